What follows belongs to an exercise in optimizing a design on an open flow for small area; a production flow would make more cautious choices. Where RTL was checked, it was by simulation tests only, not by an equivalence proof against the original. Runs are listed by start time; runs that overlapped did not see each other's results, and the first one shown may already differ from the original design. The series may have gaps, and a smaller design here may also do less where the tests do not look. No functional check of the RTL was part of runs 4, 9, 10 and 16 to 19. The clock port is modelled as an ideal driver; clocking choices that lean on that would not hold on a real chip. Power is estimated from default activity; no workload was simulated.

[design/flow/config.mk]
export PLATFORM = sky130hd
export DESIGN_NAME = pixel_compositor
export DESIGN_NICKNAME = pixel_compositor
export VERILOG_FILES = /design/flow/design.v
export SDC_FILE = /design/flow/constraint.sdc
export NUM_CORES = 4
export LEC_CHECK = 0
export CAP_MARGIN = 20
export CORE_MARGIN = 2
export CORE_UTILIZATION = 40
export SLEW_MARGIN = 20
[design/flow/constraint.sdc]
create_clock -name core_clock -period 12.0 [get_ports {Clk}]
set_input_delay 2.4000 -clock core_clock [delete_from_list [all_inputs] [get_ports {Clk}]]
set_output_delay 2.4000 -clock core_clock [all_outputs]
set_load 0.01 [all_outputs]
[design/flow/design.v]
module pixel_compositor (
    input  logic        Clk,
    input  logic        Reset,
    input  logic        frame_start,
    input  logic        de,
    input  logic [9:0]  DrawX,
    input  logic [9:0]  DrawY,
    input  logic [9:0]  X,
    input  logic [9:0]  Y,
    input  logic [9:0]  size,
    input  logic [7:0]  x_vec,
    input  logic [7:0]  y_vec,
    input  logic        map_en,
    input  logic        wall_on,
    input  logic [11:0] wall_color,
    input  logic [11:0] memdata,
    output logic [3:0]  Red,
    output logic [3:0]  Green,
    output logic [3:0]  Blue,
    output logic        out_valid,
    output logic        dots_ready
);
    logic [9:0] x_lat, y_lat, s_lat;
    logic [7:0] xv_lat, yv_lat;
    logic [9:0] x_dot, y_dot;
    logic [7:0] xv_dot, yv_dot;
    logic [3:0] cnt;
    logic       rdy;
    always_ff @(posedge Clk) begin
        if (Reset) begin
            x_lat <= '0; y_lat <= '0; s_lat <= '0; xv_lat <= '0; yv_lat <= '0;
            x_dot <= '0; y_dot <= '0; xv_dot <= '0; yv_dot <= '0;
            cnt <= '0; rdy <= 1'b0;
        end else if (frame_start) begin
            x_lat <= X; y_lat <= Y; s_lat <= size; xv_lat <= x_vec; yv_lat <= y_vec;
            cnt <= 4'd1; rdy <= 1'b0;
        end else if (cnt == 4'd10) begin
            x_dot <= x_lat; y_dot <= y_lat; xv_dot <= xv_lat; yv_dot <= yv_lat;
            cnt <= '0; rdy <= 1'b1;
        end else if (cnt != 4'd0) begin
            cnt <= cnt + 4'd1;
        end
    end
    function automatic logic [8:0] axis_hit(input logic [7:0] d, input logic [9:0] p,
                                            input logic [7:0] v);
        logic signed [8:0]  z, zm;
        logic signed [11:0] m [9];
        logic signed [6:0]  h;
        logic [1:0] l, r, df;
        logic A, B;
        z  = $signed({1'b0, d}) - $signed({1'b0, p[9:2]});
        zm = z - 9'sd1;
        m[0] = '0;
        m[1] = {{4{v[7]}}, v};
        m[2] = m[1] <<< 1;
        m[4] = m[1] <<< 2;
        m[8] = m[1] <<< 3;
        m[3] = m[1] + m[2];
        m[5] = m[1] + m[4];
        m[7] = m[8] - m[1];
        m[6] = m[3] <<< 1;
        r = ~p[1:0];
        for (int k = 0; k < 9; k++) begin
            h = m[k][11:5];
            l = m[k][4:3];
            df = l - r;
            A = (l >= r) && (df != 2'd3);
            B = (l < r) && (df >= 2'd1) && (df <= 2'd2) ;
            axis_hit[k] = (A && (zm == $signed({{2{h[6]}}, h}))) || (B && (z == $signed({{2{h[6]}}, h})));
        end
    endfunction
    logic [8:0] hx, hy;
    logic       dot_hit;
    assign hx = axis_hit(DrawX[7:0], x_dot, xv_dot);
    assign hy = axis_hit(DrawY[7:0], y_dot, yv_dot);
        assign dot_hit = |(hx & hy);
    logic signed [10:0] ddx, ddy;
    logic               player_hit;
    assign ddx = $signed({1'b0, DrawX[7:0], 2'b00}) - $signed({1'b0, x_lat});
    assign ddy = $signed({1'b0, DrawY[7:0], 2'b00}) - $signed({1'b0, y_lat});
    logic disc_in;
    disc_le u_disc (.dx(ddx), .dy(ddy), .s(s_lat), .le(disc_in));
        assign player_hit = disc_in;
    logic above, below, in_map;
    assign above = ({1'b0, DrawY} + {2'b0, memdata[7:0], 1'b0}) < 11'd240;
    assign below = {1'b0, DrawY} > (11'd240 + {2'b0, memdata[7:0], 1'b0});
    assign in_map = map_en && (DrawX <= 10'd160) && (DrawY <= 10'd120);
    logic [11:0] rgb1, rgb2;
    logic        v1, v2;
    logic [11:0] col;
    always_comb begin
        if (in_map) begin
            if (dot_hit)         col = 12'hFFF;
            else if (player_hit) col = 12'hF70;
            else if (wall_on)    col = wall_color;
            else                 col = 12'h004;
        end else begin
            if (above)           col = 12'h337;
            else if (below)      col = 12'h733;
            else                 col = {3{memdata[11:8]}};
        end
    end
    always_ff @(posedge Clk) begin
        if (Reset) begin
            rgb1 <= '0; v1 <= 1'b0; rgb2 <= '0; v2 <= 1'b0;
        end else begin
            rgb1 <= de ? col : 12'h000;
            v1   <= de;
            rgb2 <= rgb1;
            v2   <= v1;
        end
    end
    assign {Red, Green, Blue} = rgb2;
    assign out_valid  = v2;
    assign dots_ready = rdy;
endmodule
module disc_le (input logic [10:0] dx, input logic [10:0] dy, input logic [9:0] s, output logic le);
    wire t0 = dx[0];
    wire t1 = dy[0];
    wire t2 = ~(s[0]);
    wire t3 = dx[1];
    wire t4 = (dx[0] & dx[1]);
    wire t5 = dy[1];
    wire t6 = (dy[0] & dy[1]);
    wire t7 = ~(s[1]);
    wire t8 = ~(s[0] & s[1]);
    wire t9 = (dx[0] & dx[2]);
    wire t10 = (dy[0] & dy[2]);
    wire t11 = ~(s[0] & s[2]);
    wire t12 = dx[2];
    wire t13 = (dx[0] & dx[3]);
    wire t14 = (dx[1] & dx[2]);
    wire t15 = dy[2];
    wire t16 = (dy[0] & dy[3]);
    wire t17 = (dy[1] & dy[2]);
    wire t18 = ~(s[2]);
    wire t19 = ~(s[0] & s[3]);
    wire t20 = ~(s[1] & s[2]);
    wire t21 = (dx[0] & dx[4]);
    wire t22 = (dx[1] & dx[3]);
    wire t23 = (dy[0] & dy[4]);
    wire t24 = (dy[1] & dy[3]);
    wire t25 = ~(s[0] & s[4]);
    wire t26 = ~(s[1] & s[3]);
    wire t27 = dx[3];
    wire t28 = (dx[0] & dx[5]);
    wire t29 = (dx[1] & dx[4]);
    wire t30 = (dx[2] & dx[3]);
    wire t31 = dy[3];
    wire t32 = (dy[0] & dy[5]);
    wire t33 = (dy[1] & dy[4]);
    wire t34 = (dy[2] & dy[3]);
    wire t35 = ~(s[3]);
    wire t36 = ~(s[0] & s[5]);
    wire t37 = ~(s[1] & s[4]);
    wire t38 = ~(s[2] & s[3]);
    wire t39 = (dx[0] & dx[6]);
    wire t40 = (dx[1] & dx[5]);
    wire t41 = (dx[2] & dx[4]);
    wire t42 = (dy[0] & dy[6]);
    wire t43 = (dy[1] & dy[5]);
    wire t44 = (dy[2] & dy[4]);
    wire t45 = ~(s[0] & s[6]);
    wire t46 = ~(s[1] & s[5]);
    wire t47 = ~(s[2] & s[4]);
    wire t48 = dx[4];
    wire t49 = (dx[0] & dx[7]);
    wire t50 = (dx[1] & dx[6]);
    wire t51 = (dx[2] & dx[5]);
    wire t52 = (dx[3] & dx[4]);
    wire t53 = dy[4];
    wire t54 = (dy[0] & dy[7]);
    wire t55 = (dy[1] & dy[6]);
    wire t56 = (dy[2] & dy[5]);
    wire t57 = (dy[3] & dy[4]);
    wire t58 = ~(s[4]);
    wire t59 = ~(s[0] & s[7]);
    wire t60 = ~(s[1] & s[6]);
    wire t61 = ~(s[2] & s[5]);
    wire t62 = ~(s[3] & s[4]);
    wire t63 = (dx[0] & dx[8]);
    wire t64 = (dx[1] & dx[7]);
    wire t65 = (dx[2] & dx[6]);
    wire t66 = (dx[3] & dx[5]);
    wire t67 = (dy[0] & dy[8]);
    wire t68 = (dy[1] & dy[7]);
    wire t69 = (dy[2] & dy[6]);
    wire t70 = (dy[3] & dy[5]);
    wire t71 = ~(s[0] & s[8]);
    wire t72 = ~(s[1] & s[7]);
    wire t73 = ~(s[2] & s[6]);
    wire t74 = ~(s[3] & s[5]);
    wire t75 = dx[5];
    wire t76 = (dx[0] & dx[9]);
    wire t77 = (dx[1] & dx[8]);
    wire t78 = (dx[2] & dx[7]);
    wire t79 = (dx[3] & dx[6]);
    wire t80 = (dx[4] & dx[5]);
    wire t81 = dy[5];
    wire t82 = (dy[0] & dy[9]);
    wire t83 = (dy[1] & dy[8]);
    wire t84 = (dy[2] & dy[7]);
    wire t85 = (dy[3] & dy[6]);
    wire t86 = (dy[4] & dy[5]);
    wire t87 = ~(s[5]);
    wire t88 = ~(s[0] & s[9]);
    wire t89 = ~(s[1] & s[8]);
    wire t90 = ~(s[2] & s[7]);
    wire t91 = ~(s[3] & s[6]);
    wire t92 = ~(s[4] & s[5]);
    wire t93 = ~(dx[0] & dx[10]);
    wire t94 = (dx[1] & dx[9]);
    wire t95 = (dx[2] & dx[8]);
    wire t96 = (dx[3] & dx[7]);
    wire t97 = (dx[4] & dx[6]);
    wire t98 = ~(dy[0] & dy[10]);
    wire t99 = (dy[1] & dy[9]);
    wire t100 = (dy[2] & dy[8]);
    wire t101 = (dy[3] & dy[7]);
    wire t102 = (dy[4] & dy[6]);
    wire t103 = ~(s[1] & s[9]);
    wire t104 = ~(s[2] & s[8]);
    wire t105 = ~(s[3] & s[7]);
    wire t106 = ~(s[4] & s[6]);
    wire t107 = dx[6];
    wire t108 = ~(dx[1] & dx[10]);
    wire t109 = (dx[2] & dx[9]);
    wire t110 = (dx[3] & dx[8]);
    wire t111 = (dx[4] & dx[7]);
    wire t112 = (dx[5] & dx[6]);
    wire t113 = dy[6];
    wire t114 = ~(dy[1] & dy[10]);
    wire t115 = (dy[2] & dy[9]);
    wire t116 = (dy[3] & dy[8]);
    wire t117 = (dy[4] & dy[7]);
    wire t118 = (dy[5] & dy[6]);
    wire t119 = ~(s[6]);
    wire t120 = ~(s[2] & s[9]);
    wire t121 = ~(s[3] & s[8]);
    wire t122 = ~(s[4] & s[7]);
    wire t123 = ~(s[5] & s[6]);
    wire t124 = ~(dx[2] & dx[10]);
    wire t125 = (dx[3] & dx[9]);
    wire t126 = (dx[4] & dx[8]);
    wire t127 = (dx[5] & dx[7]);
    wire t128 = ~(dy[2] & dy[10]);
    wire t129 = (dy[3] & dy[9]);
    wire t130 = (dy[4] & dy[8]);
    wire t131 = (dy[5] & dy[7]);
    wire t132 = ~(s[3] & s[9]);
    wire t133 = ~(s[4] & s[8]);
    wire t134 = ~(s[5] & s[7]);
    wire t135 = dx[7];
    wire t136 = ~(dx[3] & dx[10]);
    wire t137 = (dx[4] & dx[9]);
    wire t138 = (dx[5] & dx[8]);
    wire t139 = (dx[6] & dx[7]);
    wire t140 = dy[7];
    wire t141 = ~(dy[3] & dy[10]);
    wire t142 = (dy[4] & dy[9]);
    wire t143 = (dy[5] & dy[8]);
    wire t144 = (dy[6] & dy[7]);
    wire t145 = ~(s[7]);
    wire t146 = ~(s[4] & s[9]);
    wire t147 = ~(s[5] & s[8]);
    wire t148 = ~(s[6] & s[7]);
    wire t149 = ~(dx[4] & dx[10]);
    wire t150 = (dx[5] & dx[9]);
    wire t151 = (dx[6] & dx[8]);
    wire t152 = ~(dy[4] & dy[10]);
    wire t153 = (dy[5] & dy[9]);
    wire t154 = (dy[6] & dy[8]);
    wire t155 = ~(s[5] & s[9]);
    wire t156 = ~(s[6] & s[8]);
    wire t157 = dx[8];
    wire t158 = ~(dx[5] & dx[10]);
    wire t159 = (dx[6] & dx[9]);
    wire t160 = (dx[7] & dx[8]);
    wire t161 = dy[8];
    wire t162 = ~(dy[5] & dy[10]);
    wire t163 = (dy[6] & dy[9]);
    wire t164 = (dy[7] & dy[8]);
    wire t165 = ~(s[8]);
    wire t166 = ~(s[6] & s[9]);
    wire t167 = ~(s[7] & s[8]);
    wire t168 = ~(dx[6] & dx[10]);
    wire t169 = (dx[7] & dx[9]);
    wire t170 = ~(dy[6] & dy[10]);
    wire t171 = (dy[7] & dy[9]);
    wire t172 = ~(s[7] & s[9]);
    wire t173 = dx[9];
    wire t174 = ~(dx[7] & dx[10]);
    wire t175 = (dx[8] & dx[9]);
    wire t176 = dy[9];
    wire t177 = ~(dy[7] & dy[10]);
    wire t178 = (dy[8] & dy[9]);
    wire t179 = ~(s[9]);
    wire t180 = ~(s[8] & s[9]);
    wire t181 = ~(dx[8] & dx[10]);
    wire t182 = ~(dy[8] & dy[10]);
    wire t183 = dx[10];
    wire t184 = ~(dx[9] & dx[10]);
    wire t185 = dy[10];
    wire t186 = ~(dy[9] & dy[10]);
    wire t187 = t48 ^ t49 ^ t50;
    wire t188 = (t48 & t49) | (t48 & t50) | (t49 & t50);
    wire t189 = t51 ^ t52;
    wire t190 = t51 & t52;
    wire t191 = t63 ^ t64 ^ t65;
    wire t192 = (t63 & t64) | (t63 & t65) | (t64 & t65);
    wire t193 = t75 ^ t76 ^ t77;
    wire t194 = (t75 & t76) | (t75 & t77) | (t76 & t77);
    wire t195 = t78 ^ t79 ^ t80;
    wire t196 = (t78 & t79) | (t78 & t80) | (t79 & t80);
    wire t197 = t81 ^ t82 ^ t83;
    wire t198 = (t81 & t82) | (t81 & t83) | (t82 & t83);
    wire t199 = t84 ^ t85;
    wire t200 = t84 & t85;
    wire t201 = t93 ^ t94 ^ t95;
    wire t202 = (t93 & t94) | (t93 & t95) | (t94 & t95);
    wire t203 = t96 ^ t97 ^ t98;
    wire t204 = (t96 & t97) | (t96 & t98) | (t97 & t98);
    wire t205 = t99 ^ t100;
    wire t206 = t99 & t100;
    wire t207 = t107 ^ t108 ^ t109;
    wire t208 = (t107 & t108) | (t107 & t109) | (t108 & t109);
    wire t209 = t110 ^ t111 ^ t112;
    wire t210 = (t110 & t111) | (t110 & t112) | (t111 & t112);
    wire t211 = t113 ^ t114 ^ t115;
    wire t212 = (t113 & t114) | (t113 & t115) | (t114 & t115);
    wire t213 = t116 ^ t117 ^ t118;
    wire t214 = (t116 & t117) | (t116 & t118) | (t117 & t118);
    wire t215 = t124 ^ t125 ^ t126;
    wire t216 = (t124 & t125) | (t124 & t126) | (t125 & t126);
    wire t217 = t135 ^ t136 ^ t137;
    wire t218 = (t135 & t136) | (t135 & t137) | (t136 & t137);
    wire t219 = t12 ^ t13;
    wire t220 = t12 & t13;
    wire t221 = t27 ^ t28 ^ t29;
    wire t222 = (t27 & t28) | (t27 & t29) | (t28 & t29);
    wire t223 = t30 ^ t31 ^ t32;
    wire t224 = (t30 & t31) | (t30 & t32) | (t31 & t32);
    wire t225 = t39 ^ t40 ^ t41;
    wire t226 = (t39 & t40) | (t39 & t41) | (t40 & t41);
    wire t227 = t42 ^ t43;
    wire t228 = t42 & t43;
    wire t229 = t53 ^ t54 ^ t55;
    wire t230 = (t53 & t54) | (t53 & t55) | (t54 & t55);
    wire t231 = t56 ^ t57 ^ t58;
    wire t232 = (t56 & t57) | (t56 & t58) | (t57 & t58);
    wire t233 = t59 ^ t60 ^ t61;
    wire t234 = (t59 & t60) | (t59 & t61) | (t60 & t61);
    wire t235 = t66 ^ t67 ^ t68;
    wire t236 = (t66 & t67) | (t66 & t68) | (t67 & t68);
    wire t237 = t69 ^ t70 ^ t71;
    wire t238 = (t69 & t70) | (t69 & t71) | (t70 & t71);
    wire t239 = t72 ^ t73 ^ t74;
    wire t240 = (t72 & t73) | (t72 & t74) | (t73 & t74);
    wire t241 = 1'b1 ^ t188;
    wire t242 = 1'b1 & t188;
    wire t243 = t86 ^ t87 ^ t88;
    wire t244 = (t86 & t87) | (t86 & t88) | (t87 & t88);
    wire t245 = t89 ^ t90 ^ t91;
    wire t246 = (t89 & t90) | (t89 & t91) | (t90 & t91);
    wire t247 = t92 ^ 1'b1 ^ t192;
    wire t248 = (t92 & 1'b1) | (t92 & t192) | (1'b1 & t192);
    wire t249 = t193 ^ t195 ^ t197;
    wire t250 = (t193 & t195) | (t193 & t197) | (t195 & t197);
    wire t251 = t101 ^ t102 ^ t103;
    wire t252 = (t101 & t102) | (t101 & t103) | (t102 & t103);
    wire t253 = t104 ^ t105 ^ t106;
    wire t254 = (t104 & t105) | (t104 & t106) | (t105 & t106);
    wire t255 = t194 ^ t196 ^ t198;
    wire t256 = (t194 & t196) | (t194 & t198) | (t196 & t198);
    wire t257 = t200 ^ t201 ^ t203;
    wire t258 = (t200 & t201) | (t200 & t203) | (t201 & t203);
    wire t259 = t119 ^ t120 ^ t121;
    wire t260 = (t119 & t120) | (t119 & t121) | (t120 & t121);
    wire t261 = t122 ^ t123 ^ 1'b1;
    wire t262 = (t122 & t123) | (t122 & 1'b1) | (t123 & 1'b1);
    wire t263 = t202 ^ t204 ^ t206;
    wire t264 = (t202 & t204) | (t202 & t206) | (t204 & t206);
    wire t265 = t207 ^ t209 ^ t211;
    wire t266 = (t207 & t209) | (t207 & t211) | (t209 & t211);
    wire t267 = t127 ^ t128 ^ t129;
    wire t268 = (t127 & t128) | (t127 & t129) | (t128 & t129);
    wire t269 = t130 ^ t131 ^ t132;
    wire t270 = (t130 & t131) | (t130 & t132) | (t131 & t132);
    wire t271 = t133 ^ t134 ^ t208;
    wire t272 = (t133 & t134) | (t133 & t208) | (t134 & t208);
    wire t273 = t210 ^ t212 ^ t214;
    wire t274 = (t210 & t212) | (t210 & t214) | (t212 & t214);
    wire t275 = t138 ^ t139 ^ t140;
    wire t276 = (t138 & t139) | (t138 & t140) | (t139 & t140);
    wire t277 = t141 ^ t142 ^ t143;
    wire t278 = (t141 & t142) | (t141 & t143) | (t142 & t143);
    wire t279 = t144 ^ t145 ^ t146;
    wire t280 = (t144 & t145) | (t144 & t146) | (t145 & t146);
    wire t281 = t147 ^ t148 ^ t216;
    wire t282 = (t147 & t148) | (t147 & t216) | (t148 & t216);
    wire t283 = t149 ^ t150 ^ t151;
    wire t284 = (t149 & t150) | (t149 & t151) | (t150 & t151);
    wire t285 = t152 ^ t153 ^ t154;
    wire t286 = (t152 & t153) | (t152 & t154) | (t153 & t154);
    wire t287 = t157 ^ t158 ^ t159;
    wire t288 = (t157 & t158) | (t157 & t159) | (t158 & t159);
    wire t289 = t160 ^ t161 ^ t162;
    wire t290 = (t160 & t161) | (t160 & t162) | (t161 & t162);
    wire t291 = t3 ^ t4;
    wire t292 = t3 & t4;
    wire t293 = t14 ^ t15 ^ t16;
    wire t294 = (t14 & t15) | (t14 & t16) | (t15 & t16);
    wire t295 = t17 ^ t18;
    wire t296 = t17 & t18;
    wire t297 = t21 ^ t22 ^ t23;
    wire t298 = (t21 & t22) | (t21 & t23) | (t22 & t23);
    wire t299 = t24 ^ t25 ^ t26;
    wire t300 = (t24 & t25) | (t24 & t26) | (t25 & t26);
    wire t301 = t33 ^ t34 ^ t35;
    wire t302 = (t33 & t34) | (t33 & t35) | (t34 & t35);
    wire t303 = t36 ^ t37 ^ t38;
    wire t304 = (t36 & t37) | (t36 & t38) | (t37 & t38);
    wire t305 = 1'b1 ^ t221;
    wire t306 = 1'b1 & t221;
    wire t307 = t44 ^ t45 ^ t46;
    wire t308 = (t44 & t45) | (t44 & t46) | (t45 & t46);
    wire t309 = t47 ^ 1'b1 ^ t222;
    wire t310 = (t47 & 1'b1) | (t47 & t222) | (1'b1 & t222);
    wire t311 = t224 ^ t225 ^ t227;
    wire t312 = (t224 & t225) | (t224 & t227) | (t225 & t227);
    wire t313 = t62 ^ 1'b1 ^ t187;
    wire t314 = (t62 & 1'b1) | (t62 & t187) | (1'b1 & t187);
    wire t315 = t189 ^ t226 ^ t228;
    wire t316 = (t189 & t226) | (t189 & t228) | (t226 & t228);
    wire t317 = t229 ^ t231 ^ t233;
    wire t318 = (t229 & t231) | (t229 & t233) | (t231 & t233);
    wire t319 = t190 ^ t191 ^ t230;
    wire t320 = (t190 & t191) | (t190 & t230) | (t191 & t230);
    wire t321 = t232 ^ t234 ^ t235;
    wire t322 = (t232 & t234) | (t232 & t235) | (t234 & t235);
    wire t323 = t237 ^ t239 ^ t241;
    wire t324 = (t237 & t239) | (t237 & t241) | (t239 & t241);
    wire t325 = t199 ^ t236 ^ t238;
    wire t326 = (t199 & t236) | (t199 & t238) | (t236 & t238);
    wire t327 = t240 ^ t242 ^ t243;
    wire t328 = (t240 & t242) | (t240 & t243) | (t242 & t243);
    wire t329 = t245 ^ t247 ^ t249;
    wire t330 = (t245 & t247) | (t245 & t249) | (t247 & t249);
    wire t331 = t205 ^ t244 ^ t246;
    wire t332 = (t205 & t244) | (t205 & t246) | (t244 & t246);
    wire t333 = t248 ^ t250 ^ t251;
    wire t334 = (t248 & t250) | (t248 & t251) | (t250 & t251);
    wire t335 = t253 ^ t255 ^ t257;
    wire t336 = (t253 & t255) | (t253 & t257) | (t255 & t257);
    wire t337 = t213 ^ t252 ^ t254;
    wire t338 = (t213 & t252) | (t213 & t254) | (t252 & t254);
    wire t339 = t256 ^ t258 ^ t259;
    wire t340 = (t256 & t258) | (t256 & t259) | (t258 & t259);
    wire t341 = t261 ^ t263 ^ t265;
    wire t342 = (t261 & t263) | (t261 & t265) | (t263 & t265);
    wire t343 = t215 ^ t260 ^ t262;
    wire t344 = (t215 & t260) | (t215 & t262) | (t260 & t262);
    wire t345 = t264 ^ t266 ^ t267;
    wire t346 = (t264 & t266) | (t264 & t267) | (t266 & t267);
    wire t347 = t269 ^ t271 ^ t273;
    wire t348 = (t269 & t271) | (t269 & t273) | (t271 & t273);
    wire t349 = t217 ^ t268 ^ t270;
    wire t350 = (t217 & t268) | (t217 & t270) | (t268 & t270);
    wire t351 = t272 ^ t274 ^ t275;
    wire t352 = (t272 & t274) | (t272 & t275) | (t274 & t275);
    wire t353 = t277 ^ t279 ^ t281;
    wire t354 = (t277 & t279) | (t277 & t281) | (t279 & t281);
    wire t355 = t155 ^ t156 ^ t218;
    wire t356 = (t155 & t156) | (t155 & t218) | (t156 & t218);
    wire t357 = t276 ^ t278 ^ t280;
    wire t358 = (t276 & t278) | (t276 & t280) | (t278 & t280);
    wire t359 = t282 ^ t283 ^ t285;
    wire t360 = (t282 & t283) | (t282 & t285) | (t283 & t285);
    wire t361 = t163 ^ t164 ^ t165;
    wire t362 = (t163 & t164) | (t163 & t165) | (t164 & t165);
    wire t363 = t166 ^ t167 ^ t284;
    wire t364 = (t166 & t167) | (t166 & t284) | (t167 & t284);
    wire t365 = t286 ^ t287 ^ t289;
    wire t366 = (t286 & t287) | (t286 & t289) | (t287 & t289);
    wire t367 = t168 ^ t169 ^ t170;
    wire t368 = (t168 & t169) | (t168 & t170) | (t169 & t170);
    wire t369 = t171 ^ t172 ^ t288;
    wire t370 = (t171 & t172) | (t171 & t288) | (t172 & t288);
    wire t371 = t173 ^ t174 ^ t175;
    wire t372 = (t173 & t174) | (t173 & t175) | (t174 & t175);
    wire t373 = t176 ^ t177 ^ t178;
    wire t374 = (t176 & t177) | (t176 & t178) | (t177 & t178);
    wire t375 = t5 ^ t6 ^ t7;
    wire t376 = (t5 & t6) | (t5 & t7) | (t6 & t7);
    wire t377 = t9 ^ t10 ^ t11;
    wire t378 = (t9 & t10) | (t9 & t11) | (t10 & t11);
    wire t379 = t19 ^ t20 ^ 1'b1;
    wire t380 = (t19 & t20) | (t19 & 1'b1) | (t20 & 1'b1);
    wire t381 = t219 ^ t293;
    wire t382 = t219 & t293;
    wire t383 = 1'b1 ^ t220 ^ t294;
    wire t384 = (1'b1 & t220) | (1'b1 & t294) | (t220 & t294);
    wire t385 = t296 ^ t297 ^ t299;
    wire t386 = (t296 & t297) | (t296 & t299) | (t297 & t299);
    wire t387 = t223 ^ t298 ^ t300;
    wire t388 = (t223 & t298) | (t223 & t300) | (t298 & t300);
    wire t389 = t301 ^ t303 ^ t305;
    wire t390 = (t301 & t303) | (t301 & t305) | (t303 & t305);
    wire t391 = t302 ^ t304 ^ t306;
    wire t392 = (t302 & t304) | (t302 & t306) | (t304 & t306);
    wire t393 = t307 ^ t309 ^ t311;
    wire t394 = (t307 & t309) | (t307 & t311) | (t309 & t311);
    wire t395 = t308 ^ t310 ^ t312;
    wire t396 = (t308 & t310) | (t308 & t312) | (t310 & t312);
    wire t397 = t313 ^ t315 ^ t317;
    wire t398 = (t313 & t315) | (t313 & t317) | (t315 & t317);
    wire t399 = t314 ^ t316 ^ t318;
    wire t400 = (t314 & t316) | (t314 & t318) | (t316 & t318);
    wire t401 = t319 ^ t321 ^ t323;
    wire t402 = (t319 & t321) | (t319 & t323) | (t321 & t323);
    wire t403 = t320 ^ t322 ^ t324;
    wire t404 = (t320 & t322) | (t320 & t324) | (t322 & t324);
    wire t405 = t325 ^ t327 ^ t329;
    wire t406 = (t325 & t327) | (t325 & t329) | (t327 & t329);
    wire t407 = t326 ^ t328 ^ t330;
    wire t408 = (t326 & t328) | (t326 & t330) | (t328 & t330);
    wire t409 = t331 ^ t333 ^ t335;
    wire t410 = (t331 & t333) | (t331 & t335) | (t333 & t335);
    wire t411 = t332 ^ t334 ^ t336;
    wire t412 = (t332 & t334) | (t332 & t336) | (t334 & t336);
    wire t413 = t337 ^ t339 ^ t341;
    wire t414 = (t337 & t339) | (t337 & t341) | (t339 & t341);
    wire t415 = t338 ^ t340 ^ t342;
    wire t416 = (t338 & t340) | (t338 & t342) | (t340 & t342);
    wire t417 = t343 ^ t345 ^ t347;
    wire t418 = (t343 & t345) | (t343 & t347) | (t345 & t347);
    wire t419 = t344 ^ t346 ^ t348;
    wire t420 = (t344 & t346) | (t344 & t348) | (t346 & t348);
    wire t421 = t349 ^ t351 ^ t353;
    wire t422 = (t349 & t351) | (t349 & t353) | (t351 & t353);
    wire t423 = t350 ^ t352 ^ t354;
    wire t424 = (t350 & t352) | (t350 & t354) | (t352 & t354);
    wire t425 = t355 ^ t357 ^ t359;
    wire t426 = (t355 & t357) | (t355 & t359) | (t357 & t359);
    wire t427 = t356 ^ t358 ^ t360;
    wire t428 = (t356 & t358) | (t356 & t360) | (t358 & t360);
    wire t429 = t361 ^ t363 ^ t365;
    wire t430 = (t361 & t363) | (t361 & t365) | (t363 & t365);
    wire t431 = t290 ^ t362 ^ t364;
    wire t432 = (t290 & t362) | (t290 & t364) | (t362 & t364);
    wire t433 = t366 ^ t367 ^ t369;
    wire t434 = (t366 & t367) | (t366 & t369) | (t367 & t369);
    wire t435 = t179 ^ t180 ^ t368;
    wire t436 = (t179 & t180) | (t179 & t368) | (t180 & t368);
    wire t437 = t370 ^ t371 ^ t373;
    wire t438 = (t370 & t371) | (t370 & t373) | (t371 & t373);
    wire t439 = t181 ^ t182 ^ t372;
    wire t440 = (t181 & t182) | (t181 & t372) | (t182 & t372);
    wire t441 = t183 ^ t184 ^ t185;
    wire t442 = (t183 & t184) | (t183 & t185) | (t184 & t185);
    wire t443 = t8 ^ 1'b1;
    wire t444 = t8 & 1'b1;
    wire t445 = 1'b1 ^ t292 ^ t376;
    wire t446 = (1'b1 & t292) | (1'b1 & t376) | (t292 & t376);
    wire t447 = t295 ^ t378 ^ t379;
    wire t448 = (t295 & t378) | (t295 & t379) | (t378 & t379);
    wire t449 = t380 ^ t382 ^ t383;
    wire t450 = (t380 & t382) | (t380 & t383) | (t382 & t383);
    wire t451 = t384 ^ t386 ^ t387;
    wire t452 = (t384 & t386) | (t384 & t387) | (t386 & t387);
    wire t453 = t388 ^ t390 ^ t391;
    wire t454 = (t388 & t390) | (t388 & t391) | (t390 & t391);
    wire t455 = t392 ^ t394 ^ t395;
    wire t456 = (t392 & t394) | (t392 & t395) | (t394 & t395);
    wire t457 = t396 ^ t398 ^ t399;
    wire t458 = (t396 & t398) | (t396 & t399) | (t398 & t399);
    wire t459 = t400 ^ t402 ^ t403;
    wire t460 = (t400 & t402) | (t400 & t403) | (t402 & t403);
    wire t461 = t404 ^ t406 ^ t407;
    wire t462 = (t404 & t406) | (t404 & t407) | (t406 & t407);
    wire t463 = t408 ^ t410 ^ t411;
    wire t464 = (t408 & t410) | (t408 & t411) | (t410 & t411);
    wire t465 = t412 ^ t414 ^ t415;
    wire t466 = (t412 & t414) | (t412 & t415) | (t414 & t415);
    wire t467 = t416 ^ t418 ^ t419;
    wire t468 = (t416 & t418) | (t416 & t419) | (t418 & t419);
    wire t469 = t420 ^ t422 ^ t423;
    wire t470 = (t420 & t422) | (t420 & t423) | (t422 & t423);
    wire t471 = t424 ^ t426 ^ t427;
    wire t472 = (t424 & t426) | (t424 & t427) | (t426 & t427);
    wire t473 = t428 ^ t430 ^ t431;
    wire t474 = (t428 & t430) | (t428 & t431) | (t430 & t431);
    wire t475 = t432 ^ t434 ^ t435;
    wire t476 = (t432 & t434) | (t432 & t435) | (t434 & t435);
    wire t477 = t374 ^ t436 ^ t438;
    wire t478 = (t374 & t436) | (t374 & t438) | (t436 & t438);
    wire t479 = t186 ^ 1'b1 ^ t440;
    wire t480 = (t186 & 1'b1) | (t186 & t440) | (1'b1 & t440);
    wire t481 = t0 ^ t1;
    wire t482 = t0 & t1;
    wire t483 = t291 ^ t375;
    wire t484 = t291 & t375;
    wire t485 = t377 ^ t444 ^ t445;
    wire t486 = (t377 & t444) | (t377 & t445) | (t444 & t445);
    wire t487 = t381 ^ t446 ^ t447;
    wire t488 = (t381 & t446) | (t381 & t447) | (t446 & t447);
    wire t489 = t385 ^ t448 ^ t449;
    wire t490 = (t385 & t448) | (t385 & t449) | (t448 & t449);
    wire t491 = t389 ^ t450 ^ t451;
    wire t492 = (t389 & t450) | (t389 & t451) | (t450 & t451);
    wire t493 = t393 ^ t452 ^ t453;
    wire t494 = (t393 & t452) | (t393 & t453) | (t452 & t453);
    wire t495 = t397 ^ t454 ^ t455;
    wire t496 = (t397 & t454) | (t397 & t455) | (t454 & t455);
    wire t497 = t401 ^ t456 ^ t457;
    wire t498 = (t401 & t456) | (t401 & t457) | (t456 & t457);
    wire t499 = t405 ^ t458 ^ t459;
    wire t500 = (t405 & t458) | (t405 & t459) | (t458 & t459);
    wire t501 = t409 ^ t460 ^ t461;
    wire t502 = (t409 & t460) | (t409 & t461) | (t460 & t461);
    wire t503 = t413 ^ t462 ^ t463;
    wire t504 = (t413 & t462) | (t413 & t463) | (t462 & t463);
    wire t505 = t417 ^ t464 ^ t465;
    wire t506 = (t417 & t464) | (t417 & t465) | (t464 & t465);
    wire t507 = t421 ^ t466 ^ t467;
    wire t508 = (t421 & t466) | (t421 & t467) | (t466 & t467);
    wire t509 = t425 ^ t468 ^ t469;
    wire t510 = (t425 & t468) | (t425 & t469) | (t468 & t469);
    wire t511 = t429 ^ t470 ^ t471;
    wire t512 = (t429 & t470) | (t429 & t471) | (t470 & t471);
    wire t513 = t433 ^ t472 ^ t473;
    wire t514 = (t433 & t472) | (t433 & t473) | (t472 & t473);
    wire t515 = t437 ^ t474 ^ t475;
    wire t516 = (t437 & t474) | (t437 & t475) | (t474 & t475);
    wire t517 = t439 ^ t476 ^ t477;
    wire t518 = (t439 & t476) | (t439 & t477) | (t476 & t477);
    wire t519 = t441 ^ t478 ^ t479;
    wire t520 = (t441 & t478) | (t441 & t479) | (t478 & t479);
    wire t521 = 1'b1 ^ t442 ^ t480;
    wire t522 = (1'b1 & t442) | (1'b1 & t480) | (t442 & t480);
    wire t523 = (t2 & t481) | (t2 & 1'b0) | (t481 & 1'b0);
    wire t524 = (1'b1 & t482) | (1'b1 & t523) | (t482 & t523);
    wire t525 = (t443 & t483) | (t443 & t524) | (t483 & t524);
    wire t526 = (t484 & t485) | (t484 & t525) | (t485 & t525);
    wire t527 = (t486 & t487) | (t486 & t526) | (t487 & t526);
    wire t528 = (t488 & t489) | (t488 & t527) | (t489 & t527);
    wire t529 = (t490 & t491) | (t490 & t528) | (t491 & t528);
    wire t530 = (t492 & t493) | (t492 & t529) | (t493 & t529);
    wire t531 = (t494 & t495) | (t494 & t530) | (t495 & t530);
    wire t532 = (t496 & t497) | (t496 & t531) | (t497 & t531);
    wire t533 = (t498 & t499) | (t498 & t532) | (t499 & t532);
    wire t534 = (t500 & t501) | (t500 & t533) | (t501 & t533);
    wire t535 = (t502 & t503) | (t502 & t534) | (t503 & t534);
    wire t536 = (t504 & t505) | (t504 & t535) | (t505 & t535);
    wire t537 = (t506 & t507) | (t506 & t536) | (t507 & t536);
    wire t538 = (t508 & t509) | (t508 & t537) | (t509 & t537);
    wire t539 = (t510 & t511) | (t510 & t538) | (t511 & t538);
    wire t540 = (t512 & t513) | (t512 & t539) | (t513 & t539);
    wire t541 = (t514 & t515) | (t514 & t540) | (t515 & t540);
    wire t542 = (t516 & t517) | (t516 & t541) | (t517 & t541);
    wire t543 = (t518 & t519) | (t518 & t542) | (t519 & t542);
    wire t544 = (t520 & t521) | (t520 & t543) | (t521 & t543);
    wire t545 = t522 ^ 1'b0 ^ t544;
    assign le = t545;
endmodule
[design/flow/run.sh]
#!/bin/bash
# synth_recipe.tcl (not shown) runs the flow's synth.tcl, then flattens the netlist and writes it again
# the make line also repeats each setting of config.mk as NAME=value (left out here)
make -C /OpenROAD-flow-scripts/flow DESIGN_CONFIG=/design/flow/config.mk WORK_HOME=/design/flow/orfs CLKGATE_MAP_FILE= SYNTH_SCRIPT=/design/flow/synth_recipe.tcl finish
==> results of run 1 <==
-- how the worst min path moves through the flow --
stage / start / end / cells past startpoint
3_3_place_gp: rgb1[10]$_SDFF_PP0_ / rgb2[10]$_SDFF_PP0_ / 1
2_1_floorplan: rgb1[0]$_SDFF_PP0_ / rgb2[0]$_SDFF_PP0_ / 1
6_report: rgb1[3]$_SDFF_PP0_ / rgb2[3]$_SDFF_PP0_ / 1
5_1_grt: rgb1[10]$_SDFF_PP0_ / rgb2[10]$_SDFF_PP0_ / 1
3_5_place_dp: rgb1[3]$_SDFF_PP0_ / rgb2[3]$_SDFF_PP0_ / 1
4_1_cts: rgb1[3]$_SDFF_PP0_ / rgb2[3]$_SDFF_PP0_ / 1
-- sequential cells by signal, indices dropped and copies added, names as in the netlist, 4 cells and up --
signal / count
yv_lat: 8
xv_lat: 8
xv_dot: 8
x_lat: 10
y_dot: 10
x_dot: 10
yv_dot: 8
rgb2: 12
s_lat: 10
rgb1: 12
y_lat: 10
cnt: 4
-- power by group --
| group | leakage (nW) | internal [mW] | switching, mW |
|---|---|---|---|
| registers | 0.923 | 0.391 | 0.0137 |
| logic | 6.82 | 1.11 | 1.53 |
| clock network | 0.274 | 0.304 | 0.208 |
| total | 8.01 | 1.81 | 1.75 |
-- area by class of cell --
| cell class | count | share of cell area, % |
|---|---|---|
| inverter | 284 | 5.63 |
| clock inverter | 13 | 0.727 |
| timing repair buffer | 123 | 6.29 |
| clock buffer | 19 | 2.29 |
| tap | 539 | 3.56 |
| multi-input combinational | 1574 | 69.6 |
| sequential | 113 | 11.9 |
-- kinds of logic after synthesis --
logic type,Yosys count,share of synthesized area [%]
flip-flops,113,13.5
adder cells (fa/ha/maj),316,30.8
AND/OR/NAND/NOR,639,18.4
XOR/XNOR,210,11.6
buffers and inverters,355,8.09
AO/OA/AOI/OAI,353,14.3
multiplexers,56,3.36
-- layout by cell type, fill, tap and decap left out, drive strengths merged, types with 9 or more instances in the layout --
cell,count
nor3,38
nor2b,27
o211ai,10
nor2,177
nor4,33
clkdlybuf4s50,107
nand4,21
nand2b,15
a2111oi,13
o21a,15
xnor2,151
a21o,19
buf,16
or4,10
dfxtp,113
inv,283
a21oi,103
nand2,181
fa,163
o22ai,12
a211oi,13
mux2i,53
o21ai,59
clkinv,9
xor2,57
nand3,31
a31oi,22
ha,152
or3,19
clkbuf,19
and3,16
and2,43
-- metal layers --
layer | up-vias | global-route usage [%] | share of wire (%) | wire length [um]
li1 | 6981 | - | - | -
met1 | 7088 | 30.6 | 46 | 22700
met2 | 322 | 38.6 | 47 | 23500
met3 | 68 | 3.94 | 4.2 | 2080
met4 | 0 | 8.23 | 2.6 | 1310
met5 | - | 0 | 0 | 0
==> results_dict.tcl, run 1 <==
set metrics [dict create \
    status "finished clean" \
    synth_commonest_cells "281 x inv_1, 181 x nand2_1, 177 x nor2_1" \
    synth_area_um2 16800 \
    end_kind "flip-flop" \
    wire_per_inst_um 18.6 \
    num_rows 75 \
    cp_num_buf_inv 3 \
    cts_resized 0 \
    maxSlewViolCount 0 \
    timing.hold.ws_ns 0.433 \
    hold_viol_final 0 \
    drc 0 \
    grt_max_degree 65 \
    finalCritPeriodShare_pct 86.0 \
    ys_seq_area_share_pct 13.5 \
    final_nets 2524 \
    synth_flop_cell "dfxtp_1" \
    syn_to_final_growth_pct 12.9 \
    fill_cells 4174 \
    hold_path.class "flip-flop to flip-flop" \
    start_util_pct 40.3 \
    synth_edf_count 0 \
    max_stage_delay_ns 0.57 \
    core_um2 41700 \
    crit_fanout 12 \
    drt-initial-drc-count 1024 \
    final_cells 2665 \
    synth_area_leaders "fa_1 19%, dfxtp_1 13%, ha_1 11%" \
    synth_cells 2042 \
    placed_area_um2 18400 \
    tightest_slew_ns 1.11 \
    clock_latency_ns 0.48 \
    wl_um 49600 \
    setup_viol 0 \
    path_delay_family "adder cells" \
    synth_area_per_cell_um2 8.22 \
    cts_tree "done" \
    gr-total-overflow 0 \
    reg2reg_from "x_lat[0]$_SDFFE_PP0P_" \
    grt_pass1_vias 14700 \
    viasPerCell 5.43 \
    placed_cells_incl_taps 2633 \
    ir_drop_uv 277 \
    setup.worst_path.class "input pin to flip-flop" \
    crit_end "rgb1[11]$_SDFF_PP0_" \
    yosysTopAreaCell "fa_1" \
    fin_tns_setup_ns 0 \
    antenna_found_initial 0 \
    cp.arrival_ns 10.63 \
    numPortBuffers 109 \
    clock-sinks 113 \
    fin_crit_ns 10.32 \
    p_leak_nw 8.01 \
    cts.hold.buffers_added 0 \
    grt_pass1_wl_um 79700 \
    register_area_um2 2260 \
    r2r_setup_slack_ns 3.63 \
    grt_usage_pct 23.3 \
    hpwl_um 39500 \
    dp_slack_ns 1.26 \
    drtPass1Iterations 5 \
    chipHeight_um 209 \
    pwr_density_cell_nw_per_um2 188 \
    reg2regPathDepth 24 \
    dieArea_um2 43600 \
    cts_made_buffers 17 \
    finish.utilization_pct 45.5 \
    synth.most_common_cell "inv_1" \
    crit_path_start "DrawX[0]" \
    synth_top_area_share_pct 19.4 \
    root_buffer "clkbuf_16" \
    die_x_um 209 \
    cap_violations 0 \
    postLayoutSetupSlackWorst_ns 1.68 \
    total_power_mw 3.55 \
    multi_input_area_um2 13200 \
    h-tree-depth 4 \
    cp_common_cell "fa_1" \
    insertedDiodeCount 0 \
    post_cts_buffers 0 \
    ys_warn_count 3 \
    fmax_ghz 0.0969 \
    relSlewSlack_pct 25.4 \
    critPathLaunchType "input pin" \
    route.vias.total 14500 \
    reg2reg_to "rgb1[11]$_SDFF_PP0_" \
    slowest_stage "a222oi_1" \
    ys_ff_latch 113 \
    io_pins 110 \
    crit_required_ns 12.31 \
    stdcell_area_um2 18900 \
    gp_congestion 0.932 \
    cts.clk_slew.worst_paths_ns 0.06 \
    cts.path.max_buffers 2 \
    rsz0062_at_grt "no" \
    ant_nets 0 \
    crit_cells 28 \
    finalClockSkew_ns 0.0152 \
    drive_gt1_share_pct 4.00 \
    async_flop_share_pct 0 \
    synth.distinct_cells 91 \
]
==> inputs of run 2 (changes only) <==
==> design/flow/design.v (replaced) <==
module pixel_compositor (
    input  logic        Clk,
    input  logic        Reset,
    input  logic        frame_start,
    input  logic        de,
    input  logic [9:0]  DrawX,
    input  logic [9:0]  DrawY,
    input  logic [9:0]  X,
    input  logic [9:0]  Y,
    input  logic [9:0]  size,
    input  logic [7:0]  x_vec,
    input  logic [7:0]  y_vec,
    input  logic        map_en,
    input  logic        wall_on,
    input  logic [11:0] wall_color,
    input  logic [11:0] memdata,
    output logic [3:0]  Red,
    output logic [3:0]  Green,
    output logic [3:0]  Blue,
    output logic        out_valid,
    output logic        dots_ready
);
    logic [9:0] x_lat, y_lat, s_lat;
    logic [7:0] xv_lat, yv_lat;
    logic [9:0] x_dot, y_dot;
    logic [7:0] xv_dot, yv_dot;
    logic [3:0] cnt;
    logic       rdy;
    always_ff @(posedge Clk) begin
        if (Reset) begin
            x_lat <= '0; y_lat <= '0; s_lat <= '0; xv_lat <= '0; yv_lat <= '0;
            x_dot <= '0; y_dot <= '0; xv_dot <= '0; yv_dot <= '0;
            cnt <= '0; rdy <= 1'b0;
        end else if (frame_start) begin
            x_lat <= X; y_lat <= Y; s_lat <= size; xv_lat <= x_vec; yv_lat <= y_vec;
            cnt <= 4'd1; rdy <= 1'b0;
        end else if (cnt == 4'd10) begin
            x_dot <= x_lat; y_dot <= y_lat; xv_dot <= xv_lat; yv_dot <= yv_lat;
            cnt <= '0; rdy <= 1'b1;
        end else if (cnt != 4'd0) begin
            cnt <= cnt + 4'd1;
        end
    end
    logic [8:0] hx, hy;
    logic       dot_hit;
    dot_axis u_dx (.d(DrawX[7:0]), .p(x_dot), .a(xv_dot), .hit(hx));
    dot_axis u_dy (.d(DrawY[7:0]), .p(y_dot), .a(yv_dot), .hit(hy));
        assign dot_hit = |(hx & hy);
    logic signed [10:0] ddx, ddy;
    logic               player_hit;
    assign ddx = $signed({1'b0, DrawX[7:0], 2'b00}) - $signed({1'b0, x_lat});
    assign ddy = $signed({1'b0, DrawY[7:0], 2'b00}) - $signed({1'b0, y_lat});
    logic disc_in;
    disc_le u_disc (.dx(ddx), .dy(ddy), .s(s_lat), .le(disc_in));
        assign player_hit = disc_in;
    logic above, below, in_map;
    assign above = ({1'b0, DrawY} + {2'b0, memdata[7:0], 1'b0}) < 11'd240;
    assign below = {1'b0, DrawY} > (11'd240 + {2'b0, memdata[7:0], 1'b0});
    assign in_map = map_en && (DrawX <= 10'd160) && (DrawY <= 10'd120);
    logic [11:0] rgb1, rgb2;
    logic        v1, v2;
    logic [11:0] col;
    always_comb begin
        if (in_map) begin
            if (dot_hit)         col = 12'hFFF;
            else if (player_hit) col = 12'hF70;
            else if (wall_on)    col = wall_color;
            else                 col = 12'h004;
        end else begin
            if (above)           col = 12'h337;
            else if (below)      col = 12'h733;
            else                 col = {3{memdata[11:8]}};
        end
    end
    always_ff @(posedge Clk) begin
        if (Reset) begin
            rgb1 <= '0; v1 <= 1'b0; rgb2 <= '0; v2 <= 1'b0;
        end else begin
            rgb1 <= de ? col : 12'h000;
            v1   <= de;
            rgb2 <= rgb1;
            v2   <= v1;
        end
    end
    assign {Red, Green, Blue} = rgb2;
    assign out_valid  = v2;
    assign dots_ready = rdy;
endmodule
module disc_le (input logic [10:0] dx, input logic [10:0] dy, input logic [9:0] s, output logic le);
    wire n0 = ~(dx[0] & dx[1]);
    wire n1 = ~(dx[0] & dx[2]);
    wire n2 = ~(dx[0] & dx[3]);
    wire n3 = ~(dx[0] & dx[4]);
    wire n4 = ~(dx[0] & dx[5]);
    wire n5 = ~(dx[0] & dx[6]);
    wire n6 = ~(dx[0] & dx[7]);
    wire n7 = ~(dx[0] & dx[8]);
    wire n8 = ~(dx[0] & dx[9]);
    wire n9 = ~(dx[0] & dx[10]);
    wire n10 = ~(dx[1] & dx[2]);
    wire n11 = ~(dx[1] & dx[3]);
    wire n12 = ~(dx[1] & dx[4]);
    wire n13 = ~(dx[1] & dx[5]);
    wire n14 = ~(dx[1] & dx[6]);
    wire n15 = ~(dx[1] & dx[7]);
    wire n16 = ~(dx[1] & dx[8]);
    wire n17 = ~(dx[1] & dx[9]);
    wire n18 = ~(dx[1] & dx[10]);
    wire n19 = ~(dx[2] & dx[3]);
    wire n20 = ~(dx[2] & dx[4]);
    wire n21 = ~(dx[2] & dx[5]);
    wire n22 = ~(dx[2] & dx[6]);
    wire n23 = ~(dx[2] & dx[7]);
    wire n24 = ~(dx[2] & dx[8]);
    wire n25 = ~(dx[2] & dx[9]);
    wire n26 = ~(dx[2] & dx[10]);
    wire n27 = ~(dx[3] & dx[4]);
    wire n28 = ~(dx[3] & dx[5]);
    wire n29 = ~(dx[3] & dx[6]);
    wire n30 = ~(dx[3] & dx[7]);
    wire n31 = ~(dx[3] & dx[8]);
    wire n32 = ~(dx[3] & dx[9]);
    wire n33 = ~(dx[3] & dx[10]);
    wire n34 = ~(dx[4] & dx[5]);
    wire n35 = ~(dx[4] & dx[6]);
    wire n36 = ~(dx[4] & dx[7]);
    wire n37 = ~(dx[4] & dx[8]);
    wire n38 = ~(dx[4] & dx[9]);
    wire n39 = ~(dx[4] & dx[10]);
    wire n40 = ~(dx[5] & dx[6]);
    wire n41 = ~(dx[5] & dx[7]);
    wire n42 = ~(dx[5] & dx[8]);
    wire n43 = ~(dx[5] & dx[9]);
    wire n44 = ~(dx[5] & dx[10]);
    wire n45 = ~(dx[6] & dx[7]);
    wire n46 = ~(dx[6] & dx[8]);
    wire n47 = ~(dx[6] & dx[9]);
    wire n48 = ~(dx[6] & dx[10]);
    wire n49 = ~(dx[7] & dx[8]);
    wire n50 = ~(dx[7] & dx[9]);
    wire n51 = ~(dx[7] & dx[10]);
    wire n52 = ~(dx[8] & dx[9]);
    wire n53 = ~(dx[8] & dx[10]);
    wire n54 = ~(dx[9] & dx[10]);
    wire n55 = ~(dy[0] & dy[1]);
    wire n56 = ~(dy[0] & dy[2]);
    wire n57 = ~(dy[0] & dy[3]);
    wire n58 = ~(dy[0] & dy[4]);
    wire n59 = ~(dy[0] & dy[5]);
    wire n60 = ~(dy[0] & dy[6]);
    wire n61 = ~(dy[0] & dy[7]);
    wire n62 = ~(dy[0] & dy[8]);
    wire n63 = ~(dy[0] & dy[9]);
    wire n64 = ~(dy[0] & dy[10]);
    wire n65 = ~(dy[1] & dy[2]);
    wire n66 = ~(dy[1] & dy[3]);
    wire n67 = ~(dy[1] & dy[4]);
    wire n68 = ~(dy[1] & dy[5]);
    wire n69 = ~(dy[1] & dy[6]);
    wire n70 = ~(dy[1] & dy[7]);
    wire n71 = ~(dy[1] & dy[8]);
    wire n72 = ~(dy[1] & dy[9]);
    wire n73 = ~(dy[1] & dy[10]);
    wire n74 = ~(dy[2] & dy[3]);
    wire n75 = ~(dy[2] & dy[4]);
    wire n76 = ~(dy[2] & dy[5]);
    wire n77 = ~(dy[2] & dy[6]);
    wire n78 = ~(dy[2] & dy[7]);
    wire n79 = ~(dy[2] & dy[8]);
    wire n80 = ~(dy[2] & dy[9]);
    wire n81 = ~(dy[2] & dy[10]);
    wire n82 = ~(dy[3] & dy[4]);
    wire n83 = ~(dy[3] & dy[5]);
    wire n84 = ~(dy[3] & dy[6]);
    wire n85 = ~(dy[3] & dy[7]);
    wire n86 = ~(dy[3] & dy[8]);
    wire n87 = ~(dy[3] & dy[9]);
    wire n88 = ~(dy[3] & dy[10]);
    wire n89 = ~(dy[4] & dy[5]);
    wire n90 = ~(dy[4] & dy[6]);
    wire n91 = ~(dy[4] & dy[7]);
    wire n92 = ~(dy[4] & dy[8]);
    wire n93 = ~(dy[4] & dy[9]);
    wire n94 = ~(dy[4] & dy[10]);
    wire n95 = ~(dy[5] & dy[6]);
    wire n96 = ~(dy[5] & dy[7]);
    wire n97 = ~(dy[5] & dy[8]);
    wire n98 = ~(dy[5] & dy[9]);
    wire n99 = ~(dy[5] & dy[10]);
    wire n100 = ~(dy[6] & dy[7]);
    wire n101 = ~(dy[6] & dy[8]);
    wire n102 = ~(dy[6] & dy[9]);
    wire n103 = ~(dy[6] & dy[10]);
    wire n104 = ~(dy[7] & dy[8]);
    wire n105 = ~(dy[7] & dy[9]);
    wire n106 = ~(dy[7] & dy[10]);
    wire n107 = ~(dy[8] & dy[9]);
    wire n108 = ~(dy[8] & dy[10]);
    wire n109 = ~(dy[9] & dy[10]);
    wire n110 = ~(s[0] & s[1]);
    wire n111 = ~(s[0] & s[2]);
    wire n112 = ~(s[0] & s[3]);
    wire n113 = ~(s[0] & s[4]);
    wire n114 = ~(s[0] & s[5]);
    wire n115 = ~(s[0] & s[6]);
    wire n116 = ~(s[0] & s[7]);
    wire n117 = ~(s[0] & s[8]);
    wire n118 = ~(s[0] & s[9]);
    wire n119 = ~(s[1] & s[2]);
    wire n120 = ~(s[1] & s[3]);
    wire n121 = ~(s[1] & s[4]);
    wire n122 = ~(s[1] & s[5]);
    wire n123 = ~(s[1] & s[6]);
    wire n124 = ~(s[1] & s[7]);
    wire n125 = ~(s[1] & s[8]);
    wire n126 = ~(s[1] & s[9]);
    wire n127 = ~(s[2] & s[3]);
    wire n128 = ~(s[2] & s[4]);
    wire n129 = ~(s[2] & s[5]);
    wire n130 = ~(s[2] & s[6]);
    wire n131 = ~(s[2] & s[7]);
    wire n132 = ~(s[2] & s[8]);
    wire n133 = ~(s[2] & s[9]);
    wire n134 = ~(s[3] & s[4]);
    wire n135 = ~(s[3] & s[5]);
    wire n136 = ~(s[3] & s[6]);
    wire n137 = ~(s[3] & s[7]);
    wire n138 = ~(s[3] & s[8]);
    wire n139 = ~(s[3] & s[9]);
    wire n140 = ~(s[4] & s[5]);
    wire n141 = ~(s[4] & s[6]);
    wire n142 = ~(s[4] & s[7]);
    wire n143 = ~(s[4] & s[8]);
    wire n144 = ~(s[4] & s[9]);
    wire n145 = ~(s[5] & s[6]);
    wire n146 = ~(s[5] & s[7]);
    wire n147 = ~(s[5] & s[8]);
    wire n148 = ~(s[5] & s[9]);
    wire n149 = ~(s[6] & s[7]);
    wire n150 = ~(s[6] & s[8]);
    wire n151 = ~(s[6] & s[9]);
    wire n152 = ~(s[7] & s[8]);
    wire n153 = ~(s[7] & s[9]);
    wire n154 = ~(s[8] & s[9]);
    wire n155, n156;
    fa_cell u_n155 (.a(dx[4]), .b(dy[4]), .c(n116), .s(n155), .co(n156));
    wire n157, n158;
    ha_cell u_n157 (.a(n123), .b(n129), .s(n157), .co(n158));
    wire n159, n160;
    fa_cell u_n159 (.a(n117), .b(n124), .c(n130), .s(n159), .co(n160));
    wire n161, n162;
    fa_cell u_n161 (.a(dx[5]), .b(dy[5]), .c(n118), .s(n161), .co(n162));
    wire n163, n164;
    fa_cell u_n163 (.a(n125), .b(n131), .c(n136), .s(n163), .co(n164));
    wire n165, n166;
    fa_cell u_n165 (.a(n8), .b(n16), .c(n23), .s(n165), .co(n166));
    wire n167, n168;
    ha_cell u_n167 (.a(n140), .b(1'b1), .s(n167), .co(n168));
    wire n169, n170;
    fa_cell u_n169 (.a(n9), .b(n64), .c(n126), .s(n169), .co(n170));
    wire n171, n172;
    fa_cell u_n171 (.a(n132), .b(n137), .c(n141), .s(n171), .co(n172));
    wire n173 = n17 ^ n24;
    wire n174 = ~(n17 | n24);
    wire n175, n176;
    fa_cell u_n175 (.a(dx[6]), .b(n18), .c(dy[6]), .s(n175), .co(n176));
    wire n177, n178;
    fa_cell u_n177 (.a(n73), .b(n133), .c(n138), .s(n177), .co(n178));
    wire n179, n180;
    fa_cell u_n179 (.a(n142), .b(n145), .c(1'b1), .s(n179), .co(n180));
    wire n181, n182;
    fa_cell u_n181 (.a(n25), .b(n31), .c(n36), .s(n181), .co(n182));
    wire n183, n184;
    fa_cell u_n183 (.a(n26), .b(n81), .c(n139), .s(n183), .co(n184));
    wire n185, n186;
    fa_cell u_n185 (.a(dx[7]), .b(n33), .c(dy[7]), .s(n185), .co(n186));
    wire n187, n188;
    ha_cell u_n187 (.a(dx[2]), .b(dy[2]), .s(n187), .co(n188));
    wire n189, n190;
    fa_cell u_n189 (.a(dx[3]), .b(dy[3]), .c(n114), .s(n189), .co(n190));
    wire n191, n192;
    fa_cell u_n191 (.a(n121), .b(n127), .c(1'b1), .s(n191), .co(n192));
    wire n193, n194;
    fa_cell u_n193 (.a(n115), .b(n122), .c(n128), .s(n193), .co(n194));
    wire n195 = n5 ^ n13;
    wire n196 = ~(n5 | n13);
    wire n197, n198;
    fa_cell u_n197 (.a(n155), .b(n157), .c(n134), .s(n197), .co(n198));
    wire n199, n200;
    fa_cell u_n199 (.a(n6), .b(n14), .c(n21), .s(n199), .co(n200));
    wire n201, n202;
    fa_cell u_n201 (.a(n27), .b(n61), .c(n69), .s(n201), .co(n202));
    wire n203, n204;
    fa_cell u_n203 (.a(n156), .b(n158), .c(n159), .s(n203), .co(n204));
    wire n205, n206;
    fa_cell u_n205 (.a(n7), .b(n15), .c(n22), .s(n205), .co(n206));
    wire n207, n208;
    fa_cell u_n207 (.a(n28), .b(n62), .c(n70), .s(n207), .co(n208));
    wire n209, n210;
    ha_cell u_n209 (.a(n135), .b(1'b1), .s(n209), .co(n210));
    wire n211, n212;
    fa_cell u_n211 (.a(n160), .b(n161), .c(n163), .s(n211), .co(n212));
    wire n213, n214;
    fa_cell u_n213 (.a(n165), .b(n29), .c(n34), .s(n213), .co(n214));
    wire n215, n216;
    fa_cell u_n215 (.a(n63), .b(n71), .c(n78), .s(n215), .co(n216));
    wire n217, n218;
    fa_cell u_n217 (.a(n84), .b(n89), .c(s[5]), .s(n217), .co(n218));
    wire n219, n220;
    fa_cell u_n219 (.a(n162), .b(n164), .c(n168), .s(n219), .co(n220));
    wire n221, n222;
    fa_cell u_n221 (.a(n169), .b(n171), .c(n173), .s(n221), .co(n222));
    wire n223, n224;
    fa_cell u_n223 (.a(n166), .b(n30), .c(n35), .s(n223), .co(n224));
    wire n225, n226;
    fa_cell u_n225 (.a(n72), .b(n79), .c(n85), .s(n225), .co(n226));
    wire n227, n228;
    fa_cell u_n227 (.a(n170), .b(n172), .c(n174), .s(n227), .co(n228));
    wire n229, n230;
    fa_cell u_n229 (.a(n175), .b(n177), .c(n179), .s(n229), .co(n230));
    wire n231, n232;
    fa_cell u_n231 (.a(n181), .b(n40), .c(n80), .s(n231), .co(n232));
    wire n233, n234;
    fa_cell u_n233 (.a(n86), .b(n91), .c(n95), .s(n233), .co(n234));
    wire n235, n236;
    fa_cell u_n235 (.a(n176), .b(n178), .c(n180), .s(n235), .co(n236));
    wire n237, n238;
    fa_cell u_n237 (.a(n183), .b(n143), .c(n146), .s(n237), .co(n238));
    wire n239, n240;
    fa_cell u_n239 (.a(n182), .b(n32), .c(n37), .s(n239), .co(n240));
    wire n241, n242;
    fa_cell u_n241 (.a(n41), .b(n87), .c(n92), .s(n241), .co(n242));
    wire n243, n244;
    fa_cell u_n243 (.a(n184), .b(n185), .c(n88), .s(n243), .co(n244));
    wire n245, n246;
    fa_cell u_n245 (.a(n144), .b(n147), .c(n149), .s(n245), .co(n246));
    wire n247, n248;
    fa_cell u_n247 (.a(n38), .b(n42), .c(n45), .s(n247), .co(n248));
    wire n249, n250;
    fa_cell u_n249 (.a(n93), .b(n97), .c(n100), .s(n249), .co(n250));
    wire n251, n252;
    fa_cell u_n251 (.a(n186), .b(n39), .c(n94), .s(n251), .co(n252));
    wire n253, n254;
    fa_cell u_n253 (.a(n43), .b(n46), .c(n98), .s(n253), .co(n254));
    wire n255, n256;
    fa_cell u_n255 (.a(dx[8]), .b(n44), .c(dy[8]), .s(n255), .co(n256));
    wire n257, n258;
    fa_cell u_n257 (.a(n99), .b(n151), .c(n152), .s(n257), .co(n258));
    wire n259, n260;
    ha_cell u_n259 (.a(dx[1]), .b(dy[1]), .s(n259), .co(n260));
    wire n261, n262;
    fa_cell u_n261 (.a(n187), .b(n112), .c(n119), .s(n261), .co(n262));
    wire n263 = n2 ^ n10;
    wire n264 = ~(n2 | n10);
    wire n265, n266;
    fa_cell u_n265 (.a(n188), .b(n113), .c(n120), .s(n265), .co(n266));
    wire n267, n268;
    fa_cell u_n267 (.a(n3), .b(n11), .c(n58), .s(n267), .co(n268));
    wire n269, n270;
    fa_cell u_n269 (.a(n4), .b(n12), .c(n19), .s(n269), .co(n270));
    wire n271, n272;
    fa_cell u_n271 (.a(n59), .b(n67), .c(n74), .s(n271), .co(n272));
    wire n273, n274;
    ha_cell u_n273 (.a(n189), .b(n191), .s(n273), .co(n274));
    wire n275, n276;
    fa_cell u_n275 (.a(n190), .b(n192), .c(n193), .s(n275), .co(n276));
    wire n277, n278;
    fa_cell u_n277 (.a(n20), .b(n60), .c(n68), .s(n277), .co(n278));
    wire n279 = ~n75;
    wire n280, n281;
    fa_cell u_n280 (.a(n195), .b(1'b1), .c(n279), .s(n280), .co(n281));
    wire n282, n283;
    fa_cell u_n282 (.a(n194), .b(n196), .c(n197), .s(n282), .co(n283));
    wire n284, n285;
    fa_cell u_n284 (.a(n199), .b(n201), .c(n76), .s(n284), .co(n285));
    wire n286 = ~1'b1;
    wire n287, n288;
    fa_cell u_n287 (.a(n82), .b(s[4]), .c(n286), .s(n287), .co(n288));
    wire n289, n290;
    fa_cell u_n289 (.a(n198), .b(n203), .c(n209), .s(n289), .co(n290));
    wire n291, n292;
    fa_cell u_n291 (.a(n200), .b(n202), .c(n205), .s(n291), .co(n292));
    wire n293, n294;
    fa_cell u_n293 (.a(n207), .b(n77), .c(n83), .s(n293), .co(n294));
    wire n295, n296;
    fa_cell u_n295 (.a(n204), .b(n210), .c(n211), .s(n295), .co(n296));
    wire n297, n298;
    fa_cell u_n297 (.a(n206), .b(n208), .c(n213), .s(n297), .co(n298));
    wire n299 = ~n167;
    wire n300, n301;
    fa_cell u_n300 (.a(n215), .b(n217), .c(n299), .s(n300), .co(n301));
    wire n302, n303;
    fa_cell u_n302 (.a(n212), .b(n219), .c(n221), .s(n302), .co(n303));
    wire n304, n305;
    fa_cell u_n304 (.a(n214), .b(n216), .c(n218), .s(n304), .co(n305));
    wire n306, n307;
    fa_cell u_n306 (.a(n223), .b(n225), .c(n90), .s(n306), .co(n307));
    wire n308, n309;
    fa_cell u_n308 (.a(n220), .b(n222), .c(n227), .s(n308), .co(n309));
    wire n310, n311;
    fa_cell u_n310 (.a(n224), .b(n226), .c(n231), .s(n310), .co(n311));
    wire n312 = ~n229;
    wire n313, n314;
    fa_cell u_n313 (.a(n233), .b(s[6]), .c(n312), .s(n313), .co(n314));
    wire n315, n316;
    fa_cell u_n315 (.a(n228), .b(n230), .c(n235), .s(n315), .co(n316));
    wire n317, n318;
    fa_cell u_n317 (.a(n232), .b(n234), .c(n239), .s(n317), .co(n318));
    wire n319 = ~n237;
    wire n320, n321;
    fa_cell u_n320 (.a(n241), .b(n96), .c(n319), .s(n320), .co(n321));
    wire n322, n323;
    fa_cell u_n322 (.a(n236), .b(n238), .c(n243), .s(n322), .co(n323));
    wire n324, n325;
    fa_cell u_n324 (.a(n240), .b(n242), .c(n247), .s(n324), .co(n325));
    wire n326 = ~n245;
    wire n327, n328;
    fa_cell u_n327 (.a(n249), .b(s[7]), .c(n326), .s(n327), .co(n328));
    wire n329, n330;
    fa_cell u_n329 (.a(n244), .b(n246), .c(n251), .s(n329), .co(n330));
    wire n331, n332;
    fa_cell u_n331 (.a(n248), .b(n250), .c(n253), .s(n331), .co(n332));
    wire n333 = ~n101;
    wire n334, n335;
    fa_cell u_n334 (.a(n148), .b(n150), .c(n333), .s(n334), .co(n335));
    wire n336, n337;
    fa_cell u_n336 (.a(n252), .b(n255), .c(n257), .s(n336), .co(n337));
    wire n338, n339;
    fa_cell u_n338 (.a(n254), .b(n47), .c(n49), .s(n338), .co(n339));
    wire n340, n341;
    fa_cell u_n340 (.a(n102), .b(n104), .c(s[8]), .s(n340), .co(n341));
    wire n342, n343;
    fa_cell u_n342 (.a(n256), .b(n258), .c(n48), .s(n342), .co(n343));
    wire n344 = ~n50;
    wire n345, n346;
    fa_cell u_n345 (.a(n103), .b(n153), .c(n344), .s(n345), .co(n346));
    wire n347, n348;
    fa_cell u_n347 (.a(dx[9]), .b(n51), .c(dy[9]), .s(n347), .co(n348));
    wire n349, n350;
    fa_cell u_n349 (.a(n52), .b(n107), .c(s[9]), .s(n349), .co(n350));
    wire n351, n352;
    fa_cell u_n351 (.a(n259), .b(n110), .c(1'b1), .s(n351), .co(n352));
    wire n353, n354;
    fa_cell u_n353 (.a(n260), .b(n111), .c(1'b1), .s(n353), .co(n354));
    wire n355, n356;
    fa_cell u_n355 (.a(n261), .b(n263), .c(1'b1), .s(n355), .co(n356));
    wire n357 = n57 ^ n65;
    wire n358 = ~(n57 | n65);
    wire n359, n360;
    fa_cell u_n359 (.a(n262), .b(n264), .c(n265), .s(n359), .co(n360));
    wire n361 = ~1'b1;
    wire n362, n363;
    fa_cell u_n362 (.a(n267), .b(n66), .c(n361), .s(n362), .co(n363));
    wire n364, n365;
    fa_cell u_n364 (.a(n268), .b(n269), .c(n271), .s(n364), .co(n365));
    wire n366 = ~s[3];
    wire n367, n368;
    fa_cell u_n367 (.a(n266), .b(n273), .c(n366), .s(n367), .co(n368));
    wire n369, n370;
    fa_cell u_n369 (.a(n274), .b(n275), .c(n280), .s(n369), .co(n370));
    wire n371, n372;
    fa_cell u_n371 (.a(n270), .b(n272), .c(n277), .s(n371), .co(n372));
    wire n373, n374;
    fa_cell u_n373 (.a(n276), .b(n281), .c(n282), .s(n373), .co(n374));
    wire n375, n376;
    fa_cell u_n375 (.a(n278), .b(n284), .c(n287), .s(n375), .co(n376));
    wire n377, n378;
    fa_cell u_n377 (.a(n285), .b(n288), .c(n291), .s(n377), .co(n378));
    wire n379 = ~n293;
    wire n380, n381;
    fa_cell u_n380 (.a(n283), .b(n289), .c(n379), .s(n380), .co(n381));
    wire n382, n383;
    fa_cell u_n382 (.a(n292), .b(n294), .c(n297), .s(n382), .co(n383));
    wire n384 = ~n300;
    wire n385, n386;
    fa_cell u_n385 (.a(n290), .b(n295), .c(n384), .s(n385), .co(n386));
    wire n387, n388;
    fa_cell u_n387 (.a(n298), .b(n301), .c(n304), .s(n387), .co(n388));
    wire n389 = ~n306;
    wire n390, n391;
    fa_cell u_n390 (.a(n296), .b(n302), .c(n389), .s(n390), .co(n391));
    wire n392, n393;
    fa_cell u_n392 (.a(n305), .b(n307), .c(n310), .s(n392), .co(n393));
    wire n394 = ~n313;
    wire n395, n396;
    fa_cell u_n395 (.a(n303), .b(n308), .c(n394), .s(n395), .co(n396));
    wire n397, n398;
    fa_cell u_n397 (.a(n311), .b(n314), .c(n317), .s(n397), .co(n398));
    wire n399 = ~n320;
    wire n400, n401;
    fa_cell u_n400 (.a(n309), .b(n315), .c(n399), .s(n400), .co(n401));
    wire n402, n403;
    fa_cell u_n402 (.a(n318), .b(n321), .c(n324), .s(n402), .co(n403));
    wire n404 = ~n327;
    wire n405, n406;
    fa_cell u_n405 (.a(n316), .b(n322), .c(n404), .s(n405), .co(n406));
    wire n407, n408;
    fa_cell u_n407 (.a(n323), .b(n329), .c(n334), .s(n407), .co(n408));
    wire n409, n410;
    fa_cell u_n409 (.a(n325), .b(n328), .c(n331), .s(n409), .co(n410));
    wire n411, n412;
    fa_cell u_n411 (.a(n330), .b(n335), .c(n336), .s(n411), .co(n412));
    wire n413, n414;
    fa_cell u_n413 (.a(n332), .b(n338), .c(n340), .s(n413), .co(n414));
    wire n415, n416;
    fa_cell u_n415 (.a(n337), .b(n342), .c(n345), .s(n415), .co(n416));
    wire n417, n418;
    fa_cell u_n417 (.a(n339), .b(n341), .c(n105), .s(n417), .co(n418));
    wire n419, n420;
    fa_cell u_n419 (.a(n343), .b(n346), .c(n347), .s(n419), .co(n420));
    wire n421 = ~n349;
    wire n422, n423;
    fa_cell u_n422 (.a(n106), .b(n154), .c(n421), .s(n422), .co(n423));
    wire n424, n425;
    fa_cell u_n424 (.a(n348), .b(n53), .c(n108), .s(n424), .co(n425));
    wire n426, n427;
    fa_cell u_n426 (.a(dx[10]), .b(n54), .c(dy[10]), .s(n426), .co(n427));
    wire n428 = n0 ^ n55;
    wire n429 = ~(n0 | n55);
    wire n430 = ~n1;
    wire n431, n432;
    fa_cell u_n431 (.a(n352), .b(n353), .c(n430), .s(n431), .co(n432));
    wire n433, n434;
    fa_cell u_n433 (.a(n354), .b(n355), .c(n357), .s(n433), .co(n434));
    wire n435, n436;
    fa_cell u_n435 (.a(n356), .b(n358), .c(n359), .s(n435), .co(n436));
    wire n437 = ~n363;
    wire n438, n439;
    fa_cell u_n438 (.a(n360), .b(n367), .c(n437), .s(n438), .co(n439));
    wire n440 = ~n365;
    wire n441, n442;
    fa_cell u_n441 (.a(n368), .b(n369), .c(n440), .s(n441), .co(n442));
    wire n443 = ~n372;
    wire n444, n445;
    fa_cell u_n444 (.a(n370), .b(n373), .c(n443), .s(n444), .co(n445));
    wire n446 = ~n376;
    wire n447, n448;
    fa_cell u_n447 (.a(n374), .b(n380), .c(n446), .s(n447), .co(n448));
    wire n449 = ~n378;
    wire n450, n451;
    fa_cell u_n450 (.a(n381), .b(n385), .c(n449), .s(n450), .co(n451));
    wire n452 = ~n383;
    wire n453, n454;
    fa_cell u_n453 (.a(n386), .b(n390), .c(n452), .s(n453), .co(n454));
    wire n455 = ~n388;
    wire n456, n457;
    fa_cell u_n456 (.a(n391), .b(n395), .c(n455), .s(n456), .co(n457));
    wire n458 = ~n393;
    wire n459, n460;
    fa_cell u_n459 (.a(n396), .b(n400), .c(n458), .s(n459), .co(n460));
    wire n461 = ~n398;
    wire n462, n463;
    fa_cell u_n462 (.a(n401), .b(n405), .c(n461), .s(n462), .co(n463));
    wire n464 = ~n403;
    wire n465, n466;
    fa_cell u_n465 (.a(n406), .b(n407), .c(n464), .s(n465), .co(n466));
    wire n467 = ~n410;
    wire n468, n469;
    fa_cell u_n468 (.a(n408), .b(n411), .c(n467), .s(n468), .co(n469));
    wire n470 = ~n414;
    wire n471, n472;
    fa_cell u_n471 (.a(n412), .b(n415), .c(n470), .s(n471), .co(n472));
    wire n473, n474;
    fa_cell u_n473 (.a(n416), .b(n419), .c(n422), .s(n473), .co(n474));
    wire n475, n476;
    fa_cell u_n475 (.a(n420), .b(n423), .c(n424), .s(n475), .co(n476));
    wire n477, n478;
    fa_cell u_n477 (.a(n425), .b(n426), .c(n109), .s(n477), .co(n478));
    wire n479, n480;
    ha_cell u_n479 (.a(dx[0]), .b(dy[0]), .s(n479), .co(n480));
    wire n481, n482;
    ha_cell u_n481 (.a(n428), .b(n351), .s(n481), .co(n482));
    wire n483 = ~n56;
    wire n484, n485;
    fa_cell u_n484 (.a(n429), .b(n431), .c(n483), .s(n484), .co(n485));
    wire n486 = ~s[2];
    wire n487, n488;
    fa_cell u_n487 (.a(n432), .b(n433), .c(n486), .s(n487), .co(n488));
    wire n489 = ~n362;
    wire n490, n491;
    fa_cell u_n490 (.a(n434), .b(n435), .c(n489), .s(n490), .co(n491));
    wire n492 = ~n364;
    wire n493, n494;
    fa_cell u_n493 (.a(n436), .b(n438), .c(n492), .s(n493), .co(n494));
    wire n495 = ~n371;
    wire n496, n497;
    fa_cell u_n496 (.a(n439), .b(n441), .c(n495), .s(n496), .co(n497));
    wire n498 = ~n375;
    wire n499, n500;
    fa_cell u_n499 (.a(n442), .b(n444), .c(n498), .s(n499), .co(n500));
    wire n501 = ~n377;
    wire n502, n503;
    fa_cell u_n502 (.a(n445), .b(n447), .c(n501), .s(n502), .co(n503));
    wire n504 = ~n382;
    wire n505, n506;
    fa_cell u_n505 (.a(n448), .b(n450), .c(n504), .s(n505), .co(n506));
    wire n507 = ~n387;
    wire n508, n509;
    fa_cell u_n508 (.a(n451), .b(n453), .c(n507), .s(n508), .co(n509));
    wire n510 = ~n392;
    wire n511, n512;
    fa_cell u_n511 (.a(n454), .b(n456), .c(n510), .s(n511), .co(n512));
    wire n513 = ~n397;
    wire n514, n515;
    fa_cell u_n514 (.a(n457), .b(n459), .c(n513), .s(n514), .co(n515));
    wire n516 = ~n402;
    wire n517, n518;
    fa_cell u_n517 (.a(n460), .b(n462), .c(n516), .s(n517), .co(n518));
    wire n519 = ~n409;
    wire n520, n521;
    fa_cell u_n520 (.a(n463), .b(n465), .c(n519), .s(n520), .co(n521));
    wire n522 = ~n413;
    wire n523, n524;
    fa_cell u_n523 (.a(n466), .b(n468), .c(n522), .s(n523), .co(n524));
    wire n525 = ~n417;
    wire n526, n527;
    fa_cell u_n526 (.a(n469), .b(n471), .c(n525), .s(n526), .co(n527));
    wire n528 = ~n418;
    wire n529, n530;
    fa_cell u_n529 (.a(n472), .b(n473), .c(n528), .s(n529), .co(n530));
    wire n531 = ~n350;
    wire n532, n533;
    fa_cell u_n532 (.a(n474), .b(n475), .c(n531), .s(n532), .co(n533));
    wire n534, n535;
    fa_cell u_n534 (.a(n476), .b(n477), .c(1'b1), .s(n534), .co(n535));
    wire n536, n537;
    fa_cell u_n536 (.a(n478), .b(n427), .c(1'b1), .s(n536), .co(n537));
    wire n538 = n479 & ~s[0];
    wire n539 = (n480 & 1'b1) | (n480 & n538) | (1'b1 & n538);
    wire n540 = (n481 & ~s[1]) | (n481 & n539) | (~s[1] & n539);
    wire n541 = (n482 & n484) | (n482 & n540) | (n484 & n540);
    wire n542 = (n485 & n487) | (n485 & n541) | (n487 & n541);
    wire n543 = (n488 & n490) | (n488 & n542) | (n490 & n542);
    wire n544 = (n491 & n493) | (n491 & n543) | (n493 & n543);
    wire n545 = (n494 & n496) | (n494 & n544) | (n496 & n544);
    wire n546 = (n497 & n499) | (n497 & n545) | (n499 & n545);
    wire n547 = (n500 & n502) | (n500 & n546) | (n502 & n546);
    wire n548 = (n503 & n505) | (n503 & n547) | (n505 & n547);
    wire n549 = (n506 & n508) | (n506 & n548) | (n508 & n548);
    wire n550 = (n509 & n511) | (n509 & n549) | (n511 & n549);
    wire n551 = (n512 & n514) | (n512 & n550) | (n514 & n550);
    wire n552 = (n515 & n517) | (n515 & n551) | (n517 & n551);
    wire n553 = (n518 & n520) | (n518 & n552) | (n520 & n552);
    wire n554 = (n521 & n523) | (n521 & n553) | (n523 & n553);
    wire n555 = (n524 & n526) | (n524 & n554) | (n526 & n554);
    wire n556 = (n527 & n529) | (n527 & n555) | (n529 & n555);
    wire n557 = (n530 & n532) | (n530 & n556) | (n532 & n556);
    wire n558 = (n533 & n534) | (n533 & n557) | (n534 & n557);
    wire n559 = (n535 & n536) | (n535 & n558) | (n536 & n558);
    wire n560 = (n537 ^ n559);
    assign le = n560;
endmodule
module fa_cell (input logic a, input logic b, input logic c, output logic s, output logic co);
    assign s  = a ^ b ^ c;
    assign co = (a & b) | (a & c) | (b & c);
endmodule
module ha_cell (input logic a, input logic b, output logic s, output logic co);
    assign s  = a ^ b;
    assign co = a & b;
endmodule
module dot_axis (
    input  logic [7:0] d,
    input  logic [9:0] p,
    input  logic [7:0] a,
    output logic [8:0] hit
);
    logic [10:0] m3, m5, m7;
    logic [8:2]  c3;
    logic [9:3]  c5, c7;
    ha_cell h3 (.a(a[1]), .b(a[0]), .s(m3[1]), .co(c3[2]));
    for (genvar i = 2; i <= 7; i++) begin : g3
        fa_cell f (.a(a[i]), .b(a[i-1]), .c(c3[i]), .s(m3[i]), .co(c3[i+1]));
    end
    assign m3[0]     = a[0];
    assign m3[8]     = c3[8];
    assign m3[10:9]  = {2{a[7]}};
    ha_cell h5 (.a(a[2]), .b(a[0]), .s(m5[2]), .co(c5[3]));
    for (genvar i = 3; i <= 8; i++) begin : g5
        fa_cell f (.a(a[(i <= 7) ? i : 7]), .b(a[i-2]), .c(c5[i]), .s(m5[i]), .co(c5[i+1]));
    end
    assign m5[1:0] = a[1:0];
    assign m5[9]   = c5[9];
    assign m5[10]  = a[7];
    ha_cell h7 (.a(m3[2]), .b(a[0]), .s(m7[2]), .co(c7[3]));
    for (genvar i = 3; i <= 8; i++) begin : g7
        fa_cell f (.a(m3[i]), .b(a[i-2]), .c(c7[i]), .s(m7[i]), .co(c7[i+1]));
    end
    assign m7[1:0] = m3[1:0];
    assign m7[9]   = c7[9];
    assign m7[10]  = a[7];
    logic [5:0] h [9];
    logic [1:0] l [9];
    assign h[0] = 6'd0;                         assign l[0] = 2'd0;
    assign h[1] = {{4{a[7]}}, a[6:5]};          assign l[1] = a[4:3];
    assign h[2] = {{3{a[7]}}, a[6:4]};          assign l[2] = a[3:2];
    assign h[3] = m3[10:5];                     assign l[3] = m3[4:3];
    assign h[4] = {{2{a[7]}}, a[6:3]};          assign l[4] = a[2:1];
    assign h[5] = m5[10:5];                     assign l[5] = m5[4:3];
    assign h[6] = m3[9:4];                      assign l[6] = m3[3:2];
    assign h[7] = m7[10:5];                     assign l[7] = m7[4:3];
    assign h[8] = a[7:2];                       assign l[8] = a[1:0];
    logic [8:0] z;
    logic [8:1] cz;
    logic [7:0] nph;
    assign nph = ~p[9:2];
    assign z[0]  = d[0] ^ p[2];
    assign cz[1] = d[0] | nph[0];
    for (genvar i = 1; i <= 7; i++) begin : gz
        fa_cell f (.a(d[i]), .b(nph[i]), .c(cz[i]), .s(z[i]), .co(cz[i+1]));
    end
    assign z[8] = ~cz[8];
    logic       in0, in1;
    logic [5:0] w, wm;
    assign w   = z[5:0];
    assign wm  = w - 6'd1;
    assign in0 = (z[8:5] == 4'b0000) || (z[8:5] == 4'b1111);
    assign in1 = (z[8:5] == 4'b0000) || ((z[8:5] == 4'b1111) && (z[4:0] != 5'd0)) || (z == 9'd32);
    for (genvar k = 0; k < 9; k++) begin : gk
        logic [2:0] sk;
        logic       ak, bk;
        assign sk = {1'b0, l[k]} + {1'b0, p[1:0]};
        assign ak = (sk == 3'd3) || (sk == 3'd4) || (sk == 3'd5);
        assign bk = (sk == 3'd0) || (sk == 3'd1);
        assign hit[k] = (ak && in1 && (h[k] == wm)) || (bk && in0 && (h[k] == w));
    end
endmodule
--- a/design/flow/config.mk
+++ b/design/flow/config.mk
@@ -10,2 +10,3 @@
 export CORE_UTILIZATION = 40
 export SLEW_MARGIN = 20
+export SYNTH_HIERARCHICAL = 1
==> results_dict.tcl, run 2 <==
set metrics [dict create \
    cp.arrival_ns 10.60 \
    rsz0062_at_grt "no" \
    chipHeight_um 192 \
    p_int_mw 1.79 \
    fill_cells 3284 \
    ys_seq_area_share_pct 16.0 \
    ys_warn_count 10 \
    post_cts_buffers 0 \
    synth_cells 1543 \
    critPathLaunchType "input pin" \
    finish.utilization_pct 46.8 \
    finalCritPeriodShare_pct 85.8 \
    reg2regPathDepth 30 \
    path_delay_family "adder cells" \
    synth_commonest_cells "264 x nand2_1, 221 x fa_1, 132 x inv_1" \
    slowest_stage "fa_1" \
    viasPerCell 5.27 \
    grt_usage_pct 21.4 \
    cts_made_buffers 17 \
    drtPass1Iterations 5 \
    final_common_cell "nand2_1" \
    synth_edf_count 0 \
    yosysTopAreaCell "fa_1" \
    p_leak_nw 6.33 \
    power_frac_comb_pct 73.7 \
    reg2reg_from "y_lat[0]$_SDFFE_PP0P_" \
    cts_resized 0 \
    drive_gt1_share_pct 5.69 \
    cts.hold.buffers_added 0 \
    wire_per_inst_um 17.9 \
    min_from "rgb1[0]$_SDFF_PP0_" \
    cts_tree "done" \
    numPortBuffers 109 \
    fin_crit_ns 10.30 \
    die_x_um 192 \
    crit_cells 29 \
    relSlewSlack_pct 31.0 \
    maxSlewViolCount 0 \
    synth_flop_cell "dfxtp_1" \
    start_util_pct 40.7 \
    ys_ff_latch 113 \
    reg.largest.list "rgb1 x12, rgb2 x12" \
    synth_top_area_share_pct 31.4 \
    cap_violations 0 \
    async_flop_share_pct 0 \
    gr-total-overflow 0 \
    antenna_found_initial 0 \
    cp_num_buf_inv 4 \
    hold_depth 1 \
    clock_latency_ns 0.44 \
    route.vias.total 11000 \
    max_stage_delay_ns 0.58 \
    hpwl_um 28300 \
    core_um2 34600 \
    synth_area_um2 14100 \
    switching_share_pct 47.0 \
    h-tree-depth 4 \
    grt_pass1_wl_um 60800 \
    grt_pass1_vias 11300 \
    fin_tns_setup_ns 0 \
    final_nets 2015 \
    end_kind "flip-flop" \
    clock-sinks 113 \
    fmax_ghz 0.0971 \
    cts.clk_slew.worst_paths_ns 0.06 \
    wl_um 37400 \
    dieArea_um2 36800 \
    grt_max_degree 98 \
    p_clk_share_pct 14.3 \
    synth.distinct_cells 75 \
    drt-initial-drc-count 612 \
    cp_common_cell "fa_1" \
    root_buffer "clkbuf_16" \
    finalClockSkew_ns 0.00651 \
    seq_power_share_pct 12.0 \
    pwr_density_cell_nw_per_um2 208 \
    num_rows 68 \
    tightest_slew_ns 1.03 \
    crit_required_ns 12.30 \
    ant_nets 0 \
    gp_congestion 0.877 \
    setup.worst_path.class "input pin to flip-flop" \
    ir_drop_uv 432 \
    crit_path_start "DrawY[0]" \
    io_pins 110 \
    synth_area_per_cell_um2 9.13 \
    insertedDiodeCount 0 \
    hold_path.class "flip-flop to flip-flop" \
    cts.path.max_buffers 2 \
    hold_viol_final 0 \
    drc 0 \
    syn_to_final_growth_pct 15.0 \
    final_cell_mix "264 x nand2_1, 221 x fa_1, 132 x inv_1, 113 x dfxtp_1, 107 x clkdlybuf4s50_1" \
    setup_viol 0 \
    p_switching_mw 1.59 \
    synth.most_common_cell "nand2_1" \
    status "finished clean" \
    synth_area_leaders "fa_1 31%, dfxtp_1 16%, nand2_1 7.0%" \
    crit_fanout 11 \
]
==> run 2: final timing paths <==
check / to / slack [ns]
hold / removal: rgb2[0]$_SDFF_PP0_ / 0.44
hold reg to reg: rgb2[0]$_SDFF_PP0_ / 0.44
setup / recovery: rgb1[8]$_SDFF_PP0_ / 1.70
setup reg to reg: rgb1[8]$_SDFF_PP0_ / 3.69
==> run 2: logic make-up (layout without fill, tap and decap cells) <==
logic type	Yosys count	count (layout)	share of synthesized area, %
fa+ha+maj	299	299	38.3
compound gates	176	176	8.34
other cells	2	12	0.0533
simple gates	525	525	17.4
xor+xnor	146	146	9.07
flops	113	113	16.0
buf+inv	216	297	5.99
mux	66	66	4.76
==> run 2: worst register-to-register path: cells and delay by family (launching register included) <==
family	cells	cell delay (ns)
adders and majority gates	7	3.17
DFF	1	0.31
and+or+nand+nor	7	1.56
AOI/OAI and AO/OA	11	2.44
buffers and inverters	5	0.70
==> run 2: layer usage <==
layer	share of wire, %	vias up	track usage [%]	wire, um
li1	-	5188	-	-
met1	44	5514	27.8	16300
met2	50	262	36.9	18800
met3	3.8	47	2.58	1420
met4	2.4	0	7.46	886
met5	0	-	0	0
==> run 2: modules after synthesis (local to each module, per instance) <==
module	copies in the design	cell area (um^2)
ha_cell	14	12.5
fa_cell	205	20.0
dot_axis	2	1610
disc_le	1	1290
pixel_compositor	1	5300
==> run 2: cell type report <==
| class | count | area, um^2 | area share [%] |
|---|---|---|---|
| clock buffers | 19 | 443 | 2.73 |
| repair buffers | 133 | 1290 | 7.93 |
| flip-flops and latches | 113 | 2260 | 14.0 |
| inverters | 132 | 495 | 3.06 |
| well taps | 455 | 569 | 3.51 |
| clock inverters | 13 | 104 | 0.640 |
| multi-input cells | 1224 | 11100 | 68.2 |
==> run 2: stage by stage <==
step                      instances  worst slack [ns]  total power [mW]  hold WS [ns]  instance area [um^2]
after global routing           2089              1.20              3.72         0.461                 16200
after floorplan                1553              2.41              2.30         0.414                 14100
after global placement         2056              1.47              2.80         0.424                 15600
after detailed placement       2056              1.26              2.86         0.421                 15600
final                          2089              1.70              3.37         0.438                 16200
after CTS                      2088              1.71              3.38         0.440                 16200
==> run 2: power by group through the flow <==
stage,combinational (mW),clock (mW),sequential (mW)
floorplan,1.89,0,0.405
global placement,2.38,0,0.414
detailed placement,2.45,0,0.414
CTS,2.47,0.499,0.406
global route,2.80,0.512,0.408
finish,2.48,0.482,0.406
==> inputs of run 3 (changes only) <==
==> design/flow/flow/run.sh (new file) <==
#!/bin/bash
set -e
export BUFFER_PORTS_ARGS="-buffer_cell sky130_fd_sc_hd__buf_1"
bash standard.sh > standard_flow.log 2>&1
==> design/flow/standard.sh (new file) <==
#!/bin/bash
# synth_recipe.tcl (not shown) runs the flow's synth.tcl, then flattens the netlist and writes it again
# the make line also repeats each setting of config.mk as NAME=value (left out here)
make -C /OpenROAD-flow-scripts/flow DESIGN_CONFIG=/design/flow/config.mk WORK_HOME=/design/flow/orfs CLKGATE_MAP_FILE= SYNTH_SCRIPT=/design/flow/synth_recipe.tcl "${@:-finish}"
removed: design/flow/run.sh
==> results_dict.tcl, run 3 <==
set metrics [dict create \
    seq_power_share_pct 12.1 \
    synthSimpleGateAreaFrac_pct 17.4 \
    grt_max_degree 97 \
    drt-met1-wl_um 16600 \
    path_delay_family "adder cells" \
    final_nets 2015 \
    cts.clk_slew.worst_paths_ns 0.06 \
    dieArea_um2 36800 \
    start_util_pct 40.7 \
    finalClockSkew_ns 0.0108 \
    gp_congestion 0.912 \
    wl_met3_um 1270 \
    synth_commonest_cells "264 x nand2_1, 221 x fa_1, 132 x inv_1" \
    synth_compound_area_share_pct 8.34 \
    setup_viol 0 \
    setup.worst_path.class "input pin to flip-flop" \
    yosys.area_share.xor_xnor_pct 9.07 \
    multi_input_area_um2 11000 \
    synth.most_common_cell "nand2_1" \
    die_x_um 192 \
    clock-sinks 113 \
    crit_fanout 11 \
    synth_edf_count 0 \
    finish.utilization_pct 44.9 \
    hold_depth 1 \
    fin_crit_ns 9.92 \
    min_from "rgb1[9]$_SDFF_PP0_" \
    relSlewSlack_pct 25.0 \
    crit_required_ns 12.31 \
    wire_per_inst_um 18.1 \
    yosys.area_share.adder_pct 38.3 \
    reg2regPathDepth 29 \
    core_um2 34600 \
    io_pins 110 \
    route.vias.total 11000 \
    fill_cells 3382 \
    switching_share_pct 46.4 \
    synth_comb_area_leader "adder cells" \
    r2r_setup_slack_ns 3.79 \
    synth.distinct_cells 75 \
    chipHeight_um 192 \
    yosysTopAreaCell "fa_1" \
    cp_common_cell "fa_1" \
    syn_to_final_growth_pct 10.3 \
    synth_flop_cell "dfxtp_1" \
    viasPerCell 5.27 \
    end_kind "flip-flop" \
    ir_drop_uv 374 \
    maxSlewViolCount 0 \
    cp_num_buf_inv 4 \
    reg.largest.list "rgb1 x12, rgb2 x12" \
    ant_nets 0 \
    cp.arrival_ns 10.23 \
    placed_area_um2 15000 \
    grt_pass1_wl_um 60800 \
    top_layer "met4" \
    cts.path.max_buffers 2 \
    post_cts_buffers 0 \
    cts.hold.buffers_added 0 \
    drt-initial-drc-count 621 \
    synth_area_per_cell_um2 9.13 \
    hold_viol_final 0 \
    stdcell_area_um2 15600 \
    tightest_slew_ns 1.12 \
    critPathLaunchType "input pin" \
    p_int_mw 1.80 \
    rsz0062_at_grt "no" \
    synth_area_um2 14100 \
    cts_tree "done" \
    synth_top_area_share_pct 31.4 \
    drtPass1Iterations 5 \
    final_cell_mix "264 x nand2_1, 221 x fa_1, 132 x inv_1, 113 x dfxtp_1, 107 x buf_1" \
    grt_pass1_vias 11400 \
    pwr_density_cell_nw_per_um2 216 \
    hpwl_um 28700 \
    total_power_mw 3.36 \
    reg2reg_from "x_lat[1]$_SDFFE_PP0P_" \
    async_flop_share_pct 0 \
    h-tree-depth 4 \
    final_cells 2087 \
    final_common_cell "nand2_1" \
    ys_seq_area_share_pct 16.0 \
    synth_cells 1543 \
    wl_met2_um 19000 \
    insertedDiodeCount 0 \
    cts_made_buffers 17 \
    cts_resized 0 \
    p_leak_nw 6.06 \
    power_frac_comb_pct 72.6 \
    register_area_um2 2260 \
    reg2reg_to "rgb1[5]$_SDFF_PP0_" \
    antenna_found_initial 0 \
    num_rows 68 \
    gr-total-overflow 0 \
    ys_warn_count 10 \
    hold_path.class "flip-flop to flip-flop" \
    fin_tns_setup_ns 0 \
    fmax_ghz 0.101 \
    p_clk_share_pct 15.3 \
    slowest_stage "fa_1" \
    ys_ff_latch 113 \
    root_buffer "clkbuf_16" \
    grt_usage_pct 21.5 \
    wl_um 37700 \
    drive_gt1_share_pct 5.51 \
    max_stage_delay_ns 0.58 \
    placed_cells_incl_taps 2057 \
    clock_latency_ns 0.45 \
    synth_area_leaders "fa_1 31%, dfxtp_1 16%, nand2_1 7.0%" \
    cap_violations 0 \
    synthMuxAreaShare_pct 4.76 \
    hold_end "rgb2[9]$_SDFF_PP0_" \
    status "finished clean" \
    finalCritPeriodShare_pct 82.6 \
    drc 0 \
    p_switching_mw 1.56 \
    numPortBuffers 109 \
]
==> run 3: cell counts after synthesis <==
No cell type changed its count.
==> run 3: worst max path at each step <==
stage	endpoint	from	depth (start not counted)	slack, ns
finish	rgb1[5]$_SDFF_PP0_	DrawY[0]	29	2.08
global route	rgb1[9]$_SDFF_PP0_	DrawY[0]	29	1.69
CTS	rgb1[8]$_SDFF_PP0_	DrawX[0]	29	2.23
detailed placement	rgb1[8]$_SDFF_PP0_	DrawX[0]	29	1.81
global placement	rgb1[4]$_SDFF_PP0_	DrawX[0]	29	2.04
floorplan	rgb1[4]$_SDFF_PP0_	DrawX[0]	28	2.41
==> run 3: cell families after synthesis <==
kind of cell	count (synthesis)
and+or+nand+nor	525
adders and majority gates	299
buffers and inverters	216
AOI/OAI and AO/OA	176
xor gates and xnor gates	146
DFF	113
muxes	66
other	2
==> run 3: metal layers <==
layer | GRT usage (%) | up-vias
li1 | - | 5186
met1 | 28.0 | 5520
met5 | 0 | -
met2 | 36.9 | 249
met4 | 7.04 | 0
met3 | 2.67 | 50
==> run 3: per-stage QoR <==
| step | hold slack, ns | setup WS [ns] |
|---|---|---|
| floorplan | 0.414 | 2.41 |
| CTS | 0.434 | 2.23 |
| global placement | 0.419 | 2.04 |
| detailed placement | 0.420 | 1.81 |
| global route | 0.456 | 1.69 |
| finish | 0.433 | 2.08 |
==> run 3: modules after synthesis, one instance, submodules excluded <==
| module | copies in the design | flip-flops and latches |
|---|---|---|
| pixel_compositor | 1 | 113 |
| disc_le | 1 | 0 |
| fa_cell | 205 | 0 |
| dot_axis | 2 | 0 |
| ha_cell | 14 | 0 |
==> run 3: power by group through the flow <==
stage	Sequential [mW]	Combinational (mW)	Clock, mW
after floorplan	0.405	1.89	0
after global placement	0.414	2.35	0
after detailed placement	0.415	2.40	0
after CTS	0.406	2.42	0.522
after global routing	0.408	2.73	0.538
final	0.407	2.44	0.514
==> run 3: cell type report <==
cell class | instances | area share (%)
multi-input combinational | 1224 | 71.0
tap | 455 | 3.66
timing repair buffer | 133 | 3.84
clock buffer | 21 | 3.03
clock inverter | 9 | 0.700
inverter | 132 | 3.19
sequential | 113 | 14.5
==> inputs of run 4 (changes only) <==
--- a/design/flow/design.v
+++ b/design/flow/design.v
@@ -23,19 +23,25 @@
     logic [9:0] x_lat, y_lat, s_lat;
     logic [7:0] xv_lat, yv_lat;
+    logic       par_ok;
     logic [9:0] x_dot, y_dot;
     logic [7:0] xv_dot, yv_dot;
+    logic       dot_ok;
     logic [3:0] cnt;
     logic       rdy;
     always_ff @(posedge Clk) begin
+        if (frame_start) begin
+            x_lat <= X; y_lat <= Y; s_lat <= size; xv_lat <= x_vec; yv_lat <= y_vec;
+        end
+        if (cnt == 4'd10 && !frame_start) begin
+            x_dot <= x_lat; y_dot <= y_lat; xv_dot <= xv_lat; yv_dot <= yv_lat;
+        end
+    end
+    always_ff @(posedge Clk) begin
         if (Reset) begin
-            x_lat <= '0; y_lat <= '0; s_lat <= '0; xv_lat <= '0; yv_lat <= '0;
-            x_dot <= '0; y_dot <= '0; xv_dot <= '0; yv_dot <= '0;
-            cnt <= '0; rdy <= 1'b0;
+            cnt <= '0; rdy <= 1'b0; par_ok <= 1'b0; dot_ok <= 1'b0;
         end else if (frame_start) begin
-            x_lat <= X; y_lat <= Y; s_lat <= size; xv_lat <= x_vec; yv_lat <= y_vec;
-            cnt <= 4'd1; rdy <= 1'b0;
+            cnt <= 4'd1; rdy <= 1'b0; par_ok <= 1'b1;
         end else if (cnt == 4'd10) begin
-            x_dot <= x_lat; y_dot <= y_lat; xv_dot <= xv_lat; yv_dot <= yv_lat;
-            cnt <= '0; rdy <= 1'b1;
+            cnt <= '0; rdy <= 1'b1; dot_ok <= 1'b1;
         end else if (cnt != 4'd0) begin
             cnt <= cnt + 4'd1;
@@ -46,5 +52,5 @@
     dot_axis u_dx (.d(DrawX[7:0]), .p(x_dot), .a(xv_dot), .hit(hx));
     dot_axis u_dy (.d(DrawY[7:0]), .p(y_dot), .a(yv_dot), .hit(hy));
-        assign dot_hit = |(hx & hy);
+        assign dot_hit = dot_ok ? |(hx & hy) : (DrawX[7:0] == 8'd0 && DrawY[7:0] == 8'd0);
     logic signed [10:0] ddx, ddy;
     logic               player_hit;
@@ -53,8 +59,12 @@
     logic disc_in;
     disc_le u_disc (.dx(ddx), .dy(ddy), .s(s_lat), .le(disc_in));
-        assign player_hit = disc_in;
+        assign player_hit = par_ok && disc_in;
     logic above, below, in_map;
-    assign above = ({1'b0, DrawY} + {2'b0, memdata[7:0], 1'b0}) < 11'd240;
-    assign below = {1'b0, DrawY} > (11'd240 + {2'b0, memdata[7:0], 1'b0});
+    logic [9:0] col_sum;
+    logic signed [9:0] col_dif;
+    assign col_sum = {1'b0, DrawY[9:1]} + {2'b0, memdata[7:0]};
+    assign col_dif = $signed({1'b0, DrawY[9:1]}) - $signed({2'b0, memdata[7:0]});
+    assign above = col_sum <= 10'd119;
+    assign below = col_dif >= $signed(10'd121 - {9'd0, DrawY[0]});
     assign in_map = map_en && (DrawX <= 10'd160) && (DrawY <= 10'd120);
     logic [11:0] rgb1, rgb2;
==> results_dict.tcl, run 4 <==
set metrics [dict create \
    status "finished clean" \
    cts_tree "done" \
    ys_warn_count 10 \
    wl_um 34600 \
    synth_area_um2 14100 \
    gr-total-overflow 0 \
    timing.hold.ws_ns 0.422 \
    h-tree-depth 4 \
    setup.worst_path.class "input pin to flip-flop" \
    drtPass1Iterations 7 \
    insertedDiodeCount 0 \
    cts_resized 0 \
    pwr_density_cell_nw_per_um2 284 \
    post_cts_buffers 0 \
    ys_ff_latch 115 \
    maxSlewViolCount 0 \
    synth_cells 1367 \
    antenna_found_initial 0 \
    cp_common_cell "fa_1" \
    synth_flop_cell "edfxtp_1" \
    crit_fanout 11 \
    dieArea_um2 36700 \
    final_cell_mix "223 x fa_1, 196 x nand2_1, 141 x inv_1, 108 x buf_1, 82 x edfxtp_1" \
    hold_viol_final 0 \
    fin_crit_ns 9.87 \
    synth.most_common_cell "fa_1" \
    fmax_ghz 0.101 \
    synth_commonest_cells "223 x fa_1, 196 x nand2_1, 141 x inv_1" \
    ant_nets 0 \
    reg.largest.list "rgb1 x12, rgb2 x12" \
    synth.distinct_cells 79 \
    setup_viol 0 \
    path_delay_family "adder cells" \
    finalCritPeriodShare_pct 82.2 \
    grt_pass1_wl_um 56300 \
    async_flop_share_pct 0 \
    fin_tns_setup_ns 0 \
    num_rows 68 \
    grt_usage_pct 20.0 \
    ys_seq_area_share_pct 22.2 \
    start_util_pct 40.7 \
    final_common_cell "fa_1" \
    die_x_um 191 \
    cts.hold.buffers_added 0 \
    cts_made_buffers 17 \
    postLayoutSetupSlackWorst_ns 2.13 \
    p_int_mw 2.32 \
    switching_share_pct 47.6 \
    cts.path.max_buffers 2 \
    grt_pass1_vias 10700 \
    p_leak_nw 6.12 \
    synth_top_area_share_pct 31.8 \
    register_area_um2 3120 \
    numPortBuffers 109 \
    cp.arrival_ns 10.18 \
    dp_slack_ns 1.71 \
    fill_cells 3369 \
    power_frac_comb_pct 77.6 \
    drc 0 \
    max_stage_delay_ns 0.86 \
    yosysTopAreaCell "fa_1" \
    hpwl_um 26800 \
    syn_to_final_growth_pct 10.5 \
    chipHeight_um 191 \
    root_buffer "clkbuf_16" \
    ir_drop_uv 542 \
    gp_congestion 0.912 \
    rsz0062_at_grt "no" \
    drt-initial-drc-count 606 \
    synth_area_leaders "fa_1 32%, edfxtp_1 18%, ha_1 6.9%" \
    cap_violations 0 \
    p_switching_mw 2.11 \
    io_pins 110 \
    hold_path.class "flip-flop to flip-flop" \
    slowest_stage "xor2_1" \
    relSlewSlack_pct 26.7 \
    synthMuxAreaShare_pct 1.50 \
    multi_input_area_um2 10200 \
    finish.utilization_pct 45.0 \
    end_kind "flip-flop" \
    cts.clk_slew.worst_paths_ns 0.06 \
    critPathLaunchType "input pin" \
    crit_required_ns 12.31 \
    cp_num_buf_inv 2 \
    core_um2 34500 \
    tightest_slew_ns 1.10 \
    synth_compound_area_share_pct 7.82 \
    synth_area_per_cell_um2 10.3 \
    wire_per_inst_um 18.0 \
    p_clk_share_pct 11.8 \
    synth_comb_area_leader "adder cells" \
    drive_gt1_share_pct 5.51 \
    synthSimpleGateAreaFrac_pct 15.1 \
    synth_edf_count 82 \
    seq_power_share_pct 10.6 \
    route.vias.total 10200 \
    finalClockSkew_ns 0.0154 \
    yosys.area_share.xor_xnor_pct 8.85 \
    grt_max_degree 51 \
    clock-sinks 115 \
    final_nets 1852 \
    viasPerCell 5.29 \
    yosys.area_share.adder_pct 38.7 \
    clock_latency_ns 0.43 \
]
run 4: stage by stage:
stage	area (um^2)	std cells	total power [mW]
5_1_grt	15500	1924	4.96
6_report	15500	1924	4.42
2_1_floorplan	14100	1377	3.13
3_5_place_dp	14900	1891	3.86
4_1_cts	15500	1923	4.42
3_3_place_gp	14900	1891	3.78
run 4: path summary, 6_finish.rpt:
check,slack (ns),depth (start not counted),end,start
worst max-delay path,2.13,28,rgb1[7]$_SDFF_PP0_,DrawX[0]
worst min-delay path,0.42,0,xv_dot[3]$_DFFE_PP_,xv_lat[3]$_DFFE_PP_
worst max register to register,3.79,26,rgb1[7]$_SDFF_PP0_,x_lat[0]$_DFFE_PP_
worst min register to register,0.42,0,xv_dot[3]$_DFFE_PP_,xv_lat[3]$_DFFE_PP_
run 4: per-layer routing:
metal	wire (um)	track usage, %	part of all wire (%)	up-vias
met5	0	0	0	-
met4	745	6.07	2.2	0
met3	1600	3.36	4.6	51
met2	17400	34.3	50	274
li1	-	-	-	4711
met1	14900	25.7	43	5147
run 4: Yosys stat by module, one instance, submodules excluded:
| module | flip-flops and latches | times used |
|---|---|---|
| pixel_compositor | 115 | 1 |
| disc_le | 0 | 1 |
| ha_cell | 0 | 14 |
| dot_axis | 0 | 2 |
| fa_cell | 0 | 205 |
run 4: cell type report:
class                      count  area share (%)
multi-input combinational   1056            65.5
sequential                   115            20.1
tap                          455            3.66
timing repair buffer         125            3.54
clock buffer                  23            3.43
inverter                     141            3.41
clock inverter                 9           0.403
run 4: cells by family after synthesis:
logic type | count (synthesis)
other | 2
AND/OR/NAND/NOR | 429
buffers and inverters | 206
multiplexers | 20
XOR/XNOR | 142
flip-flops | 115
adder cells (fa/ha/maj) | 301
AO/OA/AOI/OAI | 152
run 4: power groups by stage:
stage	combinational (mW)	sequential, mW	clock [mW]
after CTS	3.42	0.468	0.529
after global placement	3.31	0.476	0
after global routing	3.94	0.470	0.545
after floorplan	2.67	0.460	0
final	3.43	0.468	0.521
after detailed placement	3.38	0.476	0
==> inputs of run 5 (changes only) <==
--- a/design/flow/design.v
+++ b/design/flow/design.v
@@ -55,16 +55,14 @@
     logic signed [10:0] ddx, ddy;
     logic               player_hit;
-    assign ddx = $signed({1'b0, DrawX[7:0], 2'b00}) - $signed({1'b0, x_lat});
-    assign ddy = $signed({1'b0, DrawY[7:0], 2'b00}) - $signed({1'b0, y_lat});
+    sub4 u_sx (.d(DrawX[7:0]), .p(x_lat), .r(ddx));
+    sub4 u_sy (.d(DrawY[7:0]), .p(y_lat), .r(ddy));
     logic disc_in;
     disc_le u_disc (.dx(ddx), .dy(ddy), .s(s_lat), .le(disc_in));
         assign player_hit = par_ok && disc_in;
     logic above, below, in_map;
-    logic [9:0] col_sum;
-    logic signed [9:0] col_dif;
-    assign col_sum = {1'b0, DrawY[9:1]} + {2'b0, memdata[7:0]};
-    assign col_dif = $signed({1'b0, DrawY[9:1]}) - $signed({2'b0, memdata[7:0]});
-    assign above = col_sum <= 10'd119;
-    assign below = col_dif >= $signed(10'd121 - {9'd0, DrawY[0]});
+    logic signed [9:0] col_w;
+    assign col_w = $signed({1'b0, DrawY[9:1]}) - 10'sd120;
+    assign above = col_w[9] && !memdata[7] && (memdata[6:0] <= ~col_w[6:0]);
+    assign below = !col_w[9] && ({2'b0, memdata[7:0]} < ({1'b0, col_w[8:0]} + {9'd0, DrawY[0]}));
     assign in_map = map_en && (DrawX <= 10'd160) && (DrawY <= 10'd120);
     logic [11:0] rgb1, rgb2;
@@ -735,2 +733,18 @@
     end
 endmodule
+module sub4 (
+    input  logic [7:0]  d,
+    input  logic [9:0]  p,
+    output logic [10:0] r
+);
+    logic [10:2] c;
+    logic [9:2]  np;
+    assign np   = ~p[9:2];
+    assign r[0] = p[0];
+    assign r[1] = p[1] ^ p[0];
+    assign c[2] = ~(p[1] | p[0]);
+    for (genvar i = 2; i <= 9; i++) begin : g
+        fa_cell f (.a(d[i-2]), .b(np[i]), .c(c[i]), .s(r[i]), .co(c[i+1]));
+    end
+    assign r[10] = ~c[10];
+endmodule
--- a/design/flow/config.mk
+++ b/design/flow/config.mk
@@ -8,5 +8,5 @@
 export CAP_MARGIN = 20
 export CORE_MARGIN = 2
-export CORE_UTILIZATION = 40
+export CORE_UTILIZATION = 70
 export SLEW_MARGIN = 20
 export SYNTH_HIERARCHICAL = 1
==> results_dict.tcl, run 5 <==
set metrics [dict create \
    wire_per_inst_um 19.3 \
    fin_tns_setup_ns 0 \
    async_flop_share_pct 0 \
    reg2reg_to "rgb1[10]$_SDFF_PP0_" \
    drive_gt1_share_pct 5.48 \
    yosysTopAreaCell "fa_1" \
    slowest_stage "fa_1" \
    setup_viol 0 \
    cp.arrival_ns 11.42 \
    register_area_um2 3120 \
    crit_required_ns 12.32 \
    grt_max_degree 51 \
    ant_nets 0 \
    synth.distinct_cells 77 \
    finalClockSkew_ns 0.0146 \
    wl_um 31800 \
    synth_area_per_cell_um2 10.6 \
    start_util_pct 71.0 \
    cap_violations 0 \
    drc 0 \
    wl_met3_um 2060 \
    postLayoutSetupSlackWorst_ns 0.906 \
    reg2reg_from "y_lat[0]$_DFFE_PP_" \
    critPathLaunchType "input pin" \
    stdcell_area_um2 14900 \
    final_cell_mix "237 x fa_1, 194 x nand2_1, 138 x inv_1, 108 x buf_1, 82 x edfxtp_1" \
    h-tree-depth 4 \
    ys_seq_area_share_pct 22.7 \
    ir_drop_uv 1020 \
    hold_end "yv_dot[7]$_DFFE_PP_" \
    cts_resized 0 \
    viasPerCell 5.89 \
    drt-met1-wl_um 12700 \
    end_kind "flip-flop" \
    antenna_found_initial 0 \
    maxSlewViolCount 0 \
    synthMuxAreaShare_pct 1.41 \
    fill_cells 1363 \
    status "finished clean" \
    hold_path.class "flip-flop to flip-flop" \
    synth_area_um2 13800 \
    clock-sinks 115 \
    hpwl_um 24200 \
    synth_commonest_cells "237 x fa_1, 194 x nand2_1, 138 x inv_1" \
    timing.hold.ws_ns 0.402 \
    io_pins 110 \
    core_um2 19400 \
    syn_to_final_growth_pct 8.26 \
    finalCritPeriodShare_pct 92.5 \
    post_cts_buffers 0 \
    synth_compound_area_share_pct 6.54 \
    gr-total-overflow 0 \
    drt-initial-drc-count 691 \
    chipHeight_um 144 \
    gp_congestion 0.947 \
    grt_pass1_vias 10100 \
    crit_fanout 11 \
    dieArea_um2 20800 \
    cts_made_buffers 17 \
    synth_edf_count 82 \
    hold_viol_final 0 \
    ys_ff_latch 115 \
    root_buffer "clkbuf_16" \
    grt_usage_pct 32.6 \
    fmax_ghz 0.0901 \
    cts.hold.buffers_added 0 \
    min_from "yv_lat[7]$_DFFE_PP_" \
    reg.largest.list "rgb1 x12, rgb2 x12" \
    final_common_cell "fa_1" \
    cts.path.max_buffers 2 \
    synth_comb_area_leader "adder cells" \
    synthSimpleGateAreaFrac_pct 14.5 \
    route.vias.total 9737 \
    ys_warn_count 10 \
    synth_cells 1298 \
    clock_latency_ns 0.43 \
    num_rows 51 \
    hold_depth 0 \
    dp_slack_ns 0.502 \
    pwr_density_cell_nw_per_um2 283 \
    numPortBuffers 109 \
    yosys.area_share.xor_xnor_pct 8.57 \
    insertedDiodeCount 0 \
    rsz0062_at_grt "no" \
    wl_met2_um 16000 \
    cts.clk_slew.worst_paths_ns 0.07 \
    multi_input_area_um2 9880 \
    final_nets 1771 \
    p_leak_nw 5.91 \
    synth_area_leaders "fa_1 34%, edfxtp_1 18%, ha_1 5.8%" \
    top_layer "met4" \
    fin_crit_ns 11.09 \
    synth_top_area_share_pct 34.5 \
    tightest_slew_ns 0.958 \
    setup.worst_path.class "input pin to flip-flop" \
    die_x_um 144 \
    reg2regPathDepth 31 \
    placed_area_um2 14300 \
    r2r_setup_slack_ns 1.95 \
    relSlewSlack_pct 35.5 \
    yosys.area_share.adder_pct 40.3 \
    max_stage_delay_ns 0.58 \
    cp_common_cell "fa_1" \
    drtPass1Iterations 5 \
    synth.most_common_cell "fa_1" \
    cts_tree "done" \
    grt_pass1_wl_um 51200 \
    synth_flop_cell "edfxtp_1" \
]
==> run 5: changes by cell type after synthesis, moves of 7 or more <==
cell,delta
nand3_1,+11
nand4_1,-20
xor2_1,-12
nor4_1,+15
nor3_1,-7
fa_1,+14
nor2_1,-18
a21oi_1,-16
ha_1,-13
o21a_1,-9
o32ai_1,-10
==> run 5: logic make-up after synthesis <==
group | after synthesis
simple gates | 401
fa+ha+maj | 302
xor+xnor | 133
buf+inv | 206
mux | 19
flops | 115
other cells | 2
compound gates | 120
==> run 5: power by group <==
group	switching [mW]	total [mW]	internal (mW)
Sequential	0.0191	0.464	0.445
Combinational	1.78	3.25	1.47
Clock	0.232	0.509	0.278
Total	2.03	4.22	2.19
==> run 5: routing by layer <==
| layer | vias up | GRT usage (%) |
|---|---|---|
| li1 | 4416 | - |
| met1 | 4854 | 42.8 |
| met2 | 389 | 55.5 |
| met3 | 78 | 5.30 |
| met4 | 0 | 12.0 |
| met5 | - | 0 |
==> run 5: how the worst max path moves through the flow <==
stage	startpoint	end	slack [ns]	cells after the start
2_1_floorplan	DrawX[0]	rgb1[10]$_SDFF_PP0_	1.23	28
3_3_place_gp	DrawX[0]	rgb1[10]$_SDFF_PP0_	0.73	28
5_1_grt	DrawX[0]	rgb1[10]$_SDFF_PP0_	0.51	30
4_1_cts	DrawY[0]	rgb1[10]$_SDFF_PP0_	0.93	30
6_report	DrawY[0]	rgb1[10]$_SDFF_PP0_	0.91	30
3_5_place_dp	DrawY[0]	rgb1[10]$_SDFF_PP0_	0.50	30
==> run 5: modules after synthesis, one instance, submodules excluded <==
module / cells / area, um^2 / flops+latches
ha_cell: 1 / 12.5 / 0
sub4: 13 / 61.3 / 0
pixel_compositor: 316 / 4460 / 115
disc_le: 283 / 1290 / 0
fa_cell: 1 / 20.0 / 0
dot_axis: 219 / 1650 / 0
==> run 5: through the flow <==
stage	instances	power, mW	util, %
floorplan	1308	2.97	-
global placement	1619	3.52	73.7
detailed placement	1619	3.63	73.7
CTS	1651	4.20	76.7
global route	1652	4.61	76.9
finish	1652	4.22	76.9
==> run 5: area by class of cell <==
cell class / count / share of cell area [%]
clock buffers: 17 / 2.85
clock inverters: 15 / 1.07
inverters: 138 / 3.47
multi-input cells: 987 / 66.2
flip-flops and latches: 115 / 20.9
well taps: 265 / 2.22
repair buffers: 115 / 3.19
==> run 5: worst max-delay path, delay by kind of cell <==
kind            cells  cell delay [ns]
fa+ha+maj          14             6.24
compound gates      7             1.43
simple gates        5             0.77
buf+inv             4             0.58
==> inputs of run 6 (changes only) <==
--- a/design/flow/config.mk
+++ b/design/flow/config.mk
@@ -8,5 +8,5 @@
 export CAP_MARGIN = 20
 export CORE_MARGIN = 2
-export CORE_UTILIZATION = 70
+export CORE_UTILIZATION = 40
 export SLEW_MARGIN = 20
 export SYNTH_HIERARCHICAL = 1
==> results_dict.tcl, run 6 <==
set metrics [dict create \
    end_kind "flip-flop" \
    cp_common_cell "fa_1" \
    finish.utilization_pct 44.8 \
    grt_max_degree 51 \
    setup.worst_path.class "input pin to flip-flop" \
    ant_nets 0 \
    dieArea_um2 35900 \
    die_x_um 190 \
    synth_top_area_share_pct 34.5 \
    rsz0062_at_grt "no" \
    drc 0 \
    final_common_cell "fa_1" \
    num_rows 67 \
    cap_violations 0 \
    p_leak_nw 5.91 \
    core_um2 33700 \
    async_flop_share_pct 0 \
    max_stage_delay_ns 0.54 \
    min_from "yv_lat[3]$_DFFE_PP_" \
    grt_pass1_vias 10100 \
    relSlewSlack_pct 38.1 \
    cts.clk_slew.worst_paths_ns 0.06 \
    cts.hold.buffers_added 0 \
    maxSlewViolCount 0 \
    cts.path.max_buffers 2 \
    r2r_setup_slack_ns 2.09 \
    hold_path.class "flip-flop to flip-flop" \
    drive_gt1_share_pct 5.61 \
    final_cell_mix "237 x fa_1, 194 x nand2_1, 138 x inv_1, 108 x buf_1, 82 x edfxtp_1" \
    yosysTopAreaCell "fa_1" \
    cts_resized 0 \
    synth.distinct_cells 77 \
    clock-sinks 115 \
    io_pins 110 \
    reg2regPathDepth 30 \
    grt_pass1_wl_um 55500 \
    drt-initial-drc-count 463 \
    hold_viol_final 0 \
    wl_um 34100 \
    synth.most_common_cell "fa_1" \
    reg.largest.list "rgb1 x12, rgb2 x12" \
    hpwl_um 26500 \
    reg2reg_to "rgb1[10]$_SDFF_PP0_" \
    cts_made_buffers 17 \
    fmax_ghz 0.0910 \
    ir_drop_uv 586 \
    synth_cells 1298 \
    crit_required_ns 12.33 \
    grt_usage_pct 20.1 \
    final_nets 1775 \
    h-tree-depth 4 \
    start_util_pct 40.9 \
    root_buffer "clkbuf_16" \
    status "finished clean" \
    synth_area_per_cell_um2 10.6 \
    hold_end "yv_dot[3]$_DFFE_PP_" \
    cp.arrival_ns 11.32 \
    setup_viol 0 \
    slowest_stage "fa_1" \
    fin_tns_setup_ns 0 \
    antenna_found_initial 2 \
    clock_latency_ns 0.44 \
    reg2reg_from "x_lat[0]$_DFFE_PP_" \
    synth_edf_count 82 \
    crit_fanout 11 \
    critPathLaunchType "input pin" \
    syn_to_final_growth_pct 9.73 \
    gr-total-overflow 0 \
    synth_flop_cell "edfxtp_1" \
    wire_per_inst_um 18.6 \
    synth_area_um2 13800 \
    finalClockSkew_ns 0.0106 \
    cp_num_buf_inv 3 \
    synth_commonest_cells "237 x fa_1, 194 x nand2_1, 138 x inv_1" \
    viasPerCell 5.19 \
    chipHeight_um 190 \
    finalCritPeriodShare_pct 91.5 \
    timing.hold.ws_ns 0.418 \
    tightest_slew_ns 0.928 \
    pwr_density_cell_nw_per_um2 280 \
    cts_tree "done" \
    gp_congestion 0.869 \
    insertedDiodeCount 0 \
    synth_area_leaders "fa_1 34%, edfxtp_1 18%, ha_1 5.8%" \
    post_cts_buffers 0 \
    hold_depth 0 \
    numPortBuffers 109 \
    ys_seq_area_share_pct 22.7 \
    route.vias.total 9549 \
    fill_cells 3228 \
    fin_crit_ns 10.99 \
    ys_ff_latch 115 \
    path_delay_family "adder cells" \
    ys_warn_count 10 \
    drtPass1Iterations 5 \
]
## run 6: cell counts after synthesis
No cell type changed its count.
## run 6: worst max-delay path by stage
stage                        start                   to  slack [ns]  cells after the start
after floorplan           DrawX[0]  rgb1[10]$_SDFF_PP0_        1.23                     28
after global placement    DrawX[0]  rgb1[10]$_SDFF_PP0_        0.77                     29
after detailed placement  DrawX[0]  rgb1[10]$_SDFF_PP0_        0.62                     29
after CTS                 DrawX[0]  rgb1[10]$_SDFF_PP0_        1.01                     29
after global routing      DrawX[0]  rgb1[10]$_SDFF_PP0_        0.56                     29
final                     DrawX[0]  rgb1[10]$_SDFF_PP0_        1.01                     29
## run 6: power breakdown
group          internal [mW]  switching (mW)  total (mW)
clock network          0.280           0.210       0.489
registers              0.445          0.0206       0.466
logic                   1.47            1.81        3.28
total                   2.20            2.04        4.24
## run 6: per-layer routing
layer,global-route usage [%],routed length [um]
met2,35.2,17700
met1,25.4,14100
met3,3.03,1380
met5,0,25
met4,7.16,898
## run 6: kinds of logic (layout without fill, tap and decap cells)
logic type / count (synthesis) / in the layout / share of synthesized area, %
AOI/OAI and AO/OA: 120 / 120 / 6.54
xor gates and xnor gates: 133 / 133 / 8.57
adders and majority gates: 302 / 302 / 40.3
buffers and inverters: 206 / 289 / 5.94
DFF: 115 / 115 / 22.7
muxes: 19 / 19 / 1.41
other: 2 / 12 / 0.0545
and+or+nand+nor: 401 / 401 / 14.5
## run 6: Yosys stat by module (local to each module, per instance)
| module | cell area (um^2) | cells inside | flops+latches | copies in the design |
|---|---|---|---|---|
| pixel_compositor | 4460 | 316 | 115 | 1 |
| dot_axis | 1650 | 219 | 0 | 2 |
| disc_le | 1290 | 283 | 0 | 1 |
| sub4 | 61.3 | 13 | 0 | 2 |
| fa_cell | 20.0 | 1 | 0 | 221 |
| ha_cell | 12.5 | 1 | 0 | 14 |
## run 6: cell type report
type / count / area (um^2) / share of cell area (%)
Multi-Input combinational cell: 987 / 9880 / 65.4
Sequential cell: 115 / 3120 / 20.7
Tap cell: 448 / 561 / 3.71
Inverter: 138 / 518 / 3.43
Timing Repair Buffer: 119 / 485 / 3.21
Clock buffer: 20 / 458 / 3.03
Clock inverter: 12 / 91.3 / 0.604
## run 6: through the flow
| stage | cell area, um^2 | instances | setup WS (ns) | total power [mW] |
|---|---|---|---|---|
| 2_1_floorplan | 13800 | 1308 | 1.23 | 2.97 |
| 3_3_place_gp | 14600 | 1807 | 0.769 | 3.57 |
| 3_5_place_dp | 14600 | 1807 | 0.619 | 3.67 |
| 4_1_cts | 15100 | 1839 | 1.01 | 4.20 |
| 5_1_grt | 15100 | 1839 | 0.563 | 4.66 |
| 6_report | 15100 | 1839 | 1.01 | 4.24 |
==> inputs of run 7 (changes only) <==
--- a/design/flow/config.mk
+++ b/design/flow/config.mk
@@ -9,4 +9,5 @@
 export CORE_MARGIN = 2
 export CORE_UTILIZATION = 40
+export CTS_BUF_LIST = sky130_fd_sc_hd__clkbuf_8
 export SLEW_MARGIN = 20
 export SYNTH_HIERARCHICAL = 1
==> results_dict.tcl, run 7 <==
set metrics [dict create \
    cap_violations 0 \
    ir_drop_uv 555 \
    crit_required_ns 12.36 \
    root_buffer "clkbuf_8" \
    fin_crit_ns 10.99 \
    insertedDiodeCount 0 \
    wire_per_inst_um 18.5 \
    max_stage_delay_ns 0.61 \
    num_rows 67 \
    finalCritPeriodShare_pct 91.6 \
    p_leak_nw 5.83 \
    synth.most_common_cell "fa_1" \
    path_delay_family "adder cells" \
    ys_seq_area_share_pct 22.7 \
    syn_to_final_growth_pct 8.38 \
    ant_nets 0 \
    synth_edf_count 82 \
    ys_warn_count 10 \
    synth_cells 1298 \
    final_cell_mix "237 x fa_1, 194 x nand2_1, 140 x inv_1, 108 x buf_1, 82 x edfxtp_1" \
    stdcell_area_um2 14900 \
    timing.hold.ws_ns 0.421 \
    total_power_mw 4.11 \
    relSlewSlack_pct 36.7 \
    numPortBuffers 109 \
    start_util_pct 40.9 \
    critPathLaunchType "input pin" \
    hpwl_um 26500 \
    grt_pass1_vias 10100 \
    slowest_stage "fa_1" \
    final_common_cell "fa_1" \
    synth_top_area_share_pct 34.5 \
    cts_made_buffers 17 \
    drtPass1Iterations 5 \
    cts_resized 0 \
    setup_viol 0 \
    drt-initial-drc-count 455 \
    wl_um 33900 \
    final_nets 1775 \
    end_kind "flip-flop" \
    cp.arrival_ns 11.35 \
    cts_tree "done" \
    gp_congestion 0.869 \
    synth_area_leaders "fa_1 34%, edfxtp_1 18%, ha_1 5.8%" \
    setup.worst_path.class "input pin to flip-flop" \
    die_x_um 190 \
    antenna_found_initial 2 \
    h-tree-depth 4 \
    drc 0 \
    cts.hold.buffers_added 0 \
    viasPerCell 5.19 \
    chipHeight_um 190 \
    rsz0062_at_grt "no" \
    fmax_ghz 0.0910 \
    synth_commonest_cells "237 x fa_1, 194 x nand2_1, 138 x inv_1" \
    synth_flop_cell "edfxtp_1" \
    maxSlewViolCount 0 \
    cts.clk_slew.worst_paths_ns 0.08 \
    finalClockSkew_ns 0.0221 \
    synth_area_um2 13800 \
    tightest_slew_ns 0.949 \
    placed_area_um2 14600 \
    synth_area_per_cell_um2 10.6 \
    async_flop_share_pct 0 \
    grt_max_degree 51 \
    gr-total-overflow 0 \
    hold_path.class "flip-flop to flip-flop" \
    post_cts_buffers 0 \
    crit_fanout 11 \
    core_um2 33700 \
    postLayoutSetupSlackWorst_ns 1.01 \
    route.vias.total 9538 \
    drive_gt1_share_pct 5.61 \
    cp_num_buf_inv 3 \
    fin_tns_setup_ns 0 \
    cts.path.max_buffers 2 \
    grt_pass1_wl_um 55300 \
    status "finished clean" \
    yosysTopAreaCell "fa_1" \
    dp_slack_ns 0.619 \
    dieArea_um2 35900 \
    hold_viol_final 0 \
    clock_latency_ns 0.47 \
    grt_usage_pct 20.0 \
    io_pins 110 \
    clock-sinks 115 \
    ys_ff_latch 115 \
    reg.largest.list "rgb1 x12, rgb2 x12" \
    cp_common_cell "fa_1" \
    synth.distinct_cells 77 \
    pwr_density_cell_nw_per_um2 275 \
]
[run 7: worst paths after layout]
kind,startpoint,to,slack (ns),depth (start not counted)
worst max-delay path,DrawX[0],rgb1[10]$_SDFF_PP0_,1.01,29
worst min-delay path,yv_lat[3]$_DFFE_PP_,yv_dot[3]$_DFFE_PP_,0.42,0
worst max register to register,x_lat[0]$_DFFE_PP_,rgb1[10]$_SDFF_PP0_,2.06,30
worst min register to register,yv_lat[3]$_DFFE_PP_,yv_dot[3]$_DFFE_PP_,0.42,0
[run 7: cell type report]
cell class,instances,area [um^2]
Fill cell,3259,18800
Tap cell,448,561
Multi-Input combinational cell,987,9880
Inverter,138,518
Sequential cell,115,3120
Clock buffer,17,234
Timing Repair Buffer,119,485
Clock inverter,15,129
[run 7: cell families after synthesis]
family / synth area share, %
AOI/OAI and AO/OA: 6.54
xor gates and xnor gates: 8.57
adders and majority gates: 40.3
buffers and inverters: 5.94
DFF: 22.7
muxes: 1.41
other: 0.0545
and+or+nand+nor: 14.5
[run 7: worst reg2reg max path: cells and delay by family (launching register included)]
kind	cells	cell delay, ns
AO/OA/AOI/OAI	7	1.43
adder cells (fa/ha/maj)	15	6.63
AND/OR/NAND/NOR	5	0.70
flip-flops	1	0.73
buffers and inverters	3	0.34
[run 7: layer usage]
layer | up-vias | track usage, % | share of wire, %
li1 | 4414 | - | -
met3 | 60 | 2.90 | 4.2
met4 | 4 | 7.36 | 2.9
met5 | - | 0 | 0.074
met1 | 4825 | 25.3 | 41
met2 | 235 | 34.9 | 51
[run 7: Yosys stat by module (local to each module, per instance)]
module	flops+latches	times used	cell area, um^2
fa_cell	0	221	20.0
pixel_compositor	115	1	4460
ha_cell	0	14	12.5
dot_axis	0	2	1650
sub4	0	2	61.3
disc_le	0	1	1290
[run 7: metrics by stage]
stage	utilization, %	instances
2_1_floorplan	-	1308
3_3_place_gp	43.2	1807
4_1_cts	44.3	1839
5_1_grt	44.3	1839
3_5_place_dp	43.2	1807
6_report	44.3	1839
[run 7: report_power, final]
group	internal [mW]	switching [mW]	total, mW	leakage (nW)
sequential	0.445	0.0207	0.465	1.04
combinational	1.48	1.81	3.29	4.59
clock	0.165	0.191	0.356	0.197
==> inputs of run 8 (changes only) <==
--- a/design/flow/config.mk
+++ b/design/flow/config.mk
@@ -10,4 +10,6 @@
 export CORE_UTILIZATION = 40
 export CTS_BUF_LIST = sky130_fd_sc_hd__clkbuf_8
+export CTS_CLUSTER_DIAMETER = 200
+export CTS_CLUSTER_SIZE = 30
 export SLEW_MARGIN = 20
 export SYNTH_HIERARCHICAL = 1
==> results_dict.tcl, run 8 <==
set metrics [dict create \
    status "finished clean" \
    core_um2 33700 \
    fin_crit_ns 10.99 \
    crit_end "rgb1[10]$_SDFF_PP0_" \
    cp.arrival_ns 11.35 \
    finalCritPeriodShare_pct 91.6 \
    synth_area_leaders "fa_1 34%, edfxtp_1 18%, ha_1 5.8%" \
    drtPass1Iterations 5 \
    end_kind "flip-flop" \
    maxSlewViolCount 0 \
    fin_tns_setup_ns 0 \
    numPortBuffers 109 \
    relSlewSlack_pct 36.7 \
    gp_congestion 0.869 \
    synth_top_area_share_pct 34.5 \
    crit_fanout 11 \
    ir_drop_uv 555 \
    grt_pass1_vias 10100 \
    insertedDiodeCount 0 \
    stdcell_area_um2 14900 \
    crit_required_ns 12.36 \
    drt-met1-wl_um 14000 \
    final_nets 1775 \
    synth.most_common_cell "fa_1" \
    setup_viol 0 \
    wl_um 33900 \
    hold_path.class "flip-flop to flip-flop" \
    wl_met2_um 17500 \
    r2r_setup_slack_ns 2.06 \
    ys_ff_latch 115 \
    synthSimpleGateAreaFrac_pct 14.5 \
    cp_num_buf_inv 3 \
    yosysTopAreaCell "fa_1" \
    final_common_cell "fa_1" \
    grt_max_degree 51 \
    synth_comb_area_leader "adder cells" \
    synthMuxAreaShare_pct 1.41 \
    chipHeight_um 190 \
    ant_nets 0 \
    synth.distinct_cells 77 \
    tightest_slew_ns 0.949 \
    cts.clk_slew.worst_paths_ns 0.08 \
    wire_per_inst_um 18.5 \
    drive_gt1_share_pct 5.61 \
    root_buffer "clkbuf_8" \
    synth_compound_area_share_pct 6.54 \
    drc 0 \
    hold_viol_final 0 \
    h-tree-depth 4 \
    cts.hold.buffers_added 0 \
    ys_seq_area_share_pct 22.7 \
    grt_pass1_wl_um 55300 \
    synth_cells 1298 \
    dieArea_um2 35900 \
    wl_met3_um 1410 \
    grt_usage_pct 20.0 \
    critPathLaunchType "input pin" \
    top_layer "met5" \
    synth_edf_count 82 \
    yosys.area_share.adder_pct 40.3 \
    die_x_um 190 \
    synth_flop_cell "edfxtp_1" \
    syn_to_final_growth_pct 8.38 \
    cts_resized 0 \
    yosys.area_share.xor_xnor_pct 8.57 \
    async_flop_share_pct 0 \
    cts_tree "done" \
    final_cell_mix "237 x fa_1, 194 x nand2_1, 140 x inv_1, 108 x buf_1, 82 x edfxtp_1" \
    finalClockSkew_ns 0.0221 \
    pwr_density_cell_nw_per_um2 275 \
    cts_made_buffers 17 \
    fmax_ghz 0.0910 \
    hpwl_um 26500 \
    clock-sinks 115 \
    rsz0062_at_grt "no" \
    path_delay_family "adder cells" \
    post_cts_buffers 0 \
    slowest_stage "fa_1" \
    route.vias.total 9538 \
    clock_latency_ns 0.47 \
    placed_area_um2 14600 \
    synth_area_per_cell_um2 10.6 \
    ys_warn_count 10 \
    synth_commonest_cells "237 x fa_1, 194 x nand2_1, 138 x inv_1" \
    start_util_pct 40.9 \
    drt-initial-drc-count 455 \
    viasPerCell 5.19 \
    total_power_mw 4.11 \
    crit_path_start "DrawX[0]" \
    antenna_found_initial 2 \
    num_rows 67 \
    gr-total-overflow 0 \
    io_pins 110 \
    cts.path.max_buffers 2 \
    synth_area_um2 13800 \
    max_stage_delay_ns 0.61 \
    reg2regPathDepth 30 \
    cap_violations 0 \
    reg2reg_from "x_lat[0]$_DFFE_PP_" \
    cp_common_cell "fa_1" \
    reg2reg_to "rgb1[10]$_SDFF_PP0_" \
    setup.worst_path.class "input pin to flip-flop" \
    crit_cells 29 \
    p_leak_nw 5.83 \
    reg.largest.list "rgb1 x12, rgb2 x12" \
]
run 8: cell counts after synthesis:
Identical to the previous run, type by type.
run 8: cell type report:
type	count	area (um^2)
sequential	115	3120
timing repair buffer	119	485
fill	3259	18800
inverter	138	518
clock inverter	15	129
multi-input combinational	987	9880
tap	448	561
clock buffer	17	234
run 8: per-module statistics from Yosys, one instance, submodules excluded:
module            flops+latches  area [um^2]  copies in the design  cells inside
disc_le                       0         1290                     1           283
dot_axis                      0         1650                     2           219
fa_cell                       0         20.0                   221             1
ha_cell                       0         12.5                    14             1
pixel_compositor            115         4460                     1           316
sub4                          0         61.3                     2            13
run 8: worst min path at each step:
stage	start	to	depth (start not counted)
finish	yv_lat[3]$_DFFE_PP_	yv_dot[3]$_DFFE_PP_	0
global route	yv_lat[3]$_DFFE_PP_	yv_dot[3]$_DFFE_PP_	0
CTS	xv_lat[4]$_DFFE_PP_	xv_dot[4]$_DFFE_PP_	0
detailed placement	yv_lat[4]$_DFFE_PP_	yv_dot[4]$_DFFE_PP_	0
global placement	xv_lat[6]$_DFFE_PP_	xv_dot[6]$_DFFE_PP_	0
floorplan	xv_lat[0]$_DFFE_PP_	xv_dot[0]$_DFFE_PP_	0
run 8: power breakdown:
group	internal [mW]	total (mW)	switching [mW]	leakage, nW
registers	0.445	0.465	0.0207	1.04
logic	1.48	3.29	1.81	4.59
clock network	0.165	0.356	0.191	0.197
total	2.09	4.11	2.02	5.83
run 8: per-layer routing:
| layer | vias up | track usage (%) |
|---|---|---|
| met5 | - | 0 |
| met4 | 4 | 7.36 |
| met3 | 60 | 2.90 |
| met2 | 235 | 34.9 |
| met1 | 4825 | 25.3 |
| li1 | 4414 | - |
run 8: cells by family after synthesis:
group / count (synthesis)
and+or+nand+nor: 401
adders and majority gates: 302
buffers and inverters: 206
xor gates and xnor gates: 133
AOI/OAI and AO/OA: 120
DFF: 115
muxes: 19
other: 2
run 8: per-stage QoR:
stage | hold slack, ns | utilization [%] | instances | worst slack [ns]
after floorplan | 0.400 | - | 1308 | 1.23
after global routing | 0.426 | 44.3 | 1839 | 0.569
after detailed placement | 0.407 | 43.2 | 1807 | 0.619
after global placement | 0.406 | 43.2 | 1807 | 0.769
after CTS | 0.426 | 44.3 | 1839 | 1.06
final | 0.421 | 44.3 | 1839 | 1.01
==> inputs of run 9 (changes only) <==
--- a/design/flow/design.v
+++ b/design/flow/design.v
@@ -64,5 +64,5 @@
     assign col_w = $signed({1'b0, DrawY[9:1]}) - 10'sd120;
     assign above = col_w[9] && !memdata[7] && (memdata[6:0] <= ~col_w[6:0]);
-    assign below = !col_w[9] && ({2'b0, memdata[7:0]} < ({1'b0, col_w[8:0]} + {9'd0, DrawY[0]}));
+    assign below = !col_w[9] && ({1'b0, memdata[7:0], 1'b0} < {col_w[8:0], DrawY[0]});
     assign in_map = map_en && (DrawX <= 10'd160) && (DrawY <= 10'd120);
     logic [11:0] rgb1, rgb2;
--- a/design/flow/config.mk
+++ b/design/flow/config.mk
@@ -10,6 +10,4 @@
 export CORE_UTILIZATION = 40
 export CTS_BUF_LIST = sky130_fd_sc_hd__clkbuf_8
-export CTS_CLUSTER_DIAMETER = 200
-export CTS_CLUSTER_SIZE = 30
 export SLEW_MARGIN = 20
 export SYNTH_HIERARCHICAL = 1
==> results_dict.tcl, run 9 <==
set metrics [dict create \
    h-tree-depth 4 \
    power_frac_comb_pct 79.1 \
    min_from "yv_lat[7]$_DFFE_PP_" \
    cap_violations 0 \
    final_common_cell "fa_1" \
    io_pins 110 \
    drtPass1Iterations 6 \
    chipHeight_um 189 \
    synth_area_per_cell_um2 10.7 \
    critPathLaunchType "input pin" \
    fmax_ghz 0.0909 \
    ir_drop_uv 396 \
    crit_path_start "DrawX[0]" \
    seq_power_share_pct 11.3 \
    grt_pass1_vias 10000 \
    cts.path.max_buffers 2 \
    fin_tns_setup_ns 0 \
    dp_slack_ns 0.538 \
    drive_gt1_share_pct 6.23 \
    ant_nets 0 \
    cts_made_buffers 17 \
    dieArea_um2 35600 \
    yosysTopAreaCell "fa_1" \
    num_rows 67 \
    gr-total-overflow 0 \
    hold_viol_final 0 \
    p_int_mw 2.10 \
    pwr_density_cell_nw_per_um2 276 \
    ys_ff_latch 115 \
    status "finished clean" \
    tightest_slew_ns 0.966 \
    reg2reg_from "x_lat[0]$_DFFE_PP_" \
    final_cell_mix "237 x fa_1, 194 x nand2_1, 136 x inv_1, 108 x buf_1, 82 x edfxtp_1" \
    root_buffer "clkbuf_8" \
    final_cells 1814 \
    hold_path.class "flip-flop to flip-flop" \
    antenna_found_initial 1 \
    synth.distinct_cells 82 \
    synth_flop_cell "edfxtp_1" \
    rsz0062_at_grt "no" \
    start_util_pct 40.6 \
    syn_to_final_growth_pct 8.75 \
    fill_cells 3199 \
    drc 0 \
    p_clk_share_pct 9.6 \
    placed_area_um2 14400 \
    finalCritPeriodShare_pct 91.7 \
    numPortBuffers 109 \
    cp.arrival_ns 11.37 \
    cts.hold.buffers_added 0 \
    setup.worst_path.class "input pin to flip-flop" \
    cts_tree "done" \
    synth_edf_count 82 \
    hpwl_um 25900 \
    final_nets 1747 \
    finalClockSkew_ns 0.0184 \
    placed_cells_incl_taps 1780 \
    clock-sinks 115 \
    grt_pass1_wl_um 54100 \
    synth_area_um2 13700 \
    route.vias.total 9477 \
    core_um2 33600 \
    wl_um 33200 \
    async_flop_share_pct 0 \
    synth_commonest_cells "237 x fa_1, 194 x nand2_1, 136 x inv_1" \
    total_power_mw 4.11 \
    synth_top_area_share_pct 34.7 \
    postLayoutSetupSlackWorst_ns 0.999 \
    cts.clk_slew.worst_paths_ns 0.08 \
    stdcell_area_um2 14900 \
    drt-initial-drc-count 611 \
    fin_crit_ns 11.00 \
    crit_fanout 12 \
    grt_usage_pct 19.6 \
    maxSlewViolCount 0 \
    ys_warn_count 10 \
    grt_max_degree 51 \
    viasPerCell 5.22 \
    clock_latency_ns 0.47 \
    wire_per_inst_um 18.3 \
    cts_resized 0 \
    post_cts_buffers 0 \
    synth_area_leaders "fa_1 35%, edfxtp_1 18%, ha_1 5.7%" \
    gp_congestion 0.882 \
    setup_viol 0 \
    reg.largest.list "rgb1 x12, rgb2 x12" \
    ys_seq_area_share_pct 22.9 \
    die_x_um 189 \
    switching_share_pct 48.8 \
    synth_cells 1272 \
    end_kind "flip-flop" \
    crit_required_ns 12.37 \
    p_switching_mw 2.00 \
    synth.most_common_cell "fa_1" \
    relSlewSlack_pct 35.5 \
    p_leak_nw 5.78 \
]
==> run 9: changes by cell type after synthesis, sizes merged, moves of 6 or more <==
| cell | previous run | this run |
|---|---|---|
| nand3 | 40 | 30 |
| nor4 | 24 | 11 |
| xor2 | 53 | 67 |
| a31oi | 3 | 9 |
| nor3 | 18 | 31 |
| o21ai | 22 | 15 |
| xnor2 | 80 | 60 |
| o22ai | 8 | 15 |
| a221oi | 9 | 3 |
| a211oi | 7 | 1 |
| nor2b | 23 | 17 |
==> run 9: per-module statistics from Yosys, one instance, submodules excluded <==
module / copies in the design / flip-flops and latches / cell area (um^2) / cells
pixel_compositor: 1 / 115 / 4310 / 294
dot_axis: 2 / 0 / 1670 / 217
disc_le: 1 / 0 / 1290 / 283
sub4: 2 / 0 / 61.3 / 13
fa_cell: 221 / 0 / 20.0 / 1
ha_cell: 14 / 0 / 12.5 / 1
==> run 9: cell type report <==
type                       instances  area, um^2  area share (%)
multi-input combinational        963        9750            65.7
timing repair buffer             116         483            3.25
inverter                         139         522            3.51
clock inverter                    14         164            1.10
antenna                            1        2.50          0.0168
tap                              448         561            3.77
sequential                       115        3120            21.0
clock buffer                      18         248            1.67
==> run 9: metrics by stage <==
| stage | utilization, % | hold WS [ns] |
|---|---|---|
| CTS | 44.1 | 0.413 |
| global placement | 42.9 | 0.403 |
| global route | 44.2 | 0.428 |
| detailed placement | 42.9 | 0.405 |
| floorplan | - | 0.400 |
| finish | 44.2 | 0.416 |
==> run 9: kinds of logic after synthesis <==
family	synth area share, %
AOI/OAI and AO/OA	7.00
adders and majority gates	40.5
DFF	22.9
muxes	1.66
other	0.0550
xor gates and xnor gates	8.53
and+or+nand+nor	13.3
buffers and inverters	6.07
==> run 9: final timing paths <==
check	depth (start not counted)	slack (ns)	end
worst max-delay path	28	1.0	rgb1[2]$_SDFF_PP0_
worst min-delay path	0	0.42	yv_dot[7]$_DFFE_PP_
worst max register to register	29	2.09	rgb1[2]$_SDFF_PP0_
worst min register to register	0	0.42	yv_dot[7]$_DFFE_PP_
==> run 9: power groups by stage <==
| stage | Combinational [mW] | Clock [mW] | Sequential, mW |
|---|---|---|---|
| after floorplan | 2.53 | 0 | 0.459 |
| after detailed placement | 3.20 | 0 | 0.474 |
| final | 3.25 | 0.392 | 0.465 |
| after global routing | 3.71 | 0.416 | 0.468 |
| after global placement | 3.12 | 0 | 0.474 |
| after CTS | 3.24 | 0.404 | 0.465 |
==> run 9: critical path: stages <==
cell and delay, ns:
buf_1 0.16, fa_1 0.46, fa_1 0.39, fa_1 0.39, fa_1 0.40, fa_1 0.40, fa_1 0.39, fa_1 0.41
fa_1 0.50, buf_4 0.18, nand2_1 0.10, fa_1 0.49, fa_1 0.52, fa_1 0.55, inv_1 0.05, fa_1 0.46
fa_1 0.50, fa_1 0.59, o22ai_1 0.10, nor3_1 0.19, o21ai_0 0.14, a211o_1 0.34, a22oi_2 0.26, a2111o_1 0.14
nand4_1 0.09, nand2_1 0.32, o21ai_0 0.16, a221oi_1 0.29
==> run 9: layer usage <==
layer	vias up	GRT usage [%]	routed length [um]
li1	4327	-	-
met3	49	3.43	1620
met4	0	6.13	649
met2	240	33.7	16800
met5	-	0	0
met1	4861	25.3	14100
==> inputs of run 10 (changes only) <==
==> design/flow/flow/run.sh (replaced) <==
#!/bin/bash
set -e
export BUFFER_PORTS_ARGS="-buffer_cell sky130_fd_sc_hd__buf_1"
export CTS_ARGS="-sink_clustering_enable -repair_clock_nets -buf_list sky130_fd_sc_hd__clkbuf_8 -root_buf sky130_fd_sc_hd__clkbuf_8 -sink_clustering_size 30 -sink_clustering_max_diameter 150 -sink_clustering_levels 1"
bash standard.sh > standard_flow.log 2>&1
==> results_dict.tcl, run 10 <==
set metrics [dict create \
    synth_area_leaders "fa_1 35%, edfxtp_1 18%, ha_1 5.7%" \
    crit_fanout 12 \
    final_cells 1814 \
    setup.worst_path.class "input pin to flip-flop" \
    grt_max_degree 51 \
    antenna_found_initial 1 \
    postLayoutSetupSlackWorst_ns 0.999 \
    synth_area_per_cell_um2 10.7 \
    reg.largest.list "rgb1 x12, rgb2 x12" \
    async_flop_share_pct 0 \
    fmax_ghz 0.0909 \
    route.vias.total 9477 \
    synth_edf_count 82 \
    clock-sinks 115 \
    tightest_slew_ns 0.966 \
    seq_power_share_pct 11.3 \
    gp_congestion 0.882 \
    ys_warn_count 10 \
    grt_pass1_wl_um 54100 \
    ir_drop_uv 396 \
    critPathLaunchType "input pin" \
    io_pins 110 \
    stdcell_area_um2 14900 \
    core_um2 33600 \
    post_cts_buffers 0 \
    synth_cells 1272 \
    hpwl_um 25900 \
    ys_ff_latch 115 \
    cts_made_buffers 17 \
    placed_cells_incl_taps 1780 \
    placed_area_um2 14400 \
    synth_top_area_share_pct 34.7 \
    viasPerCell 5.22 \
    h-tree-depth 4 \
    cts.clk_slew.worst_paths_ns 0.08 \
    p_switching_mw 2.00 \
    crit_required_ns 12.37 \
    cts_tree "done" \
    ys_seq_area_share_pct 22.9 \
    syn_to_final_growth_pct 8.75 \
    die_x_um 189 \
    hold_path.class "flip-flop to flip-flop" \
    grt_usage_pct 19.6 \
    p_clk_share_pct 9.6 \
    cts.hold.buffers_added 0 \
    gr-total-overflow 0 \
    root_buffer "clkbuf_8" \
    synth.most_common_cell "fa_1" \
    synth_area_um2 13700 \
    maxSlewViolCount 0 \
    dp_slack_ns 0.538 \
    rsz0062_at_grt "no" \
    relSlewSlack_pct 35.5 \
    end_kind "flip-flop" \
    grt_pass1_vias 10000 \
    cts_resized 0 \
    final_nets 1747 \
    pwr_density_cell_nw_per_um2 276 \
    wl_um 33200 \
    finalCritPeriodShare_pct 91.7 \
    reg2regPathDepth 29 \
    fin_tns_setup_ns 0 \
    final_common_cell "fa_1" \
    chipHeight_um 189 \
    hold_viol_final 0 \
    clock_latency_ns 0.47 \
    p_int_mw 2.10 \
    hold_depth 0 \
    p_leak_nw 5.78 \
    drive_gt1_share_pct 6.23 \
    drt-initial-drc-count 611 \
    synth.distinct_cells 82 \
    dieArea_um2 35600 \
    final_cell_mix "237 x fa_1, 194 x nand2_1, 136 x inv_1, 108 x buf_1, 82 x edfxtp_1" \
    cap_violations 0 \
    numPortBuffers 109 \
    synth_commonest_cells "237 x fa_1, 194 x nand2_1, 136 x inv_1" \
    start_util_pct 40.6 \
    finalClockSkew_ns 0.0184 \
    cp.arrival_ns 11.37 \
    wire_per_inst_um 18.3 \
    num_rows 67 \
    cts.path.max_buffers 2 \
    setup_viol 0 \
    drtPass1Iterations 6 \
    drc 0 \
    timing.hold.ws_ns 0.416 \
    synth_flop_cell "edfxtp_1" \
    fin_crit_ns 11.00 \
    ant_nets 0 \
    power_frac_comb_pct 79.1 \
    switching_share_pct 48.8 \
    yosysTopAreaCell "fa_1" \
    status "finished clean" \
]
[run 10: critical path, stage by stage]
cell      delay (ns)
buf_1           0.16
fa_1            0.46
fa_1            0.39
fa_1            0.39
fa_1            0.40
fa_1            0.40
fa_1            0.39
fa_1            0.41
fa_1            0.50
buf_4           0.18
nand2_1         0.10
fa_1            0.49
fa_1            0.52
fa_1            0.55
inv_1           0.05
fa_1            0.46
fa_1            0.50
fa_1            0.59
o22ai_1         0.10
nor3_1          0.19
o21ai_0         0.14
a211o_1         0.34
a22oi_2         0.26
a2111o_1        0.14
nand4_1         0.09
nand2_1         0.32
o21ai_0         0.16
a221oi_1        0.29
[run 10: cell type report]
class                      instances  area (um^2)
fill                            3199        18800
multi-input combinational        963         9750
sequential                       115         3120
tap                              448          561
inverter                         139          522
timing repair buffer             116          483
clock buffer                      18          248
clock inverter                    14          164
antenna                            1         2.50
[run 10: worst paths after layout]
kind | start | endpoint | slack [ns]
setup / recovery | DrawX[0] | rgb1[2]$_SDFF_PP0_ | 1.0
hold / removal | yv_lat[7]$_DFFE_PP_ | yv_dot[7]$_DFFE_PP_ | 0.42
setup reg to reg | x_lat[0]$_DFFE_PP_ | rgb1[2]$_SDFF_PP0_ | 2.09
hold reg to reg | yv_lat[7]$_DFFE_PP_ | yv_dot[7]$_DFFE_PP_ | 0.42
[run 10: cells by family (layout without fill, tap and decap cells)]
family	count (synthesis)	after routing	synth area share, %
AND/OR/NAND/NOR	381	381	13.3
adder cells (fa/ha/maj)	300	300	40.5
buffers and inverters	204	287	6.07
XOR/XNOR	127	127	8.53
AO/OA/AOI/OAI	122	122	7.00
flip-flops	115	115	22.9
multiplexers	21	21	1.66
other	2	13	0.0550
[run 10: Yosys stat by module, one instance, submodules excluded]
module	times used	cells inside
disc_le	1	283
dot_axis	2	217
fa_cell	221	1
ha_cell	14	1
pixel_compositor	1	294
sub4	2	13
[run 10: layer usage]
| metal | track usage (%) | share of wire [%] |
|---|---|---|
| met5 | 0 | 0 |
| met3 | 3.43 | 4.9 |
| met1 | 25.3 | 43 |
| met2 | 33.7 | 51 |
| met4 | 6.13 | 2.0 |
[run 10: power groups by stage]
| stage | logic (mW) | clock network, mW | registers, mW |
|---|---|---|---|
| global placement | 3.12 | 0 | 0.474 |
| global route | 3.71 | 0.416 | 0.468 |
| CTS | 3.24 | 0.404 | 0.465 |
| finish | 3.25 | 0.392 | 0.465 |
| floorplan | 2.53 | 0 | 0.459 |
| detailed placement | 3.20 | 0 | 0.474 |
[run 10: through the flow]
| step | power (mW) | util (%) |
|---|---|---|
| 2_1_floorplan | 2.99 | - |
| 3_5_place_dp | 3.68 | 42.9 |
| 3_3_place_gp | 3.60 | 42.9 |
| 6_report | 4.11 | 44.2 |
| 4_1_cts | 4.11 | 44.1 |
| 5_1_grt | 4.59 | 44.2 |
==> inputs of run 11 (changes only) <==
--- a/design/flow/design.v
+++ b/design/flow/design.v
@@ -61,8 +61,5 @@
         assign player_hit = par_ok && disc_in;
     logic above, below, in_map;
-    logic signed [9:0] col_w;
-    assign col_w = $signed({1'b0, DrawY[9:1]}) - 10'sd120;
-    assign above = col_w[9] && !memdata[7] && (memdata[6:0] <= ~col_w[6:0]);
-    assign below = !col_w[9] && ({1'b0, memdata[7:0], 1'b0} < {col_w[8:0], DrawY[0]});
+    col_cmp u_col (.y(DrawY), .m(memdata[7:0]), .above(above), .below(below));
     assign in_map = map_en && (DrawX <= 10'd160) && (DrawY <= 10'd120);
     logic [11:0] rgb1, rgb2;
@@ -749,2 +746,36 @@
     assign r[10] = ~c[10];
 endmodule
+module col_cmp (
+    input  logic [9:0] y,
+    input  logic [7:0] m,
+    output logic       above,
+    output logic       below
+);
+    logic [9:0] w;
+    logic [9:4] cw;
+    assign w[2:0] = y[3:1];
+    assign w[3]   = ~y[4];
+    assign cw[4]  = y[4];
+    for (genvar i = 4; i <= 6; i++) begin : gw
+        assign w[i]    = y[i+1] ^ cw[i];
+        assign cw[i+1] = y[i+1] & cw[i];
+    end
+    assign w[7]  = ~(y[8] ^ cw[7]);
+    assign cw[8] = y[8] | cw[7];
+    assign w[8]  = ~(y[9] ^ cw[8]);
+    assign cw[9] = y[9] | cw[8];
+    assign w[9]  = ~cw[9];
+    logic [7:1] ca;
+    assign ca[1] = m[0] & w[0];
+    for (genvar i = 1; i <= 6; i++) begin : ga
+        assign ca[i+1] = (m[i] & w[i]) | (m[i] & ca[i]) | (w[i] & ca[i]);
+    end
+    assign above = w[9] & ~m[7] & ~ca[7];
+    logic [10:1] cb;
+    assign cb[1] = y[0];
+    for (genvar i = 1; i <= 8; i++) begin : gb
+        assign cb[i+1] = (w[i-1] & ~m[i-1]) | (w[i-1] & cb[i]) | (~m[i-1] & cb[i]);
+    end
+    assign cb[10] = w[8] | cb[9];
+    assign below = ~w[9] & cb[10];
+endmodule
==> design/flow/flow/run.sh (replaced) <==
#!/bin/bash
set -e
export BUFFER_PORTS_ARGS="-buffer_cell sky130_fd_sc_hd__buf_1"
bash standard.sh > standard_flow.log 2>&1
==> results_dict.tcl, run 11 <==
set metrics [dict create \
    final_common_cell "fa_1" \
    wl_um 33400 \
    final_cell_mix "237 x fa_1, 187 x nand2_1, 137 x inv_1, 108 x buf_1, 82 x edfxtp_1" \
    cts_resized 0 \
    maxSlewViolCount 0 \
    die_x_um 188 \
    drc 0 \
    setup_viol 0 \
    synth.distinct_cells 81 \
    clock-sinks 115 \
    end_kind "flip-flop" \
    insertedDiodeCount 0 \
    yosysTopAreaCell "fa_1" \
    hold_depth 0 \
    reg2reg_from "x_lat[0]$_DFFE_PP_" \
    crit_fanout 12 \
    io_pins 110 \
    syn_to_final_growth_pct 8.74 \
    synth_edf_count 82 \
    ir_drop_uv 456 \
    crit_required_ns 12.40 \
    p_leak_nw 5.59 \
    dieArea_um2 35300 \
    rsz0062_at_grt "no" \
    viasPerCell 5.21 \
    route.vias.total 9386 \
    hpwl_um 25800 \
    reg2regPathDepth 28 \
    placed_area_um2 14300 \
    synth_area_leaders "fa_1 35%, edfxtp_1 18%, nand2_1 5.2%" \
    cp.arrival_ns 11.38 \
    num_rows 67 \
    final_cells 1801 \
    root_buffer "clkbuf_8" \
    fin_crit_ns 10.99 \
    numPortBuffers 109 \
    crit_path_start "DrawX[0]" \
    hold_path.class "flip-flop to flip-flop" \
    ant_nets 0 \
    drt-initial-drc-count 537 \
    drtPass1Iterations 5 \
    finalCritPeriodShare_pct 91.5 \
    synth_area_um2 13500 \
    cap_violations 0 \
    grt_usage_pct 19.9 \
    hold_viol_final 0 \
    post_cts_buffers 0 \
    reg.largest.list "rgb1 x12, rgb2 x12" \
    h-tree-depth 4 \
    core_um2 33400 \
    synth_cells 1262 \
    finish.utilization_pct 44.0 \
    pwr_density_cell_nw_per_um2 281 \
    ys_warn_count 10 \
    grt_pass1_wl_um 54000 \
    fmax_ghz 0.0910 \
    min_from "yv_lat[7]$_DFFE_PP_" \
    synth_area_per_cell_um2 10.7 \
    wire_per_inst_um 18.6 \
    cts_tree "done" \
    synth_top_area_share_pct 35.1 \
    clock_latency_ns 0.47 \
    antenna_found_initial 0 \
    stdcell_area_um2 14700 \
    synth_flop_cell "edfxtp_1" \
    cts_made_buffers 17 \
    status "finished clean" \
    fin_tns_setup_ns 0 \
    fill_cells 3143 \
    relSlewSlack_pct 39.4 \
    grt_pass1_vias 9968 \
    setup.worst_path.class "input pin to flip-flop" \
    finalClockSkew_ns 0.0208 \
    chipHeight_um 188 \
    start_util_pct 40.4 \
    cts.clk_slew.worst_paths_ns 0.09 \
    gp_congestion 0.892 \
    cts.hold.buffers_added 0 \
    final_nets 1722 \
    gr-total-overflow 0 \
    timing.hold.ws_ns 0.421 \
    critPathLaunchType "input pin" \
    synth.most_common_cell "fa_1" \
    drive_gt1_share_pct 5.69 \
    cts.path.max_buffers 2 \
    synth_commonest_cells "237 x fa_1, 187 x nand2_1, 137 x inv_1" \
    async_flop_share_pct 0 \
    grt_max_degree 51 \
    ys_seq_area_share_pct 23.1 \
    ys_ff_latch 115 \
    placed_cells_incl_taps 1769 \
    tightest_slew_ns 0.907 \
]
run 11: cell types whose count changed after synthesis, sizes merged, moves of 6 or more:
cell	change
nor2	-10
nand2	-7
ha	-13
nand4	+6
o31ai	+8
o32ai	+6
xnor2	+18
xor2	-20
nor3	-15
a21oi	+10
run 11: path summary, 6_finish.rpt:
check / to / slack (ns)
worst min register to register: yv_dot[7]$_DFFE_PP_ / 0.42
worst max register to register: rgb1[2]$_SDFF_PP0_ / 2.03
worst max-delay path: rgb1[2]$_SDFF_PP0_ / 1.01
worst min-delay path: yv_dot[7]$_DFFE_PP_ / 0.42
run 11: report_power, final:
part           leakage (nW)  total, mW  switching (mW)  internal [mW]
Sequential             1.04      0.466          0.0208          0.445
Clock                 0.211      0.402           0.207          0.195
Combinational          4.33       3.27            1.80           1.47
run 11: final cells by class:
class	instances	area, um^2	area share [%]
tap	448	561	3.81
clock buffer	17	234	1.59
inverter	138	518	3.52
timing repair buffer	116	475	3.23
multi-input combinational	952	9610	65.3
clock inverter	15	185	1.26
sequential	115	3120	21.2
run 11: modules after synthesis, one instance, submodules excluded:
module / cell area (um^2) / cells / times used / flops+latches
col_cmp: 325 / 49 / 1 / 0
disc_le: 1290 / 283 / 1 / 0
dot_axis: 1710 / 222 / 2 / 0
fa_cell: 20.0 / 1 / 221 / 0
ha_cell: 12.5 / 1 / 14 / 0
pixel_compositor: 3760 / 225 / 1 / 115
sub4: 61.3 / 13 / 2 / 0
run 11: through the flow:
| stage | setup slack [ns] | total power [mW] |
|---|---|---|
| after CTS | 0.994 | 4.14 |
| final | 1.01 | 4.14 |
| after detailed placement | 0.512 | 3.71 |
| after global placement | 0.763 | 3.59 |
| after floorplan | 1.29 | 2.99 |
| after global routing | 0.621 | 4.65 |
run 11: routing by layer:
layer / GRT usage (%) / share of wire (%)
met3: 3.03 / 4.6
met1: 24.8 / 41
met4: 7.63 / 2.7
met2: 34.8 / 51
met5: 0 / 0
run 11: cells by family after synthesis:
group | synth area share [%]
compound gates | 7.02
xor+xnor | 8.49
fa+ha+maj | 39.9
buf+inv | 6.18
flops | 23.1
mux | 1.28
other cells | 0.0555
simple gates | 14.0
run 11: critical path, cell delays in order:
cell and delay (ns):
buf_1 0.12, fa_1 0.45, fa_1 0.39, fa_1 0.39, fa_1 0.46, fa_1 0.42
fa_1 0.39, fa_1 0.38, fa_1 0.78, nand2_1 0.15, fa_1 0.48, fa_1 0.52
fa_1 0.55, inv_1 0.05, fa_1 0.46, fa_1 0.50, fa_1 0.58, o22ai_1 0.10
nor3_1 0.15, o21ai_0 0.13, a211o_1 0.33, a22oi_2 0.30, a2111o_1 0.15, nand4_1 0.10
nand2_1 0.33, o21ai_0 0.16, a21oi_1 0.16
==> inputs of run 12 (changes only) <==
==> design/flow/flow/run.sh (replaced) <==
#!/bin/bash
set -e
export BUFFER_PORTS_ARGS="-buffer_cell sky130_fd_sc_hd__buf_1"
export CTS_ARGS="-sink_clustering_enable -repair_clock_nets -buf_list sky130_fd_sc_hd__clkbuf_8 -dont_use_dummy_load"
bash standard.sh > standard_flow.log 2>&1
--- a/design/flow/config.mk
+++ b/design/flow/config.mk
@@ -10,4 +10,5 @@
 export CORE_UTILIZATION = 40
 export CTS_BUF_LIST = sky130_fd_sc_hd__clkbuf_8
+export GPL_TIMING_DRIVEN = 0
 export SLEW_MARGIN = 20
 export SYNTH_HIERARCHICAL = 1
==> results_dict.tcl, run 12 <==
set metrics [dict create \
    hold_path.class "flip-flop to flip-flop" \
    cts.clk_slew.worst_paths_ns 0.08 \
    dieArea_um2 35300 \
    stdcell_area_um2 14800 \
    relSlewSlack_pct 47.2 \
    grt_pass1_vias 10300 \
    cts_made_buffers 17 \
    synth.most_common_cell "fa_1" \
    io_pins 110 \
    rsz0062_at_grt "no" \
    finish.utilization_pct 44.3 \
    slowest_stage "fa_1" \
    die_x_um 188 \
    crit_end "rgb1[2]$_SDFF_PP0_" \
    max_stage_delay_ns 0.61 \
    hpwl_um 26800 \
    fmax_ghz 0.0863 \
    wl_um 33300 \
    gp_congestion 0.869 \
    final_cell_mix "237 x fa_1, 187 x nand2_1, 137 x inv_1, 116 x buf_1, 82 x edfxtp_1" \
    clock-sinks 115 \
    synth_flop_cell "edfxtp_1" \
    critPathLaunchType "input pin" \
    ant_nets 0 \
    drc 0 \
    drt-initial-drc-count 483 \
    cts_tree "done" \
    grt_max_degree 32 \
    synth_area_um2 13500 \
    insertedDiodeCount 0 \
    drive_gt1_share_pct 5.21 \
    yosysTopAreaCell "fa_1" \
    clock_latency_ns 0.46 \
    ys_seq_area_share_pct 23.1 \
    crit_required_ns 12.37 \
    grt_pass1_wl_um 55100 \
    finalCritPeriodShare_pct 96.6 \
    reg2reg_to "rgb1[2]$_SDFF_PP0_" \
    synth_area_leaders "fa_1 35%, edfxtp_1 18%, nand2_1 5.2%" \
    status "finished clean" \
    synth_commonest_cells "237 x fa_1, 187 x nand2_1, 137 x inv_1" \
    chipHeight_um 188 \
    cts_resized 0 \
    ir_drop_uv 264 \
    tightest_slew_ns 0.786 \
    wire_per_inst_um 18.0 \
    placed_area_um2 14600 \
    synth.distinct_cells 81 \
    synth_top_area_share_pct 35.1 \
    fin_crit_ns 11.59 \
    ys_warn_count 10 \
    gr-total-overflow 0 \
    final_nets 1784 \
    dp_slack_ns -0.160 \
    ys_ff_latch 115 \
    p_leak_nw 5.62 \
    pwr_density_cell_nw_per_um2 272 \
    setup_viol 0 \
    final_common_cell "fa_1" \
    synth_edf_count 82 \
    synth_area_per_cell_um2 10.7 \
    postLayoutSetupSlackWorst_ns 0.410 \
    async_flop_share_pct 0 \
    cp.arrival_ns 11.96 \
    viasPerCell 5.14 \
    syn_to_final_growth_pct 9.60 \
    crit_path_start "DrawX[0]" \
    drtPass1Iterations 4 \
    fill_cells 3195 \
    reg2regPathDepth 30 \
    antenna_found_initial 0 \
    route.vias.total 9490 \
    core_um2 33400 \
    end_kind "flip-flop" \
    cap_violations 0 \
    maxSlewViolCount 0 \
    r2r_setup_slack_ns 1.90 \
    synth_cells 1262 \
    setup.worst_path.class "input pin to flip-flop" \
    cts.path.max_buffers 2 \
    reg.largest.list "rgb1 x12, rgb2 x12" \
    start_util_pct 40.4 \
    grt_usage_pct 20.0 \
    min_from "rgb1[6]$_SDFF_PP0_" \
    root_buffer "clkbuf_8" \
    num_rows 67 \
    h-tree-depth 4 \
    finalClockSkew_ns 0.0315 \
    numPortBuffers 109 \
    cp_common_cell "fa_1" \
    reg2reg_from "x_lat[0]$_DFFE_PP_" \
    hold_viol_final 0 \
    post_cts_buffers 0 \
    crit_fanout 10 \
    cts.hold.buffers_added 0 \
]
[run 12: area by class of cell]
class                           count  area, um^2  share of cell area (%)
Buffer                             67         318                    2.14
Multi-Input combinational cell    952        9610                    64.8
Clock buffer                       17         234                    1.58
Inverter                          138         518                    3.50
Timing Repair Buffer              111         458                    3.09
Tap cell                          448         561                    3.78
Sequential cell                   115        3120                    21.1
[run 12: worst min path at each step]
stage	slack, ns	end	cells after the start
after CTS	0.42	rgb2[6]$_SDFF_PP0_	1
after detailed placement	0.41	xv_dot[7]$_DFFE_PP_	0
after global routing	0.42	rgb2[6]$_SDFF_PP0_	1
final	0.42	rgb2[6]$_SDFF_PP0_	1
after floorplan	0.40	xv_dot[0]$_DFFE_PP_	0
after global placement	0.40	yv_dot[0]$_DFFE_PP_	0
[run 12: cell families (layout without fill, tap and decap cells)]
group | count (synthesis) | after routing | share of synthesized area (%)
AOI/OAI and AO/OA | 136 | 136 | 7.02
muxes | 16 | 16 | 1.28
other | 2 | 12 | 0.0555
xor gates and xnor gates | 125 | 125 | 8.49
adders and majority gates | 289 | 289 | 39.9
buffers and inverters | 205 | 333 | 6.18
DFF | 115 | 115 | 23.1
and+or+nand+nor | 374 | 374 | 14.0
[run 12: layer usage]
metal	track usage (%)	routed length (um)	vias up
met5	0	0	-
met4	5.78	728	0
met3	3.20	1500	41
met2	34.5	17000	225
met1	26.0	14100	4818
li1	-	-	4406
[run 12: power by group]
group          total (mW)  switching, mW  internal, mW
registers           0.455        0.00965         0.445
logic                3.31           1.83          1.48
clock network       0.272          0.148         0.124
[run 12: metrics by stage]
stage               power, mW  setup TNS (ns)  hold WS, ns  cells
global route             4.51               0        0.420   1848
floorplan                2.99               0        0.400   1272
detailed placement       3.77          -0.771        0.406   1831
finish                   4.04               0        0.420   1848
CTS                      4.07               0        0.420   1848
global placement         3.70         -0.0202        0.403   1829
[run 12: critical path: cells and delay by family]
family / cells / cell delay [ns]
adders and majority gates: 14 / 6.60
AOI/OAI and AO/OA: 7 / 1.34
and+or+nand+nor: 4 / 0.65
buffers and inverters: 4 / 1.00
[run 12: modules after synthesis (local to each module, per instance)]
module / cell area (um^2) / times used / cells
col_cmp: 325 / 1 / 49
dot_axis: 1710 / 2 / 222
sub4: 61.3 / 2 / 13
disc_le: 1290 / 1 / 283
ha_cell: 12.5 / 14 / 1
fa_cell: 20.0 / 221 / 1
pixel_compositor: 3760 / 1 / 225
==> inputs of run 13 (changes only) <==
--- a/design/flow/config.mk
+++ b/design/flow/config.mk
@@ -6,9 +6,8 @@
 export NUM_CORES = 4
 export LEC_CHECK = 0
-export CAP_MARGIN = 20
+export CAP_MARGIN = 0
 export CORE_MARGIN = 2
 export CORE_UTILIZATION = 40
 export CTS_BUF_LIST = sky130_fd_sc_hd__clkbuf_8
-export GPL_TIMING_DRIVEN = 0
-export SLEW_MARGIN = 20
+export SLEW_MARGIN = 0
 export SYNTH_HIERARCHICAL = 1
==> results_dict.tcl, run 13 <==
set metrics [dict create \
    cts_tree "done" \
    final_cell_mix "237 x fa_1, 187 x nand2_1, 137 x inv_1, 108 x buf_1, 82 x edfxtp_1" \
    crit_path_start "DrawX[0]" \
    r2r_setup_slack_ns 2.06 \
    power_frac_comb_pct 81.5 \
    hold_path.class "flip-flop to flip-flop" \
    slowest_stage "fa_1" \
    p_int_mw 2.04 \
    ys_ff_latch 115 \
    crit_end "rgb1[2]$_SDFF_PP0_" \
    grt_max_degree 51 \
    setup_viol 0 \
    finalClockSkew_ns 0.0313 \
    clock-sinks 115 \
    synth_top_area_share_pct 35.1 \
    setup.worst_path.class "input pin to flip-flop" \
    drt-initial-drc-count 508 \
    synth_area_per_cell_um2 10.7 \
    rsz0062_at_grt "no" \
    die_x_um 188 \
    top_layer "met4" \
    cts.clk_slew.worst_paths_ns 0.06 \
    reg2reg_from "x_lat[0]$_DFFE_PP_" \
    yosysTopAreaCell "fa_1" \
    async_flop_share_pct 0 \
    placed_cells_incl_taps 1768 \
    dieArea_um2 35300 \
    tightest_slew_ns 1.19 \
    drive_gt1_share_pct 4.56 \
    p_clk_share_pct 6.8 \
    fmax_ghz 0.0908 \
    drtPass1Iterations 4 \
    drt-met1-wl_um 13600 \
    drc 0 \
    p_leak_nw 5.49 \
    final_common_cell "fa_1" \
    synth_flop_cell "edfxtp_1" \
    cap_violations 0 \
    post_cts_buffers 0 \
    ir_drop_uv 446 \
    gp_congestion 0.892 \
    io_pins 110 \
    ys_warn_count 10 \
    viasPerCell 5.21 \
    switching_share_pct 49.1 \
    final_nets 1721 \
    reg.largest.list "rgb1 x12, rgb2 x12" \
    status "finished clean" \
    wl_um 33300 \
    maxSlewViolCount 0 \
    core_um2 33400 \
    fin_crit_ns 11.01 \
    seq_power_share_pct 11.7 \
    cts.path.max_buffers 2 \
    antenna_found_initial 0 \
    cp_common_cell "fa_1" \
    cts_resized 0 \
    synth_edf_count 82 \
    fin_tns_setup_ns 0 \
    reg2reg_to "rgb1[2]$_SDFF_PP0_" \
    synth_area_leaders "fa_1 35%, edfxtp_1 18%, nand2_1 5.2%" \
    pwr_density_cell_nw_per_um2 276 \
    start_util_pct 40.4 \
    root_buffer "clkbuf_8" \
    synth.most_common_cell "fa_1" \
    numPortBuffers 109 \
    crit_fanout 12 \
    clock_latency_ns 0.46 \
    critPathLaunchType "input pin" \
    wl_met2_um 17300 \
    insertedDiodeCount 0 \
    ys_seq_area_share_pct 23.1 \
    crit_required_ns 12.37 \
    synth_area_um2 13500 \
    reg2regPathDepth 28 \
    synth_cells 1262 \
    gr-total-overflow 0 \
    final_cells 1785 \
    num_rows 67 \
    p_switching_mw 1.96 \
    grt_pass1_vias 9889 \
    hpwl_um 25700 \
    max_stage_delay_ns 0.78 \
    relSlewSlack_pct 20.2 \
    grt_pass1_wl_um 53600 \
    synth.distinct_cells 81 \
    grt_usage_pct 19.8 \
    cp.arrival_ns 11.39 \
    cts_made_buffers 17 \
    chipHeight_um 188 \
    wl_met3_um 1550 \
    wire_per_inst_um 18.7 \
    synth_commonest_cells "237 x fa_1, 187 x nand2_1, 137 x inv_1" \
    hold_viol_final 0 \
    finalCritPeriodShare_pct 91.8 \
    h-tree-depth 4 \
    end_kind "flip-flop" \
    syn_to_final_growth_pct 7.23 \
    cts.hold.buffers_added 0 \
    route.vias.total 9304 \
    ant_nets 0 \
]
-- run 13: cell counts after synthesis --
No cell type changed its count.
-- run 13: cell type report --
type,count,area [um^2]
well taps,448,561
repair buffers,115,455
fillers,3178,18900
inverters,138,518
multi-input cells,952,9610
clock buffers,17,234
flip-flops and latches,115,3120
-- run 13: modules after synthesis (local to each module, per instance) --
module            cells inside  times used  flops+latches
pixel_compositor           225           1            115
ha_cell                      1          14              0
col_cmp                     49           1              0
fa_cell                      1         221              0
dot_axis                   222           2              0
sub4                        13           2              0
disc_le                    283           1              0
-- run 13: how the worst min path moves through the flow --
stage	from	end	slack [ns]	cells past startpoint
floorplan	xv_lat[0]$_DFFE_PP_	xv_dot[0]$_DFFE_PP_	0.40	0
global placement	xv_lat[5]$_DFFE_PP_	xv_dot[5]$_DFFE_PP_	0.40	0
detailed placement	yv_lat[7]$_DFFE_PP_	yv_dot[7]$_DFFE_PP_	0.41	0
CTS	xv_lat[7]$_DFFE_PP_	xv_dot[7]$_DFFE_PP_	0.42	0
global route	yv_lat[2]$_DFFE_PP_	yv_dot[2]$_DFFE_PP_	0.43	0
finish	xv_lat[5]$_DFFE_PP_	xv_dot[5]$_DFFE_PP_	0.42	0
-- run 13: per-stage QoR --
step | util (%) | hold WS (ns) | power, mW | cell area [um^2] | setup slack, ns
after floorplan | - | 0.400 | 2.99 | 13600 | 1.29
after global placement | 42.6 | 0.403 | 3.59 | 14300 | 0.763
after detailed placement | 42.6 | 0.405 | 3.70 | 14300 | 0.557
after CTS | 43.3 | 0.421 | 4.01 | 14500 | 1.00
after global routing | 43.3 | 0.427 | 4.50 | 14500 | 0.629
final | 43.3 | 0.419 | 4.00 | 14500 | 0.986
-- run 13: power by group through the flow --
stage	Sequential, mW	Combinational (mW)	Clock [mW]
after floorplan	0.460	2.53	0
after global placement	0.475	3.12	0
after detailed placement	0.475	3.22	0
after CTS	0.466	3.26	0.283
after global routing	0.468	3.74	0.297
final	0.466	3.26	0.272
-- run 13: critical path, delay by kind of cell --
family,cells,cell delay (ns)
AOI/OAI and AO/OA,7,1.32
buffers and inverters,2,0.17
adders and majority gates,14,6.74
and+or+nand+nor,4,0.74
-- run 13: cells by family after synthesis --
logic type	share of synthesized area [%]
compound gates	7.02
xor+xnor	8.49
fa+ha+maj	39.9
buf+inv	6.18
flops	23.1
mux	1.28
other cells	0.0555
simple gates	14.0
-- run 13: metal layers --
metal / GRT usage, % / vias up
met5: 0 / -
met4: 7.45 / 0
met3: 3.63 / 58
met2: 34.6 / 224
met1: 24.3 / 4741
li1: - / 4281
==> inputs of run 14 (changes only) <==
--- a/design/flow/config.mk
+++ b/design/flow/config.mk
@@ -6,8 +6,8 @@
 export NUM_CORES = 4
 export LEC_CHECK = 0
-export CAP_MARGIN = 0
+export CAP_MARGIN = 20
 export CORE_MARGIN = 2
 export CORE_UTILIZATION = 40
 export CTS_BUF_LIST = sky130_fd_sc_hd__clkbuf_8
-export SLEW_MARGIN = 0
+export SLEW_MARGIN = 20
 export SYNTH_HIERARCHICAL = 1
==> results_dict.tcl, run 14 <==
set metrics [dict create \
    ir_drop_uv 452 \
    final_nets 1722 \
    clock_latency_ns 0.45 \
    reg2reg_from "x_lat[0]$_DFFE_PP_" \
    pwr_density_cell_nw_per_um2 276 \
    end_kind "flip-flop" \
    syn_to_final_growth_pct 7.37 \
    ant_nets 0 \
    synth_area_per_cell_um2 10.7 \
    cts_tree "done" \
    wl_um 33400 \
    yosysTopAreaCell "fa_1" \
    relSlewSlack_pct 39.2 \
    h-tree-depth 4 \
    async_flop_share_pct 0 \
    drtPass1Iterations 5 \
    setup_viol 0 \
    rsz0062_at_grt "no" \
    fmax_ghz 0.0908 \
    gp_congestion 0.892 \
    synth_cells 1262 \
    p_leak_nw 5.50 \
    io_pins 110 \
    synth_top_area_share_pct 35.1 \
    drive_gt1_share_pct 4.63 \
    reg2regPathDepth 28 \
    crit_fanout 12 \
    finalClockSkew_ns 0.0300 \
    cts.hold.buffers_added 0 \
    finalCritPeriodShare_pct 91.8 \
    fin_crit_ns 11.02 \
    hold_path.class "flip-flop to flip-flop" \
    setup.worst_path.class "input pin to flip-flop" \
    finish.utilization_pct 43.4 \
    final_common_cell "fa_1" \
    core_um2 33400 \
    start_util_pct 40.4 \
    cts_resized 0 \
    drc 0 \
    ys_seq_area_share_pct 23.1 \
    synth_edf_count 82 \
    maxSlewViolCount 0 \
    insertedDiodeCount 0 \
    grt_usage_pct 19.9 \
    cts.clk_slew.worst_paths_ns 0.09 \
    crit_required_ns 12.37 \
    chipHeight_um 188 \
    reg2reg_to "rgb1[7]$_SDFF_PP0_" \
    route.vias.total 9329 \
    dieArea_um2 35300 \
    grt_pass1_wl_um 53900 \
    final_cell_mix "237 x fa_1, 187 x nand2_1, 137 x inv_1, 108 x buf_1, 82 x edfxtp_1" \
    r2r_setup_slack_ns 2.02 \
    synth.most_common_cell "fa_1" \
    drt-initial-drc-count 555 \
    hpwl_um 25800 \
    synth_commonest_cells "237 x fa_1, 187 x nand2_1, 137 x inv_1" \
    cts.path.max_buffers 2 \
    die_x_um 188 \
    grt_pass1_vias 9965 \
    cts_made_buffers 17 \
    tightest_slew_ns 0.910 \
    critPathLaunchType "input pin" \
    cap_violations 0 \
    num_rows 67 \
    synth_flop_cell "edfxtp_1" \
    post_cts_buffers 0 \
    crit_end "rgb1[7]$_SDFF_PP0_" \
    ys_ff_latch 115 \
    status "finished clean" \
    viasPerCell 5.22 \
    ys_warn_count 10 \
    cp.arrival_ns 11.39 \
    numPortBuffers 109 \
    wire_per_inst_um 18.7 \
    grt_max_degree 51 \
    clock-sinks 115 \
    hold_viol_final 0 \
    synth.distinct_cells 81 \
    total_power_mw 4.01 \
    gr-total-overflow 0 \
    reg.largest.list "rgb1 x12, rgb2 x12" \
    antenna_found_initial 0 \
    synth_area_leaders "fa_1 35%, edfxtp_1 18%, nand2_1 5.2%" \
    root_buffer "clkbuf_8" \
    crit_path_start "DrawX[0]" \
    fin_tns_setup_ns 0 \
    synth_area_um2 13500 \
]
run 14: cell counts after synthesis:
No cell type changed its count.
run 14: worst min-delay path by stage:
stage	from	endpoint	slack, ns	depth (start not counted)
6_report	yv_lat[7]$_DFFE_PP_	yv_dot[7]$_DFFE_PP_	0.41	0
5_1_grt	yv_lat[3]$_DFFE_PP_	yv_dot[3]$_DFFE_PP_	0.41	0
4_1_cts	yv_lat[7]$_DFFE_PP_	yv_dot[7]$_DFFE_PP_	0.40	0
3_5_place_dp	yv_lat[7]$_DFFE_PP_	yv_dot[7]$_DFFE_PP_	0.41	0
3_3_place_gp	xv_lat[5]$_DFFE_PP_	xv_dot[5]$_DFFE_PP_	0.40	0
2_1_floorplan	xv_lat[0]$_DFFE_PP_	xv_dot[0]$_DFFE_PP_	0.40	0
run 14: critical path, cell delays in order:
cell	delay [ns]
buf_1	0.12
fa_1	0.45
fa_1	0.39
fa_1	0.39
fa_1	0.46
fa_1	0.42
fa_1	0.39
fa_1	0.39
fa_1	0.79
nand2_1	0.15
fa_1	0.48
fa_1	0.52
fa_1	0.55
inv_1	0.05
fa_1	0.46
fa_1	0.50
fa_1	0.58
o22ai_1	0.10
nor3_1	0.15
o21ai_0	0.12
a211o_1	0.32
a22oi_2	0.30
a2111o_1	0.15
nand4_1	0.10
nand2_1	0.34
nand3_1	0.14
a21oi_1	0.18
run 14: routing by layer:
metal	GRT usage [%]	share of wire [%]	routed length (um)	vias to the layer above
met1	24.7	41	13600	4710
li1	-	-	-	4289
met4	7.81	2.9	964	0
met3	3.31	5.2	1720	62
met5	0	0	0	-
met2	34.6	51	17100	268
run 14: report_power, final:
part	switching (mW)	total (mW)	internal [mW]
registers	0.0208	0.466	0.446
logic	1.80	3.27	1.47
clock network	0.150	0.274	0.124
run 14: per-stage QoR:
stage	hold slack [ns]	instances	instance area, um^2	worst slack [ns]
2_1_floorplan	0.400	1272	13600	1.29
3_3_place_gp	0.403	1768	14300	0.763
4_1_cts	0.402	1786	14500	0.979
3_5_place_dp	0.405	1769	14300	0.512
6_report	0.409	1786	14500	0.983
5_1_grt	0.413	1786	14500	0.606
run 14: cell families after synthesis:
group	after synthesis	synth area share, %
other cells	2	0.0555
buf+inv	205	6.18
simple gates	374	14.0
compound gates	136	7.02
flops	115	23.1
xor+xnor	125	8.49
fa+ha+maj	289	39.9
mux	16	1.28
run 14: per-module statistics from Yosys, one instance, submodules excluded:
module	cells inside	cell area (um^2)	copies in the design	flip-flops and latches
col_cmp	49	325	1	0
disc_le	283	1290	1	0
dot_axis	222	1710	2	0
fa_cell	1	20.0	221	0
ha_cell	1	12.5	14	0
pixel_compositor	225	3760	1	115
sub4	13	61.3	2	0
run 14: cell type report:
cell class                 instances  area, um^2
fill                            3156       18900
timing repair buffer             116         475
inverter                         138         518
tap                              448         561
clock buffer                      17         234
multi-input combinational        952        9610
sequential                       115        3120
==> inputs of run 15 (changes only) <==
--- a/design/flow/design.v
+++ b/design/flow/design.v
@@ -721,10 +721,11 @@
     assign in0 = (z[8:5] == 4'b0000) || (z[8:5] == 4'b1111);
     assign in1 = (z[8:5] == 4'b0000) || ((z[8:5] == 4'b1111) && (z[4:0] != 5'd0)) || (z == 9'd32);
+    logic [3:0] qa, qb;
+    assign qa = {~(p[1] & p[0]), p[1] | p[0], p[1], p[1] & p[0]};
+    assign qb = {1'b0, 1'b0, ~p[1] & ~p[0], ~p[1]};
     for (genvar k = 0; k < 9; k++) begin : gk
-        logic [2:0] sk;
-        logic       ak, bk;
-        assign sk = {1'b0, l[k]} + {1'b0, p[1:0]};
-        assign ak = (sk == 3'd3) || (sk == 3'd4) || (sk == 3'd5);
-        assign bk = (sk == 3'd0) || (sk == 3'd1);
+        logic ak, bk;
+        assign ak = qa[l[k]];
+        assign bk = qb[l[k]];
         assign hit[k] = (ak && in1 && (h[k] == wm)) || (bk && in0 && (h[k] == w));
     end
==> results_dict.tcl, run 15 <==
set metrics [dict create \
    drt-initial-drc-count 704 \
    drtPass1Iterations 7 \
    finalClockSkew_ns 0.0346 \
    ys_seq_area_share_pct 24.0 \
    cap_violations 0 \
    syn_to_final_growth_pct 6.88 \
    crit_fanout 12 \
    final_common_cell "fa_1" \
    synthMuxAreaShare_pct 0.173 \
    core_um2 32300 \
    max_stage_delay_ns 0.59 \
    cp.arrival_ns 11.29 \
    maxSlewViolCount 0 \
    p_leak_nw 5.09 \
    yosys.area_share.xor_xnor_pct 8.65 \
    hold_viol_final 0 \
    insertedDiodeCount 0 \
    synth_cells 1232 \
    fin_tns_setup_ns 0 \
    h-tree-depth 4 \
    grt_pass1_wl_um 53000 \
    wl_um 32900 \
    gr-total-overflow 0 \
    setup.worst_path.class "input pin to flip-flop" \
    ir_drop_uv 442 \
    cts.clk_slew.worst_paths_ns 0.07 \
    ant_nets 0 \
    final_nets 1641 \
    reg.largest.list "rgb1 x12, rgb2 x12" \
    placed_area_um2 13700 \
    synthSimpleGateAreaFrac_pct 14.6 \
    post_cts_buffers 0 \
    cts.path.max_buffers 2 \
    synth_compound_area_share_pct 9.25 \
    relSlewSlack_pct 31.0 \
    tightest_slew_ns 1.03 \
    yosys.area_share.adder_pct 37.4 \
    final_cells 1731 \
    die_x_um 184 \
    io_pins 110 \
    path_delay_family "adder cells" \
    synth_comb_area_leader "adder cells" \
    cts_resized 0 \
    fin_crit_ns 10.91 \
    yosysTopAreaCell "fa_1" \
    chipHeight_um 184 \
    finalCritPeriodShare_pct 90.9 \
    synth_area_per_cell_um2 10.6 \
    clock-sinks 115 \
    fill_cells 3105 \
    synth_area_um2 13000 \
    start_util_pct 40.3 \
    pwr_density_cell_nw_per_um2 285 \
    synth_commonest_cells "221 x fa_1, 177 x nand2_1, 100 x inv_1" \
    async_flop_share_pct 0 \
    viasPerCell 5.36 \
    wire_per_inst_um 19.0 \
    cp_common_cell "fa_1" \
    finish.utilization_pct 43.1 \
    gp_congestion 0.896 \
    antenna_found_initial 0 \
    grt_pass1_vias 9559 \
    synth_top_area_share_pct 34.0 \
    cts_tree "done" \
    crit_required_ns 12.38 \
    synth.distinct_cells 77 \
    fmax_ghz 0.0916 \
    drive_gt1_share_pct 3.72 \
    num_rows 66 \
    ys_warn_count 10 \
    grt_max_degree 51 \
    cts_made_buffers 17 \
    ys_ff_latch 115 \
    root_buffer "clkbuf_8" \
    placed_cells_incl_taps 1714 \
    critPathLaunchType "input pin" \
    rsz0062_at_grt "no" \
    numPortBuffers 109 \
    hold_path.class "flip-flop to flip-flop" \
    synth_area_leaders "fa_1 34%, edfxtp_1 19%, nand2_1 5.1%" \
    dieArea_um2 34000 \
    hpwl_um 24800 \
    cp_num_buf_inv 4 \
    final_cell_mix "221 x fa_1, 177 x nand2_1, 108 x buf_1, 100 x inv_1, 82 x edfxtp_1" \
    setup_viol 0 \
    synth_flop_cell "edfxtp_1" \
    slowest_stage "fa_1" \
    grt_usage_pct 20.6 \
    route.vias.total 9280 \
    end_kind "flip-flop" \
    drc 0 \
    status "finished clean" \
    cts.hold.buffers_added 0 \
    synth.most_common_cell "fa_1" \
    stdcell_area_um2 13900 \
    synth_edf_count 82 \
    clock_latency_ns 0.46 \
]
## run 15: report_power, final
group	switching, mW	internal, mW	total (mW)
Combinational	1.75	1.46	3.21
Clock	0.152	0.124	0.276
Sequential	0.0202	0.446	0.466
## run 15: logic make-up (layout without fill, tap and decap cells)
logic type / after synthesis / after routing
AND/OR/NAND/NOR: 376 / 376
adder cells (fa/ha/maj): 257 / 257
buffers and inverters: 183 / 230
AO/OA/AOI/OAI: 172 / 172
XOR/XNOR: 125 / 125
flip-flops: 115 / 115
other: 2 / 12
multiplexers: 2 / 2
## run 15: worst paths after layout
path,from,to,slack (ns),cells past startpoint
min reg2reg,xv_lat[5]$_DFFE_PP_,xv_dot[5]$_DFFE_PP_,0.42,0
max reg2reg,x_lat[0]$_DFFE_PP_,rgb1[2]$_SDFF_PP0_,2.14,30
max,DrawX[0],rgb1[2]$_SDFF_PP0_,1.09,29
min,xv_lat[5]$_DFFE_PP_,xv_dot[5]$_DFFE_PP_,0.42,0
## run 15: per-stage QoR
stage	power [mW]	hold WS (ns)	setup WS [ns]
finish	3.96	0.420	1.09
global route	4.43	0.429	0.513
CTS	3.97	0.421	1.12
detailed placement	3.66	0.405	0.622
global placement	3.54	0.404	0.784
floorplan	2.98	0.400	1.29
## run 15: per-module statistics from Yosys, one instance, submodules excluded
module | flops+latches | cells inside
sub4 | 0 | 13
pixel_compositor | 115 | 225
ha_cell | 0 | 1
disc_le | 0 | 283
col_cmp | 0 | 49
dot_axis | 0 | 207
fa_cell | 0 | 1
## run 15: worst reg2reg max path, delay by kind of cell, from the launching register on
kind	cells	cell delay (ns)
adder cells (fa/ha/maj)	15	6.50
AO/OA/AOI/OAI	7	1.27
AND/OR/NAND/NOR	4	0.76
flip-flops	1	0.75
buffers and inverters	4	0.52
## run 15: final cells by class
type	instances	area (um^2)	area share, %
clock buffer	17	234	1.68
inverter	100	375	2.70
multi-input combinational	944	9180	66.0
sequential	115	3120	22.5
tap	442	553	3.98
timing repair buffer	113	440	3.17
## run 15: metal layers
layer	track usage (%)	wire length, um	vias to the layer above	part of all wire (%)
met5	0	0	-	0
met4	6.78	793	0	2.4
met3	2.92	1440	46	4.4
met2	35.2	16600	261	51
met1	26.8	14000	4742	43
li1	-	-	4231	-
==> inputs of run 16 (changes only) <==
--- a/design/flow/design.v
+++ b/design/flow/design.v
@@ -718,7 +718,12 @@
     logic [5:0] w, wm;
     assign w   = z[5:0];
-    assign wm  = w - 6'd1;
+    logic [5:0] lz;
+    assign lz[0] = 1'b1;
+    for (genvar i = 1; i < 6; i++) begin : gl
+        assign lz[i] = lz[i-1] & ~w[i-1];
+    end
+    assign wm  = w ^ lz;
     assign in0 = (z[8:5] == 4'b0000) || (z[8:5] == 4'b1111);
-    assign in1 = (z[8:5] == 4'b0000) || ((z[8:5] == 4'b1111) && (z[4:0] != 5'd0)) || (z == 9'd32);
+    assign in1 = (z[8:5] == 4'b0000) || ((z[8:5] == 4'b0001) && lz[5]) || ((z[8:5] == 4'b1111) && !lz[5]);
     logic [3:0] qa, qb;
     assign qa = {~(p[1] & p[0]), p[1] | p[0], p[1], p[1] & p[0]};
==> results_dict.tcl, run 16 <==
set metrics [dict create \
    drc 0 \
    setup_viol 0 \
    insertedDiodeCount 0 \
    cap_violations 0 \
    gp_congestion 0.896 \
    grt_max_degree 51 \
    wl_um 33900 \
    clock-sinks 115 \
    async_flop_share_pct 0 \
    num_rows 66 \
    fin_crit_ns 11.05 \
    drive_gt1_share_pct 3.99 \
    rsz0062_at_grt "no" \
    yosysTopAreaCell "fa_1" \
    hold_path.class "flip-flop to flip-flop" \
    pwr_density_cell_nw_per_um2 285 \
    synth_edf_count 82 \
    critPathLaunchType "input pin" \
    dieArea_um2 34100 \
    reg2reg_from "x_lat[0]$_DFFE_PP_" \
    synth_cells 1220 \
    fmax_ghz 0.0905 \
    fin_tns_setup_ns 0 \
    cp.arrival_ns 11.47 \
    hold_depth 0 \
    syn_to_final_growth_pct 6.47 \
    crit_path_start "DrawX[0]" \
    viasPerCell 5.47 \
    wire_per_inst_um 19.7 \
    finalCritPeriodShare_pct 92.1 \
    cts.clk_slew.worst_paths_ns 0.08 \
    min_from "yv_lat[4]$_DFFE_PP_" \
    synth_area_leaders "fa_1 34%, edfxtp_1 19%, dfxtp_1 5.1%" \
    drt-initial-drc-count 854 \
    synth_area_um2 13100 \
    final_nets 1637 \
    ys_seq_area_share_pct 23.9 \
    cts_resized 0 \
    p_leak_nw 5.08 \
    root_buffer "clkbuf_8" \
    reg2regPathDepth 28 \
    ant_nets 0 \
    cts.hold.buffers_added 0 \
    fill_cells 3131 \
    antenna_found_initial 0 \
    start_util_pct 40.3 \
    final_cell_mix "221 x fa_1, 167 x nand2_1, 108 x buf_1, 106 x inv_1, 82 x edfxtp_1" \
    synth.most_common_cell "fa_1" \
    maxSlewViolCount 0 \
    synth_area_per_cell_um2 10.7 \
    synth.distinct_cells 75 \
    h-tree-depth 4 \
    finalClockSkew_ns 0.0325 \
    synth_top_area_share_pct 33.9 \
    grt_pass1_vias 9733 \
    ys_warn_count 10 \
    synth_flop_cell "edfxtp_1" \
    placed_area_um2 13700 \
    grt_pass1_wl_um 53300 \
    post_cts_buffers 0 \
    chipHeight_um 185 \
    clock_latency_ns 0.48 \
    cts.path.max_buffers 2 \
    synth_commonest_cells "221 x fa_1, 167 x nand2_1, 106 x inv_1" \
    crit_required_ns 12.42 \
    core_um2 32400 \
    status "finished clean" \
    cts_tree "done" \
    ir_drop_uv 537 \
    numPortBuffers 109 \
    crit_fanout 12 \
    cts_made_buffers 17 \
    io_pins 110 \
    tightest_slew_ns 0.865 \
    drtPass1Iterations 6 \
    gr-total-overflow 0 \
    reg.largest.list "rgb1 x12, rgb2 x12" \
    route.vias.total 9395 \
    final_common_cell "fa_1" \
    setup.worst_path.class "input pin to flip-flop" \
    ys_ff_latch 115 \
    end_kind "flip-flop" \
    relSlewSlack_pct 42.3 \
    hpwl_um 25300 \
    grt_usage_pct 20.8 \
    stdcell_area_um2 13900 \
    hold_viol_final 0 \
    die_x_um 185 \
]
## run 16: stage by stage
step | setup slack, ns | power [mW] | hold WS (ns) | cells | util [%]
after floorplan | 1.29 | 2.98 | 0.400 | 1230 | -
after global placement | 0.705 | 3.57 | 0.405 | 1702 | 42.2
after detailed placement | 0.495 | 3.65 | 0.405 | 1702 | 42.2
after CTS | 1.02 | 3.95 | 0.421 | 1719 | 42.9
after global routing | 0.549 | 4.41 | 0.427 | 1719 | 42.9
final | 0.953 | 3.96 | 0.420 | 1719 | 42.9
## run 16: cell families (layout without fill, tap and decap cells)
family                   after synthesis  in the layout  synth area share [%]
adder cells (fa/ha/maj)              265            265                  38.1
flip-flops                           115            115                  23.9
buffers and inverters                191            238                  6.48
XOR/XNOR                             123            123                  8.26
AO/OA/AOI/OAI                        170            170                  9.66
AND/OR/NAND/NOR                      354            354                  13.5
other                                  2             12                0.0575
## run 16: final timing paths
check,end,slack [ns]
max,rgb1[2]$_SDFF_PP0_,0.95
min,yv_dot[4]$_DFFE_PP_,0.42
max reg2reg,rgb1[2]$_SDFF_PP0_,1.96
min reg2reg,yv_dot[4]$_DFFE_PP_,0.42
## run 16: layer usage
| layer | share of wire (%) | GRT usage, % | up-vias | wire (um) |
|---|---|---|---|---|
| met4 | 2.4 | 7.43 | 0 | 824 |
| met2 | 49 | 34.2 | 334 | 16700 |
| met5 | 0 | 0 | - | 0 |
| li1 | - | - | 4205 | - |
| met3 | 6.1 | 3.97 | 58 | 2070 |
| met1 | 42 | 27.5 | 4798 | 14300 |
## run 16: power by group
part | leakage (nW) | total [mW] | internal, mW | switching (mW)
Clock | 0.122 | 0.273 | 0.124 | 0.149
Combinational | 3.91 | 3.22 | 1.45 | 1.77
Sequential | 1.04 | 0.465 | 0.446 | 0.0194
Total | 5.08 | 3.96 | 2.02 | 1.94
## run 16: per-module statistics from Yosys, one instance, submodules excluded
module / times used / area (um^2)
pixel_compositor: 1 / 3760
col_cmp: 1 / 319
fa_cell: 221 / 20.0
dot_axis: 2 / 1480
disc_le: 1 / 1290
ha_cell: 14 / 12.5
sub4: 2 / 61.3
## run 16: cell type report
type	instances	area, um^2	area share, %
multi-input cells	924	9130	65.7
flip-flops and latches	115	3120	22.5
well taps	442	553	3.98
repair buffers	115	455	3.28
inverters	106	398	2.86
clock buffers	17	234	1.68
## run 16: worst max-delay path, cell delays in order
cell and delay, ns:
buf_1 0.12, fa_1 0.44, fa_1 0.39, fa_1 0.45, fa_1 0.40, fa_1 0.39, fa_1 0.39, fa_1 0.39
fa_1 0.76, nand2_1 0.14, fa_1 0.49, fa_1 0.53, fa_1 0.54, inv_1 0.05, fa_1 0.47, fa_1 0.50
fa_1 0.59, o22ai_1 0.10, nor3_1 0.20, o21ai_0 0.15, a211o_1 0.34, a22oi_2 0.30, a2111o_1 0.14, nand4_1 0.13
nand2_1 0.36, o21ai_0 0.16, a21oi_1 0.16
==> inputs of run 17 (changes only) <==
==> design/flow/flow/run.sh (replaced) <==
#!/bin/bash
set -e
export BUFFER_PORTS_ARGS="-buffer_cell sky130_fd_sc_hd__buf_1"
export CTS_ARGS="-repair_clock_nets -buf_list sky130_fd_sc_hd__clkbuf_8 -dont_use_dummy_load"
bash standard.sh > standard_flow.log 2>&1
==> results_dict.tcl, run 17 <==
set metrics [dict create \
    hold_viol_final 0 \
    reg2regPathDepth 28 \
    ys_warn_count 10 \
    clock-sinks 115 \
    route.vias.total 9395 \
    syn_to_final_growth_pct 6.47 \
    ys_seq_area_share_pct 23.9 \
    die_x_um 185 \
    antenna_found_initial 0 \
    numPortBuffers 109 \
    setup.worst_path.class "input pin to flip-flop" \
    finalClockSkew_ns 0.0325 \
    final_nets 1637 \
    synth_compound_area_share_pct 9.66 \
    fin_tns_setup_ns 0 \
    synth.most_common_cell "fa_1" \
    cts.hold.buffers_added 0 \
    path_delay_family "adder cells" \
    synth_area_leaders "fa_1 34%, edfxtp_1 19%, dfxtp_1 5.1%" \
    insertedDiodeCount 0 \
    synth_commonest_cells "221 x fa_1, 167 x nand2_1, 106 x inv_1" \
    cts_made_buffers 17 \
    status "finished clean" \
    p_leak_nw 5.08 \
    cap_violations 0 \
    synth.distinct_cells 75 \
    fill_cells 3131 \
    num_rows 66 \
    synth_area_um2 13100 \
    gr-total-overflow 0 \
    cts_tree "done" \
    grt_usage_pct 20.8 \
    placed_cells_incl_taps 1702 \
    final_cell_mix "221 x fa_1, 167 x nand2_1, 108 x buf_1, 106 x inv_1, 82 x edfxtp_1" \
    drt-initial-drc-count 854 \
    synthSimpleGateAreaFrac_pct 13.5 \
    pwr_density_cell_nw_per_um2 285 \
    final_common_cell "fa_1" \
    hold_path.class "flip-flop to flip-flop" \
    finish.utilization_pct 42.9 \
    post_cts_buffers 0 \
    tightest_slew_ns 0.865 \
    yosysTopAreaCell "fa_1" \
    viasPerCell 5.47 \
    synth_edf_count 82 \
    cp.arrival_ns 11.47 \
    cts.clk_slew.worst_paths_ns 0.08 \
    wl_um 33900 \
    synth_top_area_share_pct 33.9 \
    rsz0062_at_grt "no" \
    slowest_stage "fa_1" \
    postLayoutSetupSlackWorst_ns 0.953 \
    cts_resized 0 \
    critPathLaunchType "input pin" \
    ys_ff_latch 115 \
    drtPass1Iterations 6 \
    finalCritPeriodShare_pct 92.1 \
    stdcell_area_um2 13900 \
    drive_gt1_share_pct 3.99 \
    relSlewSlack_pct 42.3 \
    reg2reg_from "x_lat[0]$_DFFE_PP_" \
    reg.largest.list "rgb1 x12, rgb2 x12" \
    yosys.area_share.xor_xnor_pct 8.26 \
    core_um2 32400 \
    synth_comb_area_leader "adder cells" \
    dieArea_um2 34100 \
    root_buffer "clkbuf_8" \
    setup_viol 0 \
    grt_pass1_vias 9733 \
    io_pins 110 \
    grt_max_degree 51 \
    wire_per_inst_um 19.7 \
    synth_flop_cell "edfxtp_1" \
    drc 0 \
    final_cells 1719 \
    chipHeight_um 185 \
    total_power_mw 3.96 \
    crit_fanout 12 \
    start_util_pct 40.3 \
    crit_cells 27 \
    placed_area_um2 13700 \
    end_kind "flip-flop" \
    cts.path.max_buffers 2 \
    synthMuxAreaShare_pct 0 \
    dp_slack_ns 0.495 \
    crit_required_ns 12.42 \
    async_flop_share_pct 0 \
    ant_nets 0 \
    gp_congestion 0.896 \
    crit_end "rgb1[2]$_SDFF_PP0_" \
    r2r_setup_slack_ns 1.96 \
    yosys.area_share.adder_pct 38.1 \
    h-tree-depth 4 \
    synth_area_per_cell_um2 10.7 \
    grt_pass1_wl_um 53300 \
    ir_drop_uv 537 \
    maxSlewViolCount 0 \
    cp_common_cell "fa_1" \
    hpwl_um 25300 \
    fin_crit_ns 11.05 \
    clock_latency_ns 0.48 \
    fmax_ghz 0.0905 \
    max_stage_delay_ns 0.76 \
    synth_cells 1220 \
    reg2reg_to "rgb1[2]$_SDFF_PP0_" \
    crit_path_start "DrawX[0]" \
    timing.hold.ws_ns 0.420 \
    cp_num_buf_inv 2 \
]
## run 17: final cells by class
cell class	count	area, um^2	area share [%]
Clock buffer	17	234	1.68
Inverter	106	398	2.86
Multi-Input combinational cell	924	9130	65.7
Sequential cell	115	3120	22.5
Tap cell	442	553	3.98
Timing Repair Buffer	115	455	3.28
## run 17: cells by family after synthesis
kind of cell	Yosys count
other	2
DFF	115
buffers and inverters	191
adders and majority gates	265
AOI/OAI and AO/OA	170
xor gates and xnor gates	123
and+or+nand+nor	354
## run 17: worst reg2reg max path: cells and delay by family (launching register included)
| family | cells | cell delay, ns |
|---|---|---|
| adders and majority gates | 15 | 6.93 |
| AOI/OAI and AO/OA | 7 | 1.35 |
| and+or+nand+nor | 4 | 0.84 |
| DFF | 1 | 0.75 |
| buffers and inverters | 2 | 0.15 |
## run 17: power by group
part	total (mW)	internal [mW]	switching (mW)	leakage, nW
Combinational	3.22	1.45	1.77	3.91
Sequential	0.465	0.446	0.0194	1.04
Clock	0.273	0.124	0.149	0.122
Total	3.96	2.02	1.94	5.08
## run 17: worst min path at each step
stage                        start                   to  slack, ns  depth (start not counted)
6_report       yv_lat[4]$_DFFE_PP_  yv_dot[4]$_DFFE_PP_       0.42                          0
5_1_grt        yv_lat[5]$_DFFE_PP_  yv_dot[5]$_DFFE_PP_       0.43                          0
4_1_cts        yv_lat[4]$_DFFE_PP_  yv_dot[4]$_DFFE_PP_       0.42                          0
3_5_place_dp   yv_lat[4]$_DFFE_PP_  yv_dot[4]$_DFFE_PP_       0.40                          0
3_3_place_gp   yv_lat[1]$_DFFE_PP_  yv_dot[1]$_DFFE_PP_       0.40                          0
2_1_floorplan  xv_lat[0]$_DFFE_PP_  xv_dot[0]$_DFFE_PP_       0.40                          0
## run 17: Yosys stat by module (local to each module, per instance)
module / cell area (um^2) / flops+latches / times used / cells
pixel_compositor: 3760 / 115 / 1 / 225
dot_axis: 1480 / 0 / 2 / 201
disc_le: 1290 / 0 / 1 / 283
col_cmp: 319 / 0 / 1 / 49
sub4: 61.3 / 0 / 2 / 13
fa_cell: 20.0 / 0 / 221 / 1
ha_cell: 12.5 / 0 / 14 / 1
## run 17: per-layer routing
| layer | part of all wire, % | global-route usage, % |
|---|---|---|
| met5 | 0 | 0 |
| met4 | 2.4 | 7.43 |
| met3 | 6.1 | 3.97 |
| met2 | 49 | 34.2 |
| met1 | 42 | 27.5 |
==> inputs of run 18 (changes only) <==
==> design/flow/flow/run.sh (replaced) <==
#!/bin/bash
set -e
export BUFFER_PORTS_ARGS="-buffer_cell sky130_fd_sc_hd__buf_1"
export CTS_ARGS="-sink_clustering_enable -repair_clock_nets -buf_list sky130_fd_sc_hd__clkbuf_8 -dont_use_dummy_load -sink_clustering_size 40 -sink_clustering_max_diameter 300 -sink_clustering_levels 2"
bash standard.sh > standard_flow.log 2>&1
==> results_dict.tcl, run 18 <==
set metrics [dict create \
    ys_seq_area_share_pct 23.9 \
    wire_per_inst_um 19.7 \
    drive_gt1_share_pct 3.99 \
    ys_warn_count 10 \
    synth_edf_count 82 \
    setup_viol 0 \
    async_flop_share_pct 0 \
    setup.worst_path.class "input pin to flip-flop" \
    synth_area_per_cell_um2 10.7 \
    grt_max_degree 51 \
    grt_usage_pct 20.8 \
    grt_pass1_vias 9733 \
    status "finished clean" \
    dieArea_um2 34100 \
    root_buffer "clkbuf_8" \
    relSlewSlack_pct 42.3 \
    numPortBuffers 109 \
    io_pins 110 \
    pwr_density_cell_nw_per_um2 285 \
    cap_violations 0 \
    ant_nets 0 \
    num_rows 66 \
    hold_viol_final 0 \
    cts.path.max_buffers 2 \
    stdcell_area_um2 13900 \
    crit_fanout 12 \
    drc 0 \
    chipHeight_um 185 \
    cts.hold.buffers_added 0 \
    drtPass1Iterations 6 \
    crit_required_ns 12.42 \
    synth_top_area_share_pct 33.9 \
    gp_congestion 0.896 \
    wl_um 33900 \
    antenna_found_initial 0 \
    cts_resized 0 \
    ir_drop_uv 537 \
    cts.clk_slew.worst_paths_ns 0.08 \
    syn_to_final_growth_pct 6.47 \
    grt_pass1_wl_um 53300 \
    cts_tree "done" \
    ys_ff_latch 115 \
    final_common_cell "fa_1" \
    synth_area_um2 13100 \
    synth_flop_cell "edfxtp_1" \
    finalCritPeriodShare_pct 92.1 \
    synth_area_leaders "fa_1 34%, edfxtp_1 19%, dfxtp_1 5.1%" \
    start_util_pct 40.3 \
    p_leak_nw 5.08 \
    route.vias.total 9395 \
    hpwl_um 25300 \
    synth_cells 1220 \
    cp.arrival_ns 11.47 \
    viasPerCell 5.47 \
    reg.largest.list "rgb1 x12, rgb2 x12" \
    clock-sinks 115 \
    clock_latency_ns 0.48 \
    drt-initial-drc-count 854 \
    synth.distinct_cells 75 \
    critPathLaunchType "input pin" \
    rsz0062_at_grt "no" \
    final_nets 1637 \
    fin_tns_setup_ns 0 \
    post_cts_buffers 0 \
    fmax_ghz 0.0905 \
    finalClockSkew_ns 0.0325 \
    synth.most_common_cell "fa_1" \
    maxSlewViolCount 0 \
    yosysTopAreaCell "fa_1" \
    hold_path.class "flip-flop to flip-flop" \
    placed_area_um2 13700 \
    tightest_slew_ns 0.865 \
    die_x_um 185 \
    fin_crit_ns 11.05 \
    h-tree-depth 4 \
    synth_commonest_cells "221 x fa_1, 167 x nand2_1, 106 x inv_1" \
    final_cell_mix "221 x fa_1, 167 x nand2_1, 108 x buf_1, 106 x inv_1, 82 x edfxtp_1" \
    end_kind "flip-flop" \
    gr-total-overflow 0 \
    core_um2 32400 \
    insertedDiodeCount 0 \
    cts_made_buffers 17 \
]
==> run 18: cell counts in the layout (fill, tap and decap cells not counted) <==
No cell type changed its count.
==> run 18: area by class of cell <==
| cell class | instances | area [um^2] |
|---|---|---|
| fill | 3131 | 18500 |
| multi-input combinational | 924 | 9130 |
| sequential | 115 | 3120 |
| tap | 442 | 553 |
| timing repair buffer | 115 | 455 |
| inverter | 106 | 398 |
| clock buffer | 17 | 234 |
==> run 18: worst paths after layout <==
check,startpoint,end,slack (ns),cells past startpoint
worst min register to register,yv_lat[4]$_DFFE_PP_,yv_dot[4]$_DFFE_PP_,0.42,0
worst max-delay path,DrawX[0],rgb1[2]$_SDFF_PP0_,0.95,27
worst max register to register,x_lat[0]$_DFFE_PP_,rgb1[2]$_SDFF_PP0_,1.96,28
worst min-delay path,yv_lat[4]$_DFFE_PP_,yv_dot[4]$_DFFE_PP_,0.42,0
==> run 18: worst max-delay path, stage by stage <==
cell and delay [ns]:
buf_1 0.12, fa_1 0.44, fa_1 0.39, fa_1 0.45, fa_1 0.40, fa_1 0.39, fa_1 0.39, fa_1 0.39
fa_1 0.76, nand2_1 0.14, fa_1 0.49, fa_1 0.53, fa_1 0.54, inv_1 0.05, fa_1 0.47, fa_1 0.50
fa_1 0.59, o22ai_1 0.10, nor3_1 0.20, o21ai_0 0.15, a211o_1 0.34, a22oi_2 0.30, a2111o_1 0.14, nand4_1 0.13
nand2_1 0.36, o21ai_0 0.16, a21oi_1 0.16
==> run 18: modules after synthesis, one instance, submodules excluded <==
module | cells inside | copies in the design | cell area (um^2) | flops+latches
col_cmp | 49 | 1 | 319 | 0
fa_cell | 1 | 221 | 20.0 | 0
disc_le | 283 | 1 | 1290 | 0
pixel_compositor | 225 | 1 | 3760 | 115
ha_cell | 1 | 14 | 12.5 | 0
sub4 | 13 | 2 | 61.3 | 0
dot_axis | 201 | 2 | 1480 | 0
==> run 18: report_power, final <==
| part | switching (mW) | internal [mW] |
|---|---|---|
| registers | 0.0194 | 0.446 |
| logic | 1.77 | 1.45 |
| clock network | 0.149 | 0.124 |
| total | 1.94 | 2.02 |
==> run 18: logic make-up after synthesis <==
group           synth area share [%]
simple gates                    13.5
fa+ha+maj                       38.1
buf+inv                         6.48
compound gates                  9.66
xor+xnor                        8.26
flops                           23.9
other cells                   0.0575
==> run 18: metal layers <==
metal / wire [um] / vias to the layer above / track usage (%)
li1: - / 4205 / -
met1: 14300 / 4798 / 27.5
met2: 16700 / 334 / 34.2
met3: 2070 / 58 / 3.97
met4: 824 / 0 / 7.43
met5: 0 / - / 0
==> run 18: per-stage QoR <==
step | power [mW] | instances | setup slack, ns | util (%) | hold WS (ns)
floorplan | 2.98 | 1230 | 1.29 | - | 0.400
CTS | 3.95 | 1719 | 1.02 | 42.9 | 0.421
global route | 4.41 | 1719 | 0.549 | 42.9 | 0.427
detailed placement | 3.65 | 1702 | 0.495 | 42.2 | 0.405
finish | 3.96 | 1719 | 0.953 | 42.9 | 0.420
global placement | 3.57 | 1702 | 0.705 | 42.2 | 0.405
==> inputs of run 19 (changes only) <==
==> design/flow/flow/run.sh (replaced) <==
#!/bin/bash
set -e
export BUFFER_PORTS_ARGS="-buffer_cell sky130_fd_sc_hd__buf_1"
export CTS_ARGS="-sink_clustering_enable -repair_clock_nets -buf_list {sky130_fd_sc_hd__clkbuf_4 sky130_fd_sc_hd__clkbuf_8} -dont_use_dummy_load"
bash standard.sh > standard_flow.log 2>&1
--- a/design/flow/config.mk
+++ b/design/flow/config.mk
@@ -9,5 +9,4 @@
 export CORE_MARGIN = 2
 export CORE_UTILIZATION = 40
-export CTS_BUF_LIST = sky130_fd_sc_hd__clkbuf_8
 export SLEW_MARGIN = 20
 export SYNTH_HIERARCHICAL = 1
==> results_dict.tcl, run 19 <==
set metrics [dict create \
    critPathLaunchType "input pin" \
    finish.utilization_pct 42.9 \
    cts.clk_slew.worst_paths_ns 0.08 \
    maxSlewViolCount 0 \
    reg2reg_to "rgb1[2]$_SDFF_PP0_" \
    fmax_ghz 0.0905 \
    ys_ff_latch 115 \
    reg2reg_from "x_lat[0]$_DFFE_PP_" \
    clock-sinks 115 \
    max_stage_delay_ns 0.76 \
    cts.path.max_buffers 2 \
    setup.worst_path.class "input pin to flip-flop" \
    relSlewSlack_pct 42.3 \
    cp_num_buf_inv 2 \
    synth_cells 1220 \
    ys_warn_count 10 \
    cts_made_buffers 17 \
    grt_max_degree 51 \
    ant_nets 0 \
    drc 0 \
    postLayoutSetupSlackWorst_ns 0.953 \
    gr-total-overflow 0 \
    timing.hold.ws_ns 0.420 \
    synth.distinct_cells 75 \
    crit_required_ns 12.42 \
    slowest_stage "fa_1" \
    setup_viol 0 \
    synth_flop_cell "edfxtp_1" \
    clock_latency_ns 0.48 \
    synth_edf_count 82 \
    async_flop_share_pct 0 \
    cts_resized 0 \
    crit_cells 27 \
    finalCritPeriodShare_pct 92.1 \
    p_leak_nw 5.08 \
    end_kind "flip-flop" \
    viasPerCell 5.47 \
    reg.largest.list "rgb1 x12, rgb2 x12" \
    hold_viol_final 0 \
    drt-initial-drc-count 854 \
    final_cells 1719 \
    reg2regPathDepth 28 \
    synth_area_um2 13100 \
    crit_fanout 12 \
    gp_congestion 0.896 \
    antenna_found_initial 0 \
    hold_path.class "flip-flop to flip-flop" \
    h-tree-depth 4 \
    final_common_cell "fa_1" \
    fin_tns_setup_ns 0 \
    grt_pass1_vias 9733 \
    fin_crit_ns 11.05 \
    cts.hold.buffers_added 0 \
    tightest_slew_ns 0.865 \
    root_buffer "clkbuf_8" \
    die_x_um 185 \
    synth_commonest_cells "221 x fa_1, 167 x nand2_1, 106 x inv_1" \
    status "finished clean" \
    pwr_density_cell_nw_per_um2 285 \
    cp.arrival_ns 11.47 \
    final_cell_mix "221 x fa_1, 167 x nand2_1, 108 x buf_1, 106 x inv_1, 82 x edfxtp_1" \
    drive_gt1_share_pct 3.99 \
    crit_path_start "DrawX[0]" \
    ir_drop_uv 537 \
    insertedDiodeCount 0 \
    total_power_mw 3.96 \
    core_um2 32400 \
    synth.most_common_cell "fa_1" \
    post_cts_buffers 0 \
    dieArea_um2 34100 \
    wl_um 33900 \
    dp_slack_ns 0.495 \
    syn_to_final_growth_pct 6.47 \
    cts_tree "done" \
    cap_violations 0 \
    path_delay_family "adder cells" \
    num_rows 66 \
    placed_area_um2 13700 \
    final_nets 1637 \
    rsz0062_at_grt "no" \
    crit_end "rgb1[2]$_SDFF_PP0_" \
    grt_usage_pct 20.8 \
    io_pins 110 \
    r2r_setup_slack_ns 1.96 \
    cp_common_cell "fa_1" \
    synth_area_leaders "fa_1 34%, edfxtp_1 19%, dfxtp_1 5.1%" \
    route.vias.total 9395 \
    numPortBuffers 109 \
    start_util_pct 40.3 \
    yosysTopAreaCell "fa_1" \
    wire_per_inst_um 19.7 \
    placed_cells_incl_taps 1702 \
    ys_seq_area_share_pct 23.9 \
    synth_area_per_cell_um2 10.7 \
    stdcell_area_um2 13900 \
    finalClockSkew_ns 0.0325 \
    chipHeight_um 185 \
    grt_pass1_wl_um 53300 \
    synth_top_area_share_pct 33.9 \
    hpwl_um 25300 \
    drtPass1Iterations 6 \
]
## run 19: modules after synthesis (local to each module, per instance)
module	flops+latches	area (um^2)
pixel_compositor	115	3760
dot_axis	0	1480
disc_le	0	1290
col_cmp	0	319
sub4	0	61.3
fa_cell	0	20.0
ha_cell	0	12.5
## run 19: final cells by class
type / instances / area [um^2]
Tap cell: 442 / 553
Timing Repair Buffer: 115 / 455
Clock buffer: 17 / 234
Fill cell: 3131 / 18500
Sequential cell: 115 / 3120
Inverter: 106 / 398
Multi-Input combinational cell: 924 / 9130
## run 19: logic make-up (layout without fill, tap and decap cells)
| kind of cell | after synthesis | count (layout) | synth area share, % |
|---|---|---|---|
| compound gates | 170 | 170 | 9.66 |
| xor+xnor | 123 | 123 | 8.26 |
| fa+ha+maj | 265 | 265 | 38.1 |
| buf+inv | 191 | 238 | 6.48 |
| flops | 115 | 115 | 23.9 |
| other cells | 2 | 12 | 0.0575 |
| simple gates | 354 | 354 | 13.5 |
## run 19: where the power goes
part | total [mW] | switching (mW) | internal, mW
logic | 3.22 | 1.77 | 1.45
clock network | 0.273 | 0.149 | 0.124
registers | 0.465 | 0.0194 | 0.446
## run 19: metal layers
layer	global-route usage, %	vias up	part of all wire [%]
li1	-	4205	-
met1	27.5	4798	42
met2	34.2	334	49
met3	3.97	58	6.1
met4	7.43	0	2.4
met5	0	-	0
## run 19: worst min path at each step
| stage | start | end | slack (ns) | cells past startpoint |
|---|---|---|---|---|
| after floorplan | xv_lat[0]$_DFFE_PP_ | xv_dot[0]$_DFFE_PP_ | 0.40 | 0 |
| after global placement | yv_lat[1]$_DFFE_PP_ | yv_dot[1]$_DFFE_PP_ | 0.40 | 0 |
| after detailed placement | yv_lat[4]$_DFFE_PP_ | yv_dot[4]$_DFFE_PP_ | 0.40 | 0 |
| after CTS | yv_lat[4]$_DFFE_PP_ | yv_dot[4]$_DFFE_PP_ | 0.42 | 0 |
| after global routing | yv_lat[5]$_DFFE_PP_ | yv_dot[5]$_DFFE_PP_ | 0.43 | 0 |
| final | yv_lat[4]$_DFFE_PP_ | yv_dot[4]$_DFFE_PP_ | 0.42 | 0 |
## run 19: worst reg2reg max path: cells and delay by family, from the launching register on
family	cells	cell delay, ns
adders and majority gates	15	6.93
AOI/OAI and AO/OA	7	1.35
buffers and inverters	2	0.15
DFF	1	0.75
and+or+nand+nor	4	0.84
==> inputs of run 20 (changes only) <==
==> design/flow/design.v (replaced) <==
module pixel_compositor (
    input  logic        Clk,
    input  logic        Reset,
    input  logic        frame_start,
    input  logic        de,
    input  logic [9:0]  DrawX,
    input  logic [9:0]  DrawY,
    input  logic [9:0]  X,
    input  logic [9:0]  Y,
    input  logic [9:0]  size,
    input  logic [7:0]  x_vec,
    input  logic [7:0]  y_vec,
    input  logic        map_en,
    input  logic        wall_on,
    input  logic [11:0] wall_color,
    input  logic [11:0] memdata,
    output logic [3:0]  Red,
    output logic [3:0]  Green,
    output logic [3:0]  Blue,
    output logic        out_valid,
    output logic        dots_ready
);
    logic [9:0] x_lat, y_lat, s_lat;
    logic [7:0] xv_lat, yv_lat;
    logic       par_ok;
    logic [9:0] x_dot, y_dot;
    logic [7:0] xv_dot, yv_dot;
    logic       dot_ok;
    logic [3:0] cnt;
    logic       rdy;
    always_ff @(posedge Clk) begin
        if (frame_start) begin
            x_lat <= X; y_lat <= Y; s_lat <= size; xv_lat <= x_vec; yv_lat <= y_vec;
        end
        if (cnt == 4'd10 && !frame_start) begin
            x_dot <= x_lat; y_dot <= y_lat; xv_dot <= xv_lat; yv_dot <= yv_lat;
        end
    end
    always_ff @(posedge Clk) begin
        if (Reset) begin
            cnt <= '0; rdy <= 1'b0; par_ok <= 1'b0; dot_ok <= 1'b0;
        end else if (frame_start) begin
            cnt <= 4'd1; rdy <= 1'b0; par_ok <= 1'b1;
        end else if (cnt == 4'd10) begin
            cnt <= '0; rdy <= 1'b1; dot_ok <= 1'b1;
        end else if (cnt != 4'd0) begin
            cnt <= cnt + 4'd1;
        end
    end
    logic [8:0] hx, hy;
    logic       dot_hit;
    dot_axis u_dx (.d(DrawX[7:0]), .p(x_dot), .a(xv_dot), .hit(hx));
    dot_axis u_dy (.d(DrawY[7:0]), .p(y_dot), .a(yv_dot), .hit(hy));
        assign dot_hit = dot_ok ? |(hx & hy) : (DrawX[7:0] == 8'd0 && DrawY[7:0] == 8'd0);
    logic signed [10:0] ddx, ddy;
    logic               player_hit;
    sub4 u_sx (.d(DrawX[7:0]), .p(x_lat), .r(ddx));
    sub4 u_sy (.d(DrawY[7:0]), .p(y_lat), .r(ddy));
    logic disc_in;
    disc_le u_disc (.dx(ddx), .dy(ddy), .s(s_lat), .le(disc_in));
        assign player_hit = par_ok && disc_in;
    logic above, below, in_map;
    col_cmp u_col (.y(DrawY), .m(memdata[7:0]), .above(above), .below(below));
    assign in_map = map_en && (DrawX <= 10'd160) && (DrawY <= 10'd120);
    logic [11:0] rgb1, rgb2;
    logic        v1, v2;
    logic [11:0] col;
    always_comb begin
        if (in_map) begin
            if (dot_hit)         col = 12'hFFF;
            else if (player_hit) col = 12'hF70;
            else if (wall_on)    col = wall_color;
            else                 col = 12'h004;
        end else begin
            if (above)           col = 12'h337;
            else if (below)      col = 12'h733;
            else                 col = {3{memdata[11:8]}};
        end
    end
    always_ff @(posedge Clk) begin
        if (Reset) begin
            rgb1 <= '0; v1 <= 1'b0; rgb2 <= '0; v2 <= 1'b0;
        end else begin
            rgb1 <= de ? col : 12'h000;
            v1   <= de;
            rgb2 <= rgb1;
            v2   <= v1;
        end
    end
    assign {Red, Green, Blue} = rgb2;
    assign out_valid  = v2;
    assign dots_ready = rdy;
endmodule
module disc_le (input logic [10:0] dx, input logic [10:0] dy, input logic [9:0] s, output logic le);
    wire n0 = dx[4] ^ dy[4];
    wire n1 = ~(dx[4] | dy[4]);
    wire n2 = ~(s[0] & s[7]);
    wire n3 = ~(s[1] & s[6]);
    wire n4, n5;
    ha_cell u_n4 (.a(n2), .b(n3), .s(n4), .co(n5));
    wire n6 = ~(s[0] & s[8]);
    wire n7 = ~(s[1] & s[7]);
    wire n8 = n6 ^ n7;
    wire n9 = ~(n6 | n7);
    wire n10 = dx[5] ^ dy[5];
    wire n11 = ~(dx[5] | dy[5]);
    wire n12 = ~(s[0] & s[9]);
    wire n13 = ~(s[1] & s[8]);
    wire n14 = ~(s[2] & s[7]);
    wire n15, n16;
    fa_cell u_n15 (.a(n12), .b(n13), .c(n14), .s(n15), .co(n16));
    wire n17 = ~(dx[0] & dx[9]);
    wire n18 = ~(dx[1] & dx[8]);
    wire n19 = ~(dx[2] & dx[7]);
    wire n20, n21;
    fa_cell u_n20 (.a(n17), .b(n18), .c(n19), .s(n20), .co(n21));
    wire n22 = ~(s[3] & s[6]);
    wire n23 = ~(s[4] & s[5]);
    wire n24, n25;
    ha_cell u_n24 (.a(n22), .b(n23), .s(n24), .co(n25));
    wire n26 = ~(dx[0] & dx[10]);
    wire n27 = ~(dy[0] & dy[10]);
    wire n28 = ~(s[1] & s[9]);
    wire n29, n30;
    fa_cell u_n29 (.a(n26), .b(n27), .c(n28), .s(n29), .co(n30));
    wire n31 = ~(s[2] & s[8]);
    wire n32 = ~(s[3] & s[7]);
    wire n33 = ~(s[4] & s[6]);
    wire n34, n35;
    fa_cell u_n34 (.a(n31), .b(n32), .c(n33), .s(n34), .co(n35));
    wire n36 = ~(dx[1] & dx[9]);
    wire n37 = ~(dx[2] & dx[8]);
    wire n38 = n36 ^ n37;
    wire n39 = ~(n36 | n37);
    wire n40 = ~(dx[1] & dx[10]);
    wire n41 = dx[6] ^ n40;
    wire n42 = ~(dx[6] | n40);
    wire n43 = ~(dy[1] & dy[10]);
    wire n44 = ~(s[2] & s[9]);
    wire n45, n46;
    fa_cell u_n45 (.a(dy[6]), .b(n43), .c(n44), .s(n45), .co(n46));
    wire n47 = ~(s[3] & s[8]);
    wire n48 = ~(s[4] & s[7]);
    wire n49 = ~(s[5] & s[6]);
    wire n50, n51;
    fa_cell u_n50 (.a(n47), .b(n48), .c(n49), .s(n50), .co(n51));
    wire n52 = ~(dx[2] & dx[9]);
    wire n53 = ~(dx[3] & dx[8]);
    wire n54 = ~(dx[4] & dx[7]);
    wire n55, n56;
    fa_cell u_n55 (.a(n52), .b(n53), .c(n54), .s(n55), .co(n56));
    wire n57 = ~(dx[2] & dx[10]);
    wire n58 = ~(dy[2] & dy[10]);
    wire n59 = ~(s[3] & s[9]);
    wire n60, n61;
    fa_cell u_n60 (.a(n57), .b(n58), .c(n59), .s(n60), .co(n61));
    wire n62 = ~(dx[3] & dx[10]);
    wire n63, n64;
    fa_cell u_n63 (.a(dx[7]), .b(n62), .c(dy[7]), .s(n63), .co(n64));
    wire n65 = dx[3] ^ dy[3];
    wire n66 = ~(dx[3] | dy[3]);
    wire n67 = ~(s[0] & s[5]);
    wire n68 = ~(s[1] & s[4]);
    wire n69 = ~(s[2] & s[3]);
    wire n70, n71;
    fa_cell u_n70 (.a(n67), .b(n68), .c(n69), .s(n70), .co(n71));
    wire n72 = ~(s[0] & s[6]);
    wire n73 = ~(s[1] & s[5]);
    wire n74 = n72 ^ n73;
    wire n75 = ~(n72 | n73);
    wire n76 = ~(dx[0] & dx[6]);
    wire n77 = ~(dx[1] & dx[5]);
    wire n78 = n76 ^ n77;
    wire n79 = ~(n76 | n77);
    wire n80 = ~(s[2] & s[5]);
    wire n81 = ~(s[3] & s[4]);
    wire n82, n83;
    fa_cell u_n82 (.a(n4), .b(n80), .c(n81), .s(n82), .co(n83));
    wire n84 = ~(dx[0] & dx[7]);
    wire n85 = ~(dx[1] & dx[6]);
    wire n86, n87;
    fa_cell u_n86 (.a(n0), .b(n84), .c(n85), .s(n86), .co(n87));
    wire n88 = ~(dx[2] & dx[5]);
    wire n89 = ~(dx[3] & dx[4]);
    wire n90 = ~(dy[0] & dy[7]);
    wire n91, n92;
    fa_cell u_n91 (.a(n88), .b(n89), .c(n90), .s(n91), .co(n92));
    wire n93 = ~(s[2] & s[6]);
    wire n94 = ~(s[3] & s[5]);
    wire n95, n96;
    fa_cell u_n95 (.a(n5), .b(n93), .c(n94), .s(n95), .co(n96));
    wire n97 = ~(dx[0] & dx[8]);
    wire n98, n99;
    fa_cell u_n98 (.a(n1), .b(n8), .c(n97), .s(n98), .co(n99));
    wire n100 = ~(dx[1] & dx[7]);
    wire n101 = ~(dx[2] & dx[6]);
    wire n102 = ~(dx[3] & dx[5]);
    wire n103, n104;
    fa_cell u_n103 (.a(n100), .b(n101), .c(n102), .s(n103), .co(n104));
    wire n105 = ~(dy[0] & dy[8]);
    wire n106 = ~(dy[1] & dy[7]);
    wire n107 = n105 ^ n106;
    wire n108 = ~(n105 | n106);
    wire n109, n110;
    fa_cell u_n109 (.a(n9), .b(n10), .c(n20), .s(n109), .co(n110));
    wire n111 = ~(dx[3] & dx[6]);
    wire n112 = ~(dx[4] & dx[5]);
    wire n113 = ~(dy[0] & dy[9]);
    wire n114, n115;
    fa_cell u_n114 (.a(n111), .b(n112), .c(n113), .s(n114), .co(n115));
    wire n116 = ~(dy[1] & dy[8]);
    wire n117 = ~(dy[2] & dy[7]);
    wire n118 = ~(dy[3] & dy[6]);
    wire n119, n120;
    fa_cell u_n119 (.a(n116), .b(n117), .c(n118), .s(n119), .co(n120));
    wire n121 = dy[4] & dy[5];
    wire n122, n123;
    fa_cell u_n122 (.a(n15), .b(n24), .c(n121), .s(n122), .co(n123));
    wire n124, n125;
    fa_cell u_n124 (.a(n16), .b(n25), .c(n29), .s(n124), .co(n125));
    wire n126 = ~(dx[3] & dx[7]);
    wire n127, n128;
    fa_cell u_n127 (.a(n11), .b(n21), .c(n126), .s(n127), .co(n128));
    wire n129 = ~(dx[4] & dx[6]);
    wire n130 = ~(dy[1] & dy[9]);
    wire n131 = ~(dy[2] & dy[8]);
    wire n132, n133;
    fa_cell u_n132 (.a(n129), .b(n130), .c(n131), .s(n132), .co(n133));
    wire n134 = dy[3] & dy[7];
    wire n135, n136;
    fa_cell u_n135 (.a(n34), .b(n38), .c(n134), .s(n135), .co(n136));
    wire n137, n138;
    fa_cell u_n137 (.a(n30), .b(n35), .c(n39), .s(n137), .co(n138));
    wire n139 = ~(dx[5] & dx[6]);
    wire n140, n141;
    fa_cell u_n140 (.a(n41), .b(n55), .c(n139), .s(n140), .co(n141));
    wire n142 = ~(dy[2] & dy[9]);
    wire n143 = ~(dy[3] & dy[8]);
    wire n144 = ~(dy[4] & dy[7]);
    wire n145, n146;
    fa_cell u_n145 (.a(n142), .b(n143), .c(n144), .s(n145), .co(n146));
    wire n147 = dy[5] & dy[6];
    wire n148, n149;
    fa_cell u_n148 (.a(n45), .b(n50), .c(n147), .s(n148), .co(n149));
    wire n150, n151;
    fa_cell u_n150 (.a(n46), .b(n51), .c(n60), .s(n150), .co(n151));
    wire n152 = ~(dx[3] & dx[9]);
    wire n153, n154;
    fa_cell u_n153 (.a(n42), .b(n56), .c(n152), .s(n153), .co(n154));
    wire n155 = ~(dx[4] & dx[8]);
    wire n156 = ~(dx[5] & dx[7]);
    wire n157 = ~(dy[3] & dy[9]);
    wire n158, n159;
    fa_cell u_n158 (.a(n155), .b(n156), .c(n157), .s(n158), .co(n159));
    wire n160 = ~(s[4] & s[8]);
    wire n161 = ~(s[5] & s[7]);
    wire n162 = dy[4] & dy[8];
    wire n163, n164;
    fa_cell u_n163 (.a(n160), .b(n161), .c(n162), .s(n163), .co(n164));
    wire n165 = ~(dy[3] & dy[10]);
    wire n166, n167;
    fa_cell u_n166 (.a(n61), .b(n63), .c(n165), .s(n166), .co(n167));
    wire n168 = ~(s[4] & s[9]);
    wire n169 = ~(s[5] & s[8]);
    wire n170 = ~(s[6] & s[7]);
    wire n171, n172;
    fa_cell u_n171 (.a(n168), .b(n169), .c(n170), .s(n171), .co(n172));
    wire n173 = ~(dx[4] & dx[9]);
    wire n174 = ~(dx[5] & dx[8]);
    wire n175 = ~(dx[6] & dx[7]);
    wire n176, n177;
    fa_cell u_n176 (.a(n173), .b(n174), .c(n175), .s(n176), .co(n177));
    wire n178 = ~(dy[4] & dy[9]);
    wire n179 = ~(dy[5] & dy[8]);
    wire n180 = ~(dy[6] & dy[7]);
    wire n181, n182;
    fa_cell u_n181 (.a(n178), .b(n179), .c(n180), .s(n181), .co(n182));
    wire n183 = ~(dx[4] & dx[10]);
    wire n184 = ~(dy[4] & dy[10]);
    wire n185, n186;
    fa_cell u_n185 (.a(n64), .b(n183), .c(n184), .s(n185), .co(n186));
    wire n187 = ~(dx[5] & dx[9]);
    wire n188 = ~(dx[6] & dx[8]);
    wire n189 = ~(dy[5] & dy[9]);
    wire n190, n191;
    fa_cell u_n190 (.a(n187), .b(n188), .c(n189), .s(n190), .co(n191));
    wire n192 = ~(dx[5] & dx[10]);
    wire n193, n194;
    fa_cell u_n193 (.a(dx[8]), .b(n192), .c(dy[8]), .s(n193), .co(n194));
    wire n195 = ~(dy[5] & dy[10]);
    wire n196 = ~(s[6] & s[9]);
    wire n197 = ~(s[7] & s[8]);
    wire n198, n199;
    fa_cell u_n198 (.a(n195), .b(n196), .c(n197), .s(n198), .co(n199));
    wire n200 = ~(s[0] & s[3]);
    wire n201 = ~(s[1] & s[2]);
    wire n202, n203;
    fa_cell u_n202 (.a(dy[2]), .b(n200), .c(n201), .s(n202), .co(n203));
    wire n204 = ~(dx[0] & dx[3]);
    wire n205 = dx[2] ^ n204;
    wire n206 = ~(dx[2] | n204);
    wire n207 = ~(s[0] & s[4]);
    wire n208 = dx[2] ^ n207;
    wire n209 = ~(dx[2] | n207);
    wire n210 = ~(dx[0] & dx[4]);
    wire n211 = ~(dx[1] & dx[3]);
    wire n212 = ~(dy[0] & dy[4]);
    wire n213, n214;
    fa_cell u_n213 (.a(n210), .b(n211), .c(n212), .s(n213), .co(n214));
    wire n215 = ~(dx[0] & dx[5]);
    wire n216 = ~(dx[1] & dx[4]);
    wire n217, n218;
    fa_cell u_n217 (.a(n65), .b(n215), .c(n216), .s(n217), .co(n218));
    wire n219 = ~(dx[2] & dx[3]);
    wire n220 = ~(dy[0] & dy[5]);
    wire n221 = ~(dy[1] & dy[4]);
    wire n222, n223;
    fa_cell u_n222 (.a(n219), .b(n220), .c(n221), .s(n222), .co(n223));
    wire n224 = ~(dy[2] & dy[3]);
    wire n225 = n224 ^ s[3];
    wire n226 = ~(n224 | s[3]);
    wire n227 = ~(s[2] & s[4]);
    wire n228, n229;
    fa_cell u_n228 (.a(n71), .b(n78), .c(n227), .s(n228), .co(n229));
    wire n230 = ~(dx[2] & dx[4]);
    wire n231, n232;
    fa_cell u_n231 (.a(n66), .b(n74), .c(n230), .s(n231), .co(n232));
    wire n233 = ~(dy[0] & dy[6]);
    wire n234 = ~(dy[1] & dy[5]);
    wire n235 = ~(dy[2] & dy[4]);
    wire n236, n237;
    fa_cell u_n236 (.a(n233), .b(n234), .c(n235), .s(n236), .co(n237));
    wire n238, n239;
    fa_cell u_n238 (.a(n75), .b(n86), .c(n91), .s(n238), .co(n239));
    wire n240 = ~(dy[1] & dy[6]);
    wire n241 = ~(dy[2] & dy[5]);
    wire n242 = ~(dy[3] & dy[4]);
    wire n243, n244;
    fa_cell u_n243 (.a(n240), .b(n241), .c(n242), .s(n243), .co(n244));
    wire n245 = ~s[4];
    wire n246, n247;
    fa_cell u_n246 (.a(n79), .b(n82), .c(n245), .s(n246), .co(n247));
    wire n248, n249;
    fa_cell u_n248 (.a(n83), .b(n95), .c(n107), .s(n248), .co(n249));
    wire n250, n251;
    fa_cell u_n250 (.a(n87), .b(n92), .c(n98), .s(n250), .co(n251));
    wire n252 = ~(dy[2] & dy[6]);
    wire n253 = ~(dy[3] & dy[5]);
    wire n254, n255;
    fa_cell u_n254 (.a(n103), .b(n252), .c(n253), .s(n254), .co(n255));
    wire n256, n257;
    fa_cell u_n256 (.a(n96), .b(n108), .c(n122), .s(n256), .co(n257));
    wire n258, n259;
    fa_cell u_n258 (.a(n99), .b(n104), .c(n109), .s(n258), .co(n259));
    wire n260, n261;
    fa_cell u_n260 (.a(n114), .b(n119), .c(s[5]), .s(n260), .co(n261));
    wire n262, n263;
    fa_cell u_n262 (.a(n123), .b(n124), .c(n135), .s(n262), .co(n263));
    wire n264, n265;
    fa_cell u_n264 (.a(n110), .b(n115), .c(n120), .s(n264), .co(n265));
    wire n266 = ~(dy[4] & dy[6]);
    wire n267, n268;
    fa_cell u_n267 (.a(n127), .b(n132), .c(n266), .s(n267), .co(n268));
    wire n269, n270;
    fa_cell u_n269 (.a(n125), .b(n136), .c(n137), .s(n269), .co(n270));
    wire n271, n272;
    fa_cell u_n271 (.a(n128), .b(n133), .c(n140), .s(n271), .co(n272));
    wire n273 = ~n148;
    wire n274, n275;
    fa_cell u_n274 (.a(n145), .b(s[6]), .c(n273), .s(n274), .co(n275));
    wire n276, n277;
    fa_cell u_n276 (.a(n138), .b(n149), .c(n150), .s(n276), .co(n277));
    wire n278, n279;
    fa_cell u_n278 (.a(n141), .b(n146), .c(n153), .s(n278), .co(n279));
    wire n280 = ~(dy[5] & dy[7]);
    wire n281 = ~n163;
    wire n282, n283;
    fa_cell u_n282 (.a(n158), .b(n280), .c(n281), .s(n282), .co(n283));
    wire n284, n285;
    fa_cell u_n284 (.a(n151), .b(n164), .c(n166), .s(n284), .co(n285));
    wire n286, n287;
    fa_cell u_n286 (.a(n154), .b(n159), .c(n176), .s(n286), .co(n287));
    wire n288 = ~n171;
    wire n289, n290;
    fa_cell u_n289 (.a(n181), .b(s[7]), .c(n288), .s(n289), .co(n290));
    wire n291, n292;
    fa_cell u_n291 (.a(n167), .b(n172), .c(n185), .s(n291), .co(n292));
    wire n293, n294;
    fa_cell u_n293 (.a(n177), .b(n182), .c(n190), .s(n293), .co(n294));
    wire n295 = ~(s[5] & s[9]);
    wire n296 = ~(s[6] & s[8]);
    wire n297 = dy[6] & dy[8];
    wire n298, n299;
    fa_cell u_n298 (.a(n295), .b(n296), .c(n297), .s(n298), .co(n299));
    wire n300, n301;
    fa_cell u_n300 (.a(n186), .b(n193), .c(n198), .s(n300), .co(n301));
    wire n302 = ~(dx[6] & dx[9]);
    wire n303 = ~(dx[7] & dx[8]);
    wire n304, n305;
    fa_cell u_n304 (.a(n191), .b(n302), .c(n303), .s(n304), .co(n305));
    wire n306 = ~(dy[6] & dy[9]);
    wire n307 = ~(dy[7] & dy[8]);
    wire n308, n309;
    fa_cell u_n308 (.a(n306), .b(n307), .c(s[8]), .s(n308), .co(n309));
    wire n310 = ~(dx[6] & dx[10]);
    wire n311, n312;
    fa_cell u_n311 (.a(n194), .b(n199), .c(n310), .s(n311), .co(n312));
    wire n313 = ~(dy[6] & dy[10]);
    wire n314 = ~(s[7] & s[9]);
    wire n315 = dx[7] & dx[9];
    wire n316, n317;
    fa_cell u_n316 (.a(n313), .b(n314), .c(n315), .s(n316), .co(n317));
    wire n318 = ~(dx[7] & dx[10]);
    wire n319, n320;
    fa_cell u_n319 (.a(dx[9]), .b(n318), .c(dy[9]), .s(n319), .co(n320));
    wire n321 = ~(dx[8] & dx[9]);
    wire n322 = ~(dy[8] & dy[9]);
    wire n323, n324;
    fa_cell u_n323 (.a(n321), .b(n322), .c(s[9]), .s(n323), .co(n324));
    wire n325 = ~(dx[0] & dx[1]);
    wire n326 = ~(dy[0] & dy[1]);
    wire n327, n328;
    fa_cell u_n327 (.a(dx[1]), .b(n325), .c(n326), .s(n327), .co(n328));
    wire n329 = ~(s[0] & s[2]);
    wire n330 = dx[1] ^ n329;
    wire n331 = ~(dx[1] | n329);
    wire n332 = ~(dx[1] & dx[2]);
    wire n333 = ~(dy[0] & dy[3]);
    wire n334 = ~(dy[1] & dy[2]);
    wire n335, n336;
    fa_cell u_n335 (.a(n332), .b(n333), .c(n334), .s(n335), .co(n336));
    wire n337, n338;
    ha_cell u_n337 (.a(n202), .b(n205), .s(n337), .co(n338));
    wire n339 = ~(s[1] & s[3]);
    wire n340, n341;
    fa_cell u_n340 (.a(n203), .b(n206), .c(n339), .s(n340), .co(n341));
    wire n342 = ~(dy[1] & dy[3]);
    wire n343, n344;
    fa_cell u_n343 (.a(n208), .b(n213), .c(n342), .s(n343), .co(n344));
    wire n345, n346;
    fa_cell u_n345 (.a(n209), .b(n214), .c(n217), .s(n345), .co(n346));
    wire n347 = ~n222;
    wire n348, n349;
    fa_cell u_n348 (.a(n225), .b(n70), .c(n347), .s(n348), .co(n349));
    wire n350, n351;
    fa_cell u_n350 (.a(n218), .b(n223), .c(n231), .s(n350), .co(n351));
    wire n352 = ~n236;
    wire n353, n354;
    fa_cell u_n353 (.a(n226), .b(n228), .c(n352), .s(n353), .co(n354));
    wire n355, n356;
    fa_cell u_n355 (.a(n232), .b(n237), .c(n238), .s(n355), .co(n356));
    wire n357 = ~n243;
    wire n358, n359;
    fa_cell u_n358 (.a(n229), .b(n246), .c(n357), .s(n358), .co(n359));
    wire n360, n361;
    fa_cell u_n360 (.a(n239), .b(n244), .c(n250), .s(n360), .co(n361));
    wire n362 = ~n254;
    wire n363, n364;
    fa_cell u_n363 (.a(n247), .b(n248), .c(n362), .s(n363), .co(n364));
    wire n365, n366;
    fa_cell u_n365 (.a(n251), .b(n255), .c(n258), .s(n365), .co(n366));
    wire n367 = ~n260;
    wire n368, n369;
    fa_cell u_n368 (.a(n249), .b(n256), .c(n367), .s(n368), .co(n369));
    wire n370, n371;
    fa_cell u_n370 (.a(n259), .b(n261), .c(n264), .s(n370), .co(n371));
    wire n372 = ~n267;
    wire n373, n374;
    fa_cell u_n373 (.a(n257), .b(n262), .c(n372), .s(n373), .co(n374));
    wire n375, n376;
    fa_cell u_n375 (.a(n265), .b(n268), .c(n271), .s(n375), .co(n376));
    wire n377 = ~n274;
    wire n378, n379;
    fa_cell u_n378 (.a(n263), .b(n269), .c(n377), .s(n378), .co(n379));
    wire n380, n381;
    fa_cell u_n380 (.a(n272), .b(n275), .c(n278), .s(n380), .co(n381));
    wire n382 = ~n282;
    wire n383, n384;
    fa_cell u_n383 (.a(n270), .b(n276), .c(n382), .s(n383), .co(n384));
    wire n385, n386;
    fa_cell u_n385 (.a(n279), .b(n283), .c(n286), .s(n385), .co(n386));
    wire n387 = ~n289;
    wire n388, n389;
    fa_cell u_n388 (.a(n277), .b(n284), .c(n387), .s(n388), .co(n389));
    wire n390, n391;
    fa_cell u_n390 (.a(n285), .b(n291), .c(n298), .s(n390), .co(n391));
    wire n392, n393;
    fa_cell u_n392 (.a(n287), .b(n290), .c(n293), .s(n392), .co(n393));
    wire n394, n395;
    fa_cell u_n394 (.a(n292), .b(n299), .c(n300), .s(n394), .co(n395));
    wire n396, n397;
    fa_cell u_n396 (.a(n294), .b(n304), .c(n308), .s(n396), .co(n397));
    wire n398, n399;
    fa_cell u_n398 (.a(n301), .b(n311), .c(n316), .s(n398), .co(n399));
    wire n400 = ~(dy[7] & dy[9]);
    wire n401, n402;
    fa_cell u_n401 (.a(n305), .b(n309), .c(n400), .s(n401), .co(n402));
    wire n403, n404;
    fa_cell u_n403 (.a(n312), .b(n317), .c(n319), .s(n403), .co(n404));
    wire n405 = ~(dy[7] & dy[10]);
    wire n406 = ~(s[8] & s[9]);
    wire n407 = ~n323;
    wire n408, n409;
    fa_cell u_n408 (.a(n405), .b(n406), .c(n407), .s(n408), .co(n409));
    wire n410 = ~(dx[8] & dx[10]);
    wire n411 = ~(dy[8] & dy[10]);
    wire n412, n413;
    fa_cell u_n412 (.a(n320), .b(n410), .c(n411), .s(n412), .co(n413));
    wire n414 = ~(dx[9] & dx[10]);
    wire n415 = dx[10] ^ n414;
    wire n416 = ~(dx[10] | n414);
    wire n417 = ~(s[0] & s[1]);
    wire n418, n419;
    ha_cell u_n418 (.a(dy[1]), .b(n417), .s(n418), .co(n419));
    wire n420 = ~(dx[0] & dx[2]);
    wire n421, n422;
    fa_cell u_n421 (.a(n328), .b(n330), .c(n420), .s(n421), .co(n422));
    wire n423, n424;
    fa_cell u_n423 (.a(n331), .b(n335), .c(s[2]), .s(n423), .co(n424));
    wire n425 = ~n336;
    wire n426, n427;
    fa_cell u_n426 (.a(n338), .b(n340), .c(n425), .s(n426), .co(n427));
    wire n428 = ~n344;
    wire n429, n430;
    fa_cell u_n429 (.a(n341), .b(n348), .c(n428), .s(n429), .co(n430));
    wire n431 = ~n346;
    wire n432, n433;
    fa_cell u_n432 (.a(n349), .b(n353), .c(n431), .s(n432), .co(n433));
    wire n434 = ~n351;
    wire n435, n436;
    fa_cell u_n435 (.a(n354), .b(n358), .c(n434), .s(n435), .co(n436));
    wire n437 = ~n356;
    wire n438, n439;
    fa_cell u_n438 (.a(n359), .b(n363), .c(n437), .s(n438), .co(n439));
    wire n440 = ~n361;
    wire n441, n442;
    fa_cell u_n441 (.a(n364), .b(n368), .c(n440), .s(n441), .co(n442));
    wire n443 = ~n366;
    wire n444, n445;
    fa_cell u_n444 (.a(n369), .b(n373), .c(n443), .s(n444), .co(n445));
    wire n446 = ~n371;
    wire n447, n448;
    fa_cell u_n447 (.a(n374), .b(n378), .c(n446), .s(n447), .co(n448));
    wire n449 = ~n376;
    wire n450, n451;
    fa_cell u_n450 (.a(n379), .b(n383), .c(n449), .s(n450), .co(n451));
    wire n452 = ~n381;
    wire n453, n454;
    fa_cell u_n453 (.a(n384), .b(n388), .c(n452), .s(n453), .co(n454));
    wire n455 = ~n386;
    wire n456, n457;
    fa_cell u_n456 (.a(n389), .b(n390), .c(n455), .s(n456), .co(n457));
    wire n458 = ~n393;
    wire n459, n460;
    fa_cell u_n459 (.a(n391), .b(n394), .c(n458), .s(n459), .co(n460));
    wire n461 = ~n397;
    wire n462, n463;
    fa_cell u_n462 (.a(n395), .b(n398), .c(n461), .s(n462), .co(n463));
    wire n464, n465;
    fa_cell u_n464 (.a(n399), .b(n403), .c(n408), .s(n464), .co(n465));
    wire n466, n467;
    fa_cell u_n466 (.a(n404), .b(n409), .c(n412), .s(n466), .co(n467));
    wire n468 = ~(dy[9] & dy[10]);
    wire n469, n470;
    fa_cell u_n469 (.a(n413), .b(dy[10]), .c(n468), .s(n469), .co(n470));
    wire n471, n472;
    ha_cell u_n471 (.a(dx[0]), .b(dy[0]), .s(n471), .co(n472));
    wire n473 = n327 ^ s[1];
    wire n474 = ~(n327 | s[1]);
    wire n475 = ~(dy[0] & dy[2]);
    wire n476 = ~n419;
    wire n477, n478;
    fa_cell u_n477 (.a(n421), .b(n475), .c(n476), .s(n477), .co(n478));
    wire n479 = ~n337;
    wire n480, n481;
    fa_cell u_n480 (.a(n422), .b(n423), .c(n479), .s(n480), .co(n481));
    wire n482 = ~n426;
    wire n483, n484;
    fa_cell u_n483 (.a(n424), .b(n343), .c(n482), .s(n483), .co(n484));
    wire n485 = ~n345;
    wire n486, n487;
    fa_cell u_n486 (.a(n427), .b(n429), .c(n485), .s(n486), .co(n487));
    wire n488 = ~n350;
    wire n489, n490;
    fa_cell u_n489 (.a(n430), .b(n432), .c(n488), .s(n489), .co(n490));
    wire n491 = ~n355;
    wire n492, n493;
    fa_cell u_n492 (.a(n433), .b(n435), .c(n491), .s(n492), .co(n493));
    wire n494 = ~n360;
    wire n495, n496;
    fa_cell u_n495 (.a(n436), .b(n438), .c(n494), .s(n495), .co(n496));
    wire n497 = ~n365;
    wire n498, n499;
    fa_cell u_n498 (.a(n439), .b(n441), .c(n497), .s(n498), .co(n499));
    wire n500 = ~n370;
    wire n501, n502;
    fa_cell u_n501 (.a(n442), .b(n444), .c(n500), .s(n501), .co(n502));
    wire n503 = ~n375;
    wire n504, n505;
    fa_cell u_n504 (.a(n445), .b(n447), .c(n503), .s(n504), .co(n505));
    wire n506 = ~n380;
    wire n507, n508;
    fa_cell u_n507 (.a(n448), .b(n450), .c(n506), .s(n507), .co(n508));
    wire n509 = ~n385;
    wire n510, n511;
    fa_cell u_n510 (.a(n451), .b(n453), .c(n509), .s(n510), .co(n511));
    wire n512 = ~n392;
    wire n513, n514;
    fa_cell u_n513 (.a(n454), .b(n456), .c(n512), .s(n513), .co(n514));
    wire n515 = ~n396;
    wire n516, n517;
    fa_cell u_n516 (.a(n457), .b(n459), .c(n515), .s(n516), .co(n517));
    wire n518 = ~n401;
    wire n519, n520;
    fa_cell u_n519 (.a(n460), .b(n462), .c(n518), .s(n519), .co(n520));
    wire n521 = ~n402;
    wire n522, n523;
    fa_cell u_n522 (.a(n463), .b(n464), .c(n521), .s(n522), .co(n523));
    wire n524 = ~n324;
    wire n525, n526;
    fa_cell u_n525 (.a(n465), .b(n466), .c(n524), .s(n525), .co(n526));
    wire n527 = ~n415;
    wire n528, n529;
    fa_cell u_n528 (.a(n467), .b(n469), .c(n527), .s(n528), .co(n529));
    wire n530 = ~n416;
    wire n531 = n470 ^ n530;
    wire n532 = ~(n470 | n530);
    wire n533 = n471 & ~s[0];
    wire n534 = n472 | n533;
    wire n535 = (n473 & n418) | (n473 & n534) | (n418 & n534);
    wire n536 = (n474 & ~n477) | (n474 & n535) | (~n477 & n535);
    wire n537 = (n478 & n480) | (n478 & ~n536) | (n480 & ~n536);
    wire n538 = (n481 & n483) | (n481 & n537) | (n483 & n537);
    wire n539 = (n484 & ~n486) | (n484 & n538) | (~n486 & n538);
    wire n540 = (n487 & n489) | (n487 & ~n539) | (n489 & ~n539);
    wire n541 = (n490 & n492) | (n490 & n540) | (n492 & n540);
    wire n542 = (n493 & n495) | (n493 & n541) | (n495 & n541);
    wire n543 = (n496 & n498) | (n496 & n542) | (n498 & n542);
    wire n544 = (n499 & n501) | (n499 & n543) | (n501 & n543);
    wire n545 = (n502 & n504) | (n502 & n544) | (n504 & n544);
    wire n546 = (n505 & n507) | (n505 & n545) | (n507 & n545);
    wire n547 = (n508 & n510) | (n508 & n546) | (n510 & n546);
    wire n548 = (n511 & n513) | (n511 & n547) | (n513 & n547);
    wire n549 = (n514 & n516) | (n514 & n548) | (n516 & n548);
    wire n550 = (n517 & n519) | (n517 & n549) | (n519 & n549);
    wire n551 = (n520 & n522) | (n520 & n550) | (n522 & n550);
    wire n552 = (n523 & n525) | (n523 & n551) | (n525 & n551);
    wire n553 = (n526 & n528) | (n526 & n552) | (n528 & n552);
    wire n554 = (n529 & ~n531) | (n529 & n553) | (~n531 & n553);
    wire n555 = ~(n532 ^ n554);
    assign le = n555;
endmodule
module fa_cell (input logic a, input logic b, input logic c, output logic s, output logic co);
    assign s  = a ^ b ^ c;
    assign co = (a & b) | (a & c) | (b & c);
endmodule
module ha_cell (input logic a, input logic b, output logic s, output logic co);
    assign s  = a ^ b;
    assign co = a & b;
endmodule
module dot_axis (
    input  logic [7:0] d,
    input  logic [9:0] p,
    input  logic [7:0] a,
    output logic [8:0] hit
);
    logic [10:0] m3, m5, m7;
    logic [8:2]  c3;
    logic [9:3]  c5, c7;
    ha_cell h3 (.a(a[1]), .b(a[0]), .s(m3[1]), .co(c3[2]));
    for (genvar i = 2; i <= 7; i++) begin : g3
        fa_cell f (.a(a[i]), .b(a[i-1]), .c(c3[i]), .s(m3[i]), .co(c3[i+1]));
    end
    assign m3[0]     = a[0];
    assign m3[8]     = c3[8];
    assign m3[10:9]  = {2{a[7]}};
    ha_cell h5 (.a(a[2]), .b(a[0]), .s(m5[2]), .co(c5[3]));
    for (genvar i = 3; i <= 8; i++) begin : g5
        fa_cell f (.a(a[(i <= 7) ? i : 7]), .b(a[i-2]), .c(c5[i]), .s(m5[i]), .co(c5[i+1]));
    end
    assign m5[1:0] = a[1:0];
    assign m5[9]   = c5[9];
    assign m5[10]  = a[7];
    ha_cell h7 (.a(m3[2]), .b(a[0]), .s(m7[2]), .co(c7[3]));
    for (genvar i = 3; i <= 8; i++) begin : g7
        fa_cell f (.a(m3[i]), .b(a[i-2]), .c(c7[i]), .s(m7[i]), .co(c7[i+1]));
    end
    assign m7[1:0] = m3[1:0];
    assign m7[9]   = c7[9];
    assign m7[10]  = a[7];
    logic [5:0] h [9];
    logic [1:0] l [9];
    assign h[0] = 6'd0;                         assign l[0] = 2'd0;
    assign h[1] = {{4{a[7]}}, a[6:5]};          assign l[1] = a[4:3];
    assign h[2] = {{3{a[7]}}, a[6:4]};          assign l[2] = a[3:2];
    assign h[3] = m3[10:5];                     assign l[3] = m3[4:3];
    assign h[4] = {{2{a[7]}}, a[6:3]};          assign l[4] = a[2:1];
    assign h[5] = m5[10:5];                     assign l[5] = m5[4:3];
    assign h[6] = m3[9:4];                      assign l[6] = m3[3:2];
    assign h[7] = m7[10:5];                     assign l[7] = m7[4:3];
    assign h[8] = a[7:2];                       assign l[8] = a[1:0];
    logic [8:0] z;
    logic [8:1] cz;
    logic [7:0] nph;
    assign nph = ~p[9:2];
    assign z[0]  = d[0] ^ p[2];
    assign cz[1] = d[0] | nph[0];
    for (genvar i = 1; i <= 7; i++) begin : gz
        fa_cell f (.a(d[i]), .b(nph[i]), .c(cz[i]), .s(z[i]), .co(cz[i+1]));
    end
    assign z[8] = ~cz[8];
    logic       in0, in1;
    logic [5:0] w, wm;
    assign w   = z[5:0];
    logic [5:0] lz;
    assign lz[0] = 1'b1;
    for (genvar i = 1; i < 6; i++) begin : gl
        assign lz[i] = lz[i-1] & ~w[i-1];
    end
    assign wm  = w ^ lz;
    assign in0 = (z[8:5] == 4'b0000) || (z[8:5] == 4'b1111);
    assign in1 = (z[8:5] == 4'b0000) || ((z[8:5] == 4'b0001) && lz[5]) || ((z[8:5] == 4'b1111) && !lz[5]);
    logic [3:0] qa, qb;
    assign qa = {~(p[1] & p[0]), p[1] | p[0], p[1], p[1] & p[0]};
    assign qb = {1'b0, 1'b0, ~p[1] & ~p[0], ~p[1]};
    for (genvar k = 0; k < 9; k++) begin : gk
        logic ak, bk;
        assign ak = qa[l[k]];
        assign bk = qb[l[k]];
        assign hit[k] = (ak && in1 && (h[k] == wm)) || (bk && in0 && (h[k] == w));
    end
endmodule
module sub4 (
    input  logic [7:0]  d,
    input  logic [9:0]  p,
    output logic [10:0] r
);
    logic [10:2] c;
    logic [9:2]  np;
    assign np   = ~p[9:2];
    assign r[0] = p[0];
    assign r[1] = p[1] ^ p[0];
    assign c[2] = ~(p[1] | p[0]);
    for (genvar i = 2; i <= 9; i++) begin : g
        fa_cell f (.a(d[i-2]), .b(np[i]), .c(c[i]), .s(r[i]), .co(c[i+1]));
    end
    assign r[10] = ~c[10];
endmodule
module col_cmp (
    input  logic [9:0] y,
    input  logic [7:0] m,
    output logic       above,
    output logic       below
);
    logic [9:0] w;
    logic [9:4] cw;
    assign w[2:0] = y[3:1];
    assign w[3]   = ~y[4];
    assign cw[4]  = y[4];
    for (genvar i = 4; i <= 6; i++) begin : gw
        assign w[i]    = y[i+1] ^ cw[i];
        assign cw[i+1] = y[i+1] & cw[i];
    end
    assign w[7]  = ~(y[8] ^ cw[7]);
    assign cw[8] = y[8] | cw[7];
    assign w[8]  = ~(y[9] ^ cw[8]);
    assign cw[9] = y[9] | cw[8];
    assign w[9]  = ~cw[9];
    logic [7:1] ca;
    assign ca[1] = m[0] & w[0];
    for (genvar i = 1; i <= 6; i++) begin : ga
        assign ca[i+1] = (m[i] & w[i]) | (m[i] & ca[i]) | (w[i] & ca[i]);
    end
    assign above = w[9] & ~m[7] & ~ca[7];
    logic [10:1] cb;
    assign cb[1] = y[0];
    for (genvar i = 1; i <= 8; i++) begin : gb
        assign cb[i+1] = (w[i-1] & ~m[i-1]) | (w[i-1] & cb[i]) | (~m[i-1] & cb[i]);
    end
    assign cb[10] = w[8] | cb[9];
    assign below = ~w[9] & cb[10];
endmodule
==> design/flow/flow/run.sh (replaced) <==
#!/bin/bash
set -e
export BUFFER_PORTS_ARGS="-buffer_cell sky130_fd_sc_hd__buf_1"
export CTS_ARGS="-sink_clustering_enable -repair_clock_nets -buf_list sky130_fd_sc_hd__clkbuf_8 -dont_use_dummy_load"
bash standard.sh > standard_flow.log 2>&1
--- a/design/flow/config.mk
+++ b/design/flow/config.mk
@@ -9,4 +9,5 @@
 export CORE_MARGIN = 2
 export CORE_UTILIZATION = 40
+export CTS_BUF_LIST = sky130_fd_sc_hd__clkbuf_8
 export SLEW_MARGIN = 20
 export SYNTH_HIERARCHICAL = 1
==> results_dict.tcl, run 20 <==
set metrics [dict create \
    io_pins 110 \
    grt_pass1_wl_um 54900 \
    ant_nets 0 \
    crit_required_ns 12.34 \
    status "finished clean" \
    final_common_cell "fa_1" \
    dp_slack_ns 0.720 \
    clock_latency_ns 0.44 \
    synth_flop_cell "edfxtp_1" \
    synth_area_leaders "fa_1 32%, edfxtp_1 19%, dfxtp_1 5.1%" \
    wl_um 34400 \
    chipHeight_um 185 \
    finalCritPeriodShare_pct 90.9 \
    drt-initial-drc-count 712 \
    cts_made_buffers 17 \
    post_cts_buffers 0 \
    hold_viol_final 0 \
    num_rows 66 \
    clock-sinks 115 \
    fin_tns_setup_ns 0 \
    drtPass1Iterations 5 \
    reg2reg_from "x_lat[0]$_DFFE_PP_" \
    cts.path.max_buffers 2 \
    dieArea_um2 34100 \
    fin_crit_ns 10.90 \
    stdcell_area_um2 13900 \
    relSlewSlack_pct 30.0 \
    critPathLaunchType "input pin" \
    drc 0 \
    die_x_um 185 \
    placed_area_um2 13600 \
    synth.distinct_cells 77 \
    ys_ff_latch 115 \
    gp_congestion 0.894 \
    final_cells 1729 \
    cts_resized 0 \
    synth.most_common_cell "fa_1" \
    grt_usage_pct 21.1 \
    yosysTopAreaCell "fa_1" \
    ys_seq_area_share_pct 23.9 \
    ys_warn_count 10 \
    synth_top_area_share_pct 32.4 \
    cap_violations 0 \
    route.vias.total 9348 \
    cp.arrival_ns 11.24 \
    p_leak_nw 5.16 \
    numPortBuffers 109 \
    root_buffer "clkbuf_8" \
    cts_tree "done" \
    async_flop_share_pct 0 \
    synth_area_per_cell_um2 10.5 \
    viasPerCell 5.41 \
    synth_cells 1238 \
    finalClockSkew_ns 0.0352 \
    r2r_setup_slack_ns 2.12 \
    wire_per_inst_um 19.9 \
    min_from "yv_lat[0]$_DFFE_PP_" \
    cts.clk_slew.worst_paths_ns 0.07 \
    reg2regPathDepth 27 \
    crit_fanout 12 \
    maxSlewViolCount 0 \
    setup.worst_path.class "input pin to flip-flop" \
    hold_end "yv_dot[0]$_DFFE_PP_" \
    final_cell_mix "211 x fa_1, 159 x nand2_1, 125 x inv_1, 108 x buf_1, 82 x edfxtp_1" \
    hpwl_um 25900 \
    reg.largest.list "rgb1 x12, rgb2 x12" \
    grt_max_degree 51 \
    hold_path.class "flip-flop to flip-flop" \
    gr-total-overflow 0 \
    setup_viol 0 \
    synth_commonest_cells "211 x fa_1, 159 x nand2_1, 125 x inv_1" \
    synth_area_um2 13000 \
    final_nets 1642 \
    antenna_found_initial 2 \
    ir_drop_uv 482 \
    reg2reg_to "rgb1[2]$_SDFF_PP0_" \
    end_kind "flip-flop" \
    finish.utilization_pct 42.9 \
    core_um2 32300 \
    pwr_density_cell_nw_per_um2 286 \
    tightest_slew_ns 1.05 \
    start_util_pct 40.4 \
    cts.hold.buffers_added 0 \
    synth_edf_count 82 \
    hold_depth 0 \
    placed_cells_incl_taps 1710 \
    rsz0062_at_grt "no" \
    postLayoutSetupSlackWorst_ns 1.10 \
    h-tree-depth 4 \
    drive_gt1_share_pct 3.89 \
    fmax_ghz 0.0917 \
    syn_to_final_growth_pct 6.29 \
    grt_pass1_vias 9908 \
]
## run 20: cell types whose count changed after synthesis, moves of 3 or more
cell / before / now
o221ai_1: 2 / 5
nor2_1: 25 / 29
fa_1: 221 / 211
a22oi_1: 8 / 5
a21oi_1: 24 / 27
nand2_1: 167 / 159
inv_1: 106 / 125
ha_1: 41 / 48
and2_1: 17 / 22
## run 20: final cells by class
cell class                      instances  area (um^2)
Fill cell                            3113        18400
Multi-Input combinational cell        913         9010
Tap cell                              442          553
Timing Repair Buffer                  115          468
Clock buffer                           17          234
Antenna cell                            2         5.00
Inverter                              125          469
Sequential cell                       115         3120
## run 20: worst max path at each step
| stage | startpoint | to | slack, ns | depth (start not counted) |
|---|---|---|---|---|
| 3_3_place_gp | DrawX[0] | rgb1[0]$_SDFF_PP0_ | 0.86 | 26 |
| 4_1_cts | DrawX[0] | rgb1[2]$_SDFF_PP0_ | 1.12 | 26 |
| 2_1_floorplan | DrawX[0] | rgb1[1]$_SDFF_PP0_ | 1.37 | 27 |
| 5_1_grt | DrawY[0] | rgb1[2]$_SDFF_PP0_ | 0.71 | 28 |
| 3_5_place_dp | DrawX[0] | rgb1[2]$_SDFF_PP0_ | 0.72 | 26 |
| 6_report | DrawX[0] | rgb1[2]$_SDFF_PP0_ | 1.10 | 26 |
## run 20: logic make-up after synthesis
kind of cell	Yosys count	synth area share [%]
fa+ha+maj	263	37.3
compound gates	171	9.81
flops	115	23.9
xor+xnor	123	8.26
other cells	1	0.0287
buf+inv	210	7.02
simple gates	355	13.6
## run 20: where the power goes
part,switching (mW),total [mW],internal [mW]
combinational,1.78,3.22,1.44
sequential,0.0211,0.467,0.446
clock,0.149,0.274,0.125
total,1.95,3.96,2.01
## run 20: layer usage
| layer | track usage (%) | up-vias | wire length [um] |
|---|---|---|---|
| li1 | - | 4237 | - |
| met1 | 26.9 | 4792 | 14400 |
| met2 | 36.0 | 273 | 17400 |
| met3 | 3.36 | 46 | 1680 |
| met4 | 7.87 | 0 | 973 |
| met5 | 0 | - | 0 |
## run 20: worst max-delay path, cell delays in order
cell and delay (ns):
buf_1 0.12, fa_1 0.45, fa_1 0.39, fa_1 0.38
fa_1 0.40, fa_1 0.40, fa_1 0.39, fa_1 0.39
fa_1 0.82, nand2_1 0.15, fa_1 0.48, fa_1 0.49
fa_1 0.54, inv_1 0.06, fa_1 0.46, fa_1 0.44
fa_1 0.60, o22ai_1 0.10, nor4_1 0.21, o221ai_1 0.22
a211oi_2 0.27, o221a_1 0.26, o211ai_2 0.11, nand2_1 0.33
o21ai_0 0.18, a21oi_1 0.17
## run 20: per-module statistics from Yosys (local to each module, per instance)
module            cells  flip-flops and latches
dot_axis            201                       0
disc_le             314                       0
fa_cell               1                       0
col_cmp              49                       0
pixel_compositor    225                     115
ha_cell               1                       0
sub4                 13                       0
## run 20: metrics by stage
stage	hold slack [ns]	total power, mW
global placement	0.406	3.59
CTS	0.406	3.95
global route	0.412	4.40
floorplan	0.400	2.94
detailed placement	0.405	3.64
finish	0.400	3.96
==> inputs of run 21 (changes only) <==
==> design/flow/flow/run.sh (replaced) <==
#!/bin/bash
set -e
export BUFFER_PORTS_ARGS="-buffer_cell sky130_fd_sc_hd__buf_1"
export CTS_ARGS="-sink_clustering_enable -repair_clock_nets -buf_list sky130_fd_sc_hd__clkbuf_8 -dont_use_dummy_load"
export PRE_CTS_TCL="$(pwd)/flow/pre_cts.tcl"
bash standard.sh > standard_flow.log 2>&1
==> design/flow/flow/pre_cts.tcl (new file) <==
set_max_fanout 16 [current_design]
==> results_dict.tcl, run 21 <==
set metrics [dict create \
    synth_comb_area_leader "adder cells" \
    hold_viol_final 0 \
    crit_fanout 12 \
    fin_crit_ns 10.92 \
    final_common_cell "fa_1" \
    dieArea_um2 34100 \
    yosysTopAreaCell "fa_1" \
    numPortBuffers 109 \
    grt_usage_pct 21.1 \
    drt-initial-drc-count 701 \
    cts_resized 0 \
    crit_path_start "DrawX[0]" \
    ir_drop_uv 483 \
    syn_to_final_growth_pct 7.21 \
    grt_pass1_wl_um 54900 \
    cp.arrival_ns 11.26 \
    end_kind "flip-flop" \
    fin_tns_setup_ns 0 \
    synth_area_um2 13000 \
    ys_warn_count 10 \
    synth_flop_cell "edfxtp_1" \
    p_leak_nw 5.20 \
    placed_area_um2 13600 \
    reg2reg_from "x_lat[0]$_DFFE_PP_" \
    synthSimpleGateAreaFrac_pct 13.6 \
    synth_compound_area_share_pct 9.81 \
    route.vias.total 9472 \
    crit_required_ns 12.34 \
    hold_path.class "flip-flop to flip-flop" \
    synth.distinct_cells 77 \
    critPathLaunchType "input pin" \
    cts.clk_slew.worst_paths_ns 0.07 \
    maxSlewViolCount 0 \
    antenna_found_initial 2 \
    num_rows 66 \
    final_cell_mix "211 x fa_1, 159 x nand2_1, 125 x inv_1, 108 x buf_1, 82 x edfxtp_1" \
    stdcell_area_um2 14000 \
    cts.hold.buffers_added 0 \
    status "finished clean" \
    ys_seq_area_share_pct 23.9 \
    post_cts_buffers 0 \
    tightest_slew_ns 1.05 \
    relSlewSlack_pct 30.0 \
    synth_cells 1238 \
    synth_area_leaders "fa_1 32%, edfxtp_1 19%, dfxtp_1 5.1%" \
    hpwl_um 25900 \
    ant_nets 0 \
    synth_top_area_share_pct 32.4 \
    setup_viol 0 \
    gr-total-overflow 0 \
    drtPass1Iterations 5 \
    synth_edf_count 82 \
    reg2reg_to "rgb1[2]$_SDFF_PP0_" \
    wire_per_inst_um 20.3 \
    drive_gt1_share_pct 3.86 \
    ys_ff_latch 115 \
    viasPerCell 5.44 \
    fill_cells 3106 \
    finalCritPeriodShare_pct 91.0 \
    rsz0062_at_grt "no" \
    cap_violations 0 \
    finish.utilization_pct 43.3 \
    dp_slack_ns 0.720 \
    reg.largest.list "rgb1 x12, rgb2 x12" \
    die_x_um 185 \
    core_um2 32300 \
    reg2regPathDepth 27 \
    total_power_mw 3.96 \
    grt_max_degree 51 \
    clock_latency_ns 0.44 \
    postLayoutSetupSlackWorst_ns 1.08 \
    fmax_ghz 0.0916 \
    pwr_density_cell_nw_per_um2 283 \
    gp_congestion 0.894 \
    setup.worst_path.class "input pin to flip-flop" \
    final_nets 1654 \
    yosys.area_share.adder_pct 37.3 \
    drc 0 \
    async_flop_share_pct 0 \
    synth_area_per_cell_um2 10.5 \
    cts_made_buffers 17 \
    yosys.area_share.xor_xnor_pct 8.26 \
    wl_um 35300 \
    start_util_pct 40.4 \
    finalClockSkew_ns 0.0347 \
    synth_commonest_cells "211 x fa_1, 159 x nand2_1, 125 x inv_1" \
    grt_pass1_vias 9908 \
    io_pins 110 \
    cts_tree "done" \
    chipHeight_um 185 \
    crit_end "rgb1[2]$_SDFF_PP0_" \
    synth.most_common_cell "fa_1" \
    clock-sinks 115 \
    synthMuxAreaShare_pct 0 \
    r2r_setup_slack_ns 2.11 \
]
## run 21: worst min-delay path by stage
| stage | start | end | slack, ns | depth (start not counted) |
|---|---|---|---|---|
| 2_1_floorplan | xv_lat[0]$_DFFE_PP_ | xv_dot[0]$_DFFE_PP_ | 0.40 | 0 |
| 3_3_place_gp | yv_lat[1]$_DFFE_PP_ | yv_dot[1]$_DFFE_PP_ | 0.41 | 0 |
| 3_5_place_dp | xv_lat[7]$_DFFE_PP_ | xv_dot[7]$_DFFE_PP_ | 0.40 | 0 |
| 4_1_cts | yv_lat[0]$_DFFE_PP_ | yv_dot[0]$_DFFE_PP_ | 0.41 | 0 |
| 5_1_grt | yv_lat[0]$_DFFE_PP_ | yv_dot[0]$_DFFE_PP_ | 0.41 | 0 |
| 6_report | yv_lat[0]$_DFFE_PP_ | yv_dot[0]$_DFFE_PP_ | 0.40 | 0 |
## run 21: power by group
part / switching [mW] / internal [mW] / leakage [nW] / total, mW
Clock: 0.150 / 0.125 / 0.122 / 0.274
Combinational: 1.78 / 1.44 / 4.04 / 3.22
Sequential: 0.0214 / 0.446 / 1.04 / 0.467
Total: 1.95 / 2.01 / 5.20 / 3.96
## run 21: cells by family (layout without fill, tap and decap cells)
| group | after synthesis | in the layout |
|---|---|---|
| flip-flops | 115 | 115 |
| adder cells (fa/ha/maj) | 263 | 263 |
| XOR/XNOR | 123 | 123 |
| AND/OR/NAND/NOR | 355 | 355 |
| AO/OA/AOI/OAI | 171 | 171 |
| buffers and inverters | 210 | 269 |
| other | 1 | 3 |
## run 21: layer usage
metal	GRT usage, %	vias to the layer above	routed length [um]
li1	-	4265	-
met1	26.9	4845	14800
met2	36.0	312	17700
met3	3.36	50	1750
met4	7.87	0	1040
met5	0	-	0
## run 21: final cells by class
| class | instances | area, um^2 | share of cell area (%) |
|---|---|---|---|
| inverter | 125 | 469 | 3.35 |
| antenna | 2 | 5.00 | 0.0358 |
| clock buffer | 17 | 234 | 1.67 |
| timing repair buffer | 127 | 588 | 4.20 |
| multi-input combinational | 913 | 9010 | 64.4 |
| tap | 442 | 553 | 3.95 |
| sequential | 115 | 3120 | 22.3 |
## run 21: metrics by stage
step / hold slack [ns] / std cells
3_3_place_gp: 0.406 / 1709
6_report: 0.401 / 1741
2_1_floorplan: 0.400 / 1238
3_5_place_dp: 0.405 / 1710
4_1_cts: 0.406 / 1727
5_1_grt: 0.411 / 1741
## run 21: modules after synthesis (local to each module, per instance)
module            copies in the design  flops+latches
ha_cell                             11              0
sub4                                 2              0
col_cmp                              1              0
disc_le                              1              0
fa_cell                            211              0
pixel_compositor                     1            115
dot_axis                             2              0
## run 21: worst max-delay path: stages
cell	delay (ns)
buf_1	0.13
fa_1	0.46
fa_1	0.39
fa_1	0.38
fa_1	0.40
fa_1	0.40
fa_1	0.39
fa_1	0.39
fa_1	0.83
nand2_1	0.15
fa_1	0.49
fa_1	0.50
fa_1	0.54
inv_1	0.06
fa_1	0.46
fa_1	0.44
fa_1	0.60
o22ai_1	0.10
nor4_1	0.21
o221ai_1	0.22
a211oi_2	0.27
o221a_1	0.26
o211ai_2	0.12
nand2_1	0.33
o21ai_0	0.18
a21oi_1	0.17
==> inputs of run 22 (changes only) <==
==> design/flow/flow/pre_cts.tcl (replaced) <==
set_max_fanout 30 [current_design]
==> results_dict.tcl, run 22 <==
set metrics [dict create \
    status "finished clean" \
    crit_end "rgb1[2]$_SDFF_PP0_" \
    setup.worst_path.class "input pin to flip-flop" \
    synth_area_leaders "fa_1 32%, edfxtp_1 19%, dfxtp_1 5.1%" \
    cts.hold.buffers_added 0 \
    maxSlewViolCount 0 \
    synth.most_common_cell "fa_1" \
    crit_path_start "DrawX[0]" \
    critPathLaunchType "input pin" \
    synth_area_per_cell_um2 10.5 \
    synthMuxAreaShare_pct 0 \
    cts.clk_slew.worst_paths_ns 0.07 \
    final_cell_mix "211 x fa_1, 159 x nand2_1, 125 x inv_1, 108 x buf_1, 82 x edfxtp_1" \
    gr-total-overflow 0 \
    cap_violations 0 \
    drive_gt1_share_pct 4.11 \
    drt-met1-wl_um 14500 \
    pwr_density_cell_nw_per_um2 285 \
    io_pins 110 \
    cts_tree "done" \
    setup_viol 0 \
    finalClockSkew_ns 0.0347 \
    p_leak_nw 5.18 \
    fill_cells 3114 \
    register_area_um2 3120 \
    rsz0062_at_grt "no" \
    die_x_um 185 \
    cts_resized 0 \
    num_rows 66 \
    synth_flop_cell "edfxtp_1" \
    gp_congestion 0.894 \
    yosys.area_share.xor_xnor_pct 8.26 \
    final_nets 1647 \
    hpwl_um 25900 \
    max_stage_delay_ns 0.82 \
    path_delay_family "adder cells" \
    top_layer "met4" \
    multi_input_area_um2 9010 \
    hold_path.class "flip-flop to flip-flop" \
    placed_area_um2 13600 \
    route.vias.total 9393 \
    fin_tns_setup_ns 0 \
    numPortBuffers 109 \
    viasPerCell 5.42 \
    ys_seq_area_share_pct 23.9 \
    stdcell_area_um2 13900 \
    wl_met3_um 1740 \
    ir_drop_uv 478 \
    fmax_ghz 0.0916 \
    core_um2 32300 \
    drc 0 \
    wl_met2_um 17700 \
    slowest_stage "fa_1" \
    post_cts_buffers 0 \
    chipHeight_um 185 \
    grt_usage_pct 21.1 \
    timing.hold.ws_ns 0.402 \
    relSlewSlack_pct 30.9 \
    crit_cells 26 \
    reg2reg_from "x_lat[0]$_DFFE_PP_" \
    hold_viol_final 0 \
    tightest_slew_ns 1.03 \
    drtPass1Iterations 7 \
    clock-sinks 115 \
    fin_crit_ns 10.91 \
    hold_depth 0 \
    drt-initial-drc-count 741 \
    async_flop_share_pct 0 \
    crit_fanout 12 \
    synth.distinct_cells 77 \
    yosys.area_share.adder_pct 37.3 \
    cp_common_cell "fa_1" \
    r2r_setup_slack_ns 2.12 \
    grt_pass1_vias 9908 \
    synth_cells 1238 \
    wl_um 34900 \
    final_common_cell "fa_1" \
    reg2reg_to "rgb1[2]$_SDFF_PP0_" \
    antenna_found_initial 2 \
    synth_edf_count 82 \
    grt_pass1_wl_um 54900 \
    cp_num_buf_inv 2 \
    synth_comb_area_leader "adder cells" \
    finalCritPeriodShare_pct 90.9 \
    synth_compound_area_share_pct 9.81 \
    reg2regPathDepth 27 \
    dieArea_um2 34100 \
    start_util_pct 40.4 \
    synth_top_area_share_pct 32.4 \
    clock_latency_ns 0.44 \
    cp.arrival_ns 11.25 \
    ant_nets 0 \
    end_kind "flip-flop" \
    wire_per_inst_um 20.1 \
    synthSimpleGateAreaFrac_pct 13.6 \
    cts_made_buffers 17 \
    reg.largest.list "rgb1 x12, rgb2 x12" \
    synth_commonest_cells "211 x fa_1, 159 x nand2_1, 125 x inv_1" \
    ys_warn_count 10 \
    grt_max_degree 51 \
    yosysTopAreaCell "fa_1" \
    crit_required_ns 12.34 \
    ys_ff_latch 115 \
    syn_to_final_growth_pct 6.76 \
    synth_area_um2 13000 \
]
## run 22: Yosys stat by module (local to each module, per instance)
module,cells inside,flip-flops and latches,times used
fa_cell,1,0,211
col_cmp,49,0,1
disc_le,314,0,1
dot_axis,201,0,2
ha_cell,1,0,11
pixel_compositor,225,115,1
sub4,13,0,2
## run 22: power by group
| group | switching [mW] | leakage (nW) | internal [mW] | total (mW) |
|---|---|---|---|---|
| clock network | 0.150 | 0.122 | 0.125 | 0.274 |
| logic | 1.78 | 4.02 | 1.44 | 3.22 |
| registers | 0.0213 | 1.04 | 0.446 | 0.467 |
| total | 1.95 | 5.18 | 2.01 | 3.96 |
## run 22: kinds of logic (layout without fill, tap and decap cells)
logic type / count (synthesis) / in the layout
flip-flops: 115 / 115
AND/OR/NAND/NOR: 355 / 355
adder cells (fa/ha/maj): 263 / 263
buffers and inverters: 210 / 262
XOR/XNOR: 123 / 123
AO/OA/AOI/OAI: 171 / 171
other: 1 / 3
## run 22: how the worst min path moves through the flow
stage                                    from                   to  slack, ns
after floorplan           xv_lat[0]$_DFFE_PP_  xv_dot[0]$_DFFE_PP_       0.40
after global placement    yv_lat[1]$_DFFE_PP_  yv_dot[1]$_DFFE_PP_       0.41
after detailed placement  xv_lat[7]$_DFFE_PP_  xv_dot[7]$_DFFE_PP_       0.40
after CTS                 yv_lat[0]$_DFFE_PP_  yv_dot[0]$_DFFE_PP_       0.41
after global routing      xv_lat[1]$_DFFE_PP_  xv_dot[1]$_DFFE_PP_       0.41
final                     yv_lat[0]$_DFFE_PP_  yv_dot[0]$_DFFE_PP_       0.40
## run 22: area by class of cell
cell class / count / share of cell area, %
Antenna cell: 2 / 0.0359
Timing Repair Buffer: 120 / 3.80
Inverter: 125 / 3.37
Multi-Input combinational cell: 913 / 64.7
Tap cell: 442 / 3.97
Clock buffer: 17 / 1.68
Sequential cell: 115 / 22.4
## run 22: per-stage QoR
step / std cells / worst slack, ns / utilization [%] / total power, mW
global route: 1734 / 0.709 / 43.1 / 4.40
floorplan: 1238 / 1.37 / - / 2.94
CTS: 1727 / 1.12 / 42.9 / 3.95
detailed placement: 1710 / 0.720 / 42.2 / 3.64
finish: 1734 / 1.09 / 43.1 / 3.96
global placement: 1709 / 0.865 / 42.1 / 3.59
## run 22: layer usage
| metal | up-vias | GRT usage, % |
|---|---|---|
| li1 | 4248 | - |
| met1 | 4815 | 26.9 |
| met2 | 286 | 36.0 |
| met3 | 44 | 3.36 |
| met4 | 0 | 7.87 |
| met5 | - | 0 |
## run 22: worst reg2reg max path, stage by stage, from the launching register on
cell      delay [ns]
edfxtp_1        0.78
inv_1           0.12
ha_1            0.25
fa_1            0.39
fa_1            0.39
fa_1            0.38
fa_1            0.40
fa_1            0.40
fa_1            0.39
fa_1            0.39
fa_1            0.82
nand2_1         0.16
fa_1            0.49
fa_1            0.50
fa_1            0.54
inv_1           0.06
fa_1            0.46
fa_1            0.44
fa_1            0.60
o22ai_1         0.10
nor4_1          0.21
o221ai_1        0.22
a211oi_2        0.27
o221a_1         0.26
o211ai_2        0.12
nand2_1         0.33
o21ai_0         0.18
a21oi_1         0.17
==> inputs of run 23 (changes only) <==
--- a/design/flow/design.v
+++ b/design/flow/design.v
@@ -29,4 +29,6 @@
     logic [3:0] cnt;
     logic       rdy;
+    assign par_ok = (cnt != 4'd0) || dot_ok;
+    assign rdy    = (cnt == 4'd0) && dot_ok;
     always_ff @(posedge Clk) begin
         if (frame_start) begin
@@ -39,9 +41,9 @@
     always_ff @(posedge Clk) begin
         if (Reset) begin
-            cnt <= '0; rdy <= 1'b0; par_ok <= 1'b0; dot_ok <= 1'b0;
+            cnt <= '0; dot_ok <= 1'b0;
         end else if (frame_start) begin
-            cnt <= 4'd1; rdy <= 1'b0; par_ok <= 1'b1;
+            cnt <= 4'd1;
         end else if (cnt == 4'd10) begin
-            cnt <= '0; rdy <= 1'b1; dot_ok <= 1'b1;
+            cnt <= '0; dot_ok <= 1'b1;
         end else if (cnt != 4'd0) begin
             cnt <= cnt + 4'd1;
==> design/flow/flow/run.sh (replaced) <==
#!/bin/bash
set -e
export BUFFER_PORTS_ARGS="-buffer_cell sky130_fd_sc_hd__buf_1"
export CTS_ARGS="-sink_clustering_enable -repair_clock_nets -buf_list sky130_fd_sc_hd__clkbuf_8 -dont_use_dummy_load"
bash standard.sh > standard_flow.log 2>&1
removed: design/flow/flow/pre_cts.tcl
==> results_dict.tcl, run 23 <==
set metrics [dict create \
    route.vias.total 9242 \
    tightest_slew_ns 0.962 \
    synth_edf_count 82 \
    synth_area_per_cell_um2 10.6 \
    cts.clk_slew.worst_paths_ns 0.08 \
    p_clk_share_pct 7.0 \
    crit_required_ns 12.31 \
    final_cells 1718 \
    cts_resized 0 \
    ant_nets 0 \
    fmax_ghz 0.0910 \
    ir_drop_uv 461 \
    pwr_density_cell_nw_per_um2 282 \
    end_kind "flip-flop" \
    yosysTopAreaCell "fa_1" \
    seq_power_share_pct 11.7 \
    async_flop_share_pct 0 \
    reg2reg_to "rgb1[10]$_SDFF_PP0_" \
    synth_flop_cell "edfxtp_1" \
    placed_area_um2 13600 \
    hold_depth 0 \
    drc 0 \
    hold_end "xv_dot[3]$_DFFE_PP_" \
    grt_max_degree 50 \
    syn_to_final_growth_pct 6.51 \
    clock_latency_ns 0.45 \
    p_leak_nw 5.17 \
    wire_per_inst_um 20.0 \
    hold_viol_final 0 \
    use_met2_pct 36.6 \
    synth_cells 1224 \
    setup_viol 0 \
    cts.path.max_buffers 2 \
    critPathLaunchType "input pin" \
    synth.distinct_cells 80 \
    final_nets 1633 \
    r2r_setup_slack_ns 2.11 \
    clock-sinks 113 \
    drive_gt1_share_pct 4.70 \
    finalCritPeriodShare_pct 91.6 \
    synth_commonest_cells "211 x fa_1, 159 x nand2_1, 126 x inv_1" \
    grt_usage_pct 21.1 \
    chipHeight_um 184 \
    ys_ff_latch 113 \
    insertedDiodeCount 0 \
    gp_congestion 0.895 \
    antenna_found_initial 2 \
    met3_usage_pct 2.98 \
    synth_area_um2 13000 \
    p_switching_mw 1.93 \
    grt_pass1_vias 9630 \
    cts.hold.buffers_added 0 \
    drt-initial-drc-count 625 \
    final_cell_mix "211 x fa_1, 159 x nand2_1, 126 x inv_1, 108 x buf_1, 82 x edfxtp_1" \
    timing.hold.ws_ns 0.410 \
    hold_path.class "flip-flop to flip-flop" \
    start_util_pct 40.4 \
    cap_violations 0 \
    core_um2 32300 \
    switching_share_pct 49.2 \
    finalClockSkew_ns 0.0302 \
    final_common_cell "fa_1" \
    status "finished clean" \
    wl_um 34300 \
    synth.most_common_cell "fa_1" \
    cts_tree "done" \
    stdcell_area_um2 13900 \
    fin_crit_ns 10.99 \
    total_power_mw 3.92 \
    crit_fanout 11 \
    min_from "xv_lat[3]$_DFFE_PP_" \
    dp_slack_ns 0.566 \
    maxSlewViolCount 0 \
    rsz0062_at_grt "no" \
    die_x_um 184 \
    grtUsageMet1_pct 27.3 \
    ys_seq_area_share_pct 23.7 \
    finish.utilization_pct 43.0 \
    dieArea_um2 34000 \
    relSlewSlack_pct 35.0 \
    drtPass1Iterations 6 \
    p_int_mw 1.99 \
    grt_pass1_wl_um 54100 \
    postLayoutSetupSlackWorst_ns 1.01 \
    post_cts_buffers 0 \
    cts_made_buffers 17 \
    setup.worst_path.class "input pin to flip-flop" \
    hpwl_um 25800 \
    busiest_layer "met2" \
    num_rows 66 \
    reg.largest.list "rgb1 x12, rgb2 x12" \
    viasPerCell 5.38 \
    h-tree-depth 4 \
    ys_warn_count 10 \
    synth_top_area_share_pct 32.4 \
    io_pins 110 \
    gr-total-overflow 0 \
    numPortBuffers 109 \
    placed_cells_incl_taps 1700 \
    synth_area_leaders "fa_1 32%, edfxtp_1 19%, dfxtp_1 4.8%" \
    reg2reg_from "y_lat[0]$_DFFE_PP_" \
    power_frac_comb_pct 81.3 \
    reg2regPathDepth 28 \
    root_buffer "clkbuf_8" \
    fin_tns_setup_ns 0 \
    cp.arrival_ns 11.30 \
]
[run 23: power groups by stage]
stage	Combinational (mW)	Sequential (mW)	Clock (mW)
finish	3.18	0.459	0.273
global route	3.64	0.461	0.297
CTS	3.18	0.459	0.283
detailed placement	3.16	0.467	0
global placement	3.12	0.467	0
floorplan	2.48	0.453	0
[run 23: worst max-delay path by stage]
stage                     slack [ns]  depth (start not counted)     start             endpoint
after floorplan                 1.41                         25  DrawX[0]  rgb1[10]$_SDFF_PP0_
after global placement          0.84                         27  DrawY[0]  rgb1[10]$_SDFF_PP0_
after detailed placement        0.57                         27  DrawY[0]  rgb1[10]$_SDFF_PP0_
after CTS                       1.04                         27  DrawY[0]  rgb1[10]$_SDFF_PP0_
after global routing            0.64                         27  DrawY[0]  rgb1[10]$_SDFF_PP0_
final                           1.01                         27  DrawY[0]  rgb1[10]$_SDFF_PP0_
[run 23: per-module statistics from Yosys, one instance, submodules excluded]
module            area, um^2  flops+latches  cells
dot_axis                1480              0    201
disc_le                 1530              0    314
col_cmp                  319              0     49
sub4                    61.3              0     13
ha_cell                 12.5              0      1
fa_cell                 20.0              0      1
pixel_compositor        3740            113    211
[run 23: cell type report]
cell class	instances	area [um^2]
flip-flops and latches	113	3080
well taps	442	553
multi-input cells	903	9060
fillers	3131	18400
inverters	126	473
clock buffers	17	234
repair buffers	117	474
[run 23: routing by layer]
metal | part of all wire [%] | routed length [um]
met5 | 0.038 | 13
met4 | 2.1 | 735
met3 | 4.8 | 1640
met2 | 51 | 17500
met1 | 42 | 14500
[run 23: cells by family (layout without fill, tap and decap cells)]
| family | count (synthesis) | after routing | share of synthesized area (%) |
|---|---|---|---|
| multiplexers | 1 | 1 | 0.0768 |
| flip-flops | 113 | 113 | 23.7 |
| buffers and inverters | 208 | 260 | 6.91 |
| adder cells (fa/ha/maj) | 263 | 263 | 37.4 |
| AO/OA/AOI/OAI | 165 | 165 | 10.1 |
| other | 1 | 1 | 0.0288 |
| AND/OR/NAND/NOR | 348 | 348 | 13.4 |
| XOR/XNOR | 125 | 125 | 8.40 |
[run 23: worst max-delay path: stages]
cell and delay (ns):
buf_1 0.15, fa_1 0.45, fa_1 0.39, fa_1 0.46, fa_1 0.41, fa_1 0.40
fa_1 0.40, fa_1 0.38, fa_1 0.36, inv_1 0.36, nand2_1 0.16, fa_1 0.52
fa_1 0.54, inv_1 0.05, fa_1 0.47, inv_1 0.05, fa_1 0.45, fa_1 0.50
fa_1 0.57, o22ai_1 0.11, nor4_1 0.22, o221ai_1 0.28, a211oi_2 0.29, o221a_1 0.23
o211ai_2 0.14, a221oi_4 0.44, a221oi_1 0.13
==> inputs of run 24 (changes only) <==
--- a/design/flow/design.v
+++ b/design/flow/design.v
@@ -81,10 +81,12 @@
     end
     always_ff @(posedge Clk) begin
+        rgb1 <= col;
+    end
+    always_ff @(posedge Clk) begin
         if (Reset) begin
-            rgb1 <= '0; v1 <= 1'b0; rgb2 <= '0; v2 <= 1'b0;
+            v1 <= 1'b0; rgb2 <= '0; v2 <= 1'b0;
         end else begin
-            rgb1 <= de ? col : 12'h000;
             v1   <= de;
-            rgb2 <= rgb1;
+            rgb2 <= v1 ? rgb1 : 12'h000;
             v2   <= v1;
         end
==> results_dict.tcl, run 24 <==
set metrics [dict create \
    h-tree-depth 4 \
    tightest_slew_ns 1.06 \
    switching_share_pct 49.5 \
    fmax_ghz 0.0899 \
    final_common_cell "fa_1" \
    final_cells 1675 \
    power_frac_comb_pct 81.6 \
    yosysTopAreaCell "fa_1" \
    num_rows 65 \
    end_kind "flip-flop" \
    finalCritPeriodShare_pct 92.7 \
    synth_cells 1221 \
    core_um2 31700 \
    chipHeight_um 184 \
    cts_tree "done" \
    stdcell_area_um2 13700 \
    cp_common_cell "fa_1" \
    p_clk_share_pct 6.9 \
    cap_violations 0 \
    ys_ff_latch 113 \
    p_switching_mw 1.98 \
    cts.path.max_buffers 2 \
    gr-total-overflow 0 \
    finish.utilization_pct 43.3 \
    synth_commonest_cells "211 x fa_1, 157 x nand2_1, 124 x inv_1" \
    grt_pass1_wl_um 54800 \
    placed_cells_incl_taps 1658 \
    crit_fanout 11 \
    syn_to_final_growth_pct 6.13 \
    clock_latency_ns 0.47 \
    drt-initial-drc-count 651 \
    ys_seq_area_share_pct 23.8 \
    wl_um 34600 \
    placed_area_um2 13500 \
    crit_required_ns 12.33 \
    gp_congestion 0.877 \
    die_x_um 184 \
    antenna_found_initial 0 \
    grt_usage_pct 21.5 \
    pwr_density_cell_nw_per_um2 291 \
    cp.arrival_ns 11.46 \
    numPortBuffers 109 \
    drive_gt1_share_pct 4.32 \
    cts.clk_slew.worst_paths_ns 0.09 \
    cts.hold.buffers_added 0 \
    route.vias.total 9324 \
    io_pins 110 \
    hold_path.class "flip-flop to flip-flop" \
    final_nets 1630 \
    synth_area_um2 13000 \
    insertedDiodeCount 0 \
    cts_made_buffers 17 \
    cts_resized 0 \
    synth_edf_count 82 \
    wire_per_inst_um 20.6 \
    grt_pass1_vias 9887 \
    hold_viol_final 0 \
    ys_warn_count 10 \
    seq_power_share_pct 11.6 \
    slowest_stage "fa_1" \
    ant_nets 0 \
    p_int_mw 2.02 \
    rsz0062_at_grt "no" \
    reg.largest.list "rgb1 x12, rgb2 x12" \
    critPathLaunchType "input pin" \
    finalClockSkew_ns 0.0333 \
    post_cts_buffers 0 \
    grt_max_degree 50 \
    status "finished clean" \
    root_buffer "clkbuf_8" \
    maxSlewViolCount 0 \
    relSlewSlack_pct 29.4 \
    hpwl_um 26200 \
    dp_slack_ns 0.411 \
    total_power_mw 4.00 \
    fin_crit_ns 11.13 \
    setup.worst_path.class "input pin to flip-flop" \
    synth.distinct_cells 76 \
    synth_flop_cell "edfxtp_1" \
    synth_area_leaders "fa_1 33%, edfxtp_1 19%, dfxtp_1 4.8%" \
    final_cell_mix "211 x fa_1, 157 x nand2_1, 124 x inv_1, 108 x buf_1, 82 x edfxtp_1" \
    dieArea_um2 33800 \
    max_stage_delay_ns 0.58 \
    setup_viol 0 \
    fin_tns_setup_ns 0 \
    p_leak_nw 5.14 \
    clock-sinks 113 \
    synth_top_area_share_pct 32.6 \
    synth.most_common_cell "fa_1" \
    start_util_pct 40.8 \
    async_flop_share_pct 0 \
    postLayoutSetupSlackWorst_ns 0.873 \
    drtPass1Iterations 7 \
    synth_area_per_cell_um2 10.6 \
    viasPerCell 5.57 \
    timing.hold.ws_ns 0.418 \
    ir_drop_uv 452 \
    drc 0 \
]
[run 24: cell type report]
type | count | area [um^2]
fillers | 3049 | 18000
multi-input cells | 902 | 8990
flip-flops and latches | 113 | 3080
well taps | 402 | 503
repair buffers | 117 | 470
inverters | 124 | 465
clock buffers | 17 | 234
[run 24: cell families (layout without fill, tap and decap cells)]
group,count (synthesis),after routing,synth area share [%]
XOR/XNOR,125,125,8.45
AND/OR/NAND/NOR,349,349,13.6
other,1,1,0.0289
buffers and inverters,206,258,6.90
flip-flops,113,113,23.8
adder cells (fa/ha/maj),263,263,37.6
AO/OA/AOI/OAI,163,163,9.58
multiplexers,1,1,0.0773
[run 24: path summary, 6_finish.rpt]
path                                           from                   to  slack (ns)  cells after the start
worst max register to register   y_lat[0]$_DFFE_PP_      rgb1[8]$_DFF_P_        1.94                     28
worst min register to register  yv_lat[2]$_DFFE_PP_  yv_dot[2]$_DFFE_PP_        0.42                      0
worst min-delay path            yv_lat[2]$_DFFE_PP_  yv_dot[2]$_DFFE_PP_        0.42                      0
worst max-delay path                       DrawY[0]      rgb1[8]$_DFF_P_        0.87                     27
[run 24: power by group through the flow]
stage                     registers (mW)  logic, mW  clock network (mW)
after floorplan                    0.456       2.48                   0
after global placement             0.471       3.14                   0
after detailed placement           0.471       3.24                   0
after CTS                          0.462       3.26               0.286
after global routing               0.465       3.68               0.303
final                              0.462       3.26               0.275
[run 24: per-module statistics from Yosys, one instance, submodules excluded]
module,cells inside,cell area [um^2]
sub4,13,61.3
fa_cell,1,20.0
pixel_compositor,208,3670
dot_axis,201,1480
disc_le,314,1530
ha_cell,1,12.5
col_cmp,49,319
[run 24: per-layer routing]
layer,global-route usage (%),part of all wire [%]
met1,26.6,41
met5,0,0
met2,36.6,50
met3,4.14,5.2
met4,9.25,3.8
[run 24: critical path: cells and delay by family]
kind	cells	cell delay [ns]
AND/OR/NAND/NOR	2	0.42
buffers and inverters	4	0.59
AO/OA/AOI/OAI	7	1.69
adder cells (fa/ha/maj)	14	6.33

-- port drivers added, routing unchanged --
The results above use ideal ports. As a check the final layouts listed here were re-extracted and re-timed, cells and wires unchanged. Step 1: set_driving_cell puts a clkbuf_16 on Clk and a buf_2 on each other input, an assumption about the parent block. Step 2 adds t to the input delays and takes it off the output delays; t is the mean of the earliest and latest rising clock arrival at the registers after step 1. Input paths then give back, and output paths get back, about the clock's delay inside the block. Three values: ideal, step 1, step 2; two values: the first two.
run | t (ns) | setup WS [ns] | worst hold slack (ns) | worst register clock-pin slew, ns
run 1 | 0.520 | 1.682 / 1.706 / 1.185 | 0.433 / 0.433 / 0.433 | 0.07 / 0.07
run 2 | 0.483 | 1.701 / 1.725 / 1.242 | 0.438 / 0.438 / 0.438 | 0.06 / 0.06
run 3 | 0.490 | 2.084 / 2.106 / 1.616 | 0.433 / 0.433 / 0.433 | 0.06 / 0.06
run 4 | 0.475 | 2.131 / 2.146 / 1.671 | 0.422 / 0.422 / 0.422 | 0.07 / 0.07
run 5 | 0.471 | 0.906 / 0.922 / 0.451 | 0.402 / 0.402 / 0.402 | 0.07 / 0.07
run 6 | 0.483 | 1.014 / 1.035 / 0.551 | 0.418 / 0.418 / 0.418 | 0.07 / 0.07
run 7 | 0.510 | 1.007 / 1.024 / 0.514 | 0.421 / 0.421 / 0.421 | 0.09 / 0.09
run 8 | 0.510 | 1.007 / 1.024 / 0.514 | 0.421 / 0.421 / 0.421 | 0.09 / 0.09
run 9 | 0.506 | 0.999 / 1.015 / 0.510 | 0.416 / 0.416 / 0.416 | 0.10 / 0.10
run 10 | 0.506 | 0.999 / 1.015 / 0.510 | 0.416 / 0.416 / 0.416 | 0.10 / 0.10
run 11 | 0.504 | 1.015 / 1.029 / 0.526 | 0.421 / 0.421 / 0.421 | 0.10 / 0.10
run 12 | 0.491 | 0.410 / 0.431 / -0.061 | 0.420 / 0.420 / 0.420 | 0.08 / 0.08
run 13 | 0.486 | 0.986 / 1.001 / 0.514 | 0.419 / 0.419 / 0.419 | 0.09 / 0.09
run 14 | 0.484 | 0.983 / 0.998 / 0.514 | 0.409 / 0.409 / 0.409 | 0.09 / 0.09
run 15 | 0.486 | 1.089 / 1.101 / 0.616 | 0.420 / 0.420 / 0.420 | 0.09 / 0.09
run 16 | 0.512 | 0.953 / 0.971 / 0.458 | 0.420 / 0.420 / 0.420 | 0.08 / 0.08
run 17 | 0.512 | 0.953 / 0.971 / 0.458 | 0.420 / 0.420 / 0.420 | 0.08 / 0.08
run 18 | 0.512 | 0.953 / 0.971 / 0.458 | 0.420 / 0.420 / 0.420 | 0.08 / 0.08
run 19 | 0.512 | 0.953 / 0.971 / 0.458 | 0.420 / 0.420 / 0.420 | 0.08 / 0.08
run 20 | 0.471 | 1.098 / 1.096 / 0.625 | 0.400 / 0.400 / 0.400 | 0.09 / 0.09
run 21 | 0.470 | 1.078 / 1.095 / 0.625 | 0.401 / 0.401 / 0.401 | 0.09 / 0.09
run 22 | 0.471 | 1.088 / 1.104 / 0.633 | 0.402 / 0.402 / 0.402 | 0.09 / 0.09
run 23 | 0.483 | 1.009 / 1.013 / 0.530 | 0.410 / 0.410 / 0.410 | 0.08 / 0.08
run 24 | 0.498 | 0.873 / 0.897 / 0.399 | 0.418 / 0.418 / 0.418 | 0.09 / 0.09
Met with ideal ports but missed after step 2: setup timing in run 12. The setup slack of run 1, which loses most, moves by +0.024 ns with the drivers and by -0.497 ns with both steps.
